Source: an optimization exercise on an open RTL-to-GDS flow (aim: small area, a short achievable clock period and few clock cycles per item). Production flows keep margins and buffers that such runs may drop. In this exercise RTL edits were held to simulation tests only and were not proved equivalent to the original. Runs are listed by start time; runs that overlapped did not see each other's results, and the first one shown may already differ from the original design. Some runs may be left out. An edit can pass the tests and still lose a function that they never use.

$ cat flow/config.mk
export PLATFORM = sky130hd
export DESIGN_NAME = ladder_lowpass_filter_core
export DESIGN_NICKNAME = ladder_lowpass_filter_core
export VERILOG_FILES = /design/flow/design.v
export SDC_FILE = /design/flow/constraint.sdc
export NUM_CORES = 4
export LEC_CHECK = 0
export CAP_MARGIN = 20
export CORE_MARGIN = 2
export CORE_UTILIZATION = 40
export SLEW_MARGIN = 20
$ cat flow/design.v
package llf_pkg;
  localparam int ACC_W = 32;
  localparam int COEF_W = 26;
  localparam int SAMPLE_BITS_DEF    = 24;
  localparam int COEF_FRAC_BITS_DEF = 22;
  localparam int STAGE_GAIN_W  = 23;
  localparam int POLE_COEF_W   = 24;
  localparam int GAIN_FOURTH_W = 23;
  localparam int RESONANCE_W   = 25;
  localparam int OUTPUT_NORM_W = 23;
  localparam int CFG_DATA_W    = 25;
  localparam int CFG_ADDR_W    = 3;
  localparam logic [CFG_ADDR_W-1:0] REG_STAGE_GAIN  = 3'd0;
  localparam logic [CFG_ADDR_W-1:0] REG_POLE_COEF   = 3'd1;
  localparam logic [CFG_ADDR_W-1:0] REG_GAIN_FOURTH = 3'd2;
  localparam logic [CFG_ADDR_W-1:0] REG_RESONANCE   = 3'd3;
  localparam logic [CFG_ADDR_W-1:0] REG_OUTPUT_NORM = 3'd4;
  localparam logic [POLE_COEF_W-1:0]   POLE_COEF_RST   = 24'hC00000;
  localparam logic [OUTPUT_NORM_W-1:0] OUTPUT_NORM_RST = 23'h400000;
  localparam int STEP_W = 4;
  localparam logic [STEP_W-1:0] ST_P1 = 4'd0;    
  localparam logic [STEP_W-1:0] ST_P2 = 4'd1;    
  localparam logic [STEP_W-1:0] ST_P3 = 4'd2;    
  localparam logic [STEP_W-1:0] ST_T  = 4'd3;    
  localparam logic [STEP_W-1:0] ST_Y  = 4'd4;    
  localparam logic [STEP_W-1:0] ST_U  = 4'd5;    
  localparam logic [STEP_W-1:0] ST_N1 = 4'd6;    
  localparam logic [STEP_W-1:0] ST_S1 = 4'd7;    
  localparam logic [STEP_W-1:0] ST_N2 = 4'd8;
  localparam logic [STEP_W-1:0] ST_S2 = 4'd9;
  localparam logic [STEP_W-1:0] ST_N3 = 4'd10;
  localparam logic [STEP_W-1:0] ST_S3 = 4'd11;
  localparam logic [STEP_W-1:0] ST_B4 = 4'd12;   
  localparam logic [STEP_W-1:0] ST_S4 = 4'd13;   
  localparam logic [STEP_W-1:0] ST_LAST = ST_S4;
  typedef struct packed {
    logic              mul_en;
    logic              acc_en;
    logic [STEP_W-1:0] step;
  } llf_ctrl_t;
endpackage
import llf_pkg::*;
module llf_mac #(
  parameter int COEF_FRAC_BITS = llf_pkg::COEF_FRAC_BITS_DEF,
  parameter int ADD_W          = 37,
  parameter int RND_W          = 36
) (
  input  logic                            clk_i,
  input  logic                            mul_en_i,
  input  logic signed [llf_pkg::ACC_W-1:0]  val_i,
  input  logic signed [llf_pkg::COEF_W-1:0] coef_i,
  input  logic signed [ADD_W-1:0]          addend_i,
  input  logic                            sub_i,
  output logic signed [RND_W-1:0]          prod_o,
  output logic signed [llf_pkg::ACC_W-1:0]  sum_o
);
  localparam int PW  = ACC_W + COEF_W;
  localparam int SW  = ADD_W + 1;
  localparam logic signed [PW-1:0] HALF = PW'(1) << (COEF_FRAC_BITS - 1);
  logic signed [PW-1:0]    prod_d;
  logic signed [PW-1:0]    prod_q;
  logic signed [SW-1:0]    a_ext;
  logic signed [SW-1:0]    m_ext;
  logic signed [SW-1:0]    sum;
  logic [SW-ACC_W:0]       hi;
  assign prod_d = PW'(val_i) * PW'(coef_i) + HALF;
  always_ff @(posedge clk_i) begin
    if (mul_en_i) begin
      prod_q <= prod_d;
    end
  end
  assign prod_o = prod_q[PW-1:COEF_FRAC_BITS];
  assign a_ext = SW'(addend_i);
  assign m_ext = SW'(prod_o);
  assign sum   = sub_i ? (a_ext - m_ext) : (a_ext + m_ext);
  assign hi = sum[SW-1:ACC_W-1];
  always_comb begin
    if ((&hi) || !(|hi)) begin
      sum_o = sum[ACC_W-1:0];
    end else if (sum[SW-1]) begin
      sum_o = {1'b1, {(ACC_W-1){1'b0}}};
    end else begin
      sum_o = {1'b0, {(ACC_W-1){1'b1}}};
    end
  end
endmodule
import llf_pkg::*;
module llf_seq (
  input  logic               clk_i,
  input  logic               rst_ni,
  input  logic               start_i,
  input  logic               hold_i,
  output llf_pkg::llf_ctrl_t ctrl_o,
  output logic               idle_o,
  output logic               done_o
);
  localparam logic [1:0] S_IDLE = 2'd0;
  localparam logic [1:0] S_MUL  = 2'd1;
  localparam logic [1:0] S_ACC  = 2'd2;
  logic [1:0]        state_q, state_d;
  logic [STEP_W-1:0] step_q, step_d;
  logic              last;
  logic              stall;
  assign last  = (step_q == ST_LAST);
  assign stall = (state_q == S_ACC) && last && hold_i;
  always_comb begin
    state_d = state_q;
    step_d  = step_q;
    case (state_q)
      S_IDLE: begin
        if (start_i) begin
          state_d = S_MUL;
          step_d  = ST_P1;
        end
      end
      S_MUL: begin
        state_d = S_ACC;
      end
      S_ACC: begin
        if (last) begin
          if (!hold_i) begin
            state_d = S_IDLE;
          end
        end else begin
          state_d = S_MUL;
          step_d  = step_q + STEP_W'(1);
        end
      end
      default: begin
        state_d = S_IDLE;
      end
    endcase
  end
  always_ff @(posedge clk_i or negedge rst_ni) begin
    if (!rst_ni) begin
      state_q <= S_IDLE;
      step_q  <= ST_P1;
    end else begin
      state_q <= state_d;
      step_q  <= step_d;
    end
  end
  assign ctrl_o.mul_en = (state_q == S_MUL);
  assign ctrl_o.acc_en = (state_q == S_ACC) && !stall;
  assign ctrl_o.step   = step_q;
  assign idle_o        = (state_q == S_IDLE);
  assign done_o        = (state_q == S_ACC) && last && !hold_i;
endmodule
import llf_pkg::*;
module ladder_lowpass_filter_core #(
  parameter int SAMPLE_BITS    = llf_pkg::SAMPLE_BITS_DEF,
  parameter int COEF_FRAC_BITS = llf_pkg::COEF_FRAC_BITS_DEF
) (
  input  logic                              clk_i,
  input  logic                              rst_ni,
  input  logic                              cfg_we_i,
  input  logic [llf_pkg::CFG_ADDR_W-1:0]    cfg_addr_i,
  input  logic [llf_pkg::CFG_DATA_W-1:0]    cfg_wdata_i,
  input  logic                              s_axis_tvalid,
  output logic                              s_axis_tready,
  input  logic [((SAMPLE_BITS+7)/8)*8-1:0]  s_axis_tdata,   
  output logic                              m_axis_tvalid,
  input  logic                              m_axis_tready,
  output logic [((SAMPLE_BITS+7)/8)*8-1:0]  m_axis_tdata    
);
  localparam int TDATA_W = ((SAMPLE_BITS + 7) / 8) * 8;
  localparam int RND_W   = ACC_W + COEF_W - COEF_FRAC_BITS;
  localparam int ADD_W   = (RND_W > ACC_W) ? RND_W : ACC_W;
  localparam logic signed [ACC_W-1:0] SMAX = 32'sh7FFFFFFF >>> (ACC_W - SAMPLE_BITS);
  localparam logic signed [ACC_W-1:0] SMIN = ~SMAX;
  logic [STAGE_GAIN_W-1:0]  stage_gain_q;
  logic [POLE_COEF_W-1:0]   pole_coef_q;
  logic [GAIN_FOURTH_W-1:0] gain_fourth_q;
  logic [RESONANCE_W-1:0]   resonance_q;
  logic [OUTPUT_NORM_W-1:0] output_norm_q;
  logic signed [ACC_W-1:0]       s1_q, s2_q, s3_q, s4_q;
  logic signed [ACC_W-1:0]       p_q, y_q, n_q;
  logic signed [RND_W-1:0]       bu_q;
  logic signed [SAMPLE_BITS-1:0] x_q;
  logic                          out_valid_q;
  logic [SAMPLE_BITS-1:0]        out_data_q;
  logic signed [ACC_W-1:0]       y_clamp;
  llf_pkg::llf_ctrl_t         ctrl;
  logic                       idle;
  logic                       done;
  logic                       in_acc;
  logic                       out_busy;
  logic signed [ACC_W-1:0]    val;
  logic signed [COEF_W-1:0]   coef;
  logic signed [ADD_W-1:0]    addend;
  logic                       sub;
  logic signed [RND_W-1:0]    prod;
  logic signed [ACC_W-1:0]    sum;
  logic signed [COEF_W-1:0]   b_c, a_c, g4_c, k_c, norm_c;
  assign in_acc   = s_axis_tvalid && s_axis_tready;
  assign out_busy = out_valid_q && !m_axis_tready;
  always_ff @(posedge clk_i or negedge rst_ni) begin
    if (!rst_ni) begin
      stage_gain_q  <= '0;
      pole_coef_q   <= POLE_COEF_RST;
      gain_fourth_q <= '0;
      resonance_q   <= '0;
      output_norm_q <= OUTPUT_NORM_RST;
    end else if (cfg_we_i) begin
      case (cfg_addr_i)
        REG_STAGE_GAIN:  stage_gain_q  <= cfg_wdata_i[STAGE_GAIN_W-1:0];
        REG_POLE_COEF:   pole_coef_q   <= cfg_wdata_i[POLE_COEF_W-1:0];
        REG_GAIN_FOURTH: gain_fourth_q <= cfg_wdata_i[GAIN_FOURTH_W-1:0];
        REG_RESONANCE:   resonance_q   <= cfg_wdata_i[RESONANCE_W-1:0];
        REG_OUTPUT_NORM: output_norm_q <= cfg_wdata_i[OUTPUT_NORM_W-1:0];
        default: ;
      endcase
    end
  end
  assign b_c    = COEF_W'(signed'({1'b0, stage_gain_q}));
  assign a_c    = COEF_W'(signed'(pole_coef_q));
  assign g4_c   = COEF_W'(signed'({1'b0, gain_fourth_q}));
  assign k_c    = COEF_W'(signed'({1'b0, resonance_q}));
  assign norm_c = COEF_W'(signed'({1'b0, output_norm_q}));
  always_comb begin
    val    = p_q;
    coef   = b_c;
    addend = '0;
    sub    = 1'b0;
    case (ctrl.step)
      ST_P1: begin val = s1_q;  coef = b_c;  addend = ADD_W'(s2_q); end
      ST_P2: begin val = p_q;   coef = b_c;  addend = ADD_W'(s3_q); end
      ST_P3: begin val = p_q;   coef = b_c;  addend = ADD_W'(s4_q); end
      ST_T:  begin val = ACC_W'(x_q); coef = g4_c; addend = ADD_W'(p_q); end
      ST_Y:  begin val = p_q;   coef = norm_c; end
      ST_U:  begin
        val = y_q;  coef = k_c;  addend = ADD_W'(x_q);  sub = 1'b1;
      end
      ST_N1: begin val = p_q;   coef = b_c;  addend = ADD_W'(s1_q); end
      ST_S1: begin val = n_q;   coef = a_c;  addend = ADD_W'(bu_q); sub = 1'b1; end
      ST_N2: begin val = n_q;   coef = b_c;  addend = ADD_W'(s2_q); end
      ST_S2: begin val = n_q;   coef = a_c;  addend = ADD_W'(bu_q); sub = 1'b1; end
      ST_N3: begin val = n_q;   coef = b_c;  addend = ADD_W'(s3_q); end
      ST_S3: begin val = n_q;   coef = a_c;  addend = ADD_W'(bu_q); sub = 1'b1; end
      ST_B4: begin val = n_q;   coef = b_c; end
      ST_S4: begin val = y_q;   coef = a_c;  addend = ADD_W'(bu_q); sub = 1'b1; end
      default: ;
    endcase
  end
  llf_seq u_seq (
    .clk_i   (clk_i),
    .rst_ni  (rst_ni),
    .start_i (in_acc),
    .hold_i  (out_busy),
    .ctrl_o  (ctrl),
    .idle_o  (idle),
    .done_o  (done)
  );
  llf_mac #(
    .COEF_FRAC_BITS (COEF_FRAC_BITS),
    .ADD_W          (ADD_W),
    .RND_W          (RND_W)
  ) u_mac (
    .clk_i    (clk_i),
    .mul_en_i (ctrl.mul_en),
    .val_i    (val),
    .coef_i   (coef),
    .addend_i (addend),
    .sub_i    (sub),
    .prod_o   (prod),
    .sum_o    (sum)
  );
  always_ff @(posedge clk_i) begin
    if (in_acc) begin
      x_q <= s_axis_tdata[SAMPLE_BITS-1:0];
    end
  end
  always_ff @(posedge clk_i) begin
    if (ctrl.acc_en) begin
      case (ctrl.step)
        ST_P1, ST_P2, ST_P3, ST_T, ST_U: p_q <= sum;
        ST_Y: y_q <= sum;
        ST_N1, ST_N2, ST_N3: begin
          n_q  <= sum;
          bu_q <= prod;
        end
        ST_B4: bu_q <= prod;
        default: ;
      endcase
    end
  end
  always_ff @(posedge clk_i or negedge rst_ni) begin
    if (!rst_ni) begin
      s1_q <= '0;
      s2_q <= '0;
      s3_q <= '0;
      s4_q <= '0;
    end else if (ctrl.acc_en) begin
      case (ctrl.step)
        ST_S1: s1_q <= sum;
        ST_S2: s2_q <= sum;
        ST_S3: s3_q <= sum;
        ST_S4: s4_q <= sum;
        default: ;
      endcase
    end
  end
  always_comb begin
    if (y_q > SMAX) begin
      y_clamp = SMAX;
    end else if (y_q < SMIN) begin
      y_clamp = SMIN;
    end else begin
      y_clamp = y_q;
    end
  end
  always_ff @(posedge clk_i or negedge rst_ni) begin
    if (!rst_ni) begin
      out_valid_q <= 1'b0;
    end else if (done) begin
      out_valid_q <= 1'b1;
    end else if (m_axis_tready) begin
      out_valid_q <= 1'b0;
    end
  end
  always_ff @(posedge clk_i) begin
    if (done) begin
      out_data_q <= y_clamp[SAMPLE_BITS-1:0];
    end
  end
  assign s_axis_tready = idle;
  assign m_axis_tvalid = out_valid_q;
  assign m_axis_tdata  = TDATA_W'(out_data_q);
endmodule
$ cat flow/run.sh
#!/bin/bash
# synth_recipe.tcl (not shown) runs the flow's synth.tcl, then flattens the netlist and writes it again
# the make line also repeats each setting of config.mk as NAME=value (left out here)
make -C /OpenROAD-flow-scripts/flow DESIGN_CONFIG=/design/flow/config.mk WORK_HOME=/design/flow/orfs CLKGATE_MAP_FILE= SYNTH_SCRIPT=/design/flow/synth_recipe.tcl finish
$ cat flow/constraint.sdc
create_clock -name core_clock -period 16.0 [get_ports {clk_i}]
set_input_delay 3.2000 -clock core_clock [delete_from_list [all_inputs] [get_ports {clk_i}]]
set_output_delay 3.2000 -clock core_clock [all_outputs]
set_load 0.01 [all_outputs]
==> results of run 1 <==
==> cell families after synthesis <==
| logic type | synth area share, % |
|---|---|
| AOI/OAI and AO/OA | 9.96 |
| and+or+nand+nor | 11.9 |
| muxes | 3.30 |
| xor gates and xnor gates | 2.00 |
| buffers and inverters | 8.57 |
| DFF | 25.5 |
| adders and majority gates | 38.8 |
==> cells in the mapped netlist, types with 37 or more instances <==
master    count  share of area [%]
inv_1       879                6.6
fa_1        855                 34
nand2_1     737                5.5
nor2_1      418                3.1
dfrtp_1     250                 12
clkbuf_1    218                1.6
edfxtp_1    216                 13
ha_1        193                4.8
mux2_2      146                3.3
a21oi_1      90               0.89
o21ai_1      88               0.87
a221o_1      63                1.3
xnor2_1      63                1.1
o21ai_0      61               0.61
a221oi_1     58                1.0
nand3_1      55               0.55
a222oi_1     54                1.1
xor2_1       48               0.83
a21o_1       46               0.69
a22oi_1      44               0.66
o21a_1       37               0.55
==> per-layer routing <==
metal | GRT usage [%] | vias up | wire length (um)
li1 | - | 16000 | -
met1 | 36.3 | 19700 | 68200
met2 | 41.1 | 1787 | 74700
met3 | 5.65 | 335 | 16700
met4 | 9.43 | 6 | 7110
met5 | 0 | - | 47
==> layout make-up <==
cell class / instances / area (sq um)
Fill cell: 12000 / 69900
Antenna cell: 2 / 5.00
Clock inverter: 25 / 285
Multi-Input combinational cell: 3391 / 33600
Inverter: 883 / 3310
Tap cell: 1650 / 2060
Sequential cell: 469 / 12800
Timing Repair Buffer: 205 / 1770
Clock buffer: 69 / 1440
==> worst max-delay path, delay by kind of cell, from the launching register on <==
family / cells / cell delay [ps]
flops: 1 / 730
simple gates: 8 / 3290
xor+xnor: 1 / 130
compound gates: 6 / 1580
buf+inv: 7 / 1250
fa+ha+maj: 8 / 4040
==> stage by stage <==
step                      std cells  setup slack (ps)  cell area (sq um)  hold slack (ps)  utilization, %
final                          6694              4640              55300              486            44.2
after global routing           6692              4220              55300              510            44.2
after CTS                      6691              4730              55300              487            44.2
after detailed placement       6597              4760              53600              472            42.8
after global placement         6596              4590              53600              463            42.8
after floorplan                4997              7020              50400              449               -
==> flip-flops by register name, indices dropped and copies added, names as in the netlist <==
signal and flops:
bu_q 36, gain_fourth_q 23, n_q 32, out_data_q 24
out_valid_q 1, output_norm_q 23, p_q 32, pole_coef_q 24
resonance_q 25, s1_q 32, s2_q 32, s3_q 32
s4_q 32, stage_gain_q 23, u_mac.prod_q 36, u_seq.state_q 2
u_seq.step_q 4, x_q 24, y_q 32
==> worst paths after layout <==
| check | startpoint | cells after the start | endpoint | slack, ps |
|---|---|---|---|---|
| max | u_seq.step_q[2]$_DFFE_PN0P_ | 30 | u_mac.prod_q[50]$_DFFE_PN_ | 4640 |
| min | s2_q[6]$_DFFE_PN0P_ | 2 | s2_q[6]$_DFFE_PN0P_ | 490 |
| max reg2reg | u_seq.step_q[2]$_DFFE_PN0P_ | 30 | u_mac.prod_q[50]$_DFFE_PN_ | 4640 |
| min reg2reg | s2_q[6]$_DFFE_PN0P_ | 2 | s2_q[6]$_DFFE_PN0P_ | 490 |
| max in group asynchronous | rst_ni | 2 | gain_fourth_q[12]$_DFFE_PN0P_ | 11820 |
| min in group asynchronous | rst_ni | 1 | s3_q[31]$_DFFE_PN0P_ | 2610 |
==> results.yml, run 1 <==
global_route:
  grt-ovfl-total: 0
  grt_pass1_vias: 39500
  grt_max_degree: 158
  antenna_found_initial: 6
  grt_usage_pct: 26.3
  grt_pass1_wl_um: 255000
worst_setup_path:
  cp.arrival_ps: 11720
  cpMaxStageDelayCell: "nor4_4"
  critPathKind: "reg2reg"
  critPathMaxStageDelay_ps: 850
  cp.required_ps: 16360
  end_kind: "register"
  cp_common_cell: "fa_1"
  crit_fanout: 32
  critPathLaunchType: "register"
synth:
  syn-mean-instance-area_sq_um: 10.1
  netlist_area_sq_mm: 0.0504
  synth_cell_types: 96
  ys_seq_elements: 469
  syn-num-nets: 6102
  synth_ff_type: "dfrtp_1"
  synth-seq-area-share_pct: 25.5
  yosys_warnings: 3
  synth_edf_count: 216
  syn_inst: 4997
  synth-async-reset-ratio_pct: 53.9
drt:
  wl_per_cell_um: 24.9
  drt_iter0_drc: 3769
  drcViolationCount: 0
  avgViaCountPerCell: 5.65
  finalWirelength_um: 167000
  vias: 37800
  ant_nets: 0
  drtPass1Iterations: 10
run_status:
  status: "finished clean"
flow_run:
  drv_cap: 0
cells_and_area:
  drive_gt1_share_pct: 9.32
  fin_nets: 6105
  syn_to_final_growth_pct: 9.90
  layout_commonest_cell: "inv_1"
  mostFrequentLayoutCells: "inv_1, fa_1, nand2_1"
sta:
  finalHoldViolCount: 0
  fin_crit_sh_pct: 71.0
  post-route-min-period_ps: 11360
  finalMaxSlewViolations: 0
  setup_violations: 0
  slew_headroom_pct: 17.4
  worst_pin_slew_ps: 1240
  setup-tns-final_ps: 0
  fin_skew_ps: 35.6
  max_clock_freq_mhz: 88.0
  rsz0062_at_grt: "false"
floorplan:
  die_w_um: 359
  ios: 83
  rows: 130
  start_util_pct: 40.2
  dieArea_sq_mm: 0.129
  fp.dieH_um: 359
  coreArea_sq_mm: 0.125
cts:
  clock_sinks: 469
  htreeDepth: 2
  clockBufferDepth: 3
  root_buffer: "clkbuf_16"
  cts_setup_buffers: 0
  cts.clk_slew.worst_paths_ps: 70
  cts_hold_buf: 0
  numCtsBuffers: 50
  cts_resized: 0
  cts_tree: "built"
  clk_latency_ps: 630
placed_design:
  gp_congestion: 0.931
  dp_hpwl_um: 123000
  io_buffers: 82
worst_hold_path:
  hp-class: "reg2reg"
Testbench counts, summed over its fixed seeds: cycles 44,576, items 1,536.
Power of run 1 is left out: the tool's default activity adds up to more than one toggle a clock period on the data nets, which glitch-free logic cannot reach.
==> run 2, diff against run 1 <==
==> flow/design.v (replaced) <==
package llf_pkg;
  localparam int ACC_W = 32;
  localparam int COEF_W = 26;
  localparam int SAMPLE_BITS_DEF    = 24;
  localparam int COEF_FRAC_BITS_DEF = 22;
  localparam int STAGE_GAIN_W  = 23;
  localparam int POLE_COEF_W   = 24;
  localparam int GAIN_FOURTH_W = 23;
  localparam int RESONANCE_W   = 25;
  localparam int OUTPUT_NORM_W = 23;
  localparam int CFG_DATA_W    = 25;
  localparam int CFG_ADDR_W    = 3;
  localparam logic [CFG_ADDR_W-1:0] REG_STAGE_GAIN  = 3'd0;
  localparam logic [CFG_ADDR_W-1:0] REG_POLE_COEF   = 3'd1;
  localparam logic [CFG_ADDR_W-1:0] REG_GAIN_FOURTH = 3'd2;
  localparam logic [CFG_ADDR_W-1:0] REG_RESONANCE   = 3'd3;
  localparam logic [CFG_ADDR_W-1:0] REG_OUTPUT_NORM = 3'd4;
  localparam logic [POLE_COEF_W-1:0]   POLE_COEF_RST   = 24'hC00000;
  localparam logic [OUTPUT_NORM_W-1:0] OUTPUT_NORM_RST = 23'h400000;
  localparam int SLOT_W = 5;
  localparam logic [SLOT_W-1:0] SL_Y  = 5'd0;
  localparam logic [SLOT_W-1:0] SL_K  = 5'd2;
  localparam logic [SLOT_W-1:0] SL_A4 = 5'd3;
  localparam logic [SLOT_W-1:0] SL_B1 = 5'd4;
  localparam logic [SLOT_W-1:0] SL_B2 = 5'd6;
  localparam logic [SLOT_W-1:0] SL_A1 = 5'd7;
  localparam logic [SLOT_W-1:0] SL_A2 = 5'd8;
  localparam logic [SLOT_W-1:0] SL_B3 = 5'd9;
  localparam logic [SLOT_W-1:0] SL_P1 = 5'd10;
  localparam logic [SLOT_W-1:0] SL_A3 = 5'd11;
  localparam logic [SLOT_W-1:0] SL_P2 = 5'd12;
  localparam logic [SLOT_W-1:0] SL_B4 = 5'd13;
  localparam logic [SLOT_W-1:0] SL_T  = 5'd14;
  localparam logic [SLOT_W-1:0] SL_P3 = 5'd15;
  localparam logic [SLOT_W-1:0] SL_LAST = 5'd16;
  localparam logic [2:0] V_P = 3'd0, V_Y = 3'd1, V_N = 3'd2, V_S1 = 3'd3, V_X = 3'd4;
  localparam logic [2:0] C_B = 3'd0, C_A = 3'd1, C_G4 = 3'd2, C_K = 3'd3, C_NORM = 3'd4;
  localparam logic [1:0] TA_0 = 2'd0, TA_X = 2'd1, TA_BU = 2'd2, TA_S4 = 2'd3;
  localparam logic [1:0] LA_S1 = 2'd0, LA_S2 = 2'd1, LA_S3 = 2'd2, LA_Q = 2'd3;
  typedef struct packed {
    logic [2:0] vsel;
    logic [2:0] csel;
    logic       sub;
    logic [1:0] tsel;
  } llf_ctl1_t;
  typedef struct packed {
    logic [1:0] lsel;
    logic       wy;     
    logic       wnp;    
    logic       wnl;    
    logic       wbu;    
    logic       wq;     
    logic       wpl;    
    logic       wpt;    
    logic       ws1;
    logic       ws2;
    logic       ws3;
    logic       ws4;    
  } llf_ctl2_t;
endpackage
module llf_mac (
  input  logic [31:0] val_i,
  input  logic [25:0] coef_i,
  input  logic        sub_i,
  input  logic [33:0] add_i,
  output logic [57:0] s_o,
  output logic [57:0] c_o
);
  logic [12:0] one, two, ng;
  logic [27:0] cx;
  logic [33:0] vx;
  logic [32:0] pp0;
  logic [32:0] pp1;
  logic [32:0] pp2;
  logic [32:0] pp3;
  logic [32:0] pp4;
  logic [32:0] pp5;
  logic [32:0] pp6;
  logic [32:0] pp7;
  logic [32:0] pp8;
  logic [32:0] pp9;
  logic [32:0] pp10;
  logic [32:0] pp11;
  logic [32:0] pp12;
  logic w1, w2, w3, w4, w5, w6, w7, w8, w9, w10, w11, w12, w13, w14, w15, w16, w17, w18, w19, w20, w21, w22, w23, w24, w25, w26, w27, w28, w29, w30, w31, w32, w33, w34, w35, w36, w37, w38, w39, w40, w41, w42, w43, w44, w45, w46, w47, w48, w49, w50, w51, w52, w53, w54, w55, w56, w57, w58, w59, w60, w61, w62, w63, w64, w65, w66, w67, w68, w69, w70, w71, w72, w73, w74, w75, w76, w77, w78, w79, w80, w81, w82, w83, w84, w85, w86, w87, w88, w89, w90, w91, w92, w93, w94, w95, w96, w97, w98, w99, w100, w101, w102, w103, w104, w105, w106, w107, w108, w109, w110, w111, w112, w113, w114, w115, w116, w117, w118, w119, w120, w121, w122, w123, w124, w125, w126, w127, w128, w129, w130, w131, w132, w133, w134, w135, w136, w137, w138, w139, w140, w141, w142, w143, w144, w145, w146, w147, w148, w149, w150, w151, w152, w153, w154, w155, w156, w157, w158, w159, w160, w161, w162, w163, w164, w165, w166, w167, w168, w169, w170, w171, w172, w173, w174, w175, w176, w177, w178, w179, w180, w181, w182, w183, w184, w185, w186, w187, w188, w189, w190, w191, w192, w193, w194, w195, w196, w197, w198, w199, w200, w201, w202, w203, w204, w205, w206, w207, w208, w209, w210, w211, w212, w213, w214, w215, w216, w217, w218, w219, w220, w221, w222, w223, w224, w225, w226, w227, w228, w229, w230, w231, w232, w233, w234, w235, w236, w237, w238, w239, w240, w241, w242, w243, w244, w245, w246, w247, w248, w249, w250, w251, w252, w253, w254, w255, w256, w257, w258, w259, w260, w261, w262, w263, w264, w265, w266, w267, w268, w269, w270, w271, w272, w273, w274, w275, w276, w277, w278, w279, w280, w281, w282, w283, w284, w285, w286, w287, w288, w289, w290, w291, w292, w293, w294, w295, w296, w297, w298, w299, w300, w301, w302, w303, w304, w305, w306, w307, w308, w309, w310, w311, w312, w313, w314, w315, w316, w317, w318, w319, w320, w321, w322, w323, w324, w325, w326, w327, w328, w329, w330, w331, w332, w333, w334, w335, w336, w337, w338, w339, w340, w341, w342, w343, w344, w345, w346, w347, w348, w349, w350, w351, w352, w353, w354, w355, w356, w357, w358, w359, w360, w361, w362, w363, w364, w365, w366, w367, w368, w369, w370, w371, w372, w373, w374, w375, w376, w377, w378, w379, w380, w381, w382, w383, w384, w385, w386, w387, w388, w389, w390, w391, w392, w393, w394, w395, w396, w397, w398, w399, w400, w401, w402, w403, w404, w405, w406, w407, w408, w409, w410, w411, w412, w413, w414, w415, w416, w417, w418, w419, w420, w421, w422, w423, w424, w425, w426, w427, w428, w429, w430, w431, w432, w433, w434, w435, w436, w437, w438, w439, w440, w441, w442, w443, w444, w445, w446, w447, w448, w449, w450, w451, w452, w453, w454, w455, w456, w457, w458, w459, w460, w461, w462, w463, w464, w465, w466, w467, w468, w469, w470, w471, w472, w473, w474, w475, w476, w477, w478, w479, w480, w481, w482, w483, w484, w485, w486, w487, w488, w489, w490, w491, w492, w493, w494, w495, w496, w497, w498, w499, w500, w501, w502, w503, w504, w505, w506, w507, w508, w509, w510, w511, w512, w513, w514, w515, w516, w517, w518, w519, w520, w521, w522, w523, w524, w525, w526, w527, w528, w529, w530, w531, w532, w533, w534, w535, w536, w537, w538, w539, w540, w541, w542, w543, w544, w545, w546, w547, w548, w549, w550, w551, w552, w553, w554, w555, w556, w557, w558, w559, w560, w561, w562, w563, w564, w565, w566, w567, w568, w569, w570, w571, w572, w573, w574, w575, w576, w577, w578, w579, w580, w581, w582, w583, w584, w585, w586, w587, w588, w589, w590, w591, w592, w593, w594, w595, w596, w597, w598, w599, w600, w601, w602, w603, w604, w605, w606, w607, w608, w609, w610, w611, w612, w613, w614, w615, w616, w617, w618, w619, w620, w621, w622, w623, w624, w625, w626, w627, w628, w629, w630, w631, w632, w633, w634, w635, w636, w637, w638, w639, w640, w641, w642, w643, w644, w645, w646, w647, w648, w649, w650, w651, w652, w653, w654, w655, w656, w657, w658, w659, w660, w661, w662, w663, w664, w665, w666, w667, w668, w669, w670, w671, w672, w673, w674, w675, w676, w677, w678, w679, w680, w681, w682, w683, w684, w685, w686, w687, w688, w689, w690, w691, w692, w693, w694, w695, w696, w697, w698, w699, w700, w701, w702, w703, w704, w705, w706, w707, w708, w709, w710, w711, w712, w713, w714, w715, w716, w717, w718, w719, w720, w721, w722, w723, w724, w725, w726, w727, w728, w729, w730, w731, w732, w733, w734, w735, w736, w737, w738, w739, w740, w741, w742, w743, w744, w745, w746, w747, w748, w749, w750, w751, w752, w753, w754, w755, w756, w757, w758, w759, w760, w761, w762, w763, w764, w765, w766, w767, w768, w769, w770, w771, w772, w773, w774, w775, w776, w777, w778, w779, w780, w781, w782, w783, w784, w785, w786, w787, w788, w789, w790, w791, w792, w793, w794, w795, w796, w797, w798, w799, w800, w801, w802, w803, w804, w805, w806, w807, w808, w809, w810, w811, w812, w813, w814, w815, w816, w817, w818, w819, w820, w821, w822, w823, w824, w825, w826, w827, w828, w829, w830, w831, w832, w833, w834, w835, w836, w837, w838, w839, w840, w841, w842, w843, w844, w845, w846, w847, w848, w849, w850, w851, w852, w853, w854, w855, w856, w857, w858, w859, w860, w861, w862, w863, w864, w865, w866, w867, w868, w869, w870, w871, w872, w873, w874, w875, w876, w877, w878;
  assign cx = {coef_i[25], coef_i, 1'b0};
  assign vx = {val_i[31], val_i, 1'b0};
  for (genvar i = 0; i < 13; i++) begin : g_dig
    assign one[i] = cx[2*i+1] ^ cx[2*i];
    assign two[i] = (cx[2*i+2] & ~cx[2*i+1] & ~cx[2*i]) | (~cx[2*i+2] & cx[2*i+1] & cx[2*i]);
    assign ng[i]  = cx[2*i+2] ^ sub_i;
  end
  for (genvar j = 0; j < 33; j++) begin : g_pp0
    assign pp0[j] = ((one[0] & vx[j+1]) | (two[0] & vx[j])) ^ ng[0];
  end
  for (genvar j = 0; j < 33; j++) begin : g_pp1
    assign pp1[j] = ((one[1] & vx[j+1]) | (two[1] & vx[j])) ^ ng[1];
  end
  for (genvar j = 0; j < 33; j++) begin : g_pp2
    assign pp2[j] = ((one[2] & vx[j+1]) | (two[2] & vx[j])) ^ ng[2];
  end
  for (genvar j = 0; j < 33; j++) begin : g_pp3
    assign pp3[j] = ((one[3] & vx[j+1]) | (two[3] & vx[j])) ^ ng[3];
  end
  for (genvar j = 0; j < 33; j++) begin : g_pp4
    assign pp4[j] = ((one[4] & vx[j+1]) | (two[4] & vx[j])) ^ ng[4];
  end
  for (genvar j = 0; j < 33; j++) begin : g_pp5
    assign pp5[j] = ((one[5] & vx[j+1]) | (two[5] & vx[j])) ^ ng[5];
  end
  for (genvar j = 0; j < 33; j++) begin : g_pp6
    assign pp6[j] = ((one[6] & vx[j+1]) | (two[6] & vx[j])) ^ ng[6];
  end
  for (genvar j = 0; j < 33; j++) begin : g_pp7
    assign pp7[j] = ((one[7] & vx[j+1]) | (two[7] & vx[j])) ^ ng[7];
  end
  for (genvar j = 0; j < 33; j++) begin : g_pp8
    assign pp8[j] = ((one[8] & vx[j+1]) | (two[8] & vx[j])) ^ ng[8];
  end
  for (genvar j = 0; j < 33; j++) begin : g_pp9
    assign pp9[j] = ((one[9] & vx[j+1]) | (two[9] & vx[j])) ^ ng[9];
  end
  for (genvar j = 0; j < 33; j++) begin : g_pp10
    assign pp10[j] = ((one[10] & vx[j+1]) | (two[10] & vx[j])) ^ ng[10];
  end
  for (genvar j = 0; j < 33; j++) begin : g_pp11
    assign pp11[j] = ((one[11] & vx[j+1]) | (two[11] & vx[j])) ^ ng[11];
  end
  for (genvar j = 0; j < 33; j++) begin : g_pp12
    assign pp12[j] = ((one[12] & vx[j+1]) | (two[12] & vx[j])) ^ ng[12];
  end
  assign w1 = pp0[22] ^ pp1[20];
  assign w2 = pp0[22] & pp1[20];
  assign w3 = pp0[23] ^ pp1[21];
  assign w4 = pp0[23] & pp1[21];
  assign w5 = pp0[24] ^ pp1[22] ^ pp2[20];
  assign w6 = (pp0[24] & pp1[22]) | (pp0[24] & pp2[20]) | (pp1[22] & pp2[20]);
  assign w7 = pp3[18] ^ pp4[16];
  assign w8 = pp3[18] & pp4[16];
  assign w9 = pp0[25] ^ pp1[23] ^ pp2[21];
  assign w10 = (pp0[25] & pp1[23]) | (pp0[25] & pp2[21]) | (pp1[23] & pp2[21]);
  assign w11 = pp3[19] ^ pp4[17];
  assign w12 = pp3[19] & pp4[17];
  assign w13 = pp0[26] ^ pp1[24] ^ pp2[22];
  assign w14 = (pp0[26] & pp1[24]) | (pp0[26] & pp2[22]) | (pp1[24] & pp2[22]);
  assign w15 = pp3[20] ^ pp4[18];
  assign w16 = pp3[20] & pp4[18];
  assign w17 = pp0[27] ^ pp1[25] ^ pp2[23];
  assign w18 = (pp0[27] & pp1[25]) | (pp0[27] & pp2[23]) | (pp1[25] & pp2[23]);
  assign w19 = pp3[21] ^ pp4[19];
  assign w20 = pp3[21] & pp4[19];
  assign w21 = pp0[28] ^ pp1[26] ^ pp2[24];
  assign w22 = (pp0[28] & pp1[26]) | (pp0[28] & pp2[24]) | (pp1[26] & pp2[24]);
  assign w23 = pp3[22] ^ pp4[20];
  assign w24 = pp3[22] & pp4[20];
  assign w25 = pp0[29] ^ pp1[27] ^ pp2[25];
  assign w26 = (pp0[29] & pp1[27]) | (pp0[29] & pp2[25]) | (pp1[27] & pp2[25]);
  assign w27 = pp3[23] ^ pp4[21];
  assign w28 = pp3[23] & pp4[21];
  assign w29 = pp0[30] ^ pp1[28] ^ pp2[26];
  assign w30 = (pp0[30] & pp1[28]) | (pp0[30] & pp2[26]) | (pp1[28] & pp2[26]);
  assign w31 = pp3[24] ^ pp4[22];
  assign w32 = pp3[24] & pp4[22];
  assign w33 = pp0[31] ^ pp1[29] ^ pp2[27];
  assign w34 = (pp0[31] & pp1[29]) | (pp0[31] & pp2[27]) | (pp1[29] & pp2[27]);
  assign w35 = pp3[25] ^ pp4[23];
  assign w36 = pp3[25] & pp4[23];
  assign w37 = ~pp0[32] ^ pp1[30] ^ pp2[28];
  assign w38 = (~pp0[32] & pp1[30]) | (~pp0[32] & pp2[28]) | (pp1[30] & pp2[28]);
  assign w39 = pp3[26] ^ pp4[24] ^ pp5[22];
  assign w40 = (pp3[26] & pp4[24]) | (pp3[26] & pp5[22]) | (pp4[24] & pp5[22]);
  assign w41 = pp1[31] ^ pp2[29] ^ pp3[27];
  assign w42 = (pp1[31] & pp2[29]) | (pp1[31] & pp3[27]) | (pp2[29] & pp3[27]);
  assign w43 = pp4[25] ^ pp5[23];
  assign w44 = pp4[25] & pp5[23];
  assign w45 = ~pp1[32] ^ pp2[30] ^ pp3[28];
  assign w46 = (~pp1[32] & pp2[30]) | (~pp1[32] & pp3[28]) | (pp2[30] & pp3[28]);
  assign w47 = pp2[31] ^ pp3[29];
  assign w48 = pp2[31] & pp3[29];
  assign w49 = pp0[14] ^ pp1[12];
  assign w50 = pp0[14] & pp1[12];
  assign w51 = pp0[15] ^ pp1[13];
  assign w52 = pp0[15] & pp1[13];
  assign w53 = pp0[16] ^ pp1[14] ^ pp2[12];
  assign w54 = (pp0[16] & pp1[14]) | (pp0[16] & pp2[12]) | (pp1[14] & pp2[12]);
  assign w55 = pp3[10] ^ pp4[8];
  assign w56 = pp3[10] & pp4[8];
  assign w57 = pp0[17] ^ pp1[15] ^ pp2[13];
  assign w58 = (pp0[17] & pp1[15]) | (pp0[17] & pp2[13]) | (pp1[15] & pp2[13]);
  assign w59 = pp3[11] ^ pp4[9];
  assign w60 = pp3[11] & pp4[9];
  assign w61 = pp0[18] ^ pp1[16] ^ pp2[14];
  assign w62 = (pp0[18] & pp1[16]) | (pp0[18] & pp2[14]) | (pp1[16] & pp2[14]);
  assign w63 = pp3[12] ^ pp4[10] ^ pp5[8];
  assign w64 = (pp3[12] & pp4[10]) | (pp3[12] & pp5[8]) | (pp4[10] & pp5[8]);
  assign w65 = pp6[6] ^ pp7[4];
  assign w66 = pp6[6] & pp7[4];
  assign w67 = pp0[19] ^ pp1[17] ^ pp2[15];
  assign w68 = (pp0[19] & pp1[17]) | (pp0[19] & pp2[15]) | (pp1[17] & pp2[15]);
  assign w69 = pp3[13] ^ pp4[11] ^ pp5[9];
  assign w70 = (pp3[13] & pp4[11]) | (pp3[13] & pp5[9]) | (pp4[11] & pp5[9]);
  assign w71 = pp6[7] ^ pp7[5];
  assign w72 = pp6[7] & pp7[5];
  assign w73 = pp0[20] ^ pp1[18] ^ pp2[16];
  assign w74 = (pp0[20] & pp1[18]) | (pp0[20] & pp2[16]) | (pp1[18] & pp2[16]);
  assign w75 = pp3[14] ^ pp4[12] ^ pp5[10];
  assign w76 = (pp3[14] & pp4[12]) | (pp3[14] & pp5[10]) | (pp4[12] & pp5[10]);
  assign w77 = pp6[8] ^ pp7[6] ^ pp8[4];
  assign w78 = (pp6[8] & pp7[6]) | (pp6[8] & pp8[4]) | (pp7[6] & pp8[4]);
  assign w79 = pp9[2] ^ pp10[0];
  assign w80 = pp9[2] & pp10[0];
  assign w81 = pp0[21] ^ pp1[19] ^ pp2[17];
  assign w82 = (pp0[21] & pp1[19]) | (pp0[21] & pp2[17]) | (pp1[19] & pp2[17]);
  assign w83 = pp3[15] ^ pp4[13] ^ pp5[11];
  assign w84 = (pp3[15] & pp4[13]) | (pp3[15] & pp5[11]) | (pp4[13] & pp5[11]);
  assign w85 = pp6[9] ^ pp7[7] ^ pp8[5];
  assign w86 = (pp6[9] & pp7[7]) | (pp6[9] & pp8[5]) | (pp7[7] & pp8[5]);
  assign w87 = pp9[3] ^ pp10[1];
  assign w88 = pp9[3] & pp10[1];
  assign w89 = w1 ^ pp2[18] ^ pp3[16];
  assign w90 = (w1 & pp2[18]) | (w1 & pp3[16]) | (pp2[18] & pp3[16]);
  assign w91 = pp4[14] ^ pp5[12] ^ pp6[10];
  assign w92 = (pp4[14] & pp5[12]) | (pp4[14] & pp6[10]) | (pp5[12] & pp6[10]);
  assign w93 = pp7[8] ^ pp8[6] ^ pp9[4];
  assign w94 = (pp7[8] & pp8[6]) | (pp7[8] & pp9[4]) | (pp8[6] & pp9[4]);
  assign w95 = pp10[2] ^ pp11[0] ^ ng[11];
  assign w96 = (pp10[2] & pp11[0]) | (pp10[2] & ng[11]) | (pp11[0] & ng[11]);
  assign w97 = w3 ^ pp2[19] ^ pp3[17];
  assign w98 = (w3 & pp2[19]) | (w3 & pp3[17]) | (pp2[19] & pp3[17]);
  assign w99 = pp4[15] ^ pp5[13] ^ pp6[11];
  assign w100 = (pp4[15] & pp5[13]) | (pp4[15] & pp6[11]) | (pp5[13] & pp6[11]);
  assign w101 = pp7[9] ^ pp8[7] ^ pp9[5];
  assign w102 = (pp7[9] & pp8[7]) | (pp7[9] & pp9[5]) | (pp8[7] & pp9[5]);
  assign w103 = pp10[3] ^ pp11[1] ^ add_i[1];
  assign w104 = (pp10[3] & pp11[1]) | (pp10[3] & add_i[1]) | (pp11[1] & add_i[1]);
  assign w105 = w5 ^ w7 ^ pp5[14];
  assign w106 = (w5 & w7) | (w5 & pp5[14]) | (w7 & pp5[14]);
  assign w107 = pp6[12] ^ pp7[10] ^ pp8[8];
  assign w108 = (pp6[12] & pp7[10]) | (pp6[12] & pp8[8]) | (pp7[10] & pp8[8]);
  assign w109 = pp9[6] ^ pp10[4] ^ pp11[2];
  assign w110 = (pp9[6] & pp10[4]) | (pp9[6] & pp11[2]) | (pp10[4] & pp11[2]);
  assign w111 = pp12[0] ^ ng[12] ^ add_i[2];
  assign w112 = (pp12[0] & ng[12]) | (pp12[0] & add_i[2]) | (ng[12] & add_i[2]);
  assign w113 = w9 ^ w11 ^ pp5[15];
  assign w114 = (w9 & w11) | (w9 & pp5[15]) | (w11 & pp5[15]);
  assign w115 = pp6[13] ^ pp7[11] ^ pp8[9];
  assign w116 = (pp6[13] & pp7[11]) | (pp6[13] & pp8[9]) | (pp7[11] & pp8[9]);
  assign w117 = pp9[7] ^ pp10[5] ^ pp11[3];
  assign w118 = (pp9[7] & pp10[5]) | (pp9[7] & pp11[3]) | (pp10[5] & pp11[3]);
  assign w119 = pp12[1] ^ add_i[3] ^ w6;
  assign w120 = (pp12[1] & add_i[3]) | (pp12[1] & w6) | (add_i[3] & w6);
  assign w121 = w13 ^ w15 ^ pp5[16];
  assign w122 = (w13 & w15) | (w13 & pp5[16]) | (w15 & pp5[16]);
  assign w123 = pp6[14] ^ pp7[12] ^ pp8[10];
  assign w124 = (pp6[14] & pp7[12]) | (pp6[14] & pp8[10]) | (pp7[12] & pp8[10]);
  assign w125 = pp9[8] ^ pp10[6] ^ pp11[4];
  assign w126 = (pp9[8] & pp10[6]) | (pp9[8] & pp11[4]) | (pp10[6] & pp11[4]);
  assign w127 = pp12[2] ^ add_i[4] ^ w10;
  assign w128 = (pp12[2] & add_i[4]) | (pp12[2] & w10) | (add_i[4] & w10);
  assign w129 = w17 ^ w19 ^ pp5[17];
  assign w130 = (w17 & w19) | (w17 & pp5[17]) | (w19 & pp5[17]);
  assign w131 = pp6[15] ^ pp7[13] ^ pp8[11];
  assign w132 = (pp6[15] & pp7[13]) | (pp6[15] & pp8[11]) | (pp7[13] & pp8[11]);
  assign w133 = pp9[9] ^ pp10[7] ^ pp11[5];
  assign w134 = (pp9[9] & pp10[7]) | (pp9[9] & pp11[5]) | (pp10[7] & pp11[5]);
  assign w135 = pp12[3] ^ add_i[5] ^ w14;
  assign w136 = (pp12[3] & add_i[5]) | (pp12[3] & w14) | (add_i[5] & w14);
  assign w137 = w21 ^ w23 ^ pp5[18];
  assign w138 = (w21 & w23) | (w21 & pp5[18]) | (w23 & pp5[18]);
  assign w139 = pp6[16] ^ pp7[14] ^ pp8[12];
  assign w140 = (pp6[16] & pp7[14]) | (pp6[16] & pp8[12]) | (pp7[14] & pp8[12]);
  assign w141 = pp9[10] ^ pp10[8] ^ pp11[6];
  assign w142 = (pp9[10] & pp10[8]) | (pp9[10] & pp11[6]) | (pp10[8] & pp11[6]);
  assign w143 = pp12[4] ^ add_i[6] ^ w18;
  assign w144 = (pp12[4] & add_i[6]) | (pp12[4] & w18) | (add_i[6] & w18);
  assign w145 = w25 ^ w27 ^ pp5[19];
  assign w146 = (w25 & w27) | (w25 & pp5[19]) | (w27 & pp5[19]);
  assign w147 = pp6[17] ^ pp7[15] ^ pp8[13];
  assign w148 = (pp6[17] & pp7[15]) | (pp6[17] & pp8[13]) | (pp7[15] & pp8[13]);
  assign w149 = pp9[11] ^ pp10[9] ^ pp11[7];
  assign w150 = (pp9[11] & pp10[9]) | (pp9[11] & pp11[7]) | (pp10[9] & pp11[7]);
  assign w151 = pp12[5] ^ add_i[7] ^ w22;
  assign w152 = (pp12[5] & add_i[7]) | (pp12[5] & w22) | (add_i[7] & w22);
  assign w153 = w29 ^ w31 ^ pp5[20];
  assign w154 = (w29 & w31) | (w29 & pp5[20]) | (w31 & pp5[20]);
  assign w155 = pp6[18] ^ pp7[16] ^ pp8[14];
  assign w156 = (pp6[18] & pp7[16]) | (pp6[18] & pp8[14]) | (pp7[16] & pp8[14]);
  assign w157 = pp9[12] ^ pp10[10] ^ pp11[8];
  assign w158 = (pp9[12] & pp10[10]) | (pp9[12] & pp11[8]) | (pp10[10] & pp11[8]);
  assign w159 = pp12[6] ^ add_i[8] ^ w26;
  assign w160 = (pp12[6] & add_i[8]) | (pp12[6] & w26) | (add_i[8] & w26);
  assign w161 = w33 ^ w35 ^ pp5[21];
  assign w162 = (w33 & w35) | (w33 & pp5[21]) | (w35 & pp5[21]);
  assign w163 = pp6[19] ^ pp7[17] ^ pp8[15];
  assign w164 = (pp6[19] & pp7[17]) | (pp6[19] & pp8[15]) | (pp7[17] & pp8[15]);
  assign w165 = pp9[13] ^ pp10[11] ^ pp11[9];
  assign w166 = (pp9[13] & pp10[11]) | (pp9[13] & pp11[9]) | (pp10[11] & pp11[9]);
  assign w167 = pp12[7] ^ add_i[9] ^ w30;
  assign w168 = (pp12[7] & add_i[9]) | (pp12[7] & w30) | (add_i[9] & w30);
  assign w169 = w37 ^ w39 ^ pp6[20];
  assign w170 = (w37 & w39) | (w37 & pp6[20]) | (w39 & pp6[20]);
  assign w171 = pp7[18] ^ pp8[16] ^ pp9[14];
  assign w172 = (pp7[18] & pp8[16]) | (pp7[18] & pp9[14]) | (pp8[16] & pp9[14]);
  assign w173 = pp10[12] ^ pp11[10] ^ pp12[8];
  assign w174 = (pp10[12] & pp11[10]) | (pp10[12] & pp12[8]) | (pp11[10] & pp12[8]);
  assign w175 = add_i[10] ^ 1'b1 ^ w34;
  assign w176 = (add_i[10] & 1'b1) | (add_i[10] & w34) | (1'b1 & w34);
  assign w177 = w41 ^ w43 ^ pp6[21];
  assign w178 = (w41 & w43) | (w41 & pp6[21]) | (w43 & pp6[21]);
  assign w179 = pp7[19] ^ pp8[17] ^ pp9[15];
  assign w180 = (pp7[19] & pp8[17]) | (pp7[19] & pp9[15]) | (pp8[17] & pp9[15]);
  assign w181 = pp10[13] ^ pp11[11] ^ pp12[9];
  assign w182 = (pp10[13] & pp11[11]) | (pp10[13] & pp12[9]) | (pp11[11] & pp12[9]);
  assign w183 = add_i[11] ^ 1'b1 ^ w38;
  assign w184 = (add_i[11] & 1'b1) | (add_i[11] & w38) | (1'b1 & w38);
  assign w185 = w45 ^ pp4[26] ^ pp5[24];
  assign w186 = (w45 & pp4[26]) | (w45 & pp5[24]) | (pp4[26] & pp5[24]);
  assign w187 = pp6[22] ^ pp7[20] ^ pp8[18];
  assign w188 = (pp6[22] & pp7[20]) | (pp6[22] & pp8[18]) | (pp7[20] & pp8[18]);
  assign w189 = pp9[16] ^ pp10[14] ^ pp11[12];
  assign w190 = (pp9[16] & pp10[14]) | (pp9[16] & pp11[12]) | (pp10[14] & pp11[12]);
  assign w191 = pp12[10] ^ add_i[12] ^ w42;
  assign w192 = (pp12[10] & add_i[12]) | (pp12[10] & w42) | (add_i[12] & w42);
  assign w193 = w47 ^ pp4[27] ^ pp5[25];
  assign w194 = (w47 & pp4[27]) | (w47 & pp5[25]) | (pp4[27] & pp5[25]);
  assign w195 = pp6[23] ^ pp7[21] ^ pp8[19];
  assign w196 = (pp6[23] & pp7[21]) | (pp6[23] & pp8[19]) | (pp7[21] & pp8[19]);
  assign w197 = pp9[17] ^ pp10[15] ^ pp11[13];
  assign w198 = (pp9[17] & pp10[15]) | (pp9[17] & pp11[13]) | (pp10[15] & pp11[13]);
  assign w199 = pp12[11] ^ add_i[13] ^ 1'b1;
  assign w200 = (pp12[11] & add_i[13]) | (pp12[11] & 1'b1) | (add_i[13] & 1'b1);
  assign w201 = ~pp2[32] ^ pp3[30] ^ pp4[28];
  assign w202 = (~pp2[32] & pp3[30]) | (~pp2[32] & pp4[28]) | (pp3[30] & pp4[28]);
  assign w203 = pp5[26] ^ pp6[24] ^ pp7[22];
  assign w204 = (pp5[26] & pp6[24]) | (pp5[26] & pp7[22]) | (pp6[24] & pp7[22]);
  assign w205 = pp8[20] ^ pp9[18] ^ pp10[16];
  assign w206 = (pp8[20] & pp9[18]) | (pp8[20] & pp10[16]) | (pp9[18] & pp10[16]);
  assign w207 = pp11[14] ^ pp12[12] ^ add_i[14];
  assign w208 = (pp11[14] & pp12[12]) | (pp11[14] & add_i[14]) | (pp12[12] & add_i[14]);
  assign w209 = pp3[31] ^ pp4[29] ^ pp5[27];
  assign w210 = (pp3[31] & pp4[29]) | (pp3[31] & pp5[27]) | (pp4[29] & pp5[27]);
  assign w211 = pp6[25] ^ pp7[23] ^ pp8[21];
  assign w212 = (pp6[25] & pp7[23]) | (pp6[25] & pp8[21]) | (pp7[23] & pp8[21]);
  assign w213 = pp9[19] ^ pp10[17] ^ pp11[15];
  assign w214 = (pp9[19] & pp10[17]) | (pp9[19] & pp11[15]) | (pp10[17] & pp11[15]);
  assign w215 = pp12[13] ^ add_i[15];
  assign w216 = pp12[13] & add_i[15];
  assign w217 = ~pp3[32] ^ pp4[30] ^ pp5[28];
  assign w218 = (~pp3[32] & pp4[30]) | (~pp3[32] & pp5[28]) | (pp4[30] & pp5[28]);
  assign w219 = pp6[26] ^ pp7[24] ^ pp8[22];
  assign w220 = (pp6[26] & pp7[24]) | (pp6[26] & pp8[22]) | (pp7[24] & pp8[22]);
  assign w221 = pp9[20] ^ pp10[18] ^ pp11[16];
  assign w222 = (pp9[20] & pp10[18]) | (pp9[20] & pp11[16]) | (pp10[18] & pp11[16]);
  assign w223 = pp4[31] ^ pp5[29] ^ pp6[27];
  assign w224 = (pp4[31] & pp5[29]) | (pp4[31] & pp6[27]) | (pp5[29] & pp6[27]);
  assign w225 = pp7[25] ^ pp8[23] ^ pp9[21];
  assign w226 = (pp7[25] & pp8[23]) | (pp7[25] & pp9[21]) | (pp8[23] & pp9[21]);
  assign w227 = pp10[19] ^ pp11[17];
  assign w228 = pp10[19] & pp11[17];
  assign w229 = ~pp4[32] ^ pp5[30] ^ pp6[28];
  assign w230 = (~pp4[32] & pp5[30]) | (~pp4[32] & pp6[28]) | (pp5[30] & pp6[28]);
  assign w231 = pp7[26] ^ pp8[24] ^ pp9[22];
  assign w232 = (pp7[26] & pp8[24]) | (pp7[26] & pp9[22]) | (pp8[24] & pp9[22]);
  assign w233 = pp5[31] ^ pp6[29] ^ pp7[27];
  assign w234 = (pp5[31] & pp6[29]) | (pp5[31] & pp7[27]) | (pp6[29] & pp7[27]);
  assign w235 = pp8[25] ^ pp9[23];
  assign w236 = pp8[25] & pp9[23];
  assign w237 = ~pp5[32] ^ pp6[30] ^ pp7[28];
  assign w238 = (~pp5[32] & pp6[30]) | (~pp5[32] & pp7[28]) | (pp6[30] & pp7[28]);
  assign w239 = pp6[31] ^ pp7[29];
  assign w240 = pp6[31] & pp7[29];
  assign w241 = pp0[8] ^ pp1[6];
  assign w242 = pp0[8] & pp1[6];
  assign w243 = pp0[9] ^ pp1[7];
  assign w244 = pp0[9] & pp1[7];
  assign w245 = pp0[10] ^ pp1[8] ^ pp2[6];
  assign w246 = (pp0[10] & pp1[8]) | (pp0[10] & pp2[6]) | (pp1[8] & pp2[6]);
  assign w247 = pp3[4] ^ pp4[2];
  assign w248 = pp3[4] & pp4[2];
  assign w249 = pp0[11] ^ pp1[9] ^ pp2[7];
  assign w250 = (pp0[11] & pp1[9]) | (pp0[11] & pp2[7]) | (pp1[9] & pp2[7]);
  assign w251 = pp3[5] ^ pp4[3];
  assign w252 = pp3[5] & pp4[3];
  assign w253 = pp0[12] ^ pp1[10] ^ pp2[8];
  assign w254 = (pp0[12] & pp1[10]) | (pp0[12] & pp2[8]) | (pp1[10] & pp2[8]);
  assign w255 = pp3[6] ^ pp4[4] ^ pp5[2];
  assign w256 = (pp3[6] & pp4[4]) | (pp3[6] & pp5[2]) | (pp4[4] & pp5[2]);
  assign w257 = pp6[0] ^ ng[6];
  assign w258 = pp6[0] & ng[6];
  assign w259 = pp0[13] ^ pp1[11] ^ pp2[9];
  assign w260 = (pp0[13] & pp1[11]) | (pp0[13] & pp2[9]) | (pp1[11] & pp2[9]);
  assign w261 = pp3[7] ^ pp4[5] ^ pp5[3];
  assign w262 = (pp3[7] & pp4[5]) | (pp3[7] & pp5[3]) | (pp4[5] & pp5[3]);
  assign w263 = pp6[1] ^ sub_i;
  assign w264 = pp6[1] & sub_i;
  assign w265 = w49 ^ pp2[10] ^ pp3[8];
  assign w266 = (w49 & pp2[10]) | (w49 & pp3[8]) | (pp2[10] & pp3[8]);
  assign w267 = pp4[6] ^ pp5[4] ^ pp6[2];
  assign w268 = (pp4[6] & pp5[4]) | (pp4[6] & pp6[2]) | (pp5[4] & pp6[2]);
  assign w269 = pp7[0] ^ ng[7] ^ sub_i;
  assign w270 = (pp7[0] & ng[7]) | (pp7[0] & sub_i) | (ng[7] & sub_i);
  assign w271 = w51 ^ pp2[11] ^ pp3[9];
  assign w272 = (w51 & pp2[11]) | (w51 & pp3[9]) | (pp2[11] & pp3[9]);
  assign w273 = pp4[7] ^ pp5[5] ^ pp6[3];
  assign w274 = (pp4[7] & pp5[5]) | (pp4[7] & pp6[3]) | (pp5[5] & pp6[3]);
  assign w275 = pp7[1] ^ sub_i ^ w50;
  assign w276 = (pp7[1] & sub_i) | (pp7[1] & w50) | (sub_i & w50);
  assign w277 = w53 ^ w55 ^ pp5[6];
  assign w278 = (w53 & w55) | (w53 & pp5[6]) | (w55 & pp5[6]);
  assign w279 = pp6[4] ^ pp7[2] ^ pp8[0];
  assign w280 = (pp6[4] & pp7[2]) | (pp6[4] & pp8[0]) | (pp7[2] & pp8[0]);
  assign w281 = ng[8] ^ sub_i ^ w52;
  assign w282 = (ng[8] & sub_i) | (ng[8] & w52) | (sub_i & w52);
  assign w283 = w57 ^ w59 ^ pp5[7];
  assign w284 = (w57 & w59) | (w57 & pp5[7]) | (w59 & pp5[7]);
  assign w285 = pp6[5] ^ pp7[3] ^ pp8[1];
  assign w286 = (pp6[5] & pp7[3]) | (pp6[5] & pp8[1]) | (pp7[3] & pp8[1]);
  assign w287 = sub_i ^ w54 ^ w56;
  assign w288 = (sub_i & w54) | (sub_i & w56) | (w54 & w56);
  assign w289 = w61 ^ w63 ^ w65;
  assign w290 = (w61 & w63) | (w61 & w65) | (w63 & w65);
  assign w291 = pp8[2] ^ pp9[0] ^ ng[9];
  assign w292 = (pp8[2] & pp9[0]) | (pp8[2] & ng[9]) | (pp9[0] & ng[9]);
  assign w293 = sub_i ^ w58 ^ w60;
  assign w294 = (sub_i & w58) | (sub_i & w60) | (w58 & w60);
  assign w295 = w67 ^ w69 ^ w71;
  assign w296 = (w67 & w69) | (w67 & w71) | (w69 & w71);
  assign w297 = pp8[3] ^ pp9[1] ^ sub_i;
  assign w298 = (pp8[3] & pp9[1]) | (pp8[3] & sub_i) | (pp9[1] & sub_i);
  assign w299 = w62 ^ w64 ^ w66;
  assign w300 = (w62 & w64) | (w62 & w66) | (w64 & w66);
  assign w301 = w73 ^ w75 ^ w77;
  assign w302 = (w73 & w75) | (w73 & w77) | (w75 & w77);
  assign w303 = w79 ^ ng[10] ^ sub_i;
  assign w304 = (w79 & ng[10]) | (w79 & sub_i) | (ng[10] & sub_i);
  assign w305 = w68 ^ w70 ^ w72;
  assign w306 = (w68 & w70) | (w68 & w72) | (w70 & w72);
  assign w307 = w81 ^ w83 ^ w85;
  assign w308 = (w81 & w83) | (w81 & w85) | (w83 & w85);
  assign w309 = w87 ^ ~sub_i ^ w74;
  assign w310 = (w87 & ~sub_i) | (w87 & w74) | (~sub_i & w74);
  assign w311 = w76 ^ w78 ^ w80;
  assign w312 = (w76 & w78) | (w76 & w80) | (w78 & w80);
  assign w313 = w89 ^ w91 ^ w93;
  assign w314 = (w89 & w91) | (w89 & w93) | (w91 & w93);
  assign w315 = w95 ^ add_i[0] ^ w82;
  assign w316 = (w95 & add_i[0]) | (w95 & w82) | (add_i[0] & w82);
  assign w317 = w84 ^ w86 ^ w88;
  assign w318 = (w84 & w86) | (w84 & w88) | (w86 & w88);
  assign w319 = w97 ^ w99 ^ w101;
  assign w320 = (w97 & w99) | (w97 & w101) | (w99 & w101);
  assign w321 = w103 ^ w2 ^ w90;
  assign w322 = (w103 & w2) | (w103 & w90) | (w2 & w90);
  assign w323 = w92 ^ w94 ^ w96;
  assign w324 = (w92 & w94) | (w92 & w96) | (w94 & w96);
  assign w325 = w105 ^ w107 ^ w109;
  assign w326 = (w105 & w107) | (w105 & w109) | (w107 & w109);
  assign w327 = w111 ^ w4 ^ w98;
  assign w328 = (w111 & w4) | (w111 & w98) | (w4 & w98);
  assign w329 = w100 ^ w102 ^ w104;
  assign w330 = (w100 & w102) | (w100 & w104) | (w102 & w104);
  assign w331 = w113 ^ w115 ^ w117;
  assign w332 = (w113 & w115) | (w113 & w117) | (w115 & w117);
  assign w333 = w119 ^ w8 ^ w106;
  assign w334 = (w119 & w8) | (w119 & w106) | (w8 & w106);
  assign w335 = w108 ^ w110 ^ w112;
  assign w336 = (w108 & w110) | (w108 & w112) | (w110 & w112);
  assign w337 = w121 ^ w123 ^ w125;
  assign w338 = (w121 & w123) | (w121 & w125) | (w123 & w125);
  assign w339 = w127 ^ w12 ^ w114;
  assign w340 = (w127 & w12) | (w127 & w114) | (w12 & w114);
  assign w341 = w116 ^ w118 ^ w120;
  assign w342 = (w116 & w118) | (w116 & w120) | (w118 & w120);
  assign w343 = w129 ^ w131 ^ w133;
  assign w344 = (w129 & w131) | (w129 & w133) | (w131 & w133);
  assign w345 = w135 ^ w16 ^ w122;
  assign w346 = (w135 & w16) | (w135 & w122) | (w16 & w122);
  assign w347 = w124 ^ w126 ^ w128;
  assign w348 = (w124 & w126) | (w124 & w128) | (w126 & w128);
  assign w349 = w137 ^ w139 ^ w141;
  assign w350 = (w137 & w139) | (w137 & w141) | (w139 & w141);
  assign w351 = w143 ^ w20 ^ w130;
  assign w352 = (w143 & w20) | (w143 & w130) | (w20 & w130);
  assign w353 = w132 ^ w134 ^ w136;
  assign w354 = (w132 & w134) | (w132 & w136) | (w134 & w136);
  assign w355 = w145 ^ w147 ^ w149;
  assign w356 = (w145 & w147) | (w145 & w149) | (w147 & w149);
  assign w357 = w151 ^ w24 ^ w138;
  assign w358 = (w151 & w24) | (w151 & w138) | (w24 & w138);
  assign w359 = w140 ^ w142 ^ w144;
  assign w360 = (w140 & w142) | (w140 & w144) | (w142 & w144);
  assign w361 = w153 ^ w155 ^ w157;
  assign w362 = (w153 & w155) | (w153 & w157) | (w155 & w157);
  assign w363 = w159 ^ w28 ^ w146;
  assign w364 = (w159 & w28) | (w159 & w146) | (w28 & w146);
  assign w365 = w148 ^ w150 ^ w152;
  assign w366 = (w148 & w150) | (w148 & w152) | (w150 & w152);
  assign w367 = w161 ^ w163 ^ w165;
  assign w368 = (w161 & w163) | (w161 & w165) | (w163 & w165);
  assign w369 = w167 ^ w32 ^ w154;
  assign w370 = (w167 & w32) | (w167 & w154) | (w32 & w154);
  assign w371 = w156 ^ w158 ^ w160;
  assign w372 = (w156 & w158) | (w156 & w160) | (w158 & w160);
  assign w373 = w169 ^ w171 ^ w173;
  assign w374 = (w169 & w171) | (w169 & w173) | (w171 & w173);
  assign w375 = w175 ^ w36 ^ w162;
  assign w376 = (w175 & w36) | (w175 & w162) | (w36 & w162);
  assign w377 = w164 ^ w166 ^ w168;
  assign w378 = (w164 & w166) | (w164 & w168) | (w166 & w168);
  assign w379 = w177 ^ w179 ^ w181;
  assign w380 = (w177 & w179) | (w177 & w181) | (w179 & w181);
  assign w381 = w183 ^ w40 ^ w170;
  assign w382 = (w183 & w40) | (w183 & w170) | (w40 & w170);
  assign w383 = w172 ^ w174 ^ w176;
  assign w384 = (w172 & w174) | (w172 & w176) | (w174 & w176);
  assign w385 = w185 ^ w187 ^ w189;
  assign w386 = (w185 & w187) | (w185 & w189) | (w187 & w189);
  assign w387 = w191 ^ w44 ^ w178;
  assign w388 = (w191 & w44) | (w191 & w178) | (w44 & w178);
  assign w389 = w180 ^ w182 ^ w184;
  assign w390 = (w180 & w182) | (w180 & w184) | (w182 & w184);
  assign w391 = w193 ^ w195 ^ w197;
  assign w392 = (w193 & w195) | (w193 & w197) | (w195 & w197);
  assign w393 = w199 ^ w46 ^ w186;
  assign w394 = (w199 & w46) | (w199 & w186) | (w46 & w186);
  assign w395 = w188 ^ w190 ^ w192;
  assign w396 = (w188 & w190) | (w188 & w192) | (w190 & w192);
  assign w397 = w201 ^ w203 ^ w205;
  assign w398 = (w201 & w203) | (w201 & w205) | (w203 & w205);
  assign w399 = w207 ^ w48 ^ w194;
  assign w400 = (w207 & w48) | (w207 & w194) | (w48 & w194);
  assign w401 = w196 ^ w198 ^ w200;
  assign w402 = (w196 & w198) | (w196 & w200) | (w198 & w200);
  assign w403 = w209 ^ w211 ^ w213;
  assign w404 = (w209 & w211) | (w209 & w213) | (w211 & w213);
  assign w405 = w215 ^ 1'b1 ^ w202;
  assign w406 = (w215 & 1'b1) | (w215 & w202) | (1'b1 & w202);
  assign w407 = w204 ^ w206 ^ w208;
  assign w408 = (w204 & w206) | (w204 & w208) | (w206 & w208);
  assign w409 = w217 ^ w219 ^ w221;
  assign w410 = (w217 & w219) | (w217 & w221) | (w219 & w221);
  assign w411 = pp12[14] ^ add_i[16] ^ w210;
  assign w412 = (pp12[14] & add_i[16]) | (pp12[14] & w210) | (add_i[16] & w210);
  assign w413 = w212 ^ w214 ^ w216;
  assign w414 = (w212 & w214) | (w212 & w216) | (w214 & w216);
  assign w415 = w223 ^ w225 ^ w227;
  assign w416 = (w223 & w225) | (w223 & w227) | (w225 & w227);
  assign w417 = pp12[15] ^ add_i[17] ^ 1'b1;
  assign w418 = (pp12[15] & add_i[17]) | (pp12[15] & 1'b1) | (add_i[17] & 1'b1);
  assign w419 = w218 ^ w220 ^ w222;
  assign w420 = (w218 & w220) | (w218 & w222) | (w220 & w222);
  assign w421 = w229 ^ w231 ^ pp10[20];
  assign w422 = (w229 & w231) | (w229 & pp10[20]) | (w231 & pp10[20]);
  assign w423 = pp11[18] ^ pp12[16] ^ add_i[18];
  assign w424 = (pp11[18] & pp12[16]) | (pp11[18] & add_i[18]) | (pp12[16] & add_i[18]);
  assign w425 = w224 ^ w226 ^ w228;
  assign w426 = (w224 & w226) | (w224 & w228) | (w226 & w228);
  assign w427 = w233 ^ w235 ^ pp10[21];
  assign w428 = (w233 & w235) | (w233 & pp10[21]) | (w235 & pp10[21]);
  assign w429 = pp11[19] ^ pp12[17] ^ add_i[19];
  assign w430 = (pp11[19] & pp12[17]) | (pp11[19] & add_i[19]) | (pp12[17] & add_i[19]);
  assign w431 = 1'b1 ^ w230 ^ w232;
  assign w432 = (1'b1 & w230) | (1'b1 & w232) | (w230 & w232);
  assign w433 = w237 ^ pp8[26] ^ pp9[24];
  assign w434 = (w237 & pp8[26]) | (w237 & pp9[24]) | (pp8[26] & pp9[24]);
  assign w435 = pp10[22] ^ pp11[20] ^ pp12[18];
  assign w436 = (pp10[22] & pp11[20]) | (pp10[22] & pp12[18]) | (pp11[20] & pp12[18]);
  assign w437 = add_i[20] ^ w234 ^ w236;
  assign w438 = (add_i[20] & w234) | (add_i[20] & w236) | (w234 & w236);
  assign w439 = w239 ^ pp8[27] ^ pp9[25];
  assign w440 = (w239 & pp8[27]) | (w239 & pp9[25]) | (pp8[27] & pp9[25]);
  assign w441 = pp10[23] ^ pp11[21] ^ pp12[19];
  assign w442 = (pp10[23] & pp11[21]) | (pp10[23] & pp12[19]) | (pp11[21] & pp12[19]);
  assign w443 = add_i[21] ^ 1'b1 ^ w238;
  assign w444 = (add_i[21] & 1'b1) | (add_i[21] & w238) | (1'b1 & w238);
  assign w445 = ~pp6[32] ^ pp7[30] ^ pp8[28];
  assign w446 = (~pp6[32] & pp7[30]) | (~pp6[32] & pp8[28]) | (pp7[30] & pp8[28]);
  assign w447 = pp9[26] ^ pp10[24] ^ pp11[22];
  assign w448 = (pp9[26] & pp10[24]) | (pp9[26] & pp11[22]) | (pp10[24] & pp11[22]);
  assign w449 = pp12[20] ^ add_i[22] ^ w240;
  assign w450 = (pp12[20] & add_i[22]) | (pp12[20] & w240) | (add_i[22] & w240);
  assign w451 = pp7[31] ^ pp8[29] ^ pp9[27];
  assign w452 = (pp7[31] & pp8[29]) | (pp7[31] & pp9[27]) | (pp8[29] & pp9[27]);
  assign w453 = pp10[25] ^ pp11[23] ^ pp12[21];
  assign w454 = (pp10[25] & pp11[23]) | (pp10[25] & pp12[21]) | (pp11[23] & pp12[21]);
  assign w455 = add_i[23] ^ 1'b1;
  assign w456 = add_i[23] & 1'b1;
  assign w457 = ~pp7[32] ^ pp8[30] ^ pp9[28];
  assign w458 = (~pp7[32] & pp8[30]) | (~pp7[32] & pp9[28]) | (pp8[30] & pp9[28]);
  assign w459 = pp10[26] ^ pp11[24] ^ pp12[22];
  assign w460 = (pp10[26] & pp11[24]) | (pp10[26] & pp12[22]) | (pp11[24] & pp12[22]);
  assign w461 = pp8[31] ^ pp9[29] ^ pp10[27];
  assign w462 = (pp8[31] & pp9[29]) | (pp8[31] & pp10[27]) | (pp9[29] & pp10[27]);
  assign w463 = pp11[25] ^ pp12[23];
  assign w464 = pp11[25] & pp12[23];
  assign w465 = ~pp8[32] ^ pp9[30] ^ pp10[28];
  assign w466 = (~pp8[32] & pp9[30]) | (~pp8[32] & pp10[28]) | (pp9[30] & pp10[28]);
  assign w467 = pp9[31] ^ pp10[29];
  assign w468 = pp9[31] & pp10[29];
  assign w469 = pp0[4] ^ pp1[2];
  assign w470 = pp0[4] & pp1[2];
  assign w471 = pp0[5] ^ pp1[3];
  assign w472 = pp0[5] & pp1[3];
  assign w473 = pp0[6] ^ pp1[4] ^ pp2[2];
  assign w474 = (pp0[6] & pp1[4]) | (pp0[6] & pp2[2]) | (pp1[4] & pp2[2]);
  assign w475 = pp3[0] ^ ng[3];
  assign w476 = pp3[0] & ng[3];
  assign w477 = pp0[7] ^ pp1[5] ^ pp2[3];
  assign w478 = (pp0[7] & pp1[5]) | (pp0[7] & pp2[3]) | (pp1[5] & pp2[3]);
  assign w479 = pp3[1] ^ sub_i;
  assign w480 = pp3[1] & sub_i;
  assign w481 = w241 ^ pp2[4] ^ pp3[2];
  assign w482 = (w241 & pp2[4]) | (w241 & pp3[2]) | (pp2[4] & pp3[2]);
  assign w483 = pp4[0] ^ ng[4] ^ sub_i;
  assign w484 = (pp4[0] & ng[4]) | (pp4[0] & sub_i) | (ng[4] & sub_i);
  assign w485 = w243 ^ pp2[5] ^ pp3[3];
  assign w486 = (w243 & pp2[5]) | (w243 & pp3[3]) | (pp2[5] & pp3[3]);
  assign w487 = pp4[1] ^ sub_i ^ w242;
  assign w488 = (pp4[1] & sub_i) | (pp4[1] & w242) | (sub_i & w242);
  assign w489 = w245 ^ w247 ^ pp5[0];
  assign w490 = (w245 & w247) | (w245 & pp5[0]) | (w247 & pp5[0]);
  assign w491 = ng[5] ^ sub_i ^ w244;
  assign w492 = (ng[5] & sub_i) | (ng[5] & w244) | (sub_i & w244);
  assign w493 = w249 ^ w251 ^ pp5[1];
  assign w494 = (w249 & w251) | (w249 & pp5[1]) | (w251 & pp5[1]);
  assign w495 = sub_i ^ w246 ^ w248;
  assign w496 = (sub_i & w246) | (sub_i & w248) | (w246 & w248);
  assign w497 = w253 ^ w255 ^ w257;
  assign w498 = (w253 & w255) | (w253 & w257) | (w255 & w257);
  assign w499 = sub_i ^ w250 ^ w252;
  assign w500 = (sub_i & w250) | (sub_i & w252) | (w250 & w252);
  assign w501 = w259 ^ w261 ^ w263;
  assign w502 = (w259 & w261) | (w259 & w263) | (w261 & w263);
  assign w503 = w254 ^ w256 ^ w258;
  assign w504 = (w254 & w256) | (w254 & w258) | (w256 & w258);
  assign w505 = w265 ^ w267 ^ w269;
  assign w506 = (w265 & w267) | (w265 & w269) | (w267 & w269);
  assign w507 = w260 ^ w262 ^ w264;
  assign w508 = (w260 & w262) | (w260 & w264) | (w262 & w264);
  assign w509 = w271 ^ w273 ^ w275;
  assign w510 = (w271 & w273) | (w271 & w275) | (w273 & w275);
  assign w511 = w266 ^ w268 ^ w270;
  assign w512 = (w266 & w268) | (w266 & w270) | (w268 & w270);
  assign w513 = w277 ^ w279 ^ w281;
  assign w514 = (w277 & w279) | (w277 & w281) | (w279 & w281);
  assign w515 = w272 ^ w274 ^ w276;
  assign w516 = (w272 & w274) | (w272 & w276) | (w274 & w276);
  assign w517 = w283 ^ w285 ^ w287;
  assign w518 = (w283 & w285) | (w283 & w287) | (w285 & w287);
  assign w519 = w278 ^ w280 ^ w282;
  assign w520 = (w278 & w280) | (w278 & w282) | (w280 & w282);
  assign w521 = w289 ^ w291 ^ w293;
  assign w522 = (w289 & w291) | (w289 & w293) | (w291 & w293);
  assign w523 = w284 ^ w286 ^ w288;
  assign w524 = (w284 & w286) | (w284 & w288) | (w286 & w288);
  assign w525 = w295 ^ w297 ^ w299;
  assign w526 = (w295 & w297) | (w295 & w299) | (w297 & w299);
  assign w527 = w290 ^ w292 ^ w294;
  assign w528 = (w290 & w292) | (w290 & w294) | (w292 & w294);
  assign w529 = w301 ^ w303 ^ w305;
  assign w530 = (w301 & w303) | (w301 & w305) | (w303 & w305);
  assign w531 = w296 ^ w298 ^ w300;
  assign w532 = (w296 & w298) | (w296 & w300) | (w298 & w300);
  assign w533 = w307 ^ w309 ^ w311;
  assign w534 = (w307 & w309) | (w307 & w311) | (w309 & w311);
  assign w535 = w302 ^ w304 ^ w306;
  assign w536 = (w302 & w304) | (w302 & w306) | (w304 & w306);
  assign w537 = w313 ^ w315 ^ w317;
  assign w538 = (w313 & w315) | (w313 & w317) | (w315 & w317);
  assign w539 = w308 ^ w310 ^ w312;
  assign w540 = (w308 & w310) | (w308 & w312) | (w310 & w312);
  assign w541 = w319 ^ w321 ^ w323;
  assign w542 = (w319 & w321) | (w319 & w323) | (w321 & w323);
  assign w543 = w314 ^ w316 ^ w318;
  assign w544 = (w314 & w316) | (w314 & w318) | (w316 & w318);
  assign w545 = w325 ^ w327 ^ w329;
  assign w546 = (w325 & w327) | (w325 & w329) | (w327 & w329);
  assign w547 = w320 ^ w322 ^ w324;
  assign w548 = (w320 & w322) | (w320 & w324) | (w322 & w324);
  assign w549 = w331 ^ w333 ^ w335;
  assign w550 = (w331 & w333) | (w331 & w335) | (w333 & w335);
  assign w551 = w326 ^ w328 ^ w330;
  assign w552 = (w326 & w328) | (w326 & w330) | (w328 & w330);
  assign w553 = w337 ^ w339 ^ w341;
  assign w554 = (w337 & w339) | (w337 & w341) | (w339 & w341);
  assign w555 = w332 ^ w334 ^ w336;
  assign w556 = (w332 & w334) | (w332 & w336) | (w334 & w336);
  assign w557 = w343 ^ w345 ^ w347;
  assign w558 = (w343 & w345) | (w343 & w347) | (w345 & w347);
  assign w559 = w338 ^ w340 ^ w342;
  assign w560 = (w338 & w340) | (w338 & w342) | (w340 & w342);
  assign w561 = w349 ^ w351 ^ w353;
  assign w562 = (w349 & w351) | (w349 & w353) | (w351 & w353);
  assign w563 = w344 ^ w346 ^ w348;
  assign w564 = (w344 & w346) | (w344 & w348) | (w346 & w348);
  assign w565 = w355 ^ w357 ^ w359;
  assign w566 = (w355 & w357) | (w355 & w359) | (w357 & w359);
  assign w567 = w350 ^ w352 ^ w354;
  assign w568 = (w350 & w352) | (w350 & w354) | (w352 & w354);
  assign w569 = w361 ^ w363 ^ w365;
  assign w570 = (w361 & w363) | (w361 & w365) | (w363 & w365);
  assign w571 = w356 ^ w358 ^ w360;
  assign w572 = (w356 & w358) | (w356 & w360) | (w358 & w360);
  assign w573 = w367 ^ w369 ^ w371;
  assign w574 = (w367 & w369) | (w367 & w371) | (w369 & w371);
  assign w575 = w362 ^ w364 ^ w366;
  assign w576 = (w362 & w364) | (w362 & w366) | (w364 & w366);
  assign w577 = w373 ^ w375 ^ w377;
  assign w578 = (w373 & w375) | (w373 & w377) | (w375 & w377);
  assign w579 = w368 ^ w370 ^ w372;
  assign w580 = (w368 & w370) | (w368 & w372) | (w370 & w372);
  assign w581 = w379 ^ w381 ^ w383;
  assign w582 = (w379 & w381) | (w379 & w383) | (w381 & w383);
  assign w583 = w374 ^ w376 ^ w378;
  assign w584 = (w374 & w376) | (w374 & w378) | (w376 & w378);
  assign w585 = w385 ^ w387 ^ w389;
  assign w586 = (w385 & w387) | (w385 & w389) | (w387 & w389);
  assign w587 = w380 ^ w382 ^ w384;
  assign w588 = (w380 & w382) | (w380 & w384) | (w382 & w384);
  assign w589 = w391 ^ w393 ^ w395;
  assign w590 = (w391 & w393) | (w391 & w395) | (w393 & w395);
  assign w591 = w386 ^ w388 ^ w390;
  assign w592 = (w386 & w388) | (w386 & w390) | (w388 & w390);
  assign w593 = w397 ^ w399 ^ w401;
  assign w594 = (w397 & w399) | (w397 & w401) | (w399 & w401);
  assign w595 = w392 ^ w394 ^ w396;
  assign w596 = (w392 & w394) | (w392 & w396) | (w394 & w396);
  assign w597 = w403 ^ w405 ^ w407;
  assign w598 = (w403 & w405) | (w403 & w407) | (w405 & w407);
  assign w599 = w398 ^ w400 ^ w402;
  assign w600 = (w398 & w400) | (w398 & w402) | (w400 & w402);
  assign w601 = w409 ^ w411 ^ w413;
  assign w602 = (w409 & w411) | (w409 & w413) | (w411 & w413);
  assign w603 = w404 ^ w406 ^ w408;
  assign w604 = (w404 & w406) | (w404 & w408) | (w406 & w408);
  assign w605 = w415 ^ w417 ^ w419;
  assign w606 = (w415 & w417) | (w415 & w419) | (w417 & w419);
  assign w607 = w410 ^ w412 ^ w414;
  assign w608 = (w410 & w412) | (w410 & w414) | (w412 & w414);
  assign w609 = w421 ^ w423 ^ w425;
  assign w610 = (w421 & w423) | (w421 & w425) | (w423 & w425);
  assign w611 = w416 ^ w418 ^ w420;
  assign w612 = (w416 & w418) | (w416 & w420) | (w418 & w420);
  assign w613 = w427 ^ w429 ^ w431;
  assign w614 = (w427 & w429) | (w427 & w431) | (w429 & w431);
  assign w615 = w422 ^ w424 ^ w426;
  assign w616 = (w422 & w424) | (w422 & w426) | (w424 & w426);
  assign w617 = w433 ^ w435 ^ w437;
  assign w618 = (w433 & w435) | (w433 & w437) | (w435 & w437);
  assign w619 = w428 ^ w430 ^ w432;
  assign w620 = (w428 & w430) | (w428 & w432) | (w430 & w432);
  assign w621 = w439 ^ w441 ^ w443;
  assign w622 = (w439 & w441) | (w439 & w443) | (w441 & w443);
  assign w623 = w434 ^ w436 ^ w438;
  assign w624 = (w434 & w436) | (w434 & w438) | (w436 & w438);
  assign w625 = w445 ^ w447 ^ w449;
  assign w626 = (w445 & w447) | (w445 & w449) | (w447 & w449);
  assign w627 = w440 ^ w442 ^ w444;
  assign w628 = (w440 & w442) | (w440 & w444) | (w442 & w444);
  assign w629 = w451 ^ w453 ^ w455;
  assign w630 = (w451 & w453) | (w451 & w455) | (w453 & w455);
  assign w631 = w446 ^ w448 ^ w450;
  assign w632 = (w446 & w448) | (w446 & w450) | (w448 & w450);
  assign w633 = w457 ^ w459 ^ add_i[24];
  assign w634 = (w457 & w459) | (w457 & add_i[24]) | (w459 & add_i[24]);
  assign w635 = w452 ^ w454 ^ w456;
  assign w636 = (w452 & w454) | (w452 & w456) | (w454 & w456);
  assign w637 = w461 ^ w463 ^ add_i[25];
  assign w638 = (w461 & w463) | (w461 & add_i[25]) | (w463 & add_i[25]);
  assign w639 = 1'b1 ^ w458 ^ w460;
  assign w640 = (1'b1 & w458) | (1'b1 & w460) | (w458 & w460);
  assign w641 = w465 ^ pp11[26] ^ pp12[24];
  assign w642 = (w465 & pp11[26]) | (w465 & pp12[24]) | (pp11[26] & pp12[24]);
  assign w643 = add_i[26] ^ w462 ^ w464;
  assign w644 = (add_i[26] & w462) | (add_i[26] & w464) | (w462 & w464);
  assign w645 = w467 ^ pp11[27] ^ pp12[25];
  assign w646 = (w467 & pp11[27]) | (w467 & pp12[25]) | (pp11[27] & pp12[25]);
  assign w647 = add_i[27] ^ 1'b1 ^ w466;
  assign w648 = (add_i[27] & 1'b1) | (add_i[27] & w466) | (1'b1 & w466);
  assign w649 = ~pp9[32] ^ pp10[30] ^ pp11[28];
  assign w650 = (~pp9[32] & pp10[30]) | (~pp9[32] & pp11[28]) | (pp10[30] & pp11[28]);
  assign w651 = pp12[26] ^ add_i[28] ^ w468;
  assign w652 = (pp12[26] & add_i[28]) | (pp12[26] & w468) | (add_i[28] & w468);
  assign w653 = pp10[31] ^ pp11[29] ^ pp12[27];
  assign w654 = (pp10[31] & pp11[29]) | (pp10[31] & pp12[27]) | (pp11[29] & pp12[27]);
  assign w655 = add_i[29] ^ 1'b1;
  assign w656 = add_i[29] & 1'b1;
  assign w657 = ~pp10[32] ^ pp11[30] ^ pp12[28];
  assign w658 = (~pp10[32] & pp11[30]) | (~pp10[32] & pp12[28]) | (pp11[30] & pp12[28]);
  assign w659 = pp11[31] ^ pp12[29];
  assign w660 = pp11[31] & pp12[29];
  assign w661 = pp0[2] ^ pp1[0];
  assign w662 = pp0[2] & pp1[0];
  assign w663 = pp0[3] ^ pp1[1];
  assign w664 = pp0[3] & pp1[1];
  assign w665 = w469 ^ pp2[0] ^ ng[2];
  assign w666 = (w469 & pp2[0]) | (w469 & ng[2]) | (pp2[0] & ng[2]);
  assign w667 = w471 ^ pp2[1] ^ sub_i;
  assign w668 = (w471 & pp2[1]) | (w471 & sub_i) | (pp2[1] & sub_i);
  assign w669 = w473 ^ w475 ^ sub_i;
  assign w670 = (w473 & w475) | (w473 & sub_i) | (w475 & sub_i);
  assign w671 = w477 ^ w479 ^ w474;
  assign w672 = (w477 & w479) | (w477 & w474) | (w479 & w474);
  assign w673 = w481 ^ w483 ^ w478;
  assign w674 = (w481 & w483) | (w481 & w478) | (w483 & w478);
  assign w675 = w485 ^ w487 ^ w482;
  assign w676 = (w485 & w487) | (w485 & w482) | (w487 & w482);
  assign w677 = w489 ^ w491 ^ w486;
  assign w678 = (w489 & w491) | (w489 & w486) | (w491 & w486);
  assign w679 = w493 ^ w495 ^ w490;
  assign w680 = (w493 & w495) | (w493 & w490) | (w495 & w490);
  assign w681 = w497 ^ w499 ^ w494;
  assign w682 = (w497 & w499) | (w497 & w494) | (w499 & w494);
  assign w683 = w501 ^ w503 ^ w498;
  assign w684 = (w501 & w503) | (w501 & w498) | (w503 & w498);
  assign w685 = w505 ^ w507 ^ w502;
  assign w686 = (w505 & w507) | (w505 & w502) | (w507 & w502);
  assign w687 = w509 ^ w511 ^ w506;
  assign w688 = (w509 & w511) | (w509 & w506) | (w511 & w506);
  assign w689 = w513 ^ w515 ^ w510;
  assign w690 = (w513 & w515) | (w513 & w510) | (w515 & w510);
  assign w691 = w517 ^ w519 ^ w514;
  assign w692 = (w517 & w519) | (w517 & w514) | (w519 & w514);
  assign w693 = w521 ^ w523 ^ w518;
  assign w694 = (w521 & w523) | (w521 & w518) | (w523 & w518);
  assign w695 = w525 ^ w527 ^ w522;
  assign w696 = (w525 & w527) | (w525 & w522) | (w527 & w522);
  assign w697 = w529 ^ w531 ^ w526;
  assign w698 = (w529 & w531) | (w529 & w526) | (w531 & w526);
  assign w699 = w533 ^ w535 ^ w530;
  assign w700 = (w533 & w535) | (w533 & w530) | (w535 & w530);
  assign w701 = w537 ^ w539 ^ w534;
  assign w702 = (w537 & w539) | (w537 & w534) | (w539 & w534);
  assign w703 = w541 ^ w543 ^ w538;
  assign w704 = (w541 & w543) | (w541 & w538) | (w543 & w538);
  assign w705 = w545 ^ w547 ^ w542;
  assign w706 = (w545 & w547) | (w545 & w542) | (w547 & w542);
  assign w707 = w549 ^ w551 ^ w546;
  assign w708 = (w549 & w551) | (w549 & w546) | (w551 & w546);
  assign w709 = w553 ^ w555 ^ w550;
  assign w710 = (w553 & w555) | (w553 & w550) | (w555 & w550);
  assign w711 = w557 ^ w559 ^ w554;
  assign w712 = (w557 & w559) | (w557 & w554) | (w559 & w554);
  assign w713 = w561 ^ w563 ^ w558;
  assign w714 = (w561 & w563) | (w561 & w558) | (w563 & w558);
  assign w715 = w565 ^ w567 ^ w562;
  assign w716 = (w565 & w567) | (w565 & w562) | (w567 & w562);
  assign w717 = w569 ^ w571 ^ w566;
  assign w718 = (w569 & w571) | (w569 & w566) | (w571 & w566);
  assign w719 = w573 ^ w575 ^ w570;
  assign w720 = (w573 & w575) | (w573 & w570) | (w575 & w570);
  assign w721 = w577 ^ w579 ^ w574;
  assign w722 = (w577 & w579) | (w577 & w574) | (w579 & w574);
  assign w723 = w581 ^ w583 ^ w578;
  assign w724 = (w581 & w583) | (w581 & w578) | (w583 & w578);
  assign w725 = w585 ^ w587 ^ w582;
  assign w726 = (w585 & w587) | (w585 & w582) | (w587 & w582);
  assign w727 = w589 ^ w591 ^ w586;
  assign w728 = (w589 & w591) | (w589 & w586) | (w591 & w586);
  assign w729 = w593 ^ w595 ^ w590;
  assign w730 = (w593 & w595) | (w593 & w590) | (w595 & w590);
  assign w731 = w597 ^ w599 ^ w594;
  assign w732 = (w597 & w599) | (w597 & w594) | (w599 & w594);
  assign w733 = w601 ^ w603 ^ w598;
  assign w734 = (w601 & w603) | (w601 & w598) | (w603 & w598);
  assign w735 = w605 ^ w607 ^ w602;
  assign w736 = (w605 & w607) | (w605 & w602) | (w607 & w602);
  assign w737 = w609 ^ w611 ^ w606;
  assign w738 = (w609 & w611) | (w609 & w606) | (w611 & w606);
  assign w739 = w613 ^ w615 ^ w610;
  assign w740 = (w613 & w615) | (w613 & w610) | (w615 & w610);
  assign w741 = w617 ^ w619 ^ w614;
  assign w742 = (w617 & w619) | (w617 & w614) | (w619 & w614);
  assign w743 = w621 ^ w623 ^ w618;
  assign w744 = (w621 & w623) | (w621 & w618) | (w623 & w618);
  assign w745 = w625 ^ w627 ^ w622;
  assign w746 = (w625 & w627) | (w625 & w622) | (w627 & w622);
  assign w747 = w629 ^ w631 ^ w626;
  assign w748 = (w629 & w631) | (w629 & w626) | (w631 & w626);
  assign w749 = w633 ^ w635 ^ w630;
  assign w750 = (w633 & w635) | (w633 & w630) | (w635 & w630);
  assign w751 = w637 ^ w639 ^ w634;
  assign w752 = (w637 & w639) | (w637 & w634) | (w639 & w634);
  assign w753 = w641 ^ w643 ^ w638;
  assign w754 = (w641 & w643) | (w641 & w638) | (w643 & w638);
  assign w755 = w645 ^ w647 ^ w642;
  assign w756 = (w645 & w647) | (w645 & w642) | (w647 & w642);
  assign w757 = w649 ^ w651 ^ w646;
  assign w758 = (w649 & w651) | (w649 & w646) | (w651 & w646);
  assign w759 = w653 ^ w655 ^ w650;
  assign w760 = (w653 & w655) | (w653 & w650) | (w655 & w650);
  assign w761 = w657 ^ add_i[30] ^ w654;
  assign w762 = (w657 & add_i[30]) | (w657 & w654) | (add_i[30] & w654);
  assign w763 = w659 ^ add_i[31] ^ 1'b1;
  assign w764 = (w659 & add_i[31]) | (w659 & 1'b1) | (add_i[31] & 1'b1);
  assign w765 = ~pp11[32] ^ pp12[30] ^ add_i[32];
  assign w766 = (~pp11[32] & pp12[30]) | (~pp11[32] & add_i[32]) | (pp12[30] & add_i[32]);
  assign w767 = pp0[0] ^ ng[0];
  assign w768 = pp0[0] & ng[0];
  assign w769 = pp0[1] ^ sub_i;
  assign w770 = pp0[1] & sub_i;
  assign w771 = w661 ^ ng[1] ^ sub_i;
  assign w772 = (w661 & ng[1]) | (w661 & sub_i) | (ng[1] & sub_i);
  assign w773 = w663 ^ sub_i ^ w662;
  assign w774 = (w663 & sub_i) | (w663 & w662) | (sub_i & w662);
  assign w775 = w665 ^ sub_i ^ w664;
  assign w776 = (w665 & sub_i) | (w665 & w664) | (sub_i & w664);
  assign w777 = w667 ^ w470 ^ w666;
  assign w778 = (w667 & w470) | (w667 & w666) | (w470 & w666);
  assign w779 = w669 ^ w472 ^ w668;
  assign w780 = (w669 & w472) | (w669 & w668) | (w472 & w668);
  assign w781 = w671 ^ w476 ^ w670;
  assign w782 = (w671 & w476) | (w671 & w670) | (w476 & w670);
  assign w783 = w673 ^ w480 ^ w672;
  assign w784 = (w673 & w480) | (w673 & w672) | (w480 & w672);
  assign w785 = w675 ^ w484 ^ w674;
  assign w786 = (w675 & w484) | (w675 & w674) | (w484 & w674);
  assign w787 = w677 ^ w488 ^ w676;
  assign w788 = (w677 & w488) | (w677 & w676) | (w488 & w676);
  assign w789 = w679 ^ w492 ^ w678;
  assign w790 = (w679 & w492) | (w679 & w678) | (w492 & w678);
  assign w791 = w681 ^ w496 ^ w680;
  assign w792 = (w681 & w496) | (w681 & w680) | (w496 & w680);
  assign w793 = w683 ^ w500 ^ w682;
  assign w794 = (w683 & w500) | (w683 & w682) | (w500 & w682);
  assign w795 = w685 ^ w504 ^ w684;
  assign w796 = (w685 & w504) | (w685 & w684) | (w504 & w684);
  assign w797 = w687 ^ w508 ^ w686;
  assign w798 = (w687 & w508) | (w687 & w686) | (w508 & w686);
  assign w799 = w689 ^ w512 ^ w688;
  assign w800 = (w689 & w512) | (w689 & w688) | (w512 & w688);
  assign w801 = w691 ^ w516 ^ w690;
  assign w802 = (w691 & w516) | (w691 & w690) | (w516 & w690);
  assign w803 = w693 ^ w520 ^ w692;
  assign w804 = (w693 & w520) | (w693 & w692) | (w520 & w692);
  assign w805 = w695 ^ w524 ^ w694;
  assign w806 = (w695 & w524) | (w695 & w694) | (w524 & w694);
  assign w807 = w697 ^ w528 ^ w696;
  assign w808 = (w697 & w528) | (w697 & w696) | (w528 & w696);
  assign w809 = w699 ^ w532 ^ w698;
  assign w810 = (w699 & w532) | (w699 & w698) | (w532 & w698);
  assign w811 = w701 ^ w536 ^ w700;
  assign w812 = (w701 & w536) | (w701 & w700) | (w536 & w700);
  assign w813 = w703 ^ w540 ^ w702;
  assign w814 = (w703 & w540) | (w703 & w702) | (w540 & w702);
  assign w815 = w705 ^ w544 ^ w704;
  assign w816 = (w705 & w544) | (w705 & w704) | (w544 & w704);
  assign w817 = w707 ^ w548 ^ w706;
  assign w818 = (w707 & w548) | (w707 & w706) | (w548 & w706);
  assign w819 = w709 ^ w552 ^ w708;
  assign w820 = (w709 & w552) | (w709 & w708) | (w552 & w708);
  assign w821 = w711 ^ w556 ^ w710;
  assign w822 = (w711 & w556) | (w711 & w710) | (w556 & w710);
  assign w823 = w713 ^ w560 ^ w712;
  assign w824 = (w713 & w560) | (w713 & w712) | (w560 & w712);
  assign w825 = w715 ^ w564 ^ w714;
  assign w826 = (w715 & w564) | (w715 & w714) | (w564 & w714);
  assign w827 = w717 ^ w568 ^ w716;
  assign w828 = (w717 & w568) | (w717 & w716) | (w568 & w716);
  assign w829 = w719 ^ w572 ^ w718;
  assign w830 = (w719 & w572) | (w719 & w718) | (w572 & w718);
  assign w831 = w721 ^ w576 ^ w720;
  assign w832 = (w721 & w576) | (w721 & w720) | (w576 & w720);
  assign w833 = w723 ^ w580 ^ w722;
  assign w834 = (w723 & w580) | (w723 & w722) | (w580 & w722);
  assign w835 = w725 ^ w584 ^ w724;
  assign w836 = (w725 & w584) | (w725 & w724) | (w584 & w724);
  assign w837 = w727 ^ w588 ^ w726;
  assign w838 = (w727 & w588) | (w727 & w726) | (w588 & w726);
  assign w839 = w729 ^ w592 ^ w728;
  assign w840 = (w729 & w592) | (w729 & w728) | (w592 & w728);
  assign w841 = w731 ^ w596 ^ w730;
  assign w842 = (w731 & w596) | (w731 & w730) | (w596 & w730);
  assign w843 = w733 ^ w600 ^ w732;
  assign w844 = (w733 & w600) | (w733 & w732) | (w600 & w732);
  assign w845 = w735 ^ w604 ^ w734;
  assign w846 = (w735 & w604) | (w735 & w734) | (w604 & w734);
  assign w847 = w737 ^ w608 ^ w736;
  assign w848 = (w737 & w608) | (w737 & w736) | (w608 & w736);
  assign w849 = w739 ^ w612 ^ w738;
  assign w850 = (w739 & w612) | (w739 & w738) | (w612 & w738);
  assign w851 = w741 ^ w616 ^ w740;
  assign w852 = (w741 & w616) | (w741 & w740) | (w616 & w740);
  assign w853 = w743 ^ w620 ^ w742;
  assign w854 = (w743 & w620) | (w743 & w742) | (w620 & w742);
  assign w855 = w745 ^ w624 ^ w744;
  assign w856 = (w745 & w624) | (w745 & w744) | (w624 & w744);
  assign w857 = w747 ^ w628 ^ w746;
  assign w858 = (w747 & w628) | (w747 & w746) | (w628 & w746);
  assign w859 = w749 ^ w632 ^ w748;
  assign w860 = (w749 & w632) | (w749 & w748) | (w632 & w748);
  assign w861 = w751 ^ w636 ^ w750;
  assign w862 = (w751 & w636) | (w751 & w750) | (w636 & w750);
  assign w863 = w753 ^ w640 ^ w752;
  assign w864 = (w753 & w640) | (w753 & w752) | (w640 & w752);
  assign w865 = w755 ^ w644 ^ w754;
  assign w866 = (w755 & w644) | (w755 & w754) | (w644 & w754);
  assign w867 = w757 ^ w648 ^ w756;
  assign w868 = (w757 & w648) | (w757 & w756) | (w648 & w756);
  assign w869 = w759 ^ w652 ^ w758;
  assign w870 = (w759 & w652) | (w759 & w758) | (w652 & w758);
  assign w871 = w761 ^ w656 ^ w760;
  assign w872 = (w761 & w656) | (w761 & w760) | (w656 & w760);
  assign w873 = w763 ^ w658 ^ w762;
  assign w874 = (w763 & w658) | (w763 & w762) | (w658 & w762);
  assign w875 = w765 ^ w660 ^ w764;
  assign w876 = (w765 & w660) | (w765 & w764) | (w660 & w764);
  assign w877 = pp12[31] ^ ~add_i[33] ^ w766;
  assign w878 = (pp12[31] & ~add_i[33]) | (pp12[31] & w766) | (~add_i[33] & w766);
  assign s_o = {1'b1, ~pp12[32], w877, w875, w873, w871, w869, w867, w865, w863, w861, w859, w857, w855, w853, w851, w849, w847, w845, w843, w841, w839, w837, w835, w833, w831, w829, w827, w825, w823, w821, w819, w817, w815, w813, w811, w809, w807, w805, w803, w801, w799, w797, w795, w793, w791, w789, w787, w785, w783, w781, w779, w777, w775, w773, w771, w769, w767};
  assign c_o = {1'b0, w878, w876, w874, w872, w870, w868, w866, w864, w862, w860, w858, w856, w854, w852, w850, w848, w846, w844, w842, w840, w838, w836, w834, w832, w830, w828, w826, w824, w822, w820, w818, w816, w814, w812, w810, w808, w806, w804, w802, w800, w798, w796, w794, w792, w790, w788, w786, w784, w782, w780, w778, w776, w774, w772, w770, w768, sub_i};
endmodule
import llf_pkg::*;
module llf_seq (
  input  logic                      clk_i,
  input  logic                      rst_ni,
  input  logic                      in_valid_i,   
  input  logic                      out_full_i,   
  output logic                      in_ready_o,   
  output logic                      out_load_o,   
  output llf_pkg::llf_ctl1_t        ctl1_o,       
  output llf_pkg::llf_ctl2_t        ctl2_o        
);
  logic [SLOT_W-1:0] slot_q, slot_d;
  logic              tail_q, tail_d;    
  logic              head_q, head_d;    
  logic              rdy_q;
  logic              b4_q;
  logic              stall;
  logic              take;
  llf_pkg::llf_ctl1_t ctl1_q;
  llf_pkg::llf_ctl1_t ctl1_d;
  llf_pkg::llf_ctl2_t ctl2_q;
  llf_pkg::llf_ctl2_t ctl2_d;
  assign stall      = b4_q && tail_q && out_full_i;
  assign out_load_o = b4_q && tail_q && !out_full_i;
  assign in_ready_o = rdy_q;
  assign take       = rdy_q && in_valid_i;
  always_comb begin
    slot_d = slot_q;
    tail_d = tail_q;
    head_d = head_q;
    if (slot_q == SL_P1) begin
      head_d = take;
      if (take || tail_q) slot_d = slot_q + SLOT_W'(1);
    end else if (slot_q == SL_LAST) begin
      slot_d = head_q ? SL_Y : SL_P1;
      tail_d = head_q;
      head_d = 1'b0;
    end else if (!stall) begin
      slot_d = slot_q + SLOT_W'(1);
    end
  end
  always_comb begin
    begin ctl1_d.vsel = V_N; ctl1_d.csel = C_B; ctl1_d.sub = 1'b0; ctl1_d.tsel = TA_0; end
    case (slot_d)
      SL_Y:  begin ctl1_d.vsel = V_P; ctl1_d.csel = C_NORM; ctl1_d.sub = 1'b0; ctl1_d.tsel = TA_0; end
      SL_K:  begin ctl1_d.vsel = V_Y; ctl1_d.csel = C_K; ctl1_d.sub = 1'b1; ctl1_d.tsel = TA_X; end
      SL_A4: begin ctl1_d.vsel = V_Y; ctl1_d.csel = C_A; ctl1_d.sub = 1'b1; ctl1_d.tsel = TA_0; end
      SL_B1: begin ctl1_d.vsel = V_N; ctl1_d.csel = C_B; ctl1_d.sub = 1'b0; ctl1_d.tsel = TA_0; end
      SL_B2: begin ctl1_d.vsel = V_N; ctl1_d.csel = C_B; ctl1_d.sub = 1'b0; ctl1_d.tsel = TA_0; end
      SL_A1: begin ctl1_d.vsel = V_N; ctl1_d.csel = C_A; ctl1_d.sub = 1'b1; ctl1_d.tsel = TA_BU; end
      SL_A2: begin ctl1_d.vsel = V_N; ctl1_d.csel = C_A; ctl1_d.sub = 1'b1; ctl1_d.tsel = TA_BU; end
      SL_B3: begin ctl1_d.vsel = V_N; ctl1_d.csel = C_B; ctl1_d.sub = 1'b0; ctl1_d.tsel = TA_0; end
      SL_P1: begin ctl1_d.vsel = V_S1; ctl1_d.csel = C_B; ctl1_d.sub = 1'b0; ctl1_d.tsel = TA_0; end
      SL_A3: begin ctl1_d.vsel = V_N; ctl1_d.csel = C_A; ctl1_d.sub = 1'b1; ctl1_d.tsel = TA_BU; end
      SL_P2: begin ctl1_d.vsel = V_P; ctl1_d.csel = C_B; ctl1_d.sub = 1'b0; ctl1_d.tsel = TA_0; end
      SL_B4: begin ctl1_d.vsel = V_N; ctl1_d.csel = C_B; ctl1_d.sub = 1'b0; ctl1_d.tsel = TA_0; end
      SL_T:  begin ctl1_d.vsel = V_X; ctl1_d.csel = C_G4; ctl1_d.sub = 1'b0; ctl1_d.tsel = TA_0; end
      SL_P3: begin ctl1_d.vsel = V_P; ctl1_d.csel = C_B; ctl1_d.sub = 1'b0; ctl1_d.tsel = TA_S4; end
      default: ;
    endcase
  end
  always_comb begin
    ctl2_d = '0;
    case (slot_q)
      SL_Y:  ctl2_d.wy = 1'b1;
      SL_K:  ctl2_d.wnp = 1'b1;
      SL_A4: ctl2_d.wq = 1'b1;
      SL_B1: begin ctl2_d.wbu = 1'b1; ctl2_d.wnl = 1'b1; ctl2_d.lsel = LA_S1; end
      SL_B2: begin ctl2_d.wbu = 1'b1; ctl2_d.wnl = 1'b1; ctl2_d.lsel = LA_S2; end
      SL_A1: ctl2_d.ws1 = tail_q;
      SL_A2: ctl2_d.ws2 = tail_q;
      SL_B3: begin ctl2_d.wbu = 1'b1; ctl2_d.wnl = 1'b1; ctl2_d.lsel = LA_S3; end
      SL_P1: begin ctl2_d.wpl = 1'b1; ctl2_d.lsel = LA_S2; end
      SL_A3: ctl2_d.ws3 = tail_q;
      SL_P2: begin ctl2_d.wpl = 1'b1; ctl2_d.lsel = LA_S3; end
      SL_B4: begin ctl2_d.ws4 = tail_q; ctl2_d.lsel = LA_Q; end
      SL_T:  ctl2_d.wq = 1'b1;
      SL_P3: begin ctl2_d.wpt = 1'b1; ctl2_d.lsel = LA_Q; end
      default: ;
    endcase
  end
  always_ff @(posedge clk_i or negedge rst_ni) begin
    if (!rst_ni) begin
      slot_q <= SL_P1;
      tail_q <= 1'b0;
      head_q <= 1'b0;
      rdy_q  <= 1'b1;
      b4_q   <= 1'b0;
      begin ctl1_q.vsel <= V_S1; ctl1_q.csel <= C_B; ctl1_q.sub <= 1'b0; ctl1_q.tsel <= TA_0; end
      ctl2_q <= '0;
    end else begin
      slot_q <= slot_d;
      tail_q <= tail_d;
      head_q <= head_d;
      rdy_q  <= (slot_d == SL_P1);
      b4_q   <= (slot_d == SL_B4);
      ctl1_q <= ctl1_d;
      ctl2_q <= ctl2_d;
    end
  end
  assign ctl1_o = ctl1_q;
  assign ctl2_o = ctl2_q;
endmodule
import llf_pkg::*;
module ladder_lowpass_filter_core #(
  parameter int SAMPLE_BITS    = llf_pkg::SAMPLE_BITS_DEF,
  parameter int COEF_FRAC_BITS = llf_pkg::COEF_FRAC_BITS_DEF
) (
  input  logic                              clk_i,
  input  logic                              rst_ni,
  input  logic                              cfg_we_i,
  input  logic [llf_pkg::CFG_ADDR_W-1:0]    cfg_addr_i,
  input  logic [llf_pkg::CFG_DATA_W-1:0]    cfg_wdata_i,
  input  logic                              s_axis_tvalid,
  output logic                              s_axis_tready,
  input  logic [((SAMPLE_BITS+7)/8)*8-1:0]  s_axis_tdata,   
  output logic                              m_axis_tvalid,
  input  logic                              m_axis_tready,
  output logic [((SAMPLE_BITS+7)/8)*8-1:0]  m_axis_tdata    
);
  localparam int TDATA_W = ((SAMPLE_BITS + 7) / 8) * 8;
  localparam logic signed [ACC_W-1:0] SMAX = 32'sh7FFFFFFF >>> (ACC_W - SAMPLE_BITS);
  localparam logic signed [ACC_W-1:0] SMIN = ~SMAX;
  logic [STAGE_GAIN_W-1:0]  stage_gain_q;
  logic [POLE_COEF_W-1:0]   pole_coef_q;
  logic [GAIN_FOURTH_W-1:0] gain_fourth_q;
  logic [RESONANCE_W-1:0]   resonance_q;
  logic [OUTPUT_NORM_W-1:0] output_norm_q;
  logic signed [31:0]            s1_q, s2_q, s3_q, s4_q;
  logic signed [31:0]            p_q, y_q, n_q;
  logic signed [33:0]            bu_q, q_q;
  logic signed [SAMPLE_BITS-1:0] x_q;
  logic [57:0]                   ps_q, pc_q;
  logic [57:0]                   ps_d, pc_d;
  logic                          out_valid_q;
  logic [SAMPLE_BITS-1:0]        out_data_q;
  logic signed [31:0]            y_clamp;
  llf_pkg::llf_ctl1_t            ctl1;
  llf_pkg::llf_ctl2_t            ctl2;
  logic                          in_ready;
  logic                          in_acc;
  logic                          out_load;
  logic signed [31:0]            val;
  logic signed [25:0]            coef;
  logic signed [33:0]            tadd;
  logic signed [33:0]            ladd;
  assign in_acc = s_axis_tvalid && in_ready;
  always_ff @(posedge clk_i or negedge rst_ni) begin
    if (!rst_ni) begin
      stage_gain_q  <= '0;
      pole_coef_q   <= POLE_COEF_RST;
      gain_fourth_q <= '0;
      resonance_q   <= '0;
      output_norm_q <= OUTPUT_NORM_RST;
    end else if (cfg_we_i) begin
      case (cfg_addr_i)
        REG_STAGE_GAIN:  stage_gain_q  <= cfg_wdata_i[STAGE_GAIN_W-1:0];
        REG_POLE_COEF:   pole_coef_q   <= cfg_wdata_i[POLE_COEF_W-1:0];
        REG_GAIN_FOURTH: gain_fourth_q <= cfg_wdata_i[GAIN_FOURTH_W-1:0];
        REG_RESONANCE:   resonance_q   <= cfg_wdata_i[RESONANCE_W-1:0];
        REG_OUTPUT_NORM: output_norm_q <= cfg_wdata_i[OUTPUT_NORM_W-1:0];
        default: ;
      endcase
    end
  end
  llf_seq u_seq (
    .clk_i      (clk_i),
    .rst_ni     (rst_ni),
    .in_valid_i (s_axis_tvalid),
    .out_full_i (out_valid_q),
    .in_ready_o (in_ready),
    .out_load_o (out_load),
    .ctl1_o     (ctl1),
    .ctl2_o     (ctl2)
  );
  always_comb begin
    case (ctl1.vsel)
      V_P:     val = p_q;
      V_Y:     val = y_q;
      V_S1:    val = s1_q;
      V_X:     val = 32'(x_q);
      default: val = n_q;
    endcase
    case (ctl1.csel)
      C_A:     coef = 26'(signed'(pole_coef_q));
      C_G4:    coef = 26'(signed'({1'b0, gain_fourth_q}));
      C_K:     coef = 26'(signed'({1'b0, resonance_q}));
      C_NORM:  coef = 26'(signed'({1'b0, output_norm_q}));
      default: coef = 26'(signed'({1'b0, stage_gain_q}));
    endcase
    case (ctl1.tsel)
      TA_X:    tadd = 34'(x_q);
      TA_BU:   tadd = bu_q;
      TA_S4:   tadd = 34'(s4_q);
      default: tadd = '0;
    endcase
  end
  llf_mac u_mac (
    .val_i  (val),
    .coef_i (coef),
    .sub_i  (ctl1.sub),
    .add_i  (tadd),
    .s_o    (ps_d),
    .c_o    (pc_d)
  );
  always_ff @(posedge clk_i) begin
    ps_q <= ps_d;
    pc_q <= pc_d;
  end
  logic               lo_c;
  logic [22:0]        lo_sum;
  logic [35:0]        hs, hc, la36, cs_s, cs_c;
  logic [36:0]        plain_x, late_x;
  logic signed [35:0] plain, late;
  logic signed [31:0] plain_sat, late_sat, t_val;
  logic signed [33:0] q_m1;
  assign lo_sum = {1'b0, ps_q[21:0]} + {1'b0, pc_q[21:0]};
  assign lo_c   = lo_sum[22];
  assign hs     = ps_q[57:22];
  assign hc     = pc_q[57:22];
  always_comb begin
    case (ctl2.lsel)
      LA_S1:   ladd = 34'(s1_q);
      LA_S2:   ladd = 34'(s2_q);
      LA_S3:   ladd = 34'(s3_q);
      default: ladd = q_q;
    endcase
  end
  assign la36 = 36'(ladd);
  assign cs_s = hs ^ hc ^ la36;
  assign cs_c = {(hs[34:0] & hc[34:0]) | (hs[34:0] & la36[34:0]) | (hc[34:0] & la36[34:0]), 1'b0};
  assign plain_x = {hs, lo_c} + {hc, lo_c};
  assign late_x  = {cs_s, lo_c} + {cs_c, lo_c};
  assign plain   = plain_x[36:1];
  assign late    = late_x[36:1];
  function automatic [31:0] sat32(input [35:0] v);
    if (v[35:31] == 5'b00000 || v[35:31] == 5'b11111) sat32 = v[31:0];
    else if (v[35]) sat32 = 32'h80000000;
    else sat32 = 32'h7FFFFFFF;
  endfunction
  assign plain_sat = sat32(plain);
  assign late_sat  = sat32(late);
  assign q_m1 = q_q - 34'sd1;
  always_comb begin
    if (plain[35:31] == 5'b00000 || plain[35:31] == 5'b11111) begin
      t_val = late_sat;
    end else if (!plain[35]) begin
      t_val = q_q[33] ? {1'b0, q_m1[30:0]} : 32'sh7FFFFFFF;
    end else begin
      t_val = (q_q[33] || q_q == '0) ? 32'sh80000000 : {1'b1, q_q[30:0]};
    end
  end
  always_ff @(posedge clk_i) begin
    if (in_acc) x_q <= s_axis_tdata[SAMPLE_BITS-1:0];
    if (ctl2.wy) y_q <= plain_sat;
    if (ctl2.wnp) n_q <= plain_sat;
    else if (ctl2.wnl) n_q <= late_sat;
    if (ctl2.wbu) bu_q <= plain[33:0];
    if (ctl2.wq) q_q <= plain[33:0];
    if (ctl2.wpl) p_q <= late_sat;
    else if (ctl2.wpt) p_q <= t_val;
  end
  always_ff @(posedge clk_i or negedge rst_ni) begin
    if (!rst_ni) begin
      s1_q <= '0;
      s2_q <= '0;
      s3_q <= '0;
      s4_q <= '0;
    end else begin
      if (ctl2.ws1) s1_q <= plain_sat;
      if (ctl2.ws2) s2_q <= plain_sat;
      if (ctl2.ws3) s3_q <= plain_sat;
      if (ctl2.ws4) s4_q <= late_sat;
    end
  end
  always_comb begin
    if (y_q > SMAX) begin
      y_clamp = SMAX;
    end else if (y_q < SMIN) begin
      y_clamp = SMIN;
    end else begin
      y_clamp = y_q;
    end
  end
  always_ff @(posedge clk_i or negedge rst_ni) begin
    if (!rst_ni) begin
      out_valid_q <= 1'b0;
    end else if (out_load) begin
      out_valid_q <= 1'b1;
    end else if (m_axis_tready) begin
      out_valid_q <= 1'b0;
    end
  end
  always_ff @(posedge clk_i) begin
    if (out_load) begin
      out_data_q <= y_clamp[SAMPLE_BITS-1:0];
    end
  end
  assign s_axis_tready = in_ready;
  assign m_axis_tvalid = out_valid_q;
  assign m_axis_tdata  = TDATA_W'(out_data_q);
endmodule
==> results.yml, run 2 <==
placed_design:
  gp_congestion: 0.906
  io_buffers: 82
  dp_hpwl_um: 111000
cts:
  clockBufferDepth: 3
  cts_resized: 0
  htreeDepth: 3
  clk_latency_ps: 680
  clock_sinks: 602
  root_buffer: "clkbuf_16"
  cts_tree: "built"
  cts.clk_slew.worst_paths_ps: 60
  numCtsBuffers: 73
  cts_setup_buffers: 0
  cts_hold_buf: 0
worst_hold_path:
  hp-class: "reg2reg"
drt:
  wl_per_cell_um: 24.6
  ant_nets: 0
  avgViaCountPerCell: 5.84
  drtPass1Iterations: 8
  vias: 37600
  finalWirelength_um: 158000
  drcViolationCount: 0
  drt_iter0_drc: 3888
worst_setup_path:
  regToRegEndpoint: "ps_q[24]$_DFF_P_"
  cp.arrival_ps: 7590
  cp.required_ps: 16540
  endpoint: "ps_q[24]$_DFF_P_"
  crit_fanout: 30
  critPathKind: "reg2reg"
  crit_start: "u_seq.ctl1_q[7]$_DFF_PN1_"
  end_kind: "register"
  critPathLaunchType: "register"
  r2r_start: "u_seq.ctl1_q[7]$_DFF_PN1_"
  ff2ff_path_depth: 17
  r2r_setup_slack_ps: 8950
synth:
  yosys_warnings: 2
  syn-mean-instance-area_sq_um: 9.99
  synth_ff_type: "dfrtp_1"
  syn-num-nets: 5459
  synth-async-reset-ratio_pct: 45.8
  netlist_area_sq_mm: 0.0483
  synth_top_area_share_pct: 17.1
  synth_edf_count: 212
  ys_seq_elements: 602
  syn_inst: 4837
  yosysMostFrequentCell: "inv_1"
  synth-seq-area-share_pct: 32.2
  ys_top_cells_by_area: "fa_1, dfrtp_1, edfxtp_1"
  synth_cell_types: 83
  synth_top_cell_by_area: "fa_1"
  netlist_top_cells_count: "inv_1, fa_1, o22ai_1"
global_route:
  grt_pass1_vias: 37900
  grt_pass1_wl_um: 241000
  grt_max_degree: 77
  grt-ovfl-total: 0
  antenna_found_initial: 2
  grt_usage_pct: 25.9
floorplan:
  fp.dieH_um: 352
  coreArea_sq_mm: 0.120
  die_w_um: 352
  dieArea_sq_mm: 0.124
  ios: 83
  rows: 127
  start_util_pct: 40.3
sta:
  rsz0062_at_grt: "false"
  worst_pin_slew_ps: 1040
  finalHoldViolCount: 0
  post-route-min-period_ps: 7050
  finalMaxSlewViolations: 0
  fin_crit_sh_pct: 44.1
  max_clock_freq_mhz: 142
  setup-tns-final_ps: 0
  slew_headroom_pct: 29.6
  setup_violations: 0
  fin_skew_ps: 36.7
cells_and_area:
  n_antenna_cell: 0
  final.fill_count: 11400
  drive_gt1_share_pct: 12.6
  fin_nets: 5387
  mostFrequentLayoutCells: "inv_1, fa_1, o22ai_1"
  top_regs: "pc_q: 57 flops, ps_q: 57 flops"
  layout_commonest_cell: "inv_1"
  syn_to_final_growth_pct: 11.2
flow_run:
  drv_cap: 0
run_status:
  status: "finished clean"
==> run 2: cell count changes in the layout (fill, tap and decap cells not counted), moves of 62 or more <==
cell,before,now
nand2_1,737,208
fa_1,855,412
o22ai_1,0,371
inv_1,879,609
xnor2_1,63,271
nor2_1,416,214
a21oi_1,83,276
xor2_1,48,205
dfxtp_1,0,114
o21ai_0,61,138
o21ai_1,87,20
a221o_1,62,0
==> run 2: logic make-up after synthesis <==
| logic type | share of synthesized area, % |
|---|---|
| muxes | 7.30 |
| DFF | 32.2 |
| adders and majority gates | 21.0 |
| xor gates and xnor gates | 9.06 |
| AOI/OAI and AO/OA | 16.5 |
| buffers and inverters | 7.67 |
| and+or+nand+nor | 6.22 |
==> run 2: area by class of cell <==
cell class | count | area [sq um] | area share, %
multi-input combinational | 3269 | 29600 | 55.0
sequential | 602 | 15600 | 29.0
inverter | 615 | 2310 | 4.30
clock buffer | 102 | 2090 | 3.89
tap | 1612 | 2020 | 3.75
timing repair buffer | 204 | 1750 | 3.27
clock inverter | 32 | 415 | 0.773
==> run 2: through the flow <==
step | hold slack (ps) | utilization [%] | area [sq um] | cells | worst slack, ps
3_3_place_gp | 484 | 42.7 | 51200 | 6301 | 9070
5_1_grt | 516 | 44.8 | 53700 | 6436 | 8610
6_report | 503 | 44.8 | 53700 | 6436 | 8950
3_5_place_dp | 491 | 42.7 | 51200 | 6301 | 8990
4_1_cts | 505 | 44.8 | 53700 | 6435 | 8910
2_1_floorplan | 475 | - | 48300 | 4837 | 9550
==> run 2: how the worst min path moves through the flow <==
stage	to	slack, ps	depth (start not counted)	start
final	s2_q[30]$_DFFE_PN0P_	500	1	s2_q[30]$_DFFE_PN0P_
after global routing	gain_fourth_q[20]$_DFFE_PN0P_	520	1	gain_fourth_q[20]$_DFFE_PN0P_
after CTS	s3_q[1]$_DFFE_PN0P_	510	1	s3_q[1]$_DFFE_PN0P_
after detailed placement	s3_q[1]$_DFFE_PN0P_	490	1	s3_q[1]$_DFFE_PN0P_
after global placement	s3_q[1]$_DFFE_PN0P_	480	1	s3_q[1]$_DFFE_PN0P_
after floorplan	s3_q[0]$_DFFE_PN0P_	480	1	s3_q[0]$_DFFE_PN0P_
==> run 2: worst max-delay path, stage by stage (launching register included) <==
cell and delay [ps]:
dfstp_2 950, inv_1 80, buf_4 250, o21ai_1 710
a21oi_1 360, a22oi_2 320, buf_4 420, nor2_1 70
o21ai_0 160, o21ai_0 150, xnor2_1 200, fa_1 580
inv_1 70, fa_1 530, fa_1 520, fa_1 520
fa_1 520, fa_1 470
==> run 2: metal layers <==
layer | GRT usage, % | vias up | part of all wire, %
met5 | 0 | - | 0
met4 | 10.2 | 0 | 4.0
met3 | 5.69 | 384 | 9.3
met2 | 39.3 | 1837 | 44
met1 | 35.8 | 18800 | 43
li1 | - | 16500 | -
Testbench counts for the RTL of run 2, summed over its fixed seeds: cycles 26,272, items 1,536.
Power of run 2 is left out for the same reason.
==> run 3, diff against run 2 <==
--- a/flow/config.mk
+++ b/flow/config.mk
@@ -7,2 +7,3 @@
 export LEC_CHECK = 0
+export ABC_CLOCK_PERIOD_IN_PS = 5000
 export CAP_MARGIN = 20
==> results.yml, run 3 <==
run_status:
  status: "finished clean"
floorplan:
  dieArea_sq_mm: 0.124
  coreArea_sq_mm: 0.120
  die_w_um: 352
  start_util_pct: 40.3
  fp.dieH_um: 352
  ios: 83
  rows: 127
drt:
  avgViaCountPerCell: 5.84
  wl_per_cell_um: 24.6
  drtPass1Iterations: 8
  drt_iter0_drc: 3888
  vias: 37600
  ant_nets: 0
  drcViolationCount: 0
  finalWirelength_um: 158000
cts:
  root_buffer: "clkbuf_16"
  numCtsBuffers: 73
  cts_hold_buf: 0
  cts_tree: "built"
  htreeDepth: 3
  clk_latency_ps: 680
  clock_sinks: 602
  cts_setup_buffers: 0
  clockBufferDepth: 3
  cts.clk_slew.worst_paths_ps: 60
  cts_resized: 0
sta:
  rsz0062_at_grt: "false"
  setup_violations: 0
  setup-tns-final_ps: 0
  fin_skew_ps: 36.7
  finalMaxSlewViolations: 0
  worst_pin_slew_ps: 1040
  slew_headroom_pct: 29.6
  finalHoldViolCount: 0
  post-route-min-period_ps: 7050
  max_clock_freq_mhz: 142
  fin_crit_sh_pct: 44.1
worst_hold_path:
  worstHoldStart: "s2_q[30]$_DFFE_PN0P_"
  holdPathEnd: "s2_q[30]$_DFFE_PN0P_"
  hp-class: "reg2reg"
  whs_path_depth: 1
worst_setup_path:
  r2r_setup_slack_ps: 8950
  critPathKind: "reg2reg"
  end_kind: "register"
  cp_common_cell: "fa_1"
  regToRegEndpoint: "ps_q[24]$_DFF_P_"
  critPathMaxStageDelay_ps: 950
  worstPathCellList: "inv_1 > buf_4 > o21ai_1 > a21oi_1 > a22oi_2 > buf_4 > nor2_1 > o21ai_0 > o21ai_0 > xnor2_1 > fa_1 > inv_1 > fa_1 > fa_1 > fa_1 > fa_1 > fa_1"
  r2r_start: "u_seq.ctl1_q[7]$_DFF_PN1_"
  cp.arrival_ps: 7590
  critPathLaunchType: "register"
  crit_fanout: 30
  cp.required_ps: 16540
  cpLargestDelayFamily: "adder cells"
  cp_num_buf_inv: 4
  cpMaxStageDelayCell: "dfstp_2"
  ff2ff_path_depth: 17
synth:
  syn-mean-instance-area_sq_um: 9.99
  synth_simple_gate_area_share_pct: 6.22
  synth_comb_area_leader: "adder cells"
  netlist_top_cells_count: "inv_1, fa_1, o22ai_1"
  synth-xor-area-share_pct: 9.06
  ys_seq_elements: 602
  synth_top_cell_by_area: "fa_1"
  synth-compound-area-share_pct: 16.5
  synth_cell_types: 83
  synth-async-reset-ratio_pct: 45.8
  yosys_warnings: 2
  synth-seq-area-share_pct: 32.2
  synth_edf_count: 212
  netlist_area_sq_mm: 0.0483
  synth_ff_type: "dfrtp_1"
  syn_inst: 4837
  yosysMostFrequentCell: "inv_1"
  ys_top_cells_by_area: "fa_1, dfrtp_1, edfxtp_1"
  syn-num-nets: 5459
  synth_fa_ha_area_share_pct: 21.0
  synth.mux.area_fraction_pct: 7.30
  synth_top_area_share_pct: 17.1
cells_and_area:
  top_regs: "pc_q: 57 flops, ps_q: 57 flops"
  final.fill_count: 11400
  multi_input_area_sq_mm: 0.0296
  drive_gt1_share_pct: 12.6
  syn_to_final_growth_pct: 11.2
  layout_commonest_cell: "inv_1"
  instances_no_fill: 6436
  regArea_sq_mm: 0.0156
  mostFrequentLayoutCells: "inv_1, fa_1, o22ai_1"
  n_antenna_cell: 0
  fin_nets: 5387
global_route:
  grt_max_degree: 77
  grt_pass1_vias: 37900
  grt-ovfl-total: 0
  grt_pass1_wl_um: 241000
  antenna_found_initial: 2
  grt_usage_pct: 25.9
flow_run:
  drv_cap: 0
placed_design:
  io_buffers: 82
  gp_congestion: 0.906
  dp_hpwl_um: 111000
  dpl.cell_count: 6301
## run 3: area by class of cell
type | count | share of cell area, %
clock inverter | 32 | 0.773
sequential | 602 | 29.0
clock buffer | 102 | 3.89
inverter | 615 | 4.30
tap | 1612 | 3.75
timing repair buffer | 204 | 3.27
multi-input combinational | 3269 | 55.0
## run 3: worst max path at each step
stage	cells after the start	end	from
after global placement	15	ps_q[34]$_DFF_P_	u_seq.ctl1_q[3]$_DFF_PN0_
after CTS	15	ps_q[34]$_DFF_P_	u_seq.ctl1_q[3]$_DFF_PN0_
after detailed placement	15	ps_q[32]$_DFF_P_	u_seq.ctl1_q[3]$_DFF_PN0_
after floorplan	16	ps_q[33]$_DFF_P_	u_seq.ctl1_q[3]$_DFF_PN0_
final	17	ps_q[24]$_DFF_P_	u_seq.ctl1_q[7]$_DFF_PN1_
after global routing	15	ps_q[34]$_DFF_P_	u_seq.ctl1_q[3]$_DFF_PN0_
## run 3: metal layers
metal	part of all wire, %	track usage (%)	up-vias
met5	0	0	-
met4	4.0	10.2	0
met3	9.3	5.69	384
met2	44	39.3	1837
met1	43	35.8	18800
li1	-	-	16500
## run 3: kinds of logic (layout without fill, tap and decap cells)
family / after synthesis / in the layout
xor+xnor: 499 / 499
mux: 289 / 289
flops: 602 / 602
simple gates: 670 / 670
fa+ha+maj: 565 / 565
buf+inv: 966 / 953
compound gates: 1246 / 1246
## run 3: per-stage QoR
| stage | util, % | area, sq um | hold WS, ps | setup slack, ps |
|---|---|---|---|---|
| 6_report | 44.8 | 53700 | 503 | 8950 |
| 5_1_grt | 44.8 | 53700 | 516 | 8610 |
| 4_1_cts | 44.8 | 53700 | 505 | 8910 |
| 3_5_place_dp | 42.7 | 51200 | 491 | 8990 |
| 3_3_place_gp | 42.7 | 51200 | 484 | 9070 |
| 2_1_floorplan | - | 48300 | 475 | 9550 |
Power of run 3 is left out for the same reason.
==> run 4, diff against run 3 <==
--- a/flow/config.mk
+++ b/flow/config.mk
@@ -7,3 +7,3 @@
 export LEC_CHECK = 0
-export ABC_CLOCK_PERIOD_IN_PS = 5000
+export ABC_CLOCK_PERIOD_IN_PS = 3000
 export CAP_MARGIN = 20
==> results.yml, run 4 <==
drt:
  avgViaCountPerCell: 5.84
  drtPass1Iterations: 8
  ant_nets: 0
  drcViolationCount: 0
  drt_iter0_drc: 3888
  wl_per_cell_um: 24.6
  vias: 37600
  finalWirelength_um: 158000
cts:
  numCtsBuffers: 73
  clock_sinks: 602
  cts_setup_buffers: 0
  cts_hold_buf: 0
  clockBufferDepth: 3
  clk_latency_ps: 680
  cts_resized: 0
  cts_tree: "built"
  cts.clk_slew.worst_paths_ps: 60
  root_buffer: "clkbuf_16"
  htreeDepth: 3
synth:
  synth_ff_type: "dfrtp_1"
  synth_cell_types: 83
  synth-async-reset-ratio_pct: 45.8
  synth-xor-area-share_pct: 9.06
  syn-num-nets: 5459
  synth_fa_ha_area_share_pct: 21.0
  netlist_area_sq_mm: 0.0483
  yosys_warnings: 2
  synth_top_area_share_pct: 17.1
  syn-mean-instance-area_sq_um: 9.99
  synth-seq-area-share_pct: 32.2
  synth_top_cell_by_area: "fa_1"
  ys_top_cells_by_area: "fa_1, dfrtp_1, edfxtp_1"
  synth_simple_gate_area_share_pct: 6.22
  ys_seq_elements: 602
  synth-compound-area-share_pct: 16.5
  syn_inst: 4837
  synth_edf_count: 212
  netlist_top_cells_count: "inv_1, fa_1, o22ai_1"
  yosysMostFrequentCell: "inv_1"
  synth_comb_area_leader: "adder cells"
  synth.mux.area_fraction_pct: 7.30
sta:
  finalHoldViolCount: 0
  setup_violations: 0
  rsz0062_at_grt: "false"
  worst_pin_slew_ps: 1040
  setup_ws_ps: 8950
  fin_skew_ps: 36.7
  slew_headroom_pct: 29.6
  fin_crit_sh_pct: 44.1
  post-route-min-period_ps: 7050
  max_clock_freq_mhz: 142
  finalMaxSlewViolations: 0
  setup-tns-final_ps: 0
global_route:
  grt_usage_pct: 25.9
  antenna_found_initial: 2
  grt_pass1_vias: 37900
  grt_pass1_wl_um: 241000
  grt-ovfl-total: 0
  grt_max_degree: 77
floorplan:
  start_util_pct: 40.3
  die_w_um: 352
  fp.dieH_um: 352
  ios: 83
  dieArea_sq_mm: 0.124
  rows: 127
  coreArea_sq_mm: 0.120
placed_design:
  pre_cts_slack_ps: 8990
  io_buffers: 82
  dp_hpwl_um: 111000
  dpl.cell_count: 6301
  gp_congestion: 0.906
run_status:
  status: "finished clean"
worst_setup_path:
  critPathMaxStageDelay_ps: 950
  cpLargestDelayFamily: "adder cells"
  critPathKind: "reg2reg"
  r2r_start: "u_seq.ctl1_q[7]$_DFF_PN1_"
  cpMaxStageDelayCell: "dfstp_2"
  cp_common_cell: "fa_1"
  worstPathCellList: "inv_1 > buf_4 > o21ai_1 > a21oi_1 > a22oi_2 > buf_4 > nor2_1 > o21ai_0 > o21ai_0 > xnor2_1 > fa_1 > inv_1 > fa_1 > fa_1 > fa_1 > fa_1 > fa_1"
  r2r_setup_slack_ps: 8950
  crit_fanout: 30
  regToRegEndpoint: "ps_q[24]$_DFF_P_"
  cp_num_buf_inv: 4
  ff2ff_path_depth: 17
  cp.required_ps: 16540
  critPathLaunchType: "register"
  end_kind: "register"
  cp.arrival_ps: 7590
cells_and_area:
  regArea_sq_mm: 0.0156
  layout_commonest_cell: "inv_1"
  post-route-util_pct: 44.8
  n_antenna_cell: 0
  multi_input_area_sq_mm: 0.0296
  instances_no_fill: 6436
  syn_to_final_growth_pct: 11.2
  final.fill_count: 11400
  fin_nets: 5387
  drive_gt1_share_pct: 12.6
  top_regs: "pc_q: 57 flops, ps_q: 57 flops"
  mostFrequentLayoutCells: "inv_1, fa_1, o22ai_1"
worst_hold_path:
  whs_path_depth: 1
  hp-class: "reg2reg"
  worstHoldStart: "s2_q[30]$_DFFE_PN0P_"
  holdPathEnd: "s2_q[30]$_DFFE_PN0P_"
flow_run:
  drv_cap: 0
## run 4: area by class of cell
class                           instances  share of cell area [%]
Sequential cell                       602                    29.0
Inverter                              615                    4.30
Clock inverter                         32                   0.773
Tap cell                             1612                    3.75
Multi-Input combinational cell       3269                    55.0
Clock buffer                          102                    3.89
Timing Repair Buffer                  204                    3.27
## run 4: how the worst max path moves through the flow
stage | cells past startpoint | start | slack, ps | to
global route | 15 | u_seq.ctl1_q[3]$_DFF_PN0_ | 8610 | ps_q[34]$_DFF_P_
floorplan | 16 | u_seq.ctl1_q[3]$_DFF_PN0_ | 9550 | ps_q[33]$_DFF_P_
detailed placement | 15 | u_seq.ctl1_q[3]$_DFF_PN0_ | 8990 | ps_q[32]$_DFF_P_
finish | 17 | u_seq.ctl1_q[7]$_DFF_PN1_ | 8950 | ps_q[24]$_DFF_P_
global placement | 15 | u_seq.ctl1_q[3]$_DFF_PN0_ | 9070 | ps_q[34]$_DFF_P_
CTS | 15 | u_seq.ctl1_q[3]$_DFF_PN0_ | 8910 | ps_q[34]$_DFF_P_
## run 4: logic make-up (layout without fill, tap and decap cells)
group | count (synthesis) | count (layout)
AO/OA/AOI/OAI | 1246 | 1246
buffers and inverters | 966 | 953
AND/OR/NAND/NOR | 670 | 670
flip-flops | 602 | 602
adder cells (fa/ha/maj) | 565 | 565
XOR/XNOR | 499 | 499
multiplexers | 289 | 289
## run 4: worst register-to-register path, delay by kind of cell, from the launching register on
kind,cells,cell delay [ps]
flip-flops,1,950
buffers and inverters,4,830
AO/OA/AOI/OAI,5,1720
XOR/XNOR,1,200
AND/OR/NAND/NOR,1,100
adder cells (fa/ha/maj),6,3150
## run 4: per-stage QoR
stage               cell area [sq um]  hold slack, ps
floorplan                       48300             475
global placement                51200             484
detailed placement              51200             491
CTS                             53700             505
global route                    53700             516
finish                          53700             503
## run 4: layer usage
metal | part of all wire, % | wire [um] | up-vias | track usage (%)
met4 | 4.0 | 6350 | 0 | 10.2
met1 | 43 | 67600 | 18800 | 35.8
met2 | 44 | 69500 | 1837 | 39.3
met3 | 9.3 | 14800 | 384 | 5.69
li1 | - | - | 16500 | -
met5 | 0 | 0 | - | 0
Power of run 4 is left out for the same reason.
==> run 5, diff against run 4 <==
--- a/flow/design.v
+++ b/flow/design.v
@@ -35,5 +35,7 @@
   localparam logic [SLOT_W-1:0] SL_LAST = 5'd16;
-  localparam logic [2:0] V_P = 3'd0, V_Y = 3'd1, V_N = 3'd2, V_S1 = 3'd3, V_X = 3'd4;
+  localparam logic [2:0] V_FP = 3'd0, V_FL = 3'd1, V_FT = 3'd2, V_Y = 3'd3,
+                         V_N  = 3'd4, V_S1 = 3'd5, V_X  = 3'd6, V_P = 3'd7;
   localparam logic [2:0] C_B = 3'd0, C_A = 3'd1, C_G4 = 3'd2, C_K = 3'd3, C_NORM = 3'd4;
-  localparam logic [1:0] TA_0 = 2'd0, TA_X = 2'd1, TA_BU = 2'd2, TA_S4 = 2'd3;
+  localparam logic [2:0] TA_0 = 3'd0, TA_X = 3'd1, TA_BU = 3'd2, TA_FP = 3'd3, TA_FL = 3'd4,
+                         TA_S4 = 3'd5;
   localparam logic [1:0] LA_S1 = 2'd0, LA_S2 = 2'd1, LA_S3 = 2'd2, LA_Q = 2'd3;
@@ -43,3 +45,3 @@
     logic       sub;
-    logic [1:0] tsel;
+    logic [2:0] tsel;
   } llf_ctl1_t;
@@ -1017,2 +1019,3 @@
   input  logic                      in_valid_i,   
+  input  logic                      cfg_we_i,     
   input  logic                      out_full_i,   
@@ -1023,3 +1026,3 @@
 );
-  logic [SLOT_W-1:0] slot_q, slot_d;
+  logic [SLOT_W-1:0] slot_q, slot_d, nom_d;
   logic              tail_q, tail_d;    
@@ -1030,3 +1033,2 @@
   logic              take;
-  llf_pkg::llf_ctl1_t ctl1_q;
   llf_pkg::llf_ctl1_t ctl1_d;
@@ -1054,18 +1056,24 @@
   always_comb begin
+    nom_d = slot_q + SLOT_W'(1);
+    if (slot_q == SL_P1 && !tail_q) nom_d = SL_P1;
+    else if (slot_q == SL_LAST) nom_d = head_q ? SL_Y : SL_P1;
+    else if (stall) nom_d = slot_q;
+  end
+  always_comb begin
     begin ctl1_d.vsel = V_N; ctl1_d.csel = C_B; ctl1_d.sub = 1'b0; ctl1_d.tsel = TA_0; end
-    case (slot_d)
-      SL_Y:  begin ctl1_d.vsel = V_P; ctl1_d.csel = C_NORM; ctl1_d.sub = 1'b0; ctl1_d.tsel = TA_0; end
-      SL_K:  begin ctl1_d.vsel = V_Y; ctl1_d.csel = C_K; ctl1_d.sub = 1'b1; ctl1_d.tsel = TA_X; end
+    case (nom_d)
+      SL_Y:  begin ctl1_d.vsel = V_FT; ctl1_d.csel = C_NORM; ctl1_d.sub = 1'b0; ctl1_d.tsel = TA_0; end
+      SL_K:  begin ctl1_d.vsel = V_FP; ctl1_d.csel = C_K; ctl1_d.sub = 1'b1; ctl1_d.tsel = TA_X; end
       SL_A4: begin ctl1_d.vsel = V_Y; ctl1_d.csel = C_A; ctl1_d.sub = 1'b1; ctl1_d.tsel = TA_0; end
-      SL_B1: begin ctl1_d.vsel = V_N; ctl1_d.csel = C_B; ctl1_d.sub = 1'b0; ctl1_d.tsel = TA_0; end
-      SL_B2: begin ctl1_d.vsel = V_N; ctl1_d.csel = C_B; ctl1_d.sub = 1'b0; ctl1_d.tsel = TA_0; end
+      SL_B1: begin ctl1_d.vsel = V_FP; ctl1_d.csel = C_B; ctl1_d.sub = 1'b0; ctl1_d.tsel = TA_0; end
+      SL_B2: begin ctl1_d.vsel = V_FL; ctl1_d.csel = C_B; ctl1_d.sub = 1'b0; ctl1_d.tsel = TA_0; end
       SL_A1: begin ctl1_d.vsel = V_N; ctl1_d.csel = C_A; ctl1_d.sub = 1'b1; ctl1_d.tsel = TA_BU; end
-      SL_A2: begin ctl1_d.vsel = V_N; ctl1_d.csel = C_A; ctl1_d.sub = 1'b1; ctl1_d.tsel = TA_BU; end
+      SL_A2: begin ctl1_d.vsel = V_FL; ctl1_d.csel = C_A; ctl1_d.sub = 1'b1; ctl1_d.tsel = TA_FP; end
       SL_B3: begin ctl1_d.vsel = V_N; ctl1_d.csel = C_B; ctl1_d.sub = 1'b0; ctl1_d.tsel = TA_0; end
       SL_P1: begin ctl1_d.vsel = V_S1; ctl1_d.csel = C_B; ctl1_d.sub = 1'b0; ctl1_d.tsel = TA_0; end
-      SL_A3: begin ctl1_d.vsel = V_N; ctl1_d.csel = C_A; ctl1_d.sub = 1'b1; ctl1_d.tsel = TA_BU; end
-      SL_P2: begin ctl1_d.vsel = V_P; ctl1_d.csel = C_B; ctl1_d.sub = 1'b0; ctl1_d.tsel = TA_0; end
+      SL_A3: begin ctl1_d.vsel = V_FL; ctl1_d.csel = C_A; ctl1_d.sub = 1'b1; ctl1_d.tsel = TA_FP; end
+      SL_P2: begin ctl1_d.vsel = V_FL; ctl1_d.csel = C_B; ctl1_d.sub = 1'b0; ctl1_d.tsel = TA_0; end
       SL_B4: begin ctl1_d.vsel = V_N; ctl1_d.csel = C_B; ctl1_d.sub = 1'b0; ctl1_d.tsel = TA_0; end
       SL_T:  begin ctl1_d.vsel = V_X; ctl1_d.csel = C_G4; ctl1_d.sub = 1'b0; ctl1_d.tsel = TA_0; end
-      SL_P3: begin ctl1_d.vsel = V_P; ctl1_d.csel = C_B; ctl1_d.sub = 1'b0; ctl1_d.tsel = TA_S4; end
+      SL_P3: begin ctl1_d.vsel = V_P; ctl1_d.csel = C_B; ctl1_d.sub = 1'b0; ctl1_d.tsel = tail_q ? TA_FL : TA_S4; end
       default: ;
@@ -1098,5 +1106,4 @@
       head_q <= 1'b0;
-      rdy_q  <= 1'b1;
+      rdy_q  <= 1'b0;
       b4_q   <= 1'b0;
-      begin ctl1_q.vsel <= V_S1; ctl1_q.csel <= C_B; ctl1_q.sub <= 1'b0; ctl1_q.tsel <= TA_0; end
       ctl2_q <= '0;
@@ -1106,5 +1113,4 @@
       head_q <= head_d;
-      rdy_q  <= (slot_d == SL_P1);
+      rdy_q  <= (slot_d == SL_P1) && !cfg_we_i;
       b4_q   <= (slot_d == SL_B4);
-      ctl1_q <= ctl1_d;
       ctl2_q <= ctl2_d;
@@ -1112,3 +1118,3 @@
   end
-  assign ctl1_o = ctl1_q;
+  assign ctl1_o = ctl1_d;
   assign ctl2_o = ctl2_q;
@@ -1158,2 +1164,6 @@
   logic signed [33:0]            ladd;
+  logic signed [31:0]            val_q;
+  logic signed [25:0]            coef_q;
+  logic                          sub_q;
+  logic signed [33:0]            tadd_q;
   assign in_acc = s_axis_tvalid && in_ready;
@@ -1181,2 +1191,3 @@
     .in_valid_i (s_axis_tvalid),
+    .cfg_we_i   (cfg_we_i),
     .out_full_i (out_valid_q),
@@ -1187,29 +1198,7 @@
   );
-  always_comb begin
-    case (ctl1.vsel)
-      V_P:     val = p_q;
-      V_Y:     val = y_q;
-      V_S1:    val = s1_q;
-      V_X:     val = 32'(x_q);
-      default: val = n_q;
-    endcase
-    case (ctl1.csel)
-      C_A:     coef = 26'(signed'(pole_coef_q));
-      C_G4:    coef = 26'(signed'({1'b0, gain_fourth_q}));
-      C_K:     coef = 26'(signed'({1'b0, resonance_q}));
-      C_NORM:  coef = 26'(signed'({1'b0, output_norm_q}));
-      default: coef = 26'(signed'({1'b0, stage_gain_q}));
-    endcase
-    case (ctl1.tsel)
-      TA_X:    tadd = 34'(x_q);
-      TA_BU:   tadd = bu_q;
-      TA_S4:   tadd = 34'(s4_q);
-      default: tadd = '0;
-    endcase
-  end
   llf_mac u_mac (
-    .val_i  (val),
-    .coef_i (coef),
-    .sub_i  (ctl1.sub),
-    .add_i  (tadd),
+    .val_i  (val_q),
+    .coef_i (coef_q),
+    .sub_i  (sub_q),
+    .add_i  (tadd_q),
     .s_o    (ps_d),
@@ -1264,2 +1253,35 @@
   end
+  always_comb begin
+    case (ctl1.vsel)
+      V_FP:    val = plain_sat;
+      V_FL:    val = late_sat;
+      V_FT:    val = t_val;
+      V_Y:     val = y_q;
+      V_S1:    val = s1_q;
+      V_X:     val = 32'(x_q);
+      V_P:     val = p_q;
+      default: val = n_q;
+    endcase
+    case (ctl1.csel)
+      C_A:     coef = 26'(signed'(pole_coef_q));
+      C_G4:    coef = 26'(signed'({1'b0, gain_fourth_q}));
+      C_K:     coef = 26'(signed'({1'b0, resonance_q}));
+      C_NORM:  coef = 26'(signed'({1'b0, output_norm_q}));
+      default: coef = 26'(signed'({1'b0, stage_gain_q}));
+    endcase
+    case (ctl1.tsel)
+      TA_X:    tadd = 34'(x_q);
+      TA_BU:   tadd = bu_q;
+      TA_FP:   tadd = plain[33:0];
+      TA_FL:   tadd = 34'(late_sat);
+      TA_S4:   tadd = 34'(s4_q);
+      default: tadd = '0;
+    endcase
+  end
+  always_ff @(posedge clk_i) begin
+    val_q  <= val;
+    coef_q <= coef;
+    sub_q  <= ctl1.sub;
+    tadd_q <= tadd;
+  end
   always_ff @(posedge clk_i) begin
--- a/flow/config.mk
+++ b/flow/config.mk
@@ -7,3 +7,2 @@
 export LEC_CHECK = 0
-export ABC_CLOCK_PERIOD_IN_PS = 3000
 export CAP_MARGIN = 20
==> results.yml, run 5 <==
run_status:
  status: "finished clean"
synth:
  ys_seq_elements: 687
  synth-async-reset-ratio_pct: 39.0
  netlist_top_cells_count: "inv_1, fa_1, a22oi_1"
  ys_top_cells_by_area: "fa_1, dfrtp_1, edfxtp_1"
  synth-seq-area-share_pct: 33.0
  netlist_area_sq_mm: 0.0522
  yosys_warnings: 2
  synth_top_cell_by_area: "fa_1"
  synth_top_area_share_pct: 15.8
  yosysMostFrequentCell: "inv_1"
  synth_ff_type: "dfrtp_1"
  synth_edf_count: 212
  syn-num-nets: 5876
  syn_inst: 5259
  syn-mean-instance-area_sq_um: 9.92
  synth_cell_types: 105
cts:
  clk_latency_ps: 640
  cts_tree: "built"
  cts_resized: 0
  cts_setup_buffers: 0
  cts_hold_buf: 0
  clockBufferDepth: 3
  cts.clk_slew.worst_paths_ps: 60
  root_buffer: "clkbuf_16"
  numCtsBuffers: 73
  clock_sinks: 687
  htreeDepth: 3
global_route:
  grt_usage_pct: 28.9
  antenna_found_initial: 8
  grt-ovfl-total: 0
  grt_max_degree: 80
  grt_pass1_vias: 42300
  grt_pass1_wl_um: 286000
sta:
  fin_skew_ps: 22.9
  rsz0062_at_grt: "false"
  post-route-min-period_ps: 7410
  fin_crit_sh_pct: 46.3
  worst_pin_slew_ps: 1190
  finalMaxSlewViolations: 0
  finalHoldViolCount: 0
  setup_violations: 0
  setup-tns-final_ps: 0
  slew_headroom_pct: 20.7
  max_clock_freq_mhz: 135
worst_setup_path:
  cp.required_ps: 16570
  crit_fanout: 51
  critPathKind: "reg2reg"
  critPathLaunchType: "register"
  cp.arrival_ps: 7980
  end_kind: "register"
worst_hold_path:
  hp-class: "reg2reg"
drt:
  drt_iter0_drc: 5611
  avgViaCountPerCell: 6.17
  drtPass1Iterations: 10
  drcViolationCount: 0
  finalWirelength_um: 194000
  vias: 42700
  ant_nets: 0
  wl_per_cell_um: 28.0
placed_design:
  gp_congestion: 0.994
  io_buffers: 82
  dp_hpwl_um: 132000
  dpl.cell_count: 6779
floorplan:
  rows: 132
  fp.dieH_um: 365
  dieArea_sq_mm: 0.133
  start_util_pct: 40.3
  coreArea_sq_mm: 0.129
  ios: 83
  die_w_um: 365
cells_and_area:
  syn_to_final_growth_pct: 10.1
  instances_no_fill: 6918
  top_regs: "pc_q: 57 flops, ps_q: 57 flops"
  mostFrequentLayoutCells: "inv_1, fa_1, a22oi_1"
  final.fill_count: 12400
  regArea_sq_mm: 0.0173
  fin_nets: 5729
  multi_input_area_sq_mm: 0.0315
  drive_gt1_share_pct: 10.7
  layout_commonest_cell: "inv_1"
flow_run:
  drv_cap: 0
## run 5: cells by family after synthesis
logic type / after synthesis / synth area share (%)
AOI/OAI and AO/OA: 1346 / 17.9
adders and majority gates: 560 / 19.4
muxes: 215 / 5.24
buffers and inverters: 1017 / 7.48
xor gates and xnor gates: 525 / 8.83
and+or+nand+nor: 909 / 8.19
DFF: 687 / 33.0
## run 5: worst paths after layout
path | from | endpoint | slack, ps | cells after the start
max | ps_q[19]$_DFF_P_ | val_q[8]$_DFF_P_ | 8590 | 20
min reg2reg | bu_q[3]$_DFFE_PP_ | tadd_q[3]$_DFF_P_ | 460 | 2
max reg2reg | ps_q[19]$_DFF_P_ | val_q[8]$_DFF_P_ | 8590 | 20
max in group asynchronous | rst_ni | u_seq.ctl2_q[11]$_DFF_PN0_ | 12110 | 2
min in group asynchronous | rst_ni | s2_q[22]$_DFFE_PN0P_ | 2550 | 1
min | bu_q[3]$_DFFE_PP_ | tadd_q[3]$_DFF_P_ | 460 | 2
## run 5: final cells by class
type | instances | share of cell area, %
Multi-Input combinational cell | 3555 | 54.9
Sequential cell | 687 | 30.1
Inverter | 597 | 3.90
Tap cell | 1742 | 3.80
Clock buffer | 96 | 3.44
Timing Repair Buffer | 198 | 2.96
Clock inverter | 39 | 0.961
Antenna cell | 4 | 0.0174
## run 5: per-stage QoR
stage / area (sq um) / setup slack, ps / util [%] / hold WS [ps]
detailed placement: 54900 / 8920 / 42.4 / 451
floorplan: 52200 / 10110 / - / 432
global placement: 54900 / 9130 / 42.4 / 446
CTS: 57400 / 8850 / 44.3 / 465
global route: 57400 / 8430 / 44.3 / 485
finish: 57400 / 8590 / 44.3 / 462
## run 5: worst max-delay path: stages (launching register included)
cell,delay (ps)
dfxtp_1,310
ha_1,300
nand4_1,180
nor3_1,120
a2bb2oi_1,920
nand3_2,430
fa_1,580
a211oi_1,290
o211ai_1,250
a31o_2,300
o311ai_2,650
a31oi_2,170
buf_4,290
inv_1,120
nand4_1,90
nor4_1,390
a31o_2,180
buf_4,530
nand2_1,600
o22ai_1,350
o32a_1,210
## run 5: per-layer routing
metal	global-route usage, %	part of all wire (%)	wire length, um	vias up
met5	0	0.019	36	-
met4	11.7	4.6	8890	6
met3	7.49	11	22300	608
met2	44.1	44	85600	2788
met1	39.1	40	77000	21400
li1	-	-	-	17900
Testbench counts for the RTL of run 5, summed over its fixed seeds: cycles 26,304, items 1,536.
Power of run 5 is left out for the same reason.
==> run 6, diff against run 5 <==
--- a/flow/config.mk
+++ b/flow/config.mk
@@ -7,2 +7,3 @@
 export LEC_CHECK = 0
+export ABC_AREA = 1
 export CAP_MARGIN = 20
==> results.yml, run 6 <==
synth:
  ys_top_cells_by_area: "fa_1, dfrtp_1, edfxtp_1"
  syn_inst: 6112
  ys_seq_elements: 687
  syn-mean-instance-area_sq_um: 8.46
  synth_top_area_share_pct: 15.9
  synth_top_cell_by_area: "fa_1"
  yosys_warnings: 2
  synth_edf_count: 212
  yosysMostFrequentCell: "nand2_1"
  synth-seq-area-share_pct: 33.3
  netlist_area_sq_mm: 0.0517
  synth_cell_types: 67
  netlist_top_cells_count: "nand2_1, inv_1, o21ai_0"
  synth-async-reset-ratio_pct: 39.0
  synth_ff_type: "dfrtp_1"
  syn-num-nets: 6729
cts:
  clk_latency_ps: 730
  htreeDepth: 3
  cts.clk_slew.worst_paths_ps: 60
  cts_setup_buffers: 0
  cts_tree: "built"
  cts_resized: 0
  clock_sinks: 687
  root_buffer: "clkbuf_16"
  cts_hold_buf: 0
  clockBufferDepth: 3
  numCtsBuffers: 81
global_route:
  grt_pass1_vias: 43400
  grt_usage_pct: 29.5
  grt_pass1_wl_um: 289000
  antenna_found_initial: 5
  grt-ovfl-total: 0
  grt_max_degree: 89
cells_and_area:
  final.fill_count: 12700
  drive_gt1_share_pct: 6.52
  syn_to_final_growth_pct: 10.6
  mostFrequentLayoutCells: "nand2_1, inv_1, o21ai_0"
  fin_nets: 6666
  top_regs: "pc_q: 57 flops, ps_q: 57 flops"
  layout_commonest_cell: "nand2_1"
sta:
  worst_pin_slew_ps: 1140
  max_clock_freq_mhz: 155
  fin_crit_sh_pct: 40.4
  setup-tns-final_ps: 0
  setup_violations: 0
  finalMaxSlewViolations: 0
  slew_headroom_pct: 24.0
  finalHoldViolCount: 0
  post-route-min-period_ps: 6460
  rsz0062_at_grt: "false"
  fin_skew_ps: 63.0
drt:
  avgViaCountPerCell: 5.70
  drt_iter0_drc: 5165
  wl_per_cell_um: 25.0
  vias: 44700
  ant_nets: 0
  drcViolationCount: 0
  finalWirelength_um: 196000
  drtPass1Iterations: 6
worst_setup_path:
  cp.required_ps: 16400
  cpLargestDelayFamily: "simple AND/OR/NAND/NOR gates"
  cp_num_buf_inv: 5
  end_kind: "register"
  critPathMaxStageDelay_ps: 600
  r2r_start: "u_seq.ctl2_q[12]$_DFF_PN0_"
  cp.arrival_ps: 6860
  r2r_setup_slack_ps: 9540
  ff2ff_path_depth: 25
  regToRegEndpoint: "n_q[13]$_DFFE_PP_"
  critPathLaunchType: "register"
  critPathKind: "reg2reg"
  cp_common_cell: "nand2_1"
  cpMaxStageDelayCell: "buf_4"
  crit_fanout: 49
floorplan:
  dieArea_sq_mm: 0.132
  fp.dieH_um: 364
  ios: 83
  start_util_pct: 40.4
  rows: 131
  coreArea_sq_mm: 0.128
  die_w_um: 364
worst_hold_path:
  hp-class: "reg2reg"
  holdPathEnd: "val_q[26]$_DFF_P_"
  whs_path_depth: 2
  worstHoldStart: "n_q[26]$_DFFE_PP_"
placed_design:
  gp_congestion: 0.967
  dp_hpwl_um: 139000
  io_buffers: 82
run_status:
  status: "finished clean"
flow_run:
  drv_cap: 0
==> run 6: how the worst max path moves through the flow <==
stage                                     from           endpoint  cells after the start  slack [ps]
floorplan                        sub_q$_DFF_P_   ps_q[34]$_DFF_P_                     15       10590
global placement    u_seq.ctl2_q[12]$_DFF_PN0_  n_q[15]$_DFFE_PP_                     25        9750
detailed placement  u_seq.ctl2_q[12]$_DFF_PN0_  n_q[15]$_DFFE_PP_                     25        9680
CTS                 u_seq.ctl2_q[12]$_DFF_PN0_  n_q[12]$_DFFE_PP_                     25        9650
global route        u_seq.ctl2_q[11]$_DFF_PN0_  val_q[12]$_DFF_P_                     26        9230
finish              u_seq.ctl2_q[12]$_DFF_PN0_  n_q[13]$_DFFE_PP_                     25        9540
==> run 6: stage by stage <==
stage	hold WS, ps	area (sq um)	utilization, %	instances	worst slack (ps)
after floorplan	429	51700	-	6112	10590
after global placement	440	54400	42.5	7692	9750
after detailed placement	444	54400	42.5	7693	9680
after CTS	452	57200	44.6	7844	9650
after global routing	462	57200	44.7	7846	9230
final	444	57200	44.7	7847	9540
==> run 6: cell type report <==
class | instances | area [sq um] | area share (%)
inverters | 917 | 3450 | 6.03
clock buffers | 118 | 2270 | 3.97
clock inverters | 33 | 499 | 0.873
multi-input cells | 4164 | 29800 | 52.2
repair buffers | 198 | 1760 | 3.07
diodes | 1 | 2.50 | 0.00437
flip-flops and latches | 687 | 17200 | 30.1
well taps | 1729 | 2160 | 3.78
==> run 6: cells by family (layout without fill, tap and decap cells) <==
logic type,Yosys count,in the layout,synth area share (%)
AO/OA/AOI/OAI,1212,1212,13.6
XOR/XNOR,523,523,8.88
adder cells (fa/ha/maj),560,560,19.5
buffers and inverters,1261,1266,9.42
flip-flops,687,687,33.3
multiplexers,5,5,0.104
other,0,1,0
AND/OR/NAND/NOR,1864,1864,15.2
==> run 6: layer usage <==
layer	vias to the layer above	GRT usage, %	share of wire, %
met5	-	0	0
met4	0	11.9	4.2
met3	449	5.64	9.8
met2	2442	45.1	44
met1	22000	41.1	42
li1	19800	-	-
==> run 6: worst reg2reg max path, delay by kind of cell, from the launching register on <==
family,cells,cell delay [ps]
AO/OA/AOI/OAI,2,260
buffers and inverters,5,1350
adder cells (fa/ha/maj),2,890
AND/OR/NAND/NOR,16,3310
flip-flops,1,360
Power of run 6 is left out for the same reason.
==> run 7, diff against run 6 <==
--- a/flow/design.v
+++ b/flow/design.v
@@ -35,3 +35,3 @@
   localparam logic [SLOT_W-1:0] SL_LAST = 5'd16;
-  localparam logic [2:0] V_FP = 3'd0, V_FL = 3'd1, V_FT = 3'd2, V_Y = 3'd3,
+  localparam logic [2:0] V_FL = 3'd1, V_FT = 3'd2, V_Y = 3'd3,
                          V_N  = 3'd4, V_S1 = 3'd5, V_X  = 3'd6, V_P = 3'd7;
@@ -49,8 +49,8 @@
     logic [1:0] lsel;
+    logic       lz;     
     logic       wy;     
-    logic       wnp;    
-    logic       wnl;    
+    logic       wn;     
     logic       wbu;    
     logic       wq;     
-    logic       wpl;    
+    logic       wp;     
     logic       wpt;    
@@ -59,8 +59,25 @@
     logic       ws3;
-    logic       ws4;    
+    logic       ws4;
   } llf_ctl2_t;
 endpackage
+module llf_booth (
+  input  logic [25:0] coef_i,
+  input  logic        sub_i,
+  output logic [12:0] one_o,
+  output logic [12:0] two_o,
+  output logic [12:0] ng_o
+);
+  logic [27:0] cx;
+  assign cx = {coef_i[25], coef_i, 1'b0};
+  for (genvar i = 0; i < 13; i++) begin : g_dig
+    assign one_o[i] = cx[2*i+1] ^ cx[2*i];
+    assign two_o[i] = (cx[2*i+2] & ~cx[2*i+1] & ~cx[2*i]) | (~cx[2*i+2] & cx[2*i+1] & cx[2*i]);
+    assign ng_o[i]  = cx[2*i+2] ^ sub_i;
+  end
+endmodule
 module llf_mac (
   input  logic [31:0] val_i,
-  input  logic [25:0] coef_i,
+  input  logic [12:0] one_i,
+  input  logic [12:0] two_i,
+  input  logic [12:0] ng_i,
   input  logic        sub_i,
@@ -70,4 +87,2 @@
 );
-  logic [12:0] one, two, ng;
-  logic [27:0] cx;
   logic [33:0] vx;
@@ -87,47 +102,41 @@
   logic w1, w2, w3, w4, w5, w6, w7, w8, w9, w10, w11, w12, w13, w14, w15, w16, w17, w18, w19, w20, w21, w22, w23, w24, w25, w26, w27, w28, w29, w30, w31, w32, w33, w34, w35, w36, w37, w38, w39, w40, w41, w42, w43, w44, w45, w46, w47, w48, w49, w50, w51, w52, w53, w54, w55, w56, w57, w58, w59, w60, w61, w62, w63, w64, w65, w66, w67, w68, w69, w70, w71, w72, w73, w74, w75, w76, w77, w78, w79, w80, w81, w82, w83, w84, w85, w86, w87, w88, w89, w90, w91, w92, w93, w94, w95, w96, w97, w98, w99, w100, w101, w102, w103, w104, w105, w106, w107, w108, w109, w110, w111, w112, w113, w114, w115, w116, w117, w118, w119, w120, w121, w122, w123, w124, w125, w126, w127, w128, w129, w130, w131, w132, w133, w134, w135, w136, w137, w138, w139, w140, w141, w142, w143, w144, w145, w146, w147, w148, w149, w150, w151, w152, w153, w154, w155, w156, w157, w158, w159, w160, w161, w162, w163, w164, w165, w166, w167, w168, w169, w170, w171, w172, w173, w174, w175, w176, w177, w178, w179, w180, w181, w182, w183, w184, w185, w186, w187, w188, w189, w190, w191, w192, w193, w194, w195, w196, w197, w198, w199, w200, w201, w202, w203, w204, w205, w206, w207, w208, w209, w210, w211, w212, w213, w214, w215, w216, w217, w218, w219, w220, w221, w222, w223, w224, w225, w226, w227, w228, w229, w230, w231, w232, w233, w234, w235, w236, w237, w238, w239, w240, w241, w242, w243, w244, w245, w246, w247, w248, w249, w250, w251, w252, w253, w254, w255, w256, w257, w258, w259, w260, w261, w262, w263, w264, w265, w266, w267, w268, w269, w270, w271, w272, w273, w274, w275, w276, w277, w278, w279, w280, w281, w282, w283, w284, w285, w286, w287, w288, w289, w290, w291, w292, w293, w294, w295, w296, w297, w298, w299, w300, w301, w302, w303, w304, w305, w306, w307, w308, w309, w310, w311, w312, w313, w314, w315, w316, w317, w318, w319, w320, w321, w322, w323, w324, w325, w326, w327, w328, w329, w330, w331, w332, w333, w334, w335, w336, w337, w338, w339, w340, w341, w342, w343, w344, w345, w346, w347, w348, w349, w350, w351, w352, w353, w354, w355, w356, w357, w358, w359, w360, w361, w362, w363, w364, w365, w366, w367, w368, w369, w370, w371, w372, w373, w374, w375, w376, w377, w378, w379, w380, w381, w382, w383, w384, w385, w386, w387, w388, w389, w390, w391, w392, w393, w394, w395, w396, w397, w398, w399, w400, w401, w402, w403, w404, w405, w406, w407, w408, w409, w410, w411, w412, w413, w414, w415, w416, w417, w418, w419, w420, w421, w422, w423, w424, w425, w426, w427, w428, w429, w430, w431, w432, w433, w434, w435, w436, w437, w438, w439, w440, w441, w442, w443, w444, w445, w446, w447, w448, w449, w450, w451, w452, w453, w454, w455, w456, w457, w458, w459, w460, w461, w462, w463, w464, w465, w466, w467, w468, w469, w470, w471, w472, w473, w474, w475, w476, w477, w478, w479, w480, w481, w482, w483, w484, w485, w486, w487, w488, w489, w490, w491, w492, w493, w494, w495, w496, w497, w498, w499, w500, w501, w502, w503, w504, w505, w506, w507, w508, w509, w510, w511, w512, w513, w514, w515, w516, w517, w518, w519, w520, w521, w522, w523, w524, w525, w526, w527, w528, w529, w530, w531, w532, w533, w534, w535, w536, w537, w538, w539, w540, w541, w542, w543, w544, w545, w546, w547, w548, w549, w550, w551, w552, w553, w554, w555, w556, w557, w558, w559, w560, w561, w562, w563, w564, w565, w566, w567, w568, w569, w570, w571, w572, w573, w574, w575, w576, w577, w578, w579, w580, w581, w582, w583, w584, w585, w586, w587, w588, w589, w590, w591, w592, w593, w594, w595, w596, w597, w598, w599, w600, w601, w602, w603, w604, w605, w606, w607, w608, w609, w610, w611, w612, w613, w614, w615, w616, w617, w618, w619, w620, w621, w622, w623, w624, w625, w626, w627, w628, w629, w630, w631, w632, w633, w634, w635, w636, w637, w638, w639, w640, w641, w642, w643, w644, w645, w646, w647, w648, w649, w650, w651, w652, w653, w654, w655, w656, w657, w658, w659, w660, w661, w662, w663, w664, w665, w666, w667, w668, w669, w670, w671, w672, w673, w674, w675, w676, w677, w678, w679, w680, w681, w682, w683, w684, w685, w686, w687, w688, w689, w690, w691, w692, w693, w694, w695, w696, w697, w698, w699, w700, w701, w702, w703, w704, w705, w706, w707, w708, w709, w710, w711, w712, w713, w714, w715, w716, w717, w718, w719, w720, w721, w722, w723, w724, w725, w726, w727, w728, w729, w730, w731, w732, w733, w734, w735, w736, w737, w738, w739, w740, w741, w742, w743, w744, w745, w746, w747, w748, w749, w750, w751, w752, w753, w754, w755, w756, w757, w758, w759, w760, w761, w762, w763, w764, w765, w766, w767, w768, w769, w770, w771, w772, w773, w774, w775, w776, w777, w778, w779, w780, w781, w782, w783, w784, w785, w786, w787, w788, w789, w790, w791, w792, w793, w794, w795, w796, w797, w798, w799, w800, w801, w802, w803, w804, w805, w806, w807, w808, w809, w810, w811, w812, w813, w814, w815, w816, w817, w818, w819, w820, w821, w822, w823, w824, w825, w826, w827, w828, w829, w830, w831, w832, w833, w834, w835, w836, w837, w838, w839, w840, w841, w842, w843, w844, w845, w846, w847, w848, w849, w850, w851, w852, w853, w854, w855, w856, w857, w858, w859, w860, w861, w862, w863, w864, w865, w866, w867, w868, w869, w870, w871, w872, w873, w874, w875, w876, w877, w878;
-  assign cx = {coef_i[25], coef_i, 1'b0};
   assign vx = {val_i[31], val_i, 1'b0};
-  for (genvar i = 0; i < 13; i++) begin : g_dig
-    assign one[i] = cx[2*i+1] ^ cx[2*i];
-    assign two[i] = (cx[2*i+2] & ~cx[2*i+1] & ~cx[2*i]) | (~cx[2*i+2] & cx[2*i+1] & cx[2*i]);
-    assign ng[i]  = cx[2*i+2] ^ sub_i;
-  end
   for (genvar j = 0; j < 33; j++) begin : g_pp0
-    assign pp0[j] = ((one[0] & vx[j+1]) | (two[0] & vx[j])) ^ ng[0];
+    assign pp0[j] = ((one_i[0] & vx[j+1]) | (two_i[0] & vx[j])) ^ ng_i[0];
   end
   for (genvar j = 0; j < 33; j++) begin : g_pp1
-    assign pp1[j] = ((one[1] & vx[j+1]) | (two[1] & vx[j])) ^ ng[1];
+    assign pp1[j] = ((one_i[1] & vx[j+1]) | (two_i[1] & vx[j])) ^ ng_i[1];
   end
   for (genvar j = 0; j < 33; j++) begin : g_pp2
-    assign pp2[j] = ((one[2] & vx[j+1]) | (two[2] & vx[j])) ^ ng[2];
+    assign pp2[j] = ((one_i[2] & vx[j+1]) | (two_i[2] & vx[j])) ^ ng_i[2];
   end
   for (genvar j = 0; j < 33; j++) begin : g_pp3
-    assign pp3[j] = ((one[3] & vx[j+1]) | (two[3] & vx[j])) ^ ng[3];
+    assign pp3[j] = ((one_i[3] & vx[j+1]) | (two_i[3] & vx[j])) ^ ng_i[3];
   end
   for (genvar j = 0; j < 33; j++) begin : g_pp4
-    assign pp4[j] = ((one[4] & vx[j+1]) | (two[4] & vx[j])) ^ ng[4];
+    assign pp4[j] = ((one_i[4] & vx[j+1]) | (two_i[4] & vx[j])) ^ ng_i[4];
   end
   for (genvar j = 0; j < 33; j++) begin : g_pp5
-    assign pp5[j] = ((one[5] & vx[j+1]) | (two[5] & vx[j])) ^ ng[5];
+    assign pp5[j] = ((one_i[5] & vx[j+1]) | (two_i[5] & vx[j])) ^ ng_i[5];
   end
   for (genvar j = 0; j < 33; j++) begin : g_pp6
-    assign pp6[j] = ((one[6] & vx[j+1]) | (two[6] & vx[j])) ^ ng[6];
+    assign pp6[j] = ((one_i[6] & vx[j+1]) | (two_i[6] & vx[j])) ^ ng_i[6];
   end
   for (genvar j = 0; j < 33; j++) begin : g_pp7
-    assign pp7[j] = ((one[7] & vx[j+1]) | (two[7] & vx[j])) ^ ng[7];
+    assign pp7[j] = ((one_i[7] & vx[j+1]) | (two_i[7] & vx[j])) ^ ng_i[7];
   end
   for (genvar j = 0; j < 33; j++) begin : g_pp8
-    assign pp8[j] = ((one[8] & vx[j+1]) | (two[8] & vx[j])) ^ ng[8];
+    assign pp8[j] = ((one_i[8] & vx[j+1]) | (two_i[8] & vx[j])) ^ ng_i[8];
   end
   for (genvar j = 0; j < 33; j++) begin : g_pp9
-    assign pp9[j] = ((one[9] & vx[j+1]) | (two[9] & vx[j])) ^ ng[9];
+    assign pp9[j] = ((one_i[9] & vx[j+1]) | (two_i[9] & vx[j])) ^ ng_i[9];
   end
   for (genvar j = 0; j < 33; j++) begin : g_pp10
-    assign pp10[j] = ((one[10] & vx[j+1]) | (two[10] & vx[j])) ^ ng[10];
+    assign pp10[j] = ((one_i[10] & vx[j+1]) | (two_i[10] & vx[j])) ^ ng_i[10];
   end
   for (genvar j = 0; j < 33; j++) begin : g_pp11
-    assign pp11[j] = ((one[11] & vx[j+1]) | (two[11] & vx[j])) ^ ng[11];
+    assign pp11[j] = ((one_i[11] & vx[j+1]) | (two_i[11] & vx[j])) ^ ng_i[11];
   end
   for (genvar j = 0; j < 33; j++) begin : g_pp12
-    assign pp12[j] = ((one[12] & vx[j+1]) | (two[12] & vx[j])) ^ ng[12];
+    assign pp12[j] = ((one_i[12] & vx[j+1]) | (two_i[12] & vx[j])) ^ ng_i[12];
   end
@@ -227,4 +236,4 @@
   assign w94 = (pp7[8] & pp8[6]) | (pp7[8] & pp9[4]) | (pp8[6] & pp9[4]);
-  assign w95 = pp10[2] ^ pp11[0] ^ ng[11];
-  assign w96 = (pp10[2] & pp11[0]) | (pp10[2] & ng[11]) | (pp11[0] & ng[11]);
+  assign w95 = pp10[2] ^ pp11[0] ^ ng_i[11];
+  assign w96 = (pp10[2] & pp11[0]) | (pp10[2] & ng_i[11]) | (pp11[0] & ng_i[11]);
   assign w97 = w3 ^ pp2[19] ^ pp3[17];
@@ -243,4 +252,4 @@
   assign w110 = (pp9[6] & pp10[4]) | (pp9[6] & pp11[2]) | (pp10[4] & pp11[2]);
-  assign w111 = pp12[0] ^ ng[12] ^ add_i[2];
-  assign w112 = (pp12[0] & ng[12]) | (pp12[0] & add_i[2]) | (ng[12] & add_i[2]);
+  assign w111 = pp12[0] ^ ng_i[12] ^ add_i[2];
+  assign w112 = (pp12[0] & ng_i[12]) | (pp12[0] & add_i[2]) | (ng_i[12] & add_i[2]);
   assign w113 = w9 ^ w11 ^ pp5[15];
@@ -389,4 +398,4 @@
   assign w256 = (pp3[6] & pp4[4]) | (pp3[6] & pp5[2]) | (pp4[4] & pp5[2]);
-  assign w257 = pp6[0] ^ ng[6];
-  assign w258 = pp6[0] & ng[6];
+  assign w257 = pp6[0] ^ ng_i[6];
+  assign w258 = pp6[0] & ng_i[6];
   assign w259 = pp0[13] ^ pp1[11] ^ pp2[9];
@@ -401,4 +410,4 @@
   assign w268 = (pp4[6] & pp5[4]) | (pp4[6] & pp6[2]) | (pp5[4] & pp6[2]);
-  assign w269 = pp7[0] ^ ng[7] ^ sub_i;
-  assign w270 = (pp7[0] & ng[7]) | (pp7[0] & sub_i) | (ng[7] & sub_i);
+  assign w269 = pp7[0] ^ ng_i[7] ^ sub_i;
+  assign w270 = (pp7[0] & ng_i[7]) | (pp7[0] & sub_i) | (ng_i[7] & sub_i);
   assign w271 = w51 ^ pp2[11] ^ pp3[9];
@@ -413,4 +422,4 @@
   assign w280 = (pp6[4] & pp7[2]) | (pp6[4] & pp8[0]) | (pp7[2] & pp8[0]);
-  assign w281 = ng[8] ^ sub_i ^ w52;
-  assign w282 = (ng[8] & sub_i) | (ng[8] & w52) | (sub_i & w52);
+  assign w281 = ng_i[8] ^ sub_i ^ w52;
+  assign w282 = (ng_i[8] & sub_i) | (ng_i[8] & w52) | (sub_i & w52);
   assign w283 = w57 ^ w59 ^ pp5[7];
@@ -423,4 +432,4 @@
   assign w290 = (w61 & w63) | (w61 & w65) | (w63 & w65);
-  assign w291 = pp8[2] ^ pp9[0] ^ ng[9];
-  assign w292 = (pp8[2] & pp9[0]) | (pp8[2] & ng[9]) | (pp9[0] & ng[9]);
+  assign w291 = pp8[2] ^ pp9[0] ^ ng_i[9];
+  assign w292 = (pp8[2] & pp9[0]) | (pp8[2] & ng_i[9]) | (pp9[0] & ng_i[9]);
   assign w293 = sub_i ^ w58 ^ w60;
@@ -435,4 +444,4 @@
   assign w302 = (w73 & w75) | (w73 & w77) | (w75 & w77);
-  assign w303 = w79 ^ ng[10] ^ sub_i;
-  assign w304 = (w79 & ng[10]) | (w79 & sub_i) | (ng[10] & sub_i);
+  assign w303 = w79 ^ ng_i[10] ^ sub_i;
+  assign w304 = (w79 & ng_i[10]) | (w79 & sub_i) | (ng_i[10] & sub_i);
   assign w305 = w68 ^ w70 ^ w72;
@@ -607,4 +616,4 @@
   assign w474 = (pp0[6] & pp1[4]) | (pp0[6] & pp2[2]) | (pp1[4] & pp2[2]);
-  assign w475 = pp3[0] ^ ng[3];
-  assign w476 = pp3[0] & ng[3];
+  assign w475 = pp3[0] ^ ng_i[3];
+  assign w476 = pp3[0] & ng_i[3];
   assign w477 = pp0[7] ^ pp1[5] ^ pp2[3];
@@ -615,4 +624,4 @@
   assign w482 = (w241 & pp2[4]) | (w241 & pp3[2]) | (pp2[4] & pp3[2]);
-  assign w483 = pp4[0] ^ ng[4] ^ sub_i;
-  assign w484 = (pp4[0] & ng[4]) | (pp4[0] & sub_i) | (ng[4] & sub_i);
+  assign w483 = pp4[0] ^ ng_i[4] ^ sub_i;
+  assign w484 = (pp4[0] & ng_i[4]) | (pp4[0] & sub_i) | (ng_i[4] & sub_i);
   assign w485 = w243 ^ pp2[5] ^ pp3[3];
@@ -623,4 +632,4 @@
   assign w490 = (w245 & w247) | (w245 & pp5[0]) | (w247 & pp5[0]);
-  assign w491 = ng[5] ^ sub_i ^ w244;
-  assign w492 = (ng[5] & sub_i) | (ng[5] & w244) | (sub_i & w244);
+  assign w491 = ng_i[5] ^ sub_i ^ w244;
+  assign w492 = (ng_i[5] & sub_i) | (ng_i[5] & w244) | (sub_i & w244);
   assign w493 = w249 ^ w251 ^ pp5[1];
@@ -797,4 +806,4 @@
   assign w664 = pp0[3] & pp1[1];
-  assign w665 = w469 ^ pp2[0] ^ ng[2];
-  assign w666 = (w469 & pp2[0]) | (w469 & ng[2]) | (pp2[0] & ng[2]);
+  assign w665 = w469 ^ pp2[0] ^ ng_i[2];
+  assign w666 = (w469 & pp2[0]) | (w469 & ng_i[2]) | (pp2[0] & ng_i[2]);
   assign w667 = w471 ^ pp2[1] ^ sub_i;
@@ -899,8 +908,8 @@
   assign w766 = (~pp11[32] & pp12[30]) | (~pp11[32] & add_i[32]) | (pp12[30] & add_i[32]);
-  assign w767 = pp0[0] ^ ng[0];
-  assign w768 = pp0[0] & ng[0];
+  assign w767 = pp0[0] ^ ng_i[0];
+  assign w768 = pp0[0] & ng_i[0];
   assign w769 = pp0[1] ^ sub_i;
   assign w770 = pp0[1] & sub_i;
-  assign w771 = w661 ^ ng[1] ^ sub_i;
-  assign w772 = (w661 & ng[1]) | (w661 & sub_i) | (ng[1] & sub_i);
+  assign w771 = w661 ^ ng_i[1] ^ sub_i;
+  assign w772 = (w661 & ng_i[1]) | (w661 & sub_i) | (ng_i[1] & sub_i);
   assign w773 = w663 ^ sub_i ^ w662;
@@ -1065,5 +1074,5 @@
       SL_Y:  begin ctl1_d.vsel = V_FT; ctl1_d.csel = C_NORM; ctl1_d.sub = 1'b0; ctl1_d.tsel = TA_0; end
-      SL_K:  begin ctl1_d.vsel = V_FP; ctl1_d.csel = C_K; ctl1_d.sub = 1'b1; ctl1_d.tsel = TA_X; end
+      SL_K:  begin ctl1_d.vsel = V_FL; ctl1_d.csel = C_K; ctl1_d.sub = 1'b1; ctl1_d.tsel = TA_X; end
       SL_A4: begin ctl1_d.vsel = V_Y; ctl1_d.csel = C_A; ctl1_d.sub = 1'b1; ctl1_d.tsel = TA_0; end
-      SL_B1: begin ctl1_d.vsel = V_FP; ctl1_d.csel = C_B; ctl1_d.sub = 1'b0; ctl1_d.tsel = TA_0; end
+      SL_B1: begin ctl1_d.vsel = V_FL; ctl1_d.csel = C_B; ctl1_d.sub = 1'b0; ctl1_d.tsel = TA_0; end
       SL_B2: begin ctl1_d.vsel = V_FL; ctl1_d.csel = C_B; ctl1_d.sub = 1'b0; ctl1_d.tsel = TA_0; end
@@ -1084,13 +1093,13 @@
     case (slot_q)
-      SL_Y:  ctl2_d.wy = 1'b1;
-      SL_K:  ctl2_d.wnp = 1'b1;
+      SL_Y:  begin ctl2_d.wy = 1'b1; ctl2_d.lz = 1'b1; end
+      SL_K:  begin ctl2_d.wn = 1'b1; ctl2_d.lz = 1'b1; end
       SL_A4: ctl2_d.wq = 1'b1;
-      SL_B1: begin ctl2_d.wbu = 1'b1; ctl2_d.wnl = 1'b1; ctl2_d.lsel = LA_S1; end
-      SL_B2: begin ctl2_d.wbu = 1'b1; ctl2_d.wnl = 1'b1; ctl2_d.lsel = LA_S2; end
-      SL_A1: ctl2_d.ws1 = tail_q;
-      SL_A2: ctl2_d.ws2 = tail_q;
-      SL_B3: begin ctl2_d.wbu = 1'b1; ctl2_d.wnl = 1'b1; ctl2_d.lsel = LA_S3; end
-      SL_P1: begin ctl2_d.wpl = 1'b1; ctl2_d.lsel = LA_S2; end
-      SL_A3: ctl2_d.ws3 = tail_q;
-      SL_P2: begin ctl2_d.wpl = 1'b1; ctl2_d.lsel = LA_S3; end
+      SL_B1: begin ctl2_d.wbu = 1'b1; ctl2_d.wn = 1'b1; ctl2_d.lsel = LA_S1; end
+      SL_B2: begin ctl2_d.wbu = 1'b1; ctl2_d.wn = 1'b1; ctl2_d.lsel = LA_S2; end
+      SL_A1: begin ctl2_d.ws1 = tail_q; ctl2_d.lz = 1'b1; end
+      SL_A2: begin ctl2_d.ws2 = tail_q; ctl2_d.lz = 1'b1; end
+      SL_B3: begin ctl2_d.wbu = 1'b1; ctl2_d.wn = 1'b1; ctl2_d.lsel = LA_S3; end
+      SL_P1: begin ctl2_d.wp = 1'b1; ctl2_d.lsel = LA_S2; end
+      SL_A3: begin ctl2_d.ws3 = tail_q; ctl2_d.lz = 1'b1; end
+      SL_P2: begin ctl2_d.wp = 1'b1; ctl2_d.lsel = LA_S3; end
       SL_B4: begin ctl2_d.ws4 = tail_q; ctl2_d.lsel = LA_Q; end
@@ -1165,3 +1174,4 @@
   logic signed [31:0]            val_q;
-  logic signed [25:0]            coef_q;
+  logic [12:0]                   one_q, two_q, ng_q;
+  logic [12:0]                   one_d, two_d, ng_d;
   logic                          sub_q;
@@ -1200,3 +1210,5 @@
     .val_i  (val_q),
-    .coef_i (coef_q),
+    .one_i  (one_q),
+    .two_i  (two_q),
+    .ng_i   (ng_q),
     .sub_i  (sub_q),
@@ -1210,13 +1222,6 @@
   end
-  logic               lo_c;
-  logic [22:0]        lo_sum;
-  logic [35:0]        hs, hc, la36, cs_s, cs_c;
-  logic [36:0]        plain_x, late_x;
+  logic [57:0]        la58, cs_s, cs_c, plain_x, late_x;
   logic signed [35:0] plain, late;
-  logic signed [31:0] plain_sat, late_sat, t_val;
+  logic signed [31:0] late_sat, t_val;
   logic signed [33:0] q_m1;
-  assign lo_sum = {1'b0, ps_q[21:0]} + {1'b0, pc_q[21:0]};
-  assign lo_c   = lo_sum[22];
-  assign hs     = ps_q[57:22];
-  assign hc     = pc_q[57:22];
   always_comb begin
@@ -1228,10 +1233,12 @@
     endcase
+    if (ctl2.lz) ladd = '0;
   end
-  assign la36 = 36'(ladd);
-  assign cs_s = hs ^ hc ^ la36;
-  assign cs_c = {(hs[34:0] & hc[34:0]) | (hs[34:0] & la36[34:0]) | (hc[34:0] & la36[34:0]), 1'b0};
-  assign plain_x = {hs, lo_c} + {hc, lo_c};
-  assign late_x  = {cs_s, lo_c} + {cs_c, lo_c};
-  assign plain   = plain_x[36:1];
-  assign late    = late_x[36:1];
+  assign la58 = {36'(ladd), 22'd0};
+  assign cs_s = {ps_q[57:22] ^ pc_q[57:22] ^ la58[57:22], ps_q[21:0]};
+  assign cs_c = {(ps_q[56:22] & pc_q[56:22]) | (ps_q[56:22] & la58[56:22]) | (pc_q[56:22] & la58[56:22]),
+                 1'b0, pc_q[21:0]};
+  assign plain_x = ps_q + pc_q;
+  assign late_x  = cs_s + cs_c;
+  assign plain   = plain_x[57:22];
+  assign late    = late_x[57:22];
   function automatic [31:0] sat32(input [35:0] v);
@@ -1241,3 +1248,2 @@
   endfunction
-  assign plain_sat = sat32(plain);
   assign late_sat  = sat32(late);
@@ -1255,3 +1261,2 @@
     case (ctl1.vsel)
-      V_FP:    val = plain_sat;
       V_FL:    val = late_sat;
@@ -1280,5 +1285,14 @@
   end
+  llf_booth u_booth (
+    .coef_i (coef),
+    .sub_i  (ctl1.sub),
+    .one_o  (one_d),
+    .two_o  (two_d),
+    .ng_o   (ng_d)
+  );
   always_ff @(posedge clk_i) begin
     val_q  <= val;
-    coef_q <= coef;
+    one_q  <= one_d;
+    two_q  <= two_d;
+    ng_q   <= ng_d;
     sub_q  <= ctl1.sub;
@@ -1288,8 +1302,7 @@
     if (in_acc) x_q <= s_axis_tdata[SAMPLE_BITS-1:0];
-    if (ctl2.wy) y_q <= plain_sat;
-    if (ctl2.wnp) n_q <= plain_sat;
-    else if (ctl2.wnl) n_q <= late_sat;
+    if (ctl2.wy) y_q <= late_sat;
+    if (ctl2.wn) n_q <= late_sat;
     if (ctl2.wbu) bu_q <= plain[33:0];
     if (ctl2.wq) q_q <= plain[33:0];
-    if (ctl2.wpl) p_q <= late_sat;
+    if (ctl2.wp) p_q <= late_sat;
     else if (ctl2.wpt) p_q <= t_val;
@@ -1303,5 +1316,5 @@
     end else begin
-      if (ctl2.ws1) s1_q <= plain_sat;
-      if (ctl2.ws2) s2_q <= plain_sat;
-      if (ctl2.ws3) s3_q <= plain_sat;
+      if (ctl2.ws1) s1_q <= late_sat;
+      if (ctl2.ws2) s2_q <= late_sat;
+      if (ctl2.ws3) s3_q <= late_sat;
       if (ctl2.ws4) s4_q <= late_sat;
--- a/flow/config.mk
+++ b/flow/config.mk
@@ -7,3 +7,2 @@
 export LEC_CHECK = 0
-export ABC_AREA = 1
 export CAP_MARGIN = 20
==> results.yml, run 7 <==
synth:
  netlist_top_cells_count: "inv_1, a22oi_1, fa_1"
  syn_inst: 5011
  synth_top_cell_by_area: "fa_1"
  yosysMostFrequentCell: "inv_1"
  synth_cell_types: 108
  synth-async-reset-ratio_pct: 38.4
  syn-num-nets: 5628
  synth_edf_count: 212
  ys_seq_elements: 701
  synth_top_area_share_pct: 16.1
  ys_top_cells_by_area: "fa_1, dfrtp_1, edfxtp_1"
  yosys_warnings: 2
  netlist_area_sq_mm: 0.0517
  syn-mean-instance-area_sq_um: 10.3
  synth_ff_type: "dfrtp_1"
  synth-seq-area-share_pct: 33.9
worst_setup_path:
  critPathKind: "reg2reg"
  critPathLaunchType: "register"
  cp_num_buf_inv: 2
  cpLargestDelayFamily: "compound AO/OA/AOI/OAI gates"
  cp.required_ps: 16600
  cpMaxStageDelayCell: "o31a_1"
  worstPathCellList: "buf_4 > mux4_2 > nand2b_1 > fa_1 > inv_1 > ha_1 > a21o_1 > a31oi_1 > nand4b_1 > a31oi_1 > o31ai_1 > a211oi_4 > o31a_1 > a21oi_1 > or3_1 > a31oi_1"
  critPathMaxStageDelay_ps: 990
  cp.arrival_ps: 7700
  crit_fanout: 34
  cp_common_cell: "a31oi_1"
  end_kind: "register"
drt:
  wl_met1_um: 70400
  top_layer: "met5"
  ant_nets: 0
  finalWirelength_um: 181000
  avgViaCountPerCell: 6.11
  wl_per_cell_um: 27.4
  dr_wl_met2_um: 82300
  drt_iter0_drc: 5272
  wl_met3_um: 16800
  drtPass1Iterations: 9
  drcViolationCount: 0
  vias: 40400
sta:
  rsz0062_at_grt: "false"
  max_clock_freq_mhz: 141
  finalHoldViolCount: 0
  slew_headroom_pct: 21.5
  worst_pin_slew_ps: 1180
  setup-tns-final_ps: 0
  fin_skew_ps: 65.7
  post-route-min-period_ps: 7100
  fin_crit_sh_pct: 44.4
  finalMaxSlewViolations: 0
  setup_violations: 0
cells_and_area:
  n_antenna_cell: 0
  mostFrequentLayoutCells: "inv_1, a22oi_1, fa_1"
  top_regs: "pc_q: 57 flops, ps_q: 57 flops"
  fin_nets: 5499
  syn_to_final_growth_pct: 9.95
  drive_gt1_share_pct: 12.7
  layout_commonest_cell: "inv_1"
  final.fill_count: 12100
floorplan:
  fp.dieH_um: 363
  ios: 83
  coreArea_sq_mm: 0.128
  dieArea_sq_mm: 0.132
  rows: 131
  start_util_pct: 40.4
  die_w_um: 363
cts:
  cts_hold_buf: 0
  cts_resized: 0
  clk_latency_ps: 700
  root_buffer: "clkbuf_16"
  htreeDepth: 3
  numCtsBuffers: 81
  clockBufferDepth: 3
  cts_setup_buffers: 0
  cts.clk_slew.worst_paths_ps: 60
  clock_sinks: 701
  cts_tree: "built"
flow_run:
  drv_cap: 0
placed_design:
  dp_hpwl_um: 124000
  io_buffers: 82
  gp_congestion: 0.968
global_route:
  grt_usage_pct: 27.1
  grt_pass1_vias: 40400
  grt_pass1_wl_um: 267000
  antenna_found_initial: 2
  grt_max_degree: 121
  grt-ovfl-total: 0
run_status:
  status: "finished clean"
worst_hold_path:
  hp-class: "reg2reg"
==> run 7: cell types whose count changed after synthesis, moves of 60 or more <==
cell      change
nand2_1     -880
o22ai_1     -392
a22oi_1     +390
o21ai_0     -344
inv_1       -271
mux2_2      +223
nand3_1     -202
xor2_1      -143
xnor2_1     +136
nor2_1      -122
clkbuf_1     +70
a222oi_1     +66
nand2b_1     +60
==> run 7: worst register-to-register path: cells and delay by family, from the launching register on <==
kind	cells	cell delay, ps
flip-flops	1	340
adder cells (fa/ha/maj)	2	740
buffers and inverters	2	700
multiplexers	1	640
AND/OR/NAND/NOR	3	790
AO/OA/AOI/OAI	8	3810
==> run 7: metrics by stage <==
stage	hold slack (ps)	util [%]	instance area [sq um]	cells	setup slack, ps
2_1_floorplan	438	-	51700	5011	10730
3_3_place_gp	451	42.2	54000	6461	9450
3_5_place_dp	461	42.2	54000	6461	9220
4_1_cts	457	44.4	56800	6612	9170
5_1_grt	467	44.4	56800	6612	8730
6_report	460	44.4	56800	6612	8900
==> run 7: logic make-up after synthesis <==
kind of cell / share of synthesized area, %
multiplexers: 6.59
flip-flops: 33.9
buffers and inverters: 7.22
adder cells (fa/ha/maj): 19.6
AO/OA/AOI/OAI: 16.7
AND/OR/NAND/NOR: 7.34
XOR/XNOR: 8.71
==> run 7: final cells by class <==
type	count	area, sq um	share of cell area [%]
clock buffer	107	2270	3.99
inverter	584	2190	3.86
tap	1662	2080	3.66
clock inverter	44	541	0.951
sequential	701	17600	30.9
multi-input combinational	3327	30600	53.8
timing repair buffer	187	1630	2.86
==> run 7: final timing paths <==
| kind | startpoint | endpoint | slack [ps] | cells past startpoint |
|---|---|---|---|---|
| hold reg to reg | n_q[4]$_DFFE_PP_ | val_q[4]$_DFF_P_ | 460 | 1 |
| min in group asynchronous | rst_ni | u_seq.slot_q[2]$_DFF_PN0_ | 2490 | 1 |
| hold / removal | n_q[4]$_DFFE_PP_ | val_q[4]$_DFF_P_ | 460 | 1 |
| setup reg to reg | u_seq.ctl2_q[11]$_DFF_PN0_ | val_q[30]$_DFF_P_ | 8900 | 16 |
| setup / recovery | u_seq.ctl2_q[11]$_DFF_PN0_ | val_q[30]$_DFF_P_ | 8900 | 16 |
| max in group asynchronous | rst_ni | resonance_q[4]$_DFFE_PN0P_ | 12170 | 2 |
==> run 7: routing by layer <==
metal	vias up	track usage (%)
li1	17200	-
met1	20400	35.7
met2	2389	42.4
met3	482	4.88
met4	2	15.0
met5	-	0
Testbench counts for the RTL of run 7, summed over its fixed seeds: cycles 26,304, items 1,536.
Power of run 7 is left out for the same reason.
==> run 8, diff against run 7 <==
==> flow/design.v: back to that of run 2 <==
--- a/flow/config.mk
+++ b/flow/config.mk
@@ -7,2 +7,3 @@
 export LEC_CHECK = 0
+export ABC_AREA = 1
 export CAP_MARGIN = 20
==> results.yml, run 8 <==
run_status:
  status: "finished clean"
drt:
  wl_per_cell_um: 24.0
  drcViolationCount: 0
  vias: 42200
  drt_iter0_drc: 4893
  avgViaCountPerCell: 5.61
  drtPass1Iterations: 8
  ant_nets: 0
  finalWirelength_um: 181000
floorplan:
  coreArea_sq_mm: 0.122
  start_util_pct: 40.4
  die_w_um: 355
  fp.dieH_um: 355
  ios: 83
  rows: 128
  dieArea_sq_mm: 0.126
cells_and_area:
  top_regs: "pc_q: 57 flops, ps_q: 57 flops"
  fin_nets: 6467
  layout_commonest_cell: "nand2_1"
  mostFrequentLayoutCells: "nand2_1, inv_1, xor2_1"
  drive_gt1_share_pct: 6.51
  multi_input_area_sq_mm: 0.0290
  syn_to_final_growth_pct: 9.76
  post-route-util_pct: 44.3
  final.fill_count: 12000
  regArea_sq_mm: 0.0156
  instances_no_fill: 7524
global_route:
  grt-ovfl-total: 0
  antenna_found_initial: 1
  grt_max_degree: 77
  use_met2_pct: 43.3
  grt_util_met3_pct: 6.14
  grt_pass1_wl_um: 270000
  grt_use_met1_pct: 39.5
  grt.busiest_layer: "met2"
  grt_usage_pct: 28.6
  grt_pass1_vias: 41600
cts:
  cts.clk_slew.worst_paths_ps: 60
  htreeDepth: 3
  root_buffer: "clkbuf_16"
  cts_tree: "built"
  cts_hold_buf: 0
  clk_latency_ps: 700
  clock_sinks: 602
  numCtsBuffers: 72
  cts_resized: 0
  clockBufferDepth: 3
  cts_setup_buffers: 0
synth:
  syn-num-nets: 6512
  netlist_area_sq_mm: 0.0492
  syn_inst: 5890
  synth-seq-area-share_pct: 31.6
  synth_cell_types: 67
  yosys_warnings: 2
  synth_top_area_share_pct: 16.8
  ys_top_cells_by_area: "fa_1, dfrtp_1, edfxtp_1"
  synth_top_cell_by_area: "fa_1"
  synth-async-reset-ratio_pct: 45.8
  syn-mean-instance-area_sq_um: 8.35
  ys_seq_elements: 602
  yosysMostFrequentCell: "nand2_1"
  netlist_top_cells_count: "nand2_1, inv_1, xor2_1"
  synth_edf_count: 212
  synth_ff_type: "dfrtp_1"
sta:
  worst_pin_slew_ps: 1180
  finalHoldViolCount: 0
  hold_slack_ps: 477
  max_clock_freq_mhz: 140
  rsz0062_at_grt: "false"
  setup_violations: 0
  slew_headroom_pct: 21.3
  fin_skew_ps: 44.0
  finalMaxSlewViolations: 0
  fin_crit_sh_pct: 44.6
  post-route-min-period_ps: 7130
  setup-tns-final_ps: 0
worst_setup_path:
  crit_fanout: 22
  cp.arrival_ps: 7700
  end_kind: "register"
  critPathLaunchType: "register"
  r2r_setup_slack_ps: 8870
  cp.required_ps: 16560
  critPathKind: "reg2reg"
placed_design:
  dpl.cell_count: 7396
  io_buffers: 82
  gp_congestion: 1.02
  dp_hpwl_um: 131000
flow_run:
  drv_cap: 0
worst_hold_path:
  hp-class: "reg2reg"
## run 8: path summary, 6_finish.rpt
kind,end,start,depth (start not counted)
max reg2reg,ps_q[28]$_DFF_P_,u_seq.ctl1_q[7]$_DFF_PN1_,18
max in group asynchronous,s2_q[0]$_DFFE_PN0P_,rst_ni,3
min reg2reg,s3_q[10]$_DFFE_PN0P_,s3_q[10]$_DFFE_PN0P_,2
min in group asynchronous,output_norm_q[13]$_DFFE_PN0P_,rst_ni,1
min,s3_q[10]$_DFFE_PN0P_,s3_q[10]$_DFFE_PN0P_,2
max,ps_q[28]$_DFF_P_,u_seq.ctl1_q[7]$_DFF_PN1_,18
## run 8: metrics by stage
step,setup WS (ps),instance area [sq um]
after floorplan,10500,49200
after global placement,9110,51700
after detailed placement,9040,51700
after CTS,9030,54000
after global routing,8660,54000
final,8870,54000
## run 8: critical path, stage by stage, from the launching register on
cell and delay, ps:
dfstp_2 520, nor2_1 250, inv_1 80, nand2_2 360, inv_1 210, buf_4 270, a21oi_2 390, o2111ai_1 230
o21a_1 320, inv_1 750, o22ai_1 250, xor2_1 210, fa_1 550, inv_1 60, fa_1 500, fa_1 520
fa_1 520, fa_1 520, fa_1 500
## run 8: cells by family after synthesis
| family | synth area share [%] |
|---|---|
| and+or+nand+nor | 15.8 |
| buffers and inverters | 10.0 |
| AOI/OAI and AO/OA | 13.5 |
| DFF | 31.6 |
| adders and majority gates | 20.7 |
| xor gates and xnor gates | 8.37 |
| muxes | 0.0737 |
## run 8: area by class of cell
| type | instances | area share [%] |
|---|---|---|
| timing repair buffer | 191 | 3.04 |
| inverter | 917 | 6.38 |
| tap | 1625 | 3.77 |
| antenna | 1 | 0.00463 |
| clock inverter | 25 | 0.438 |
| multi-input combinational | 4061 | 53.7 |
| sequential | 602 | 28.8 |
| clock buffer | 102 | 3.83 |
## run 8: layer usage
metal,vias up,share of wire [%]
li1,18800,-
met1,20600,42
met2,2344,43
met3,448,10
met4,2,4.6
met5,-,0.0072
Testbench counts for the RTL of run 8, summed over its fixed seeds: cycles 26,272, items 1,536.
Power of run 8 is left out for the same reason.
==> run 9, diff against run 8 <==
==> flow/design.v: back to that of run 7 <==
==> results.yml, run 9 <==
run_status:
  status: "finished clean"
sta:
  rsz0062_at_grt: "false"
  setup_violations: 0
  setup-tns-final_ps: 0
  finalHoldViolCount: 0
  finalMaxSlewViolations: 0
  worst_pin_slew_ps: 1320
  slew_headroom_pct: 11.4
  max_clock_freq_mhz: 137
  post-route-min-period_ps: 7290
  fin_crit_sh_pct: 45.5
  fin_skew_ps: 39.1
  hold_slack_ps: 465
synth:
  yosys_warnings: 2
  syn-mean-instance-area_sq_um: 8.27
  synth_top_area_share_pct: 15.6
  synth_edf_count: 212
  syn_inst: 6444
  syn-num-nets: 7061
  ys_top_cells_by_area: "fa_1, dfrtp_1, edfxtp_1"
  synth-async-reset-ratio_pct: 38.4
  netlist_area_sq_mm: 0.0533
  ys_seq_elements: 701
  synth_top_cell_by_area: "fa_1"
  netlist_top_cells_count: "nand2_1, inv_1, xor2_1"
  synth_ff_type: "dfrtp_1"
  synth-seq-area-share_pct: 32.9
  yosysMostFrequentCell: "nand2_1"
  synth_cell_types: 67
global_route:
  antenna_found_initial: 4
  grt.busiest_layer: "met2"
  grt_util_met3_pct: 8.20
  grt_pass1_vias: 45300
  grt-ovfl-total: 0
  grt_pass1_wl_um: 315000
  grt_usage_pct: 31.7
  grt_use_met1_pct: 43.7
  grt_max_degree: 86
  use_met2_pct: 46.3
cts:
  cts_tree: "built"
  cts.clk_slew.worst_paths_ps: 60
  cts_hold_buf: 0
  htreeDepth: 3
  root_buffer: "clkbuf_16"
  clock_sinks: 701
  numCtsBuffers: 80
  clockBufferDepth: 3
  clk_latency_ps: 700
  cts_setup_buffers: 0
  cts_resized: 0
worst_setup_path:
  cp_common_cell: "nand2_1"
  critPathKind: "reg2reg"
  cp.arrival_ps: 7730
  critPathLaunchType: "register"
  end_kind: "register"
  critPathMaxStageDelay_ps: 690
  cpMaxStageDelayCell: "buf_4"
  cp.required_ps: 16440
  crit_fanout: 56
placed_design:
  dp_hpwl_um: 160000
  dpl.cell_count: 8061
  gp_congestion: 1.01
  io_buffers: 82
cells_and_area:
  mostFrequentLayoutCells: "nand2_1, inv_1, xor2_1"
  post-route-util_pct: 44.5
  final.fill_count: 13100
  top_regs: "pc_q: 57 flops, ps_q: 57 flops"
  fin_nets: 7006
  syn_to_final_growth_pct: 10.1
  instances_no_fill: 8215
  multi_input_area_sq_mm: 0.0302
  layout_commonest_cell: "nand2_1"
  drive_gt1_share_pct: 5.45
  regArea_sq_mm: 0.0175
drt:
  wl_per_cell_um: 26.6
  vias: 47200
  drt_iter0_drc: 6095
  ant_nets: 0
  drtPass1Iterations: 10
  avgViaCountPerCell: 5.74
  drcViolationCount: 0
  finalWirelength_um: 219000
floorplan:
  die_w_um: 369
  fp.dieH_um: 369
  ios: 83
  start_util_pct: 40.4
  rows: 133
  coreArea_sq_mm: 0.132
  dieArea_sq_mm: 0.136
worst_hold_path:
  hp-class: "reg2reg"
flow_run:
  drv_cap: 0
==> run 9: metal layers <==
layer  vias to the layer above  share of wire [%]
met2                      2915                 42
met4                         8                5.5
met1                     23100                 41
met3                       551                 12
li1                      20600                  -
met5                         -              0.023
==> run 9: final cells by class <==
class | count | share of cell area [%]
clock buffers | 116 | 3.98
inverters | 1137 | 7.30
multi-input cells | 4275 | 51.5
repair buffers | 194 | 2.91
diodes | 4 | 0.0171
well taps | 1755 | 3.75
flip-flops and latches | 701 | 29.9
clock inverters | 33 | 0.674
==> run 9: logic make-up (layout without fill, tap and decap cells) <==
| group | count (synthesis) | count (layout) | share of synthesized area (%) |
|---|---|---|---|
| muxes | 2 | 2 | 0.0399 |
| AOI/OAI and AO/OA | 1171 | 1171 | 13.1 |
| buffers and inverters | 1468 | 1480 | 10.5 |
| DFF | 701 | 701 | 32.9 |
| other | 0 | 4 | 0 |
| and+or+nand+nor | 2042 | 2042 | 16.2 |
| xor gates and xnor gates | 500 | 500 | 8.22 |
| adders and majority gates | 560 | 560 | 19.0 |
==> run 9: critical path: cells and delay by family, from the launching register on <==
kind / cells / cell delay (ps)
simple gates: 12 / 2440
buf+inv: 7 / 2110
flops: 1 / 530
compound gates: 4 / 850
fa+ha+maj: 2 / 970
==> run 9: path summary, 6_finish.rpt <==
kind	start	to	slack (ps)	cells past startpoint
hold / removal	n_q[6]$_DFFE_PP_	val_q[6]$_DFF_P_	460	2
setup / recovery	u_seq.ctl2_q[11]$_DFF_PN0_	p_q[2]$_DFFE_PP_	8710	25
setup reg to reg	u_seq.ctl2_q[11]$_DFF_PN0_	p_q[2]$_DFFE_PP_	8710	25
hold reg to reg	n_q[6]$_DFFE_PP_	val_q[6]$_DFF_P_	460	2
max in group asynchronous	rst_ni	stage_gain_q[8]$_DFFE_PN0P_	11240	3
min in group asynchronous	rst_ni	s1_q[19]$_DFFE_PN0P_	2540	1
==> run 9: through the flow <==
stage / worst slack, ps / instance area, sq um
CTS: 9060 / 58600
floorplan: 11330 / 53300
global route: 8420 / 58600
global placement: 9180 / 55800
finish: 8710 / 58600
detailed placement: 9080 / 55900
Testbench counts for the RTL of run 9, summed over its fixed seeds: cycles 26,304, items 1,536.
Power of run 9 is left out for the same reason.
==> run 10, diff against run 9 <==
--- a/flow/config.mk
+++ b/flow/config.mk
@@ -8,5 +8,5 @@
 export ABC_AREA = 1
-export CAP_MARGIN = 20
+export CAP_MARGIN = 60
 export CORE_MARGIN = 2
 export CORE_UTILIZATION = 40
-export SLEW_MARGIN = 20
+export SLEW_MARGIN = 60
==> results.yml, run 10 <==
sta:
  max_clock_freq_mhz: 145
  setup-tns-final_ps: 0
  setup_violations: 0
  fin_skew_ps: 37.5
  fin_crit_sh_pct: 43.1
  worst_pin_slew_ps: 700
  finalHoldViolCount: 0
  finalMaxSlewViolations: 0
  rsz0062_at_grt: "false"
  post-route-min-period_ps: 6900
  slew_headroom_pct: 53.0
floorplan:
  ios: 83
  start_util_pct: 40.4
  die_w_um: 369
  dieArea_sq_mm: 0.136
  rows: 133
  coreArea_sq_mm: 0.132
  fp.dieH_um: 369
synth:
  synth-async-reset-ratio_pct: 38.4
  synth_edf_count: 212
  yosys_warnings: 2
  synth_top_area_share_pct: 15.6
  synth_top_cell_by_area: "fa_1"
  synth_cell_types: 67
  ys_top_cells_by_area: "fa_1, dfrtp_1, edfxtp_1"
  ys_seq_elements: 701
  syn_inst: 6444
  yosysMostFrequentCell: "nand2_1"
  syn-num-nets: 7061
  netlist_top_cells_count: "nand2_1, inv_1, xor2_1"
  synth_ff_type: "dfrtp_1"
  netlist_area_sq_mm: 0.0533
  synth-seq-area-share_pct: 32.9
  syn-mean-instance-area_sq_um: 8.27
global_route:
  grt-ovfl-total: 0
  grt_pass1_wl_um: 316000
  grt_pass1_vias: 45100
  antenna_found_initial: 5
  grt_usage_pct: 31.7
  grt_max_degree: 73
worst_setup_path:
  critPathLaunchType: "register"
  crit_fanout: 56
  cp.arrival_ps: 7340
  critPathKind: "reg2reg"
  cp.required_ps: 16440
  end_kind: "register"
worst_hold_path:
  hp-class: "reg2reg"
cts:
  clockBufferDepth: 3
  cts_resized: 0
  htreeDepth: 3
  cts_hold_buf: 0
  cts.clk_slew.worst_paths_ps: 60
  cts_tree: "built"
  cts_setup_buffers: 0
  root_buffer: "clkbuf_16"
  clock_sinks: 701
  numCtsBuffers: 80
  clk_latency_ps: 710
cells_and_area:
  top_regs: "pc_q: 57 flops, ps_q: 57 flops"
  syn_to_final_growth_pct: 11.2
  fin_nets: 7016
  mostFrequentLayoutCells: "nand2_1, inv_1, xor2_1"
  drive_gt1_share_pct: 6.60
  layout_commonest_cell: "nand2_1"
  final.fill_count: 13000
run_status:
  status: "finished clean"
drt:
  wl_per_cell_um: 26.6
  finalWirelength_um: 219000
  avgViaCountPerCell: 5.73
  drtPass1Iterations: 6
  drt_iter0_drc: 6677
  drcViolationCount: 0
  ant_nets: 0
  vias: 47100
placed_design:
  dp_hpwl_um: 161000
  gp_congestion: 1.01
  io_buffers: 82
flow_run:
  drv_cap: 0
[run 10: cell counts after synthesis]
No cell type changed its count.
[run 10: logic make-up (layout without fill, tap and decap cells)]
logic type | after synthesis | count (layout) | share of synthesized area [%]
buf+inv | 1468 | 1491 | 10.5
mux | 2 | 2 | 0.0399
simple gates | 2042 | 2042 | 16.2
flops | 701 | 701 | 32.9
fa+ha+maj | 560 | 560 | 19.0
compound gates | 1171 | 1171 | 13.1
other cells | 0 | 1 | 0
xor+xnor | 500 | 500 | 8.22
[run 10: path summary, 6_finish.rpt]
check	from	to	depth (start not counted)	slack, ps
worst max-delay path	u_seq.ctl2_q[11]$_DFF_PN0_	p_q[2]$_DFFE_PP_	24	9100
worst min-delay path	n_q[1]$_DFFE_PP_	val_q[1]$_DFF_P_	2	460
worst max register to register	u_seq.ctl2_q[11]$_DFF_PN0_	p_q[2]$_DFFE_PP_	24	9100
worst min register to register	n_q[1]$_DFFE_PP_	val_q[1]$_DFF_P_	2	460
max in group asynchronous	rst_ni	stage_gain_q[8]$_DFFE_PN0P_	5	12160
min in group asynchronous	rst_ni	s4_q[18]$_DFFE_PN0P_	1	2330
[run 10: area by class of cell]
| type | instances | area, sq um | share of cell area, % |
|---|---|---|---|
| Antenna cell | 1 | 2.50 | 0.00422 |
| Clock buffer | 110 | 2280 | 3.84 |
| Clock inverter | 40 | 464 | 0.783 |
| Inverter | 1137 | 4320 | 7.29 |
| Multi-Input combinational cell | 4275 | 30500 | 51.5 |
| Sequential cell | 701 | 17500 | 29.6 |
| Tap cell | 1755 | 2200 | 3.70 |
| Timing Repair Buffer | 204 | 1970 | 3.33 |
[run 10: routing by layer]
layer | wire, um | global-route usage (%)
met2 | 91800 | 46.2
met3 | 26100 | 8.27
met1 | 89100 | 43.9
met5 | 26 | 0
met4 | 12000 | 14.8
[run 10: stage by stage]
stage | cells | utilization, % | cell area, sq um | worst slack (ps) | hold WS, ps
4_1_cts | 8218 | 44.8 | 59100 | 9410 | 466
3_5_place_dp | 8068 | 42.8 | 56400 | 9430 | 453
6_report | 8223 | 45.0 | 59300 | 9100 | 463
3_3_place_gp | 8060 | 42.4 | 55800 | 9180 | 447
2_1_floorplan | 6444 | - | 53300 | 11330 | 435
5_1_grt | 8222 | 45.0 | 59300 | 8870 | 485
[run 10: critical path, cell delays in order (launching register included)]
cell	delay, ps
dfrtp_1	570
inv_1	120
nor2_1	160
clkinv_1	470
o221ai_1	490
o21ai_0	280
fa_1	570
inv_1	40
ha_1	360
nand2_1	140
nor2_1	190
inv_1	90
nor4_1	380
nand2_1	170
nor3_1	160
nand2_1	90
nand2_1	80
nand2_1	40
nand2_1	350
inv_1	340
nand2_4	400
buf_6	480
nand2_1	340
nand2_1	130
nand2_1	70
Power of run 10 is left out for the same reason.
==> run 11, diff against run 10 <==
--- a/flow/design.v
+++ b/flow/design.v
@@ -40,3 +40,4 @@
                          TA_S4 = 3'd5;
-  localparam logic [1:0] LA_S1 = 2'd0, LA_S2 = 2'd1, LA_S3 = 2'd2, LA_Q = 2'd3;
+  localparam logic [2:0] LA_0 = 3'd0, LA_S1 = 3'd1, LA_S2 = 3'd2, LA_S3 = 3'd3, LA_Q = 3'd4,
+                         LA_F = 3'd5;
   typedef struct packed {
@@ -48,4 +49,2 @@
   typedef struct packed {
-    logic [1:0] lsel;
-    logic       lz;     
     logic       wy;     
@@ -1033,3 +1032,4 @@
   output llf_pkg::llf_ctl1_t        ctl1_o,       
-  output llf_pkg::llf_ctl2_t        ctl2_o        
+  output llf_pkg::llf_ctl2_t        ctl2_o,       
+  output logic [2:0]                lsel_o        
 );
@@ -1093,16 +1093,29 @@
     case (slot_q)
-      SL_Y:  begin ctl2_d.wy = 1'b1; ctl2_d.lz = 1'b1; end
-      SL_K:  begin ctl2_d.wn = 1'b1; ctl2_d.lz = 1'b1; end
+      SL_Y:  begin ctl2_d.wy = 1'b1; end
+      SL_K:  begin ctl2_d.wn = 1'b1; end
       SL_A4: ctl2_d.wq = 1'b1;
-      SL_B1: begin ctl2_d.wbu = 1'b1; ctl2_d.wn = 1'b1; ctl2_d.lsel = LA_S1; end
-      SL_B2: begin ctl2_d.wbu = 1'b1; ctl2_d.wn = 1'b1; ctl2_d.lsel = LA_S2; end
-      SL_A1: begin ctl2_d.ws1 = tail_q; ctl2_d.lz = 1'b1; end
-      SL_A2: begin ctl2_d.ws2 = tail_q; ctl2_d.lz = 1'b1; end
-      SL_B3: begin ctl2_d.wbu = 1'b1; ctl2_d.wn = 1'b1; ctl2_d.lsel = LA_S3; end
-      SL_P1: begin ctl2_d.wp = 1'b1; ctl2_d.lsel = LA_S2; end
-      SL_A3: begin ctl2_d.ws3 = tail_q; ctl2_d.lz = 1'b1; end
-      SL_P2: begin ctl2_d.wp = 1'b1; ctl2_d.lsel = LA_S3; end
-      SL_B4: begin ctl2_d.ws4 = tail_q; ctl2_d.lsel = LA_Q; end
+      SL_B1: begin ctl2_d.wbu = 1'b1; ctl2_d.wn = 1'b1; end
+      SL_B2: begin ctl2_d.wbu = 1'b1; ctl2_d.wn = 1'b1; end
+      SL_A1: begin ctl2_d.ws1 = tail_q; end
+      SL_A2: begin ctl2_d.ws2 = tail_q; end
+      SL_B3: begin ctl2_d.wbu = 1'b1; ctl2_d.wn = 1'b1; end
+      SL_P1: begin ctl2_d.wp = 1'b1; end
+      SL_A3: begin ctl2_d.ws3 = tail_q; end
+      SL_P2: begin ctl2_d.wp = 1'b1; end
+      SL_B4: begin ctl2_d.ws4 = tail_q; end
       SL_T:  ctl2_d.wq = 1'b1;
-      SL_P3: begin ctl2_d.wpt = 1'b1; ctl2_d.lsel = LA_Q; end
+      SL_P3: begin ctl2_d.wpt = 1'b1; end
+      default: ;
+    endcase
+  end
+  always_comb begin
+    lsel_o = LA_0;
+    case (slot_q)
+      SL_B1: lsel_o = LA_S1;
+      SL_B2: lsel_o = LA_S2;
+      SL_B3: lsel_o = LA_S3;
+      SL_P1: lsel_o = LA_S2;
+      SL_P2: lsel_o = tail_q ? LA_F : LA_S3;
+      SL_B4: lsel_o = LA_Q;
+      SL_P3: lsel_o = LA_F;
       default: ;
@@ -1172,3 +1185,4 @@
   logic signed [33:0]            tadd;
-  logic signed [33:0]            ladd;
+  logic signed [33:0]            ladd, ladd_q;
+  logic [2:0]                    lsel;
   logic signed [31:0]            val_q;
@@ -1206,3 +1220,4 @@
     .ctl1_o     (ctl1),
-    .ctl2_o     (ctl2)
+    .ctl2_o     (ctl2),
+    .lsel_o     (lsel)
   );
@@ -1226,12 +1241,3 @@
   logic signed [33:0] q_m1;
-  always_comb begin
-    case (ctl2.lsel)
-      LA_S1:   ladd = 34'(s1_q);
-      LA_S2:   ladd = 34'(s2_q);
-      LA_S3:   ladd = 34'(s3_q);
-      default: ladd = q_q;
-    endcase
-    if (ctl2.lz) ladd = '0;
-  end
-  assign la58 = {36'(ladd), 22'd0};
+  assign la58 = {36'(ladd_q), 22'd0};
   assign cs_s = {ps_q[57:22] ^ pc_q[57:22] ^ la58[57:22], ps_q[21:0]};
@@ -1276,2 +1282,10 @@
     endcase
+    case (lsel)
+      LA_S1:   ladd = 34'(s1_q);
+      LA_S2:   ladd = 34'(s2_q);
+      LA_S3:   ladd = 34'(s3_q);
+      LA_Q:    ladd = q_q;
+      LA_F:    ladd = 34'(late_sat);
+      default: ladd = '0;
+    endcase
     case (ctl1.tsel)
@@ -1299,2 +1313,3 @@
     tadd_q <= tadd;
+    ladd_q <= ladd;
   end
--- a/flow/config.mk
+++ b/flow/config.mk
@@ -7,6 +7,5 @@
 export LEC_CHECK = 0
-export ABC_AREA = 1
-export CAP_MARGIN = 60
+export CAP_MARGIN = 20
 export CORE_MARGIN = 2
 export CORE_UTILIZATION = 40
-export SLEW_MARGIN = 60
+export SLEW_MARGIN = 20
==> results.yml, run 11 <==
worst_setup_path:
  critPathLaunchType: "register"
  end_kind: "register"
  crit_fanout: 21
  critPathKind: "reg2reg"
  cp.arrival_ps: 6440
  cp.required_ps: 16520
run_status:
  status: "finished clean"
sta:
  setup_violations: 0
  fin_crit_sh_pct: 37.0
  slew_headroom_pct: 23.6
  worst_pin_slew_ps: 1140
  post-route-min-period_ps: 5920
  finalHoldViolCount: 0
  rsz0062_at_grt: "false"
  fin_skew_ps: 35.1
  finalMaxSlewViolations: 0
  setup-tns-final_ps: 0
  max_clock_freq_mhz: 169
worst_hold_path:
  hp-class: "reg2reg"
synth:
  synth_comb_area_leader: "adder cells"
  synth.mux.area_fraction_pct: 5.11
  ys_seq_elements: 732
  synth_top_cell_by_area: "fa_1"
  synth-compound-area-share_pct: 18.3
  yosysMostFrequentCell: "inv_1"
  synth_ff_type: "dfrtp_1"
  ys_top_cells_by_area: "fa_1, dfrtp_1, edfxtp_1"
  synth_edf_count: 212
  syn-num-nets: 5784
  syn_inst: 5167
  netlist_top_cells_count: "inv_1, a22oi_1, fa_1"
  syn-mean-instance-area_sq_um: 10.1
  synth_simple_gate_area_share_pct: 7.85
  synth_fa_ha_area_share_pct: 19.3
  synth-async-reset-ratio_pct: 36.3
  synth-xor-area-share_pct: 8.49
  synth_cell_types: 99
  yosys_warnings: 2
  synth-seq-area-share_pct: 34.6
  netlist_area_sq_mm: 0.0524
  synth_top_area_share_pct: 15.9
cells_and_area:
  drive_gt1_share_pct: 11.9
  layout_commonest_cell: "inv_1"
  regArea_sq_mm: 0.0182
  multi_input_area_sq_mm: 0.0311
  mostFrequentLayoutCells: "inv_1, a22oi_1, fa_1"
  syn_to_final_growth_pct: 9.98
  final.fill_count: 12400
  fin_nets: 5642
  instances_no_fill: 6841
  top_regs: "pc_q: 57 flops, ps_q: 57 flops"
drt:
  drt_iter0_drc: 5200
  ant_nets: 0
  wl_per_cell_um: 27.2
  finalWirelength_um: 186000
  drtPass1Iterations: 9
  vias: 41500
  avgViaCountPerCell: 6.07
  drcViolationCount: 0
global_route:
  grt_max_degree: 97
  grt_pass1_vias: 41800
  antenna_found_initial: 0
  grt_usage_pct: 27.2
  grt-ovfl-total: 0
  grt_pass1_wl_um: 276000
cts:
  cts_setup_buffers: 0
  numCtsBuffers: 85
  clk_latency_ps: 720
  cts_hold_buf: 0
  cts_tree: "built"
  root_buffer: "clkbuf_16"
  clock_sinks: 732
  htreeDepth: 3
  cts.clk_slew.worst_paths_ps: 70
  clockBufferDepth: 3
  cts_resized: 0
floorplan:
  die_w_um: 366
  rows: 132
  dieArea_sq_mm: 0.134
  coreArea_sq_mm: 0.130
  ios: 83
  start_util_pct: 40.4
  fp.dieH_um: 366
placed_design:
  dpl.cell_count: 6679
  gp_congestion: 0.985
  dp_hpwl_um: 128000
  io_buffers: 82
flow_run:
  drv_cap: 0
==> run 11: changes by cell type in the layout (fill, tap and decap cells not counted), sizes merged, moves of 228 or more <==
cell and change:
a22oi +414, inv -639, mux2 +228, nand2 -949, o21ai -231, o22ai -420
==> run 11: path summary, 6_finish.rpt <==
path	start	to	slack, ps	cells past startpoint
max	ps_q[39]$_DFF_P_	val_q[14]$_DFF_P_	10080	13
min in group asynchronous	rst_ni	u_seq.slot_q[4]$_DFF_PN0_	2490	1
min	n_q[3]$_DFFE_PP_	val_q[3]$_DFF_P_	480	2
max in group asynchronous	rst_ni	s2_q[3]$_DFFE_PN0P_	11340	3
max reg2reg	ps_q[39]$_DFF_P_	val_q[14]$_DFF_P_	10080	13
min reg2reg	n_q[3]$_DFFE_PP_	val_q[3]$_DFF_P_	480	2
==> run 11: cells by family after synthesis <==
group | count (synthesis)
xor+xnor | 508
simple gates | 902
fa+ha+maj | 560
buf+inv | 878
mux | 239
compound gates | 1348
flops | 732
==> run 11: stage by stage <==
stage               instance area, sq um  hold slack, ps  utilization (%)  setup WS, ps
floorplan                          52400             446                -         11200
global placement                   54800             464             42.2         10310
detailed placement                 54800             465             42.2         10300
CTS                                57600             479             44.4         10330
global route                       57600             492             44.4         10000
finish                             57600             476             44.4         10080
==> run 11: critical path: stages, from the launching register on <==
cell and delay (ps):
dfxtp_1 330, ha_1 510, nand4_1 240, nor4_1 900
nand3b_1 130, a21oi_1 880, nor3_1 320, o21a_1 270
buf_4 220, nand3_1 120, o32a_2 220, and2_1 870
a211oi_1 180, a31oi_1 490
==> run 11: area by class of cell <==
| class | count | share of cell area, % |
|---|---|---|
| multi-input cells | 3557 | 53.9 |
| repair buffers | 196 | 2.93 |
| flip-flops and latches | 732 | 31.5 |
| clock buffers | 118 | 4.20 |
| diodes | 2 | 0.00868 |
| clock inverters | 41 | 0.749 |
| well taps | 1742 | 3.78 |
| inverters | 453 | 2.95 |
==> run 11: routing by layer <==
metal	share of wire, %	track usage [%]	vias to the layer above
met3	8.6	5.02	492
li1	-	-	17800
met1	40	35.6	21000
met4	5.5	13.6	0
met5	0	0	-
met2	46	43.1	2253
Testbench counts for the RTL of run 11, summed over its fixed seeds: cycles 26,304, items 1,536.
Power of run 11 is left out for the same reason.
==> run 12, diff against run 11 <==
==> flow/design.v: back to that of run 2 <==
--- a/flow/config.mk
+++ b/flow/config.mk
@@ -7,5 +7,5 @@
 export LEC_CHECK = 0
-export CAP_MARGIN = 20
+export CAP_MARGIN = 60
 export CORE_MARGIN = 2
 export CORE_UTILIZATION = 40
-export SLEW_MARGIN = 20
+export SLEW_MARGIN = 60
==> results.yml, run 12 <==
flow_run:
  drv_cap: 0
worst_setup_path:
  end_kind: "register"
  critPathMaxStageDelay_ps: 520
  cp_common_cell: "buf_4"
  cp.required_ps: 16380
  cpMaxStageDelayCell: "nor2_1"
  worstPathCellList: "ha_1 > nand4_1 > nor4_1 > o31ai_1 > buf_4 > nand3_1 > fa_1 > a21oi_1 > o22a_1 > o21a_1 > a2111oi_4 > nor2_2 > o41ai_4 > a31o_1 > buf_4 > nand2b_1 > o221a_2 > buf_4 > nor2_1 > a22oi_1"
  crit_fanout: 44
  critPathLaunchType: "register"
  regToRegEndpoint: "p_q[5]$_DFFE_PP_"
  r2r_setup_slack_ps: 9320
  cp.arrival_ps: 7060
  r2r_start: "ps_q[21]$_DFF_P_"
  cp_num_buf_inv: 3
  critPathKind: "reg2reg"
  ff2ff_path_depth: 20
  cpLargestDelayFamily: "compound AO/OA/AOI/OAI gates"
synth:
  syn_inst: 4837
  synth_top_area_share_pct: 17.1
  synth_cell_types: 83
  synth_top_cell_by_area: "fa_1"
  synth-compound-area-share_pct: 16.5
  synth_comb_area_leader: "adder cells"
  synth-async-reset-ratio_pct: 45.8
  synth_ff_type: "dfrtp_1"
  ys_top_cells_by_area: "fa_1, dfrtp_1, edfxtp_1"
  synth.mux.area_fraction_pct: 7.30
  synth-xor-area-share_pct: 9.06
  synth_edf_count: 212
  ys_seq_elements: 602
  syn-num-nets: 5459
  netlist_area_sq_mm: 0.0483
  yosys_warnings: 2
  synth_fa_ha_area_share_pct: 21.0
  yosysMostFrequentCell: "inv_1"
  synth-seq-area-share_pct: 32.2
  netlist_top_cells_count: "inv_1, fa_1, o22ai_1"
  synth_simple_gate_area_share_pct: 6.22
  syn-mean-instance-area_sq_um: 9.99
sta:
  hold_slack_ps: 503
  slew_headroom_pct: 59.4
  fin_crit_sh_pct: 41.7
  rsz0062_at_grt: "false"
  max_clock_freq_mhz: 150
  post-route-min-period_ps: 6680
  setup-tns-final_ps: 0
  worst_pin_slew_ps: 603
  finalMaxSlewViolations: 0
  fin_skew_ps: 31.3
  finalHoldViolCount: 0
  setup_violations: 0
global_route:
  grt_usage_pct: 25.9
  grt_pass1_wl_um: 242000
  antenna_found_initial: 1
  grt_max_degree: 77
  grt-ovfl-total: 0
  grt_pass1_vias: 38100
cts:
  htreeDepth: 3
  cts_resized: 0
  clockBufferDepth: 3
  cts_hold_buf: 0
  cts_setup_buffers: 0
  root_buffer: "clkbuf_16"
  clk_latency_ps: 670
  clock_sinks: 602
  cts.clk_slew.worst_paths_ps: 60
  cts_tree: "built"
  numCtsBuffers: 74
drt:
  finalWirelength_um: 159000
  vias: 37800
  drt_iter0_drc: 4392
  ant_nets: 0
  drcViolationCount: 0
  wl_per_cell_um: 24.6
  avgViaCountPerCell: 5.85
  drtPass1Iterations: 6
cells_and_area:
  syn_to_final_growth_pct: 12.6
  layout_commonest_cell: "inv_1"
  drive_gt1_share_pct: 13.9
  fin_area_sq_mm: 0.0544
  n_antenna_cell: 0
  fin_nets: 5407
  top_regs: "pc_q: 57 flops, ps_q: 57 flops"
  mostFrequentLayoutCells: "inv_1, fa_1, o22ai_1"
worst_hold_path:
  whs_path_depth: 1
  holdPathEnd: "s2_q[1]$_DFFE_PN0P_"
  worstHoldStart: "s2_q[1]$_DFFE_PN0P_"
  hp-class: "reg2reg"
placed_design:
  place_area_sq_mm: 0.0518
  io_buffers: 82
  gp_congestion: 0.906
  dp_hpwl_um: 112000
floorplan:
  fp.dieH_um: 352
  start_util_pct: 40.3
  dieArea_sq_mm: 0.124
  ios: 83
  die_w_um: 352
  coreArea_sq_mm: 0.120
  rows: 127
run_status:
  status: "finished clean"
## run 12: how the worst max path moves through the flow
stage	slack, ps	cells past startpoint	to	startpoint
floorplan	9550	16	ps_q[33]$_DFF_P_	u_seq.ctl1_q[3]$_DFF_PN0_
global placement	9070	15	ps_q[34]$_DFF_P_	u_seq.ctl1_q[3]$_DFF_PN0_
detailed placement	9470	20	p_q[0]$_DFFE_PP_	ps_q[21]$_DFF_P_
CTS	9440	20	p_q[0]$_DFFE_PP_	ps_q[21]$_DFF_P_
global route	9080	20	p_q[5]$_DFFE_PP_	pc_q[21]$_DFF_P_
finish	9320	20	p_q[5]$_DFFE_PP_	ps_q[21]$_DFF_P_
## run 12: worst register-to-register path, delay by kind of cell (launching register included)
family                   cells  cell delay (ps)
AO/OA/AOI/OAI                9             2500
AND/OR/NAND/NOR              6             2100
buffers and inverters        3              890
adder cells (fa/ha/maj)      2              620
flip-flops                   1              300
## run 12: routing by layer
metal  part of all wire (%)  GRT usage (%)  up-vias  routed length (um)
li1                       -              -    16600                   -
met1                     43           36.3    19000               68300
met2                     44           39.5     1881               70100
met3                    9.2           5.35      363               14600
met4                    3.9           9.77        0                6220
met5                      0              0        -                   0
## run 12: layout make-up
class / count / area (sq um)
Inverter: 615 / 2310
Sequential cell: 602 / 15600
Multi-Input combinational cell: 3269 / 30000
Clock inverter: 23 / 298
Tap cell: 1612 / 2020
Timing Repair Buffer: 223 / 2100
Clock buffer: 113 / 2110
Fill cell: 11400 / 65400
## run 12: per-stage QoR
stage	cells	setup slack [ps]	util, %
6_report	6457	9320	45.4
5_1_grt	6457	9080	45.4
4_1_cts	6454	9440	45.2
3_5_place_dp	6318	9470	43.2
3_3_place_gp	6301	9070	42.7
2_1_floorplan	4837	9550	-
## run 12: kinds of logic (layout without fill, tap and decap cells)
logic type,Yosys count,after routing
AO/OA/AOI/OAI,1246,1246
XOR/XNOR,499,499
adder cells (fa/ha/maj),565,565
buffers and inverters,966,974
flip-flops,602,602
multiplexers,289,289
AND/OR/NAND/NOR,670,670
Testbench counts for the RTL of run 12, summed over its fixed seeds: cycles 26,272, items 1,536.
Power of run 12 is left out for the same reason.
==> run 13, diff against run 12 <==
--- a/flow/design.v
+++ b/flow/design.v
@@ -35,6 +35,8 @@
   localparam logic [SLOT_W-1:0] SL_LAST = 5'd16;
-  localparam logic [2:0] V_P = 3'd0, V_Y = 3'd1, V_N = 3'd2, V_S1 = 3'd3, V_X = 3'd4;
+  localparam logic [2:0] V_FL = 3'd1, V_FT = 3'd2, V_Y = 3'd3,
+                         V_N  = 3'd4, V_S1 = 3'd5, V_X  = 3'd6, V_P = 3'd7;
   localparam logic [2:0] C_B = 3'd0, C_A = 3'd1, C_G4 = 3'd2, C_K = 3'd3, C_NORM = 3'd4;
-  localparam logic [1:0] TA_0 = 2'd0, TA_X = 2'd1, TA_BU = 2'd2, TA_S4 = 2'd3;
-  localparam logic [1:0] LA_S1 = 2'd0, LA_S2 = 2'd1, LA_S3 = 2'd2, LA_Q = 2'd3;
+  localparam logic [2:0] TA_0 = 3'd0, TA_X = 3'd1, TA_FP = 3'd3, TA_FL = 3'd4, TA_S4 = 3'd5;
+  localparam logic [2:0] LA_0 = 3'd0, LA_S1 = 3'd1, LA_S2 = 3'd2, LA_S3 = 3'd3, LA_Q = 3'd4,
+                         LA_F = 3'd5;
   typedef struct packed {
@@ -43,12 +45,10 @@
     logic       sub;
-    logic [1:0] tsel;
+    logic [2:0] tsel;
+    logic       ten;    
   } llf_ctl1_t;
   typedef struct packed {
-    logic [1:0] lsel;
     logic       wy;     
-    logic       wnp;    
-    logic       wnl;    
-    logic       wbu;    
+    logic       wn;     
     logic       wq;     
-    logic       wpl;    
+    logic       wp;     
     logic       wpt;    
@@ -57,8 +57,25 @@
     logic       ws3;
-    logic       ws4;    
+    logic       ws4;
   } llf_ctl2_t;
 endpackage
+module llf_booth (
+  input  logic [25:0] coef_i,
+  input  logic        sub_i,
+  output logic [12:0] one_o,
+  output logic [12:0] two_o,
+  output logic [12:0] ng_o
+);
+  logic [27:0] cx;
+  assign cx = {coef_i[25], coef_i, 1'b0};
+  for (genvar i = 0; i < 13; i++) begin : g_dig
+    assign one_o[i] = cx[2*i+1] ^ cx[2*i];
+    assign two_o[i] = (cx[2*i+2] & ~cx[2*i+1] & ~cx[2*i]) | (~cx[2*i+2] & cx[2*i+1] & cx[2*i]);
+    assign ng_o[i]  = cx[2*i+2] ^ sub_i;
+  end
+endmodule
 module llf_mac (
   input  logic [31:0] val_i,
-  input  logic [25:0] coef_i,
+  input  logic [12:0] one_i,
+  input  logic [12:0] two_i,
+  input  logic [12:0] ng_i,
   input  logic        sub_i,
@@ -68,4 +85,2 @@
 );
-  logic [12:0] one, two, ng;
-  logic [27:0] cx;
   logic [33:0] vx;
@@ -85,47 +100,41 @@
   logic w1, w2, w3, w4, w5, w6, w7, w8, w9, w10, w11, w12, w13, w14, w15, w16, w17, w18, w19, w20, w21, w22, w23, w24, w25, w26, w27, w28, w29, w30, w31, w32, w33, w34, w35, w36, w37, w38, w39, w40, w41, w42, w43, w44, w45, w46, w47, w48, w49, w50, w51, w52, w53, w54, w55, w56, w57, w58, w59, w60, w61, w62, w63, w64, w65, w66, w67, w68, w69, w70, w71, w72, w73, w74, w75, w76, w77, w78, w79, w80, w81, w82, w83, w84, w85, w86, w87, w88, w89, w90, w91, w92, w93, w94, w95, w96, w97, w98, w99, w100, w101, w102, w103, w104, w105, w106, w107, w108, w109, w110, w111, w112, w113, w114, w115, w116, w117, w118, w119, w120, w121, w122, w123, w124, w125, w126, w127, w128, w129, w130, w131, w132, w133, w134, w135, w136, w137, w138, w139, w140, w141, w142, w143, w144, w145, w146, w147, w148, w149, w150, w151, w152, w153, w154, w155, w156, w157, w158, w159, w160, w161, w162, w163, w164, w165, w166, w167, w168, w169, w170, w171, w172, w173, w174, w175, w176, w177, w178, w179, w180, w181, w182, w183, w184, w185, w186, w187, w188, w189, w190, w191, w192, w193, w194, w195, w196, w197, w198, w199, w200, w201, w202, w203, w204, w205, w206, w207, w208, w209, w210, w211, w212, w213, w214, w215, w216, w217, w218, w219, w220, w221, w222, w223, w224, w225, w226, w227, w228, w229, w230, w231, w232, w233, w234, w235, w236, w237, w238, w239, w240, w241, w242, w243, w244, w245, w246, w247, w248, w249, w250, w251, w252, w253, w254, w255, w256, w257, w258, w259, w260, w261, w262, w263, w264, w265, w266, w267, w268, w269, w270, w271, w272, w273, w274, w275, w276, w277, w278, w279, w280, w281, w282, w283, w284, w285, w286, w287, w288, w289, w290, w291, w292, w293, w294, w295, w296, w297, w298, w299, w300, w301, w302, w303, w304, w305, w306, w307, w308, w309, w310, w311, w312, w313, w314, w315, w316, w317, w318, w319, w320, w321, w322, w323, w324, w325, w326, w327, w328, w329, w330, w331, w332, w333, w334, w335, w336, w337, w338, w339, w340, w341, w342, w343, w344, w345, w346, w347, w348, w349, w350, w351, w352, w353, w354, w355, w356, w357, w358, w359, w360, w361, w362, w363, w364, w365, w366, w367, w368, w369, w370, w371, w372, w373, w374, w375, w376, w377, w378, w379, w380, w381, w382, w383, w384, w385, w386, w387, w388, w389, w390, w391, w392, w393, w394, w395, w396, w397, w398, w399, w400, w401, w402, w403, w404, w405, w406, w407, w408, w409, w410, w411, w412, w413, w414, w415, w416, w417, w418, w419, w420, w421, w422, w423, w424, w425, w426, w427, w428, w429, w430, w431, w432, w433, w434, w435, w436, w437, w438, w439, w440, w441, w442, w443, w444, w445, w446, w447, w448, w449, w450, w451, w452, w453, w454, w455, w456, w457, w458, w459, w460, w461, w462, w463, w464, w465, w466, w467, w468, w469, w470, w471, w472, w473, w474, w475, w476, w477, w478, w479, w480, w481, w482, w483, w484, w485, w486, w487, w488, w489, w490, w491, w492, w493, w494, w495, w496, w497, w498, w499, w500, w501, w502, w503, w504, w505, w506, w507, w508, w509, w510, w511, w512, w513, w514, w515, w516, w517, w518, w519, w520, w521, w522, w523, w524, w525, w526, w527, w528, w529, w530, w531, w532, w533, w534, w535, w536, w537, w538, w539, w540, w541, w542, w543, w544, w545, w546, w547, w548, w549, w550, w551, w552, w553, w554, w555, w556, w557, w558, w559, w560, w561, w562, w563, w564, w565, w566, w567, w568, w569, w570, w571, w572, w573, w574, w575, w576, w577, w578, w579, w580, w581, w582, w583, w584, w585, w586, w587, w588, w589, w590, w591, w592, w593, w594, w595, w596, w597, w598, w599, w600, w601, w602, w603, w604, w605, w606, w607, w608, w609, w610, w611, w612, w613, w614, w615, w616, w617, w618, w619, w620, w621, w622, w623, w624, w625, w626, w627, w628, w629, w630, w631, w632, w633, w634, w635, w636, w637, w638, w639, w640, w641, w642, w643, w644, w645, w646, w647, w648, w649, w650, w651, w652, w653, w654, w655, w656, w657, w658, w659, w660, w661, w662, w663, w664, w665, w666, w667, w668, w669, w670, w671, w672, w673, w674, w675, w676, w677, w678, w679, w680, w681, w682, w683, w684, w685, w686, w687, w688, w689, w690, w691, w692, w693, w694, w695, w696, w697, w698, w699, w700, w701, w702, w703, w704, w705, w706, w707, w708, w709, w710, w711, w712, w713, w714, w715, w716, w717, w718, w719, w720, w721, w722, w723, w724, w725, w726, w727, w728, w729, w730, w731, w732, w733, w734, w735, w736, w737, w738, w739, w740, w741, w742, w743, w744, w745, w746, w747, w748, w749, w750, w751, w752, w753, w754, w755, w756, w757, w758, w759, w760, w761, w762, w763, w764, w765, w766, w767, w768, w769, w770, w771, w772, w773, w774, w775, w776, w777, w778, w779, w780, w781, w782, w783, w784, w785, w786, w787, w788, w789, w790, w791, w792, w793, w794, w795, w796, w797, w798, w799, w800, w801, w802, w803, w804, w805, w806, w807, w808, w809, w810, w811, w812, w813, w814, w815, w816, w817, w818, w819, w820, w821, w822, w823, w824, w825, w826, w827, w828, w829, w830, w831, w832, w833, w834, w835, w836, w837, w838, w839, w840, w841, w842, w843, w844, w845, w846, w847, w848, w849, w850, w851, w852, w853, w854, w855, w856, w857, w858, w859, w860, w861, w862, w863, w864, w865, w866, w867, w868, w869, w870, w871, w872, w873, w874, w875, w876, w877, w878;
-  assign cx = {coef_i[25], coef_i, 1'b0};
   assign vx = {val_i[31], val_i, 1'b0};
-  for (genvar i = 0; i < 13; i++) begin : g_dig
-    assign one[i] = cx[2*i+1] ^ cx[2*i];
-    assign two[i] = (cx[2*i+2] & ~cx[2*i+1] & ~cx[2*i]) | (~cx[2*i+2] & cx[2*i+1] & cx[2*i]);
-    assign ng[i]  = cx[2*i+2] ^ sub_i;
-  end
   for (genvar j = 0; j < 33; j++) begin : g_pp0
-    assign pp0[j] = ((one[0] & vx[j+1]) | (two[0] & vx[j])) ^ ng[0];
+    assign pp0[j] = ((one_i[0] & vx[j+1]) | (two_i[0] & vx[j])) ^ ng_i[0];
   end
   for (genvar j = 0; j < 33; j++) begin : g_pp1
-    assign pp1[j] = ((one[1] & vx[j+1]) | (two[1] & vx[j])) ^ ng[1];
+    assign pp1[j] = ((one_i[1] & vx[j+1]) | (two_i[1] & vx[j])) ^ ng_i[1];
   end
   for (genvar j = 0; j < 33; j++) begin : g_pp2
-    assign pp2[j] = ((one[2] & vx[j+1]) | (two[2] & vx[j])) ^ ng[2];
+    assign pp2[j] = ((one_i[2] & vx[j+1]) | (two_i[2] & vx[j])) ^ ng_i[2];
   end
   for (genvar j = 0; j < 33; j++) begin : g_pp3
-    assign pp3[j] = ((one[3] & vx[j+1]) | (two[3] & vx[j])) ^ ng[3];
+    assign pp3[j] = ((one_i[3] & vx[j+1]) | (two_i[3] & vx[j])) ^ ng_i[3];
   end
   for (genvar j = 0; j < 33; j++) begin : g_pp4
-    assign pp4[j] = ((one[4] & vx[j+1]) | (two[4] & vx[j])) ^ ng[4];
+    assign pp4[j] = ((one_i[4] & vx[j+1]) | (two_i[4] & vx[j])) ^ ng_i[4];
   end
   for (genvar j = 0; j < 33; j++) begin : g_pp5
-    assign pp5[j] = ((one[5] & vx[j+1]) | (two[5] & vx[j])) ^ ng[5];
+    assign pp5[j] = ((one_i[5] & vx[j+1]) | (two_i[5] & vx[j])) ^ ng_i[5];
   end
   for (genvar j = 0; j < 33; j++) begin : g_pp6
-    assign pp6[j] = ((one[6] & vx[j+1]) | (two[6] & vx[j])) ^ ng[6];
+    assign pp6[j] = ((one_i[6] & vx[j+1]) | (two_i[6] & vx[j])) ^ ng_i[6];
   end
   for (genvar j = 0; j < 33; j++) begin : g_pp7
-    assign pp7[j] = ((one[7] & vx[j+1]) | (two[7] & vx[j])) ^ ng[7];
+    assign pp7[j] = ((one_i[7] & vx[j+1]) | (two_i[7] & vx[j])) ^ ng_i[7];
   end
   for (genvar j = 0; j < 33; j++) begin : g_pp8
-    assign pp8[j] = ((one[8] & vx[j+1]) | (two[8] & vx[j])) ^ ng[8];
+    assign pp8[j] = ((one_i[8] & vx[j+1]) | (two_i[8] & vx[j])) ^ ng_i[8];
   end
   for (genvar j = 0; j < 33; j++) begin : g_pp9
-    assign pp9[j] = ((one[9] & vx[j+1]) | (two[9] & vx[j])) ^ ng[9];
+    assign pp9[j] = ((one_i[9] & vx[j+1]) | (two_i[9] & vx[j])) ^ ng_i[9];
   end
   for (genvar j = 0; j < 33; j++) begin : g_pp10
-    assign pp10[j] = ((one[10] & vx[j+1]) | (two[10] & vx[j])) ^ ng[10];
+    assign pp10[j] = ((one_i[10] & vx[j+1]) | (two_i[10] & vx[j])) ^ ng_i[10];
   end
   for (genvar j = 0; j < 33; j++) begin : g_pp11
-    assign pp11[j] = ((one[11] & vx[j+1]) | (two[11] & vx[j])) ^ ng[11];
+    assign pp11[j] = ((one_i[11] & vx[j+1]) | (two_i[11] & vx[j])) ^ ng_i[11];
   end
   for (genvar j = 0; j < 33; j++) begin : g_pp12
-    assign pp12[j] = ((one[12] & vx[j+1]) | (two[12] & vx[j])) ^ ng[12];
+    assign pp12[j] = ((one_i[12] & vx[j+1]) | (two_i[12] & vx[j])) ^ ng_i[12];
   end
@@ -225,4 +234,4 @@
   assign w94 = (pp7[8] & pp8[6]) | (pp7[8] & pp9[4]) | (pp8[6] & pp9[4]);
-  assign w95 = pp10[2] ^ pp11[0] ^ ng[11];
-  assign w96 = (pp10[2] & pp11[0]) | (pp10[2] & ng[11]) | (pp11[0] & ng[11]);
+  assign w95 = pp10[2] ^ pp11[0] ^ ng_i[11];
+  assign w96 = (pp10[2] & pp11[0]) | (pp10[2] & ng_i[11]) | (pp11[0] & ng_i[11]);
   assign w97 = w3 ^ pp2[19] ^ pp3[17];
@@ -241,4 +250,4 @@
   assign w110 = (pp9[6] & pp10[4]) | (pp9[6] & pp11[2]) | (pp10[4] & pp11[2]);
-  assign w111 = pp12[0] ^ ng[12] ^ add_i[2];
-  assign w112 = (pp12[0] & ng[12]) | (pp12[0] & add_i[2]) | (ng[12] & add_i[2]);
+  assign w111 = pp12[0] ^ ng_i[12] ^ add_i[2];
+  assign w112 = (pp12[0] & ng_i[12]) | (pp12[0] & add_i[2]) | (ng_i[12] & add_i[2]);
   assign w113 = w9 ^ w11 ^ pp5[15];
@@ -387,4 +396,4 @@
   assign w256 = (pp3[6] & pp4[4]) | (pp3[6] & pp5[2]) | (pp4[4] & pp5[2]);
-  assign w257 = pp6[0] ^ ng[6];
-  assign w258 = pp6[0] & ng[6];
+  assign w257 = pp6[0] ^ ng_i[6];
+  assign w258 = pp6[0] & ng_i[6];
   assign w259 = pp0[13] ^ pp1[11] ^ pp2[9];
@@ -399,4 +408,4 @@
   assign w268 = (pp4[6] & pp5[4]) | (pp4[6] & pp6[2]) | (pp5[4] & pp6[2]);
-  assign w269 = pp7[0] ^ ng[7] ^ sub_i;
-  assign w270 = (pp7[0] & ng[7]) | (pp7[0] & sub_i) | (ng[7] & sub_i);
+  assign w269 = pp7[0] ^ ng_i[7] ^ sub_i;
+  assign w270 = (pp7[0] & ng_i[7]) | (pp7[0] & sub_i) | (ng_i[7] & sub_i);
   assign w271 = w51 ^ pp2[11] ^ pp3[9];
@@ -411,4 +420,4 @@
   assign w280 = (pp6[4] & pp7[2]) | (pp6[4] & pp8[0]) | (pp7[2] & pp8[0]);
-  assign w281 = ng[8] ^ sub_i ^ w52;
-  assign w282 = (ng[8] & sub_i) | (ng[8] & w52) | (sub_i & w52);
+  assign w281 = ng_i[8] ^ sub_i ^ w52;
+  assign w282 = (ng_i[8] & sub_i) | (ng_i[8] & w52) | (sub_i & w52);
   assign w283 = w57 ^ w59 ^ pp5[7];
@@ -421,4 +430,4 @@
   assign w290 = (w61 & w63) | (w61 & w65) | (w63 & w65);
-  assign w291 = pp8[2] ^ pp9[0] ^ ng[9];
-  assign w292 = (pp8[2] & pp9[0]) | (pp8[2] & ng[9]) | (pp9[0] & ng[9]);
+  assign w291 = pp8[2] ^ pp9[0] ^ ng_i[9];
+  assign w292 = (pp8[2] & pp9[0]) | (pp8[2] & ng_i[9]) | (pp9[0] & ng_i[9]);
   assign w293 = sub_i ^ w58 ^ w60;
@@ -433,4 +442,4 @@
   assign w302 = (w73 & w75) | (w73 & w77) | (w75 & w77);
-  assign w303 = w79 ^ ng[10] ^ sub_i;
-  assign w304 = (w79 & ng[10]) | (w79 & sub_i) | (ng[10] & sub_i);
+  assign w303 = w79 ^ ng_i[10] ^ sub_i;
+  assign w304 = (w79 & ng_i[10]) | (w79 & sub_i) | (ng_i[10] & sub_i);
   assign w305 = w68 ^ w70 ^ w72;
@@ -605,4 +614,4 @@
   assign w474 = (pp0[6] & pp1[4]) | (pp0[6] & pp2[2]) | (pp1[4] & pp2[2]);
-  assign w475 = pp3[0] ^ ng[3];
-  assign w476 = pp3[0] & ng[3];
+  assign w475 = pp3[0] ^ ng_i[3];
+  assign w476 = pp3[0] & ng_i[3];
   assign w477 = pp0[7] ^ pp1[5] ^ pp2[3];
@@ -613,4 +622,4 @@
   assign w482 = (w241 & pp2[4]) | (w241 & pp3[2]) | (pp2[4] & pp3[2]);
-  assign w483 = pp4[0] ^ ng[4] ^ sub_i;
-  assign w484 = (pp4[0] & ng[4]) | (pp4[0] & sub_i) | (ng[4] & sub_i);
+  assign w483 = pp4[0] ^ ng_i[4] ^ sub_i;
+  assign w484 = (pp4[0] & ng_i[4]) | (pp4[0] & sub_i) | (ng_i[4] & sub_i);
   assign w485 = w243 ^ pp2[5] ^ pp3[3];
@@ -621,4 +630,4 @@
   assign w490 = (w245 & w247) | (w245 & pp5[0]) | (w247 & pp5[0]);
-  assign w491 = ng[5] ^ sub_i ^ w244;
-  assign w492 = (ng[5] & sub_i) | (ng[5] & w244) | (sub_i & w244);
+  assign w491 = ng_i[5] ^ sub_i ^ w244;
+  assign w492 = (ng_i[5] & sub_i) | (ng_i[5] & w244) | (sub_i & w244);
   assign w493 = w249 ^ w251 ^ pp5[1];
@@ -795,4 +804,4 @@
   assign w664 = pp0[3] & pp1[1];
-  assign w665 = w469 ^ pp2[0] ^ ng[2];
-  assign w666 = (w469 & pp2[0]) | (w469 & ng[2]) | (pp2[0] & ng[2]);
+  assign w665 = w469 ^ pp2[0] ^ ng_i[2];
+  assign w666 = (w469 & pp2[0]) | (w469 & ng_i[2]) | (pp2[0] & ng_i[2]);
   assign w667 = w471 ^ pp2[1] ^ sub_i;
@@ -897,8 +906,8 @@
   assign w766 = (~pp11[32] & pp12[30]) | (~pp11[32] & add_i[32]) | (pp12[30] & add_i[32]);
-  assign w767 = pp0[0] ^ ng[0];
-  assign w768 = pp0[0] & ng[0];
+  assign w767 = pp0[0] ^ ng_i[0];
+  assign w768 = pp0[0] & ng_i[0];
   assign w769 = pp0[1] ^ sub_i;
   assign w770 = pp0[1] & sub_i;
-  assign w771 = w661 ^ ng[1] ^ sub_i;
-  assign w772 = (w661 & ng[1]) | (w661 & sub_i) | (ng[1] & sub_i);
+  assign w771 = w661 ^ ng_i[1] ^ sub_i;
+  assign w772 = (w661 & ng_i[1]) | (w661 & sub_i) | (ng_i[1] & sub_i);
   assign w773 = w663 ^ sub_i ^ w662;
@@ -1017,2 +1026,3 @@
   input  logic                      in_valid_i,   
+  input  logic                      cfg_we_i,     
   input  logic                      out_full_i,   
@@ -1021,5 +1031,6 @@
   output llf_pkg::llf_ctl1_t        ctl1_o,       
-  output llf_pkg::llf_ctl2_t        ctl2_o        
+  output llf_pkg::llf_ctl2_t        ctl2_o,       
+  output logic [2:0]                lsel_o        
 );
-  logic [SLOT_W-1:0] slot_q, slot_d;
+  logic [SLOT_W-1:0] slot_q, slot_d, nom_d;
   logic              tail_q, tail_d;    
@@ -1030,3 +1041,2 @@
   logic              take;
-  llf_pkg::llf_ctl1_t ctl1_q;
   llf_pkg::llf_ctl1_t ctl1_d;
@@ -1054,18 +1064,24 @@
   always_comb begin
-    begin ctl1_d.vsel = V_N; ctl1_d.csel = C_B; ctl1_d.sub = 1'b0; ctl1_d.tsel = TA_0; end
-    case (slot_d)
-      SL_Y:  begin ctl1_d.vsel = V_P; ctl1_d.csel = C_NORM; ctl1_d.sub = 1'b0; ctl1_d.tsel = TA_0; end
-      SL_K:  begin ctl1_d.vsel = V_Y; ctl1_d.csel = C_K; ctl1_d.sub = 1'b1; ctl1_d.tsel = TA_X; end
+    nom_d = slot_q + SLOT_W'(1);
+    if (slot_q == SL_P1 && !tail_q) nom_d = SL_P1;
+    else if (slot_q == SL_LAST) nom_d = head_q ? SL_Y : SL_P1;
+    else if (stall) nom_d = slot_q;
+  end
+  always_comb begin
+    begin ctl1_d.vsel = V_N; ctl1_d.csel = C_B; ctl1_d.sub = 1'b0; ctl1_d.tsel = TA_0; ctl1_d.ten = 1'b0; end
+    case (nom_d)
+      SL_Y:  begin ctl1_d.vsel = V_FT; ctl1_d.csel = C_NORM; ctl1_d.sub = 1'b0; ctl1_d.tsel = TA_0; end
+      SL_K:  begin ctl1_d.vsel = V_FL; ctl1_d.csel = C_K; ctl1_d.sub = 1'b1; ctl1_d.tsel = TA_X; ctl1_d.ten = 1'b1; end
       SL_A4: begin ctl1_d.vsel = V_Y; ctl1_d.csel = C_A; ctl1_d.sub = 1'b1; ctl1_d.tsel = TA_0; end
-      SL_B1: begin ctl1_d.vsel = V_N; ctl1_d.csel = C_B; ctl1_d.sub = 1'b0; ctl1_d.tsel = TA_0; end
-      SL_B2: begin ctl1_d.vsel = V_N; ctl1_d.csel = C_B; ctl1_d.sub = 1'b0; ctl1_d.tsel = TA_0; end
-      SL_A1: begin ctl1_d.vsel = V_N; ctl1_d.csel = C_A; ctl1_d.sub = 1'b1; ctl1_d.tsel = TA_BU; end
-      SL_A2: begin ctl1_d.vsel = V_N; ctl1_d.csel = C_A; ctl1_d.sub = 1'b1; ctl1_d.tsel = TA_BU; end
+      SL_B1: begin ctl1_d.vsel = V_FL; ctl1_d.csel = C_B; ctl1_d.sub = 1'b0; ctl1_d.tsel = TA_0; end
+      SL_B2: begin ctl1_d.vsel = V_FL; ctl1_d.csel = C_B; ctl1_d.sub = 1'b0; ctl1_d.tsel = TA_FP; end
+      SL_A1: begin ctl1_d.vsel = V_N; ctl1_d.csel = C_A; ctl1_d.sub = 1'b1; ctl1_d.tsel = TA_0; ctl1_d.ten = 1'b1; end
+      SL_A2: begin ctl1_d.vsel = V_FL; ctl1_d.csel = C_A; ctl1_d.sub = 1'b1; ctl1_d.tsel = TA_FP; ctl1_d.ten = 1'b1; end
       SL_B3: begin ctl1_d.vsel = V_N; ctl1_d.csel = C_B; ctl1_d.sub = 1'b0; ctl1_d.tsel = TA_0; end
       SL_P1: begin ctl1_d.vsel = V_S1; ctl1_d.csel = C_B; ctl1_d.sub = 1'b0; ctl1_d.tsel = TA_0; end
-      SL_A3: begin ctl1_d.vsel = V_N; ctl1_d.csel = C_A; ctl1_d.sub = 1'b1; ctl1_d.tsel = TA_BU; end
-      SL_P2: begin ctl1_d.vsel = V_P; ctl1_d.csel = C_B; ctl1_d.sub = 1'b0; ctl1_d.tsel = TA_0; end
+      SL_A3: begin ctl1_d.vsel = V_FL; ctl1_d.csel = C_A; ctl1_d.sub = 1'b1; ctl1_d.tsel = TA_FP; ctl1_d.ten = 1'b1; end
+      SL_P2: begin ctl1_d.vsel = V_FL; ctl1_d.csel = C_B; ctl1_d.sub = 1'b0; ctl1_d.tsel = TA_0; end
       SL_B4: begin ctl1_d.vsel = V_N; ctl1_d.csel = C_B; ctl1_d.sub = 1'b0; ctl1_d.tsel = TA_0; end
       SL_T:  begin ctl1_d.vsel = V_X; ctl1_d.csel = C_G4; ctl1_d.sub = 1'b0; ctl1_d.tsel = TA_0; end
-      SL_P3: begin ctl1_d.vsel = V_P; ctl1_d.csel = C_B; ctl1_d.sub = 1'b0; ctl1_d.tsel = TA_S4; end
+      SL_P3: begin ctl1_d.vsel = V_P; ctl1_d.csel = C_B; ctl1_d.sub = 1'b0; ctl1_d.tsel = tail_q ? TA_FL : TA_S4; ctl1_d.ten = 1'b1; end
       default: ;
@@ -1076,16 +1092,29 @@
     case (slot_q)
-      SL_Y:  ctl2_d.wy = 1'b1;
-      SL_K:  ctl2_d.wnp = 1'b1;
+      SL_Y:  begin ctl2_d.wy = 1'b1; end
+      SL_K:  begin ctl2_d.wn = 1'b1; end
       SL_A4: ctl2_d.wq = 1'b1;
-      SL_B1: begin ctl2_d.wbu = 1'b1; ctl2_d.wnl = 1'b1; ctl2_d.lsel = LA_S1; end
-      SL_B2: begin ctl2_d.wbu = 1'b1; ctl2_d.wnl = 1'b1; ctl2_d.lsel = LA_S2; end
-      SL_A1: ctl2_d.ws1 = tail_q;
-      SL_A2: ctl2_d.ws2 = tail_q;
-      SL_B3: begin ctl2_d.wbu = 1'b1; ctl2_d.wnl = 1'b1; ctl2_d.lsel = LA_S3; end
-      SL_P1: begin ctl2_d.wpl = 1'b1; ctl2_d.lsel = LA_S2; end
-      SL_A3: ctl2_d.ws3 = tail_q;
-      SL_P2: begin ctl2_d.wpl = 1'b1; ctl2_d.lsel = LA_S3; end
-      SL_B4: begin ctl2_d.ws4 = tail_q; ctl2_d.lsel = LA_Q; end
+      SL_B1: begin ctl2_d.wn = 1'b1; end
+      SL_B2: begin ctl2_d.wn = 1'b1; end
+      SL_A1: begin ctl2_d.ws1 = tail_q; end
+      SL_A2: begin ctl2_d.ws2 = tail_q; end
+      SL_B3: begin ctl2_d.wn = 1'b1; end
+      SL_P1: begin ctl2_d.wp = 1'b1; end
+      SL_A3: begin ctl2_d.ws3 = tail_q; end
+      SL_P2: begin ctl2_d.wp = 1'b1; end
+      SL_B4: begin ctl2_d.ws4 = tail_q; end
       SL_T:  ctl2_d.wq = 1'b1;
-      SL_P3: begin ctl2_d.wpt = 1'b1; ctl2_d.lsel = LA_Q; end
+      SL_P3: begin ctl2_d.wpt = 1'b1; end
+      default: ;
+    endcase
+  end
+  always_comb begin
+    lsel_o = LA_0;
+    case (slot_q)
+      SL_B1: lsel_o = LA_S1;
+      SL_B2: lsel_o = LA_S2;
+      SL_B3: lsel_o = LA_S3;
+      SL_P1: lsel_o = LA_S2;
+      SL_P2: lsel_o = tail_q ? LA_F : LA_S3;
+      SL_B4: lsel_o = LA_Q;
+      SL_P3: lsel_o = LA_F;
       default: ;
@@ -1098,5 +1127,4 @@
       head_q <= 1'b0;
-      rdy_q  <= 1'b1;
+      rdy_q  <= 1'b0;
       b4_q   <= 1'b0;
-      begin ctl1_q.vsel <= V_S1; ctl1_q.csel <= C_B; ctl1_q.sub <= 1'b0; ctl1_q.tsel <= TA_0; end
       ctl2_q <= '0;
@@ -1106,5 +1134,4 @@
       head_q <= head_d;
-      rdy_q  <= (slot_d == SL_P1);
+      rdy_q  <= (slot_d == SL_P1) && !cfg_we_i;
       b4_q   <= (slot_d == SL_B4);
-      ctl1_q <= ctl1_d;
       ctl2_q <= ctl2_d;
@@ -1112,3 +1139,3 @@
   end
-  assign ctl1_o = ctl1_q;
+  assign ctl1_o = ctl1_d;
   assign ctl2_o = ctl2_q;
@@ -1142,3 +1169,3 @@
   logic signed [31:0]            p_q, y_q, n_q;
-  logic signed [33:0]            bu_q, q_q;
+  logic signed [33:0]            q_q;
   logic signed [SAMPLE_BITS-1:0] x_q;
@@ -1157,3 +1184,10 @@
   logic signed [33:0]            tadd;
-  logic signed [33:0]            ladd;
+  logic signed [33:0]            ladd, ladd_q;
+  logic [2:0]                    lsel;
+  logic signed [31:0]            val_q;
+  logic [12:0]                   one_q, two_q, ng_q;
+  logic [12:0]                   one_d, two_d, ng_d;
+  logic                          sub_q;
+  logic signed [33:0]            tadd_q;
+  logic                          ten_q;
   assign in_acc = s_axis_tvalid && in_ready;
@@ -1181,2 +1215,3 @@
     .in_valid_i (s_axis_tvalid),
+    .cfg_we_i   (cfg_we_i),
     .out_full_i (out_valid_q),
@@ -1185,31 +1220,12 @@
     .ctl1_o     (ctl1),
-    .ctl2_o     (ctl2)
+    .ctl2_o     (ctl2),
+    .lsel_o     (lsel)
   );
-  always_comb begin
-    case (ctl1.vsel)
-      V_P:     val = p_q;
-      V_Y:     val = y_q;
-      V_S1:    val = s1_q;
-      V_X:     val = 32'(x_q);
-      default: val = n_q;
-    endcase
-    case (ctl1.csel)
-      C_A:     coef = 26'(signed'(pole_coef_q));
-      C_G4:    coef = 26'(signed'({1'b0, gain_fourth_q}));
-      C_K:     coef = 26'(signed'({1'b0, resonance_q}));
-      C_NORM:  coef = 26'(signed'({1'b0, output_norm_q}));
-      default: coef = 26'(signed'({1'b0, stage_gain_q}));
-    endcase
-    case (ctl1.tsel)
-      TA_X:    tadd = 34'(x_q);
-      TA_BU:   tadd = bu_q;
-      TA_S4:   tadd = 34'(s4_q);
-      default: tadd = '0;
-    endcase
-  end
   llf_mac u_mac (
-    .val_i  (val),
-    .coef_i (coef),
-    .sub_i  (ctl1.sub),
-    .add_i  (tadd),
+    .val_i  (val_q),
+    .one_i  (one_q),
+    .two_i  (two_q),
+    .ng_i   (ng_q),
+    .sub_i  (sub_q),
+    .add_i  (tadd_q & {34{ten_q}}),
     .s_o    (ps_d),
@@ -1221,28 +1237,14 @@
   end
-  logic               lo_c;
-  logic [22:0]        lo_sum;
-  logic [35:0]        hs, hc, la36, cs_s, cs_c;
-  logic [36:0]        plain_x, late_x;
+  logic [57:0]        la58, cs_s, cs_c, plain_x, late_x;
   logic signed [35:0] plain, late;
-  logic signed [31:0] plain_sat, late_sat, t_val;
+  logic signed [31:0] late_sat, t_val;
   logic signed [33:0] q_m1;
-  assign lo_sum = {1'b0, ps_q[21:0]} + {1'b0, pc_q[21:0]};
-  assign lo_c   = lo_sum[22];
-  assign hs     = ps_q[57:22];
-  assign hc     = pc_q[57:22];
-  always_comb begin
-    case (ctl2.lsel)
-      LA_S1:   ladd = 34'(s1_q);
-      LA_S2:   ladd = 34'(s2_q);
-      LA_S3:   ladd = 34'(s3_q);
-      default: ladd = q_q;
-    endcase
-  end
-  assign la36 = 36'(ladd);
-  assign cs_s = hs ^ hc ^ la36;
-  assign cs_c = {(hs[34:0] & hc[34:0]) | (hs[34:0] & la36[34:0]) | (hc[34:0] & la36[34:0]), 1'b0};
-  assign plain_x = {hs, lo_c} + {hc, lo_c};
-  assign late_x  = {cs_s, lo_c} + {cs_c, lo_c};
-  assign plain   = plain_x[36:1];
-  assign late    = late_x[36:1];
+  assign la58 = {36'(ladd_q), 22'd0};
+  assign cs_s = {ps_q[57:22] ^ pc_q[57:22] ^ la58[57:22], ps_q[21:0]};
+  assign cs_c = {(ps_q[56:22] & pc_q[56:22]) | (ps_q[56:22] & la58[56:22]) | (pc_q[56:22] & la58[56:22]),
+                 1'b0, pc_q[21:0]};
+  assign plain_x = ps_q + pc_q;
+  assign late_x  = cs_s + cs_c;
+  assign plain   = plain_x[57:22];
+  assign late    = late_x[57:22];
   function automatic [31:0] sat32(input [35:0] v);
@@ -1252,3 +1254,2 @@
   endfunction
-  assign plain_sat = sat32(plain);
   assign late_sat  = sat32(late);
@@ -1264,10 +1265,58 @@
   end
+  always_comb begin
+    case (ctl1.vsel)
+      V_FL:    val = late_sat;
+      V_FT:    val = t_val;
+      V_Y:     val = y_q;
+      V_S1:    val = s1_q;
+      V_X:     val = 32'(x_q);
+      V_P:     val = p_q;
+      default: val = n_q;
+    endcase
+    case (ctl1.csel)
+      C_A:     coef = 26'(signed'(pole_coef_q));
+      C_G4:    coef = 26'(signed'({1'b0, gain_fourth_q}));
+      C_K:     coef = 26'(signed'({1'b0, resonance_q}));
+      C_NORM:  coef = 26'(signed'({1'b0, output_norm_q}));
+      default: coef = 26'(signed'({1'b0, stage_gain_q}));
+    endcase
+    case (lsel)
+      LA_S1:   ladd = 34'(s1_q);
+      LA_S2:   ladd = 34'(s2_q);
+      LA_S3:   ladd = 34'(s3_q);
+      LA_Q:    ladd = q_q;
+      LA_F:    ladd = 34'(late_sat);
+      default: ladd = '0;
+    endcase
+    case (ctl1.tsel)
+      TA_X:    tadd = 34'(x_q);
+      TA_FP:   tadd = plain[33:0];
+      TA_FL:   tadd = 34'(late_sat);
+      TA_S4:   tadd = 34'(s4_q);
+      default: tadd = tadd_q;
+    endcase
+  end
+  llf_booth u_booth (
+    .coef_i (coef),
+    .sub_i  (ctl1.sub),
+    .one_o  (one_d),
+    .two_o  (two_d),
+    .ng_o   (ng_d)
+  );
+  always_ff @(posedge clk_i) begin
+    val_q  <= val;
+    one_q  <= one_d;
+    two_q  <= two_d;
+    ng_q   <= ng_d;
+    sub_q  <= ctl1.sub;
+    tadd_q <= tadd;
+    ten_q  <= ctl1.ten;
+    ladd_q <= ladd;
+  end
   always_ff @(posedge clk_i) begin
     if (in_acc) x_q <= s_axis_tdata[SAMPLE_BITS-1:0];
-    if (ctl2.wy) y_q <= plain_sat;
-    if (ctl2.wnp) n_q <= plain_sat;
-    else if (ctl2.wnl) n_q <= late_sat;
-    if (ctl2.wbu) bu_q <= plain[33:0];
+    if (ctl2.wy) y_q <= late_sat;
+    if (ctl2.wn) n_q <= late_sat;
     if (ctl2.wq) q_q <= plain[33:0];
-    if (ctl2.wpl) p_q <= late_sat;
+    if (ctl2.wp) p_q <= late_sat;
     else if (ctl2.wpt) p_q <= t_val;
@@ -1281,5 +1330,5 @@
     end else begin
-      if (ctl2.ws1) s1_q <= plain_sat;
-      if (ctl2.ws2) s2_q <= plain_sat;
-      if (ctl2.ws3) s3_q <= plain_sat;
+      if (ctl2.ws1) s1_q <= late_sat;
+      if (ctl2.ws2) s2_q <= late_sat;
+      if (ctl2.ws3) s3_q <= late_sat;
       if (ctl2.ws4) s4_q <= late_sat;
--- a/flow/config.mk
+++ b/flow/config.mk
@@ -7,5 +7,5 @@
 export LEC_CHECK = 0
-export CAP_MARGIN = 60
+export CAP_MARGIN = 20
 export CORE_MARGIN = 2
 export CORE_UTILIZATION = 40
-export SLEW_MARGIN = 60
+export SLEW_MARGIN = 20
==> results.yml, run 13 <==
cts:
  clock_sinks: 698
  root_buffer: "clkbuf_16"
  htreeDepth: 3
  cts_setup_buffers: 0
  cts_resized: 0
  clockBufferDepth: 3
  clk_latency_ps: 720
  cts.clk_slew.worst_paths_ps: 60
  numCtsBuffers: 82
  cts_hold_buf: 0
  cts_tree: "built"
drt:
  drtPass1Iterations: 8
  wl_per_cell_um: 27.3
  avgViaCountPerCell: 6.13
  vias: 40400
  ant_nets: 0
  drcViolationCount: 0
  finalWirelength_um: 180000
  drt_iter0_drc: 4987
floorplan:
  die_w_um: 362
  start_util_pct: 40.3
  dieArea_sq_mm: 0.131
  rows: 131
  fp.dieH_um: 362
  ios: 83
  coreArea_sq_mm: 0.128
synth:
  synth-async-reset-ratio_pct: 38.0
  yosysMostFrequentCell: "a22oi_1"
  syn-num-nets: 5629
  ys_seq_elements: 698
  syn_inst: 5012
  synth_top_cell_by_area: "fa_1"
  synth_ff_type: "dfrtp_1"
  synth-seq-area-share_pct: 33.9
  netlist_top_cells_count: "a22oi_1, inv_1, fa_1"
  netlist_area_sq_mm: 0.0514
  yosys_warnings: 2
  syn-mean-instance-area_sq_um: 10.3
  synth_top_area_share_pct: 16.2
  ys_top_cells_by_area: "fa_1, dfrtp_1, edfxtp_1"
  synth_edf_count: 212
  synth_cell_types: 102
placed_design:
  gp_congestion: 0.950
  dp_hpwl_um: 123000
  io_buffers: 82
sta:
  setup_violations: 0
  finalHoldViolCount: 0
  setup-tns-final_ps: 0
  slew_headroom_pct: 23.5
  max_clock_freq_mhz: 159
  post-route-min-period_ps: 6280
  fin_skew_ps: 54.0
  worst_pin_slew_ps: 1140
  fin_crit_sh_pct: 39.3
  rsz0062_at_grt: "false"
  finalMaxSlewViolations: 0
worst_hold_path:
  hp-class: "reg2reg"
  holdPathEnd: "val_q[21]$_DFF_P_"
  whs_path_depth: 2
  worstHoldStart: "n_q[21]$_DFFE_PP_"
cells_and_area:
  syn_to_final_growth_pct: 9.76
  mostFrequentLayoutCells: "a22oi_1, inv_1, fa_1"
  fin_nets: 5478
  drive_gt1_share_pct: 12.3
  layout_commonest_cell: "a22oi_1"
  top_regs: "pc_q: 57 flops, ps_q: 57 flops"
run_status:
  status: "finished clean"
worst_setup_path:
  end_kind: "register"
  crit_fanout: 54
  r2r_setup_slack_ps: 9720
  ff2ff_path_depth: 18
  critPathLaunchType: "register"
  r2r_start: "ps_q[23]$_DFF_P_"
  cp.required_ps: 16540
  cp.arrival_ps: 6820
  regToRegEndpoint: "ladd_q[14]$_DFF_P_"
  critPathKind: "reg2reg"
global_route:
  grt_max_degree: 83
  grt-ovfl-total: 0
  grt_pass1_vias: 41000
  grt_usage_pct: 27.0
  antenna_found_initial: 3
  grt_pass1_wl_um: 267000
flow_run:
  drv_cap: 0
[run 13: changes by cell type after synthesis, moves of 53 or more]
cell      change
a22oi_1     +347
o22ai_1     -325
inv_1       -186
dfxtp_1     +107
xor2_1       +82
xnor2_1      -62
nand2_1      +60
clkbuf_1     +53
[run 13: how the worst max path moves through the flow]
stage	from	endpoint	slack, ps
global route	ps_q[23]$_DFF_P_	ladd_q[14]$_DFF_P_	9490
floorplan	s_axis_tvalid	u_seq.b4_q$_DFF_PN0_	11270
finish	ps_q[23]$_DFF_P_	ladd_q[14]$_DFF_P_	9720
detailed placement	ps_q[23]$_DFF_P_	ladd_q[14]$_DFF_P_	9800
CTS	ps_q[23]$_DFF_P_	ladd_q[14]$_DFF_P_	9780
global placement	ps_q[23]$_DFF_P_	ladd_q[14]$_DFF_P_	9350
[run 13: logic make-up (layout without fill, tap and decap cells)]
kind of cell    count (synthesis)  count (layout)  synth area share [%]
compound gates               1368            1368                  18.0
xor+xnor                      519             519                  8.86
fa+ha+maj                     560             560                  19.7
buf+inv                       861             779                  6.44
flops                         698             698                  33.9
mux                           303             303                  6.53
other cells                     0               1                     0
simple gates                  703             703                  6.51
[run 13: layout make-up]
class                   instances  area [sq um]
clock buffers                 111          2290
clock inverters                42           500
flip-flops and latches        698         17500
multi-input cells            3453         30800
inverters                     431          1620
well taps                    1662          2080
fillers                     12000         71100
diodes                          1          2.50
repair buffers                195          1680
[run 13: worst max-delay path, cell delays in order, from the launching register on]
cell and delay [ps]:
dfxtp_1 330, inv_1 70, fa_1 540, inv_1 50
ha_1 310, and2_1 320, nand3_1 190, nor2_1 650
o21ai_1 330, nand2_1 200, a31oi_2 130, xor2_2 720
inv_2 530, or2_2 420, buf_4 340, o21a_1 310
inv_2 110, nor2_1 50, o32ai_1 480
[run 13: metrics by stage]
| step | utilization, % | hold WS (ps) | instances | setup WS [ps] | cell area (sq um) |
|---|---|---|---|---|---|
| after CTS | 44.2 | 478 | 6592 | 9780 | 56400 |
| after floorplan | - | 430 | 5012 | 11270 | 51400 |
| after detailed placement | 42.0 | 464 | 6439 | 9800 | 53600 |
| after global routing | 44.2 | 484 | 6592 | 9490 | 56400 |
| after global placement | 42.0 | 455 | 6439 | 9350 | 53600 |
| final | 44.2 | 473 | 6593 | 9720 | 56400 |
[run 13: layer usage]
layer / up-vias / global-route usage [%] / part of all wire (%)
li1: 17200 / - / -
met1: 20400 / 35.5 / 39
met2: 2284 / 42.1 / 45
met3: 502 / 4.99 / 9.1
met4: 0 / 15.2 / 6.2
met5: - / 0 / 0
Testbench counts for the RTL of run 13, summed over its fixed seeds: cycles 26,304, items 1,536.
Power of run 13 is left out for the same reason.
==> run 14, diff against run 13 <==
--- a/flow/config.mk
+++ b/flow/config.mk
@@ -7,5 +7,5 @@
 export LEC_CHECK = 0
-export CAP_MARGIN = 20
+export CAP_MARGIN = 60
 export CORE_MARGIN = 2
 export CORE_UTILIZATION = 40
-export SLEW_MARGIN = 20
+export SLEW_MARGIN = 60
==> results.yml, run 14 <==
cts:
  root_buffer: "clkbuf_16"
  numCtsBuffers: 83
  cts_setup_buffers: 0
  htreeDepth: 3
  clk_latency_ps: 720
  clockBufferDepth: 3
  clock_sinks: 698
  cts_tree: "built"
  cts_resized: 0
  cts.clk_slew.worst_paths_ps: 60
  cts_hold_buf: 0
cells_and_area:
  fin_area_sq_mm: 0.0572
  top_regs: "pc_q: 57 flops, ps_q: 57 flops"
  mostFrequentLayoutCells: "a22oi_1, inv_1, fa_1"
  layout_commonest_cell: "a22oi_1"
  fin_nets: 5496
  syn_to_final_growth_pct: 11.3
  instances_no_fill: 6612
  n_antenna_cell: 0
  drive_gt1_share_pct: 13.5
sta:
  worst_pin_slew_ps: 639
  finalMaxSlewViolations: 0
  finalHoldViolCount: 0
  fin_crit_sh_pct: 35.4
  slew_headroom_pct: 56.9
  hold_slack_ps: 475
  post-route-min-period_ps: 5670
  fin_skew_ps: 48.7
  max_clock_freq_mhz: 176
  setup-tns-final_ps: 0
  setup_violations: 0
  rsz0062_at_grt: "false"
placed_design:
  dpl.cell_count: 6453
  place_area_sq_mm: 0.0542
  io_buffers: 82
  gp_congestion: 0.950
  dp_hpwl_um: 124000
floorplan:
  die_w_um: 362
  coreArea_sq_mm: 0.128
  start_util_pct: 40.3
  fp.dieH_um: 362
  dieArea_sq_mm: 0.131
  ios: 83
  rows: 131
worst_setup_path:
  critPathKind: "reg2reg"
  end_kind: "register"
  crit_fanout: 54
  cp.arrival_ps: 6130
  cp_num_buf_inv: 3
  cp.required_ps: 16460
  critPathMaxStageDelay_ps: 500
  cpLargestDelayFamily: "compound AO/OA/AOI/OAI gates"
  cpMaxStageDelayCell: "fa_1"
  worstPathCellList: "fa_1 > ha_1 > a21oi_1 > o21bai_1 > a221o_1 > a221oi_2 > nor2b_1 > a211o_1 > a31oi_2 > xor2_4 > buf_6 > inv_4 > or2_2 > buf_6 > nand2_1 > mux2_2 > a221o_1"
  critPathLaunchType: "register"
synth:
  ys_top_cells_by_area: "fa_1, dfrtp_1, edfxtp_1"
  yosysMostFrequentCell: "a22oi_1"
  yosys_warnings: 2
  ys_seq_elements: 698
  syn_inst: 5012
  synth_ff_type: "dfrtp_1"
  netlist_area_sq_mm: 0.0514
  synth_top_area_share_pct: 16.2
  synth_top_cell_by_area: "fa_1"
  syn-num-nets: 5629
  synth-async-reset-ratio_pct: 38.0
  syn-mean-instance-area_sq_um: 10.3
  synth_cell_types: 102
  synth-seq-area-share_pct: 33.9
  synth_edf_count: 212
  netlist_top_cells_count: "a22oi_1, inv_1, fa_1"
global_route:
  grt_max_degree: 66
  antenna_found_initial: 1
  grt-ovfl-total: 0
  grt_pass1_wl_um: 268000
  grt_usage_pct: 27.2
  grt_pass1_vias: 41400
drt:
  drtPass1Iterations: 7
  ant_nets: 0
  drcViolationCount: 0
  wl_per_cell_um: 27.4
  vias: 40600
  drt_iter0_drc: 4806
  avgViaCountPerCell: 6.13
  finalWirelength_um: 181000
worst_hold_path:
  hp-class: "reg2reg"
run_status:
  status: "finished clean"
flow_run:
  drv_cap: 0
run 14: worst min-delay path, stage by stage, from the launching register on:
cell      delay (ps)
edfxtp_1         320
o32ai_1           60
o21ai_1           60
run 14: final timing paths:
check                                        endpoint  slack, ps          startpoint  depth (start not counted)
min                                 val_q[21]$_DFF_P_        480   n_q[21]$_DFFE_PP_                          2
max reg2reg                      tadd_q[25]$_DFFE_PP_      10330  ladd_q[20]$_DFF_P_                         17
max                              tadd_q[25]$_DFFE_PP_      10330  ladd_q[20]$_DFF_P_                         17
min reg2reg                         val_q[21]$_DFF_P_        480   n_q[21]$_DFFE_PP_                          2
max in group asynchronous  resonance_q[1]$_DFFE_PN0P_      12310              rst_ni                          4
min in group asynchronous   u_seq.ctl2_q[2]$_DFF_PN0_       2370              rst_ni                          1
run 14: final cells by class:
class / instances / area [sq um]
flip-flops and latches: 698 / 17500
repair buffers: 212 / 2010
clock buffers: 118 / 2380
fillers: 11900 / 70300
multi-input cells: 3453 / 31100
inverters: 431 / 1620
well taps: 1662 / 2080
clock inverters: 38 / 478
run 14: logic make-up (layout without fill, tap and decap cells):
kind of cell / after synthesis / after routing / share of synthesized area [%]
compound gates: 1368 / 1368 / 18.0
buf+inv: 861 / 799 / 6.44
simple gates: 703 / 703 / 6.51
flops: 698 / 698 / 33.9
fa+ha+maj: 560 / 560 / 19.7
xor+xnor: 519 / 519 / 8.86
mux: 303 / 303 / 6.53
run 14: metal layers:
metal,wire [um],GRT usage (%)
met5,0,0
met3,16600,5.20
met4,10900,14.3
met1,71200,35.6
met2,82100,42.8
run 14: stage by stage:
stage	util (%)	worst slack, ps
after floorplan	-	11270
final	44.9	10330
after detailed placement	42.5	10330
after global routing	44.9	10120
after global placement	42.0	9350
after CTS	44.8	10280
Power of run 14 is left out for the same reason.
==> run 15, diff against run 14 <==
--- a/flow/design.v
+++ b/flow/design.v
@@ -21,2 +21,3 @@
   localparam logic [SLOT_W-1:0] SL_Y  = 5'd0;
+  localparam logic [SLOT_W-1:0] SL_ACC = 5'd1;   
   localparam logic [SLOT_W-1:0] SL_K  = 5'd2;
@@ -1037,3 +1038,4 @@
   logic              head_q, head_d;    
-  logic              rdy_q;
+  logic              go_q;              
+  logic              rdy_q;             
   logic              b4_q;
@@ -1047,3 +1049,3 @@
   assign in_ready_o = rdy_q;
-  assign take       = rdy_q && in_valid_i;
+  assign take       = go_q && in_valid_i;
   always_comb begin
@@ -1127,2 +1129,3 @@
       head_q <= 1'b0;
+      go_q   <= 1'b0;
       rdy_q  <= 1'b0;
@@ -1134,3 +1137,4 @@
       head_q <= head_d;
-      rdy_q  <= (slot_d == SL_P1) && !cfg_we_i;
+      go_q   <= (slot_d == SL_P1) && !cfg_we_i;
+      rdy_q  <= (slot_d == SL_ACC);
       b4_q   <= (slot_d == SL_B4);
@@ -1170,3 +1174,3 @@
   logic signed [33:0]            q_q;
-  logic signed [SAMPLE_BITS-1:0] x_q;
+  logic signed [SAMPLE_BITS-1:0] x_in;
   logic [57:0]                   ps_q, pc_q;
@@ -1179,3 +1183,2 @@
   logic                          in_ready;
-  logic                          in_acc;
   logic                          out_load;
@@ -1192,3 +1195,3 @@
   logic                          ten_q;
-  assign in_acc = s_axis_tvalid && in_ready;
+  assign x_in = s_axis_tdata[SAMPLE_BITS-1:0];
   always_ff @(posedge clk_i or negedge rst_ni) begin
@@ -1271,3 +1274,3 @@
       V_S1:    val = s1_q;
-      V_X:     val = 32'(x_q);
+      V_X:     val = 32'(x_in);
       V_P:     val = p_q;
@@ -1291,3 +1294,3 @@
     case (ctl1.tsel)
-      TA_X:    tadd = 34'(x_q);
+      TA_X:    tadd = 34'(x_in);
       TA_FP:   tadd = plain[33:0];
@@ -1316,3 +1319,2 @@
   always_ff @(posedge clk_i) begin
-    if (in_acc) x_q <= s_axis_tdata[SAMPLE_BITS-1:0];
     if (ctl2.wy) y_q <= late_sat;
==> results.yml, run 15 <==
run_status:
  status: "finished clean"
synth:
  synth_cell_types: 111
  netlist_area_sq_mm: 0.0506
  yosys_warnings: 2
  syn-num-nets: 5715
  synth_top_area_share_pct: 16.4
  synth-async-reset-ratio_pct: 39.4
  ys_top_cells_by_area: "fa_1, dfrtp_1, edfxtp_1"
  syn_inst: 5098
  synth-seq-area-share_pct: 33.1
  yosysMostFrequentCell: "inv_1"
  ys_seq_elements: 675
  synth_edf_count: 188
  syn-mean-instance-area_sq_um: 9.93
  synth_top_cell_by_area: "fa_1"
  netlist_top_cells_count: "inv_1, a22oi_1, fa_1"
  synth_ff_type: "dfrtp_1"
sta:
  finalHoldViolCount: 0
  worst_pin_slew_ps: 656
  hold_slack_ps: 481
  rsz0062_at_grt: "false"
  finalMaxSlewViolations: 0
  setup-tns-final_ps: 0
  fin_crit_sh_pct: 33.6
  fin_skew_ps: 48.5
  post-route-min-period_ps: 5370
  max_clock_freq_mhz: 186
  setup_violations: 0
  slew_headroom_pct: 56.3
cells_and_area:
  top_regs: "pc_q: 57 flops, ps_q: 57 flops"
  drive_gt1_share_pct: 12.2
  regArea_sq_mm: 0.0168
  fin_nets: 5582
  fin_area_sq_mm: 0.0562
  syn_to_final_growth_pct: 11.0
  layout_commonest_cell: "inv_1"
  final.fill_count: 11900
  multi_input_area_sq_mm: 0.0308
  mostFrequentLayoutCells: "inv_1, a22oi_1, fa_1"
  n_antenna_cell: 0
cts:
  clockBufferDepth: 3
  cts_setup_buffers: 0
  cts_resized: 0
  cts_tree: "built"
  cts_hold_buf: 0
  clk_latency_ps: 690
  cts.clk_slew.worst_paths_ps: 60
  numCtsBuffers: 78
  clock_sinks: 675
  htreeDepth: 3
  root_buffer: "clkbuf_16"
worst_setup_path:
  r2r_setup_slack_ps: 10630
  cp_num_buf_inv: 3
  r2r_start: "ps_q[36]$_DFF_P_"
  cpLargestDelayFamily: "simple AND/OR/NAND/NOR gates"
  cpMaxStageDelayCell: "a21oi_1"
  crit_fanout: 16
  endpoint: "p_q[23]$_DFFE_PP_"
  cp.required_ps: 16440
  regToRegEndpoint: "p_q[23]$_DFFE_PP_"
  ff2ff_path_depth: 16
  crit_start: "ps_q[36]$_DFF_P_"
  cp.arrival_ps: 5810
  worstPathCellList: "fa_1 > ha_1 > nand4_1 > nor4_1 > nand3_1 > a31o_1 > and3b_1 > a31oi_1 > o21ai_1 > and2_4 > clkinv_2 > buf_16 > nand2_2 > a21oi_1 > inv_1 > mux2_4"
  end_kind: "register"
  critPathLaunchType: "register"
  critPathKind: "reg2reg"
  critPathMaxStageDelay_ps: 560
  crit_cells: 16
floorplan:
  dieArea_sq_mm: 0.129
  fp.dieH_um: 360
  start_util_pct: 40.3
  coreArea_sq_mm: 0.126
  die_w_um: 360
  rows: 130
  ios: 83
flow_run:
  drv_cap: 0
placed_design:
  dp_hpwl_um: 125000
  io_buffers: 82
  gp_congestion: 0.928
  place_area_sq_mm: 0.0532
drt:
  ant_nets: 0
  finalWirelength_um: 183000
  drt_iter0_drc: 5366
  avgViaCountPerCell: 6.14
  vias: 41000
  drcViolationCount: 0
  drtPass1Iterations: 10
  wl_per_cell_um: 27.4
global_route:
  grt_usage_pct: 27.7
  antenna_found_initial: 1
  grt_max_degree: 71
  grt_pass1_wl_um: 270000
  grt_pass1_vias: 41200
  grt-ovfl-total: 0
worst_hold_path:
  hp-class: "reg2reg"
run 15: logic make-up after synthesis:
| kind of cell | Yosys count | synth area share [%] |
|---|---|---|
| compound gates | 1378 | 18.8 |
| mux | 182 | 4.15 |
| simple gates | 902 | 8.14 |
| xor+xnor | 520 | 9.01 |
| fa+ha+maj | 560 | 20.0 |
| flops | 675 | 33.1 |
| buf+inv | 881 | 6.85 |
run 15: per-layer routing:
metal | vias up | routed length [um] | global-route usage (%)
met3 | 491 | 18500 | 5.52
met2 | 2458 | 84300 | 43.8
met1 | 20600 | 70800 | 36.4
li1 | 17500 | - | -
met4 | 4 | 9260 | 12.9
met5 | - | 96 | 0.444
run 15: final cells by class:
type	count	area share (%)
Inverter	452	3.03
Clock inverter	38	0.828
Sequential cell	675	29.9
Multi-Input combinational cell	3542	54.8
Clock buffer	107	4.03
Timing Repair Buffer	216	3.68
Tap cell	1650	3.67
run 15: how the worst min path moves through the flow:
| stage | start | to | slack, ps | cells past startpoint |
|---|---|---|---|---|
| 2_1_floorplan | n_q[13]$_DFFE_PP_ | val_q[13]$_DFF_P_ | 430 | 2 |
| 3_3_place_gp | n_q[13]$_DFFE_PP_ | val_q[13]$_DFF_P_ | 460 | 2 |
| 3_5_place_dp | n_q[13]$_DFFE_PP_ | val_q[13]$_DFF_P_ | 460 | 2 |
| 4_1_cts | n_q[13]$_DFFE_PP_ | val_q[13]$_DFF_P_ | 480 | 2 |
| 5_1_grt | pole_coef_q[20]$_DFFE_PN0P_ | pole_coef_q[20]$_DFFE_PN0P_ | 510 | 1 |
| 6_report | n_q[13]$_DFFE_PP_ | val_q[13]$_DFF_P_ | 480 | 2 |
run 15: tightest hold or removal path, stage by stage (launching register included):
cell and delay [ps]:
edfxtp_1 320, nand2_1 60, o2111ai_1 70
run 15: through the flow:
step,setup slack [ps],utilization [%],cells
after CTS,10500,44.6,6674
final,10630,44.7,6680
after floorplan,11300,-,5098
after global routing,10370,44.7,6680
after global placement,10380,42.0,6521
after detailed placement,10440,42.4,6529
Testbench counts for the RTL of run 15, summed over its fixed seeds: cycles 26,304, items 1,536.
Power of run 15 is left out for the same reason.
==> run 16, diff against run 15 <==
--- a/flow/design.v
+++ b/flow/design.v
@@ -21,3 +21,2 @@
   localparam logic [SLOT_W-1:0] SL_Y  = 5'd0;
-  localparam logic [SLOT_W-1:0] SL_ACC = 5'd1;   
   localparam logic [SLOT_W-1:0] SL_K  = 5'd2;
@@ -1038,4 +1037,3 @@
   logic              head_q, head_d;    
-  logic              go_q;              
-  logic              rdy_q;             
+  logic              rdy_q;
   logic              b4_q;
@@ -1049,3 +1047,3 @@
   assign in_ready_o = rdy_q;
-  assign take       = go_q && in_valid_i;
+  assign take       = rdy_q && in_valid_i;
   always_comb begin
@@ -1129,3 +1127,2 @@
       head_q <= 1'b0;
-      go_q   <= 1'b0;
       rdy_q  <= 1'b0;
@@ -1137,4 +1134,3 @@
       head_q <= head_d;
-      go_q   <= (slot_d == SL_P1) && !cfg_we_i;
-      rdy_q  <= (slot_d == SL_ACC);
+      rdy_q  <= (slot_d == SL_P1) && !cfg_we_i;
       b4_q   <= (slot_d == SL_B4);
@@ -1174,3 +1170,3 @@
   logic signed [33:0]            q_q;
-  logic signed [SAMPLE_BITS-1:0] x_in;
+  logic signed [SAMPLE_BITS-1:0] x_q;
   logic [57:0]                   ps_q, pc_q;
@@ -1183,2 +1179,3 @@
   logic                          in_ready;
+  logic                          in_acc;
   logic                          out_load;
@@ -1195,3 +1192,3 @@
   logic                          ten_q;
-  assign x_in = s_axis_tdata[SAMPLE_BITS-1:0];
+  assign in_acc = s_axis_tvalid && in_ready;
   always_ff @(posedge clk_i or negedge rst_ni) begin
@@ -1274,3 +1271,3 @@
       V_S1:    val = s1_q;
-      V_X:     val = 32'(x_in);
+      V_X:     val = 32'(x_q);
       V_P:     val = p_q;
@@ -1294,3 +1291,3 @@
     case (ctl1.tsel)
-      TA_X:    tadd = 34'(x_in);
+      TA_X:    tadd = 34'(x_q);
       TA_FP:   tadd = plain[33:0];
@@ -1319,2 +1316,3 @@
   always_ff @(posedge clk_i) begin
+    if (in_acc) x_q <= s_axis_tdata[SAMPLE_BITS-1:0];
     if (ctl2.wy) y_q <= late_sat;
--- a/flow/config.mk
+++ b/flow/config.mk
@@ -7,5 +7,5 @@
 export LEC_CHECK = 0
-export CAP_MARGIN = 60
+export CAP_MARGIN = 80
 export CORE_MARGIN = 2
 export CORE_UTILIZATION = 40
-export SLEW_MARGIN = 60
+export SLEW_MARGIN = 80
==> results.yml, run 16 <==
run_status:
  status: "finished clean"
cts:
  clock_sinks: 698
  cts_hold_buf: 0
  cts.clk_slew.worst_paths_ps: 60
  clockBufferDepth: 3
  numCtsBuffers: 83
  clk_latency_ps: 740
  htreeDepth: 3
  root_buffer: "clkbuf_16"
  cts_setup_buffers: 0
  cts_tree: "built"
  cts_resized: 0
synth:
  synth_ff_type: "dfrtp_1"
  ys_top_cells_by_area: "fa_1, dfrtp_1, edfxtp_1"
  synth-async-reset-ratio_pct: 38.0
  syn-num-nets: 5629
  netlist_area_sq_mm: 0.0514
  synth_edf_count: 212
  netlist_top_cells_count: "a22oi_1, inv_1, fa_1"
  ys_seq_elements: 698
  syn_inst: 5012
  yosys_warnings: 2
  synth_cell_types: 102
  synth-seq-area-share_pct: 33.9
  yosysMostFrequentCell: "a22oi_1"
  syn-mean-instance-area_sq_um: 10.3
  synth_top_cell_by_area: "fa_1"
  synth_top_area_share_pct: 16.2
sta:
  setup_violations: 0
  rsz0062_at_grt: "false"
  finalHoldViolCount: 0
  max_clock_freq_mhz: 161
  setup-tns-final_ps: 0
  post-route-min-period_ps: 6200
  slew_headroom_pct: 72.2
  hold_slack_ps: 474
  finalMaxSlewViolations: 0
  fin_crit_sh_pct: 38.7
  fin_skew_ps: 73.9
  worst_pin_slew_ps: 412
cells_and_area:
  drive_gt1_share_pct: 22.7
  mostFrequentLayoutCells: "a22oi_1, inv_1, fa_1"
  fin_area_sq_mm: 0.0637
  n_antenna_cell: 0
  multi_input_area_sq_mm: 0.0334
  syn_to_final_growth_pct: 24.0
  final.fill_count: 11300
  layout_commonest_cell: "a22oi_1"
  fin_nets: 5784
  instances_no_fill: 6899
  regArea_sq_mm: 0.0175
  top_regs: "pc_q: 57 flops, ps_q: 57 flops"
drt:
  avgViaCountPerCell: 6.07
  vias: 41900
  drt_iter0_drc: 5145
  drtPass1Iterations: 6
  ant_nets: 0
  wl_per_cell_um: 26.7
  drcViolationCount: 0
  finalWirelength_um: 184000
floorplan:
  fp.dieH_um: 362
  die_w_um: 362
  rows: 131
  coreArea_sq_mm: 0.128
  start_util_pct: 40.3
  ios: 83
  dieArea_sq_mm: 0.131
placed_design:
  place_area_sq_mm: 0.0598
  io_buffers: 82
  gp_congestion: 0.950
  dp_hpwl_um: 135000
  dpl.cell_count: 6699
worst_hold_path:
  hp-class: "reg2reg"
worst_setup_path:
  critPathKind: "reg2reg"
  end_kind: "register"
  cp.arrival_ps: 6650
  crit_fanout: 26
  critPathLaunchType: "register"
  cp.required_ps: 16460
global_route:
  grt_max_degree: 35
  grt_pass1_wl_um: 274000
  antenna_found_initial: 1
  grt_usage_pct: 27.7
  grt_pass1_vias: 42700
  grt-ovfl-total: 0
flow_run:
  drv_cap: 0
[run 16: cell count changes in the layout (fill, tap and decap cells not counted), sizes merged, moves of 27 or more]
| cell | delta |
|---|---|
| mux2 | +80 |
| a21oi | -55 |
| a21o | +46 |
| nor3 | -30 |
| clkdlybuf4s50 | +27 |
| a22oi | +39 |
| mux2i | +41 |
| nor2 | -81 |
| nand2 | -88 |
| buf | +224 |
| a222oi | -29 |
[run 16: logic make-up after synthesis]
kind of cell | synth area share [%]
simple gates | 6.51
buf+inv | 6.44
xor+xnor | 8.86
fa+ha+maj | 19.7
compound gates | 18.0
flops | 33.9
mux | 6.53
[run 16: layer usage]
layer	global-route usage, %	up-vias	routed length, um
li1	-	17900	-
met1	35.9	21100	71600
met2	43.8	2339	85100
met3	5.34	542	16700
met4	14.5	0	11000
met5	0	-	0
[run 16: path summary, 6_finish.rpt]
path | startpoint | end | slack [ps] | cells past startpoint
min in group asynchronous | rst_ni | u_seq.ctl2_q[2]$_DFF_PN0_ | 2250 | 1
max in group asynchronous | rst_ni | s3_q[2]$_DFFE_PN0P_ | 12450 | 7
worst min-delay path | n_q[21]$_DFFE_PP_ | val_q[21]$_DFF_P_ | 470 | 2
worst max register to register | ps_q[2]$_DFF_P_ | tadd_q[21]$_DFFE_PP_ | 9800 | 24
worst max-delay path | ps_q[2]$_DFF_P_ | tadd_q[21]$_DFFE_PP_ | 9800 | 24
worst min register to register | n_q[21]$_DFFE_PP_ | val_q[21]$_DFF_P_ | 470 | 2
[run 16: worst max-delay path: stages, from the launching register on]
cell	delay [ps]
dfxtp_1	300
ha_1	290
a21oi_1	250
a2111oi_2	120
clkdlybuf4s50_1	460
clkdlybuf4s50_1	460
nor3_2	280
o22ai_4	110
buf_2	190
o211ai_1	180
clkdlybuf4s25_1	330
buf_1	200
nor4bb_4	360
a311oi_4	70
dlymetal6s2s_1	210
buf_2	170
nor4_4	280
buf_1	200
or2_2	150
buf_8	140
buf_16	190
buf_16	210
nand2_1	200
mux2_2	320
a221o_1	280
[run 16: through the flow]
| stage | setup WS (ps) | util [%] |
|---|---|---|
| 3_3_place_gp | 9350 | 42.0 |
| 2_1_floorplan | 11270 | - |
| 5_1_grt | 9610 | 50.0 |
| 4_1_cts | 10070 | 49.1 |
| 6_report | 9800 | 50.0 |
| 3_5_place_dp | 10110 | 46.9 |
[run 16: final cells by class]
cell class | instances | share of cell area, %
Tap cell | 1662 | 3.26
Inverter | 431 | 2.57
Multi-Input combinational cell | 3453 | 52.5
Clock inverter | 41 | 0.701
Clock buffer | 114 | 3.77
Sequential cell | 698 | 27.5
Timing Repair Buffer | 500 | 9.72
Testbench counts for the RTL of run 16, summed over its fixed seeds: cycles 26,304, items 1,536.
Power of run 16 is left out for the same reason.
==> run 17, diff against run 16 <==
--- a/flow/design.v
+++ b/flow/design.v
@@ -21,2 +21,3 @@
   localparam logic [SLOT_W-1:0] SL_Y  = 5'd0;
+  localparam logic [SLOT_W-1:0] SL_ACC = 5'd1;   
   localparam logic [SLOT_W-1:0] SL_K  = 5'd2;
@@ -1037,3 +1038,4 @@
   logic              head_q, head_d;    
-  logic              rdy_q;
+  logic              go_q;              
+  logic              rdy_q;             
   logic              b4_q;
@@ -1047,3 +1049,3 @@
   assign in_ready_o = rdy_q;
-  assign take       = rdy_q && in_valid_i;
+  assign take       = go_q && in_valid_i;
   always_comb begin
@@ -1127,2 +1129,3 @@
       head_q <= 1'b0;
+      go_q   <= 1'b0;
       rdy_q  <= 1'b0;
@@ -1134,3 +1137,4 @@
       head_q <= head_d;
-      rdy_q  <= (slot_d == SL_P1) && !cfg_we_i;
+      go_q   <= (slot_d == SL_P1) && !cfg_we_i;
+      rdy_q  <= (slot_d == SL_ACC);
       b4_q   <= (slot_d == SL_B4);
@@ -1170,3 +1174,3 @@
   logic signed [33:0]            q_q;
-  logic signed [SAMPLE_BITS-1:0] x_q;
+  logic signed [SAMPLE_BITS-1:0] x_in;
   logic [57:0]                   ps_q, pc_q;
@@ -1179,3 +1183,2 @@
   logic                          in_ready;
-  logic                          in_acc;
   logic                          out_load;
@@ -1192,3 +1195,3 @@
   logic                          ten_q;
-  assign in_acc = s_axis_tvalid && in_ready;
+  assign x_in = s_axis_tdata[SAMPLE_BITS-1:0];
   always_ff @(posedge clk_i or negedge rst_ni) begin
@@ -1271,3 +1274,3 @@
       V_S1:    val = s1_q;
-      V_X:     val = 32'(x_q);
+      V_X:     val = 32'(x_in);
       V_P:     val = p_q;
@@ -1291,3 +1294,3 @@
     case (ctl1.tsel)
-      TA_X:    tadd = 34'(x_q);
+      TA_X:    tadd = 34'(x_in);
       TA_FP:   tadd = plain[33:0];
@@ -1316,3 +1319,2 @@
   always_ff @(posedge clk_i) begin
-    if (in_acc) x_q <= s_axis_tdata[SAMPLE_BITS-1:0];
     if (ctl2.wy) y_q <= late_sat;
==> results.yml, run 17 <==
run_status:
  status: "finished clean"
placed_design:
  dp_hpwl_um: 137000
  gp_congestion: 0.928
  io_buffers: 82
  place_area_sq_mm: 0.0586
cts:
  clk_latency_ps: 710
  cts.clk_slew.worst_paths_ps: 60
  cts_tree: "built"
  numCtsBuffers: 80
  root_buffer: "clkbuf_16"
  htreeDepth: 3
  clock_sinks: 675
  clockBufferDepth: 3
  cts_hold_buf: 0
  cts_setup_buffers: 0
  cts_resized: 0
floorplan:
  rows: 130
  coreArea_sq_mm: 0.126
  fp.dieH_um: 360
  ios: 83
  start_util_pct: 40.3
  dieArea_sq_mm: 0.129
  die_w_um: 360
sta:
  hold_slack_ps: 468
  finalMaxSlewViolations: 0
  max_clock_freq_mhz: 189
  finalHoldViolCount: 0
  setup_violations: 0
  worst_pin_slew_ps: 414
  setup-tns-final_ps: 0
  slew_headroom_pct: 72.4
  fin_crit_sh_pct: 33.0
  rsz0062_at_grt: "false"
  post-route-min-period_ps: 5280
  fin_skew_ps: 57.8
cells_and_area:
  fin_nets: 5834
  fin_area_sq_mm: 0.0620
  final.fill_count: 11300
  mostFrequentLayoutCells: "inv_1, a22oi_1, fa_1"
  layout_commonest_cell: "inv_1"
  top_regs: "pc_q: 57 flops, ps_q: 57 flops"
  drive_gt1_share_pct: 20.4
  post-route-util_pct: 49.4
  syn_to_final_growth_pct: 22.6
worst_setup_path:
  crit_fanout: 5
  r2r_setup_slack_ps: 10720
  critPathKind: "reg2reg"
  crit_start: "ps_q[23]$_DFF_P_"
  end_kind: "register"
  ff2ff_path_depth: 21
  cp.arrival_ps: 5730
  regToRegEndpoint: "p_q[30]$_DFFE_PP_"
  r2r_start: "ps_q[23]$_DFF_P_"
  cp.required_ps: 16450
  endpoint: "p_q[30]$_DFFE_PP_"
  critPathLaunchType: "register"
synth:
  synth-seq-area-share_pct: 33.1
  syn_inst: 5098
  netlist_top_cells_count: "inv_1, a22oi_1, fa_1"
  synth_top_area_share_pct: 16.4
  synth_cell_types: 111
  ys_top_cells_by_area: "fa_1, dfrtp_1, edfxtp_1"
  netlist_area_sq_mm: 0.0506
  synth_edf_count: 188
  synth-async-reset-ratio_pct: 39.4
  yosys_warnings: 2
  ys_seq_elements: 675
  syn-mean-instance-area_sq_um: 9.93
  yosysMostFrequentCell: "inv_1"
  synth_ff_type: "dfrtp_1"
  syn-num-nets: 5715
  synth_top_cell_by_area: "fa_1"
global_route:
  grt_pass1_wl_um: 278000
  antenna_found_initial: 0
  grt_pass1_vias: 43000
  grt_usage_pct: 28.5
  grt-ovfl-total: 0
  grt_max_degree: 36
worst_hold_path:
  worstHoldStart: "n_q[13]$_DFFE_PP_"
  hp-class: "reg2reg"
drt:
  drtPass1Iterations: 8
  vias: 42200
  avgViaCountPerCell: 6.09
  drcViolationCount: 0
  drt_iter0_drc: 5630
  ant_nets: 0
  wl_per_cell_um: 27.0
  finalWirelength_um: 187000
flow_run:
  drv_cap: 0
run 17: cell count changes in the layout (fill, tap and decap cells not counted), sizes merged, moves of 29 or more:
cell    delta
nand2     +88
nor2      +81
mux2      -80
a21oi     +55
a21o      -46
mux2i     -41
a22oi     -39
buf       -31
nor3      +30
a222oi    +29
run 17: cell families after synthesis:
group / Yosys count / share of synthesized area, %
xor+xnor: 520 / 9.01
compound gates: 1378 / 18.8
fa+ha+maj: 560 / 20.0
mux: 182 / 4.15
flops: 675 / 33.1
buf+inv: 881 / 6.85
simple gates: 902 / 8.14
run 17: routing by layer:
layer  vias up  track usage [%]  routed length (um)
met4         0             14.8               10700
met5         -                0                   0
met1     21200             37.1               72600
met2      2413             44.8               85900
li1      18000                -                   -
met3       542             5.61               17900
run 17: stage by stage:
stage	cells	setup WS, ps
floorplan	5098	11300
finish	6937	10720
global placement	6521	10380
global route	6935	10490
CTS	6901	10700
detailed placement	6751	10680
run 17: worst max-delay path, stage by stage, from the launching register on:
cell             delay (ps)
dfxtp_1                 330
inv_1                    60
fa_1                    540
inv_1                    50
ha_1                    410
nand2_2                 170
a2111oi_4               340
buf_1                   190
buf_1                   180
clkdlybuf4s50_1         520
o21ai_2                  50
nor2b_4                 150
o41ai_4                 260
buf_2                   210
buf_1                   170
a31o_2                  260
mux2i_1                  90
o211ai_1                100
buf_1                   210
and2_1                  290
inv_1                   150
mux2_4                  280
run 17: how the worst min path moves through the flow:
stage | endpoint | slack, ps | cells after the start
6_report | val_q[13]$_DFF_P_ | 470 | 2
5_1_grt | val_q[13]$_DFF_P_ | 490 | 2
4_1_cts | val_q[13]$_DFF_P_ | 460 | 2
3_5_place_dp | val_q[13]$_DFF_P_ | 460 | 2
3_3_place_gp | val_q[13]$_DFF_P_ | 460 | 2
2_1_floorplan | val_q[13]$_DFF_P_ | 430 | 2
run 17: area by class of cell:
type                            count  area (sq um)  area share (%)
Antenna cell                        2          5.00         0.00807
Sequential cell                   675         16800            27.1
Clock inverter                     31           415           0.670
Tap cell                         1650          2060            3.33
Timing Repair Buffer              466          5690            9.17
Multi-Input combinational cell   3542         33100            53.3
Inverter                          452          1720            2.77
Clock buffer                      119          2260            3.64
Testbench counts for the RTL of run 17, summed over its fixed seeds: cycles 26,304, items 1,536.
Power of run 17 is left out for the same reason.
==> run 18, diff against run 17 <==
--- a/flow/design.v
+++ b/flow/design.v
@@ -52,3 +52,3 @@
     logic       wn;     
-    logic       wq;     
+    logic       wa4;    
     logic       wp;     
@@ -1031,2 +1031,3 @@
   output logic                      out_load_o,   
+  output logic                      out_set_o,    
   output llf_pkg::llf_ctl1_t        ctl1_o,       
@@ -1040,2 +1041,3 @@
   logic              rdy_q;             
+  logic              b2_q;
   logic              b4_q;
@@ -1046,4 +1048,5 @@
   llf_pkg::llf_ctl2_t ctl2_d;
-  assign stall      = b4_q && tail_q && out_full_i;
-  assign out_load_o = b4_q && tail_q && !out_full_i;
+  assign stall      = b2_q && out_full_i;
+  assign out_load_o = b2_q && !out_full_i;
+  assign out_set_o  = b4_q && tail_q;
   assign in_ready_o = rdy_q;
@@ -1075,3 +1078,3 @@
       SL_Y:  begin ctl1_d.vsel = V_FT; ctl1_d.csel = C_NORM; ctl1_d.sub = 1'b0; ctl1_d.tsel = TA_0; end
-      SL_K:  begin ctl1_d.vsel = V_FL; ctl1_d.csel = C_K; ctl1_d.sub = 1'b1; ctl1_d.tsel = TA_X; ctl1_d.ten = 1'b1; end
+      SL_K:  begin ctl1_d.vsel = stall ? V_Y : V_FL; ctl1_d.csel = C_K; ctl1_d.sub = 1'b1; ctl1_d.tsel = stall ? TA_0 : TA_X; ctl1_d.ten = 1'b1; end
       SL_A4: begin ctl1_d.vsel = V_Y; ctl1_d.csel = C_A; ctl1_d.sub = 1'b1; ctl1_d.tsel = TA_0; end
@@ -1096,3 +1099,3 @@
       SL_K:  begin ctl2_d.wn = 1'b1; end
-      SL_A4: ctl2_d.wq = 1'b1;
+      SL_A4: ctl2_d.wa4 = 1'b1;
       SL_B1: begin ctl2_d.wn = 1'b1; end
@@ -1106,3 +1109,2 @@
       SL_B4: begin ctl2_d.ws4 = tail_q; end
-      SL_T:  ctl2_d.wq = 1'b1;
       SL_P3: begin ctl2_d.wpt = 1'b1; end
@@ -1131,2 +1133,3 @@
       rdy_q  <= 1'b0;
+      b2_q   <= 1'b0;
       b4_q   <= 1'b0;
@@ -1139,2 +1142,3 @@
       rdy_q  <= (slot_d == SL_ACC);
+      b2_q   <= (slot_d == SL_K);
       b4_q   <= (slot_d == SL_B4);
@@ -1172,4 +1176,4 @@
   logic signed [31:0]            s1_q, s2_q, s3_q, s4_q;
-  logic signed [31:0]            p_q, y_q, n_q;
-  logic signed [33:0]            q_q;
+  logic signed [31:0]            p_q, n_q;
+  logic signed [33:0]            y_q;    
   logic signed [SAMPLE_BITS-1:0] x_in;
@@ -1184,2 +1188,3 @@
   logic                          out_load;
+  logic                          out_set;
   logic signed [31:0]            val;
@@ -1222,2 +1227,3 @@
     .out_load_o (out_load),
+    .out_set_o  (out_set),
     .ctl1_o     (ctl1),
@@ -1258,3 +1264,3 @@
   assign late_sat  = sat32(late);
-  assign q_m1 = q_q - 34'sd1;
+  assign q_m1 = ladd_q - 34'sd1;
   always_comb begin
@@ -1263,5 +1269,5 @@
     end else if (!plain[35]) begin
-      t_val = q_q[33] ? {1'b0, q_m1[30:0]} : 32'sh7FFFFFFF;
+      t_val = ladd_q[33] ? {1'b0, q_m1[30:0]} : 32'sh7FFFFFFF;
     end else begin
-      t_val = (q_q[33] || q_q == '0) ? 32'sh80000000 : {1'b1, q_q[30:0]};
+      t_val = (ladd_q[33] || ladd_q == '0) ? 32'sh80000000 : {1'b1, ladd_q[30:0]};
     end
@@ -1272,3 +1278,3 @@
       V_FT:    val = t_val;
-      V_Y:     val = y_q;
+      V_Y:     val = y_q[31:0];
       V_S1:    val = s1_q;
@@ -1289,3 +1295,3 @@
       LA_S3:   ladd = 34'(s3_q);
-      LA_Q:    ladd = q_q;
+      LA_Q:    ladd = y_q;
       LA_F:    ladd = 34'(late_sat);
@@ -1319,5 +1325,5 @@
   always_ff @(posedge clk_i) begin
-    if (ctl2.wy) y_q <= late_sat;
+    if (ctl2.wy) y_q <= 34'(late_sat);
+    else if (ctl2.wa4) y_q <= plain[33:0];
     if (ctl2.wn) n_q <= late_sat;
-    if (ctl2.wq) q_q <= plain[33:0];
     if (ctl2.wp) p_q <= late_sat;
@@ -1338,9 +1344,11 @@
   end
+  logic signed [31:0] y_lo;
+  assign y_lo = y_q[31:0];
   always_comb begin
-    if (y_q > SMAX) begin
+    if (y_lo > SMAX) begin
       y_clamp = SMAX;
-    end else if (y_q < SMIN) begin
+    end else if (y_lo < SMIN) begin
       y_clamp = SMIN;
     end else begin
-      y_clamp = y_q;
+      y_clamp = y_lo;
     end
@@ -1350,3 +1358,3 @@
       out_valid_q <= 1'b0;
-    end else if (out_load) begin
+    end else if (out_set) begin
       out_valid_q <= 1'b1;
--- a/flow/config.mk
+++ b/flow/config.mk
@@ -7,5 +7,5 @@
 export LEC_CHECK = 0
-export CAP_MARGIN = 80
+export CAP_MARGIN = 60
 export CORE_MARGIN = 2
 export CORE_UTILIZATION = 40
-export SLEW_MARGIN = 80
+export SLEW_MARGIN = 60
==> results.yml, run 18 <==
worst_setup_path:
  critPathLaunchType: "register"
  worstPathCellList: "ha_1 > nand2_1 > nor2_1 > o2111ai_1 > a211oi_1 > nor3_4 > o31ai_2 > a21oi_1 > xor2_1 > nand4_1 > nand2_4 > nor2_2 > buf_4 > mux2_2"
  cp.required_ps: 16420
  cp_num_buf_inv: 1
  cpLargestDelayFamily: "simple AND/OR/NAND/NOR gates"
  critPathKind: "reg2reg"
  critPathMaxStageDelay_ps: 550
  cpMaxStageDelayCell: "o31ai_2"
  crit_fanout: 23
  cp.arrival_ps: 5980
  end_kind: "register"
floorplan:
  start_util_pct: 40.4
  ios: 83
  fp.dieH_um: 358
  coreArea_sq_mm: 0.124
  die_w_um: 358
  rows: 129
  dieArea_sq_mm: 0.128
sta:
  finalHoldViolCount: 0
  rsz0062_at_grt: "false"
  max_clock_freq_mhz: 180
  finalMaxSlewViolations: 0
  setup_violations: 0
  setup-tns-final_ps: 0
  fin_crit_sh_pct: 34.8
  fin_skew_ps: 43.6
  post-route-min-period_ps: 5570
  slew_headroom_pct: 54.5
  worst_pin_slew_ps: 678
cells_and_area:
  top_regs: "pc_q: 57 flops, ps_q: 57 flops"
  final.fill_count: 11800
  syn_to_final_growth_pct: 11.0
  drive_gt1_share_pct: 12.0
  fin_nets: 5657
  post-route-util_pct: 44.9
  mostFrequentLayoutCells: "a22oi_1, inv_1, fa_1"
  layout_commonest_cell: "a22oi_1"
drt:
  wl_per_cell_um: 28.1
  ant_nets: 0
  drcViolationCount: 0
  avgViaCountPerCell: 6.13
  vias: 41400
  finalWirelength_um: 190000
  drt_iter0_drc: 5408
  drtPass1Iterations: 8
run_status:
  status: "finished clean"
cts:
  cts.clk_slew.worst_paths_ps: 60
  clock_sinks: 644
  clk_latency_ps: 700
  cts_setup_buffers: 0
  clockBufferDepth: 3
  cts_hold_buf: 0
  numCtsBuffers: 77
  root_buffer: "clkbuf_16"
  htreeDepth: 3
  cts_tree: "built"
  cts_resized: 0
flow_run:
  drv_cap: 0
global_route:
  grt_usage_pct: 29.4
  grt_pass1_wl_um: 279000
  grt_max_degree: 67
  grt-ovfl-total: 0
  grt_pass1_vias: 40900
  antenna_found_initial: 3
synth:
  yosysMostFrequentCell: "a22oi_1"
  synth-seq-area-share_pct: 31.5
  netlist_top_cells_count: "a22oi_1, inv_1, fa_1"
  yosys_warnings: 2
  ys_seq_elements: 644
  syn-num-nets: 5808
  synth_edf_count: 156
  synth_cell_types: 99
  netlist_area_sq_mm: 0.0501
  synth_top_cell_by_area: "fa_1"
  syn_inst: 5191
  synth-async-reset-ratio_pct: 41.5
  synth_ff_type: "dfrtp_1"
  ys_top_cells_by_area: "fa_1, dfrtp_1, edfxtp_1"
  syn-mean-instance-area_sq_um: 9.66
  synth_top_area_share_pct: 16.6
placed_design:
  dp_hpwl_um: 129000
  io_buffers: 82
  gp_congestion: 1.02
worst_hold_path:
  hp-class: "reg2reg"
-- run 18: cell count changes after synthesis, sizes merged, moves of 19 or more --
cell | before | now
nor2 | 251 | 273
o21a | 33 | 78
nand3 | 38 | 59
nor3 | 61 | 34
o21ai | 192 | 239
a222oi | 60 | 40
o22ai | 39 | 20
edfxtp | 188 | 156
a2bb2oi | 25 | 0
o221ai | 7 | 32
-- run 18: per-stage QoR --
step / hold WS [ps] / cells / worst slack (ps) / instance area (sq um)
final: 460 / 6745 / 10430 / 55600
after global routing: 496 / 6740 / 10210 / 55600
after CTS: 464 / 6737 / 10630 / 55500
after detailed placement: 451 / 6595 / 10630 / 52800
after global placement: 447 / 6580 / 10280 / 52200
after floorplan: 427 / 5191 / 11220 / 50100
-- run 18: area by class of cell --
cell class,instances,area [sq um],area share (%)
Sequential cell,644,15900,28.5
Antenna cell,5,12.5,0.0225
Clock inverter,34,494,0.888
Clock buffer,108,2210,3.96
Inverter,454,1710,3.07
Tap cell,1637,2050,3.68
Multi-Input combinational cell,3648,31200,56.1
Timing Repair Buffer,215,2050,3.68
-- run 18: per-layer routing --
layer	track usage (%)	wire length, um	up-vias
li1	-	-	17700
met1	39.2	75200	20700
met2	44.8	83700	2419
met3	6.54	19800	499
met4	15.1	11000	0
met5	0	0	-
-- run 18: worst register-to-register path, stage by stage, from the launching register on --
cell and delay, ps:
dfxtp_1 300, ha_1 540, nand2_1 180, nor2_1 240
o2111ai_1 340, a211oi_1 470, nor3_4 130, o31ai_2 550
a21oi_1 230, xor2_1 260, nand4_1 270, nand2_4 300
nor2_2 500, buf_4 560, mux2_2 450
-- run 18: logic make-up after synthesis --
logic type | share of synthesized area [%]
AOI/OAI and AO/OA | 19.7
and+or+nand+nor | 8.43
buffers and inverters | 6.96
DFF | 31.5
adders and majority gates | 20.2
xor gates and xnor gates | 9.14
muxes | 4.03
-- run 18: worst paths after layout --
check / startpoint / to / slack (ps) / depth (start not counted)
max: ps_q[18]$_DFF_P_ / p_q[4]$_DFFE_PP_ / 10430 / 14
min in group asynchronous: rst_ni / s2_q[20]$_DFFE_PN0P_ / 2330 / 1
min: u_seq.b4_q$_DFF_PN0_ / out_valid_q$_DFFE_PN0P_ / 460 / 2
max reg2reg: ps_q[18]$_DFF_P_ / p_q[4]$_DFFE_PP_ / 10430 / 14
max in group asynchronous: rst_ni / output_norm_q[3]$_DFFE_PN0P_ / 12400 / 4
min reg2reg: u_seq.b4_q$_DFF_PN0_ / out_valid_q$_DFFE_PN0P_ / 460 / 2
Testbench counts for the RTL of run 18, summed over its fixed seeds: cycles 26,304, items 1,536.
Power of run 18 is left out for the same reason.
==> run 19, diff against run 18 <==
--- a/flow/config.mk
+++ b/flow/config.mk
@@ -7,5 +7,5 @@
 export LEC_CHECK = 0
-export CAP_MARGIN = 60
+export CAP_MARGIN = 50
 export CORE_MARGIN = 2
 export CORE_UTILIZATION = 40
-export SLEW_MARGIN = 60
+export SLEW_MARGIN = 50
==> results.yml, run 19 <==
sta:
  rsz0062_at_grt: "false"
  finalMaxSlewViolations: 0
  finalHoldViolCount: 0
  setup_violations: 0
  max_clock_freq_mhz: 178
  fin_skew_ps: 55.4
  slew_headroom_pct: 48.2
  setup-tns-final_ps: 0
  fin_crit_sh_pct: 35.2
  hold_slack_ps: 459
  post-route-min-period_ps: 5630
  worst_pin_slew_ps: 769
cts:
  cts.clk_slew.worst_paths_ps: 60
  numCtsBuffers: 76
  clockBufferDepth: 3
  cts_hold_buf: 0
  clk_latency_ps: 690
  htreeDepth: 3
  cts_resized: 0
  clock_sinks: 644
  root_buffer: "clkbuf_16"
  cts_setup_buffers: 0
  cts_tree: "built"
synth:
  synth-seq-area-share_pct: 31.5
  ys_top_cells_by_area: "fa_1, dfrtp_1, edfxtp_1"
  synth_edf_count: 156
  yosys_warnings: 2
  synth_ff_type: "dfrtp_1"
  synth_cell_types: 99
  netlist_top_cells_count: "a22oi_1, inv_1, fa_1"
  synth-async-reset-ratio_pct: 41.5
  ys_seq_elements: 644
  synth_top_cell_by_area: "fa_1"
  yosysMostFrequentCell: "a22oi_1"
  syn_inst: 5191
  netlist_area_sq_mm: 0.0501
  synth_top_area_share_pct: 16.6
  syn-num-nets: 5808
  syn-mean-instance-area_sq_um: 9.66
drt:
  avgViaCountPerCell: 6.14
  wl_per_cell_um: 28.1
  vias: 41400
  dr_wl_met2_um: 83300
  drcViolationCount: 0
  top_layer: "met4"
  wl_met1_um: 75400
  wl_met3_um: 18900
  finalWirelength_um: 189000
  ant_nets: 0
  drtPass1Iterations: 8
  drt_iter0_drc: 5354
floorplan:
  rows: 129
  coreArea_sq_mm: 0.124
  dieArea_sq_mm: 0.128
  die_w_um: 358
  ios: 83
  fp.dieH_um: 358
  start_util_pct: 40.4
global_route:
  grt_pass1_vias: 40900
  grt_usage_pct: 29.3
  antenna_found_initial: 2
  grt_pass1_wl_um: 278000
  grt_max_degree: 86
  grt-ovfl-total: 0
cells_and_area:
  mostFrequentLayoutCells: "a22oi_1, inv_1, fa_1"
  layout_commonest_cell: "a22oi_1"
  drive_gt1_share_pct: 11.4
  syn_to_final_growth_pct: 10.4
  top_regs: "pc_q: 57 flops, ps_q: 57 flops"
  fin_nets: 5651
  final.fill_count: 11800
worst_setup_path:
  critPathMaxStageDelay_ps: 580
  cp.required_ps: 16430
  critPathKind: "reg2reg"
  cpMaxStageDelayCell: "nor2_2"
  cp_common_cell: "a21oi_1"
  worstPathCellList: "ha_1 > a21oi_1 > o211ai_1 > a21boi_0 > o22ai_1 > a211oi_1 > o31ai_2 > a21oi_1 > xor2_1 > nand4_1 > nand2_2 > nor2_2 > buf_4 > mux2_2"
  crit_fanout: 23
  critPathLaunchType: "register"
  end_kind: "register"
  cp.arrival_ps: 6070
placed_design:
  io_buffers: 82
  gp_congestion: 1.02
  dp_hpwl_um: 129000
run_status:
  status: "finished clean"
worst_hold_path:
  hp-class: "reg2reg"
flow_run:
  drv_cap: 0
[run 19: cell counts after synthesis]
Identical to the previous run, type by type.
[run 19: cell type report]
class	count	area [sq um]	area share [%]
clock buffers	107	2200	3.98
clock inverters	34	474	0.857
multi-input cells	3648	31100	56.1
diodes	3	7.51	0.0136
well taps	1637	2050	3.70
inverters	454	1710	3.08
repair buffers	210	1940	3.50
flip-flops and latches	644	15900	28.7
[run 19: critical path, delay by kind of cell (launching register included)]
kind | cells | cell delay (ps)
flip-flops | 1 | 430
XOR/XNOR | 1 | 230
buffers and inverters | 1 | 540
multiplexers | 1 | 400
adder cells (fa/ha/maj) | 1 | 340
AO/OA/AOI/OAI | 7 | 2090
AND/OR/NAND/NOR | 3 | 1270
[run 19: path summary, 6_finish.rpt]
kind	to	startpoint	slack, ps	depth (start not counted)
worst max-delay path	p_q[5]$_DFFE_PP_	pc_q[28]$_DFF_P_	10370	14
worst min-delay path	out_valid_q$_DFFE_PN0P_	u_seq.b4_q$_DFF_PN0_	460	2
worst max register to register	p_q[5]$_DFFE_PP_	pc_q[28]$_DFF_P_	10370	14
worst min register to register	out_valid_q$_DFFE_PN0P_	u_seq.b4_q$_DFF_PN0_	460	2
max in group asynchronous	output_norm_q[3]$_DFFE_PN0P_	rst_ni	12450	3
min in group asynchronous	s3_q[22]$_DFFE_PN0P_	rst_ni	2330	1
[run 19: logic make-up after synthesis]
kind of cell | after synthesis | share of synthesized area [%]
muxes | 182 | 4.03
adders and majority gates | 560 | 20.2
AOI/OAI and AO/OA | 1460 | 19.7
buffers and inverters | 899 | 6.96
and+or+nand+nor | 923 | 8.43
xor gates and xnor gates | 523 | 9.14
DFF | 644 | 31.5
[run 19: layer usage]
layer | track usage [%] | vias up
met5 | 0 | -
met4 | 15.7 | 0
li1 | - | 17700
met3 | 5.72 | 528
met1 | 39.3 | 20600
met2 | 44.5 | 2494
[run 19: through the flow]
stage,cells,setup WS (ps),util (%),area [sq um]
floorplan,5191,11220,-,50100
global placement,6580,10280,42.1,52200
detailed placement,6591,10400,42.4,52500
CTS,6732,10610,44.6,55200
global route,6734,10230,44.6,55300
finish,6737,10370,44.6,55300
Power of run 19 is left out for the same reason.
==> run 20, diff against run 19 <==
--- a/flow/config.mk
+++ b/flow/config.mk
@@ -7,5 +7,5 @@
 export LEC_CHECK = 0
-export CAP_MARGIN = 50
+export CAP_MARGIN = 70
 export CORE_MARGIN = 2
 export CORE_UTILIZATION = 40
-export SLEW_MARGIN = 50
+export SLEW_MARGIN = 70
==> results.yml, run 20 <==
run_status:
  status: "finished clean"
sta:
  max_clock_freq_mhz: 185
  post-route-min-period_ps: 5420
  slew_headroom_pct: 66.3
  setup-tns-final_ps: 0
  worst_pin_slew_ps: 502
  finalMaxSlewViolations: 0
  setup_violations: 0
  rsz0062_at_grt: "false"
  fin_crit_sh_pct: 33.9
  finalHoldViolCount: 0
  fin_skew_ps: 52.3
  setup_ws_ps: 10580
drt:
  drtPass1Iterations: 9
  wl_per_cell_um: 28.0
  ant_nets: 0
  drt_iter0_drc: 5354
  vias: 41700
  avgViaCountPerCell: 6.14
  drcViolationCount: 0
  finalWirelength_um: 190000
synth:
  synth_cell_types: 99
  synth_top_area_share_pct: 16.6
  syn-num-nets: 5808
  synth_top_cell_by_area: "fa_1"
  yosysMostFrequentCell: "a22oi_1"
  synth-async-reset-ratio_pct: 41.5
  netlist_top_cells_count: "a22oi_1, inv_1, fa_1"
  synth-seq-area-share_pct: 31.5
  syn-mean-instance-area_sq_um: 9.66
  synth_ff_type: "dfrtp_1"
  yosys_warnings: 2
  synth_edf_count: 156
  netlist_area_sq_mm: 0.0501
  syn_inst: 5191
  ys_seq_elements: 644
  ys_top_cells_by_area: "fa_1, dfrtp_1, edfxtp_1"
worst_setup_path:
  cp_num_buf_inv: 3
  cp.required_ps: 16430
  critPathKind: "reg2reg"
  cpLargestDelayFamily: "compound AO/OA/AOI/OAI gates"
  cpMaxStageDelayCell: "fa_1"
  ff2ff_path_depth: 17
  crit_cells: 17
  crit_fanout: 35
  cp.arrival_ps: 5850
  critPathLaunchType: "register"
  critPathMaxStageDelay_ps: 480
  end_kind: "register"
  r2r_setup_slack_ps: 10580
  worstPathCellList: "fa_1 > ha_1 > a21oi_1 > o211ai_1 > a21boi_0 > o21a_1 > o221ai_1 > nor3_1 > o21ai_1 > xnor2_1 > buf_4 > o21bai_4 > buf_4 > buf_6 > o21a_1 > a21oi_1 > a311o_1"
cells_and_area:
  drive_gt1_share_pct: 13.9
  regArea_sq_mm: 0.0159
  mostFrequentLayoutCells: "a22oi_1, inv_1, fa_1"
  layout_commonest_cell: "a22oi_1"
  syn_to_final_growth_pct: 14.4
  fin_nets: 5710
  top_regs: "pc_q: 57 flops, ps_q: 57 flops"
  final.fill_count: 11600
  multi_input_area_sq_mm: 0.0318
cts:
  clock_sinks: 644
  cts_tree: "built"
  cts_setup_buffers: 0
  cts_hold_buf: 0
  clockBufferDepth: 3
  numCtsBuffers: 76
  clk_latency_ps: 690
  cts_resized: 0
  htreeDepth: 3
  cts.clk_slew.worst_paths_ps: 60
  root_buffer: "clkbuf_16"
global_route:
  antenna_found_initial: 9
  grt_pass1_vias: 41700
  grt-ovfl-total: 0
  grt_max_degree: 51
  grt_usage_pct: 29.5
  grt_pass1_wl_um: 280000
floorplan:
  ios: 83
  fp.dieH_um: 358
  dieArea_sq_mm: 0.128
  rows: 129
  coreArea_sq_mm: 0.124
  die_w_um: 358
  start_util_pct: 40.4
worst_hold_path:
  hp-class: "reg2reg"
  whs_path_depth: 2
placed_design:
  dp_hpwl_um: 134000
  io_buffers: 82
  pre_cts_slack_ps: 10590
  gp_congestion: 1.02
flow_run:
  drv_cap: 0
## run 20: cell families after synthesis
| family | after synthesis | synth area share (%) |
|---|---|---|
| multiplexers | 182 | 4.03 |
| AO/OA/AOI/OAI | 1460 | 19.7 |
| buffers and inverters | 899 | 6.96 |
| XOR/XNOR | 523 | 9.14 |
| adder cells (fa/ha/maj) | 560 | 20.2 |
| AND/OR/NAND/NOR | 923 | 8.43 |
| flip-flops | 644 | 31.5 |
## run 20: cell type report
| class | instances | area share [%] |
|---|---|---|
| antenna | 1 | 0.00437 |
| clock buffer | 113 | 3.93 |
| clock inverter | 28 | 0.587 |
| inverter | 454 | 2.99 |
| multi-input combinational | 3648 | 55.5 |
| sequential | 644 | 27.7 |
| tap | 1637 | 3.57 |
| timing repair buffer | 269 | 5.75 |
## run 20: per-layer routing
layer	GRT usage [%]	part of all wire [%]	vias up
met5	0	0.0042	-
met1	39.4	39	20900
li1	-	-	17800
met4	15.9	6.3	2
met3	6.19	10	566
met2	44.7	44	2482
## run 20: worst reg2reg max path, stage by stage, from the launching register on
cell,delay [ps]
dfxtp_1,450
fa_1,480
ha_1,410
a21oi_1,310
o211ai_1,180
a21boi_0,290
o21a_1,180
o221ai_1,190
nor3_1,340
o21ai_1,140
xnor2_1,230
buf_4,290
o21bai_4,200
buf_4,230
buf_6,350
o21a_1,440
a21oi_1,120
a311o_1,330
## run 20: path summary, 6_finish.rpt
path | from | end
worst min register to register | u_seq.b4_q$_DFF_PN0_ | out_valid_q$_DFFE_PN0P_
worst max register to register | ladd_q[4]$_DFF_P_ | tadd_q[1]$_DFFE_PP_
worst max-delay path | ladd_q[4]$_DFF_P_ | tadd_q[1]$_DFFE_PP_
min in group asynchronous | rst_ni | s2_q[20]$_DFFE_PN0P_
worst min-delay path | u_seq.b4_q$_DFF_PN0_ | out_valid_q$_DFFE_PN0P_
max in group asynchronous | rst_ni | gain_fourth_q[4]$_DFFE_PN0P_
## run 20: metrics by stage
stage                     util [%]  hold slack (ps)  cell area, sq um  std cells
after floorplan                  -              427             50100       5191
after global placement        42.1              447             52200       6580
after detailed placement      43.9              449             54400       6642
after CTS                     46.0              464             57000       6783
after global routing          46.2              492             57300       6793
final                         46.2              457             57300       6794
Power of run 20 is left out for the same reason.
==> run 21, diff against run 20 <==
--- a/flow/design.v
+++ b/flow/design.v
@@ -1042,3 +1042,3 @@
   logic              b2_q;
-  logic              b4_q;
+  logic              b11_q;
   logic              stall;
@@ -1050,3 +1050,3 @@
   assign out_load_o = b2_q && !out_full_i;
-  assign out_set_o  = b4_q && tail_q;
+  assign out_set_o  = b11_q && tail_q;
   assign in_ready_o = rdy_q;
@@ -1134,3 +1134,3 @@
       b2_q   <= 1'b0;
-      b4_q   <= 1'b0;
+      b11_q  <= 1'b0;
       ctl2_q <= '0;
@@ -1143,3 +1143,3 @@
       b2_q   <= (slot_d == SL_K);
-      b4_q   <= (slot_d == SL_B4);
+      b11_q  <= (slot_d == SL_A3);
       ctl2_q <= ctl2_d;
--- a/flow/config.mk
+++ b/flow/config.mk
@@ -7,5 +7,5 @@
 export LEC_CHECK = 0
-export CAP_MARGIN = 70
+export CAP_MARGIN = 60
 export CORE_MARGIN = 2
 export CORE_UTILIZATION = 40
-export SLEW_MARGIN = 70
+export SLEW_MARGIN = 60
==> results.yml, run 21 <==
run_status:
  status: "finished clean"
synth:
  synth_edf_count: 156
  syn_inst: 5130
  synth_top_area_share_pct: 16.6
  yosys_warnings: 2
  synth_ff_type: "dfrtp_1"
  synth-seq-area-share_pct: 31.5
  netlist_top_cells_count: "inv_1, a22oi_1, fa_1"
  yosysMostFrequentCell: "inv_1"
  synth_cell_types: 103
  synth_top_cell_by_area: "fa_1"
  syn-mean-instance-area_sq_um: 9.77
  netlist_area_sq_mm: 0.0501
  ys_seq_elements: 644
  synth-async-reset-ratio_pct: 41.5
  ys_top_cells_by_area: "fa_1, dfrtp_1, edfxtp_1"
  syn-num-nets: 5747
sta:
  slew_headroom_pct: 56.1
  max_clock_freq_mhz: 180
  finalHoldViolCount: 0
  finalMaxSlewViolations: 0
  setup-tns-final_ps: 0
  fin_crit_sh_pct: 34.7
  hold_slack_ps: 459
  post-route-min-period_ps: 5560
  worst_pin_slew_ps: 659
  rsz0062_at_grt: "false"
  setup_violations: 0
  fin_skew_ps: 47.7
cells_and_area:
  layout_commonest_cell: "inv_1"
  fin_nets: 5601
  top_regs: "pc_q: 57 flops, ps_q: 57 flops"
  syn_to_final_growth_pct: 11.2
  post-route-util_pct: 45.0
  drive_gt1_share_pct: 12.0
  regArea_sq_mm: 0.0159
  multi_input_area_sq_mm: 0.0315
  mostFrequentLayoutCells: "inv_1, a22oi_1, fa_1"
  final.fill_count: 11800
cts:
  numCtsBuffers: 79
  clk_latency_ps: 700
  htreeDepth: 3
  cts_resized: 0
  root_buffer: "clkbuf_16"
  cts_hold_buf: 0
  clock_sinks: 644
  cts_tree: "built"
  clockBufferDepth: 3
  cts.clk_slew.worst_paths_ps: 60
  cts_setup_buffers: 0
floorplan:
  die_w_um: 358
  fp.dieH_um: 358
  ios: 83
  start_util_pct: 40.4
  coreArea_sq_mm: 0.124
  dieArea_sq_mm: 0.128
  rows: 129
flow_run:
  drv_cap: 0
worst_setup_path:
  end_kind: "register"
  cp_common_cell: "nand4_1"
  r2r_start: "ladd_q[6]$_DFF_P_"
  worstPathCellList: "fa_1 > ha_1 > nand4_1 > nor4_2 > a32oi_1 > a21oi_1 > or4_1 > nand4_1 > or3_1 > or4_2 > nand2_2 > o21a_1 > mux2_2"
  cpMaxStageDelayCell: "or4_2"
  crit_fanout: 11
  cpLargestDelayFamily: "simple AND/OR/NAND/NOR gates"
  critPathMaxStageDelay_ps: 830
  cp_num_buf_inv: 0
  critPathLaunchType: "register"
  critPathKind: "reg2reg"
  cp.required_ps: 16570
  cp.arrival_ps: 6120
  crit_start: "ladd_q[6]$_DFF_P_"
drt:
  drt_iter0_drc: 5222
  ant_nets: 0
  vias: 41600
  finalWirelength_um: 191000
  avgViaCountPerCell: 6.22
  wl_per_cell_um: 28.5
  drtPass1Iterations: 9
  drcViolationCount: 0
global_route:
  grt-ovfl-total: 0
  grt_max_degree: 60
  grt_pass1_wl_um: 279000
  antenna_found_initial: 6
  grt_pass1_vias: 41100
  grt_usage_pct: 29.4
worst_hold_path:
  worstHoldStart: "y_q[33]$_DFFE_PP_"
  hp-class: "reg2reg"
placed_design:
  io_buffers: 82
  gp_congestion: 0.979
  dp_hpwl_um: 131000
==> run 21: cell types whose count changed after synthesis, moves of 13 or more <==
| cell | change |
|---|---|
| nand2_1 | -69 |
| nor3_1 | +34 |
| inv_2 | -14 |
| and3_1 | +14 |
| nor2_1 | -15 |
| o21a_1 | -26 |
| a21oi_1 | -20 |
| o21bai_1 | -20 |
| buf_2 | -19 |
| a2bb2oi_1 | +22 |
| o21ai_0 | -17 |
| o221ai_1 | -19 |
| clkbuf_1 | +13 |
==> run 21: layout make-up <==
class / instances / share of cell area (%)
clock buffers: 123 / 4.11
clock inverters: 24 / 0.657
repair buffers: 209 / 3.57
flip-flops and latches: 644 / 28.5
well taps: 1637 / 3.67
diodes: 2 / 0.00898
inverters: 448 / 3.02
multi-input cells: 3602 / 56.4
==> run 21: metal layers <==
layer,part of all wire [%],routed length (um),global-route usage (%),up-vias
met2,44,84200,44.8,2535
li1,-,-,-,17700
met1,38,73200,38.3,20700
met4,7.0,13400,17.5,6
met5,0.025,48,0,-
met3,10,19900,6.65,625
==> run 21: logic make-up (layout without fill, tap and decap cells) <==
kind of cell             Yosys count  after routing  share of synthesized area (%)
AO/OA/AOI/OAI                   1447           1447                           20.0
XOR/XNOR                         513            513                           8.96
adder cells (fa/ha/maj)          560            560                           20.2
buffers and inverters            884            804                           6.77
flip-flops                       644            644                           31.5
multiplexers                     199            199                           4.38
other                              0              2                              0
AND/OR/NAND/NOR                  883            883                           8.18
==> run 21: per-stage QoR <==
stage / std cells / instance area, sq um / setup slack [ps]
3_5_place_dp: 6534 / 52900 / 10480
5_1_grt: 6687 / 55800 / 10330
2_1_floorplan: 5130 / 50100 / 11280
4_1_cts: 6681 / 55600 / 10540
6_report: 6689 / 55800 / 10440
3_3_place_gp: 6522 / 52300 / 10130
==> run 21: final timing paths <==
path | endpoint | slack [ps] | depth (start not counted)
max | y_q[30]$_DFFE_PP_ | 10440 | 13
min | ladd_q[33]$_DFF_P_ | 460 | 1
max reg2reg | y_q[30]$_DFFE_PP_ | 10440 | 13
min reg2reg | ladd_q[33]$_DFF_P_ | 460 | 1
max in group asynchronous | stage_gain_q[0]$_DFFE_PN0P_ | 12120 | 5
min in group asynchronous | s1_q[29]$_DFFE_PN0P_ | 2330 | 1
Testbench counts for the RTL of run 21, summed over its fixed seeds: cycles 26,240, items 1,536.
Power of run 21 is left out for the same reason.
==> run 22, diff against run 21 <==
--- a/flow/config.mk
+++ b/flow/config.mk
@@ -10,2 +10,3 @@
 export CORE_UTILIZATION = 40
+export PLACE_DENSITY = 0.75
 export SLEW_MARGIN = 60
==> results.yml, run 22 <==
flow_run:
  drv_cap: 0
synth:
  yosysMostFrequentCell: "inv_1"
  netlist_area_sq_mm: 0.0501
  ys_top_cells_by_area: "fa_1, dfrtp_1, edfxtp_1"
  syn_inst: 5130
  synth_cell_types: 103
  syn-mean-instance-area_sq_um: 9.77
  yosys_warnings: 2
  synth-seq-area-share_pct: 31.5
  synth_top_area_share_pct: 16.6
  synth-async-reset-ratio_pct: 41.5
  synth_top_cell_by_area: "fa_1"
  syn-num-nets: 5747
  synth_edf_count: 156
  netlist_top_cells_count: "inv_1, a22oi_1, fa_1"
  synth_ff_type: "dfrtp_1"
  ys_seq_elements: 644
cells_and_area:
  fin_nets: 5590
  syn_to_final_growth_pct: 10.7
  mostFrequentLayoutCells: "inv_1, a22oi_1, fa_1"
  top_regs: "pc_q: 57 flops, ps_q: 57 flops"
  layout_commonest_cell: "inv_1"
  drive_gt1_share_pct: 11.9
sta:
  fin_crit_sh_pct: 36.7
  finalMaxSlewViolations: 0
  setup-tns-final_ps: 0
  worst_pin_slew_ps: 711
  setup_violations: 0
  slew_headroom_pct: 52.5
  fin_skew_ps: 39.6
  finalHoldViolCount: 0
  rsz0062_at_grt: "false"
  max_clock_freq_mhz: 170
  post-route-min-period_ps: 5870
cts:
  cts_resized: 0
  numCtsBuffers: 72
  cts.clk_slew.worst_paths_ps: 60
  clk_latency_ps: 670
  cts_hold_buf: 0
  root_buffer: "clkbuf_16"
  clock_sinks: 644
  clockBufferDepth: 3
  cts_tree: "built"
  cts_setup_buffers: 0
  htreeDepth: 3
worst_setup_path:
  critPathMaxStageDelay_ps: 850
  cp.required_ps: 16370
  critPathKind: "reg2reg"
  crit_fanout: 10
  critPathLaunchType: "register"
  worstPathCellList: "fa_1 > ha_1 > nand4_1 > nor4_1 > a32oi_1 > a21oi_1 > or4_1 > nand4_1 > or3_1 > or4_2 > a21oi_1 > nor2_1 > o221ai_1"
  cpMaxStageDelayCell: "or4_2"
  cp.arrival_ps: 6240
  end_kind: "register"
placed_design:
  dp_hpwl_um: 124000
  gp_congestion: 1.02
  io_buffers: 82
global_route:
  grt_usage_pct: 28.1
  grt-ovfl-total: 0
  grt_pass1_wl_um: 270000
  grt_max_degree: 66
  antenna_found_initial: 0
  grt_pass1_vias: 42900
drt:
  finalWirelength_um: 184000
  drtPass1Iterations: 10
  drt_iter0_drc: 6459
  ant_nets: 0
  drcViolationCount: 0
  wl_per_cell_um: 27.5
  vias: 42900
  avgViaCountPerCell: 6.42
worst_hold_path:
  hp-class: "reg2reg"
floorplan:
  rows: 129
  coreArea_sq_mm: 0.124
  ios: 83
  dieArea_sq_mm: 0.128
  fp.dieH_um: 358
  die_w_um: 358
  start_util_pct: 40.4
run_status:
  status: "finished clean"
==> run 22: metal layers <==
metal	part of all wire (%)	GRT usage [%]
met5	0	0
met4	9.0	20.7
met3	13	8.83
met2	43	41.8
met1	34	34.2
==> run 22: kinds of logic (layout without fill, tap and decap cells) <==
| kind of cell | after synthesis | after routing | share of synthesized area (%) |
|---|---|---|---|
| muxes | 199 | 199 | 4.38 |
| buffers and inverters | 884 | 787 | 6.77 |
| xor gates and xnor gates | 513 | 513 | 8.96 |
| AOI/OAI and AO/OA | 1447 | 1447 | 20.0 |
| DFF | 644 | 644 | 31.5 |
| adders and majority gates | 560 | 560 | 20.2 |
| other | 0 | 6 | 0 |
| and+or+nand+nor | 883 | 883 | 8.18 |
==> run 22: final timing paths <==
| check | slack (ps) | depth (start not counted) | start | endpoint |
|---|---|---|---|---|
| worst max-delay path | 10130 | 13 | ladd_q[6]$_DFF_P_ | tadd_q[17]$_DFFE_PP_ |
| worst min-delay path | 470 | 1 | n_q[22]$_DFFE_PP_ | val_q[22]$_DFF_P_ |
| worst max register to register | 10130 | 13 | ladd_q[6]$_DFF_P_ | tadd_q[17]$_DFFE_PP_ |
| worst min register to register | 470 | 1 | n_q[22]$_DFFE_PP_ | val_q[22]$_DFF_P_ |
| max in group asynchronous | 12170 | 4 | rst_ni | output_norm_q[2]$_DFFE_PN0P_ |
| min in group asynchronous | 2410 | 1 | rst_ni | s4_q[22]$_DFFE_PN0P_ |
==> run 22: cell type report <==
type | count | area (sq um)
clock inverter | 29 | 398
antenna | 6 | 15.0
sequential | 644 | 15900
timing repair buffer | 205 | 1940
inverter | 448 | 1690
tap | 1637 | 2050
clock buffer | 105 | 2070
multi-input combinational | 3602 | 31400
fill | 11600 | 68500
==> run 22: stage by stage <==
step           hold slack [ps]  area, sq um  cells  worst slack, ps  utilization, %
2_1_floorplan              419        50100   5130            11280               -
3_3_place_gp               426        52200   6513            10480            42.1
3_5_place_dp               436        52800   6530            10440            42.6
4_1_cts                    462        55300   6664            10370            44.6
5_1_grt                    485        55500   6670             9960            44.8
6_report                   471        55500   6676            10130            44.8
==> run 22: worst max-delay path: cells and delay by family, from the launching register on <==
family,cells,cell delay [ps]
compound gates,4,1530
fa+ha+maj,2,910
flops,1,460
simple gates,7,2650
Power of run 22 is left out for the same reason.
==> run 23, diff against run 22 <==
--- a/flow/config.mk
+++ b/flow/config.mk
@@ -7,2 +7,3 @@
 export LEC_CHECK = 0
+export ABC_AREA = 1
 export CAP_MARGIN = 60
@@ -10,3 +11,2 @@
 export CORE_UTILIZATION = 40
-export PLACE_DENSITY = 0.75
 export SLEW_MARGIN = 60
==> results.yml, run 23 <==
cells_and_area:
  layout_commonest_cell: "nand2_1"
  top_regs: "pc_q: 57 flops, ps_q: 57 flops"
  drive_gt1_share_pct: 6.07
  regArea_sq_mm: 0.0158
  syn_to_final_growth_pct: 10.5
  final.fill_count: 12700
  multi_input_area_sq_mm: 0.0307
  fin_nets: 6917
  mostFrequentLayoutCells: "nand2_1, inv_1, xor2_1"
placed_design:
  gp_congestion: 1.02
  io_buffers: 82
  dp_hpwl_um: 152000
sta:
  fin_crit_sh_pct: 31.3
  finalHoldViolCount: 0
  setup-tns-final_ps: 0
  hold_slack_ps: 466
  fin_skew_ps: 51.7
  max_clock_freq_mhz: 200
  slew_headroom_pct: 55.5
  finalMaxSlewViolations: 0
  worst_pin_slew_ps: 666
  setup_violations: 0
  rsz0062_at_grt: "false"
  post-route-min-period_ps: 5010
flow_run:
  drv_cap: 0
floorplan:
  die_w_um: 363
  coreArea_sq_mm: 0.128
  ios: 83
  rows: 131
  fp.dieH_um: 363
  dieArea_sq_mm: 0.131
  start_util_pct: 40.3
worst_setup_path:
  r2r_setup_slack_ps: 10990
  worstPathCellList: "buf_4 > clkinv_2 > xor2_1 > fa_1 > fa_1 > inv_1 > fa_1 > inv_1 > fa_1 > inv_1 > fa_1 > fa_1"
  critPathLaunchType: "register"
  cpMaxStageDelayCell: "fa_1"
  cpLargestDelayFamily: "adder cells"
  critPathMaxStageDelay_ps: 590
  regToRegEndpoint: "ps_q[33]$_DFF_P_"
  cp_num_buf_inv: 5
  crit_fanout: 20
  r2r_start: "ng_q[3]$_DFF_P_"
  end_kind: "register"
  cp.arrival_ps: 5580
  critPathKind: "reg2reg"
  cp.required_ps: 16570
  ff2ff_path_depth: 12
  cp_common_cell: "fa_1"
cts:
  cts.clk_slew.worst_paths_ps: 60
  numCtsBuffers: 77
  cts_hold_buf: 0
  clockBufferDepth: 3
  clock_sinks: 644
  clk_latency_ps: 700
  htreeDepth: 3
  cts_tree: "built"
  root_buffer: "clkbuf_16"
  cts_setup_buffers: 0
  cts_resized: 0
run_status:
  status: "finished clean"
worst_hold_path:
  whs_path_depth: 2
  worstHoldStart: "n_q[26]$_DFFE_PP_"
  holdPathEnd: "val_q[26]$_DFF_P_"
  hp-class: "reg2reg"
drt:
  drt_iter0_drc: 6138
  ant_nets: 0
  finalWirelength_um: 208000
  avgViaCountPerCell: 5.81
  drtPass1Iterations: 6
  wl_per_cell_um: 25.9
  vias: 46600
  drcViolationCount: 0
global_route:
  grt_pass1_vias: 44900
  grt_max_degree: 70
  grt_usage_pct: 31.3
  grt-ovfl-total: 0
  grt_pass1_wl_um: 305000
  antenna_found_initial: 4
synth:
  yosysMostFrequentCell: "nand2_1"
  synth_edf_count: 156
  synth_ff_type: "dfrtp_1"
  yosys_warnings: 2
  syn-mean-instance-area_sq_um: 8.08
  synth_top_cell_by_area: "fa_1"
  syn_inst: 6366
  synth_top_area_share_pct: 16.2
  synth-async-reset-ratio_pct: 41.5
  synth-seq-area-share_pct: 30.7
  ys_top_cells_by_area: "fa_1, dfrtp_1, nand2_1"
  ys_seq_elements: 644
  synth_cell_types: 62
  syn-num-nets: 6983
  netlist_area_sq_mm: 0.0514
  netlist_top_cells_count: "nand2_1, inv_1, xor2_1"
run 23: cell types whose count changed in the layout (fill, tap and decap cells not counted), moves of 36 or more:
cell | before | now
o21ai_0 | 203 | 356
a21o_1 | 49 | 3
a222oi_1 | 41 | 0
nand3_1 | 59 | 208
o22ai_1 | 24 | 442
xor2_1 | 279 | 466
inv_1 | 439 | 913
a21oi_1 | 324 | 206
mux2_2 | 164 | 0
a22oi_1 | 437 | 6
xnor2_1 | 223 | 17
nor2_1 | 244 | 332
nand2_1 | 282 | 1341
and2_1 | 39 | 3
run 23: worst max-delay path by stage:
stage                                       start                          end  depth (start not counted)
final                             ng_q[3]$_DFF_P_             ps_q[33]$_DFF_P_                         12
after global routing           ladd_q[12]$_DFF_P_         tadd_q[20]$_DFFE_PP_                         18
after floorplan                   ng_q[2]$_DFF_P_             ps_q[24]$_DFF_P_                         13
after global placement            ng_q[1]$_DFF_P_             ps_q[33]$_DFF_P_                         11
after CTS                 out_valid_q$_DFFE_PN0P_                m_axis_tvalid                          1
after detailed placement                 cfg_we_i  resonance_q[16]$_DFFE_PN0P_                          7
run 23: cell type report:
class	instances	share of cell area [%]
antenna	1	0.00441
clock buffer	113	3.92
timing repair buffer	195	3.28
clock inverter	30	0.553
sequential	644	27.8
multi-input combinational	4395	54.1
tap	1662	3.66
inverter	987	6.62
run 23: cell families after synthesis:
family	count (synthesis)	share of synthesized area, %
buffers and inverters	1327	9.86
AOI/OAI and AO/OA	1252	14.4
DFF	644	30.7
and+or+nand+nor	2091	16.9
adders and majority gates	560	19.7
xor gates and xnor gates	492	8.38
run 23: through the flow:
step	util, %	setup WS, ps	instances	cell area (sq um)
2_1_floorplan	-	11330	6366	51400
3_3_place_gp	42.2	10320	7872	53800
3_5_place_dp	42.5	10990	7881	54200
4_1_cts	44.5	11040	8024	56700
5_1_grt	44.5	10800	8026	56800
6_report	44.5	10990	8027	56800
run 23: routing by layer:
metal	routed length [um]	track usage, %	part of all wire, %	up-vias
li1	-	-	-	20500
met1	83700	42.7	40	22600
met2	86800	45.1	42	2891
met3	23600	7.28	11	598
met4	13900	18.4	6.7	4
met5	27	0	0.013	-
run 23: worst reg2reg max path: stages (launching register included):
cell,delay [ps]
dfxtp_1,300
buf_4,400
clkinv_2,490
xor2_1,350
fa_1,480
fa_1,590
inv_1,70
fa_1,530
inv_1,50
fa_1,540
inv_1,70
fa_1,530
fa_1,490
Power of run 23 is left out for the same reason.
==> run 24, diff against run 23 <==
--- a/flow/config.mk
+++ b/flow/config.mk
@@ -8,5 +8,5 @@
 export ABC_AREA = 1
-export CAP_MARGIN = 60
+export CAP_MARGIN = 50
 export CORE_MARGIN = 2
 export CORE_UTILIZATION = 40
-export SLEW_MARGIN = 60
+export SLEW_MARGIN = 50
==> results.yml, run 24 <==
sta:
  finalHoldViolCount: 0
  worst_pin_slew_ps: 761
  slew_headroom_pct: 49.2
  finalMaxSlewViolations: 0
  setup-tns-final_ps: 0
  setup_violations: 0
  post-route-min-period_ps: 5180
  setup_ws_ps: 10820
  fin_crit_sh_pct: 32.4
  max_clock_freq_mhz: 193
  fin_skew_ps: 86.4
  rsz0062_at_grt: "false"
synth:
  netlist_top_cells_count: "nand2_1, inv_1, xor2_1"
  syn_inst: 6366
  synth_edf_count: 156
  syn-num-nets: 6983
  synth-async-reset-ratio_pct: 41.5
  syn-mean-instance-area_sq_um: 8.08
  synth_top_area_share_pct: 16.2
  yosysMostFrequentCell: "nand2_1"
  synth_cell_types: 62
  synth_ff_type: "dfrtp_1"
  ys_seq_elements: 644
  synth-seq-area-share_pct: 30.7
  ys_top_cells_by_area: "fa_1, dfrtp_1, nand2_1"
  netlist_area_sq_mm: 0.0514
  synth_top_cell_by_area: "fa_1"
  yosys_warnings: 2
placed_design:
  dp_hpwl_um: 152000
  gp_congestion: 1.02
  io_buffers: 82
  pre_cts_slack_ps: 10750
cells_and_area:
  syn_to_final_growth_pct: 10.6
  layout_commonest_cell: "nand2_1"
  multi_input_area_sq_mm: 0.0307
  final.fill_count: 12700
  fin_nets: 6913
  regArea_sq_mm: 0.0158
  drive_gt1_share_pct: 5.94
  top_regs: "pc_q: 57 flops, ps_q: 57 flops"
  mostFrequentLayoutCells: "nand2_1, inv_1, xor2_1"
floorplan:
  die_w_um: 363
  dieArea_sq_mm: 0.131
  rows: 131
  fp.dieH_um: 363
  ios: 83
  start_util_pct: 40.3
  coreArea_sq_mm: 0.128
worst_setup_path:
  cp_num_buf_inv: 4
  critPathKind: "reg2reg"
  cpMaxStageDelayCell: "buf_4"
  crit_fanout: 67
  critPathLaunchType: "register"
  worstPathCellList: "inv_1 > fa_1 > inv_1 > ha_1 > nand2_1 > nor2_1 > inv_1 > nor3_1 > nand2_1 > nand2_1 > nand2_1 > nand2_1 > nand2_1 > nand2_1 > nand4_1 > nand2_8 > buf_4 > nand2_1 > a22oi_1 > nand3_1"
  cp.arrival_ps: 5610
  cp_common_cell: "nand2_1"
  cp.required_ps: 16430
  end_kind: "register"
  cpLargestDelayFamily: "simple AND/OR/NAND/NOR gates"
  critPathMaxStageDelay_ps: 650
drt:
  ant_nets: 0
  wl_per_cell_um: 26.0
  drt_iter0_drc: 6180
  drtPass1Iterations: 6
  vias: 46900
  finalWirelength_um: 209000
  drcViolationCount: 0
  avgViaCountPerCell: 5.84
cts:
  root_buffer: "clkbuf_16"
  clockBufferDepth: 3
  cts_resized: 0
  clock_sinks: 644
  clk_latency_ps: 720
  numCtsBuffers: 79
  cts_hold_buf: 0
  cts.clk_slew.worst_paths_ps: 60
  cts_setup_buffers: 0
  cts_tree: "built"
  htreeDepth: 3
flow_run:
  drv_cap: 0
global_route:
  grt_max_degree: 80
  antenna_found_initial: 4
  grt_pass1_wl_um: 306000
  grt-ovfl-total: 0
  grt_pass1_vias: 45200
  grt_usage_pct: 31.3
run_status:
  status: "finished clean"
worst_hold_path:
  hp-class: "reg2reg"
run 24: cell types whose count changed in the layout (fill, tap and decap cells not counted), sizes merged:
cell / delta
buf: -5
bufinv: +9
clkbuf: -16
inv: -2
clkinv: +13
diode: +3
run 24: area by class of cell:
class / instances / area share [%]
Multi-Input combinational cell: 4395 / 53.9
Sequential cell: 644 / 27.8
Inverter: 987 / 6.56
Clock buffer: 98 / 3.84
Tap cell: 1662 / 3.66
Timing Repair Buffer: 189 / 3.03
Clock inverter: 50 / 1.15
Antenna cell: 4 / 0.0176
run 24: path summary, 6_finish.rpt:
check / slack, ps / cells past startpoint / endpoint / start
max in group asynchronous: 11560 / 5 / pole_coef_q[22]$_DFFE_PN1P_ / rst_ni
hold / removal: 460 / 2 / val_q[30]$_DFF_P_ / n_q[30]$_DFFE_PP_
hold reg to reg: 460 / 2 / val_q[30]$_DFF_P_ / n_q[30]$_DFFE_PP_
setup / recovery: 10820 / 20 / tadd_q[20]$_DFFE_PP_ / ladd_q[1]$_DFF_P_
setup reg to reg: 10820 / 20 / tadd_q[20]$_DFFE_PP_ / ladd_q[1]$_DFF_P_
min in group asynchronous: 2490 / 1 / s3_q[16]$_DFFE_PN0P_ / rst_ni
run 24: worst register-to-register path, cell delays in order, from the launching register on:
cell	delay [ps]
dfxtp_1	330
inv_1	190
fa_1	550
inv_1	40
ha_1	310
nand2_1	110
nor2_1	130
inv_1	100
nor3_1	220
nand2_1	80
nand2_1	220
nand2_1	130
nand2_1	80
nand2_1	50
nand2_1	80
nand4_1	370
nand2_8	510
buf_4	720
nand2_1	360
a22oi_1	230
nand3_1	100
run 24: per-stage QoR:
stage / std cells / hold WS [ps] / cell area, sq um / utilization (%)
2_1_floorplan: 6366 / 419 / 51400 / -
3_3_place_gp: 7872 / 456 / 53800 / 42.2
3_5_place_dp: 7876 / 444 / 54000 / 42.3
4_1_cts: 8024 / 441 / 56800 / 44.6
5_1_grt: 8025 / 480 / 56800 / 44.6
6_report: 8029 / 457 / 56800 / 44.6
run 24: kinds of logic after synthesis:
group                    Yosys count  synth area share, %
buffers and inverters           1327                 9.86
adder cells (fa/ha/maj)          560                 19.7
flip-flops                       644                 30.7
XOR/XNOR                         492                 8.38
AND/OR/NAND/NOR                 2091                 16.9
AO/OA/AOI/OAI                   1252                 14.4
run 24: per-layer routing:
layer | vias to the layer above | GRT usage, % | part of all wire (%)
li1 | 20500 | - | -
met1 | 22700 | 42.6 | 40
met2 | 3038 | 45.8 | 42
met3 | 639 | 7.58 | 12
met4 | 2 | 17.1 | 6.6
met5 | - | 0 | 0.0053
Power of run 24 is left out for the same reason.
==> run 25, diff against run 24 <==
--- a/flow/config.mk
+++ b/flow/config.mk
@@ -8,5 +8,5 @@
 export ABC_AREA = 1
-export CAP_MARGIN = 50
+export CAP_MARGIN = 60
 export CORE_MARGIN = 2
-export CORE_UTILIZATION = 40
-export SLEW_MARGIN = 50
+export CORE_UTILIZATION = 55
+export SLEW_MARGIN = 60
==> results.yml, run 25 <==
run_status:
  status: "finished clean"
worst_hold_path:
  worstHoldStart: "n_q[23]$_DFFE_PP_"
  whs_path_depth: 2
  holdPathEnd: "val_q[23]$_DFF_P_"
  hp-class: "reg2reg"
floorplan:
  ios: 83
  coreArea_sq_mm: 0.0930
  fp.dieH_um: 310
  die_w_um: 310
  start_util_pct: 55.3
  rows: 112
  dieArea_sq_mm: 0.0959
global_route:
  grt-ovfl-total: 0
  grt_pass1_wl_um: 308000
  antenna_found_initial: 11
  grt_max_degree: 69
  grt_pass1_vias: 44900
  grt_usage_pct: 44.3
synth:
  syn-num-nets: 6983
  syn_inst: 6366
  netlist_area_sq_mm: 0.0514
  synth_edf_count: 156
  synth-seq-area-share_pct: 30.7
  synth-async-reset-ratio_pct: 41.5
  yosysMostFrequentCell: "nand2_1"
  synth_top_area_share_pct: 16.2
  syn-mean-instance-area_sq_um: 8.08
  ys_seq_elements: 644
  netlist_top_cells_count: "nand2_1, inv_1, xor2_1"
  ys_top_cells_by_area: "fa_1, dfrtp_1, nand2_1"
  yosys_warnings: 2
  synth_ff_type: "dfrtp_1"
  synth_cell_types: 62
  synth_top_cell_by_area: "fa_1"
cts:
  clk_latency_ps: 660
  clock_sinks: 644
  clockBufferDepth: 3
  cts_setup_buffers: 0
  cts_resized: 0
  htreeDepth: 3
  root_buffer: "clkbuf_16"
  cts_hold_buf: 0
  numCtsBuffers: 75
  cts.clk_slew.worst_paths_ps: 60
  cts_tree: "built"
sta:
  post-route-min-period_ps: 5410
  rsz0062_at_grt: "false"
  finalHoldViolCount: 0
  setup_violations: 0
  worst_pin_slew_ps: 647
  fin_crit_sh_pct: 33.8
  finalMaxSlewViolations: 0
  setup-tns-final_ps: 0
  slew_headroom_pct: 56.6
  max_clock_freq_mhz: 185
  fin_skew_ps: 29.7
  hold_slack_ps: 461
drt:
  vias: 47300
  ant_nets: 0
  drcViolationCount: 0
  finalWirelength_um: 213000
  drtPass1Iterations: 10
  wl_per_cell_um: 27.8
  avgViaCountPerCell: 6.20
  drt_iter0_drc: 7087
flow_run:
  drv_cap: 0
cells_and_area:
  mostFrequentLayoutCells: "nand2_1, inv_1, xor2_1"
  top_regs: "pc_q: 57 flops, ps_q: 57 flops"
  regArea_sq_mm: 0.0158
  multi_input_area_sq_mm: 0.0308
  syn_to_final_growth_pct: 9.70
  final.fill_count: 8427
  layout_commonest_cell: "nand2_1"
  fin_area_sq_mm: 0.0564
  drive_gt1_share_pct: 6.25
  fin_nets: 6926
worst_setup_path:
  cp.required_ps: 16440
  end_kind: "register"
  r2r_setup_slack_ps: 10590
  regToRegEndpoint: "ladd_q[27]$_DFF_P_"
  critPathLaunchType: "register"
  cp.arrival_ps: 5850
  ff2ff_path_depth: 20
  critPathKind: "reg2reg"
  crit_fanout: 64
  r2r_start: "ladd_q[1]$_DFF_P_"
placed_design:
  gp_congestion: 1.06
  io_buffers: 82
  place_area_sq_mm: 0.0538
  dp_hpwl_um: 155000
==> run 25: cell counts after synthesis <==
Identical to the previous run, type by type.
==> run 25: worst max-delay path, cell delays in order (launching register included) <==
cell and delay (ps):
dfxtp_1 330, inv_1 220, fa_1 560, inv_1 50
ha_1 350, nand2_1 130, nor2_1 140, inv_1 80
nor3_1 180, nand2_1 70, nand2_1 240, nand2_1 140
nand2_1 80, nand2_1 50, nand2_1 120, nand4_1 440
nand2_8 560, buf_6 490, nand2_1 410, nand2_1 160
o211ai_1 250
==> run 25: final cells by class <==
cell class | instances | area share [%]
clock inverters | 25 | 0.446
flip-flops and latches | 644 | 28.0
repair buffers | 206 | 3.51
inverters | 987 | 6.64
diodes | 7 | 0.0311
well taps | 1254 | 2.78
clock buffers | 115 | 3.96
multi-input cells | 4395 | 54.6
==> run 25: cell families after synthesis <==
kind of cell / count (synthesis) / share of synthesized area [%]
AOI/OAI and AO/OA: 1252 / 14.4
xor gates and xnor gates: 492 / 8.38
DFF: 644 / 30.7
buffers and inverters: 1327 / 9.86
and+or+nand+nor: 2091 / 16.9
adders and majority gates: 560 / 19.7
==> run 25: worst max path at each step <==
stage	start	to	slack [ps]
6_report	ladd_q[1]$_DFF_P_	ladd_q[27]$_DFF_P_	10590
3_5_place_dp	cfg_we_i	stage_gain_q[3]$_DFFE_PN0P_	10740
4_1_cts	ladd_q[1]$_DFF_P_	ladd_q[27]$_DFF_P_	10970
3_3_place_gp	cfg_we_i	resonance_q[24]$_DFFE_PN0P_	10560
2_1_floorplan	ng_q[2]$_DFF_P_	ps_q[24]$_DFF_P_	11330
5_1_grt	ladd_q[9]$_DFF_P_	ladd_q[27]$_DFF_P_	10480
==> run 25: per-stage QoR <==
step | std cells | util (%) | setup WS (ps)
global route | 7627 | 60.6 | 10480
CTS | 7624 | 60.5 | 10970
detailed placement | 7484 | 57.8 | 10740
floorplan | 6366 | - | 11330
finish | 7633 | 60.6 | 10590
global placement | 7467 | 57.3 | 10560
==> run 25: routing by layer <==
metal	up-vias	track usage [%]	share of wire, %
li1	20600	-	-
met5	-	0.657	0.062
met4	8	28.4	7.9
met1	22600	59.0	38
met2	3414	62.7	41
met3	709	13.3	13
Power of run 25 is left out for the same reason.
==> run 26, diff against run 25 <==
--- a/flow/config.mk
+++ b/flow/config.mk
@@ -8,5 +8,5 @@
 export ABC_AREA = 1
-export CAP_MARGIN = 60
+export CAP_MARGIN = 70
 export CORE_MARGIN = 2
-export CORE_UTILIZATION = 55
-export SLEW_MARGIN = 60
+export CORE_UTILIZATION = 40
+export SLEW_MARGIN = 70
==> results.yml, run 26 <==
floorplan:
  start_util_pct: 40.3
  rows: 131
  ios: 83
  dieArea_sq_mm: 0.131
  die_w_um: 363
  coreArea_sq_mm: 0.128
  fp.dieH_um: 363
worst_setup_path:
  cp.required_ps: 16570
  crit_fanout: 14
  cp.arrival_ps: 5490
  end_kind: "register"
  r2r_start: "ng_q[3]$_DFF_P_"
  crit_start: "ng_q[3]$_DFF_P_"
  critPathLaunchType: "register"
  critPathKind: "reg2reg"
  ff2ff_path_depth: 13
worst_hold_path:
  whs_path_depth: 2
  worstHoldStart: "n_q[29]$_DFFE_PP_"
  hp-class: "reg2reg"
global_route:
  grt_pass1_vias: 45400
  grt_pass1_wl_um: 307000
  antenna_found_initial: 3
  grt_usage_pct: 31.5
  grt_max_degree: 58
  grt-ovfl-total: 0
cts:
  cts_resized: 0
  cts_setup_buffers: 0
  cts_hold_buf: 0
  cts_tree: "built"
  htreeDepth: 3
  cts.clk_slew.worst_paths_ps: 70
  clk_latency_ps: 710
  numCtsBuffers: 77
  root_buffer: "clkbuf_16"
  clock_sinks: 644
  clockBufferDepth: 3
placed_design:
  place_area_sq_mm: 0.0550
  dpl.cell_count: 7909
  io_buffers: 82
  gp_congestion: 1.02
  dp_hpwl_um: 154000
sta:
  finalMaxSlewViolations: 0
  setup-tns-final_ps: 0
  fin_skew_ps: 57.3
  fin_crit_sh_pct: 30.8
  slew_headroom_pct: 67.7
  hold_slack_ps: 459
  post-route-min-period_ps: 4930
  worst_pin_slew_ps: 480
  setup_violations: 0
  rsz0062_at_grt: "false"
  max_clock_freq_mhz: 203
  finalHoldViolCount: 0
drt:
  avgViaCountPerCell: 5.84
  ant_nets: 0
  drcViolationCount: 0
  vias: 47100
  drtPass1Iterations: 6
  finalWirelength_um: 209000
  wl_per_cell_um: 25.9
  drt_iter0_drc: 6101
synth:
  synth-async-reset-ratio_pct: 41.5
  synth-seq-area-share_pct: 30.7
  synth_top_cell_by_area: "fa_1"
  synth_cell_types: 62
  ys_seq_elements: 644
  netlist_top_cells_count: "nand2_1, inv_1, xor2_1"
  ys_top_cells_by_area: "fa_1, dfrtp_1, nand2_1"
  yosysMostFrequentCell: "nand2_1"
  syn_inst: 6366
  syn-num-nets: 6983
  netlist_area_sq_mm: 0.0514
  yosys_warnings: 2
  synth_top_area_share_pct: 16.2
  synth_edf_count: 156
  syn-mean-instance-area_sq_um: 8.08
  synth_ff_type: "dfrtp_1"
cells_and_area:
  final.fill_count: 12600
  fin_area_sq_mm: 0.0580
  top_regs: "pc_q: 57 flops, ps_q: 57 flops"
  layout_commonest_cell: "nand2_1"
  mostFrequentLayoutCells: "nand2_1, inv_1, xor2_1"
  fin_nets: 6952
  drive_gt1_share_pct: 7.28
  syn_to_final_growth_pct: 12.8
  instances_no_fill: 8066
flow_run:
  drv_cap: 0
run_status:
  status: "finished clean"
-- run 26: routing by layer --
layer	GRT usage (%)	vias to the layer above	part of all wire (%)
met5	0	-	0.011
met2	45.8	3026	42
met3	7.44	603	11
met1	43.1	22900	40
met4	17.5	4	6.7
li1	-	20600	-
-- run 26: layout make-up --
class | instances | area, sq um | share of cell area, %
flip-flops and latches | 644 | 15800 | 27.3
well taps | 1662 | 2080 | 3.59
repair buffers | 230 | 2580 | 4.45
clock buffers | 111 | 2250 | 3.87
multi-input cells | 4395 | 31000 | 53.4
diodes | 5 | 12.5 | 0.0216
clock inverters | 32 | 474 | 0.818
inverters | 987 | 3790 | 6.54
-- run 26: stage by stage --
| step | util, % | setup WS (ps) |
|---|---|---|
| after floorplan | - | 11330 |
| after global placement | 42.2 | 10320 |
| after detailed placement | 43.1 | 11050 |
| after CTS | 45.2 | 11050 |
| after global routing | 45.5 | 10960 |
| final | 45.5 | 11070 |
-- run 26: worst paths after layout --
path / to / slack (ps)
setup reg to reg: ps_q[32]$_DFF_P_ / 11070
max in group asynchronous: output_norm_q[22]$_DFFE_PN1P_ / 11930
hold / removal: val_q[29]$_DFF_P_ / 460
min in group asynchronous: s1_q[13]$_DFFE_PN0P_ / 2370
hold reg to reg: val_q[29]$_DFF_P_ / 460
setup / recovery: ps_q[32]$_DFF_P_ / 11070
-- run 26: cell families after synthesis --
logic type / count (synthesis) / share of synthesized area (%)
buf+inv: 1327 / 9.86
compound gates: 1252 / 14.4
simple gates: 2091 / 16.9
flops: 644 / 30.7
xor+xnor: 492 / 8.38
fa+ha+maj: 560 / 19.7
-- run 26: critical path, cell delays in order (launching register included) --
cell and delay (ps):
dfxtp_1 300, buf_4 250, buf_16 200, clkinv_2 360, xor2_1 380, fa_1 460, fa_1 530, inv_1 80
fa_1 550, inv_1 60, fa_1 530, inv_1 50, fa_1 530, fa_1 500
Power of run 26 is left out for the same reason.

[afterwards: timing with drivers on the ports]
The results above use ideal ports. As a check the final layouts listed here were re-extracted and re-timed, cells and wires unchanged.
Step 1: set_driving_cell puts a clkbuf_16 on clk_i and a buf_2 on each other input, an assumption about the parent block.
Step 2 moves the port delays by t, midway between the first and last clock arrival at a register: inputs arrive t later, outputs are due t later. That takes back most of the time a late clock gives input paths.
Slacks: ideal ports / drivers / drivers and shift; pairs: ideal ports / drivers.
run | shift t [ns] | setup WS [ns] | latest minus earliest clock arrival (ns) | slew at the worst register clock pin (ns)
run 1 | 0.688 | 4.640 / 4.640 / 4.640 | 0.036 / 0.036 | 0.07 / 0.07
run 2 | 0.737 | 8.947 / 8.947 / 8.947 | 0.039 / 0.038 | 0.07 / 0.07
run 3 | 0.737 | 8.947 / 8.947 / 8.947 | 0.039 / 0.038 | 0.07 / 0.07
run 4 | 0.737 | 8.947 / 8.947 / 8.947 | 0.039 / 0.038 | 0.07 / 0.07
run 5 | 0.704 | 8.592 / 8.592 / 8.592 | 0.023 / 0.023 | 0.07 / 0.07
run 6 | 0.772 | 9.541 / 9.541 / 9.541 | 0.064 / 0.063 | 0.08 / 0.08
run 7 | 0.742 | 8.902 / 8.902 / 8.902 | 0.067 / 0.066 | 0.07 / 0.07
run 8 | 0.750 | 8.865 / 8.865 / 8.865 | 0.044 / 0.045 | 0.07 / 0.07
run 9 | 0.754 | 8.713 / 8.713 / 8.713 | 0.040 / 0.039 | 0.07 / 0.07
run 10 | 0.764 | 9.103 / 9.103 / 9.103 | 0.038 / 0.038 | 0.07 / 0.07
run 11 | 0.769 | 10.080 / 10.080 / 10.080 | 0.043 / 0.042 | 0.07 / 0.07
run 12 | 0.730 | 9.322 / 9.322 / 9.322 | 0.033 / 0.034 | 0.07 / 0.07
run 13 | 0.772 | 9.720 / 9.720 / 9.720 | 0.054 / 0.054 | 0.07 / 0.07
run 14 | 0.774 | 10.332 / 10.332 / 10.332 | 0.049 / 0.049 | 0.07 / 0.07
run 15 | 0.742 | 10.629 / 10.629 / 10.546 | 0.048 / 0.048 | 0.09 / 0.09
run 16 | 0.784 | 9.805 / 9.805 / 9.805 | 0.074 / 0.074 | 0.06 / 0.06
run 17 | 0.755 | 10.720 / 10.720 / 10.720 | 0.058 / 0.058 | 0.07 / 0.07
run 18 | 0.756 | 10.433 / 10.433 / 10.433 | 0.047 / 0.047 | 0.07 / 0.07
run 19 | 0.748 | 10.369 / 10.369 / 10.369 | 0.056 / 0.057 | 0.07 / 0.07
run 20 | 0.744 | 10.582 / 10.582 / 10.582 | 0.054 / 0.053 | 0.07 / 0.07
run 21 | 0.749 | 10.442 / 10.442 / 10.442 | 0.048 / 0.048 | 0.08 / 0.08
run 22 | 0.728 | 10.131 / 10.131 / 10.131 | 0.049 / 0.048 | 0.07 / 0.07
run 23 | 0.760 | 10.990 / 10.990 / 10.990 | 0.052 / 0.051 | 0.08 / 0.08
run 24 | 0.762 | 10.821 / 10.821 / 10.821 | 0.086 / 0.086 | 0.07 / 0.07
run 25 | 0.719 | 10.586 / 10.586 / 10.586 | 0.029 / 0.030 | 0.07 / 0.07
run 26 | 0.754 | 11.074 / 11.013 / 11.048 | 0.057 / 0.057 | 0.07 / 0.07
After both steps setup and hold are still met in every run listed. For run 15, which loses most, drivers alone change the setup slack by 0.000 ns; drivers and shift together by -0.083 ns.
